This design comes from an exercise in tuning for small area, a short achievable clock period and few clock cycles on the open sky130 flow, not from production work.
Where RTL was checked, it was by simulation tests only, not by an equivalence proof against the original.
The runs stand in the order in which they began. Some may have run side by side, so a run need not build on the results above it, and the first need not be the original design.
The series may have gaps, and a smaller design here may also do less where the tests do not look.
Only the layout flow was run in runs 5 to 8, 12, 13 and 20; the RTL was not checked for function there.
Power and IR drop assume default switching activity.

==> flow/design.v <==
module rbc_swap_mem (
  input  logic       clk,
  input  logic       rst,
  input  logic       wr_en,
  input  logic [4:0] wr_addr,
  input  logic [4:0] wr_data,
  input  logic       rd_en,
  input  logic [4:0] rd_addr,
  output logic [4:0] rd_data
);
  localparam int KEY_N = 32;
  logic [4:0]       mem [KEY_N];
  logic [KEY_N-1:0] written;
  logic [4:0]       q;
  logic [4:0]       q_addr;
  logic             q_valid;
  always_ff @(posedge clk) begin
    if (wr_en) begin
      mem[wr_addr] <= wr_data;
    end
    if (rd_en) begin
      q      <= mem[rd_addr];
      q_addr <= rd_addr;
    end
  end
  always_ff @(posedge clk) begin
    if (rst) begin
      written <= '0;
      q_valid <= 1'b0;
    end else begin
      if (wr_en) begin
        written[wr_addr] <= 1'b1;
      end
      if (rd_en) begin
        q_valid <= written[rd_addr];
      end
    end
  end
  assign rd_data = q_valid ? q : q_addr;
endmodule
module rotor_byte_cipher (
  input  logic        clk,
  input  logic        rst,
  input  logic        cfg_we,
  input  logic [1:0]  cfg_index,
  input  logic [59:0] cfg_data,
  input  logic        byte_valid,
  output logic        byte_ready,
  input  logic        restart,
  input  logic [7:0]  data_in,
  output logic        code_valid,
  input  logic        code_ready,
  output logic [7:0]  data_out
);
  localparam int KEY_N   = 32;
  localparam int ENTRY_W = 5;
  localparam int TYPE_W  = 3;
  localparam int PART2_W = 40;
  localparam logic [4:0] LAST_ENTRY = 5'd31;
  localparam logic [4:0] ENTRY_MAX  = 5'd31;
  localparam logic [2:0] TYPE_MAX   = 3'd7;
  localparam logic [1:0] REG_KEY0 = 2'd0;
  localparam logic [1:0] REG_KEY1 = 2'd1;
  localparam logic [1:0] REG_KEY2 = 2'd2;
  localparam logic [2:0] ST_IDLE  = 3'd0;
  localparam logic [2:0] ST_SWEEP = 3'd1;
  localparam logic [2:0] ST_LOOK1 = 3'd2;
  localparam logic [2:0] ST_LOOK2 = 3'd3;
  localparam logic [2:0] ST_LOOK3 = 3'd4;
  logic [59:0]            key_part0;
  logic [59:0]            key_part1;
  logic [PART2_W-1:0]     key_part2;
  logic [KEY_N*ENTRY_W-1:0] keys;
  logic [2:0]             state, state_next;
  logic [4:0]             cnt;
  logic [7:0]             x_q;
  logic [2:0]             trk_found, trk_found_next;
  logic [2:0]             trk_done, trk_done_next;
  logic [2:0][4:0]        trk_first, trk_first_next;
  logic [2:0][2:0]        trk_gap, trk_gap_next;
  logic [2:0][4:0]        vctr, vctr_next;
  logic [2:0][2:0]        tctr, tctr_next;
  logic [4:0]             vidx;
  logic [2:0]             tidx;
  logic [4:0]             sweep_entry;
  logic [4:0]             sweep_partner;
  logic [4:0]             key_at_vidx;
  logic                   mem_wr_en;
  logic [4:0]             mem_wr_addr;
  logic [4:0]             mem_wr_data;
  logic                   mem_rd_en;
  logic [4:0]             mem_rd_addr;
  logic [4:0]             rd_data;
  logic                   fire;
  always_ff @(posedge clk) begin
    if (rst) begin
      key_part0 <= '0;
      key_part1 <= '0;
      key_part2 <= '0;
    end else if (cfg_we) begin
      case (cfg_index)
        REG_KEY0: key_part0 <= cfg_data;
        REG_KEY1: key_part1 <= cfg_data;
        REG_KEY2: key_part2 <= cfg_data[PART2_W-1:0];
        default: begin
        end
      endcase
    end
  end
  assign keys = {key_part2, key_part1, key_part0};
  assign vidx = vctr[0] + vctr[1] + vctr[2];
  assign tidx = tctr[0] + tctr[1] + tctr[2];
  assign sweep_entry   = keys[cnt*ENTRY_W +: ENTRY_W];
  assign sweep_partner = keys[(LAST_ENTRY - cnt)*ENTRY_W +: ENTRY_W];
  assign key_at_vidx   = keys[vidx*ENTRY_W +: ENTRY_W];
  always_comb begin
    state_next = state;
    case (state)
      ST_IDLE: begin
        if (byte_valid) begin
          state_next = restart ? ST_SWEEP : ST_LOOK2;
        end
      end
      ST_SWEEP: begin
        if (cnt == LAST_ENTRY) begin
          state_next = ST_LOOK1;
        end
      end
      ST_LOOK1: state_next = ST_LOOK2;
      ST_LOOK2: state_next = ST_LOOK3;
      ST_LOOK3: begin
        if (!code_valid || code_ready) begin
          state_next = ST_IDLE;
        end
      end
      default: state_next = ST_IDLE;
    endcase
  end
  always_comb begin
    byte_ready  = 1'b0;
    fire        = 1'b0;
    mem_rd_en   = 1'b0;
    mem_rd_addr = data_in[ENTRY_W-1:0];
    mem_wr_en   = 1'b0;
    mem_wr_addr = sweep_entry;
    mem_wr_data = sweep_partner;
    case (state)
      ST_IDLE: begin
        byte_ready = 1'b1;
        mem_rd_en  = byte_valid && !restart;
      end
      ST_SWEEP: begin
        mem_wr_en = 1'b1;
      end
      ST_LOOK1: begin
        mem_rd_en   = 1'b1;
        mem_rd_addr = x_q[ENTRY_W-1:0];
      end
      ST_LOOK2: begin
        mem_rd_en   = 1'b1;
        mem_rd_addr = rd_data + key_at_vidx;
      end
      ST_LOOK3: begin
        fire = !code_valid || code_ready;
      end
      default: begin
      end
    endcase
  end
  always_comb begin
    trk_found_next = trk_found;
    trk_done_next  = trk_done;
    trk_first_next = trk_first;
    trk_gap_next   = trk_gap;
    for (int k = 0; k < 3; k++) begin
      if (sweep_entry == 5'(k) || sweep_entry == 5'(31 - k)) begin
        if (!trk_found[k]) begin
          trk_found_next[k] = 1'b1;
          trk_first_next[k] = cnt;
        end else if (!trk_done[k]) begin
          trk_done_next[k] = 1'b1;
          trk_gap_next[k]  = 3'(cnt - trk_first[k]);
        end
      end
    end
  end
  always_comb begin
    vctr_next[0] = vctr[0] + 5'd1;
    vctr_next[1] = vctr[1];
    vctr_next[2] = vctr[2];
    if (vctr[0] == ENTRY_MAX) begin
      vctr_next[1] = vctr[1] + 5'd1;
      if (vctr[1] == ENTRY_MAX) begin
        vctr_next[2] = vctr[2] + 5'd1;
      end
    end
    tctr_next[0] = tctr[0] + 3'd1;
    tctr_next[1] = tctr[1];
    tctr_next[2] = tctr[2];
    if (tctr[0] == TYPE_MAX) begin
      tctr_next[1] = tctr[1] + 3'd1;
      if (tctr[1] == TYPE_MAX) begin
        tctr_next[2] = tctr[2] + 3'd1;
      end
    end
  end
  always_ff @(posedge clk) begin
    if (rst) begin
      state      <= ST_IDLE;
      cnt        <= '0;
      code_valid <= 1'b0;
      trk_found  <= '0;
      trk_done   <= '0;
      trk_first  <= '0;
      trk_gap    <= '0;
      vctr       <= '0;
      tctr       <= '0;
    end else begin
      state <= state_next;
      if (byte_valid && byte_ready) begin
        x_q       <= data_in;
        cnt       <= '0;
        trk_found <= '0;
        trk_done  <= '0;
        trk_first <= '0;
        trk_gap   <= '0;
      end
      if (state == ST_SWEEP) begin
        cnt       <= cnt + 5'd1;
        trk_found <= trk_found_next;
        trk_done  <= trk_done_next;
        trk_first <= trk_first_next;
        trk_gap   <= trk_gap_next;
        if (cnt == LAST_ENTRY) begin
          vctr <= '0;
          tctr <= trk_gap_next;
        end
      end
      if (fire) begin
        code_valid <= 1'b1;
        data_out   <= {3'(tidx + x_q[7:5]), rd_data};
        vctr       <= vctr_next;
        tctr       <= tctr_next;
      end else if (code_valid && code_ready) begin
        code_valid <= 1'b0;
      end
    end
  end
  rbc_swap_mem u_swap_mem (
    .clk     (clk),
    .rst     (rst),
    .wr_en   (mem_wr_en),
    .wr_addr (mem_wr_addr),
    .wr_data (mem_wr_data),
    .rd_en   (mem_rd_en),
    .rd_addr (mem_rd_addr),
    .rd_data (rd_data)
  );
endmodule
==> flow/run.sh <==
#!/bin/bash
# synth_recipe.tcl (not shown) runs the flow's synth.tcl, then flattens the netlist and writes it again
# the make line also repeats each setting of config.mk as NAME=value (left out here)
make -C /OpenROAD-flow-scripts/flow DESIGN_CONFIG=/design/flow/config.mk WORK_HOME=/design/flow/orfs CLKGATE_MAP_FILE= SYNTH_SCRIPT=/design/flow/synth_recipe.tcl finish
==> flow/config.mk <==
export PLATFORM = sky130hd
export DESIGN_NAME = rotor_byte_cipher
export DESIGN_NICKNAME = rotor_byte_cipher
export VERILOG_FILES = /design/flow/design.v
export SDC_FILE = /design/flow/constraint.sdc
export NUM_CORES = 4
export LEC_CHECK = 0
export CAP_MARGIN = 20
export CORE_MARGIN = 2
export CORE_UTILIZATION = 40
export PLACE_DENSITY = 0.6
export SLEW_MARGIN = 20
==> flow/constraint.sdc <==
create_clock -name core_clock -period 6.0 [get_ports {clk}]
set_input_delay 1.2000 -clock core_clock [delete_from_list [all_inputs] [get_ports {clk}]]
set_output_delay 1.2000 -clock core_clock [all_outputs]
set_load 0.01 [all_outputs]
==> results_tabular.tex, run 1 <==
\begin{tabular}{lr}
\hline
Metric & Value \\
\hline
\multicolumn{2}{l}{\textbf{Die}} \\
\quad Number of cell rows & 92 \\
\quad Core outline area & 0.06308 mm2 \\
\quad Vertical die dimension & 256.8 um \\
\quad Number of ports placed on the die boundary & 86 \\
\quad Die Footprint & 0.06594 mm2 \\
\quad Floorplan die width & 256.8 um \\
\quad Initial core utilization & 40.52\% \\
\multicolumn{2}{l}{\textbf{Setup path}} \\
\quad Most common cell on crit path & sky130\_fd\_sc\_hd\_\_mux4\_2 \\
\quad Maximum net fanout on the critical path & 30 \\
\quad Worst path cell trace & inv\_1 -> fa\_1 -> inv\_1 -> ha\_2 -> mux4\_2 -> mux4\_2 -> nand2\_1 -> nand2\_1 -> ha\_1 -> fa\_1 -> mux2i\_1 -> o21ai\_4 -> buf\_4 -> mux4\_2 -> mux2\_2 -> o211ai\_1 -> o21ai\_0 \\
\quad CP Launch Type & register \\
\quad Critical path class & register to register \\
\quad Arrival time worst endpoint & 5970 ps \\
\quad CP Capture Type & register \\
\quad Req. time, crit path & 6360 ps \\
\quad Cell with the biggest individual delay on the critical path & sky130\_fd\_sc\_hd\_\_ha\_2 \\
\quad CP max stage delay & 680 ps \\
\multicolumn{2}{l}{\textbf{Synthesis}} \\
\quad Synth area leader & sky130\_fd\_sc\_hd\_\_edfxtp\_1 \\
\quad Number of enable flip-flop cells after synthesis & 186 \\
\quad Commonest cells in the synthesized netlist & sky130\_fd\_sc\_hd\_\_nand2\_1 (503), sky130\_fd\_sc\_hd\_\_a21oi\_1 (262), sky130\_fd\_sc\_hd\_\_dfxtp\_1 (250) \\
\quad Post-synthesis instance area & 0.02556 mm2 \\
\quad Synthesis-stage register bit count & 436 \\
\quad Dominant cells by area after synthesis & sky130\_fd\_sc\_hd\_\_edfxtp\_1 (22\%), sky130\_fd\_sc\_hd\_\_dfxtp\_1 (20\%), sky130\_fd\_sc\_hd\_\_mux4\_2 (19\%) \\
\quad Ys Warns & 2 \\
\quad Gate Count Post-Synth & 2442 \\
\quad Average cell area after synthesis & 10.47 um2 \\
\quad Nets in the synthesized netlist & 2566 \\
\quad Fraction of post-synthesis cell area in the top cell type by area & 21.85\% \\
\quad Async SR Flop Fraction & 0\% \\
\quad Sequential share of the synthesized area & 41.43\% \\
\quad Number of unique standard cell types used by synthesis & 68 \\
\quad Most instantiated library cell after synthesis & sky130\_fd\_sc\_hd\_\_nand2\_1 \\
\quad Predominant post-synthesis flop cell & sky130\_fd\_sc\_hd\_\_dfxtp\_1 \\
\multicolumn{2}{l}{\textbf{Clocking}} \\
\quad H-tree depth & 2 \\
\quad PostCTS Resize Cnt & 0 \\
\quad CTS tree & done \\
\quad Count of buffers added by post-CTS timing repair for setup & 0 \\
\quad Maximum clock insertion buffer count & 3 \\
\quad Clock edge transition at the registers on the reported setup and hold paths & 60 ps \\
\quad Cell chosen for the clock root & sky130\_fd\_sc\_hd\_\_clkbuf\_16 \\
\quad Number of buffers added by the clock tree synthesis step & 50 \\
\quad Number of hold-repair buffers added at the cts stage & 0 \\
\quad Num Clock Sinks & 436 \\
\quad Clock insertion delay at the later pin of the skew report & 630 ps \\
\multicolumn{2}{l}{\textbf{Outcome}} \\
\quad Result of the run & no timing/DRC/antenna violations \\
\multicolumn{2}{l}{\textbf{Route}} \\
\quad Vias after detailed routing & 20510 \\
\quad Drt first-iter violations & 2326 \\
\quad Number of routed nets with antenna violations & 0 \\
\quad Number of iterations in the first detailed-routing pass & 5 \\
\quad Routed len/inst & 26.21 um \\
\quad Via/cell ratio & 6.157 \\
\quad Drt drc & 0 \\
\quad Detailed-route wire length & 87.31 mm \\
\multicolumn{2}{l}{\textbf{Timing}} \\
\quad Worst slew margin relative to its limit & 24.92\% \\
\quad Total negative slack for setup checks & 0 ps \\
\quad Crit share post-route & 93.50\% \\
\quad Min cycle time layout & 5610 ps \\
\quad Transition time at the pin with the least slew margin & 1098 ps \\
\quad Fmax & 178.3 MHz \\
\quad Final Hold Fails & 0 \\
\quad Final worst clock skew & 46.71 ps \\
\quad Final Slew Violations & 0 \\
\quad Worst hold margin & 451.1 ps \\
\quad RSZ-0062 raised after global routing & false \\
\quad Final setup violation count & 0 \\
\multicolumn{2}{l}{\textbf{Power}} \\
\quad Worst-case vdd ir drop & 0.1881 mV \\
\quad Total power per unit cell area & 272.1 mW/mm2 \\
\quad Leak Pwr & 0.009374 uW \\
\multicolumn{2}{l}{\textbf{Final layout}} \\
\quad Net count, final & 2569 \\
\quad Fillcell total & 5873 \\
\quad Post-synthesis to final-layout area growth & 13.14\% \\
\quad Share of post-route cells with drive strength above 1 & 17.08\% \\
\quad Post-layout utilization of the core & 45.85\% \\
\multicolumn{2}{l}{\textbf{Run}} \\
\quad Reported max-cap violation count & 0 \\
\multicolumn{2}{l}{\textbf{Global routing}} \\
\quad Overflow left after global routing & 0 \\
\quad Largest net degree at the start of global routing & 136 \\
\quad Global-route wire length before repair & 130.7 mm \\
\quad Number of antenna violations at the first check in global routing & 4 \\
\quad GRT Resource Usage Total & 26.20\% \\
\quad Number of global-route vias before repair & 19800 \\
\multicolumn{2}{l}{\textbf{Worst hold path}} \\
\quad Worst Hold Class & register to register \\
\multicolumn{2}{l}{\textbf{Place}} \\
\quad DP Wirelength & 63.71 mm \\
\quad Port-buffer cells & 85 \\
\quad Weighted congestion reported at the end of routability-driven placement & 1.041 \\
\hline
\end{tabular}
## kinds of logic (layout without fill, tap and decap cells)
kind of cell,Yosys count,count (layout),synth area share [%]
AND/OR/NAND/NOR,827,827,13.77
XOR/XNOR,35,35,1.229
flip-flops,436,436,41.43
multiplexers,389,389,26.12
other,0,2,0
adder cells (fa/ha/maj),48,48,2.731
AO/OA/AOI/OAI,470,470,10.81
buffers and inverters,237,278,3.906
## per-stage QoR
step	cell area [um2]	setup WS (ps)	std cells	total power, uW
2_1_floorplan	25570	75.42	2442	4320
3_3_place_gp	27210	477.6	3239	4805
3_5_place_dp	27210	397.2	3239	4829
4_1_cts	28920	395.9	3329	7897
5_1_grt	28920	129.9	3329	8141
6_report	28920	390.0	3331	7870
## worst max-delay path: cells and delay by family (launching register included)
kind                     cells  cell delay, ps
AO/OA/AOI/OAI                3             430
adder cells (fa/ha/maj)      4            1980
buffers and inverters        3             510
flip-flops                   1             370
multiplexers                 5            1890
AND/OR/NAND/NOR              2             150
## layout by cell type, fill, tap and decap left out, types with 32 or more instances in the layout
cell	netlist	layout
sky130_fd_sc_hd__clkbuf_16	0	50
sky130_fd_sc_hd__nand2_1	503	503
sky130_fd_sc_hd__a21oi_1	262	260
sky130_fd_sc_hd__o21ai_0	56	56
sky130_fd_sc_hd__buf_4	11	50
sky130_fd_sc_hd__ha_1	35	32
sky130_fd_sc_hd__mux4_2	220	220
sky130_fd_sc_hd__nor2_1	154	153
sky130_fd_sc_hd__nand3_1	41	41
sky130_fd_sc_hd__edfxtp_1	186	186
sky130_fd_sc_hd__clkdlybuf4s50_1	0	84
sky130_fd_sc_hd__mux2i_1	144	144
sky130_fd_sc_hd__dfxtp_1	250	248
sky130_fd_sc_hd__inv_1	47	46
## path summary, 6_finish.rpt
path,from,end,slack (ps),cells past startpoint
max reg2reg,vctr[1],u_swap_mem.q[4],390,17
max,vctr[1],u_swap_mem.q[4],390,17
min,trk_gap[7],trk_gap[7],450,2
min reg2reg,trk_gap[7],trk_gap[7],450,2
## routing by layer
layer  part of all wire [%]  track usage (%)
met2                     47            42.42
met5                  0.026                0
met4                    5.2            12.44
met1                     39            34.33
met3                    8.1            4.280
## power by group
| part | switching [uW] | internal (uW) |
|---|---|---|
| sequential | 133 | 3230 |
| clock | 1290 | 1800 |
| combinational | 858 | 562 |
| total | 2280 | 5590 |
## sequential cells by signal (all words and copies together), names as in the netlist, 15 cells and up
signal,count
u_swap_mem.mem,160
key_part0,60
key_part1,60
key_part2,40
vctr,15
u_swap_mem.written,32
## area by class of cell
| cell class | count | area, um2 | share of cell area (%) |
|---|---|---|---|
| multi-input cells | 1769 | 14080 | 48.69 |
| flip-flops and latches | 436 | 10600 | 36.64 |
| clock buffers | 64 | 1398 | 4.833 |
| repair buffers | 138 | 1287 | 4.452 |
| well taps | 846 | 1059 | 3.660 |
| clock inverters | 26 | 306.5 | 1.060 |
| inverters | 50 | 187.7 | 0.6490 |
| diodes | 2 | 5.005 | 0.01731 |
Testbench counts, summed over its fixed seeds: cycles 38,929.
==> run 2: changes to the inputs <==
==> flow/design.v (replaced) <==
module rbc_swap_mem (
  input  logic       clk,
  input  logic       rst,
  input  logic       wr_en,
  input  logic [4:0] wr_addr,
  input  logic [4:0] wr_data,
  input  logic [4:0] rd_addr_a,
  output logic [4:0] rd_data_a,
  input  logic [4:0] rd_addr_b,
  output logic [4:0] rd_data_b
);
  logic [4:0] mem [32];
  logic [4:0] d_one, d_zero;
  assign d_one  = wr_data | {5{rst}};
  assign d_zero = wr_data & ~{5{rst}};
  always_ff @(posedge clk) begin
    for (int e = 0; e < 32; e++) begin
      if (rst || (wr_en && wr_addr == 5'(e))) begin
        for (int b = 0; b < 5; b++) begin
          mem[e][b] <= e[b] ? d_one[b] : d_zero[b];
        end
      end
    end
  end
  assign rd_data_a = mem[rd_addr_a];
  assign rd_data_b = mem[rd_addr_b];
endmodule
module rotor_byte_cipher (
  input  logic        clk,
  input  logic        rst,
  input  logic        cfg_we,
  input  logic [1:0]  cfg_index,
  input  logic [59:0] cfg_data,
  input  logic        byte_valid,
  output logic        byte_ready,
  input  logic        restart,
  input  logic [7:0]  data_in,
  output logic        code_valid,
  input  logic        code_ready,
  output logic [7:0]  data_out
);
  logic [159:0] keys;
  logic [4:0] v0, v1, vsum;
  logic [2:0] t0, t1, t2;
  logic       dirty;         
  logic       sweeping;
  logic       sweep_done;    
  logic [4:0] cnt;
  logic [2:0] trk_found, trk_done;
  logic [2:0][2:0] trk_gap;   
  logic       s1_v, s1_wait;
  logic [4:0] s1_d, s1_kv;
  logic [2:0] s1_h;
  logic       s2_v;
  logic [4:0] s2_a;
  logic [2:0] s2_h;
  logic       o1_v;
  logic [7:0] o1_d;
  logic       rdy;
  logic [4:0] key_rd_addr, key_rd, key_part, key0;
  logic [4:0] tab_a, tab_b;
  logic       accept, take, s2_move, s1_move, sweep_step;
  logic [2:0] gsum, tsum;
  logic [2:0] g_found_hit;
  logic [2:0][2:0] gap;       
  logic       s1_v_n, s1_wait_n, s2_v_n, o0_v_n, o1_v_n;
  assign byte_ready = rdy;
  assign accept     = byte_valid && rdy;
  assign take       = code_valid && code_ready;
  assign s2_move    = s2_v && (!o1_v || take);
  assign s1_move    = s1_v && !s1_wait && (!s2_v || s2_move);
  assign sweep_step = sweeping && (!s2_v || !o1_v);
  logic [59:0] cfg_d;
  assign cfg_d = cfg_data & ~{60{rst}};
  always_ff @(posedge clk) begin
    if (rst || (cfg_we && cfg_index == 2'd0)) keys[59:0]    <= cfg_d;
    if (rst || (cfg_we && cfg_index == 2'd1)) keys[119:60]  <= cfg_d;
    if (rst || (cfg_we && cfg_index == 2'd2)) keys[159:120] <= cfg_d[39:0];
  end
  assign key_rd_addr = sweeping ? cnt : vsum;
  assign key_rd      = keys[key_rd_addr*5 +: 5];
  assign key_part    = keys[(5'd31 - cnt)*5 +: 5];
  assign key0        = keys[4:0];
  always_comb begin
    for (int k = 0; k < 3; k++) begin
      gap[k] = trk_done[k] ? trk_gap[k] : 3'd0;
    end
  end
  assign gsum = gap[0] + gap[1] + gap[2];
  assign s1_v_n    = accept || (s1_v && !s1_move);
  assign s1_wait_n = (accept && restart && dirty) || (s1_wait && !sweep_done);
  assign s2_v_n    = s1_move || (s2_v && !s2_move);
  assign o0_v_n    = take ? (o1_v || s2_move) : (code_valid || s2_move);
  assign o1_v_n    = take ? (o1_v && s2_move) : (o1_v || (code_valid && s2_move));
  assign tsum = t0 + t1 + t2;
  rbc_swap_mem u_swap_mem (
    .clk       (clk),
    .rst       (rst),
    .wr_en     (sweep_step),
    .wr_addr   (key_rd),
    .wr_data   (key_part),
    .rd_addr_a (s1_d),
    .rd_data_a (tab_a),
    .rd_addr_b (s2_a),
    .rd_data_b (tab_b)
  );
  always_comb begin
    for (int k = 0; k < 3; k++) begin
      g_found_hit[k] = (key_rd == 5'(k)) || (key_rd == 5'(31 - k));
    end
  end
  always_ff @(posedge clk) begin
    if (rst) begin
      dirty      <= 1'b1;
      sweeping   <= 1'b0;
      sweep_done <= 1'b0;
      s1_v       <= 1'b0;
      s1_wait    <= 1'b0;
      s2_v       <= 1'b0;
      code_valid <= 1'b0;
      o1_v       <= 1'b0;
      rdy        <= 1'b1;
      v0         <= '0;
      v1         <= '0;
      vsum       <= '0;
      t0         <= '0;
      t1         <= '0;
      t2         <= '0;
    end else begin
      if (take) begin
        if (o1_v) begin
          data_out <= o1_d;
          o1_v     <= s2_move;
          o1_d     <= {s2_h, tab_b};
        end else begin
          code_valid <= s2_move;
          data_out   <= {s2_h, tab_b};
        end
      end else if (s2_move) begin
        if (!code_valid) begin
          code_valid <= 1'b1;
          data_out   <= {s2_h, tab_b};
        end else begin
          o1_v <= 1'b1;
          o1_d <= {s2_h, tab_b};
        end
      end
      if (s1_move) begin
        s2_v <= 1'b1;
        s2_a <= tab_a + s1_kv;
        s2_h <= s1_h;
      end else if (s2_move) begin
        s2_v <= 1'b0;
      end
      if (accept) begin
        s1_v <= 1'b1;
        s1_d <= data_in[4:0];
        if (restart) begin
          s1_kv <= key0;
          v0    <= 5'd1;
          v1    <= 5'd0;
          vsum  <= 5'd1;
          if (dirty) begin
            s1_wait  <= 1'b1;
            sweeping <= 1'b1;
            cnt      <= '0;
            trk_found <= '0;
            trk_done  <= '0;
            trk_gap   <= '0;
            s1_h     <= data_in[7:5];
          end else begin
            s1_h <= data_in[7:5] + gsum;
            t0   <= gap[0] + 3'd1;
            t1   <= gap[1] + 3'(gap[0] == 3'd7);
            t2   <= gap[2] + 3'(gap[0] == 3'd7 && gap[1] == 3'd7);
          end
        end else begin
          s1_kv <= key_rd;
          s1_h  <= data_in[7:5] + tsum;
          v0    <= v0 + 5'd1;
          v1    <= v1 + 5'(v0 == 5'd31);
          vsum  <= vsum + 5'd1 + 5'(v0 == 5'd31) + 5'(v0 == 5'd31 && v1 == 5'd31);
          t0    <= t0 + 3'd1;
          t1    <= t1 + 3'(t0 == 3'd7);
          t2    <= t2 + 3'(t0 == 3'd7 && t1 == 3'd7);
        end
      end else if (s1_move) begin
        s1_v <= 1'b0;
      end
      if (sweep_step) begin
        cnt <= cnt + 5'd1;
        for (int k = 0; k < 3; k++) begin
          if (trk_found[k] && !trk_done[k]) begin
            trk_gap[k] <= trk_gap[k] + 3'd1;
          end
          if (g_found_hit[k]) begin
            trk_found[k] <= 1'b1;
            if (trk_found[k]) begin
              trk_done[k] <= 1'b1;
            end
          end
        end
        if (cnt == 5'd31) begin
          sweeping   <= 1'b0;
          sweep_done <= 1'b1;
        end
      end
      if (sweep_done) begin
        sweep_done <= 1'b0;
        dirty      <= 1'b0;
        s1_wait    <= 1'b0;
        s1_h       <= s1_h + gsum;
        t0         <= gap[0] + 3'd1;
        t1         <= gap[1] + 3'(gap[0] == 3'd7);
        t2         <= gap[2] + 3'(gap[0] == 3'd7 && gap[1] == 3'd7);
      end
      if (cfg_we && cfg_index != 2'd3) begin
        dirty <= 1'b1;
      end
      rdy <= !(s1_v_n && s2_v_n && o0_v_n && o1_v_n) && !s1_wait_n;
    end
  end
endmodule
==> results_tabular.tex, run 2 <==
\begin{tabular}{lr}
\hline
Metric & Value \\
\hline
\multicolumn{2}{l}{\textbf{Final layout}} \\
\quad Commonest cells after routing, fill and taps aside & sky130\_fd\_sc\_hd\_\_edfxtp\_1 (377), sky130\_fd\_sc\_hd\_\_nand2\_1 (253), sky130\_fd\_sc\_hd\_\_mux4\_2 (162), sky130\_fd\_sc\_hd\_\_mux2i\_1 (103) (was sky130\_fd\_sc\_hd\_\_nand2\_1 (503), sky130\_fd\_sc\_hd\_\_a21oi\_1 (260), sky130\_fd\_sc\_hd\_\_dfxtp\_1 (248), sky130\_fd\_sc\_hd\_\_mux4\_2 (220), sky130\_fd\_sc\_hd\_\_edfxtp\_1 (186)) \\
\quad Net count, final & 2227 (was 2569) \\
\quad Share of post-route cells with drive strength above 1 & 17.27\% (was 17.08\%) \\
\quad Post-synthesis to final-layout area growth & 13.39\% (was 13.14\%) \\
\quad Biggest registers after layout & keys (160), u\_swap\_mem.mem (160), trk\_gap (9) (was u\_swap\_mem.mem (160), key\_part0 (60), key\_part1 (60)) \\
\quad Commonest non-fill, non-tap cell in the layout & sky130\_fd\_sc\_hd\_\_edfxtp\_1 (was sky130\_fd\_sc\_hd\_\_nand2\_1) \\
\quad Antenna diodes & 0 (was 2) \\
\multicolumn{2}{l}{\textbf{Synthesis}} \\
\quad Fraction of post-synthesis cell area in the top cell type by area & 45.27\% (was 21.85\%) \\
\quad Commonest cells in the synthesized netlist & sky130\_fd\_sc\_hd\_\_edfxtp\_1 (377), sky130\_fd\_sc\_hd\_\_nand2\_1 (253), sky130\_fd\_sc\_hd\_\_mux4\_2 (162) (was sky130\_fd\_sc\_hd\_\_nand2\_1 (503), sky130\_fd\_sc\_hd\_\_a21oi\_1 (262), sky130\_fd\_sc\_hd\_\_dfxtp\_1 (250)) \\
\quad Average cell area after synthesis & 12.13 um2 (was 10.47 um2) \\
\quad Post-synthesis instance area & 0.02501 mm2 (was 0.02556 mm2) \\
\quad Number of enable flip-flop cells after synthesis & 377 (was 186) \\
\quad Sequential share of the synthesized area & 47.91\% (was 41.43\%) \\
\quad Most instantiated library cell after synthesis & sky130\_fd\_sc\_hd\_\_edfxtp\_1 (was sky130\_fd\_sc\_hd\_\_nand2\_1) \\
\quad Synth area leader & sky130\_fd\_sc\_hd\_\_edfxtp\_1 (unchanged) \\
\quad Gate Count Post-Synth & 2061 (was 2442) \\
\quad Dominant cells by area after synthesis & sky130\_fd\_sc\_hd\_\_edfxtp\_1 (45\%), sky130\_fd\_sc\_hd\_\_mux4\_2 (15\%), sky130\_fd\_sc\_hd\_\_mux2i\_1 (4.1\%) (was sky130\_fd\_sc\_hd\_\_edfxtp\_1 (22\%), sky130\_fd\_sc\_hd\_\_dfxtp\_1 (20\%), sky130\_fd\_sc\_hd\_\_mux4\_2 (19\%)) \\
\quad Synthesis-stage register bit count & 410 (was 436) \\
\quad Ys Warns & 3 (was 2) \\
\quad Number of unique standard cell types used by synthesis & 79 (was 68) \\
\quad Async SR Flop Fraction & 0\% (unchanged) \\
\quad Predominant post-synthesis flop cell & sky130\_fd\_sc\_hd\_\_edfxtp\_1 (was sky130\_fd\_sc\_hd\_\_dfxtp\_1) \\
\quad Nets in the synthesized netlist & 2186 (was 2566) \\
\multicolumn{2}{l}{\textbf{Die}} \\
\quad Vertical die dimension & 254.0 um (was 256.8 um) \\
\quad Floorplan die width & 254.0 um (was 256.8 um) \\
\quad Initial core utilization & 40.52\% (about the same) \\
\quad Die Footprint & 0.06454 mm2 (was 0.06594 mm2) \\
\quad Number of cell rows & 91 (was 92) \\
\quad Number of ports placed on the die boundary & 86 (unchanged) \\
\quad Core outline area & 0.06171 mm2 (was 0.06308 mm2) \\
\multicolumn{2}{l}{\textbf{Route}} \\
\quad Vias after detailed routing & 19640 (was 20510) \\
\quad Drt drc & 0 (unchanged) \\
\quad Routed len/inst & 33.14 um (was 26.21 um) \\
\quad Detailed-route wire length & 98.56 mm (was 87.31 mm) \\
\quad Number of routed nets with antenna violations & 0 (unchanged) \\
\quad Drt first-iter violations & 2586 (was 2326) \\
\quad Number of iterations in the first detailed-routing pass & 6 (was 5) \\
\quad Via/cell ratio & 6.603 (was 6.157) \\
\multicolumn{2}{l}{\textbf{Global routing}} \\
\quad Largest net degree at the start of global routing & 140 (was 136) \\
\quad Number of antenna violations at the first check in global routing & 0 (was 4) \\
\quad Global-route wire length before repair & 139.2 mm (was 130.7 mm) \\
\quad Overflow left after global routing & 0 (unchanged) \\
\quad GRT Resource Usage Total & 30.37\% (was 26.20\%) \\
\quad Number of global-route vias before repair & 18990 (was 19800) \\
\multicolumn{2}{l}{\textbf{Place}} \\
\quad Port-buffer cells & 85 (unchanged) \\
\quad Worst slack, placed & 857.2 ps (was 397.2 ps) \\
\quad Weighted congestion reported at the end of routability-driven placement & 1.061 (was 1.041) \\
\quad DP Wirelength & 74.34 mm (was 63.71 mm) \\
\multicolumn{2}{l}{\textbf{Clocking}} \\
\quad Number of hold-repair buffers added at the cts stage & 0 (unchanged) \\
\quad Maximum clock insertion buffer count & 3 (unchanged) \\
\quad Cell chosen for the clock root & sky130\_fd\_sc\_hd\_\_clkbuf\_16 (unchanged) \\
\quad Num Clock Sinks & 410 (was 436) \\
\quad PostCTS Resize Cnt & 0 (unchanged) \\
\quad H-tree depth & 2 (unchanged) \\
\quad CTS tree & done (unchanged) \\
\quad Clock edge transition at the registers on the reported setup and hold paths & 60 ps (about the same) \\
\quad Number of buffers added by the clock tree synthesis step & 45 (was 50) \\
\quad Clock insertion delay at the later pin of the skew report & 610 ps (was 630 ps) \\
\quad Count of buffers added by post-CTS timing repair for setup & 0 (unchanged) \\
\multicolumn{2}{l}{\textbf{Setup path}} \\
\quad Kind of cell with the highest combined delay on the critical path & simple AND/OR/NAND/NOR gates (was adder cells) \\
\quad Buffers and inverters on the worst path & 1 (was 3) \\
\quad Maximum net fanout on the critical path & 19 (was 30) \\
\quad Req. time, crit path & 6220 ps (was 6360 ps) \\
\quad Cell with the biggest individual delay on the critical path & sky130\_fd\_sc\_hd\_\_mux2i\_4 (was sky130\_fd\_sc\_hd\_\_ha\_2) \\
\quad CP Launch Type & register (unchanged) \\
\quad Arrival time worst endpoint & 5480 ps (was 5970 ps) \\
\quad Setup slack, reg-to-reg & 730 ps (was 390 ps) \\
\quad Critical path class & register to register (unchanged) \\
\quad CP Capture Type & register (unchanged) \\
\quad CP max stage delay & 950 ps (was 680 ps) \\
\quad Worst path cell trace & buf\_4 -> mux2i\_4 -> and2\_1 -> a32oi\_1 -> nand3\_1 -> nand4\_1 -> nor2\_1 -> nand2\_1 -> o21ai\_0 (was inv\_1 -> fa\_1 -> inv\_1 -> ha\_2 -> mux4\_2 -> mux4\_2 -> nand2\_1 -> nand2\_1 -> ha\_1 -> fa\_1 -> mux2i\_1 -> o21ai\_4 -> buf\_4 -> mux4\_2 -> mux2\_2 -> o211ai\_1 -> o21ai\_0) \\
\multicolumn{2}{l}{\textbf{Timing}} \\
\quad Crit share post-route & 87.78\% (was 93.50\%) \\
\quad Final Hold Fails & 0 (unchanged) \\
\quad Final worst clock skew & 32.55 ps (was 46.71 ps) \\
\quad Min cycle time layout & 5267 ps (was 5610 ps) \\
\quad Worst slew margin relative to its limit & 24.96\% (was 24.92\%) \\
\quad Final Slew Violations & 0 (unchanged) \\
\quad Fmax & 189.9 MHz (was 178.3 MHz) \\
\quad Post-route worst setup slack & 733.1 ps (was 390.0 ps) \\
\quad Final setup violation count & 0 (unchanged) \\
\quad RSZ-0062 raised after global routing & false (unchanged) \\
\quad Transition time at the pin with the least slew margin & 1102 ps (was 1098 ps) \\
\multicolumn{2}{l}{\textbf{Power}} \\
\quad Leak Pwr & 0.009905 uW (was 0.009374 uW) \\
\quad Total power per unit cell area & 310.8 mW/mm2 (was 272.1 mW/mm2) \\
\quad Worst-case vdd ir drop & 0.2021 mV (was 0.1881 mV) \\
\quad Total chip power & 8815 uW (was 7870 uW) \\
\multicolumn{2}{l}{\textbf{Worst hold path}} \\
\quad Worst Hold Class & register to register (unchanged) \\
\multicolumn{2}{l}{\textbf{Outcome}} \\
\quad Result of the run & no timing/DRC/antenna violations (unchanged) \\
\multicolumn{2}{l}{\textbf{Run}} \\
\quad Reported max-cap violation count & 0 (unchanged) \\
\hline
\end{tabular}
-- run 2: changes by cell type after synthesis, sizes merged, moves of 47 or more --
cell    previous run  this run
nand2            503       253
nor2b             16        77
edfxtp           186       377
a21oi            262        66
mux4             220       162
a22oi             11        58
nor2             155        97
dfxtp            250        33
-- run 2: path summary, 6_finish.rpt --
path / start / endpoint / depth (start not counted)
min: s2_h[1] / o1_d[6] / 0
max reg2reg: sweeping / u_swap_mem.mem[24][2] / 9
max: sweeping / u_swap_mem.mem[24][2] / 9
min reg2reg: s2_h[1] / o1_d[6] / 0
-- run 2: logic make-up after synthesis --
logic type	after synthesis	synth area share, %
fa+ha+maj	50	2.792
mux	308	20.74
simple gates	620	11.80
compound gates	431	11.89
flops	410	47.91
buf+inv	207	3.642
xor+xnor	35	1.226
-- run 2: metal layers --
metal  up-vias  GRT usage (%)  part of all wire (%)
met5         -              0                     0
met4         0          20.92                   8.0
met3       368          5.900                   8.9
met2      1298          48.22                    46
met1      9784          37.50                    37
li1       8188              -                     -
-- run 2: final cells by class --
cell class / count / area [um2]
Tap cell: 837 / 1047
Timing Repair Buffer: 148 / 1346
Multi-Input combinational cell: 1444 / 12210
Fill cell: 5649 / 33350
Sequential cell: 410 / 11980
Clock inverter: 31 / 414.1
Clock buffer: 51 / 1159
Inverter: 53 / 198.9
-- run 2: report_power, final --
group	switching (uW)	internal, uW
clock network	1200	1760
registers	477	3550
logic	1080	752
total	2760	6060
-- run 2: through the flow --
step	cell area (um2)	TNS [ps]	hold WS (ps)	std cells	util, %
final	28360	0	459.7	2974	45.95
after global routing	28360	0	469.7	2974	45.95
after CTS	28360	0	459.0	2974	45.95
after detailed placement	26780	0	441.8	2892	43.40
after global placement	26780	0	447.2	2892	43.40
after floorplan	25010	-15530	420.4	2061	-
Testbench counts for the RTL of run 2, summed over its fixed seeds: cycles 12,417.
==> run 3: changes to the inputs <==
--- a/flow/config.mk
+++ b/flow/config.mk
@@ -7,2 +7,3 @@
 export LEC_CHECK = 0
+export ABC_CLOCK_PERIOD_IN_PS = 3000
 export CAP_MARGIN = 20
@@ -11,2 +12,3 @@
 export PLACE_DENSITY = 0.6
+export SETUP_SLACK_MARGIN = 2.9
 export SLEW_MARGIN = 20
==> results_tabular.tex, run 3 <==
\begin{tabular}{lr}
\hline
Metric & Value \\
\hline
\multicolumn{2}{l}{\textbf{Outcome}} \\
\quad Result of the run & no timing/DRC/antenna violations (unchanged) \\
\multicolumn{2}{l}{\textbf{Global routing}} \\
\quad Number of antenna violations at the first check in global routing & 2 (was 0) \\
\quad Overflow left after global routing & 0 (unchanged) \\
\quad Met3 capacity usage during global routing & 7.959\% (was 5.900\%) \\
\quad Global-route wire length before repair & 155.5 mm (was 139.2 mm) \\
\quad GRT Resource Usage Total & 34.04\% (was 30.37\%) \\
\quad Met2 GRT Util & 53.53\% (was 48.22\%) \\
\quad Global routing's busiest layer & met2 (unchanged) \\
\quad Largest net degree at the start of global routing & 61 (was 140) \\
\quad Fraction of met1 tracks used by global routing & 41.00\% (was 37.50\%) \\
\quad Number of global-route vias before repair & 20950 (was 18990) \\
\multicolumn{2}{l}{\textbf{Setup path}} \\
\quad CP Launch Type & register (unchanged) \\
\quad Setup slack, reg-to-reg & 2350 ps (was 730 ps) \\
\quad Req. time, crit path & 6320 ps (was 6220 ps) \\
\quad CP Capture Type & register (unchanged) \\
\quad Maximum net fanout on the critical path & 5 (was 19) \\
\quad Arrival time worst endpoint & 3970 ps (was 5480 ps) \\
\quad Reg2Reg Depth & 15 (was 9) \\
\quad Critical path class & register to register (unchanged) \\
\quad Critical register-to-register path endpoint & u\_swap\_mem.mem[2][3] (was u\_swap\_mem.mem[24][2]) \\
\quad Source of the worst register-to-register timing path & cnt[0] (was sweeping) \\
\multicolumn{2}{l}{\textbf{Timing}} \\
\quad Fmax & 274.0 MHz (was 189.9 MHz) \\
\quad Total negative slack for setup checks & 0 ps (unchanged) \\
\quad Min cycle time layout & 3650 ps (was 5267 ps) \\
\quad Final Slew Violations & 0 (unchanged) \\
\quad Worst slew margin relative to its limit & 27.77\% (was 24.96\%) \\
\quad Worst hold margin & 461.5 ps (was 459.7 ps) \\
\quad Crit share post-route & 60.83\% (was 87.78\%) \\
\quad Final worst clock skew & 35.54 ps (was 32.55 ps) \\
\quad RSZ-0062 raised after global routing & true (was false) \\
\quad Final Hold Fails & 0 (unchanged) \\
\quad Transition time at the pin with the least slew margin & 1082 ps (was 1102 ps) \\
\quad Final setup violation count & 0 (unchanged) \\
\multicolumn{2}{l}{\textbf{Worst hold path}} \\
\quad Hold-critical path endpoint & v0[4] (was o1\_d[6]) \\
\quad Depth of the worst hold-timing path & 2 (was 0) \\
\quad Startpoint of the worst hold path & v0[4] (was s2\_h[1]) \\
\quad Worst Hold Class & register to register (unchanged) \\
\multicolumn{2}{l}{\textbf{Clocking}} \\
\quad H-tree depth & 2 (unchanged) \\
\quad Number of hold-repair buffers added at the cts stage & 0 (unchanged) \\
\quad Cell chosen for the clock root & sky130\_fd\_sc\_hd\_\_clkbuf\_16 (unchanged) \\
\quad Clock insertion delay at the later pin of the skew report & 620 ps (was 610 ps) \\
\quad Number of buffers added by the clock tree synthesis step & 46 (was 45) \\
\quad Clock edge transition at the registers on the reported setup and hold paths & 60 ps (about the same) \\
\quad Num Clock Sinks & 410 (unchanged) \\
\quad Maximum clock insertion buffer count & 3 (unchanged) \\
\quad CTS tree & done (unchanged) \\
\multicolumn{2}{l}{\textbf{Synthesis}} \\
\quad Fraction of post-synthesis cell area in the top cell type by area & 45.27\% (unchanged) \\
\quad Average cell area after synthesis & 12.13 um2 (unchanged) \\
\quad Dominant cells by area after synthesis & sky130\_fd\_sc\_hd\_\_edfxtp\_1 (45\%), sky130\_fd\_sc\_hd\_\_mux4\_2 (15\%), sky130\_fd\_sc\_hd\_\_mux2i\_1 (4.1\%) (unchanged) \\
\quad Sequential share of the synthesized area & 47.91\% (unchanged) \\
\quad Number of unique standard cell types used by synthesis & 79 (unchanged) \\
\quad Post-synthesis instance area & 0.02501 mm2 (unchanged) \\
\quad Gate Count Post-Synth & 2061 (unchanged) \\
\quad Most instantiated library cell after synthesis & sky130\_fd\_sc\_hd\_\_edfxtp\_1 (unchanged) \\
\quad Async SR Flop Fraction & 0\% (unchanged) \\
\quad Ys Warns & 3 (unchanged) \\
\quad Synthesis-stage register bit count & 410 (unchanged) \\
\quad Predominant post-synthesis flop cell & sky130\_fd\_sc\_hd\_\_edfxtp\_1 (unchanged) \\
\quad Commonest cells in the synthesized netlist & sky130\_fd\_sc\_hd\_\_edfxtp\_1 (377), sky130\_fd\_sc\_hd\_\_nand2\_1 (253), sky130\_fd\_sc\_hd\_\_mux4\_2 (162) (unchanged) \\
\quad Nets in the synthesized netlist & 2186 (unchanged) \\
\quad Number of enable flip-flop cells after synthesis & 377 (unchanged) \\
\quad Synth area leader & sky130\_fd\_sc\_hd\_\_edfxtp\_1 (unchanged) \\
\multicolumn{2}{l}{\textbf{Final layout}} \\
\quad Commonest cells after routing, fill and taps aside & sky130\_fd\_sc\_hd\_\_edfxtp\_1 (377), sky130\_fd\_sc\_hd\_\_nand2\_1 (234), sky130\_fd\_sc\_hd\_\_mux4\_2 (162), sky130\_fd\_sc\_hd\_\_buf\_4 (153), sky130\_fd\_sc\_hd\_\_mux2i\_1 (91) (was sky130\_fd\_sc\_hd\_\_edfxtp\_1 (377), sky130\_fd\_sc\_hd\_\_nand2\_1 (253), sky130\_fd\_sc\_hd\_\_mux4\_2 (162), sky130\_fd\_sc\_hd\_\_mux2i\_1 (103)) \\
\quad Biggest registers after layout & keys (160), u\_swap\_mem.mem (160), trk\_gap (9) (unchanged) \\
\quad Commonest non-fill, non-tap cell in the layout & sky130\_fd\_sc\_hd\_\_edfxtp\_1 (unchanged) \\
\quad Number of standard cells in the layout, taps in and fillers out & 3189 (was 2974) \\
\quad Net count, final & 2440 (was 2227) \\
\quad Share of post-route cells with drive strength above 1 & 32.71\% (was 17.27\%) \\
\quad Final instance area & 0.03260 mm2 (was 0.02836 mm2) \\
\quad Post-synthesis to final-layout area growth & 30.35\% (was 13.39\%) \\
\multicolumn{2}{l}{\textbf{Die}} \\
\quad Core outline area & 0.06171 mm2 (unchanged) \\
\quad Vertical die dimension & 254.0 um (unchanged) \\
\quad Floorplan die width & 254.0 um (unchanged) \\
\quad Initial core utilization & 40.52\% (unchanged) \\
\quad Number of ports placed on the die boundary & 86 (unchanged) \\
\quad Die Footprint & 0.06454 mm2 (unchanged) \\
\quad Number of cell rows & 91 (unchanged) \\
\multicolumn{2}{l}{\textbf{Place}} \\
\quad DP Wirelength & 73.51 mm (was 74.34 mm) \\
\quad Placed Instances & 2884 (was 2892) \\
\quad Weighted congestion reported at the end of routability-driven placement & 1.088 (was 1.061) \\
\quad Port-buffer cells & 85 (unchanged) \\
\quad Cell area after placement & 0.02686 mm2 (was 0.02678 mm2) \\
\multicolumn{2}{l}{\textbf{Route}} \\
\quad Number of iterations in the first detailed-routing pass & 6 (unchanged) \\
\quad Vias after detailed routing & 21440 (was 19640) \\
\quad Detailed-route wire length & 110.4 mm (was 98.56 mm) \\
\quad Drt first-iter violations & 3161 (was 2586) \\
\quad Number of routed nets with antenna violations & 0 (unchanged) \\
\quad Routed len/inst & 34.61 um (was 33.14 um) \\
\quad Drt drc & 0 (unchanged) \\
\quad Via/cell ratio & 6.724 (was 6.603) \\
\multicolumn{2}{l}{\textbf{Power}} \\
\quad Total power per unit cell area & 297.9 mW/mm2 (was 310.8 mW/mm2) \\
\quad Worst-case vdd ir drop & 0.2370 mV (was 0.2021 mV) \\
\quad Leak Pwr & 0.01166 uW (was 0.009905 uW) \\
\multicolumn{2}{l}{\textbf{Run}} \\
\quad Reported max-cap violation count & 0 (unchanged) \\
\hline
\end{tabular}
run 3: cell types whose count changed in the layout (fill, tap and decap cells not counted), moves of 12 or more:
cell	change
sky130_fd_sc_hd__buf_12	+28
sky130_fd_sc_hd__buf_16	+14
sky130_fd_sc_hd__buf_4	+91
sky130_fd_sc_hd__buf_6	+54
sky130_fd_sc_hd__mux2i_1	-12
sky130_fd_sc_hd__nand2_1	-19
sky130_fd_sc_hd__nand3_1	-16
sky130_fd_sc_hd__nor2_1	-12
sky130_fd_sc_hd__o21ai_0	-33
sky130_fd_sc_hd__o21ai_4	+26
run 3: worst max path at each step:
stage,slack (ps),to,cells past startpoint,startpoint
after global placement,1010,u_swap_mem.mem[22][3],7,sweeping
after CTS,2450,u_swap_mem.mem[10][0],14,cnt[0]
after global routing,2290,u_swap_mem.mem[22][0],14,cnt[0]
after detailed placement,1130,u_swap_mem.mem[30][0],8,cnt[0]
final,2350,u_swap_mem.mem[2][3],15,cnt[0]
after floorplan,2170,u_swap_mem.mem[11][0],16,cnt[1]
run 3: final cells by class:
cell class | instances | area, um2
Inverter | 53 | 235.2
Timing Repair Buffer | 350 | 3975
Antenna cell | 1 | 2.502
Tap cell | 837 | 1047
Multi-Input combinational cell | 1454 | 13770
Sequential cell | 410 | 11990
Clock inverter | 30 | 392.9
Clock buffer | 54 | 1191
Fill cell | 5253 | 29110
run 3: cells by family after synthesis:
family	share of synthesized area [%]
flops	47.91
xor+xnor	1.226
simple gates	11.80
compound gates	11.89
fa+ha+maj	2.792
buf+inv	3.642
mux	20.74
run 3: through the flow:
stage          worst slack [ps]  total power [uW]  utilization, %
5_1_grt                    2292              9921           52.82
3_5_place_dp               1131              5851           43.53
6_report                   2350              9710           52.82
3_3_place_gp               1008              5859           43.49
2_1_floorplan              2170              4995               -
4_1_cts                    2447              9453           51.36
run 3: report_power, final:
group          total [uW]  internal (uW)  switching, uW
clock network        2980           1740           1240
logic                2720           1250           1470
registers            4010           3550            464
run 3: worst max-delay path, stage by stage, from the launching register on:
cell	delay, ps
sky130_fd_sc_hd__edfxtp_1	460
sky130_fd_sc_hd__buf_6	160
sky130_fd_sc_hd__buf_6	110
sky130_fd_sc_hd__buf_6	110
sky130_fd_sc_hd__buf_16	140
sky130_fd_sc_hd__mux2_8	340
sky130_fd_sc_hd__buf_6	140
sky130_fd_sc_hd__buf_12	130
sky130_fd_sc_hd__nand2_4	70
sky130_fd_sc_hd__nand3_4	170
sky130_fd_sc_hd__nand4_1	190
sky130_fd_sc_hd__nand4_1	210
sky130_fd_sc_hd__buf_4	210
sky130_fd_sc_hd__a21o_4	200
sky130_fd_sc_hd__or4_4	560
sky130_fd_sc_hd__nand2_8	140
run 3: repair_timing:
item	CTS	global route
pin swaps	75	71
endpoints found under the setup margin	344	337
setup buffers	142	48
cloned	27	3
hold endpoints to repair	0	0
gates resized for setup	312	108
run 3: layer usage:
| layer | routed length (um) | share of wire (%) |
|---|---|---|
| met1 | 39000 | 35 |
| met2 | 49730 | 45 |
| met3 | 11260 | 10 |
| met4 | 10370 | 9.4 |
| met5 | 0 | 0 |
==> run 4: changes to the inputs <==
--- a/flow/config.mk
+++ b/flow/config.mk
@@ -7,3 +7,3 @@
 export LEC_CHECK = 0
-export ABC_CLOCK_PERIOD_IN_PS = 3000
+export ABC_CLOCK_PERIOD_IN_PS = 2500
 export CAP_MARGIN = 20
@@ -12,3 +12,3 @@
 export PLACE_DENSITY = 0.6
-export SETUP_SLACK_MARGIN = 2.9
+export SETUP_SLACK_MARGIN = 3.4
 export SLEW_MARGIN = 20
==> results_tabular.tex, run 4 <==
\begin{tabular}{lr}
\hline
Metric & Value \\
\hline
\multicolumn{2}{l}{\textbf{Outcome}} \\
\quad Result of the run & no timing/DRC/antenna violations (unchanged) \\
\multicolumn{2}{l}{\textbf{Power}} \\
\quad Leak Pwr & 0.01217 uW (was 0.01166 uW) \\
\quad Total chip power & 9659 uW (was 9710 uW) \\
\quad Switching share of power & 33.10\% (was 32.67\%) \\
\quad Combinational power share & 29.0\% (was 28.0\%) \\
\quad Share of power burned in the clock network & 29.5\% (was 30.7\%) \\
\quad Total power per unit cell area & 286.6 mW/mm2 (was 297.9 mW/mm2) \\
\quad Worst-case vdd ir drop & 0.2409 mV (was 0.2370 mV) \\
\quad Sequential Power Share & 41.6\% (was 41.3\%) \\
\quad Pint & 6462 uW (was 6538 uW) \\
\quad NetSw & 3197 uW (was 3172 uW) \\
\multicolumn{2}{l}{\textbf{Clocking}} \\
\quad CTS tree & done (unchanged) \\
\quad H-tree depth & 2 (unchanged) \\
\quad Maximum clock insertion buffer count & 3 (unchanged) \\
\quad Num Clock Sinks & 410 (unchanged) \\
\quad Clock edge transition at the registers on the reported setup and hold paths & 60 ps (about the same) \\
\quad Number of hold-repair buffers added at the cts stage & 0 (unchanged) \\
\quad Clock insertion delay at the later pin of the skew report & 630 ps (was 620 ps) \\
\quad Cell chosen for the clock root & sky130\_fd\_sc\_hd\_\_clkbuf\_16 (unchanged) \\
\quad Number of buffers added by the clock tree synthesis step & 45 (was 46) \\
\multicolumn{2}{l}{\textbf{Final layout}} \\
\quad Fillcell total & 5186 (was 5253) \\
\quad Post-synthesis to final-layout area growth & 34.75\% (was 30.35\%) \\
\quad Commonest non-fill, non-tap cell in the layout & sky130\_fd\_sc\_hd\_\_edfxtp\_1 (unchanged) \\
\quad Biggest registers after layout & keys (160), u\_swap\_mem.mem (160), trk\_gap (9) (unchanged) \\
\quad Share of post-route cells with drive strength above 1 & 37.35\% (was 32.71\%) \\
\quad Net count, final & 2502 (was 2440) \\
\quad Commonest cells after routing, fill and taps aside & sky130\_fd\_sc\_hd\_\_edfxtp\_1 (377), sky130\_fd\_sc\_hd\_\_nand2\_1 (232), sky130\_fd\_sc\_hd\_\_buf\_4 (171), sky130\_fd\_sc\_hd\_\_mux4\_2 (162), sky130\_fd\_sc\_hd\_\_mux2i\_1 (89) (was sky130\_fd\_sc\_hd\_\_edfxtp\_1 (377), sky130\_fd\_sc\_hd\_\_nand2\_1 (234), sky130\_fd\_sc\_hd\_\_mux4\_2 (162), sky130\_fd\_sc\_hd\_\_buf\_4 (153), sky130\_fd\_sc\_hd\_\_mux2i\_1 (91)) \\
\quad Antenna diodes & 0 (was 1) \\
\multicolumn{2}{l}{\textbf{Die}} \\
\quad Die Footprint & 0.06454 mm2 (unchanged) \\
\quad Number of cell rows & 91 (unchanged) \\
\quad Vertical die dimension & 254.0 um (unchanged) \\
\quad Number of ports placed on the die boundary & 86 (unchanged) \\
\quad Initial core utilization & 40.52\% (unchanged) \\
\quad Core outline area & 0.06171 mm2 (unchanged) \\
\quad Floorplan die width & 254.0 um (unchanged) \\
\multicolumn{2}{l}{\textbf{Synthesis}} \\
\quad Predominant post-synthesis flop cell & sky130\_fd\_sc\_hd\_\_edfxtp\_1 (unchanged) \\
\quad Async SR Flop Fraction & 0\% (unchanged) \\
\quad Sequential share of the synthesized area & 47.91\% (unchanged) \\
\quad Average cell area after synthesis & 12.13 um2 (unchanged) \\
\quad Most instantiated library cell after synthesis & sky130\_fd\_sc\_hd\_\_edfxtp\_1 (unchanged) \\
\quad Mux share of post-synthesis cell area & 20.74\% (unchanged) \\
\quad Nets in the synthesized netlist & 2186 (unchanged) \\
\quad Number of unique standard cell types used by synthesis & 79 (unchanged) \\
\quad Post-synthesis instance area & 0.02501 mm2 (unchanged) \\
\quad Fraction of the mapped netlist area in compound gates & 11.89\% (unchanged) \\
\quad Adder-cell area share of the yosys netlist & 2.792\% (unchanged) \\
\quad Fraction of post-synthesis cell area in the top cell type by area & 45.27\% (unchanged) \\
\quad Gate Count Post-Synth & 2061 (unchanged) \\
\quad Dominant cells by area after synthesis & sky130\_fd\_sc\_hd\_\_edfxtp\_1 (45\%), sky130\_fd\_sc\_hd\_\_mux4\_2 (15\%), sky130\_fd\_sc\_hd\_\_mux2i\_1 (4.1\%) (unchanged) \\
\quad Number of enable flip-flop cells after synthesis & 377 (unchanged) \\
\quad Synth area leader & sky130\_fd\_sc\_hd\_\_edfxtp\_1 (unchanged) \\
\quad Combinational family with the most area after synthesis & multiplexers (unchanged) \\
\quad Post-synthesis share of cell area spent on xor and xnor gates & 1.226\% (unchanged) \\
\quad Simple-gate share of the synthesized area & 11.80\% (unchanged) \\
\quad Commonest cells in the synthesized netlist & sky130\_fd\_sc\_hd\_\_edfxtp\_1 (377), sky130\_fd\_sc\_hd\_\_nand2\_1 (253), sky130\_fd\_sc\_hd\_\_mux4\_2 (162) (unchanged) \\
\quad Synthesis-stage register bit count & 410 (unchanged) \\
\quad Ys Warns & 3 (unchanged) \\
\multicolumn{2}{l}{\textbf{Global routing}} \\
\quad Largest net degree at the start of global routing & 62 (was 61) \\
\quad Overflow left after global routing & 0 (unchanged) \\
\quad Number of antenna violations at the first check in global routing & 1 (was 2) \\
\quad Number of global-route vias before repair & 20990 (was 20950) \\
\quad Global-route wire length before repair & 154.8 mm (was 155.5 mm) \\
\quad GRT Resource Usage Total & 34.01\% (was 34.04\%) \\
\multicolumn{2}{l}{\textbf{Setup path}} \\
\quad Buffers and inverters on the worst path & 4 (was 7) \\
\quad CP Capture Type & register (unchanged) \\
\quad Arrival time worst endpoint & 3800 ps (was 3970 ps) \\
\quad Kind of cell with the highest combined delay on the critical path & adder cells (was simple AND/OR/NAND/NOR gates) \\
\quad CP Launch Type & register (unchanged) \\
\quad Worst path cell trace & inv\_2 -> ha\_4 -> ha\_4 -> inv\_2 -> fa\_2 -> buf\_6 -> xnor2\_4 -> buf\_6 -> mux2\_4 -> mux4\_2 -> nand4\_1 -> o2111ai\_4 -> nand2b\_4 (was buf\_6 -> buf\_6 -> buf\_6 -> buf\_16 -> mux2\_8 -> buf\_6 -> buf\_12 -> nand2\_4 -> nand3\_4 -> nand4\_1 -> nand4\_1 -> buf\_4 -> a21o\_4 -> or4\_4 -> nand2\_8) \\
\quad Cell with the biggest individual delay on the critical path & sky130\_fd\_sc\_hd\_\_mux4\_2 (was sky130\_fd\_sc\_hd\_\_or4\_4) \\
\quad Critical path class & register to register (unchanged) \\
\quad Req. time, crit path & 6280 ps (was 6320 ps) \\
\quad CP max stage delay & 460 ps (was 560 ps) \\
\quad Maximum net fanout on the critical path & 8 (was 5) \\
\multicolumn{2}{l}{\textbf{Timing}} \\
\quad Worst hold margin & 455.9 ps (was 461.5 ps) \\
\quad Fmax & 284.5 MHz (was 274.0 MHz) \\
\quad Final worst clock skew & 39.67 ps (was 35.54 ps) \\
\quad Crit share post-route & 58.59\% (was 60.83\%) \\
\quad Final Slew Violations & 0 (unchanged) \\
\quad Transition time at the pin with the least slew margin & 1030 ps (was 1082 ps) \\
\quad Final setup violation count & 0 (unchanged) \\
\quad Worst slew margin relative to its limit & 31.37\% (was 27.77\%) \\
\quad Total negative slack for setup checks & 0 ps (unchanged) \\
\quad Final Hold Fails & 0 (unchanged) \\
\quad Min cycle time layout & 3515 ps (was 3650 ps) \\
\quad RSZ-0062 raised after global routing & true (unchanged) \\
\multicolumn{2}{l}{\textbf{Route}} \\
\quad Detailed-route wire length & 112.4 mm (was 110.4 mm) \\
\quad Number of iterations in the first detailed-routing pass & 6 (unchanged) \\
\quad Via/cell ratio & 6.690 (was 6.724) \\
\quad Vias after detailed routing & 21740 (was 21440) \\
\quad Drt first-iter violations & 3050 (was 3161) \\
\quad Drt drc & 0 (unchanged) \\
\quad Routed len/inst & 34.58 um (was 34.61 um) \\
\quad Number of routed nets with antenna violations & 0 (unchanged) \\
\multicolumn{2}{l}{\textbf{Place}} \\
\quad DP Wirelength & 72.12 mm (was 73.51 mm) \\
\quad Weighted congestion reported at the end of routability-driven placement & 1.024 (was 1.088) \\
\quad Port-buffer cells & 85 (unchanged) \\
\multicolumn{2}{l}{\textbf{Run}} \\
\quad Reported max-cap violation count & 0 (unchanged) \\
\multicolumn{2}{l}{\textbf{Worst hold path}} \\
\quad Worst Hold Class & register to register (unchanged) \\
\hline
\end{tabular}
## run 4: cell counts after synthesis
Identical to the previous run, type by type.
## run 4: logic make-up (layout without fill, tap and decap cells)
| family | Yosys count | after routing |
|---|---|---|
| buffers and inverters | 207 | 545 |
| flip-flops | 410 | 410 |
| multiplexers | 308 | 315 |
| adder cells (fa/ha/maj) | 50 | 50 |
| AND/OR/NAND/NOR | 620 | 624 |
| AO/OA/AOI/OAI | 431 | 432 |
| XOR/XNOR | 35 | 36 |
## run 4: layout make-up
class / instances / area (um2) / area share (%)
inverter: 53 / 226.5 / 0.6721
sequential: 410 / 11990 / 35.58
clock buffer: 53 / 1196 / 3.550
multi-input combinational: 1457 / 14240 / 42.25
timing repair buffer: 410 / 4692 / 13.92
clock inverter: 29 / 309.0 / 0.9171
tap: 837 / 1047 / 3.108
## run 4: layer usage
metal,global-route usage (%),wire length [um]
met5,0,0
met4,24.25,10780
met3,8.891,11550
met2,53.04,50290
met1,41.01,39740
## run 4: repair_timing
action | 4_1_cts | 5_1_grt
gates resized for setup | 410 | 170
cloned | 25 | 12
setup buffers | 190 | 66
pin swaps | 89 | 94
setup endpoints to repair | 527 | 426
## run 4: worst paths after layout
| kind | from | end | slack [ps] | cells past startpoint |
|---|---|---|---|---|
| hold / removal | s2_h[2] | o1_d[7] | 460 | 0 |
| hold reg to reg | s2_h[2] | o1_d[7] | 460 | 0 |
| setup / recovery | cnt[3] | u_swap_mem.mem[17][4] | 2480 | 13 |
| setup reg to reg | cnt[3] | u_swap_mem.mem[17][4] | 2480 | 13 |
## run 4: through the flow
step | instances | cell area, um2 | setup WS [ps] | util [%]
after floorplan | 2061 | 25250 | 2170 | -
after global placement | 2874 | 26780 | 839.1 | 43.39
after detailed placement | 2874 | 26780 | 887.8 | 43.40
after CTS | 3171 | 32160 | 2485 | 52.11
after global routing | 3249 | 33700 | 2402 | 54.60
final | 3249 | 33700 | 2485 | 54.60
## run 4: power by group through the flow
stage               clock [uW]  sequential, uW  combinational (uW)
floorplan                    0            3750                1250
global placement             0            4040                1800
detailed placement           0            4030                1800
CTS                       2870            3970                2450
global route              2980            4010                2890
finish                    2840            4010                2800
## run 4: worst reg2reg max path: stages, from the launching register on
cell	delay (ps)
sky130_fd_sc_hd__edfxtp_1	380
sky130_fd_sc_hd__inv_2	70
sky130_fd_sc_hd__ha_4	270
sky130_fd_sc_hd__ha_4	120
sky130_fd_sc_hd__inv_2	40
sky130_fd_sc_hd__fa_2	450
sky130_fd_sc_hd__buf_6	160
sky130_fd_sc_hd__xnor2_4	190
sky130_fd_sc_hd__buf_6	150
sky130_fd_sc_hd__mux2_4	300
sky130_fd_sc_hd__mux4_2	460
sky130_fd_sc_hd__nand4_1	150
sky130_fd_sc_hd__o2111ai_4	180
sky130_fd_sc_hd__nand2b_4	280
==> run 5: changes to the inputs <==
--- a/flow/design.v
+++ b/flow/design.v
@@ -42,2 +42,3 @@
   logic [159:0] keys;
+  logic [2:0]   key_zero;    
   logic [4:0] v0, v1, vsum;
@@ -45,5 +46,6 @@
   logic       dirty;         
-  logic       sweeping;
+  logic       sweeping;      
+  logic       wr_v, wr_last;
+  logic [4:0] wr_addr, wr_data;
   logic       sweep_done;    
-  logic [4:0] cnt;
   logic [2:0] trk_found, trk_done;
@@ -51,3 +53,3 @@
   logic       s1_v, s1_wait;
-  logic [4:0] s1_d, s1_kv;
+  logic [4:0] s1_d, s1_vi;
   logic [2:0] s1_h;
@@ -59,3 +61,3 @@
   logic       rdy;
-  logic [4:0] key_rd_addr, key_rd, key_part, key0;
+  logic [4:0] key_v, key_w, key_v_raw, key_w_raw, s1_wi;
   logic [4:0] tab_a, tab_b;
@@ -63,3 +65,3 @@
   logic [2:0] gsum, tsum;
-  logic [2:0] g_found_hit;
+  logic [2:0] hit;
   logic [2:0][2:0] gap;       
@@ -72,13 +74,15 @@
   assign sweep_step = sweeping && (!s2_v || !o1_v);
-  logic [59:0] cfg_d;
-  assign cfg_d = cfg_data & ~{60{rst}};
   always_ff @(posedge clk) begin
-    if (rst || (cfg_we && cfg_index == 2'd0)) keys[59:0]    <= cfg_d;
-    if (rst || (cfg_we && cfg_index == 2'd1)) keys[119:60]  <= cfg_d;
-    if (rst || (cfg_we && cfg_index == 2'd2)) keys[159:120] <= cfg_d[39:0];
-  end
-  assign key_rd_addr = sweeping ? cnt : vsum;
-  assign key_rd      = keys[key_rd_addr*5 +: 5];
-  assign key_part    = keys[(5'd31 - cnt)*5 +: 5];
-  assign key0        = keys[4:0];
+    if (cfg_we && cfg_index == 2'd0) keys[59:0]    <= cfg_data;
+    if (cfg_we && cfg_index == 2'd1) keys[119:60]  <= cfg_data;
+    if (cfg_we && cfg_index == 2'd2) keys[159:120] <= cfg_data[39:0];
+  end
+  function automatic logic part_zero(input logic [4:0] i, input logic [2:0] z);
+    part_zero = (i < 5'd12) ? z[0] : ((i < 5'd24) ? z[1] : z[2]);
+  endfunction
+  assign key_v_raw = keys[s1_vi*5 +: 5];
+  assign s1_wi     = ~s1_vi;
+  assign key_w_raw = keys[s1_wi*5 +: 5];
+  assign key_v     = part_zero(s1_vi, key_zero) ? 5'd0 : key_v_raw;
+  assign key_w     = part_zero(s1_wi, key_zero) ? 5'd0 : key_w_raw;
   always_comb begin
@@ -86,2 +90,3 @@
       gap[k] = trk_done[k] ? trk_gap[k] : 3'd0;
+      hit[k] = (wr_addr == 5'(k)) || (wr_addr == 5'(31 - k));
     end
@@ -89,2 +94,3 @@
   assign gsum = gap[0] + gap[1] + gap[2];
+  assign tsum = t0 + t1 + t2;
   assign s1_v_n    = accept || (s1_v && !s1_move);
@@ -94,3 +100,2 @@
   assign o1_v_n    = take ? (o1_v && s2_move) : (o1_v || (code_valid && s2_move));
-  assign tsum = t0 + t1 + t2;
   rbc_swap_mem u_swap_mem (
@@ -98,5 +103,5 @@
     .rst       (rst),
-    .wr_en     (sweep_step),
-    .wr_addr   (key_rd),
-    .wr_data   (key_part),
+    .wr_en     (wr_v),
+    .wr_addr   (wr_addr),
+    .wr_data   (wr_data),
     .rd_addr_a (s1_d),
@@ -106,11 +111,8 @@
   );
-  always_comb begin
-    for (int k = 0; k < 3; k++) begin
-      g_found_hit[k] = (key_rd == 5'(k)) || (key_rd == 5'(31 - k));
-    end
-  end
   always_ff @(posedge clk) begin
     if (rst) begin
+      key_zero   <= '1;
       dirty      <= 1'b1;
       sweeping   <= 1'b0;
+      wr_v       <= 1'b0;
       sweep_done <= 1'b0;
@@ -149,3 +151,3 @@
         s2_v <= 1'b1;
-        s2_a <= tab_a + s1_kv;
+        s2_a <= tab_a + key_v;
         s2_h <= s1_h;
@@ -158,3 +160,3 @@
         if (restart) begin
-          s1_kv <= key0;
+          s1_vi <= 5'd0;
           v0    <= 5'd1;
@@ -163,5 +165,4 @@
           if (dirty) begin
-            s1_wait  <= 1'b1;
-            sweeping <= 1'b1;
-            cnt      <= '0;
+            s1_wait   <= 1'b1;
+            sweeping  <= 1'b1;
             trk_found <= '0;
@@ -169,3 +170,3 @@
             trk_gap   <= '0;
-            s1_h     <= data_in[7:5];
+            s1_h      <= data_in[7:5];
           end else begin
@@ -177,3 +178,3 @@
         end else begin
-          s1_kv <= key_rd;
+          s1_vi <= vsum;
           s1_h  <= data_in[7:5] + tsum;
@@ -189,4 +190,13 @@
       end
+      wr_v <= sweep_step;
       if (sweep_step) begin
-        cnt <= cnt + 5'd1;
+        s1_vi   <= s1_vi + 5'd1;
+        wr_addr <= key_v;
+        wr_data <= key_w;
+        wr_last <= (s1_vi == 5'd31);
+        if (s1_vi == 5'd31) begin
+          sweeping <= 1'b0;
+        end
+      end
+      if (wr_v) begin
         for (int k = 0; k < 3; k++) begin
@@ -195,3 +205,3 @@
           end
-          if (g_found_hit[k]) begin
+          if (hit[k]) begin
             trk_found[k] <= 1'b1;
@@ -202,15 +212,11 @@
         end
-        if (cnt == 5'd31) begin
-          sweeping   <= 1'b0;
-          sweep_done <= 1'b1;
-        end
-      end
+      end
+      sweep_done <= wr_v && wr_last;
       if (sweep_done) begin
-        sweep_done <= 1'b0;
-        dirty      <= 1'b0;
-        s1_wait    <= 1'b0;
-        s1_h       <= s1_h + gsum;
-        t0         <= gap[0] + 3'd1;
-        t1         <= gap[1] + 3'(gap[0] == 3'd7);
-        t2         <= gap[2] + 3'(gap[0] == 3'd7 && gap[1] == 3'd7);
+        dirty   <= 1'b0;
+        s1_wait <= 1'b0;
+        s1_h    <= s1_h + gsum;
+        t0      <= gap[0] + 3'd1;
+        t1      <= gap[1] + 3'(gap[0] == 3'd7);
+        t2      <= gap[2] + 3'(gap[0] == 3'd7 && gap[1] == 3'd7);
       end
@@ -218,2 +224,3 @@
         dirty <= 1'b1;
+        key_zero[cfg_index] <= 1'b0;
       end
--- a/flow/config.mk
+++ b/flow/config.mk
@@ -7,3 +7,2 @@
 export LEC_CHECK = 0
-export ABC_CLOCK_PERIOD_IN_PS = 2500
 export CAP_MARGIN = 20
@@ -12,3 +11,3 @@
 export PLACE_DENSITY = 0.6
-export SETUP_SLACK_MARGIN = 3.4
+export SETUP_SLACK_MARGIN = 3.5
 export SLEW_MARGIN = 20
==> results_tabular.tex, run 5 <==
\begin{tabular}{lr}
\hline
Metric & Value \\
\hline
\multicolumn{2}{l}{\textbf{Outcome}} \\
\quad Result of the run & no timing/DRC/antenna violations (unchanged) \\
\multicolumn{2}{l}{\textbf{Route}} \\
\quad Drt first-iter violations & 2164 (was 3050) \\
\quad Drt drc & 0 (unchanged) \\
\quad Number of iterations in the first detailed-routing pass & 8 (was 6) \\
\quad Detailed-route wire length & 76.24 mm (was 112.4 mm) \\
\quad Routed len/inst & 30.66 um (was 34.58 um) \\
\quad Number of routed nets with antenna violations & 0 (unchanged) \\
\quad Via/cell ratio & 6.347 (was 6.690) \\
\quad Vias after detailed routing & 15790 (was 21740) \\
\multicolumn{2}{l}{\textbf{Die}} \\
\quad Die Footprint & 0.05456 mm2 (was 0.06454 mm2) \\
\quad Floorplan die width & 233.6 um (was 254.0 um) \\
\quad Number of cell rows & 84 (was 91) \\
\quad Core outline area & 0.05234 mm2 (was 0.06171 mm2) \\
\quad Vertical die dimension & 233.6 um (was 254.0 um) \\
\quad Initial core utilization & 40.28\% (was 40.52\%) \\
\quad Number of ports placed on the die boundary & 86 (unchanged) \\
\multicolumn{2}{l}{\textbf{Setup path}} \\
\quad Req. time, crit path & 6350 ps (was 6280 ps) \\
\quad CP Launch Type & register (unchanged) \\
\quad CP Capture Type & register (unchanged) \\
\quad Buffers and inverters on the worst path & 4 (unchanged) \\
\quad Kind of cell with the highest combined delay on the critical path & compound AO/OA/AOI/OAI gates (was adder cells) \\
\quad Setup slack, reg-to-reg & 2740 ps (was 2480 ps) \\
\quad Cell with the biggest individual delay on the critical path & sky130\_fd\_sc\_hd\_\_edfxtp\_1 (was sky130\_fd\_sc\_hd\_\_mux4\_2) \\
\quad Arrival time worst endpoint & 3610 ps (was 3800 ps) \\
\quad CP max stage delay & 500 ps (was 460 ps) \\
\quad Critical register-to-register path endpoint & s2\_a[4] (was u\_swap\_mem.mem[17][4]) \\
\quad Maximum net fanout on the critical path & 6 (was 8) \\
\quad Worst path cell trace & buf\_6 -> buf\_4 -> and2\_4 -> a22oi\_1 -> a2bb2oi\_2 -> o2111ai\_2 -> nor3\_4 -> a31oi\_4 -> ha\_4 -> inv\_2 -> fa\_2 -> inv\_1 -> a21o\_1 -> a21oi\_2 -> xnor3\_1 (was inv\_2 -> ha\_4 -> ha\_4 -> inv\_2 -> fa\_2 -> buf\_6 -> xnor2\_4 -> buf\_6 -> mux2\_4 -> mux4\_2 -> nand4\_1 -> o2111ai\_4 -> nand2b\_4) \\
\quad Reg2Reg Depth & 15 (was 13) \\
\quad Critical path class & register to register (unchanged) \\
\quad Source of the worst register-to-register timing path & s1\_d[0] (was cnt[3]) \\
\multicolumn{2}{l}{\textbf{Timing}} \\
\quad Fmax & 306.4 MHz (was 284.5 MHz) \\
\quad Final worst clock skew & 33.26 ps (was 39.67 ps) \\
\quad Min cycle time layout & 3264 ps (was 3515 ps) \\
\quad Post-route worst setup slack & 2736 ps (was 2485 ps) \\
\quad Final Slew Violations & 0 (unchanged) \\
\quad Total negative slack for setup checks & 0 ps (unchanged) \\
\quad Crit share post-route & 54.40\% (was 58.59\%) \\
\quad Final setup violation count & 0 (unchanged) \\
\quad Worst slew margin relative to its limit & 21.83\% (was 31.37\%) \\
\quad RSZ-0062 raised after global routing & true (unchanged) \\
\quad Transition time at the pin with the least slew margin & 1167 ps (was 1030 ps) \\
\quad Worst hold margin & 447.6 ps (was 455.9 ps) \\
\quad Final Hold Fails & 0 (unchanged) \\
\multicolumn{2}{l}{\textbf{Synthesis}} \\
\quad Nets in the synthesized netlist & 1684 (was 2186) \\
\quad Synthesis-stage register bit count & 420 (was 410) \\
\quad Async SR Flop Fraction & 0\% (unchanged) \\
\quad Predominant post-synthesis flop cell & sky130\_fd\_sc\_hd\_\_edfxtp\_1 (unchanged) \\
\quad Ys Warns & 3 (unchanged) \\
\quad Sequential share of the synthesized area & 58.06\% (was 47.91\%) \\
\quad Commonest cells in the synthesized netlist & sky130\_fd\_sc\_hd\_\_edfxtp\_1 (383), sky130\_fd\_sc\_hd\_\_nand2\_1 (135), sky130\_fd\_sc\_hd\_\_nand3\_1 (97) (was sky130\_fd\_sc\_hd\_\_edfxtp\_1 (377), sky130\_fd\_sc\_hd\_\_nand2\_1 (253), sky130\_fd\_sc\_hd\_\_mux4\_2 (162)) \\
\quad Post-synthesis instance area & 0.02108 mm2 (was 0.02501 mm2) \\
\quad Gate Count Post-Synth & 1566 (was 2061) \\
\quad Synth area leader & sky130\_fd\_sc\_hd\_\_edfxtp\_1 (unchanged) \\
\quad Fraction of post-synthesis cell area in the top cell type by area & 54.55\% (was 45.27\%) \\
\quad Dominant cells by area after synthesis & sky130\_fd\_sc\_hd\_\_edfxtp\_1 (55\%), sky130\_fd\_sc\_hd\_\_mux4\_2 (9.9\%), sky130\_fd\_sc\_hd\_\_dfxtp\_1 (3.5\%) (was sky130\_fd\_sc\_hd\_\_edfxtp\_1 (45\%), sky130\_fd\_sc\_hd\_\_mux4\_2 (15\%), sky130\_fd\_sc\_hd\_\_mux2i\_1 (4.1\%)) \\
\quad Most instantiated library cell after synthesis & sky130\_fd\_sc\_hd\_\_edfxtp\_1 (unchanged) \\
\quad Number of unique standard cell types used by synthesis & 80 (was 79) \\
\quad Average cell area after synthesis & 13.46 um2 (was 12.13 um2) \\
\quad Number of enable flip-flop cells after synthesis & 383 (was 377) \\
\multicolumn{2}{l}{\textbf{Final layout}} \\
\quad Post-layout utilization of the core & 50.98\% (was 54.60\%) \\
\quad Net count, final & 1878 (was 2502) \\
\quad Post-synthesis to final-layout area growth & 26.54\% (was 34.75\%) \\
\quad Biggest registers after layout & keys (160), u\_swap\_mem.mem (160), trk\_gap (9) (unchanged) \\
\quad Antenna diodes & 0 (unchanged) \\
\quad Commonest cells after routing, fill and taps aside & sky130\_fd\_sc\_hd\_\_edfxtp\_1 (383), sky130\_fd\_sc\_hd\_\_buf\_4 (123), sky130\_fd\_sc\_hd\_\_nand2\_1 (121), sky130\_fd\_sc\_hd\_\_mux4\_2 (93), sky130\_fd\_sc\_hd\_\_nand3\_1 (93) (was sky130\_fd\_sc\_hd\_\_edfxtp\_1 (377), sky130\_fd\_sc\_hd\_\_nand2\_1 (232), sky130\_fd\_sc\_hd\_\_buf\_4 (171), sky130\_fd\_sc\_hd\_\_mux4\_2 (162), sky130\_fd\_sc\_hd\_\_mux2i\_1 (89)) \\
\quad Number of standard cells in the layout, taps in and fillers out & 2487 (was 3249) \\
\quad Share of post-route cells with drive strength above 1 & 29.29\% (was 37.35\%) \\
\quad Commonest non-fill, non-tap cell in the layout & sky130\_fd\_sc\_hd\_\_edfxtp\_1 (unchanged) \\
\multicolumn{2}{l}{\textbf{Clocking}} \\
\quad Clock edge transition at the registers on the reported setup and hold paths & 60 ps (about the same) \\
\quad Clock insertion delay at the later pin of the skew report & 610 ps (was 630 ps) \\
\quad CTS tree & done (unchanged) \\
\quad Num Clock Sinks & 420 (was 410) \\
\quad Cell chosen for the clock root & sky130\_fd\_sc\_hd\_\_clkbuf\_16 (unchanged) \\
\quad Maximum clock insertion buffer count & 3 (unchanged) \\
\quad H-tree depth & 2 (unchanged) \\
\quad Number of hold-repair buffers added at the cts stage & 0 (unchanged) \\
\quad Number of buffers added by the clock tree synthesis step & 47 (was 45) \\
\multicolumn{2}{l}{\textbf{Place}} \\
\quad Worst slack, placed & 2063 ps (was 887.8 ps) \\
\quad Weighted congestion reported at the end of routability-driven placement & 1.034 (was 1.024) \\
\quad Port-buffer cells & 85 (unchanged) \\
\quad Placed Instances & 2259 (was 2874) \\
\quad DP Wirelength & 47.52 mm (was 72.12 mm) \\
\multicolumn{2}{l}{\textbf{Global routing}} \\
\quad Number of antenna violations at the first check in global routing & 0 (was 1) \\
\quad Overflow left after global routing & 0 (unchanged) \\
\quad Largest net degree at the start of global routing & 62 (unchanged) \\
\quad Global-route wire length before repair & 107.6 mm (was 154.8 mm) \\
\quad Number of global-route vias before repair & 15520 (was 20990) \\
\quad GRT Resource Usage Total & 27.58\% (was 34.01\%) \\
\multicolumn{2}{l}{\textbf{Worst hold path}} \\
\quad Startpoint of the worst hold path & s2\_h[0] (was s2\_h[2]) \\
\quad Hold-critical path endpoint & o1\_d[5] (was o1\_d[7]) \\
\quad Depth of the worst hold-timing path & 0 (unchanged) \\
\quad Worst Hold Class & register to register (unchanged) \\
\multicolumn{2}{l}{\textbf{Power}} \\
\quad Total power per unit cell area & 283.2 mW/mm2 (was 286.6 mW/mm2) \\
\quad Leak Pwr & 0.009420 uW (was 0.01217 uW) \\
\quad Worst-case vdd ir drop & 0.2047 mV (was 0.2409 mV) \\
\multicolumn{2}{l}{\textbf{Run}} \\
\quad Reported max-cap violation count & 0 (unchanged) \\
\hline
\end{tabular}
## run 5: changes by cell type after synthesis, sizes merged, moves of 13 or more
cell / delta
nor2b: -49
o221ai: -13
nor2: -32
mux4: -62
mux2i: -78
nand3: +24
o21ai: -35
nand2: -118
clkbuf: -37
a21oi: -21
a221oi: -15
a211oi: -15
a22oi: -37
mux2: -19
## run 5: metrics by stage
stage	power, uW	cell area (um2)
after floorplan	4018	21290
after global placement	4324	22700
after detailed placement	4336	22700
after CTS	7518	26120
after global routing	7772	26680
final	7555	26680
## run 5: kinds of logic (layout without fill, tap and decap cells)
group	Yosys count	after routing	synth area share, %
and+or+nand+nor	489	490	12.03
DFF	420	420	58.06
AOI/OAI and AO/OA	270	270	9.009
buffers and inverters	163	395	3.311
muxes	149	149	13.26
adders and majority gates	43	43	2.860
xor gates and xnor gates	32	32	1.466
## run 5: power by group
part           leakage (uW)  total (uW)  switching, uW  internal (uW)
registers           0.00390        3480            118           3360
logic               0.00476        1050            555            498
clock network      0.000762        3020           1250           1780
total               0.00942        7550           1920           5630
## run 5: how the worst max path moves through the flow
stage / to / cells past startpoint / startpoint / slack [ps]
global placement: s2_a[4] / 14 / s1_d[1] / 2140
global route: s2_a[4] / 15 / s1_d[0] / 2650
finish: s2_a[4] / 15 / s1_d[0] / 2740
detailed placement: s2_a[4] / 14 / s1_d[1] / 2060
CTS: s2_a[4] / 12 / s1_d[1] / 2840
floorplan: keys[0] / 1 / cfg_we / 2800
## run 5: final cells by class
class | count | area (um2)
Clock buffer | 54 | 1224
Clock inverter | 34 | 392.9
Fill cell | 4500 | 25660
Inverter | 44 | 172.7
Multi-Input combinational cell | 984 | 8976
Sequential cell | 420 | 12240
Tap cell | 688 | 860.8
Timing Repair Buffer | 263 | 2810
## run 5: worst reg2reg max path, stage by stage, from the launching register on
cell and delay, ps:
sky130_fd_sc_hd__edfxtp_1 500, sky130_fd_sc_hd__buf_6 180, sky130_fd_sc_hd__buf_4 160, sky130_fd_sc_hd__and2_4 180, sky130_fd_sc_hd__a22oi_1 220, sky130_fd_sc_hd__a2bb2oi_2 190
sky130_fd_sc_hd__o2111ai_2 160, sky130_fd_sc_hd__nor3_4 280, sky130_fd_sc_hd__a31oi_4 150, sky130_fd_sc_hd__ha_4 190, sky130_fd_sc_hd__inv_2 50, sky130_fd_sc_hd__fa_2 190
sky130_fd_sc_hd__inv_1 40, sky130_fd_sc_hd__a21o_1 150, sky130_fd_sc_hd__a21oi_2 140, sky130_fd_sc_hd__xnor3_1 230
## run 5: repair_timing
item,CTS,global route
endpoints found under the setup margin,229,239
gates cloned,16,2
setup buffers,93,29
pin swaps,42,28
gates resized for setup,175,81
## run 5: per-layer routing
metal  GRT usage, %  up-vias  wire length (um)
met3          6.641      300              7828
met5              0        -                 0
met1          35.40     7886             29050
li1               -     6549                 -
met4          14.83        0              4983
met2          43.20     1050             34390
==> run 6: changes to the inputs <==
--- a/flow/config.mk
+++ b/flow/config.mk
@@ -7,2 +7,3 @@
 export LEC_CHECK = 0
+export ABC_AREA = 1
 export CAP_MARGIN = 20
==> results_tabular.tex, run 6 <==
\begin{tabular}{lr}
\hline
Metric & Value \\
\hline
\multicolumn{2}{l}{\textbf{Clocking}} \\
\quad H-tree depth & 2 (unchanged) \\
\quad Maximum clock insertion buffer count & 3 (unchanged) \\
\quad Cell chosen for the clock root & sky130\_fd\_sc\_hd\_\_clkbuf\_16 (unchanged) \\
\quad Number of buffers added by the clock tree synthesis step & 48 (was 47) \\
\quad Clock insertion delay at the later pin of the skew report & 610 ps (about the same) \\
\quad Clock edge transition at the registers on the reported setup and hold paths & 60 ps (about the same) \\
\quad CTS tree & done (unchanged) \\
\quad Num Clock Sinks & 420 (unchanged) \\
\quad Number of hold-repair buffers added at the cts stage & 0 (unchanged) \\
\multicolumn{2}{l}{\textbf{Route}} \\
\quad Routed len/inst & 22.42 um (was 30.66 um) \\
\quad Detailed-route wire length & 70.89 mm (was 76.24 mm) \\
\quad Drt drc & 0 (unchanged) \\
\quad Vias after detailed routing & 17480 (was 15790) \\
\quad Drt first-iter violations & 1826 (was 2164) \\
\quad Number of iterations in the first detailed-routing pass & 5 (was 8) \\
\quad Via/cell ratio & 5.529 (was 6.347) \\
\quad Number of routed nets with antenna violations & 0 (unchanged) \\
\multicolumn{2}{l}{\textbf{Power}} \\
\quad Sequential Power Share & 46.5\% (was 46.0\%) \\
\quad Pint & 5480 uW (was 5634 uW) \\
\quad NetSw & 1935 uW (was 1920 uW) \\
\quad Total chip power & 7415 uW (was 7555 uW) \\
\quad Share of power burned in the clock network & 41.1\% (was 40.0\%) \\
\quad Combinational power share & 12.4\% (was 13.9\%) \\
\quad Switching share of power & 26.09\% (was 25.42\%) \\
\quad Leak Pwr & 0.01032 uW (was 0.009420 uW) \\
\quad Worst-case vdd ir drop & 0.2295 mV (was 0.2047 mV) \\
\quad Total power per unit cell area & 285.6 mW/mm2 (was 283.2 mW/mm2) \\
\multicolumn{2}{l}{\textbf{Die}} \\
\quad Number of ports placed on the die boundary & 86 (unchanged) \\
\quad Die Footprint & 0.05458 mm2 (was 0.05456 mm2) \\
\quad Core outline area & 0.05234 mm2 (unchanged) \\
\quad Initial core utilization & 40.29\% (was 40.28\%) \\
\quad Number of cell rows & 84 (unchanged) \\
\quad Floorplan die width & 233.6 um (about the same) \\
\quad Vertical die dimension & 233.6 um (about the same) \\
\multicolumn{2}{l}{\textbf{Place}} \\
\quad DP Wirelength & 48.77 mm (was 47.52 mm) \\
\quad Cell area after placement & 0.02264 mm2 (was 0.02270 mm2) \\
\quad Port-buffer cells & 85 (unchanged) \\
\quad Weighted congestion reported at the end of routability-driven placement & 1.037 (was 1.034) \\
\multicolumn{2}{l}{\textbf{Final layout}} \\
\quad Fillcell total & 4896 (was 4500) \\
\quad Final instance area & 0.02596 mm2 (was 0.02668 mm2) \\
\quad Biggest registers after layout & keys (160), u\_swap\_mem.mem (160), trk\_gap (9) (unchanged) \\
\quad Share of post-route cells with drive strength above 1 & 14.87\% (was 29.29\%) \\
\quad Commonest non-fill, non-tap cell in the layout & sky130\_fd\_sc\_hd\_\_nand2\_1 (was sky130\_fd\_sc\_hd\_\_edfxtp\_1) \\
\quad Commonest cells after routing, fill and taps aside & sky130\_fd\_sc\_hd\_\_nand2\_1 (511), sky130\_fd\_sc\_hd\_\_edfxtp\_1 (383), sky130\_fd\_sc\_hd\_\_inv\_1 (248), sky130\_fd\_sc\_hd\_\_o21ai\_0 (212), sky130\_fd\_sc\_hd\_\_nor2\_1 (177) (was sky130\_fd\_sc\_hd\_\_edfxtp\_1 (383), sky130\_fd\_sc\_hd\_\_buf\_4 (123), sky130\_fd\_sc\_hd\_\_nand2\_1 (121), sky130\_fd\_sc\_hd\_\_mux4\_2 (93), sky130\_fd\_sc\_hd\_\_nand3\_1 (93)) \\
\quad Area of combinational cells with multiple inputs & 0.008174 mm2 (was 0.008976 mm2) \\
\quad Net count, final & 2554 (was 1878) \\
\quad Area taken by flip-flops and latches & 0.01225 mm2 (was 0.01224 mm2) \\
\quad Post-synthesis to final-layout area growth & 23.12\% (was 26.54\%) \\
\quad Post-layout utilization of the core & 49.61\% (was 50.98\%) \\
\quad Antenna diodes & 0 (unchanged) \\
\multicolumn{2}{l}{\textbf{Global routing}} \\
\quad Largest net degree at the start of global routing & 87 (was 62) \\
\quad Number of antenna violations at the first check in global routing & 0 (unchanged) \\
\quad Global-route wire length before repair & 104.2 mm (was 107.6 mm) \\
\quad Number of global-route vias before repair & 17060 (was 15520) \\
\quad GRT Resource Usage Total & 25.65\% (was 27.58\%) \\
\quad Overflow left after global routing & 0 (unchanged) \\
\multicolumn{2}{l}{\textbf{Synthesis}} \\
\quad Commonest cells in the synthesized netlist & sky130\_fd\_sc\_hd\_\_nand2\_1 (549), sky130\_fd\_sc\_hd\_\_edfxtp\_1 (383), sky130\_fd\_sc\_hd\_\_inv\_1 (268) (was sky130\_fd\_sc\_hd\_\_edfxtp\_1 (383), sky130\_fd\_sc\_hd\_\_nand2\_1 (135), sky130\_fd\_sc\_hd\_\_nand3\_1 (97)) \\
\quad Predominant post-synthesis flop cell & sky130\_fd\_sc\_hd\_\_edfxtp\_1 (unchanged) \\
\quad Number of enable flip-flop cells after synthesis & 383 (unchanged) \\
\quad Most instantiated library cell after synthesis & sky130\_fd\_sc\_hd\_\_nand2\_1 (was sky130\_fd\_sc\_hd\_\_edfxtp\_1) \\
\quad Async SR Flop Fraction & 0\% (unchanged) \\
\quad Post-synthesis instance area & 0.02109 mm2 (was 0.02108 mm2) \\
\quad Synth area leader & sky130\_fd\_sc\_hd\_\_edfxtp\_1 (unchanged) \\
\quad Synthesis-stage register bit count & 420 (unchanged) \\
\quad Dominant cells by area after synthesis & sky130\_fd\_sc\_hd\_\_edfxtp\_1 (55\%), sky130\_fd\_sc\_hd\_\_nand2\_1 (9.8\%), sky130\_fd\_sc\_hd\_\_o21ai\_0 (5.6\%) (was sky130\_fd\_sc\_hd\_\_edfxtp\_1 (55\%), sky130\_fd\_sc\_hd\_\_mux4\_2 (9.9\%), sky130\_fd\_sc\_hd\_\_dfxtp\_1 (3.5\%)) \\
\quad Gate Count Post-Synth & 2287 (was 1566) \\
\quad Average cell area after synthesis & 9.221 um2 (was 13.46 um2) \\
\quad Nets in the synthesized netlist & 2405 (was 1684) \\
\quad Number of unique standard cell types used by synthesis & 47 (was 80) \\
\quad Ys Warns & 3 (unchanged) \\
\quad Sequential share of the synthesized area & 58.05\% (was 58.06\%) \\
\quad Fraction of post-synthesis cell area in the top cell type by area & 54.54\% (was 54.55\%) \\
\multicolumn{2}{l}{\textbf{Timing}} \\
\quad Worst slew margin relative to its limit & 23.41\% (was 21.83\%) \\
\quad RSZ-0062 raised after global routing & true (unchanged) \\
\quad Final Hold Fails & 0 (unchanged) \\
\quad Total negative slack for setup checks & 0 ps (unchanged) \\
\quad Fmax & 325.9 MHz (was 306.4 MHz) \\
\quad Final Slew Violations & 0 (unchanged) \\
\quad Final worst clock skew & 27.69 ps (was 33.26 ps) \\
\quad Worst hold margin & 455.6 ps (was 447.6 ps) \\
\quad Crit share post-route & 51.14\% (was 54.40\%) \\
\quad Transition time at the pin with the least slew margin & 1137 ps (was 1167 ps) \\
\quad Final setup violation count & 0 (unchanged) \\
\quad Min cycle time layout & 3069 ps (was 3264 ps) \\
\multicolumn{2}{l}{\textbf{Worst hold path}} \\
\quad Depth of the worst hold-timing path & 0 (unchanged) \\
\quad Worst Hold Class & register to register (unchanged) \\
\multicolumn{2}{l}{\textbf{Setup path}} \\
\quad CP Capture Type & register (unchanged) \\
\quad Req. time, crit path & 6350 ps (about the same) \\
\quad Critical register-to-register path endpoint & s2\_a[4] (unchanged) \\
\quad Capturing instance or port of the critical path & s2\_a[4] (unchanged) \\
\quad Worst setup startpoint & s1\_d[2] (was s1\_d[0]) \\
\quad Maximum net fanout on the critical path & 5 (was 6) \\
\quad Setup slack, reg-to-reg & 2930 ps (was 2740 ps) \\
\quad Reg2Reg Depth & 22 (was 15) \\
\quad Arrival time worst endpoint & 3420 ps (was 3610 ps) \\
\quad Source of the worst register-to-register timing path & s1\_d[2] (was s1\_d[0]) \\
\quad Critical path class & register to register (unchanged) \\
\quad CP Launch Type & register (unchanged) \\
\multicolumn{2}{l}{\textbf{Outcome}} \\
\quad Result of the run & no timing/DRC/antenna violations (unchanged) \\
\multicolumn{2}{l}{\textbf{Run}} \\
\quad Reported max-cap violation count & 0 (unchanged) \\
\hline
\end{tabular}
## run 6: per-layer routing
layer | part of all wire, % | wire length [um] | GRT usage (%) | vias to the layer above
met2 | 48 | 34190 | 43.78 | 738
met1 | 40 | 28310 | 31.80 | 8430
met5 | 0 | 0 | 0 | -
met4 | 5.4 | 3859 | 12.50 | 0
li1 | - | - | - | 8126
met3 | 6.4 | 4525 | 3.748 | 188
## run 6: cell type report
class	count	share of cell area [%]
flip-flops and latches	420	47.16
clock inverters	31	1.320
repair inverters	2	0.06746
multi-input cells	1506	31.48
inverters	282	4.400
repair buffers	176	7.301
clock buffers	57	4.954
well taps	688	3.315
## run 6: logic make-up after synthesis
group           after synthesis  synth area share [%]
simple gates                974                 19.26
compound gates              472                 12.28
flops                       420                 58.05
buf+inv                     363                 6.930
fa+ha+maj                    42                 2.812
xor+xnor                     16                0.6645
## run 6: critical path: stages, from the launching register on
cell,delay [ps]
sky130_fd_sc_hd__edfxtp_1,510
sky130_fd_sc_hd__buf_4,190
sky130_fd_sc_hd__buf_4,130
sky130_fd_sc_hd__nor2_4,120
sky130_fd_sc_hd__nand2_2,80
sky130_fd_sc_hd__nor2_4,210
sky130_fd_sc_hd__nand2_2,80
sky130_fd_sc_hd__nand2_1,120
sky130_fd_sc_hd__nor4_2,70
sky130_fd_sc_hd__nand3_1,130
sky130_fd_sc_hd__nand2_2,80
sky130_fd_sc_hd__inv_2,70
sky130_fd_sc_hd__ha_4,130
sky130_fd_sc_hd__inv_2,40
sky130_fd_sc_hd__fa_2,350
sky130_fd_sc_hd__inv_2,80
sky130_fd_sc_hd__a31oi_4,90
sky130_fd_sc_hd__inv_2,60
sky130_fd_sc_hd__nand3_2,80
sky130_fd_sc_hd__nand2_1,80
sky130_fd_sc_hd__nand2_1,50
sky130_fd_sc_hd__nand2_1,50
sky130_fd_sc_hd__inv_1,30
## run 6: power by group through the flow
stage / Sequential [uW] / Clock (uW) / Combinational (uW)
5_1_grt: 3460 / 3210 / 997
2_1_floorplan: 3470 / 0 / 484
3_3_place_gp: 3510 / 0 / 736
4_1_cts: 3440 / 3090 / 840
3_5_place_dp: 3510 / 0 / 750
6_report: 3450 / 3050 / 920
## run 6: worst min-delay path by stage
stage / from / endpoint / slack [ps]
detailed placement: s2_h[2] / o1_d[7] / 440
floorplan: v0[3] / v0[3] / 410
finish: s2_h[2] / o1_d[7] / 460
global placement: s2_h[0] / o1_d[5] / 430
global route: s2_h[2] / o1_d[7] / 460
CTS: v0[3] / v0[3] / 460
## run 6: repair_timing
action | in CTS | in global routing
resized for setup | 166 | 112
setup buffers | 47 | 17
pin swaps | 33 | 31
endpoints found under the hold margin | 0 | 0
cloned | 6 | 6
endpoints found under the setup margin | 469 | 204
## run 6: metrics by stage
step	setup WS, ps	std cells
after detailed placement	2054	2998
after global placement	2136	2996
final	2931	3162
after floorplan	2778	2287
after CTS	2914	3139
after global routing	2844	3162
==> run 7: changes to the inputs <==
--- a/flow/design.v
+++ b/flow/design.v
@@ -52,4 +52,4 @@
   logic [2:0][2:0] trk_gap;   
-  logic       s1_v, s1_wait;
-  logic [4:0] s1_d, s1_vi;
+  logic       s1_v, s1_wait, s1_alt;
+  logic [4:0] s1_x, s1_xr, s1_kv;
   logic [2:0] s1_h;
@@ -61,5 +61,5 @@
   logic       rdy;
-  logic [4:0] key_v, key_w, key_v_raw, key_w_raw, s1_wi;
+  logic [4:0] key_v, key_w, key_0, key_31, vsum_w;
   logic [4:0] tab_a, tab_b;
-  logic       accept, take, s2_move, s1_move, sweep_step;
+  logic       accept, take, s2_move, s1_move, wr_go, sweep_step;
   logic [2:0] gsum, tsum;
@@ -73,3 +73,4 @@
   assign s1_move    = s1_v && !s1_wait && (!s2_v || s2_move);
-  assign sweep_step = sweeping && (!s2_v || !o1_v);
+  assign wr_go      = wr_v && (!s2_v || !o1_v);
+  assign sweep_step = sweeping && (!wr_v || wr_go);
   always_ff @(posedge clk) begin
@@ -82,7 +83,7 @@
   endfunction
-  assign key_v_raw = keys[s1_vi*5 +: 5];
-  assign s1_wi     = ~s1_vi;
-  assign key_w_raw = keys[s1_wi*5 +: 5];
-  assign key_v     = part_zero(s1_vi, key_zero) ? 5'd0 : key_v_raw;
-  assign key_w     = part_zero(s1_wi, key_zero) ? 5'd0 : key_w_raw;
+  assign vsum_w = ~vsum;
+  assign key_v  = part_zero(vsum, key_zero)   ? 5'd0 : keys[vsum*5 +: 5];
+  assign key_w  = part_zero(vsum_w, key_zero) ? 5'd0 : keys[vsum_w*5 +: 5];
+  assign key_0  = key_zero[0] ? 5'd0 : keys[4:0];
+  assign key_31 = key_zero[2] ? 5'd0 : keys[159:155];
   always_comb begin
@@ -103,6 +104,6 @@
     .rst       (rst),
-    .wr_en     (wr_v),
+    .wr_en     (wr_go),
     .wr_addr   (wr_addr),
     .wr_data   (wr_data),
-    .rd_addr_a (s1_d),
+    .rd_addr_a (data_in[4:0]),
     .rd_data_a (tab_a),
@@ -151,3 +152,3 @@
         s2_v <= 1'b1;
-        s2_a <= tab_a + key_v;
+        s2_a <= (s1_alt ? s1_xr : s1_x) + s1_kv;
         s2_h <= s1_h;
@@ -157,6 +158,7 @@
       if (accept) begin
-        s1_v <= 1'b1;
-        s1_d <= data_in[4:0];
+        s1_v   <= 1'b1;
+        s1_x   <= tab_a;
+        s1_alt <= 1'b0;
         if (restart) begin
-          s1_vi <= 5'd0;
+          s1_kv <= key_0;
           v0    <= 5'd1;
@@ -166,3 +168,9 @@
             s1_wait   <= 1'b1;
+            s1_alt    <= 1'b1;
+            s1_xr     <= data_in[4:0];
             sweeping  <= 1'b1;
+            wr_v      <= 1'b1;
+            wr_last   <= 1'b0;
+            wr_addr   <= key_0;
+            wr_data   <= key_31;
             trk_found <= '0;
@@ -178,3 +186,3 @@
         end else begin
-          s1_vi <= vsum;
+          s1_kv <= key_v;
           s1_h  <= data_in[7:5] + tsum;
@@ -190,13 +198,4 @@
       end
-      wr_v <= sweep_step;
-      if (sweep_step) begin
-        s1_vi   <= s1_vi + 5'd1;
-        wr_addr <= key_v;
-        wr_data <= key_w;
-        wr_last <= (s1_vi == 5'd31);
-        if (s1_vi == 5'd31) begin
-          sweeping <= 1'b0;
-        end
-      end
-      if (wr_v) begin
+      if (wr_go) begin
+        wr_v <= 1'b0;
         for (int k = 0; k < 3; k++) begin
@@ -213,3 +212,18 @@
       end
-      sweep_done <= wr_v && wr_last;
+      if (sweep_step) begin
+        wr_v    <= 1'b1;
+        wr_addr <= key_v;
+        wr_data <= key_w;
+        wr_last <= (vsum == 5'd31);
+        if (vsum == 5'd31) begin
+          sweeping <= 1'b0;
+          vsum     <= 5'd1;
+        end else begin
+          vsum     <= vsum + 5'd1;
+        end
+      end
+      sweep_done <= wr_go && wr_last;
+      if (wr_go && wr_last) begin
+        s2_a <= s1_xr;
+      end
       if (sweep_done) begin
@@ -217,2 +231,3 @@
         s1_wait <= 1'b0;
+        s1_xr   <= tab_b;
         s1_h    <= s1_h + gsum;
--- a/flow/config.mk
+++ b/flow/config.mk
@@ -7,3 +7,2 @@
 export LEC_CHECK = 0
-export ABC_AREA = 1
 export CAP_MARGIN = 20
@@ -12,3 +11,3 @@
 export PLACE_DENSITY = 0.6
-export SETUP_SLACK_MARGIN = 3.5
+export SETUP_SLACK_MARGIN = 3.6
 export SLEW_MARGIN = 20
==> results_tabular.tex, run 7 <==
\begin{tabular}{lr}
\hline
Metric & Value \\
\hline
\multicolumn{2}{l}{\textbf{Timing}} \\
\quad Total negative slack for setup checks & 0 ps (unchanged) \\
\quad Fmax & 350.6 MHz (was 325.9 MHz) \\
\quad Worst slew margin relative to its limit & 18.93\% (was 23.41\%) \\
\quad Final setup violation count & 0 (unchanged) \\
\quad Crit share post-route & 47.54\% (was 51.14\%) \\
\quad Min cycle time layout & 2853 ps (was 3069 ps) \\
\quad Final Hold Fails & 0 (unchanged) \\
\quad Final worst clock skew & 34.18 ps (was 27.69 ps) \\
\quad RSZ-0062 raised after global routing & true (unchanged) \\
\quad Transition time at the pin with the least slew margin & 1211 ps (was 1137 ps) \\
\quad Post-route worst setup slack & 3147 ps (was 2931 ps) \\
\quad Final Slew Violations & 0 (unchanged) \\
\multicolumn{2}{l}{\textbf{Final layout}} \\
\quad Post-layout utilization of the core & 51.27\% (was 49.61\%) \\
\quad Share of post-route cells with drive strength above 1 & 28.99\% (was 14.87\%) \\
\quad Biggest registers after layout & keys (160), u\_swap\_mem.mem (160), trk\_gap (9) (unchanged) \\
\quad Commonest cells after routing, fill and taps aside & sky130\_fd\_sc\_hd\_\_edfxtp\_1 (389), sky130\_fd\_sc\_hd\_\_nand2\_1 (109), sky130\_fd\_sc\_hd\_\_buf\_4 (102), sky130\_fd\_sc\_hd\_\_nand3\_1 (93), sky130\_fd\_sc\_hd\_\_mux4\_2 (80) (was sky130\_fd\_sc\_hd\_\_nand2\_1 (511), sky130\_fd\_sc\_hd\_\_edfxtp\_1 (383), sky130\_fd\_sc\_hd\_\_inv\_1 (248), sky130\_fd\_sc\_hd\_\_o21ai\_0 (212), sky130\_fd\_sc\_hd\_\_nor2\_1 (177)) \\
\quad Net count, final & 1937 (was 2554) \\
\quad Antenna diodes & 0 (unchanged) \\
\quad Commonest non-fill, non-tap cell in the layout & sky130\_fd\_sc\_hd\_\_edfxtp\_1 (was sky130\_fd\_sc\_hd\_\_nand2\_1) \\
\quad Final instance area & 0.02705 mm2 (was 0.02596 mm2) \\
\quad Post-synthesis to final-layout area growth & 26.42\% (was 23.12\%) \\
\quad Fillcell total & 4473 (was 4896) \\
\multicolumn{2}{l}{\textbf{Power}} \\
\quad Sequential Power Share & 46.1\% (was 46.5\%) \\
\quad Share of power burned in the clock network & 37.9\% (was 41.1\%) \\
\quad Leak Pwr & 0.009297 uW (was 0.01032 uW) \\
\quad NetSw & 2058 uW (was 1935 uW) \\
\quad Pint & 5699 uW (was 5480 uW) \\
\quad Combinational power share & 16.0\% (was 12.4\%) \\
\quad Switching share of power & 26.53\% (was 26.09\%) \\
\quad Worst-case vdd ir drop & 0.2408 mV (was 0.2295 mV) \\
\quad Total chip power & 7756 uW (was 7415 uW) \\
\quad Total power per unit cell area & 286.7 mW/mm2 (was 285.6 mW/mm2) \\
\multicolumn{2}{l}{\textbf{Global routing}} \\
\quad Number of antenna violations at the first check in global routing & 2 (was 0) \\
\quad Global-route wire length before repair & 112.8 mm (was 104.2 mm) \\
\quad Largest net degree at the start of global routing & 62 (was 87) \\
\quad GRT Resource Usage Total & 28.15\% (was 25.65\%) \\
\quad Number of global-route vias before repair & 15980 (was 17060) \\
\quad Overflow left after global routing & 0 (unchanged) \\
\multicolumn{2}{l}{\textbf{Synthesis}} \\
\quad Post-synthesis instance area & 0.02140 mm2 (was 0.02109 mm2) \\
\quad Fraction of the mapped netlist area in compound gates & 11.21\% (was 12.28\%) \\
\quad Combinational family with the most area after synthesis & simple AND/OR/NAND/NOR gates (unchanged) \\
\quad Ys Warns & 3 (unchanged) \\
\quad Mux share of post-synthesis cell area & 11.33\% (was 0\%) \\
\quad Sequential share of the synthesized area & 58.06\% (was 58.05\%) \\
\quad Number of unique standard cell types used by synthesis & 72 (was 47) \\
\quad Synthesis-stage register bit count & 426 (was 420) \\
\quad Simple-gate share of the synthesized area & 12.02\% (was 19.26\%) \\
\quad Fraction of post-synthesis cell area in the top cell type by area & 54.59\% (was 54.54\%) \\
\quad Number of enable flip-flop cells after synthesis & 389 (was 383) \\
\quad Average cell area after synthesis & 13.02 um2 (was 9.221 um2) \\
\quad Nets in the synthesized netlist & 1759 (was 2405) \\
\quad Adder-cell area share of the yosys netlist & 2.620\% (was 2.812\%) \\
\quad Synth area leader & sky130\_fd\_sc\_hd\_\_edfxtp\_1 (unchanged) \\
\quad Predominant post-synthesis flop cell & sky130\_fd\_sc\_hd\_\_edfxtp\_1 (unchanged) \\
\quad Post-synthesis share of cell area spent on xor and xnor gates & 1.520\% (was 0.6645\%) \\
\quad Dominant cells by area after synthesis & sky130\_fd\_sc\_hd\_\_edfxtp\_1 (55\%), sky130\_fd\_sc\_hd\_\_mux4\_2 (8.4\%), sky130\_fd\_sc\_hd\_\_dfxtp\_1 (3.5\%) (was sky130\_fd\_sc\_hd\_\_edfxtp\_1 (55\%), sky130\_fd\_sc\_hd\_\_nand2\_1 (9.8\%), sky130\_fd\_sc\_hd\_\_o21ai\_0 (5.6\%)) \\
\quad Gate Count Post-Synth & 1643 (was 2287) \\
\quad Most instantiated library cell after synthesis & sky130\_fd\_sc\_hd\_\_edfxtp\_1 (was sky130\_fd\_sc\_hd\_\_nand2\_1) \\
\quad Async SR Flop Fraction & 0\% (unchanged) \\
\quad Commonest cells in the synthesized netlist & sky130\_fd\_sc\_hd\_\_edfxtp\_1 (389), sky130\_fd\_sc\_hd\_\_nand2\_1 (123), sky130\_fd\_sc\_hd\_\_nand3\_1 (103) (was sky130\_fd\_sc\_hd\_\_nand2\_1 (549), sky130\_fd\_sc\_hd\_\_edfxtp\_1 (383), sky130\_fd\_sc\_hd\_\_inv\_1 (268)) \\
\multicolumn{2}{l}{\textbf{Setup path}} \\
\quad Critical path class & register to register (unchanged) \\
\quad Maximum net fanout on the critical path & 4 (was 5) \\
\quad CP Launch Type & register (unchanged) \\
\quad Source of the worst register-to-register timing path & trk\_done[1] (was s1\_d[2]) \\
\quad Arrival time worst endpoint & 3180 ps (was 3420 ps) \\
\quad Worst setup startpoint & trk\_done[1] (was s1\_d[2]) \\
\quad Req. time, crit path & 6330 ps (was 6350 ps) \\
\quad CP Capture Type & register (unchanged) \\
\multicolumn{2}{l}{\textbf{Clocking}} \\
\quad Maximum clock insertion buffer count & 3 (unchanged) \\
\quad CTS tree & done (unchanged) \\
\quad Clock edge transition at the registers on the reported setup and hold paths & 70 ps (was 60 ps) \\
\quad Clock insertion delay at the later pin of the skew report & 620 ps (was 610 ps) \\
\quad Cell chosen for the clock root & sky130\_fd\_sc\_hd\_\_clkbuf\_16 (unchanged) \\
\quad Number of hold-repair buffers added at the cts stage & 0 (unchanged) \\
\quad H-tree depth & 2 (unchanged) \\
\quad Num Clock Sinks & 426 (was 420) \\
\quad Number of buffers added by the clock tree synthesis step & 46 (was 48) \\
\multicolumn{2}{l}{\textbf{Die}} \\
\quad Initial core utilization & 40.55\% (was 40.29\%) \\
\quad Core outline area & 0.05276 mm2 (was 0.05234 mm2) \\
\quad Number of cell rows & 84 (unchanged) \\
\quad Number of ports placed on the die boundary & 86 (unchanged) \\
\quad Vertical die dimension & 235.3 um (was 233.6 um) \\
\quad Die Footprint & 0.05536 mm2 (was 0.05458 mm2) \\
\quad Floorplan die width & 235.3 um (was 233.6 um) \\
\multicolumn{2}{l}{\textbf{Route}} \\
\quad Routed len/inst & 31.46 um (was 22.42 um) \\
\quad Drt first-iter violations & 2172 (was 1826) \\
\quad Drt drc & 0 (unchanged) \\
\quad Via/cell ratio & 6.466 (was 5.529) \\
\quad Detailed-route wire length & 80.14 mm (was 70.89 mm) \\
\quad Vias after detailed routing & 16470 (was 17480) \\
\quad Number of routed nets with antenna violations & 0 (unchanged) \\
\quad Number of iterations in the first detailed-routing pass & 5 (unchanged) \\
\multicolumn{2}{l}{\textbf{Run}} \\
\quad Reported max-cap violation count & 0 (unchanged) \\
\multicolumn{2}{l}{\textbf{Place}} \\
\quad Weighted congestion reported at the end of routability-driven placement & 1.072 (was 1.037) \\
\quad Port-buffer cells & 85 (unchanged) \\
\quad DP Wirelength & 52.39 mm (was 48.77 mm) \\
\quad Worst slack, placed & 1849 ps (was 2054 ps) \\
\quad Cell area after placement & 0.02299 mm2 (was 0.02264 mm2) \\
\multicolumn{2}{l}{\textbf{Worst hold path}} \\
\quad Startpoint of the worst hold path & s2\_h[1] (was s2\_h[2]) \\
\quad Worst Hold Class & register to register (unchanged) \\
\multicolumn{2}{l}{\textbf{Outcome}} \\
\quad Result of the run & no timing/DRC/antenna violations (unchanged) \\
\hline
\end{tabular}
-- run 7: changes by cell type after synthesis, moves of 50 or more --
cell and delta:
sky130_fd_sc_hd__o21ai_0 -145, sky130_fd_sc_hd__a21oi_1 -78, sky130_fd_sc_hd__nand2_1 -426, sky130_fd_sc_hd__mux4_2 +80
sky130_fd_sc_hd__inv_1 -227, sky130_fd_sc_hd__nor2_1 -155, sky130_fd_sc_hd__a22oi_1 +50
-- run 7: power groups by stage --
stage	Sequential, uW	Clock [uW]	Combinational (uW)
finish	3570	2940	1240
global route	3580	3110	1310
CTS	3560	2990	1140
detailed placement	3640	0	934
global placement	3640	0	923
floorplan	3540	0	643
-- run 7: cells by family (layout without fill, tap and decap cells) --
| kind of cell | after synthesis | count (layout) |
|---|---|---|
| buf+inv | 161 | 375 |
| fa+ha+maj | 40 | 40 |
| xor+xnor | 34 | 34 |
| compound gates | 350 | 350 |
| simple gates | 494 | 496 |
| flops | 426 | 426 |
| mux | 138 | 138 |
-- run 7: area by class of cell --
type	count	area, um2	share of cell area (%)
flip-flops and latches	426	12440	45.99
multi-input cells	1058	9198	34.00
repair buffers	247	2813	10.40
clock buffers	58	1280	4.732
well taps	688	860.8	3.182
clock inverters	28	286.5	1.059
inverters	41	167.7	0.6198
repair inverters	1	5.005	0.01850
-- run 7: worst max-delay path: stages (launching register included) --
cell                       delay, ps
sky130_fd_sc_hd__edfxtp_1        450
sky130_fd_sc_hd__and2_4          180
sky130_fd_sc_hd__fa_1            510
sky130_fd_sc_hd__ha_4            310
sky130_fd_sc_hd__inv_4            40
sky130_fd_sc_hd__fa_2            340
sky130_fd_sc_hd__xnor3_1         350
sky130_fd_sc_hd__nor2b_4         140
sky130_fd_sc_hd__xnor2_2         140
sky130_fd_sc_hd__a31oi_1         100
-- run 7: final timing paths --
check                  to  slack (ps)  cells after the start
setup / recovery  s1_h[2]        3150                      9
hold / removal    o1_d[6]         450                      0
setup reg to reg  s1_h[2]        3150                      9
hold reg to reg   o1_d[6]         450                      0
-- run 7: stage by stage --
stage,hold WS [ps],cells
final,449.0,2547
after global routing,470.6,2547
after CTS,449.4,2517
after detailed placement,432.9,2336
after global placement,433.6,2336
after floorplan,420.4,1643
-- run 7: what timing repair did --
item                       4_1_cts  5_1_grt
pin swaps                       40       52
cloned                          10        5
setup buffers                   85       24
setup endpoints to repair      408      235
resized for setup              251      105
-- run 7: routing by layer --
layer  vias up  part of all wire (%)  track usage (%)
met3       302                   9.9            6.965
met2      1072                    46            44.37
met5         -                 0.016                0
li1       6881                     -                -
met4         2                   6.7            16.81
met1      8211                    38            35.25
==> run 8: changes to the inputs <==
--- a/flow/config.mk
+++ b/flow/config.mk
@@ -7,2 +7,3 @@
 export LEC_CHECK = 0
+export ABC_AREA = 1
 export CAP_MARGIN = 20
==> results_tabular.tex, run 8 <==
\begin{tabular}{lr}
\hline
Metric & Value \\
\hline
\multicolumn{2}{l}{\textbf{Setup path}} \\
\quad Critical register-to-register path endpoint & s1\_h[2] (unchanged) \\
\quad Critical path class & input port to register (was register to register) \\
\quad Source of the worst register-to-register timing path & trk\_done[2] (was trk\_done[1]) \\
\quad Req. time, crit path & 6340 ps (was 6330 ps) \\
\quad CP Launch Type & input port (was register) \\
\quad Arrival time worst endpoint & 3220 ps (was 3180 ps) \\
\quad Maximum net fanout on the critical path & 2 (was 4) \\
\quad Setup slack, reg-to-reg & 3390 ps (was 3150 ps) \\
\quad Reg2Reg Depth & 14 (was 9) \\
\quad CP Capture Type & register (unchanged) \\
\multicolumn{2}{l}{\textbf{Die}} \\
\quad Core outline area & 0.05287 mm2 (was 0.05276 mm2) \\
\quad Initial core utilization & 40.62\% (was 40.55\%) \\
\quad Number of cell rows & 84 (unchanged) \\
\quad Number of ports placed on the die boundary & 86 (unchanged) \\
\quad Floorplan die width & 235.7 um (was 235.3 um) \\
\quad Vertical die dimension & 235.7 um (was 235.3 um) \\
\quad Die Footprint & 0.05556 mm2 (was 0.05536 mm2) \\
\multicolumn{2}{l}{\textbf{Global routing}} \\
\quad GRT Resource Usage Total & 28.70\% (was 28.15\%) \\
\quad Global-route wire length before repair & 116.7 mm (was 112.8 mm) \\
\quad Largest net degree at the start of global routing & 96 (was 62) \\
\quad Number of global-route vias before repair & 17530 (was 15980) \\
\quad Number of antenna violations at the first check in global routing & 0 (was 2) \\
\quad Overflow left after global routing & 0 (unchanged) \\
\multicolumn{2}{l}{\textbf{Final layout}} \\
\quad Final instance area & 0.02682 mm2 (was 0.02705 mm2) \\
\quad Commonest non-fill, non-tap cell in the layout & sky130\_fd\_sc\_hd\_\_nand2\_1 (was sky130\_fd\_sc\_hd\_\_edfxtp\_1) \\
\quad Fillcell total & 4856 (was 4473) \\
\quad Antenna diodes & 0 (unchanged) \\
\quad Biggest registers after layout & keys (160), u\_swap\_mem.mem (160), trk\_gap (9) (unchanged) \\
\quad Net count, final & 2622 (was 1937) \\
\quad Share of post-route cells with drive strength above 1 & 17.26\% (was 28.99\%) \\
\quad Commonest cells after routing, fill and taps aside & sky130\_fd\_sc\_hd\_\_nand2\_1 (397), sky130\_fd\_sc\_hd\_\_edfxtp\_1 (389), sky130\_fd\_sc\_hd\_\_inv\_1 (275), sky130\_fd\_sc\_hd\_\_o21ai\_0 (238), sky130\_fd\_sc\_hd\_\_nor2\_1 (194) (was sky130\_fd\_sc\_hd\_\_edfxtp\_1 (389), sky130\_fd\_sc\_hd\_\_nand2\_1 (109), sky130\_fd\_sc\_hd\_\_buf\_4 (102), sky130\_fd\_sc\_hd\_\_nand3\_1 (93), sky130\_fd\_sc\_hd\_\_mux4\_2 (80)) \\
\quad Post-synthesis to final-layout area growth & 24.89\% (was 26.42\%) \\
\multicolumn{2}{l}{\textbf{Place}} \\
\quad Weighted congestion reported at the end of routability-driven placement & 0.9949 (was 1.072) \\
\quad Port-buffer cells & 85 (unchanged) \\
\quad Worst slack, placed & 2102 ps (was 1849 ps) \\
\quad Cell area after placement & 0.02310 mm2 (was 0.02299 mm2) \\
\quad DP Wirelength & 59.35 mm (was 52.39 mm) \\
\multicolumn{2}{l}{\textbf{Synthesis}} \\
\quad Most instantiated library cell after synthesis & sky130\_fd\_sc\_hd\_\_nand2\_1 (was sky130\_fd\_sc\_hd\_\_edfxtp\_1) \\
\quad Average cell area after synthesis & 9.158 um2 (was 13.02 um2) \\
\quad Async SR Flop Fraction & 0\% (unchanged) \\
\quad Predominant post-synthesis flop cell & sky130\_fd\_sc\_hd\_\_edfxtp\_1 (unchanged) \\
\quad Number of unique standard cell types used by synthesis & 41 (was 72) \\
\quad Number of enable flip-flop cells after synthesis & 389 (unchanged) \\
\quad Commonest cells in the synthesized netlist & sky130\_fd\_sc\_hd\_\_nand2\_1 (448), sky130\_fd\_sc\_hd\_\_edfxtp\_1 (389), sky130\_fd\_sc\_hd\_\_inv\_1 (298) (was sky130\_fd\_sc\_hd\_\_edfxtp\_1 (389), sky130\_fd\_sc\_hd\_\_nand2\_1 (123), sky130\_fd\_sc\_hd\_\_nand3\_1 (103)) \\
\quad Dominant cells by area after synthesis & sky130\_fd\_sc\_hd\_\_edfxtp\_1 (54\%), sky130\_fd\_sc\_hd\_\_nand2\_1 (7.8\%), sky130\_fd\_sc\_hd\_\_o21ai\_0 (6.5\%) (was sky130\_fd\_sc\_hd\_\_edfxtp\_1 (55\%), sky130\_fd\_sc\_hd\_\_mux4\_2 (8.4\%), sky130\_fd\_sc\_hd\_\_dfxtp\_1 (3.5\%)) \\
\quad Synth area leader & sky130\_fd\_sc\_hd\_\_edfxtp\_1 (unchanged) \\
\quad Fraction of post-synthesis cell area in the top cell type by area & 54.39\% (was 54.59\%) \\
\quad Gate Count Post-Synth & 2345 (was 1643) \\
\quad Post-synthesis instance area & 0.02148 mm2 (was 0.02140 mm2) \\
\quad Nets in the synthesized netlist & 2461 (was 1759) \\
\quad Ys Warns & 3 (unchanged) \\
\quad Synthesis-stage register bit count & 426 (unchanged) \\
\quad Sequential share of the synthesized area & 57.84\% (was 58.06\%) \\
\multicolumn{2}{l}{\textbf{Clocking}} \\
\quad Number of hold-repair buffers added at the cts stage & 0 (unchanged) \\
\quad Clock insertion delay at the later pin of the skew report & 600 ps (was 620 ps) \\
\quad Clock edge transition at the registers on the reported setup and hold paths & 60 ps (was 70 ps) \\
\quad Number of buffers added by the clock tree synthesis step & 48 (was 46) \\
\quad H-tree depth & 2 (unchanged) \\
\quad Num Clock Sinks & 426 (unchanged) \\
\quad Cell chosen for the clock root & sky130\_fd\_sc\_hd\_\_clkbuf\_16 (unchanged) \\
\quad CTS tree & done (unchanged) \\
\quad Maximum clock insertion buffer count & 3 (unchanged) \\
\multicolumn{2}{l}{\textbf{Power}} \\
\quad Leak Pwr & 0.01040 uW (was 0.009297 uW) \\
\quad Total chip power & 7847 uW (was 7756 uW) \\
\quad Total power per unit cell area & 292.6 mW/mm2 (was 286.7 mW/mm2) \\
\quad Worst-case vdd ir drop & 0.2883 mV (was 0.2408 mV) \\
\multicolumn{2}{l}{\textbf{Route}} \\
\quad Length of routed wiring on met1 & 34.93 mm (was 30.29 mm) \\
\quad Detailed-route wire length & 81.60 mm (was 80.14 mm) \\
\quad Highest routed layer & met4 (was met5) \\
\quad Drt drc & 0 (unchanged) \\
\quad Via/cell ratio & 5.713 (was 6.466) \\
\quad Routed len/inst & 25.25 um (was 31.46 um) \\
\quad Number of iterations in the first detailed-routing pass & 8 (was 5) \\
\quad Drt first-iter violations & 1934 (was 2172) \\
\quad Vias after detailed routing & 18460 (was 16470) \\
\quad WL met2 & 37.56 mm (was 36.57 mm) \\
\quad Length of routed met3 wiring & 5.492 mm (was 7.904 mm) \\
\quad Number of routed nets with antenna violations & 0 (unchanged) \\
\multicolumn{2}{l}{\textbf{Timing}} \\
\quad Final worst clock skew & 31.90 ps (was 34.18 ps) \\
\quad Post-route worst setup slack & 3123 ps (was 3147 ps) \\
\quad Crit share post-route & 47.95\% (was 47.54\%) \\
\quad Total negative slack for setup checks & 0 ps (unchanged) \\
\quad Final Hold Fails & 0 (unchanged) \\
\quad Worst slew margin relative to its limit & 41.12\% (was 18.93\%) \\
\quad Final Slew Violations & 0 (unchanged) \\
\quad Final setup violation count & 0 (unchanged) \\
\quad Fmax & 347.6 MHz (was 350.6 MHz) \\
\quad RSZ-0062 raised after global routing & true (unchanged) \\
\quad Transition time at the pin with the least slew margin & 879.9 ps (was 1211 ps) \\
\quad Min cycle time layout & 2877 ps (was 2853 ps) \\
\multicolumn{2}{l}{\textbf{Worst hold path}} \\
\quad Worst Hold Class & register to register (unchanged) \\
\quad Startpoint of the worst hold path & v1[3] (was s2\_h[1]) \\
\quad Hold-critical path endpoint & v1[3] (was o1\_d[6]) \\
\quad Depth of the worst hold-timing path & 1 (was 0) \\
\multicolumn{2}{l}{\textbf{Run}} \\
\quad Reported max-cap violation count & 0 (unchanged) \\
\multicolumn{2}{l}{\textbf{Outcome}} \\
\quad Result of the run & no timing/DRC/antenna violations (unchanged) \\
\hline
\end{tabular}
-- run 8: changes by cell type after synthesis, moves of 42 or more --
cell and change:
sky130_fd_sc_hd__nand2_1 +325, sky130_fd_sc_hd__inv_1 +257, sky130_fd_sc_hd__nor2_1 +188, sky130_fd_sc_hd__o21ai_0 +187, sky130_fd_sc_hd__mux4_2 -80, sky130_fd_sc_hd__a21oi_1 +79
sky130_fd_sc_hd__nand3_1 +53, sky130_fd_sc_hd__o22ai_1 +43, sky130_fd_sc_hd__a22oi_1 -42
-- run 8: cells by family (layout without fill, tap and decap cells) --
family | count (synthesis) | in the layout | share of synthesized area [%]
AOI/OAI and AO/OA | 542 | 542 | 13.94
xor gates and xnor gates | 18 | 18 | 0.7341
adders and majority gates | 40 | 40 | 2.610
buffers and inverters | 400 | 597 | 7.172
DFF | 426 | 426 | 57.84
muxes | 3 | 3 | 0.1457
and+or+nand+nor | 916 | 918 | 17.56
-- run 8: repair_timing --
action,4_1_cts,5_1_grt
resized for setup,269,117
setup endpoints to repair,548,283
cloned,6,2
setup buffers,71,25
pin swaps,34,32
-- run 8: per-layer routing --
layer  vias to the layer above  GRT usage, %
met4                         0         11.21
met5                         -             0
met2                       838         46.39
met1                      9032         39.54
li1                       8426             -
met3                       168         3.459
-- run 8: critical path, stage by stage --
cell and delay [ps]:
sky130_fd_sc_hd__buf_8 100, sky130_fd_sc_hd__fa_1 530, sky130_fd_sc_hd__inv_1 50, sky130_fd_sc_hd__fa_1 490
sky130_fd_sc_hd__inv_2 50, sky130_fd_sc_hd__ha_4 140, sky130_fd_sc_hd__xor2_1 160, sky130_fd_sc_hd__xnor2_1 140
sky130_fd_sc_hd__xnor2_1 130, sky130_fd_sc_hd__nand2_1 60, sky130_fd_sc_hd__nand2_1 60, sky130_fd_sc_hd__nand2_1 50
sky130_fd_sc_hd__nand2_1 50
-- run 8: how the worst max path moves through the flow --
stage / from / end / slack, ps / depth (start not counted)
global placement: data_in[4] / s1_x[4] / 2030 / 10
global route: data_in[6] / s1_h[2] / 3050 / 13
floorplan: data_in[6] / s1_h[2] / 2760 / 12
CTS: data_in[6] / s1_h[2] / 3160 / 13
finish: data_in[6] / s1_h[2] / 3120 / 13
detailed placement: data_in[4] / s1_x[0] / 2100 / 10
-- run 8: cell type report --
cell class / instances / area, um2 / share of cell area, %
clock buffers: 71 / 1369 / 5.104
clock inverters: 17 / 277.8 / 1.036
inverters: 306 / 1230 / 4.586
multi-input cells: 1521 / 8597 / 32.05
flip-flops and latches: 426 / 12440 / 46.38
well taps: 688 / 860.8 / 3.210
repair buffers: 200 / 2019 / 7.529
repair inverters: 3 / 26.28 / 0.09797
-- run 8: where the power goes --
| group | internal [uW] | total (uW) | switching [uW] |
|---|---|---|---|
| sequential | 3430 | 3550 | 117 |
| clock | 1880 | 3090 | 1210 |
| combinational | 414 | 1210 | 799 |
| total | 5720 | 7850 | 2120 |
-- run 8: per-stage QoR --
step                utilization [%]  hold WS (ps)  instances
CTS                           49.51         451.4       3205
floorplan                         -         422.8       2345
finish                        50.73         450.8       3232
global route                  50.73         467.4       3232
detailed placement            43.70         441.4       3040
global placement              43.70         437.5       3040
==> run 9: changes to the inputs <==
--- a/flow/design.v
+++ b/flow/design.v
@@ -44,3 +44,3 @@
   logic [4:0] v0, v1, vsum;
-  logic [2:0] t0, t1, t2;
+  logic [2:0] t0, t1, tsum;
   logic       dirty;         
@@ -54,3 +54,3 @@
   logic [4:0] s1_x, s1_xr, s1_kv;
-  logic [2:0] s1_h;
+  logic [2:0] s1_t, s1_dh;
   logic       s2_v;
@@ -64,3 +64,4 @@
   logic       accept, take, s2_move, s1_move, wr_go, sweep_step;
-  logic [2:0] gsum, tsum;
+  logic [2:0] gsum;
+  logic       gc1, gc2, tc1, tc2;
   logic [2:0] hit;
@@ -95,3 +96,6 @@
   assign gsum = gap[0] + gap[1] + gap[2];
-  assign tsum = t0 + t1 + t2;
+  assign gc1  = (gap[0] == 3'd7);
+  assign gc2  = gc1 && (gap[1] == 3'd7);
+  assign tc1  = (t0 == 3'd7);
+  assign tc2  = tc1 && (t1 == 3'd7);
   assign s1_v_n    = accept || (s1_v && !s1_move);
@@ -130,3 +134,3 @@
       t1         <= '0;
-      t2         <= '0;
+      tsum       <= '0;
     end else begin
@@ -153,3 +157,3 @@
         s2_a <= (s1_alt ? s1_xr : s1_x) + s1_kv;
-        s2_h <= s1_h;
+        s2_h <= s1_dh + s1_t;
       end else if (s2_move) begin
@@ -160,2 +164,3 @@
         s1_x   <= tab_a;
+        s1_dh  <= data_in[7:5];
         s1_alt <= 1'b0;
@@ -178,8 +183,7 @@
             trk_gap   <= '0;
-            s1_h      <= data_in[7:5];
           end else begin
-            s1_h <= data_in[7:5] + gsum;
+            s1_t <= gsum;
             t0   <= gap[0] + 3'd1;
-            t1   <= gap[1] + 3'(gap[0] == 3'd7);
-            t2   <= gap[2] + 3'(gap[0] == 3'd7 && gap[1] == 3'd7);
+            t1   <= gap[1] + 3'(gc1);
+            tsum <= gsum + 3'd1 + 3'(gc1) + 3'(gc2);
           end
@@ -187,3 +191,3 @@
           s1_kv <= key_v;
-          s1_h  <= data_in[7:5] + tsum;
+          s1_t  <= tsum;
           v0    <= v0 + 5'd1;
@@ -192,4 +196,4 @@
           t0    <= t0 + 3'd1;
-          t1    <= t1 + 3'(t0 == 3'd7);
-          t2    <= t2 + 3'(t0 == 3'd7 && t1 == 3'd7);
+          t1    <= t1 + 3'(tc1);
+          tsum  <= tsum + 3'd1 + 3'(tc1) + 3'(tc2);
         end
@@ -232,6 +236,6 @@
         s1_xr   <= tab_b;
-        s1_h    <= s1_h + gsum;
+        s1_t    <= gsum;
         t0      <= gap[0] + 3'd1;
-        t1      <= gap[1] + 3'(gap[0] == 3'd7);
-        t2      <= gap[2] + 3'(gap[0] == 3'd7 && gap[1] == 3'd7);
+        t1      <= gap[1] + 3'(gc1);
+        tsum    <= gsum + 3'd1 + 3'(gc1) + 3'(gc2);
       end
==> results_tabular.tex, run 9 <==
\begin{tabular}{lr}
\hline
Metric & Value \\
\hline
\multicolumn{2}{l}{\textbf{Final layout}} \\
\quad Fillcell total & 4845 (was 4856) \\
\quad Biggest registers after layout & keys (160), u\_swap\_mem.mem (160), trk\_gap (9) (unchanged) \\
\quad Final instance area & 0.02575 mm2 (was 0.02682 mm2) \\
\quad Post-layout utilization of the core & 48.80\% (was 50.73\%) \\
\quad Net count, final & 2585 (was 2622) \\
\quad Area of combinational cells with multiple inputs & 0.008378 mm2 (was 0.008597 mm2) \\
\quad Commonest cells after routing, fill and taps aside & sky130\_fd\_sc\_hd\_\_nand2\_1 (566), sky130\_fd\_sc\_hd\_\_edfxtp\_1 (392), sky130\_fd\_sc\_hd\_\_nor2\_1 (238), sky130\_fd\_sc\_hd\_\_o21ai\_0 (214), sky130\_fd\_sc\_hd\_\_nand3\_1 (198) (was sky130\_fd\_sc\_hd\_\_nand2\_1 (397), sky130\_fd\_sc\_hd\_\_edfxtp\_1 (389), sky130\_fd\_sc\_hd\_\_inv\_1 (275), sky130\_fd\_sc\_hd\_\_o21ai\_0 (238), sky130\_fd\_sc\_hd\_\_nor2\_1 (194)) \\
\quad Antenna diodes & 0 (unchanged) \\
\quad Commonest non-fill, non-tap cell in the layout & sky130\_fd\_sc\_hd\_\_nand2\_1 (unchanged) \\
\quad Post-synthesis to final-layout area growth & 20.11\% (was 24.89\%) \\
\quad Area taken by flip-flops and latches & 0.01253 mm2 (was 0.01244 mm2) \\
\quad Number of standard cells in the layout, taps in and fillers out & 3200 (was 3232) \\
\quad Share of post-route cells with drive strength above 1 & 12.06\% (was 17.26\%) \\
\multicolumn{2}{l}{\textbf{Timing}} \\
\quad Final worst clock skew & 20.67 ps (was 31.90 ps) \\
\quad Crit share post-route & 40.51\% (was 47.95\%) \\
\quad Total negative slack for setup checks & 0 ps (unchanged) \\
\quad Final setup violation count & 0 (unchanged) \\
\quad Min cycle time layout & 2431 ps (was 2877 ps) \\
\quad RSZ-0062 raised after global routing & true (unchanged) \\
\quad Fmax & 411.4 MHz (was 347.6 MHz) \\
\quad Final Hold Fails & 0 (unchanged) \\
\quad Worst slew margin relative to its limit & 29.98\% (was 41.12\%) \\
\quad Final Slew Violations & 0 (unchanged) \\
\quad Transition time at the pin with the least slew margin & 1046 ps (was 879.9 ps) \\
\multicolumn{2}{l}{\textbf{Worst hold path}} \\
\quad Worst Hold Class & register to register (unchanged) \\
\quad Startpoint of the worst hold path & v0[3] (was v1[3]) \\
\multicolumn{2}{l}{\textbf{Route}} \\
\quad Highest routed layer & met4 (unchanged) \\
\quad Number of routed nets with antenna violations & 0 (unchanged) \\
\quad Vias after detailed routing & 17650 (was 18460) \\
\quad Via/cell ratio & 5.515 (was 5.713) \\
\quad WL met2 & 32.47 mm (was 37.56 mm) \\
\quad Drt drc & 0 (unchanged) \\
\quad Number of iterations in the first detailed-routing pass & 5 (was 8) \\
\quad Detailed-route wire length & 65.63 mm (was 81.60 mm) \\
\quad Routed len/inst & 20.51 um (was 25.25 um) \\
\quad Drt first-iter violations & 1467 (was 1934) \\
\quad Length of routed wiring on met1 & 26.97 mm (was 34.93 mm) \\
\quad Length of routed met3 wiring & 3.627 mm (was 5.492 mm) \\
\multicolumn{2}{l}{\textbf{Die}} \\
\quad Number of cell rows & 84 (unchanged) \\
\quad Number of ports placed on the die boundary & 86 (unchanged) \\
\quad Floorplan die width & 235.5 um (was 235.7 um) \\
\quad Die Footprint & 0.05546 mm2 (was 0.05556 mm2) \\
\quad Core outline area & 0.05276 mm2 (was 0.05287 mm2) \\
\quad Vertical die dimension & 235.5 um (was 235.7 um) \\
\quad Initial core utilization & 40.63\% (was 40.62\%) \\
\multicolumn{2}{l}{\textbf{Global routing}} \\
\quad Largest net degree at the start of global routing & 96 (unchanged) \\
\quad Number of antenna violations at the first check in global routing & 0 (unchanged) \\
\quad Number of global-route vias before repair & 16860 (was 17530) \\
\quad Overflow left after global routing & 0 (unchanged) \\
\quad GRT Resource Usage Total & 23.06\% (was 28.70\%) \\
\quad Global-route wire length before repair & 98.31 mm (was 116.7 mm) \\
\multicolumn{2}{l}{\textbf{Clocking}} \\
\quad Number of buffers added by the clock tree synthesis step & 49 (was 48) \\
\quad Num Clock Sinks & 429 (was 426) \\
\quad CTS tree & done (unchanged) \\
\quad Clock edge transition at the registers on the reported setup and hold paths & 60 ps (about the same) \\
\quad Maximum clock insertion buffer count & 3 (unchanged) \\
\quad Number of hold-repair buffers added at the cts stage & 0 (unchanged) \\
\quad H-tree depth & 2 (unchanged) \\
\quad Cell chosen for the clock root & sky130\_fd\_sc\_hd\_\_clkbuf\_16 (unchanged) \\
\quad Clock insertion delay at the later pin of the skew report & 610 ps (was 600 ps) \\
\multicolumn{2}{l}{\textbf{Setup path}} \\
\quad Worst setup startpoint & trk\_done[0] (was data\_in[6]) \\
\quad Arrival time worst endpoint & 2910 ps (was 3220 ps) \\
\quad Reg2Reg Depth & 12 (was 14) \\
\quad Critical register-to-register path endpoint & tsum[1] (was s1\_h[2]) \\
\quad CP Launch Type & register (was input port) \\
\quad CP Capture Type & register (unchanged) \\
\quad Worst path cell trace & nand2\_2 -> xor2\_1 -> ha\_1 -> inv\_2 -> ha\_4 -> inv\_4 -> ha\_4 -> inv\_2 -> fa\_2 -> nor2\_1 -> a21oi\_1 -> a21oi\_1 (was buf\_8 -> fa\_1 -> inv\_1 -> fa\_1 -> inv\_2 -> ha\_4 -> xor2\_1 -> xnor2\_1 -> xnor2\_1 -> nand2\_1 -> nand2\_1 -> nand2\_1 -> nand2\_1) \\
\quad Critical path class & register to register (was input port to register) \\
\quad CP max stage delay & 520 ps (was 530 ps) \\
\quad Req. time, crit path & 6480 ps (was 6340 ps) \\
\quad Capturing instance or port of the critical path & tsum[1] (was s1\_h[2]) \\
\quad Source of the worst register-to-register timing path & trk\_done[0] (was trk\_done[2]) \\
\quad Setup slack, reg-to-reg & 3570 ps (was 3390 ps) \\
\quad Maximum net fanout on the critical path & 4 (was 2) \\
\quad Cell with the biggest individual delay on the critical path & sky130\_fd\_sc\_hd\_\_fa\_2 (was sky130\_fd\_sc\_hd\_\_fa\_1) \\
\multicolumn{2}{l}{\textbf{Place}} \\
\quad Placed Instances & 3061 (was 3040) \\
\quad DP Wirelength & 45.19 mm (was 59.35 mm) \\
\quad Weighted congestion reported at the end of routability-driven placement & 0.9405 (was 0.9949) \\
\quad Port-buffer cells & 85 (unchanged) \\
\quad Cell area after placement & 0.02299 mm2 (was 0.02310 mm2) \\
\multicolumn{2}{l}{\textbf{Synthesis}} \\
\quad Post-synthesis instance area & 0.02144 mm2 (was 0.02148 mm2) \\
\quad Async SR Flop Fraction & 0\% (unchanged) \\
\quad Synth area leader & sky130\_fd\_sc\_hd\_\_edfxtp\_1 (unchanged) \\
\quad Average cell area after synthesis & 9.064 um2 (was 9.158 um2) \\
\quad Dominant cells by area after synthesis & sky130\_fd\_sc\_hd\_\_edfxtp\_1 (55\%), sky130\_fd\_sc\_hd\_\_nand2\_1 (10\%), sky130\_fd\_sc\_hd\_\_o21ai\_0 (5.5\%) (was sky130\_fd\_sc\_hd\_\_edfxtp\_1 (54\%), sky130\_fd\_sc\_hd\_\_nand2\_1 (7.8\%), sky130\_fd\_sc\_hd\_\_o21ai\_0 (6.5\%)) \\
\quad Number of enable flip-flop cells after synthesis & 392 (was 389) \\
\quad Predominant post-synthesis flop cell & sky130\_fd\_sc\_hd\_\_edfxtp\_1 (unchanged) \\
\quad Sequential share of the synthesized area & 58.37\% (was 57.84\%) \\
\quad Number of unique standard cell types used by synthesis & 40 (was 41) \\
\quad Nets in the synthesized netlist & 2476 (was 2461) \\
\quad Commonest cells in the synthesized netlist & sky130\_fd\_sc\_hd\_\_nand2\_1 (588), sky130\_fd\_sc\_hd\_\_edfxtp\_1 (392), sky130\_fd\_sc\_hd\_\_nor2\_1 (273) (was sky130\_fd\_sc\_hd\_\_nand2\_1 (448), sky130\_fd\_sc\_hd\_\_edfxtp\_1 (389), sky130\_fd\_sc\_hd\_\_inv\_1 (298)) \\
\quad Fraction of post-synthesis cell area in the top cell type by area & 54.91\% (was 54.39\%) \\
\quad Synthesis-stage register bit count & 429 (was 426) \\
\quad Ys Warns & 3 (unchanged) \\
\quad Gate Count Post-Synth & 2365 (was 2345) \\
\quad Most instantiated library cell after synthesis & sky130\_fd\_sc\_hd\_\_nand2\_1 (unchanged) \\
\multicolumn{2}{l}{\textbf{Power}} \\
\quad Leak Pwr & 0.01008 uW (was 0.01040 uW) \\
\quad Total power per unit cell area & 297.0 mW/mm2 (was 292.6 mW/mm2) \\
\quad Worst-case vdd ir drop & 0.2305 mV (was 0.2883 mV) \\
\quad Total chip power & 7647 uW (was 7847 uW) \\
\multicolumn{2}{l}{\textbf{Run}} \\
\quad Reported max-cap violation count & 0 (unchanged) \\
\multicolumn{2}{l}{\textbf{Outcome}} \\
\quad Result of the run & no timing/DRC/antenna violations (unchanged) \\
\hline
\end{tabular}
==> run 9: cell types whose count changed in the layout (fill, tap and decap cells not counted), sizes merged, moves of 9 or more <==
cell and change:
nand2 +140, inv -95, nand3 +53, o21ai -49
buf -47, o22ai -34, nand4 +30, nor2 +27
a21oi -13, o2111ai -9
==> run 9: critical path: cells and delay by family, from the launching register on <==
family / cells / cell delay [ps]
fa+ha+maj: 4 / 1110
flops: 1 / 460
xor+xnor: 1 / 180
compound gates: 2 / 210
buf+inv: 3 / 180
simple gates: 2 / 180
==> run 9: timing repair <==
action                     CTS  global route
pin swaps                   22            24
setup buffers               26            21
setup endpoints to repair  498           247
cloned                       2             1
resized for setup          170           118
==> run 9: where the power goes <==
| group | internal [uW] | switching (uW) | leakage [uW] | total, uW |
|---|---|---|---|---|
| clock network | 1770 | 1250 | 0.000768 | 3020 |
| registers | 3460 | 105 | 0.00399 | 3560 |
| logic | 342 | 718 | 0.00532 | 1060 |
| total | 5570 | 2070 | 0.0101 | 7650 |
==> run 9: kinds of logic after synthesis <==
logic type | synth area share, %
buffers and inverters | 5.609
AO/OA/AOI/OAI | 10.93
adder cells (fa/ha/maj) | 2.253
multiplexers | 0.09922
AND/OR/NAND/NOR | 22.30
XOR/XNOR | 0.4494
flip-flops | 58.37
==> run 9: worst min-delay path by stage <==
stage / endpoint / slack [ps] / depth (start not counted)
2_1_floorplan: v0[3] / 420 / 1
3_3_place_gp: v0[3] / 450 / 1
3_5_place_dp: v0[3] / 450 / 1
4_1_cts: v0[3] / 460 / 1
5_1_grt: v0[3] / 480 / 1
6_report: v0[3] / 450 / 1
==> run 9: routing by layer <==
layer | vias to the layer above | track usage [%]
li1 | 8379 | -
met1 | 8495 | 28.86
met2 | 633 | 40.39
met3 | 141 | 3.377
met4 | 0 | 8.666
met5 | - | 0
==> run 9: cell type report <==
cell class | instances | area share [%]
clock inverter | 27 | 1.268
inverter | 208 | 3.358
sequential | 429 | 48.65
timing repair buffer | 154 | 5.826
multi-input combinational | 1630 | 32.54
tap | 688 | 3.343
timing repair inverter | 2 | 0.06317
clock buffer | 62 | 4.952
==> run 9: stage by stage <==
| step | worst slack (ps) | hold slack (ps) |
|---|---|---|
| 3_5_place_dp | 2194 | 447.9 |
| 5_1_grt | 3463 | 479.2 |
| 3_3_place_gp | 2162 | 447.4 |
| 6_report | 3569 | 453.8 |
| 4_1_cts | 3436 | 456.6 |
| 2_1_floorplan | 3364 | 422.8 |
Testbench counts for the RTL of run 9, summed over its fixed seeds: cycles 12,417.
==> run 10: changes to the inputs <==
--- a/flow/design.v
+++ b/flow/design.v
@@ -52,2 +52,3 @@
   logic [2:0][2:0] trk_gap;   
+  logic [2:0] gsum;           
   logic       s1_v, s1_wait, s1_alt;
@@ -64,4 +65,4 @@
   logic       accept, take, s2_move, s1_move, wr_go, sweep_step;
-  logic [2:0] gsum;
   logic       gc1, gc2, tc1, tc2;
+  logic [2:0] gadd;
   logic [2:0] hit;
@@ -94,4 +95,9 @@
     end
-  end
-  assign gsum = gap[0] + gap[1] + gap[2];
+    gadd = '0;
+    for (int k = 0; k < 3; k++) begin
+      if (hit[k] && trk_found[k] && !trk_done[k]) begin
+        gadd = gadd | (trk_gap[k] + 3'd1);
+      end
+    end
+  end
   assign gc1  = (gap[0] == 3'd7);
@@ -183,2 +189,3 @@
             trk_gap   <= '0;
+            gsum      <= '0;
           end else begin
@@ -204,2 +211,3 @@
         wr_v <= 1'b0;
+        gsum <= gsum + gadd;
         for (int k = 0; k < 3; k++) begin
==> flow/flow/run.sh (new file) <==
#!/bin/bash
# layout flow: the standard flow, with plain buffers on the ports (instead of
# the delay cells buffer_ports picks by default) and resizing not tied to footprints
bash standard.sh MATCH_CELL_FOOTPRINT=0 "BUFFER_PORTS_ARGS=-buffer_cell sky130_fd_sc_hd__buf_2" finish > standard.log 2>&1
==> flow/standard.sh (new file) <==
#!/bin/bash
# synth_recipe.tcl (not shown) runs the flow's synth.tcl, then flattens the netlist and writes it again
# the make line also repeats each setting of config.mk as NAME=value (left out here)
make -C /OpenROAD-flow-scripts/flow DESIGN_CONFIG=/design/flow/config.mk WORK_HOME=/design/flow/orfs CLKGATE_MAP_FILE= SYNTH_SCRIPT=/design/flow/synth_recipe.tcl "${@:-finish}"
removed: flow/run.sh
==> results_tabular.tex, run 10 <==
\begin{tabular}{lr}
\hline
Metric & Value \\
\hline
\multicolumn{2}{l}{\textbf{Outcome}} \\
\quad Result of the run & no timing/DRC/antenna violations (unchanged) \\
\multicolumn{2}{l}{\textbf{Final layout}} \\
\quad Share of post-route cells with drive strength above 1 & 14.52\% (was 12.06\%) \\
\quad Post-layout utilization of the core & 47.10\% (was 48.80\%) \\
\quad Net count, final & 2584 (was 2585) \\
\quad Commonest non-fill, non-tap cell in the layout & sky130\_fd\_sc\_hd\_\_nand2\_1 (unchanged) \\
\quad Antenna diodes & 0 (unchanged) \\
\quad Post-synthesis to final-layout area growth & 16.57\% (was 20.11\%) \\
\quad Final instance area & 0.02529 mm2 (was 0.02575 mm2) \\
\quad Biggest registers after layout & keys (160), u\_swap\_mem.mem (160), trk\_gap (9) (unchanged) \\
\quad Fillcell total & 5042 (was 4845) \\
\quad Commonest cells after routing, fill and taps aside & sky130\_fd\_sc\_hd\_\_nand2\_1 (608), sky130\_fd\_sc\_hd\_\_edfxtp\_1 (395), sky130\_fd\_sc\_hd\_\_nor2\_1 (227), sky130\_fd\_sc\_hd\_\_o21ai\_0 (191), sky130\_fd\_sc\_hd\_\_nand3\_1 (180) (was sky130\_fd\_sc\_hd\_\_nand2\_1 (566), sky130\_fd\_sc\_hd\_\_edfxtp\_1 (392), sky130\_fd\_sc\_hd\_\_nor2\_1 (238), sky130\_fd\_sc\_hd\_\_o21ai\_0 (214), sky130\_fd\_sc\_hd\_\_nand3\_1 (198)) \\
\multicolumn{2}{l}{\textbf{Timing}} \\
\quad Transition time at the pin with the least slew margin & 1128 ps (was 1046 ps) \\
\quad Crit share post-route & 40.64\% (was 40.51\%) \\
\quad Worst slew margin relative to its limit & 24.71\% (was 29.98\%) \\
\quad Total negative slack for setup checks & 0 ps (unchanged) \\
\quad Final Slew Violations & 0 (unchanged) \\
\quad Min cycle time layout & 2438 ps (was 2431 ps) \\
\quad Final setup violation count & 0 (unchanged) \\
\quad Final Hold Fails & 0 (unchanged) \\
\quad RSZ-0062 raised after global routing & true (unchanged) \\
\quad Final worst clock skew & 13.58 ps (was 20.67 ps) \\
\quad Fmax & 410.1 MHz (was 411.4 MHz) \\
\multicolumn{2}{l}{\textbf{Synthesis}} \\
\quad Combinational family with the most area after synthesis & simple AND/OR/NAND/NOR gates (unchanged) \\
\quad Number of unique standard cell types used by synthesis & 42 (was 40) \\
\quad Dominant cells by area after synthesis & sky130\_fd\_sc\_hd\_\_edfxtp\_1 (55\%), sky130\_fd\_sc\_hd\_\_nand2\_1 (11\%), sky130\_fd\_sc\_hd\_\_o21ai\_0 (5.0\%) (was sky130\_fd\_sc\_hd\_\_edfxtp\_1 (55\%), sky130\_fd\_sc\_hd\_\_nand2\_1 (10\%), sky130\_fd\_sc\_hd\_\_o21ai\_0 (5.5\%)) \\
\quad Async SR Flop Fraction & 0\% (unchanged) \\
\quad Nets in the synthesized netlist & 2504 (was 2476) \\
\quad Adder-cell area share of the yosys netlist & 2.168\% (was 2.253\%) \\
\quad Post-synthesis instance area & 0.02170 mm2 (was 0.02144 mm2) \\
\quad Synth area leader & sky130\_fd\_sc\_hd\_\_edfxtp\_1 (unchanged) \\
\quad Number of enable flip-flop cells after synthesis & 395 (was 392) \\
\quad Post-synthesis share of cell area spent on xor and xnor gates & 0.4844\% (was 0.4494\%) \\
\quad Gate Count Post-Synth & 2394 (was 2365) \\
\quad Fraction of the mapped netlist area in compound gates & 10.66\% (was 10.93\%) \\
\quad Mux share of post-synthesis cell area & 0\% (was 0.09922\%) \\
\quad Most instantiated library cell after synthesis & sky130\_fd\_sc\_hd\_\_nand2\_1 (unchanged) \\
\quad Synthesis-stage register bit count & 432 (was 429) \\
\quad Predominant post-synthesis flop cell & sky130\_fd\_sc\_hd\_\_edfxtp\_1 (unchanged) \\
\quad Ys Warns & 3 (unchanged) \\
\quad Commonest cells in the synthesized netlist & sky130\_fd\_sc\_hd\_\_nand2\_1 (627), sky130\_fd\_sc\_hd\_\_edfxtp\_1 (395), sky130\_fd\_sc\_hd\_\_nor2\_1 (261) (was sky130\_fd\_sc\_hd\_\_nand2\_1 (588), sky130\_fd\_sc\_hd\_\_edfxtp\_1 (392), sky130\_fd\_sc\_hd\_\_nor2\_1 (273)) \\
\quad Sequential share of the synthesized area & 58.08\% (was 58.37\%) \\
\quad Average cell area after synthesis & 9.064 um2 (about the same) \\
\quad Simple-gate share of the synthesized area & 22.86\% (was 22.30\%) \\
\quad Fraction of post-synthesis cell area in the top cell type by area & 54.66\% (was 54.91\%) \\
\multicolumn{2}{l}{\textbf{Place}} \\
\quad Port-buffer cells & 85 (unchanged) \\
\quad DP Wirelength & 48.26 mm (was 45.19 mm) \\
\quad Cell area after placement & 0.02285 mm2 (was 0.02299 mm2) \\
\quad Weighted congestion reported at the end of routability-driven placement & 0.9278 (was 0.9405) \\
\multicolumn{2}{l}{\textbf{Clocking}} \\
\quad Clock insertion delay at the later pin of the skew report & 590 ps (was 610 ps) \\
\quad Cell chosen for the clock root & sky130\_fd\_sc\_hd\_\_clkbuf\_16 (unchanged) \\
\quad Number of buffers added by the clock tree synthesis step & 47 (was 49) \\
\quad Clock edge transition at the registers on the reported setup and hold paths & 60 ps (about the same) \\
\quad Maximum clock insertion buffer count & 3 (unchanged) \\
\quad H-tree depth & 2 (unchanged) \\
\quad CTS tree & done (unchanged) \\
\quad Number of hold-repair buffers added at the cts stage & 0 (unchanged) \\
\quad Num Clock Sinks & 432 (was 429) \\
\multicolumn{2}{l}{\textbf{Route}} \\
\quad Via/cell ratio & 5.526 (was 5.515) \\
\quad Vias after detailed routing & 17700 (was 17650) \\
\quad Number of routed nets with antenna violations & 0 (unchanged) \\
\quad Routed len/inst & 21.34 um (was 20.51 um) \\
\quad Drt drc & 0 (unchanged) \\
\quad Drt first-iter violations & 1439 (was 1467) \\
\quad Number of iterations in the first detailed-routing pass & 7 (was 5) \\
\quad Detailed-route wire length & 68.37 mm (was 65.63 mm) \\
\multicolumn{2}{l}{\textbf{Die}} \\
\quad Initial core utilization & 40.40\% (was 40.63\%) \\
\quad Die Footprint & 0.05612 mm2 (was 0.05546 mm2) \\
\quad Floorplan die width & 236.9 um (was 235.5 um) \\
\quad Vertical die dimension & 236.9 um (was 235.5 um) \\
\quad Number of cell rows & 85 (was 84) \\
\quad Core outline area & 0.05371 mm2 (was 0.05276 mm2) \\
\quad Number of ports placed on the die boundary & 86 (unchanged) \\
\multicolumn{2}{l}{\textbf{Run}} \\
\quad Reported max-cap violation count & 0 (unchanged) \\
\multicolumn{2}{l}{\textbf{Global routing}} \\
\quad Largest net degree at the start of global routing & 113 (was 96) \\
\quad GRT Resource Usage Total & 23.96\% (was 23.06\%) \\
\quad Number of antenna violations at the first check in global routing & 1 (was 0) \\
\quad Global-route wire length before repair & 101.6 mm (was 98.31 mm) \\
\quad Number of global-route vias before repair & 17320 (was 16860) \\
\quad Overflow left after global routing & 0 (unchanged) \\
\multicolumn{2}{l}{\textbf{Setup path}} \\
\quad Worst path cell trace & inv\_1 -> nor2\_2 -> nand2\_2 -> nor2\_4 -> a21oi\_2 -> nor2\_2 -> inv\_2 -> o221ai\_1 -> fa\_2 -> xor2\_2 -> nand2\_1 -> nand2\_1 -> nor2\_1 (was nand2\_2 -> xor2\_1 -> ha\_1 -> inv\_2 -> ha\_4 -> inv\_4 -> ha\_4 -> inv\_2 -> fa\_2 -> nor2\_1 -> a21oi\_1 -> a21oi\_1) \\
\quad CP Launch Type & register (unchanged) \\
\quad Critical path class & register to register (unchanged) \\
\quad CP max stage delay & 540 ps (was 520 ps) \\
\quad Arrival time worst endpoint & 2780 ps (was 2910 ps) \\
\quad Maximum net fanout on the critical path & 6 (was 4) \\
\quad Req. time, crit path & 6340 ps (was 6480 ps) \\
\quad Source of the worst register-to-register timing path & wr\_addr[1] (was trk\_done[0]) \\
\quad Worst setup startpoint & wr\_addr[1] (was trk\_done[0]) \\
\quad Cell with the biggest individual delay on the critical path & sky130\_fd\_sc\_hd\_\_edfxtp\_1 (was sky130\_fd\_sc\_hd\_\_fa\_2) \\
\quad Reg2Reg Depth & 13 (was 12) \\
\quad CP Capture Type & register (unchanged) \\
\multicolumn{2}{l}{\textbf{Power}} \\
\quad NetSw & 1968 uW (was 2073 uW) \\
\quad Sequential Power Share & 48.2\% (was 46.6\%) \\
\quad Switching share of power & 26.44\% (was 27.11\%) \\
\quad Share of power burned in the clock network & 38.6\% (was 39.5\%) \\
\quad Leak Pwr & 0.01008 uW (about the same) \\
\quad Combinational power share & 13.2\% (was 13.9\%) \\
\quad Total chip power & 7442 uW (was 7647 uW) \\
\quad Worst-case vdd ir drop & 0.2257 mV (was 0.2305 mV) \\
\quad Total power per unit cell area & 294.2 mW/mm2 (was 297.0 mW/mm2) \\
\quad Pint & 5474 uW (was 5574 uW) \\
\multicolumn{2}{l}{\textbf{Worst hold path}} \\
\quad Worst Hold Class & register to register (unchanged) \\
\quad Startpoint of the worst hold path & v0[3] (unchanged) \\
\quad Depth of the worst hold-timing path & 1 (unchanged) \\
\hline
\end{tabular}
## run 10: cell families (layout without fill, tap and decap cells)
| group | Yosys count | after routing |
|---|---|---|
| AOI/OAI and AO/OA | 422 | 422 |
| xor gates and xnor gates | 12 | 12 |
| adders and majority gates | 34 | 34 |
| buffers and inverters | 314 | 427 |
| DFF | 432 | 432 |
| and+or+nand+nor | 1180 | 1180 |
## run 10: timing repair
action	4_1_cts	5_1_grt
setup buffers	18	17
cloned	0	1
endpoints found under the setup margin	269	144
pin swaps	12	28
gates resized for setup	85	105
## run 10: area by class of cell
type | count | area (um2) | area share, %
Inverter | 203 | 868.3 | 3.433
Timing Repair inverter | 1 | 11.26 | 0.04452
Sequential cell | 432 | 12610 | 49.87
Timing Repair Buffer | 141 | 955.9 | 3.779
Tap cell | 696 | 870.8 | 3.443
Clock buffer | 62 | 1359 | 5.372
Clock inverter | 20 | 168.9 | 0.6678
Multi-Input combinational cell | 1648 | 8446 | 33.39
## run 10: worst paths after layout
kind,to,slack [ps]
max,gsum[2],3560
min,v0[3],460
max reg2reg,gsum[2],3560
min reg2reg,v0[3],460
## run 10: through the flow
step | worst slack [ps] | cells | hold WS (ps)
after floorplan | 3393 | 2394 | 423.0
after global placement | 2713 | 3084 | 437.2
after detailed placement | 2618 | 3085 | 442.3
after CTS | 3542 | 3185 | 453.7
after global routing | 3446 | 3203 | 466.0
final | 3562 | 3203 | 455.9
## run 10: critical path, delay by kind of cell (launching register included)
| kind | cells | cell delay [ps] |
|---|---|---|
| simple gates | 7 | 720 |
| flops | 1 | 540 |
| compound gates | 2 | 330 |
| fa+ha+maj | 1 | 290 |
| xor+xnor | 1 | 170 |
| buf+inv | 2 | 150 |
## run 10: power groups by stage
stage	Combinational (uW)	Clock (uW)	Sequential, uW
2_1_floorplan	601	0	3590
3_3_place_gp	851	0	3650
3_5_place_dp	869	0	3660
4_1_cts	919	2930	3590
5_1_grt	1070	3060	3600
6_report	980	2880	3590
## run 10: routing by layer
metal	up-vias	wire length [um]	global-route usage, %
met3	135	3703	3.136
met4	0	2887	9.724
met1	8556	27560	29.44
met2	617	34210	42.58
li1	8393	-	-
met5	-	0	0
Testbench counts for the RTL of run 10, summed over its fixed seeds: cycles 12,417.
==> run 11: changes to the inputs <==
==> flow/run.sh (new file) <==
#!/bin/bash
# synth_recipe.tcl (not shown) runs the flow's synth.tcl, then flattens the netlist and writes it again
# the make line also repeats each setting of config.mk as NAME=value (left out here)
make -C /OpenROAD-flow-scripts/flow DESIGN_CONFIG=/design/flow/config.mk WORK_HOME=/design/flow/orfs CLKGATE_MAP_FILE= SYNTH_SCRIPT=/design/flow/synth_recipe.tcl finish
removed: flow/flow/run.sh
removed: flow/standard.sh
==> results_tabular.tex, run 11 <==
\begin{tabular}{lr}
\hline
Metric & Value \\
\hline
\multicolumn{2}{l}{\textbf{Power}} \\
\quad Worst-case vdd ir drop & 0.2258 mV (was 0.2257 mV) \\
\quad NetSw & 2036 uW (was 1968 uW) \\
\quad Switching share of power & 26.83\% (was 26.44\%) \\
\quad Pint & 5552 uW (was 5474 uW) \\
\quad Sequential Power Share & 47.3\% (was 48.2\%) \\
\quad Total power per unit cell area & 290.9 mW/mm2 (was 294.2 mW/mm2) \\
\quad Combinational power share & 13.8\% (was 13.2\%) \\
\quad Share of power burned in the clock network & 38.9\% (was 38.6\%) \\
\quad Total chip power & 7588 uW (was 7442 uW) \\
\quad Leak Pwr & 0.01025 uW (was 0.01008 uW) \\
\multicolumn{2}{l}{\textbf{Setup path}} \\
\quad CP Capture Type & register (unchanged) \\
\quad Source of the worst register-to-register timing path & wr\_addr[2] (was wr\_addr[1]) \\
\quad Arrival time worst endpoint & 2790 ps (was 2780 ps) \\
\quad Maximum net fanout on the critical path & 5 (was 6) \\
\quad CP max stage delay & 510 ps (was 540 ps) \\
\quad Worst setup startpoint & wr\_addr[2] (was wr\_addr[1]) \\
\quad CP Launch Type & register (unchanged) \\
\quad Critical path class & register to register (unchanged) \\
\quad Setup slack, reg-to-reg & 3570 ps (was 3560 ps) \\
\quad Req. time, crit path & 6350 ps (was 6340 ps) \\
\quad Cell with the biggest individual delay on the critical path & sky130\_fd\_sc\_hd\_\_edfxtp\_1 (unchanged) \\
\quad Worst path cell trace & nor2\_4 -> nand2\_2 -> nor2\_4 -> a21oi\_2 -> nor2\_1 -> inv\_1 -> o221ai\_2 -> ha\_2 -> fa\_2 -> inv\_1 -> nor2\_1 (was inv\_1 -> nor2\_2 -> nand2\_2 -> nor2\_4 -> a21oi\_2 -> nor2\_2 -> inv\_2 -> o221ai\_1 -> fa\_2 -> xor2\_2 -> nand2\_1 -> nand2\_1 -> nor2\_1) \\
\multicolumn{2}{l}{\textbf{Final layout}} \\
\quad Antenna diodes & 0 (unchanged) \\
\quad Biggest registers after layout & keys (160), u\_swap\_mem.mem (160), trk\_gap (9) (unchanged) \\
\quad Share of post-route cells with drive strength above 1 & 13.52\% (was 14.52\%) \\
\quad Number of standard cells in the layout, taps in and fillers out & 3233 (was 3203) \\
\quad Post-synthesis to final-layout area growth & 20.23\% (was 16.57\%) \\
\quad Final instance area & 0.02609 mm2 (was 0.02529 mm2) \\
\quad Fillcell total & 4945 (was 5042) \\
\quad Commonest cells after routing, fill and taps aside & sky130\_fd\_sc\_hd\_\_nand2\_1 (601), sky130\_fd\_sc\_hd\_\_edfxtp\_1 (395), sky130\_fd\_sc\_hd\_\_nor2\_1 (228), sky130\_fd\_sc\_hd\_\_o21ai\_0 (191), sky130\_fd\_sc\_hd\_\_nand3\_1 (181) (was sky130\_fd\_sc\_hd\_\_nand2\_1 (608), sky130\_fd\_sc\_hd\_\_edfxtp\_1 (395), sky130\_fd\_sc\_hd\_\_nor2\_1 (227), sky130\_fd\_sc\_hd\_\_o21ai\_0 (191), sky130\_fd\_sc\_hd\_\_nand3\_1 (180)) \\
\quad Net count, final & 2611 (was 2584) \\
\quad Commonest non-fill, non-tap cell in the layout & sky130\_fd\_sc\_hd\_\_nand2\_1 (unchanged) \\
\multicolumn{2}{l}{\textbf{Clocking}} \\
\quad Number of hold-repair buffers added at the cts stage & 0 (unchanged) \\
\quad Cell chosen for the clock root & sky130\_fd\_sc\_hd\_\_clkbuf\_16 (unchanged) \\
\quad H-tree depth & 2 (unchanged) \\
\quad Number of buffers added by the clock tree synthesis step & 47 (unchanged) \\
\quad Clock insertion delay at the later pin of the skew report & 600 ps (was 590 ps) \\
\quad Num Clock Sinks & 432 (unchanged) \\
\quad Clock edge transition at the registers on the reported setup and hold paths & 60 ps (about the same) \\
\quad CTS tree & done (unchanged) \\
\quad Maximum clock insertion buffer count & 3 (unchanged) \\
\multicolumn{2}{l}{\textbf{Timing}} \\
\quad Final Hold Fails & 0 (unchanged) \\
\quad Final worst clock skew & 12.91 ps (was 13.58 ps) \\
\quad Final Slew Violations & 0 (unchanged) \\
\quad Total negative slack for setup checks & 0 ps (unchanged) \\
\quad Transition time at the pin with the least slew margin & 802.9 ps (was 1128 ps) \\
\quad RSZ-0062 raised after global routing & true (unchanged) \\
\quad Crit share post-route & 40.57\% (was 40.64\%) \\
\quad Fmax & 410.8 MHz (was 410.1 MHz) \\
\quad Min cycle time layout & 2434 ps (was 2438 ps) \\
\quad Final setup violation count & 0 (unchanged) \\
\quad Worst slew margin relative to its limit & 46.28\% (was 24.71\%) \\
\multicolumn{2}{l}{\textbf{Synthesis}} \\
\quad Predominant post-synthesis flop cell & sky130\_fd\_sc\_hd\_\_edfxtp\_1 (unchanged) \\
\quad Dominant cells by area after synthesis & sky130\_fd\_sc\_hd\_\_edfxtp\_1 (55\%), sky130\_fd\_sc\_hd\_\_nand2\_1 (11\%), sky130\_fd\_sc\_hd\_\_o21ai\_0 (5.0\%) (unchanged) \\
\quad Post-synthesis instance area & 0.02170 mm2 (unchanged) \\
\quad Fraction of post-synthesis cell area in the top cell type by area & 54.66\% (unchanged) \\
\quad Number of enable flip-flop cells after synthesis & 395 (unchanged) \\
\quad Number of unique standard cell types used by synthesis & 42 (unchanged) \\
\quad Average cell area after synthesis & 9.064 um2 (unchanged) \\
\quad Commonest cells in the synthesized netlist & sky130\_fd\_sc\_hd\_\_nand2\_1 (627), sky130\_fd\_sc\_hd\_\_edfxtp\_1 (395), sky130\_fd\_sc\_hd\_\_nor2\_1 (261) (unchanged) \\
\quad Nets in the synthesized netlist & 2504 (unchanged) \\
\quad Async SR Flop Fraction & 0\% (unchanged) \\
\quad Most instantiated library cell after synthesis & sky130\_fd\_sc\_hd\_\_nand2\_1 (unchanged) \\
\quad Sequential share of the synthesized area & 58.08\% (unchanged) \\
\quad Gate Count Post-Synth & 2394 (unchanged) \\
\quad Synth area leader & sky130\_fd\_sc\_hd\_\_edfxtp\_1 (unchanged) \\
\quad Synthesis-stage register bit count & 432 (unchanged) \\
\quad Ys Warns & 3 (unchanged) \\
\multicolumn{2}{l}{\textbf{Die}} \\
\quad Floorplan die width & 236.9 um (unchanged) \\
\quad Initial core utilization & 40.40\% (unchanged) \\
\quad Number of ports placed on the die boundary & 86 (unchanged) \\
\quad Vertical die dimension & 236.9 um (unchanged) \\
\quad Number of cell rows & 85 (unchanged) \\
\quad Die Footprint & 0.05612 mm2 (unchanged) \\
\quad Core outline area & 0.05371 mm2 (unchanged) \\
\multicolumn{2}{l}{\textbf{Route}} \\
\quad Number of routed nets with antenna violations & 0 (unchanged) \\
\quad Detailed-route wire length & 70.56 mm (was 68.37 mm) \\
\quad Drt first-iter violations & 1627 (was 1439) \\
\quad Drt drc & 0 (unchanged) \\
\quad Routed len/inst & 21.82 um (was 21.34 um) \\
\quad Via/cell ratio & 5.531 (was 5.526) \\
\quad Vias after detailed routing & 17880 (was 17700) \\
\quad Number of iterations in the first detailed-routing pass & 6 (was 7) \\
\multicolumn{2}{l}{\textbf{Global routing}} \\
\quad Largest net degree at the start of global routing & 92 (was 113) \\
\quad Number of global-route vias before repair & 17230 (was 17320) \\
\quad Number of antenna violations at the first check in global routing & 0 (was 1) \\
\quad Global-route wire length before repair & 103.6 mm (was 101.6 mm) \\
\quad GRT Resource Usage Total & 24.64\% (was 23.96\%) \\
\quad Overflow left after global routing & 0 (unchanged) \\
\multicolumn{2}{l}{\textbf{Place}} \\
\quad Weighted congestion reported at the end of routability-driven placement & 0.9965 (was 0.9278) \\
\quad Cell area after placement & 0.02324 mm2 (was 0.02285 mm2) \\
\quad Placed Instances & 3083 (was 3085) \\
\quad Port-buffer cells & 85 (unchanged) \\
\quad DP Wirelength & 49.17 mm (was 48.26 mm) \\
\multicolumn{2}{l}{\textbf{Outcome}} \\
\quad Result of the run & no timing/DRC/antenna violations (unchanged) \\
\multicolumn{2}{l}{\textbf{Worst hold path}} \\
\quad Startpoint of the worst hold path & s2\_h[2] (was v0[3]) \\
\quad Worst Hold Class & register to register (unchanged) \\
\multicolumn{2}{l}{\textbf{Run}} \\
\quad Reported max-cap violation count & 0 (unchanged) \\
\hline
\end{tabular}
-- run 11: cell counts after synthesis --
Identical to the previous run, type by type.
-- run 11: final timing paths --
path | end | cells past startpoint
worst min-delay path | o1_d[7] | 0
worst max-delay path | gsum[1] | 11
worst max register to register | gsum[1] | 11
worst min register to register | o1_d[7] | 0
-- run 11: power groups by stage --
stage,Combinational [uW],Clock [uW],Sequential [uW]
6_report,1050,2950,3590
5_1_grt,1140,3120,3600
4_1_cts,969,3000,3600
3_5_place_dp,886,0,3670
3_3_place_gp,871,0,3670
2_1_floorplan,601,0,3590
-- run 11: stage by stage --
step	hold WS, ps	util (%)	setup slack [ps]
floorplan	423.0	-	3382
CTS	450.6	47.53	3550
finish	447.6	48.57	3566
global placement	431.3	43.25	2321
global route	465.4	48.57	3417
detailed placement	436.8	43.26	2285
-- run 11: repair_timing --
action                                  4_1_cts  5_1_grt
endpoints found under the setup margin      555      212
resized for setup                           198       82
pin swaps                                    20       26
gates cloned                                  1        2
setup buffers                                31       31
-- run 11: cell type report --
type                    instances  area, um2  area share [%]
flip-flops and latches        432      12620           48.37
clock inverters                22      250.2          0.9592
well taps                     696      870.8           3.338
multi-input cells            1648       8527           32.69
inverters                     203      867.1           3.324
clock buffers                  63       1299           4.978
repair buffers                169       1655           6.345
-- run 11: cell families after synthesis --
logic type | Yosys count | share of synthesized area (%)
AO/OA/AOI/OAI | 422 | 10.66
XOR/XNOR | 12 | 0.4844
adder cells (fa/ha/maj) | 34 | 2.168
buffers and inverters | 314 | 5.749
flip-flops | 432 | 58.08
AND/OR/NAND/NOR | 1180 | 22.86
-- run 11: worst max-delay path: cells and delay by family, from the launching register on --
kind,cells,cell delay (ps)
and+or+nand+nor,5,660
DFF,1,510
adders and majority gates,2,640
AOI/OAI and AO/OA,2,230
buffers and inverters,2,160
-- run 11: metal layers --
layer	routed length, um	vias up	track usage (%)
met1	28050	8522	30.48
met5	0	-	0
met4	3235	0	11.70
li1	-	8468	-
met2	35040	737	43.04
met3	4228	155	2.821
==> run 12: changes to the inputs <==
--- a/flow/design.v
+++ b/flow/design.v
@@ -4,3 +4,4 @@
   input  logic       wr_en,
-  input  logic [4:0] wr_addr,
+  input  logic [3:0] wr_sel_lo,
+  input  logic [7:0] wr_sel_hi,
   input  logic [4:0] wr_data,
@@ -17,3 +18,3 @@
     for (int e = 0; e < 32; e++) begin
-      if (rst || (wr_en && wr_addr == 5'(e))) begin
+      if (rst || (wr_en && wr_sel_lo[e % 4] && wr_sel_hi[e / 4])) begin
         for (int b = 0; b < 5; b++) begin
@@ -48,3 +49,5 @@
   logic       wr_v, wr_last;
-  logic [4:0] wr_addr, wr_data;
+  logic [4:0] wr_data;
+  logic [3:0] wr_lo;         
+  logic [7:0] wr_hi;         
   logic       sweep_done;    
@@ -82,2 +85,8 @@
   end
+  function automatic logic [3:0] onehot_lo(input logic [4:0] a);
+    onehot_lo = 4'b0001 << a[1:0];
+  endfunction
+  function automatic logic [7:0] onehot_hi(input logic [4:0] a);
+    onehot_hi = 8'b0000_0001 << a[4:2];
+  endfunction
   function automatic logic part_zero(input logic [4:0] i, input logic [2:0] z);
@@ -93,4 +102,6 @@
       gap[k] = trk_done[k] ? trk_gap[k] : 3'd0;
-      hit[k] = (wr_addr == 5'(k)) || (wr_addr == 5'(31 - k));
-    end
+    end
+    hit[0] = (wr_lo[0] && wr_hi[0]) || (wr_lo[3] && wr_hi[7]);
+    hit[1] = (wr_lo[1] && wr_hi[0]) || (wr_lo[2] && wr_hi[7]);
+    hit[2] = (wr_lo[2] && wr_hi[0]) || (wr_lo[1] && wr_hi[7]);
     gadd = '0;
@@ -98,3 +109,3 @@
       if (hit[k] && trk_found[k] && !trk_done[k]) begin
-        gadd = gadd | (trk_gap[k] + 3'd1);
+        gadd = gadd | trk_gap[k];
       end
@@ -115,3 +126,4 @@
     .wr_en     (wr_go),
-    .wr_addr   (wr_addr),
+    .wr_sel_lo (wr_lo),
+    .wr_sel_hi (wr_hi),
     .wr_data   (wr_data),
@@ -184,3 +196,4 @@
             wr_last   <= 1'b0;
-            wr_addr   <= key_0;
+            wr_lo     <= onehot_lo(key_0);
+            wr_hi     <= onehot_hi(key_0);
             wr_data   <= key_31;
@@ -213,11 +226,12 @@
         for (int k = 0; k < 3; k++) begin
-          if (trk_found[k] && !trk_done[k]) begin
+          if (hit[k]) begin
+            trk_found[k] <= 1'b1;
+            if (!trk_found[k]) begin
+              trk_gap[k] <= 3'd1;
+            end else begin
+              trk_done[k] <= 1'b1;
+            end
+          end else if (trk_found[k] && !trk_done[k]) begin
             trk_gap[k] <= trk_gap[k] + 3'd1;
           end
-          if (hit[k]) begin
-            trk_found[k] <= 1'b1;
-            if (trk_found[k]) begin
-              trk_done[k] <= 1'b1;
-            end
-          end
         end
@@ -226,3 +240,4 @@
         wr_v    <= 1'b1;
-        wr_addr <= key_v;
+        wr_lo   <= onehot_lo(key_v);
+        wr_hi   <= onehot_hi(key_v);
         wr_data <= key_w;
==> results_tabular.tex, run 12 <==
\begin{tabular}{lr}
\hline
Metric & Value \\
\hline
\multicolumn{2}{l}{\textbf{Synthesis}} \\
\quad Adder-cell area share of the yosys netlist & 2.133\% (was 2.168\%) \\
\quad Post-synthesis share of cell area spent on xor and xnor gates & 0.4765\% (was 0.4844\%) \\
\quad Sequential share of the synthesized area & 58.09\% (was 58.08\%) \\
\quad Fraction of the mapped netlist area in compound gates & 12.26\% (was 10.66\%) \\
\quad Predominant post-synthesis flop cell & sky130\_fd\_sc\_hd\_\_edfxtp\_1 (unchanged) \\
\quad Gate Count Post-Synth & 2419 (was 2394) \\
\quad Average cell area after synthesis & 9.118 um2 (was 9.064 um2) \\
\quad Combinational family with the most area after synthesis & simple AND/OR/NAND/NOR gates (unchanged) \\
\quad Mux share of post-synthesis cell area & 0.05106\% (was 0\%) \\
\quad Number of enable flip-flop cells after synthesis & 402 (was 395) \\
\quad Synthesis-stage register bit count & 439 (was 432) \\
\quad Post-synthesis instance area & 0.02206 mm2 (was 0.02170 mm2) \\
\quad Number of unique standard cell types used by synthesis & 45 (was 42) \\
\quad Most instantiated library cell after synthesis & sky130\_fd\_sc\_hd\_\_nand2\_1 (unchanged) \\
\quad Fraction of post-synthesis cell area in the top cell type by area & 54.73\% (was 54.66\%) \\
\quad Commonest cells in the synthesized netlist & sky130\_fd\_sc\_hd\_\_nand2\_1 (604), sky130\_fd\_sc\_hd\_\_edfxtp\_1 (402), sky130\_fd\_sc\_hd\_\_inv\_1 (305) (was sky130\_fd\_sc\_hd\_\_nand2\_1 (627), sky130\_fd\_sc\_hd\_\_edfxtp\_1 (395), sky130\_fd\_sc\_hd\_\_nor2\_1 (261)) \\
\quad Dominant cells by area after synthesis & sky130\_fd\_sc\_hd\_\_edfxtp\_1 (55\%), sky130\_fd\_sc\_hd\_\_nand2\_1 (10\%), sky130\_fd\_sc\_hd\_\_inv\_1 (5.2\%) (was sky130\_fd\_sc\_hd\_\_edfxtp\_1 (55\%), sky130\_fd\_sc\_hd\_\_nand2\_1 (11\%), sky130\_fd\_sc\_hd\_\_o21ai\_0 (5.0\%)) \\
\quad Synth area leader & sky130\_fd\_sc\_hd\_\_edfxtp\_1 (unchanged) \\
\quad Simple-gate share of the synthesized area & 19.66\% (was 22.86\%) \\
\quad Nets in the synthesized netlist & 2529 (was 2504) \\
\quad Async SR Flop Fraction & 0\% (unchanged) \\
\quad Ys Warns & 3 (unchanged) \\
\multicolumn{2}{l}{\textbf{Timing}} \\
\quad Worst slew margin relative to its limit & 39.38\% (was 46.28\%) \\
\quad RSZ-0062 raised after global routing & true (unchanged) \\
\quad Total negative slack for setup checks & 0 ps (unchanged) \\
\quad Crit share post-route & 40.78\% (was 40.57\%) \\
\quad Final setup violation count & 0 (unchanged) \\
\quad Final Hold Fails & 0 (unchanged) \\
\quad Min cycle time layout & 2447 ps (was 2434 ps) \\
\quad Fmax & 408.7 MHz (was 410.8 MHz) \\
\quad Final worst clock skew & 49.03 ps (was 12.91 ps) \\
\quad Transition time at the pin with the least slew margin & 908.3 ps (was 802.9 ps) \\
\quad Final Slew Violations & 0 (unchanged) \\
\quad Post-route worst setup slack & 3553 ps (was 3566 ps) \\
\multicolumn{2}{l}{\textbf{Global routing}} \\
\quad Overflow left after global routing & 0 (unchanged) \\
\quad Largest net degree at the start of global routing & 115 (was 92) \\
\quad GRT Resource Usage Total & 25.01\% (was 24.64\%) \\
\quad Number of antenna violations at the first check in global routing & 0 (unchanged) \\
\quad Global-route wire length before repair & 106.8 mm (was 103.6 mm) \\
\quad Number of global-route vias before repair & 17620 (was 17230) \\
\multicolumn{2}{l}{\textbf{Run}} \\
\quad Reported max-cap violation count & 0 (unchanged) \\
\multicolumn{2}{l}{\textbf{Final layout}} \\
\quad Area of combinational cells with multiple inputs & 0.008431 mm2 (was 0.008527 mm2) \\
\quad Post-layout utilization of the core & 48.80\% (was 48.57\%) \\
\quad Share of post-route cells with drive strength above 1 & 14.30\% (was 13.52\%) \\
\quad Net count, final & 2658 (was 2611) \\
\quad Fillcell total & 5085 (was 4945) \\
\quad Biggest registers after layout & keys (160), u\_swap\_mem.mem (160), trk\_gap (9) (unchanged) \\
\quad Commonest non-fill, non-tap cell in the layout & sky130\_fd\_sc\_hd\_\_nand2\_1 (unchanged) \\
\quad Post-synthesis to final-layout area growth & 21.18\% (was 20.23\%) \\
\quad Number of standard cells in the layout, taps in and fillers out & 3292 (was 3233) \\
\quad Antenna diodes & 0 (unchanged) \\
\quad Commonest cells after routing, fill and taps aside & sky130\_fd\_sc\_hd\_\_nand2\_1 (570), sky130\_fd\_sc\_hd\_\_edfxtp\_1 (402), sky130\_fd\_sc\_hd\_\_inv\_1 (290), sky130\_fd\_sc\_hd\_\_o21ai\_0 (186), sky130\_fd\_sc\_hd\_\_nand3\_1 (172) (was sky130\_fd\_sc\_hd\_\_nand2\_1 (601), sky130\_fd\_sc\_hd\_\_edfxtp\_1 (395), sky130\_fd\_sc\_hd\_\_nor2\_1 (228), sky130\_fd\_sc\_hd\_\_o21ai\_0 (191), sky130\_fd\_sc\_hd\_\_nand3\_1 (181)) \\
\quad Area taken by flip-flops and latches & 0.01283 mm2 (was 0.01262 mm2) \\
\quad Final instance area & 0.02673 mm2 (was 0.02609 mm2) \\
\multicolumn{2}{l}{\textbf{Setup path}} \\
\quad Arrival time worst endpoint & 2880 ps (was 2790 ps) \\
\quad Maximum net fanout on the critical path & 5 (unchanged) \\
\quad Reg2Reg Depth & 11 (unchanged) \\
\quad CP Capture Type & register (unchanged) \\
\quad CP Launch Type & register (unchanged) \\
\quad Critical path class & register to register (unchanged) \\
\quad Req. time, crit path & 6440 ps (was 6350 ps) \\
\multicolumn{2}{l}{\textbf{Route}} \\
\quad Number of iterations in the first detailed-routing pass & 6 (unchanged) \\
\quad WL met2 & 35.28 mm (was 35.04 mm) \\
\quad Number of routed nets with antenna violations & 0 (unchanged) \\
\quad Length of routed wiring on met1 & 29.96 mm (was 28.05 mm) \\
\quad Drt drc & 0 (unchanged) \\
\quad Drt first-iter violations & 1851 (was 1627) \\
\quad Length of routed met3 wiring & 4.147 mm (was 4.228 mm) \\
\quad Vias after detailed routing & 18260 (was 17880) \\
\quad Detailed-route wire length & 72.96 mm (was 70.56 mm) \\
\quad Routed len/inst & 22.16 um (was 21.82 um) \\
\quad Highest routed layer & met4 (unchanged) \\
\quad Via/cell ratio & 5.548 (was 5.531) \\
\multicolumn{2}{l}{\textbf{Clocking}} \\
\quad H-tree depth & 2 (unchanged) \\
\quad Cell chosen for the clock root & sky130\_fd\_sc\_hd\_\_clkbuf\_16 (unchanged) \\
\quad Num Clock Sinks & 439 (was 432) \\
\quad Clock insertion delay at the later pin of the skew report & 640 ps (was 600 ps) \\
\quad Maximum clock insertion buffer count & 3 (unchanged) \\
\quad Clock edge transition at the registers on the reported setup and hold paths & 50 ps (was 60 ps) \\
\quad Number of hold-repair buffers added at the cts stage & 0 (unchanged) \\
\quad Number of buffers added by the clock tree synthesis step & 50 (was 47) \\
\quad CTS tree & done (unchanged) \\
\multicolumn{2}{l}{\textbf{Die}} \\
\quad Floorplan die width & 238.8 um (was 236.9 um) \\
\quad Vertical die dimension & 238.8 um (was 236.9 um) \\
\quad Number of ports placed on the die boundary & 86 (unchanged) \\
\quad Core outline area & 0.05477 mm2 (was 0.05371 mm2) \\
\quad Initial core utilization & 40.27\% (was 40.40\%) \\
\quad Die Footprint & 0.05704 mm2 (was 0.05612 mm2) \\
\quad Number of cell rows & 86 (was 85) \\
\multicolumn{2}{l}{\textbf{Worst hold path}} \\
\quad Worst Hold Class & register to register (unchanged) \\
\quad Depth of the worst hold-timing path & 0 (unchanged) \\
\multicolumn{2}{l}{\textbf{Place}} \\
\quad Weighted congestion reported at the end of routability-driven placement & 1.041 (was 0.9965) \\
\quad Worst slack, placed & 1942 ps (was 2285 ps) \\
\quad Cell area after placement & 0.02362 mm2 (was 0.02324 mm2) \\
\quad Port-buffer cells & 85 (unchanged) \\
\quad DP Wirelength & 50.48 mm (was 49.17 mm) \\
\quad Placed Instances & 3129 (was 3083) \\
\multicolumn{2}{l}{\textbf{Outcome}} \\
\quad Result of the run & no timing/DRC/antenna violations (unchanged) \\
\multicolumn{2}{l}{\textbf{Power}} \\
\quad Total power per unit cell area & 291.5 mW/mm2 (was 290.9 mW/mm2) \\
\quad Leak Pwr & 0.01063 uW (was 0.01025 uW) \\
\quad Worst-case vdd ir drop & 0.2195 mV (was 0.2258 mV) \\
\hline
\end{tabular}
==> run 12: cell count changes after synthesis, moves of 14 or more <==
cell,change
sky130_fd_sc_hd__clkbuf_1,-18
sky130_fd_sc_hd__inv_1,+109
sky130_fd_sc_hd__nand2_1,-23
sky130_fd_sc_hd__nand4_1,-52
sky130_fd_sc_hd__nor2_1,-59
sky130_fd_sc_hd__nor3_1,+14
sky130_fd_sc_hd__o211ai_1,+20
==> run 12: per-layer routing <==
| metal | vias to the layer above | track usage, % |
|---|---|---|
| met5 | - | 0 |
| li1 | 8542 | - |
| met3 | 180 | 2.783 |
| met4 | 0 | 11.27 |
| met1 | 8783 | 32.06 |
| met2 | 759 | 42.67 |
==> run 12: where the power goes <==
group          internal [uW]  leakage (uW)  switching (uW)
logic                    369       0.00577             753
registers               3550       0.00409             120
clock network           1700      0.000768            1300
total                   5620        0.0106            2170
==> run 12: critical path, cell delays in order, from the launching register on <==
cell	delay, ps
sky130_fd_sc_hd__edfxtp_1	500
sky130_fd_sc_hd__inv_1	170
sky130_fd_sc_hd__nand2_1	80
sky130_fd_sc_hd__nor2_1	270
sky130_fd_sc_hd__nand2_1	220
sky130_fd_sc_hd__o21ai_0	420
sky130_fd_sc_hd__nor2_1	110
sky130_fd_sc_hd__nand2_1	90
sky130_fd_sc_hd__nor2_1	50
sky130_fd_sc_hd__nand2_1	90
sky130_fd_sc_hd__nand2_2	100
sky130_fd_sc_hd__o21ai_0	170
==> run 12: metrics by stage <==
step / hold slack, ps / total power, uW
floorplan: 422.2 / 4305
global placement: 437.5 / 4658
detailed placement: 440.9 / 4677
CTS: 454.2 / 7747
global route: 464.5 / 8068
finish: 453.0 / 7792
==> run 12: cell type report <==
cell class / instances / share of cell area, %
sequential: 439 / 47.99
multi-input combinational: 1575 / 31.54
timing repair buffer: 167 / 6.287
clock buffer: 63 / 4.939
inverter: 314 / 4.836
tap: 704 / 3.296
clock inverter: 29 / 1.067
timing repair inverter: 1 / 0.04213
==> run 12: cell families (layout without fill, tap and decap cells) <==
logic type | after synthesis | count (layout)
AO/OA/AOI/OAI | 475 | 475
XOR/XNOR | 12 | 12
adder cells (fa/ha/maj) | 34 | 34
buffers and inverters | 407 | 574
flip-flops | 439 | 439
multiplexers | 1 | 1
AND/OR/NAND/NOR | 1051 | 1053
==> run 12: final timing paths <==
check                           startpoint       end  slack [ps]
worst max register to register     s2_a[0]  s1_xr[2]        3550
worst min-delay path               s2_h[1]   o1_d[6]         450
worst min register to register     s2_h[1]   o1_d[6]         450
worst max-delay path               s2_a[0]  s1_xr[2]        3550
==> run 12: repair_timing <==
action / in CTS / in global routing
pin swaps: 15 / 23
setup endpoints to repair: 563 / 255
setup buffers: 26 / 39
resized for setup: 220 / 113
gates cloned: 3 / 3
==> run 13: changes to the inputs <==
==> flow/flow/run.sh (new file) <==
#!/bin/bash
# layout flow: the standard flow, with plain buffers on the ports (instead of
# the delay cells buffer_ports picks by default) and resizing not tied to footprints
bash standard.sh MATCH_CELL_FOOTPRINT=0 "BUFFER_PORTS_ARGS=-buffer_cell sky130_fd_sc_hd__buf_2" finish > standard.log 2>&1
==> flow/standard.sh (new file) <==
#!/bin/bash
# synth_recipe.tcl (not shown) runs the flow's synth.tcl, then flattens the netlist and writes it again
# the make line also repeats each setting of config.mk as NAME=value (left out here)
make -C /OpenROAD-flow-scripts/flow DESIGN_CONFIG=/design/flow/config.mk WORK_HOME=/design/flow/orfs CLKGATE_MAP_FILE= SYNTH_SCRIPT=/design/flow/synth_recipe.tcl "${@:-finish}"
removed: flow/run.sh
==> results_tabular.tex, run 13 <==
\begin{tabular}{lr}
\hline
Metric & Value \\
\hline
\multicolumn{2}{l}{\textbf{Outcome}} \\
\quad Result of the run & no timing/DRC/antenna violations (unchanged) \\
\multicolumn{2}{l}{\textbf{Synthesis}} \\
\quad Ys Warns & 3 (unchanged) \\
\quad Gate Count Post-Synth & 2419 (unchanged) \\
\quad Commonest cells in the synthesized netlist & sky130\_fd\_sc\_hd\_\_nand2\_1 (604), sky130\_fd\_sc\_hd\_\_edfxtp\_1 (402), sky130\_fd\_sc\_hd\_\_inv\_1 (305) (unchanged) \\
\quad Synth area leader & sky130\_fd\_sc\_hd\_\_edfxtp\_1 (unchanged) \\
\quad Predominant post-synthesis flop cell & sky130\_fd\_sc\_hd\_\_edfxtp\_1 (unchanged) \\
\quad Fraction of post-synthesis cell area in the top cell type by area & 54.73\% (unchanged) \\
\quad Post-synthesis instance area & 0.02206 mm2 (unchanged) \\
\quad Average cell area after synthesis & 9.118 um2 (unchanged) \\
\quad Number of unique standard cell types used by synthesis & 45 (unchanged) \\
\quad Synthesis-stage register bit count & 439 (unchanged) \\
\quad Dominant cells by area after synthesis & sky130\_fd\_sc\_hd\_\_edfxtp\_1 (55\%), sky130\_fd\_sc\_hd\_\_nand2\_1 (10\%), sky130\_fd\_sc\_hd\_\_inv\_1 (5.2\%) (unchanged) \\
\quad Async SR Flop Fraction & 0\% (unchanged) \\
\quad Most instantiated library cell after synthesis & sky130\_fd\_sc\_hd\_\_nand2\_1 (unchanged) \\
\quad Nets in the synthesized netlist & 2529 (unchanged) \\
\quad Number of enable flip-flop cells after synthesis & 402 (unchanged) \\
\quad Sequential share of the synthesized area & 58.09\% (unchanged) \\
\multicolumn{2}{l}{\textbf{Die}} \\
\quad Floorplan die width & 238.8 um (unchanged) \\
\quad Die Footprint & 0.05704 mm2 (unchanged) \\
\quad Core outline area & 0.05477 mm2 (unchanged) \\
\quad Number of cell rows & 86 (unchanged) \\
\quad Initial core utilization & 40.27\% (unchanged) \\
\quad Vertical die dimension & 238.8 um (unchanged) \\
\quad Number of ports placed on the die boundary & 86 (unchanged) \\
\multicolumn{2}{l}{\textbf{Worst hold path}} \\
\quad Worst Hold Class & register to register (unchanged) \\
\multicolumn{2}{l}{\textbf{Timing}} \\
\quad Final worst clock skew & 28.20 ps (was 49.03 ps) \\
\quad Final Hold Fails & 0 (unchanged) \\
\quad Min cycle time layout & 2415 ps (was 2447 ps) \\
\quad Crit share post-route & 40.25\% (was 40.78\%) \\
\quad Final setup violation count & 0 (unchanged) \\
\quad Worst slew margin relative to its limit & 23.92\% (was 39.38\%) \\
\quad Final Slew Violations & 0 (unchanged) \\
\quad Fmax & 414.1 MHz (was 408.7 MHz) \\
\quad Total negative slack for setup checks & 0 ps (unchanged) \\
\quad RSZ-0062 raised after global routing & true (unchanged) \\
\quad Transition time at the pin with the least slew margin & 1140 ps (was 908.3 ps) \\
\multicolumn{2}{l}{\textbf{Final layout}} \\
\quad Area of combinational cells with multiple inputs & 0.008399 mm2 (was 0.008431 mm2) \\
\quad Area taken by flip-flops and latches & 0.01282 mm2 (was 0.01283 mm2) \\
\quad Post-synthesis to final-layout area growth & 18.41\% (was 21.18\%) \\
\quad Fillcell total & 5158 (was 5085) \\
\quad Share of post-route cells with drive strength above 1 & 16.20\% (was 14.30\%) \\
\quad Commonest non-fill, non-tap cell in the layout & sky130\_fd\_sc\_hd\_\_nand2\_1 (unchanged) \\
\quad Net count, final & 2633 (was 2658) \\
\quad Commonest cells after routing, fill and taps aside & sky130\_fd\_sc\_hd\_\_nand2\_1 (573), sky130\_fd\_sc\_hd\_\_edfxtp\_1 (402), sky130\_fd\_sc\_hd\_\_inv\_1 (287), sky130\_fd\_sc\_hd\_\_o21ai\_0 (190), sky130\_fd\_sc\_hd\_\_nand3\_1 (172) (was sky130\_fd\_sc\_hd\_\_nand2\_1 (570), sky130\_fd\_sc\_hd\_\_edfxtp\_1 (402), sky130\_fd\_sc\_hd\_\_inv\_1 (290), sky130\_fd\_sc\_hd\_\_o21ai\_0 (186), sky130\_fd\_sc\_hd\_\_nand3\_1 (172)) \\
\quad Biggest registers after layout & keys (160), u\_swap\_mem.mem (160), trk\_gap (9) (unchanged) \\
\quad Number of standard cells in the layout, taps in and fillers out & 3266 (was 3292) \\
\multicolumn{2}{l}{\textbf{Global routing}} \\
\quad Overflow left after global routing & 0 (unchanged) \\
\quad GRT Resource Usage Total & 25.00\% (was 25.01\%) \\
\quad Number of antenna violations at the first check in global routing & 1 (was 0) \\
\quad Largest net degree at the start of global routing & 118 (was 115) \\
\quad Number of global-route vias before repair & 17380 (was 17620) \\
\quad Global-route wire length before repair & 106.7 mm (was 106.8 mm) \\
\multicolumn{2}{l}{\textbf{Place}} \\
\quad DP Wirelength & 51.12 mm (was 50.48 mm) \\
\quad Port-buffer cells & 85 (unchanged) \\
\quad Weighted congestion reported at the end of routability-driven placement & 1.024 (was 1.041) \\
\quad Placed Instances & 3127 (was 3129) \\
\multicolumn{2}{l}{\textbf{Route}} \\
\quad Drt first-iter violations & 1701 (was 1851) \\
\quad Vias after detailed routing & 18000 (was 18260) \\
\quad Via/cell ratio & 5.513 (was 5.548) \\
\quad Number of iterations in the first detailed-routing pass & 5 (was 6) \\
\quad Routed len/inst & 21.92 um (was 22.16 um) \\
\quad Drt drc & 0 (unchanged) \\
\quad Number of routed nets with antenna violations & 0 (unchanged) \\
\quad Detailed-route wire length & 71.60 mm (was 72.96 mm) \\
\multicolumn{2}{l}{\textbf{Clocking}} \\
\quad Clock insertion delay at the later pin of the skew report & 610 ps (was 640 ps) \\
\quad Cell chosen for the clock root & sky130\_fd\_sc\_hd\_\_clkbuf\_16 (unchanged) \\
\quad Number of buffers added by the clock tree synthesis step & 49 (was 50) \\
\quad H-tree depth & 2 (unchanged) \\
\quad CTS tree & done (unchanged) \\
\quad Num Clock Sinks & 439 (unchanged) \\
\quad Clock edge transition at the registers on the reported setup and hold paths & 60 ps (was 50 ps) \\
\quad Number of hold-repair buffers added at the cts stage & 0 (unchanged) \\
\quad Maximum clock insertion buffer count & 3 (unchanged) \\
\multicolumn{2}{l}{\textbf{Setup path}} \\
\quad CP Launch Type & input port (was register) \\
\quad Worst path cell trace & buf\_2 -> nand2\_1 -> inv\_1 -> nand3\_1 -> o22ai\_1 -> nor2\_1 -> nand4\_1 -> nor3\_2 -> nand3\_1 (was inv\_1 -> nand2\_1 -> nor2\_1 -> nand2\_1 -> o21ai\_0 -> nor2\_1 -> nand2\_1 -> nor2\_1 -> nand2\_1 -> nand2\_2 -> o21ai\_0) \\
\quad Critical path class & input port to register (was register to register) \\
\quad Most common cell on crit path & sky130\_fd\_sc\_hd\_\_nand3\_1 (was sky130\_fd\_sc\_hd\_\_nand2\_1) \\
\quad Cell with the biggest individual delay on the critical path & sky130\_fd\_sc\_hd\_\_nor3\_2 (was sky130\_fd\_sc\_hd\_\_edfxtp\_1) \\
\quad CP max stage delay & 310 ps (was 500 ps) \\
\quad Arrival time worst endpoint & 2770 ps (was 2880 ps) \\
\quad Maximum net fanout on the critical path & 5 (unchanged) \\
\quad Req. time, crit path & 6350 ps (was 6440 ps) \\
\quad CP Capture Type & register (unchanged) \\
\multicolumn{2}{l}{\textbf{Run}} \\
\quad Reported max-cap violation count & 0 (unchanged) \\
\multicolumn{2}{l}{\textbf{Power}} \\
\quad Worst-case vdd ir drop & 0.2469 mV (was 0.2195 mV) \\
\quad Leak Pwr & 0.01045 uW (was 0.01063 uW) \\
\quad Total power per unit cell area & 301.4 mW/mm2 (was 291.5 mW/mm2) \\
\hline
\end{tabular}
[run 13: cell counts after synthesis]
Identical to the previous run, type by type.
[run 13: where the power goes]
part | internal [uW] | total [uW] | switching, uW | leakage, uW
clock | 1880 | 3150 | 1270 | 0.000798
sequential | 3550 | 3660 | 113 | 0.00409
combinational | 322 | 1060 | 739 | 0.00556
total | 5750 | 7870 | 2120 | 0.0105
[run 13: per-layer routing]
| layer | vias up | GRT usage [%] | routed length (um) |
|---|---|---|---|
| met5 | - | 0 | 0 |
| met4 | 0 | 10.38 | 3270 |
| met3 | 159 | 3.152 | 4094 |
| met2 | 665 | 42.50 | 34430 |
| met1 | 8697 | 32.29 | 29810 |
| li1 | 8483 | - | - |
[run 13: worst max-delay path, delay by kind of cell]
family	cells	cell delay [ps]
buffers and inverters	2	390
AND/OR/NAND/NOR	6	1080
AO/OA/AOI/OAI	1	100
[run 13: path summary, 6_finish.rpt]
kind         startpoint       end  slack [ps]  cells after the start
min             s2_h[1]   o1_d[6]         460                      0
min reg2reg     s2_h[1]   o1_d[6]         460                      0
max          data_in[1]   s1_x[0]        3590                      9
max reg2reg     s2_a[0]  s1_xr[3]        3630                     12
[run 13: per-stage QoR]
step | power, uW | hold slack (ps) | utilization (%) | setup slack [ps] | area [um2]
floorplan | 4304 | 422.2 | - | 3384 | 22220
global placement | 4623 | 438.6 | 42.33 | 2149 | 23180
detailed placement | 4644 | 443.8 | 42.34 | 2163 | 23190
CTS | 7861 | 458.7 | 46.47 | 3517 | 25450
global route | 8170 | 465.3 | 47.68 | 3475 | 26120
finish | 7872 | 456.2 | 47.69 | 3585 | 26120
[run 13: timing repair]
item                       in CTS  in global routing
setup buffers                  21                 24
pin swaps                      15                 23
setup endpoints to repair     390                312
gates resized for setup       150                113
cloned                          3                  1
[run 13: final cells by class]
| cell class | instances | share of cell area, % |
|---|---|---|
| sequential | 439 | 49.10 |
| multi-input combinational | 1575 | 32.16 |
| clock buffer | 62 | 4.958 |
| inverter | 314 | 4.954 |
| timing repair buffer | 143 | 4.015 |
| tap | 704 | 3.373 |
| clock inverter | 27 | 1.413 |
| timing repair inverter | 1 | 0.01916 |
| antenna | 1 | 0.009581 |
[run 13: kinds of logic (layout without fill, tap and decap cells)]
| logic type | count (synthesis) | count (layout) | synth area share, % |
|---|---|---|---|
| DFF | 439 | 439 | 58.09 |
| and+or+nand+nor | 1051 | 1053 | 19.66 |
| buffers and inverters | 407 | 547 | 7.329 |
| AOI/OAI and AO/OA | 475 | 475 | 12.26 |
| xor gates and xnor gates | 12 | 12 | 0.4765 |
| other | 0 | 1 | 0 |
| adders and majority gates | 34 | 34 | 2.133 |
| muxes | 1 | 1 | 0.05105 |
==> run 14: changes to the inputs <==
==> flow/design.v: back to that of run 10 <==
==> flow/run.sh (new file) <==
#!/bin/bash
# synth_recipe.tcl (not shown) runs the flow's synth.tcl, then flattens the netlist and writes it again
# the make line also repeats each setting of config.mk as NAME=value (left out here)
make -C /OpenROAD-flow-scripts/flow DESIGN_CONFIG=/design/flow/config.mk WORK_HOME=/design/flow/orfs CLKGATE_MAP_FILE= SYNTH_SCRIPT=/design/flow/synth_recipe.tcl finish
--- a/flow/config.mk
+++ b/flow/config.mk
@@ -11,2 +11,4 @@
 export CORE_UTILIZATION = 40
+export CTS_CLUSTER_DIAMETER = 100
+export CTS_CLUSTER_SIZE = 30
 export PLACE_DENSITY = 0.6
removed: flow/flow/run.sh
removed: flow/standard.sh
==> results_tabular.tex, run 14 <==
\begin{tabular}{lr}
\hline
Metric & Value \\
\hline
\multicolumn{2}{l}{\textbf{Clocking}} \\
\quad H-tree depth & 1 (was 2) \\
\quad Number of buffers added by the clock tree synthesis step & 19 (was 49) \\
\quad Cell chosen for the clock root & sky130\_fd\_sc\_hd\_\_clkbuf\_16 (unchanged) \\
\quad Num Clock Sinks & 432 (was 439) \\
\quad CTS tree & done (unchanged) \\
\quad Clock insertion delay at the later pin of the skew report & 580 ps (was 610 ps) \\
\quad Maximum clock insertion buffer count & 3 (unchanged) \\
\quad Clock edge transition at the registers on the reported setup and hold paths & 120 ps (was 60 ps) \\
\multicolumn{2}{l}{\textbf{Synthesis}} \\
\quad Gate Count Post-Synth & 2394 (was 2419) \\
\quad Number of unique standard cell types used by synthesis & 42 (was 45) \\
\quad Most instantiated library cell after synthesis & sky130\_fd\_sc\_hd\_\_nand2\_1 (unchanged) \\
\quad Commonest cells in the synthesized netlist & sky130\_fd\_sc\_hd\_\_nand2\_1 (627), sky130\_fd\_sc\_hd\_\_edfxtp\_1 (395), sky130\_fd\_sc\_hd\_\_nor2\_1 (261) (was sky130\_fd\_sc\_hd\_\_nand2\_1 (604), sky130\_fd\_sc\_hd\_\_edfxtp\_1 (402), sky130\_fd\_sc\_hd\_\_inv\_1 (305)) \\
\quad Dominant cells by area after synthesis & sky130\_fd\_sc\_hd\_\_edfxtp\_1 (55\%), sky130\_fd\_sc\_hd\_\_nand2\_1 (11\%), sky130\_fd\_sc\_hd\_\_o21ai\_0 (5.0\%) (was sky130\_fd\_sc\_hd\_\_edfxtp\_1 (55\%), sky130\_fd\_sc\_hd\_\_nand2\_1 (10\%), sky130\_fd\_sc\_hd\_\_inv\_1 (5.2\%)) \\
\quad Synthesis-stage register bit count & 432 (was 439) \\
\quad Ys Warns & 3 (unchanged) \\
\quad Fraction of post-synthesis cell area in the top cell type by area & 54.66\% (was 54.73\%) \\
\quad Synth area leader & sky130\_fd\_sc\_hd\_\_edfxtp\_1 (unchanged) \\
\quad Post-synthesis instance area & 0.02170 mm2 (was 0.02206 mm2) \\
\quad Average cell area after synthesis & 9.064 um2 (was 9.118 um2) \\
\quad Sequential share of the synthesized area & 58.08\% (was 58.09\%) \\
\quad Predominant post-synthesis flop cell & sky130\_fd\_sc\_hd\_\_edfxtp\_1 (unchanged) \\
\quad Number of enable flip-flop cells after synthesis & 395 (was 402) \\
\quad Async SR Flop Fraction & 0\% (unchanged) \\
\quad Nets in the synthesized netlist & 2504 (was 2529) \\
\multicolumn{2}{l}{\textbf{Timing}} \\
\quad RSZ-0062 raised after global routing & true (unchanged) \\
\quad Final Slew Violations & 0 (unchanged) \\
\quad Transition time at the pin with the least slew margin & 934.9 ps (was 1140 ps) \\
\quad Min cycle time layout & 2404 ps (was 2415 ps) \\
\quad Final worst clock skew & 22.43 ps (was 28.20 ps) \\
\quad Post-route worst setup slack & 3596 ps (was 3585 ps) \\
\quad Fmax & 416.0 MHz (was 414.1 MHz) \\
\quad Total negative slack for setup checks & 0 ps (unchanged) \\
\quad Worst slew margin relative to its limit & 37.61\% (was 23.92\%) \\
\quad Crit share post-route & 40.06\% (was 40.25\%) \\
\quad Final setup violation count & 0 (unchanged) \\
\quad Final Hold Fails & 0 (unchanged) \\
\multicolumn{2}{l}{\textbf{Route}} \\
\quad Via/cell ratio & 5.533 (was 5.513) \\
\quad Drt drc & 0 (unchanged) \\
\quad Number of iterations in the first detailed-routing pass & 6 (was 5) \\
\quad Number of routed nets with antenna violations & 0 (unchanged) \\
\quad Vias after detailed routing & 17610 (was 18000) \\
\quad Drt first-iter violations & 1621 (was 1701) \\
\quad Detailed-route wire length & 69.39 mm (was 71.60 mm) \\
\quad Routed len/inst & 21.81 um (was 21.92 um) \\
\multicolumn{2}{l}{\textbf{Place}} \\
\quad Worst slack, placed & 2285 ps (was 2163 ps) \\
\quad Port-buffer cells & 85 (unchanged) \\
\quad Placed Instances & 3083 (was 3127) \\
\quad Weighted congestion reported at the end of routability-driven placement & 0.9965 (was 1.024) \\
\quad DP Wirelength & 49.17 mm (was 51.12 mm) \\
\multicolumn{2}{l}{\textbf{Setup path}} \\
\quad Setup slack, reg-to-reg & 3600 ps (was 3630 ps) \\
\quad Source of the worst register-to-register timing path & wr\_addr[2] (was s2\_a[0]) \\
\quad Req. time, crit path & 6520 ps (was 6350 ps) \\
\quad Critical register-to-register path endpoint & gsum[2] (was s1\_xr[3]) \\
\quad Critical path class & input port to register (unchanged) \\
\quad Maximum net fanout on the critical path & 27 (was 5) \\
\quad Reg2Reg Depth & 12 (unchanged) \\
\quad CP Capture Type & register (unchanged) \\
\quad Arrival time worst endpoint & 2930 ps (was 2770 ps) \\
\quad CP Launch Type & input port (unchanged) \\
\multicolumn{2}{l}{\textbf{Final layout}} \\
\quad Post-synthesis to final-layout area growth & 15.93\% (was 18.41\%) \\
\quad Fillcell total & 5042 (was 5158) \\
\quad Post-layout utilization of the core & 46.84\% (was 47.69\%) \\
\quad Biggest registers after layout & keys (160), u\_swap\_mem.mem (160), trk\_gap (9) (unchanged) \\
\quad Commonest cells after routing, fill and taps aside & sky130\_fd\_sc\_hd\_\_nand2\_1 (599), sky130\_fd\_sc\_hd\_\_edfxtp\_1 (395), sky130\_fd\_sc\_hd\_\_nor2\_1 (228), sky130\_fd\_sc\_hd\_\_o21ai\_0 (191), sky130\_fd\_sc\_hd\_\_nand3\_1 (180) (was sky130\_fd\_sc\_hd\_\_nand2\_1 (573), sky130\_fd\_sc\_hd\_\_edfxtp\_1 (402), sky130\_fd\_sc\_hd\_\_inv\_1 (287), sky130\_fd\_sc\_hd\_\_o21ai\_0 (190), sky130\_fd\_sc\_hd\_\_nand3\_1 (172)) \\
\quad Net count, final & 2583 (was 2633) \\
\quad Number of standard cells in the layout, taps in and fillers out & 3182 (was 3266) \\
\quad Share of post-route cells with drive strength above 1 & 12.15\% (was 16.20\%) \\
\quad Antenna diodes & 0 (was 1) \\
\quad Commonest non-fill, non-tap cell in the layout & sky130\_fd\_sc\_hd\_\_nand2\_1 (unchanged) \\
\multicolumn{2}{l}{\textbf{Die}} \\
\quad Number of cell rows & 85 (was 86) \\
\quad Initial core utilization & 40.40\% (was 40.27\%) \\
\quad Core outline area & 0.05371 mm2 (was 0.05477 mm2) \\
\quad Die Footprint & 0.05612 mm2 (was 0.05704 mm2) \\
\quad Vertical die dimension & 236.9 um (was 238.8 um) \\
\quad Floorplan die width & 236.9 um (was 238.8 um) \\
\quad Number of ports placed on the die boundary & 86 (unchanged) \\
\multicolumn{2}{l}{\textbf{Global routing}} \\
\quad Global-route wire length before repair & 102.5 mm (was 106.7 mm) \\
\quad GRT Resource Usage Total & 24.16\% (was 25.00\%) \\
\quad Largest net degree at the start of global routing & 92 (was 118) \\
\quad Overflow left after global routing & 0 (unchanged) \\
\quad Number of global-route vias before repair & 16970 (was 17380) \\
\quad Number of antenna violations at the first check in global routing & 0 (was 1) \\
\multicolumn{2}{l}{\textbf{Worst hold path}} \\
\quad Worst Hold Class & register to register (unchanged) \\
\quad Hold-critical path endpoint & o1\_d[7] (was o1\_d[6]) \\
\quad Depth of the worst hold-timing path & 0 (unchanged) \\
\quad Startpoint of the worst hold path & s2\_h[2] (was s2\_h[1]) \\
\multicolumn{2}{l}{\textbf{Run}} \\
\quad Reported max-cap violation count & 0 (unchanged) \\
\multicolumn{2}{l}{\textbf{Power}} \\
\quad Worst-case vdd ir drop & 0.1828 mV (was 0.2469 mV) \\
\quad Sequential Power Share & 57.4\% (was 46.5\%) \\
\quad Total power per unit cell area & 248.1 mW/mm2 (was 301.4 mW/mm2) \\
\quad NetSw & 1786 uW (was 2122 uW) \\
\quad Leak Pwr & 0.009819 uW (was 0.01045 uW) \\
\quad Pint & 4454 uW (was 5750 uW) \\
\quad Combinational power share & 16.7\% (was 13.5\%) \\
\quad Share of power burned in the clock network & 25.9\% (was 40.0\%) \\
\quad Switching share of power & 28.62\% (was 26.95\%) \\
\multicolumn{2}{l}{\textbf{Outcome}} \\
\quad Result of the run & no timing/DRC/antenna violations (unchanged) \\
\hline
\end{tabular}
-- run 14: cell count changes in the layout (fill, tap and decap cells not counted), sizes merged, moves of 8 or more --
cell           change
buf               -52
bufinv             -8
clkbuf            -30
clkdlybuf4s50     +69
clkinv            -13
inv              -106
nand2             +24
nand4             +52
nor2              +67
nor3              -14
o2111ai           -12
o211ai            -20
o21ai             -13
-- run 14: cells by family after synthesis --
group                    share of synthesized area [%]
AO/OA/AOI/OAI                                    10.66
XOR/XNOR                                        0.4844
adder cells (fa/ha/maj)                          2.168
buffers and inverters                            5.749
flip-flops                                       58.08
AND/OR/NAND/NOR                                  22.86
-- run 14: worst max-delay path, stage by stage --
cell	delay [ps]
sky130_fd_sc_hd__clkdlybuf4s50_1	430
sky130_fd_sc_hd__buf_6	220
sky130_fd_sc_hd__inv_8	220
sky130_fd_sc_hd__buf_16	250
sky130_fd_sc_hd__nand2_1	100
sky130_fd_sc_hd__o21ai_1	190
sky130_fd_sc_hd__o21ai_0	160
sky130_fd_sc_hd__a21oi_1	130
-- run 14: cell type report --
| class | count | area, um2 | share of cell area, % |
|---|---|---|---|
| multi-input cells | 1648 | 8576 | 34.09 |
| clock inverters | 6 | 63.81 | 0.2537 |
| well taps | 696 | 870.8 | 3.462 |
| repair buffers | 169 | 1635 | 6.501 |
| clock buffers | 28 | 530.5 | 2.109 |
| flip-flops and latches | 432 | 12620 | 50.17 |
| inverters | 203 | 857.1 | 3.407 |
-- run 14: repair_timing --
| item | CTS | global route |
|---|---|---|
| resized for setup | 206 | 78 |
| cloned | 1 | 1 |
| pin swaps | 26 | 29 |
| setup buffers | 44 | 19 |
| setup endpoints to repair | 586 | 139 |
| hold buffers | 0 | 0 |
-- run 14: worst max path at each step --
stage                       from                     to  cells after the start
detailed placement           rst  u_swap_mem.mem[18][2]                      5
floorplan           cfg_index[0]                keys[0]                      3
CTS                      vsum[0]               s1_kv[0]                     10
finish                       rst                  v0[2]                      8
global route          wr_addr[0]                gsum[2]                     13
global placement      data_in[4]                s1_x[1]                      9
-- run 14: per-stage QoR --
stage          total power (uW)  hold slack [ps]  area, um2
6_report                   6241            460.7      25150
5_1_grt                    6487            478.3      25150
4_1_cts                    6224            464.7      24730
3_5_place_dp               4555            436.8      23240
3_3_place_gp               4538            431.3      23230
2_1_floorplan              4196            423.0      21860
-- run 14: per-layer routing --
| layer | up-vias | routed length, um | global-route usage [%] |
|---|---|---|---|
| met1 | 8442 | 27790 | 30.22 |
| met3 | 145 | 3700 | 2.250 |
| met4 | 0 | 3393 | 10.11 |
| li1 | 8387 | - | - |
| met5 | - | 0 | 0 |
| met2 | 633 | 34500 | 42.85 |
-- run 14: power by group through the flow --
stage / combinational, uW / clock (uW) / sequential (uW)
after floorplan: 601 / 0 / 3590
after global placement: 871 / 0 / 3670
final: 1040 / 1620 / 3580
after global routing: 1140 / 1750 / 3600
after CTS: 985 / 1650 / 3590
after detailed placement: 886 / 0 / 3670
Testbench counts for the RTL of run 14, summed over its fixed seeds: cycles 12,417.
==> run 15: changes to the inputs <==
--- a/flow/config.mk
+++ b/flow/config.mk
@@ -10,6 +10,6 @@
 export CORE_MARGIN = 2
-export CORE_UTILIZATION = 40
+export CORE_UTILIZATION = 55
 export CTS_CLUSTER_DIAMETER = 100
 export CTS_CLUSTER_SIZE = 30
-export PLACE_DENSITY = 0.6
+export PLACE_DENSITY = 0.7
 export SETUP_SLACK_MARGIN = 3.6
==> results_tabular.tex, run 15 <==
\begin{tabular}{lr}
\hline
Metric & Value \\
\hline
\multicolumn{2}{l}{\textbf{Timing}} \\
\quad Final worst clock skew & 20.45 ps (was 22.43 ps) \\
\quad Worst hold margin & 460.1 ps (was 460.7 ps) \\
\quad Final setup violation count & 0 (unchanged) \\
\quad Post-route worst setup slack & 3572 ps (was 3596 ps) \\
\quad Final Hold Fails & 0 (unchanged) \\
\quad Transition time at the pin with the least slew margin & 1024 ps (was 934.9 ps) \\
\quad Crit share post-route & 40.47\% (was 40.06\%) \\
\quad Fmax & 411.8 MHz (was 416.0 MHz) \\
\quad Min cycle time layout & 2428 ps (was 2404 ps) \\
\quad Final Slew Violations & 0 (unchanged) \\
\quad RSZ-0062 raised after global routing & true (unchanged) \\
\quad Total negative slack for setup checks & 0 ps (unchanged) \\
\quad Worst slew margin relative to its limit & 31.68\% (was 37.61\%) \\
\multicolumn{2}{l}{\textbf{Die}} \\
\quad Number of cell rows & 72 (was 85) \\
\quad Floorplan die width & 202.6 um (was 236.9 um) \\
\quad Number of ports placed on the die boundary & 86 (unchanged) \\
\quad Core outline area & 0.03883 mm2 (was 0.05371 mm2) \\
\quad Initial core utilization & 55.88\% (was 40.40\%) \\
\quad Die Footprint & 0.04106 mm2 (was 0.05612 mm2) \\
\quad Vertical die dimension & 202.6 um (was 236.9 um) \\
\multicolumn{2}{l}{\textbf{Final layout}} \\
\quad Net count, final & 2583 (unchanged) \\
\quad Share of post-route cells with drive strength above 1 & 12.07\% (was 12.15\%) \\
\quad Commonest cells after routing, fill and taps aside & sky130\_fd\_sc\_hd\_\_nand2\_1 (597), sky130\_fd\_sc\_hd\_\_edfxtp\_1 (395), sky130\_fd\_sc\_hd\_\_nor2\_1 (219), sky130\_fd\_sc\_hd\_\_o21ai\_0 (201), sky130\_fd\_sc\_hd\_\_nand3\_1 (181) (was sky130\_fd\_sc\_hd\_\_nand2\_1 (599), sky130\_fd\_sc\_hd\_\_edfxtp\_1 (395), sky130\_fd\_sc\_hd\_\_nor2\_1 (228), sky130\_fd\_sc\_hd\_\_o21ai\_0 (191), sky130\_fd\_sc\_hd\_\_nand3\_1 (180)) \\
\quad Biggest registers after layout & keys (160), u\_swap\_mem.mem (160), trk\_gap (9) (unchanged) \\
\quad Commonest non-fill, non-tap cell in the layout & sky130\_fd\_sc\_hd\_\_nand2\_1 (unchanged) \\
\quad Antenna diodes & 0 (unchanged) \\
\quad Post-synthesis to final-layout area growth & 14.79\% (was 15.93\%) \\
\quad Fillcell total & 3169 (was 5042) \\
\quad Post-layout utilization of the core & 64.15\% (was 46.84\%) \\
\multicolumn{2}{l}{\textbf{Clocking}} \\
\quad Clock edge transition at the registers on the reported setup and hold paths & 120 ps (about the same) \\
\quad Maximum clock insertion buffer count & 3 (unchanged) \\
\quad H-tree depth & 1 (unchanged) \\
\quad Number of hold-repair buffers added at the cts stage & 0 (unchanged) \\
\quad Clock insertion delay at the later pin of the skew report & 560 ps (was 580 ps) \\
\quad Number of buffers added by the clock tree synthesis step & 18 (was 19) \\
\quad Cell chosen for the clock root & sky130\_fd\_sc\_hd\_\_clkbuf\_16 (unchanged) \\
\quad CTS tree & done (unchanged) \\
\quad Num Clock Sinks & 432 (unchanged) \\
\multicolumn{2}{l}{\textbf{Route}} \\
\quad Detailed-route wire length & 66.30 mm (was 69.39 mm) \\
\quad Via/cell ratio & 5.977 (was 5.533) \\
\quad Drt drc & 0 (unchanged) \\
\quad Drt first-iter violations & 1837 (was 1621) \\
\quad Number of iterations in the first detailed-routing pass & 6 (unchanged) \\
\quad Routed len/inst & 22.08 um (was 21.81 um) \\
\quad Vias after detailed routing & 17950 (was 17610) \\
\quad Number of routed nets with antenna violations & 0 (unchanged) \\
\multicolumn{2}{l}{\textbf{Synthesis}} \\
\quad Average cell area after synthesis & 9.064 um2 (unchanged) \\
\quad Gate Count Post-Synth & 2394 (unchanged) \\
\quad Sequential share of the synthesized area & 58.08\% (unchanged) \\
\quad Ys Warns & 3 (unchanged) \\
\quad Nets in the synthesized netlist & 2504 (unchanged) \\
\quad Adder-cell area share of the yosys netlist & 2.168\% (unchanged) \\
\quad Simple-gate share of the synthesized area & 22.86\% (unchanged) \\
\quad Fraction of the mapped netlist area in compound gates & 10.66\% (unchanged) \\
\quad Mux share of post-synthesis cell area & 0\% (unchanged) \\
\quad Post-synthesis share of cell area spent on xor and xnor gates & 0.4844\% (unchanged) \\
\quad Combinational family with the most area after synthesis & simple AND/OR/NAND/NOR gates (unchanged) \\
\quad Most instantiated library cell after synthesis & sky130\_fd\_sc\_hd\_\_nand2\_1 (unchanged) \\
\quad Synth area leader & sky130\_fd\_sc\_hd\_\_edfxtp\_1 (unchanged) \\
\quad Async SR Flop Fraction & 0\% (unchanged) \\
\quad Post-synthesis instance area & 0.02170 mm2 (unchanged) \\
\quad Predominant post-synthesis flop cell & sky130\_fd\_sc\_hd\_\_edfxtp\_1 (unchanged) \\
\quad Number of enable flip-flop cells after synthesis & 395 (unchanged) \\
\quad Commonest cells in the synthesized netlist & sky130\_fd\_sc\_hd\_\_nand2\_1 (627), sky130\_fd\_sc\_hd\_\_edfxtp\_1 (395), sky130\_fd\_sc\_hd\_\_nor2\_1 (261) (unchanged) \\
\quad Fraction of post-synthesis cell area in the top cell type by area & 54.66\% (unchanged) \\
\quad Number of unique standard cell types used by synthesis & 42 (unchanged) \\
\quad Synthesis-stage register bit count & 432 (unchanged) \\
\quad Dominant cells by area after synthesis & sky130\_fd\_sc\_hd\_\_edfxtp\_1 (55\%), sky130\_fd\_sc\_hd\_\_nand2\_1 (11\%), sky130\_fd\_sc\_hd\_\_o21ai\_0 (5.0\%) (unchanged) \\
\multicolumn{2}{l}{\textbf{Power}} \\
\quad Total power per unit cell area & 247.1 mW/mm2 (was 248.1 mW/mm2) \\
\quad Pint & 4416 uW (was 4454 uW) \\
\quad Switching share of power & 28.24\% (was 28.62\%) \\
\quad NetSw & 1738 uW (was 1786 uW) \\
\quad Share of power burned in the clock network & 24.9\% (was 25.9\%) \\
\quad Sequential Power Share & 58.2\% (was 57.4\%) \\
\quad Leak Pwr & 0.009785 uW (was 0.009819 uW) \\
\quad Combinational power share & 16.9\% (was 16.7\%) \\
\quad Worst-case vdd ir drop & 0.2419 mV (was 0.1828 mV) \\
\multicolumn{2}{l}{\textbf{Setup path}} \\
\quad Arrival time worst endpoint & 2740 ps (was 2930 ps) \\
\quad Req. time, crit path & 6310 ps (was 6520 ps) \\
\quad Source of the worst register-to-register timing path & wr\_addr[1] (was wr\_addr[2]) \\
\quad CP Capture Type & register (unchanged) \\
\quad Critical register-to-register path endpoint & gsum[2] (unchanged) \\
\quad Reg2Reg Depth & 12 (unchanged) \\
\quad Maximum net fanout on the critical path & 6 (was 27) \\
\quad Setup slack, reg-to-reg & 3590 ps (was 3600 ps) \\
\quad Critical path class & input port to register (unchanged) \\
\quad CP Launch Type & input port (unchanged) \\
\multicolumn{2}{l}{\textbf{Global routing}} \\
\quad Overflow left after global routing & 0 (unchanged) \\
\quad Largest net degree at the start of global routing & 113 (was 92) \\
\quad Number of antenna violations at the first check in global routing & 0 (unchanged) \\
\quad Number of global-route vias before repair & 16710 (was 16970) \\
\quad Global-route wire length before repair & 97.74 mm (was 102.5 mm) \\
\quad GRT Resource Usage Total & 31.41\% (was 24.16\%) \\
\multicolumn{2}{l}{\textbf{Run}} \\
\quad Reported max-cap violation count & 0 (unchanged) \\
\multicolumn{2}{l}{\textbf{Place}} \\
\quad Port-buffer cells & 85 (unchanged) \\
\quad DP Wirelength & 46.56 mm (was 49.17 mm) \\
\quad Worst slack, placed & 2212 ps (was 2285 ps) \\
\quad Weighted congestion reported at the end of routability-driven placement & 0.9864 (was 0.9965) \\
\multicolumn{2}{l}{\textbf{Outcome}} \\
\quad Result of the run & no timing/DRC/antenna violations (unchanged) \\
\multicolumn{2}{l}{\textbf{Worst hold path}} \\
\quad Worst Hold Class & register to register (unchanged) \\
\quad Depth of the worst hold-timing path & 1 (was 0) \\
\quad Hold-critical path endpoint & v1[4] (was o1\_d[7]) \\
\quad Startpoint of the worst hold path & v1[4] (was s2\_h[2]) \\
\hline
\end{tabular}
run 15: cell counts after synthesis:
No cell type changed its count.
run 15: per-stage QoR:
step | area [um2] | instances | power (uW)
after floorplan | 21860 | 2394 | 4196
after global placement | 23020 | 2906 | 4520
after detailed placement | 23040 | 2907 | 4546
after CTS | 24310 | 2970 | 6080
after global routing | 24910 | 3003 | 6366
final | 24910 | 3003 | 6154
run 15: worst max-delay path, cell delays in order:
cell	delay [ps]
sky130_fd_sc_hd__clkdlybuf4s15_2	310
sky130_fd_sc_hd__nand2_4	210
sky130_fd_sc_hd__nor2_4	80
sky130_fd_sc_hd__nand2_1	90
sky130_fd_sc_hd__inv_2	80
sky130_fd_sc_hd__nand2_1	80
sky130_fd_sc_hd__o21ai_0	80
sky130_fd_sc_hd__nor2_1	260
sky130_fd_sc_hd__nand2_1	100
sky130_fd_sc_hd__nor2_1	130
sky130_fd_sc_hd__nand3_1	110
run 15: power groups by stage:
stage | Combinational (uW) | Sequential (uW) | Clock (uW)
after global routing | 1140 | 3600 | 1630
after floorplan | 601 | 3590 | 0
after detailed placement | 893 | 3650 | 0
final | 1040 | 3580 | 1530
after global placement | 870 | 3650 | 0
after CTS | 954 | 3590 | 1540
run 15: cell families (layout without fill, tap and decap cells):
logic type               count (synthesis)  in the layout
flip-flops                             432            432
AO/OA/AOI/OAI                          422            422
AND/OR/NAND/NOR                       1180           1180
buffers and inverters                  314            405
XOR/XNOR                                12             12
adder cells (fa/ha/maj)                 34             34
run 15: worst max path at each step:
stage,start,end,depth (start not counted)
6_report,data_in[2],s1_x[4],11
5_1_grt,wr_addr[1],gsum[1],12
4_1_cts,v0[1],vsum[4],16
3_5_place_dp,data_in[4],s1_x[0],10
3_3_place_gp,data_in[4],s1_x[0],10
2_1_floorplan,cfg_index[0],keys[0],3
run 15: layout make-up:
type / count / area (um2) / share of cell area [%]
Tap cell: 518 / 648.1 / 2.602
Timing Repair inverter: 1 / 7.507 / 0.03014
Clock inverter: 3 / 25.02 / 0.1005
Timing Repair Buffer: 169 / 1690 / 6.787
Inverter: 203 / 867.1 / 3.481
Multi-Input combinational cell: 1648 / 8538 / 34.28
Sequential cell: 432 / 12620 / 50.66
Clock buffer: 29 / 513.0 / 2.060
run 15: per-layer routing:
layer  up-vias  wire [um]  track usage, %
met5         -          0               0
met3       155       4637           3.772
li1       8386          -               -
met1      8607      26440           41.16
met2       802      32020           53.35
met4         0       3200           12.93
run 15: what timing repair did:
item,4_1_cts,5_1_grt
gates resized for setup,177,92
pin swaps,24,21
hold endpoints to repair,0,0
gates cloned,1,3
endpoints found under the setup margin,562,158
setup buffers,30,30
==> run 16: changes to the inputs <==
--- a/flow/config.mk
+++ b/flow/config.mk
@@ -10,6 +10,7 @@
 export CORE_MARGIN = 2
-export CORE_UTILIZATION = 55
-export CTS_CLUSTER_DIAMETER = 100
-export CTS_CLUSTER_SIZE = 30
-export PLACE_DENSITY = 0.7
+export CORE_UTILIZATION = 40
+export CTS_BUF_LIST = sky130_fd_sc_hd__clkbuf_8
+export CTS_CLUSTER_DIAMETER = 60
+export CTS_CLUSTER_SIZE = 14
+export PLACE_DENSITY = 0.6
 export SETUP_SLACK_MARGIN = 3.6
==> results_tabular.tex, run 16 <==
\begin{tabular}{lr}
\hline
Metric & Value \\
\hline
\multicolumn{2}{l}{\textbf{Synthesis}} \\
\quad Gate Count Post-Synth & 2394 (unchanged) \\
\quad Nets in the synthesized netlist & 2504 (unchanged) \\
\quad Most instantiated library cell after synthesis & sky130\_fd\_sc\_hd\_\_nand2\_1 (unchanged) \\
\quad Ys Warns & 3 (unchanged) \\
\quad Fraction of the mapped netlist area in compound gates & 10.66\% (unchanged) \\
\quad Adder-cell area share of the yosys netlist & 2.168\% (unchanged) \\
\quad Predominant post-synthesis flop cell & sky130\_fd\_sc\_hd\_\_edfxtp\_1 (unchanged) \\
\quad Mux share of post-synthesis cell area & 0\% (unchanged) \\
\quad Commonest cells in the synthesized netlist & sky130\_fd\_sc\_hd\_\_nand2\_1 (627), sky130\_fd\_sc\_hd\_\_edfxtp\_1 (395), sky130\_fd\_sc\_hd\_\_nor2\_1 (261) (unchanged) \\
\quad Number of unique standard cell types used by synthesis & 42 (unchanged) \\
\quad Synth area leader & sky130\_fd\_sc\_hd\_\_edfxtp\_1 (unchanged) \\
\quad Fraction of post-synthesis cell area in the top cell type by area & 54.66\% (unchanged) \\
\quad Synthesis-stage register bit count & 432 (unchanged) \\
\quad Number of enable flip-flop cells after synthesis & 395 (unchanged) \\
\quad Sequential share of the synthesized area & 58.08\% (unchanged) \\
\quad Average cell area after synthesis & 9.064 um2 (unchanged) \\
\quad Post-synthesis instance area & 0.02170 mm2 (unchanged) \\
\quad Simple-gate share of the synthesized area & 22.86\% (unchanged) \\
\quad Dominant cells by area after synthesis & sky130\_fd\_sc\_hd\_\_edfxtp\_1 (55\%), sky130\_fd\_sc\_hd\_\_nand2\_1 (11\%), sky130\_fd\_sc\_hd\_\_o21ai\_0 (5.0\%) (unchanged) \\
\quad Async SR Flop Fraction & 0\% (unchanged) \\
\quad Post-synthesis share of cell area spent on xor and xnor gates & 0.4844\% (unchanged) \\
\quad Combinational family with the most area after synthesis & simple AND/OR/NAND/NOR gates (unchanged) \\
\multicolumn{2}{l}{\textbf{Place}} \\
\quad Cell area after placement & 0.02324 mm2 (was 0.02304 mm2) \\
\quad DP Wirelength & 49.17 mm (was 46.56 mm) \\
\quad Weighted congestion reported at the end of routability-driven placement & 0.9965 (was 0.9864) \\
\quad Port-buffer cells & 85 (unchanged) \\
\multicolumn{2}{l}{\textbf{Die}} \\
\quad Initial core utilization & 40.40\% (was 55.88\%) \\
\quad Vertical die dimension & 236.9 um (was 202.6 um) \\
\quad Number of cell rows & 85 (was 72) \\
\quad Core outline area & 0.05371 mm2 (was 0.03883 mm2) \\
\quad Number of ports placed on the die boundary & 86 (unchanged) \\
\quad Die Footprint & 0.05612 mm2 (was 0.04106 mm2) \\
\quad Floorplan die width & 236.9 um (was 202.6 um) \\
\multicolumn{2}{l}{\textbf{Timing}} \\
\quad Total negative slack for setup checks & 0 ps (unchanged) \\
\quad Transition time at the pin with the least slew margin & 941.8 ps (was 1024 ps) \\
\quad Crit share post-route & 39.77\% (was 40.47\%) \\
\quad Final Slew Violations & 0 (unchanged) \\
\quad Final Hold Fails & 0 (unchanged) \\
\quad Worst slew margin relative to its limit & 37.14\% (was 31.68\%) \\
\quad Fmax & 419.0 MHz (was 411.8 MHz) \\
\quad Min cycle time layout & 2386 ps (was 2428 ps) \\
\quad Final worst clock skew & 39.93 ps (was 20.45 ps) \\
\quad RSZ-0062 raised after global routing & true (unchanged) \\
\quad Final setup violation count & 0 (unchanged) \\
\multicolumn{2}{l}{\textbf{Power}} \\
\quad Combinational power share & 16.0\% (was 16.9\%) \\
\quad Total power per unit cell area & 255.6 mW/mm2 (was 247.1 mW/mm2) \\
\quad Share of power burned in the clock network & 28.7\% (was 24.9\%) \\
\quad Pint & 4599 uW (was 4416 uW) \\
\quad NetSw & 1876 uW (was 1738 uW) \\
\quad Worst-case vdd ir drop & 0.1876 mV (was 0.2419 mV) \\
\quad Switching share of power & 28.97\% (was 28.24\%) \\
\quad Sequential Power Share & 55.4\% (was 58.2\%) \\
\quad Leak Pwr & 0.009948 uW (was 0.009785 uW) \\
\multicolumn{2}{l}{\textbf{Final layout}} \\
\quad Fillcell total & 5016 (was 3169) \\
\quad Biggest registers after layout & keys (160), u\_swap\_mem.mem (160), trk\_gap (9) (unchanged) \\
\quad Share of post-route cells with drive strength above 1 & 12.97\% (was 12.07\%) \\
\quad Commonest cells after routing, fill and taps aside & sky130\_fd\_sc\_hd\_\_nand2\_1 (599), sky130\_fd\_sc\_hd\_\_edfxtp\_1 (395), sky130\_fd\_sc\_hd\_\_nor2\_1 (229), sky130\_fd\_sc\_hd\_\_o21ai\_0 (190), sky130\_fd\_sc\_hd\_\_inv\_1 (186) (was sky130\_fd\_sc\_hd\_\_nand2\_1 (597), sky130\_fd\_sc\_hd\_\_edfxtp\_1 (395), sky130\_fd\_sc\_hd\_\_nor2\_1 (219), sky130\_fd\_sc\_hd\_\_o21ai\_0 (201), sky130\_fd\_sc\_hd\_\_nand3\_1 (181)) \\
\quad Area of combinational cells with multiple inputs & 0.008539 mm2 (was 0.008538 mm2) \\
\quad Net count, final & 2606 (was 2583) \\
\quad Commonest non-fill, non-tap cell in the layout & sky130\_fd\_sc\_hd\_\_nand2\_1 (unchanged) \\
\quad Post-synthesis to final-layout area growth & 16.72\% (was 14.79\%) \\
\quad Final instance area & 0.02533 mm2 (was 0.02491 mm2) \\
\quad Area taken by flip-flops and latches & 0.01262 mm2 (about the same) \\
\multicolumn{2}{l}{\textbf{Setup path}} \\
\quad Arrival time worst endpoint & 2790 ps (was 2740 ps) \\
\quad Critical register-to-register path endpoint & data\_out[0] (was gsum[2]) \\
\quad CP Capture Type & register (unchanged) \\
\quad Critical path class & register to register (was input port to register) \\
\quad CP Launch Type & register (was input port) \\
\quad Req. time, crit path & 6400 ps (was 6310 ps) \\
\quad Worst setup startpoint & s2\_a[1] (was data\_in[2]) \\
\quad Maximum net fanout on the critical path & 5 (was 6) \\
\quad Source of the worst register-to-register timing path & s2\_a[1] (was wr\_addr[1]) \\
\quad Setup slack, reg-to-reg & 3610 ps (was 3590 ps) \\
\quad Reg2Reg Depth & 11 (was 12) \\
\multicolumn{2}{l}{\textbf{Worst hold path}} \\
\quad Hold-critical path endpoint & o1\_d[7] (was v1[4]) \\
\quad Depth of the worst hold-timing path & 0 (was 1) \\
\quad Startpoint of the worst hold path & s2\_h[2] (was v1[4]) \\
\quad Worst Hold Class & register to register (unchanged) \\
\multicolumn{2}{l}{\textbf{Global routing}} \\
\quad Number of antenna violations at the first check in global routing & 1 (was 0) \\
\quad Global-route wire length before repair & 103.9 mm (was 97.74 mm) \\
\quad GRT Resource Usage Total & 24.68\% (was 31.41\%) \\
\quad Number of global-route vias before repair & 17270 (was 16710) \\
\quad Overflow left after global routing & 0 (unchanged) \\
\quad Largest net degree at the start of global routing & 92 (was 113) \\
\multicolumn{2}{l}{\textbf{Clocking}} \\
\quad Cell chosen for the clock root & sky130\_fd\_sc\_hd\_\_clkbuf\_8 (was sky130\_fd\_sc\_hd\_\_clkbuf\_16) \\
\quad Number of buffers added by the clock tree synthesis step & 41 (was 18) \\
\quad Maximum clock insertion buffer count & 3 (unchanged) \\
\quad Clock insertion delay at the later pin of the skew report & 650 ps (was 560 ps) \\
\quad Clock edge transition at the registers on the reported setup and hold paths & 90 ps (was 120 ps) \\
\quad Num Clock Sinks & 432 (unchanged) \\
\quad CTS tree & done (unchanged) \\
\quad Number of hold-repair buffers added at the cts stage & 0 (unchanged) \\
\quad H-tree depth & 2 (was 1) \\
\multicolumn{2}{l}{\textbf{Route}} \\
\quad Drt drc & 0 (unchanged) \\
\quad Number of routed nets with antenna violations & 0 (unchanged) \\
\quad Routed len/inst & 21.83 um (was 22.08 um) \\
\quad Detailed-route wire length & 70.24 mm (was 66.30 mm) \\
\quad Vias after detailed routing & 17800 (was 17950) \\
\quad Via/cell ratio & 5.533 (was 5.977) \\
\quad Drt first-iter violations & 1668 (was 1837) \\
\quad Number of iterations in the first detailed-routing pass & 6 (unchanged) \\
\multicolumn{2}{l}{\textbf{Outcome}} \\
\quad Result of the run & no timing/DRC/antenna violations (unchanged) \\
\multicolumn{2}{l}{\textbf{Run}} \\
\quad Reported max-cap violation count & 0 (unchanged) \\
\hline
\end{tabular}
[run 16: power by group through the flow]
stage	sequential (uW)	combinational (uW)	clock (uW)
finish	3580	1030	1860
global route	3600	1130	2010
CTS	3580	986	1900
detailed placement	3670	886	0
global placement	3670	871	0
floorplan	3590	601	0
[run 16: per-stage QoR]
stage	util, %	cells	power [uW]	hold slack (ps)	setup slack (ps)
floorplan	-	2394	4196	423.0	3382
global placement	43.25	3083	4538	431.3	2321
detailed placement	43.26	3083	4555	436.8	2285
CTS	46.29	3197	6474	459.0	3569
global route	47.16	3218	6742	475.1	3519
finish	47.16	3218	6474	455.3	3614
[run 16: worst max-delay path, stage by stage (launching register included)]
cell	delay (ps)
sky130_fd_sc_hd__edfxtp_1	570
sky130_fd_sc_hd__inv_1	210
sky130_fd_sc_hd__nand2_4	200
sky130_fd_sc_hd__nor2_1	120
sky130_fd_sc_hd__nand3_1	80
sky130_fd_sc_hd__nand2_1	60
sky130_fd_sc_hd__nor2_1	180
sky130_fd_sc_hd__nand2_1	170
sky130_fd_sc_hd__nor2_1	230
sky130_fd_sc_hd__nand3_2	150
sky130_fd_sc_hd__nor2_1	110
sky130_fd_sc_hd__nor2_1	60
[run 16: logic make-up (layout without fill, tap and decap cells)]
kind of cell    count (synthesis)  in the layout
simple gates                 1180           1180
flops                         432            432
compound gates                422            422
buf+inv                       314            441
fa+ha+maj                      34             34
xor+xnor                       12             12
other cells                     0              1
[run 16: metal layers]
layer  share of wire (%)  track usage (%)  vias to the layer above  wire, um
met5                   0                0                        -         0
met4                 4.5            11.89                        0      3171
met3                 5.5            2.611                      148      3872
met2                  50            43.10                      673     34820
met1                  40            30.61                     8538     28380
li1                    -                -                     8445         -
[run 16: final cells by class]
class                      count  area share (%)
antenna                        1        0.009880
clock buffer                  42           2.282
clock inverter                26          0.8695
inverter                     203           3.364
multi-input combinational   1648           33.72
sequential                   432           49.83
tap                          696           3.438
timing repair buffer         170           6.487
[run 16: worst max-delay path by stage]
| stage | to |
|---|---|
| finish | data_out[0] |
| detailed placement | u_swap_mem.mem[18][2] |
| CTS | data_out[1] |
| global route | vsum[4] |
| floorplan | keys[0] |
| global placement | s1_x[1] |
[run 16: repair_timing]
action / in CTS / in global routing
pin swaps: 27 / 32
endpoints found under the setup margin: 508 / 206
cloned: 1 / 1
gates resized for setup: 193 / 87
setup buffers: 45 / 19
==> run 17: changes to the inputs <==
==> flow/flow/run.sh (new file) <==
#!/bin/bash
# layout flow: the standard flow, with plain buffers on the ports (instead of
# the delay cells buffer_ports picks by default) and resizing not tied to footprints
bash standard.sh MATCH_CELL_FOOTPRINT=0 "BUFFER_PORTS_ARGS=-buffer_cell sky130_fd_sc_hd__buf_2" finish > standard.log 2>&1
==> flow/standard.sh (new file) <==
#!/bin/bash
# synth_recipe.tcl (not shown) runs the flow's synth.tcl, then flattens the netlist and writes it again
# the make line also repeats each setting of config.mk as NAME=value (left out here)
make -C /OpenROAD-flow-scripts/flow DESIGN_CONFIG=/design/flow/config.mk WORK_HOME=/design/flow/orfs CLKGATE_MAP_FILE= SYNTH_SCRIPT=/design/flow/synth_recipe.tcl "${@:-finish}"
--- a/flow/config.mk
+++ b/flow/config.mk
@@ -11,5 +11,4 @@
 export CORE_UTILIZATION = 40
-export CTS_BUF_LIST = sky130_fd_sc_hd__clkbuf_8
-export CTS_CLUSTER_DIAMETER = 60
-export CTS_CLUSTER_SIZE = 14
+export CTS_CLUSTER_DIAMETER = 100
+export CTS_CLUSTER_SIZE = 30
 export PLACE_DENSITY = 0.6
removed: flow/run.sh
==> results_tabular.tex, run 17 <==
\begin{tabular}{lr}
\hline
Metric & Value \\
\hline
\multicolumn{2}{l}{\textbf{Clocking}} \\
\quad CTS tree & done (unchanged) \\
\quad Cell chosen for the clock root & sky130\_fd\_sc\_hd\_\_clkbuf\_16 (was sky130\_fd\_sc\_hd\_\_clkbuf\_8) \\
\quad H-tree depth & 1 (was 2) \\
\quad Number of hold-repair buffers added at the cts stage & 0 (unchanged) \\
\quad Clock edge transition at the registers on the reported setup and hold paths & 120 ps (was 90 ps) \\
\quad Number of buffers added by the clock tree synthesis step & 19 (was 41) \\
\quad Clock insertion delay at the later pin of the skew report & 570 ps (was 650 ps) \\
\quad Maximum clock insertion buffer count & 3 (unchanged) \\
\quad Num Clock Sinks & 432 (unchanged) \\
\multicolumn{2}{l}{\textbf{Route}} \\
\quad Drt drc & 0 (unchanged) \\
\quad Drt first-iter violations & 1584 (was 1668) \\
\quad Number of iterations in the first detailed-routing pass & 6 (unchanged) \\
\quad Vias after detailed routing & 17520 (was 17800) \\
\quad Via/cell ratio & 5.531 (was 5.533) \\
\quad Routed len/inst & 21.46 um (was 21.83 um) \\
\quad Detailed-route wire length & 67.96 mm (was 70.24 mm) \\
\quad Number of routed nets with antenna violations & 0 (unchanged) \\
\multicolumn{2}{l}{\textbf{Global routing}} \\
\quad Largest net degree at the start of global routing & 113 (was 92) \\
\quad Number of global-route vias before repair & 17020 (was 17270) \\
\quad Number of antenna violations at the first check in global routing & 0 (was 1) \\
\quad GRT Resource Usage Total & 23.64\% (was 24.68\%) \\
\quad Global-route wire length before repair & 100.6 mm (was 103.9 mm) \\
\quad Overflow left after global routing & 0 (unchanged) \\
\multicolumn{2}{l}{\textbf{Die}} \\
\quad Floorplan die width & 236.9 um (unchanged) \\
\quad Initial core utilization & 40.40\% (unchanged) \\
\quad Core outline area & 0.05371 mm2 (unchanged) \\
\quad Vertical die dimension & 236.9 um (unchanged) \\
\quad Die Footprint & 0.05612 mm2 (unchanged) \\
\quad Number of ports placed on the die boundary & 86 (unchanged) \\
\quad Number of cell rows & 85 (unchanged) \\
\multicolumn{2}{l}{\textbf{Setup path}} \\
\quad CP Launch Type & register (unchanged) \\
\quad Worst path cell trace & inv\_2 -> nor2\_4 -> nand2\_2 -> nor2\_4 -> a21oi\_4 -> nor2\_2 -> inv\_2 -> o221ai\_2 -> ha\_2 -> fa\_2 -> xor2\_2 -> nand2\_1 -> nand2\_1 -> nor2\_1 (was inv\_1 -> nand2\_4 -> nor2\_1 -> nand3\_1 -> nand2\_1 -> nor2\_1 -> nand2\_1 -> nor2\_1 -> nand3\_2 -> nor2\_1 -> nor2\_1) \\
\quad Critical path class & register to register (unchanged) \\
\quad Cell with the biggest individual delay on the critical path & sky130\_fd\_sc\_hd\_\_edfxtp\_1 (unchanged) \\
\quad CP Capture Type & register (unchanged) \\
\quad Maximum net fanout on the critical path & 4 (was 5) \\
\quad CP max stage delay & 510 ps (was 570 ps) \\
\quad Req. time, crit path & 6350 ps (was 6400 ps) \\
\quad Arrival time worst endpoint & 2750 ps (was 2790 ps) \\
\quad Reg2Reg Depth & 14 (was 11) \\
\multicolumn{2}{l}{\textbf{Timing}} \\
\quad Total negative slack for setup checks & 0 ps (unchanged) \\
\quad Final Hold Fails & 0 (unchanged) \\
\quad Transition time at the pin with the least slew margin & 1105 ps (was 941.8 ps) \\
\quad Final worst clock skew & 23.49 ps (was 39.93 ps) \\
\quad Fmax & 416.2 MHz (was 419.0 MHz) \\
\quad Final Slew Violations & 0 (unchanged) \\
\quad Min cycle time layout & 2403 ps (was 2386 ps) \\
\quad Final setup violation count & 0 (unchanged) \\
\quad Crit share post-route & 40.05\% (was 39.77\%) \\
\quad Worst slew margin relative to its limit & 26.24\% (was 37.14\%) \\
\quad RSZ-0062 raised after global routing & true (unchanged) \\
\multicolumn{2}{l}{\textbf{Synthesis}} \\
\quad Combinational family with the most area after synthesis & simple AND/OR/NAND/NOR gates (unchanged) \\
\quad Predominant post-synthesis flop cell & sky130\_fd\_sc\_hd\_\_edfxtp\_1 (unchanged) \\
\quad Number of unique standard cell types used by synthesis & 42 (unchanged) \\
\quad Adder-cell area share of the yosys netlist & 2.168\% (unchanged) \\
\quad Fraction of the mapped netlist area in compound gates & 10.66\% (unchanged) \\
\quad Average cell area after synthesis & 9.064 um2 (unchanged) \\
\quad Nets in the synthesized netlist & 2504 (unchanged) \\
\quad Simple-gate share of the synthesized area & 22.86\% (unchanged) \\
\quad Post-synthesis instance area & 0.02170 mm2 (unchanged) \\
\quad Mux share of post-synthesis cell area & 0\% (unchanged) \\
\quad Synth area leader & sky130\_fd\_sc\_hd\_\_edfxtp\_1 (unchanged) \\
\quad Gate Count Post-Synth & 2394 (unchanged) \\
\quad Dominant cells by area after synthesis & sky130\_fd\_sc\_hd\_\_edfxtp\_1 (55\%), sky130\_fd\_sc\_hd\_\_nand2\_1 (11\%), sky130\_fd\_sc\_hd\_\_o21ai\_0 (5.0\%) (unchanged) \\
\quad Post-synthesis share of cell area spent on xor and xnor gates & 0.4844\% (unchanged) \\
\quad Number of enable flip-flop cells after synthesis & 395 (unchanged) \\
\quad Ys Warns & 3 (unchanged) \\
\quad Most instantiated library cell after synthesis & sky130\_fd\_sc\_hd\_\_nand2\_1 (unchanged) \\
\quad Commonest cells in the synthesized netlist & sky130\_fd\_sc\_hd\_\_nand2\_1 (627), sky130\_fd\_sc\_hd\_\_edfxtp\_1 (395), sky130\_fd\_sc\_hd\_\_nor2\_1 (261) (unchanged) \\
\quad Sequential share of the synthesized area & 58.08\% (unchanged) \\
\quad Async SR Flop Fraction & 0\% (unchanged) \\
\quad Synthesis-stage register bit count & 432 (unchanged) \\
\quad Fraction of post-synthesis cell area in the top cell type by area & 54.66\% (unchanged) \\
\multicolumn{2}{l}{\textbf{Power}} \\
\quad Leak Pwr & 0.009711 uW (was 0.009948 uW) \\
\quad Total power per unit cell area & 253.0 mW/mm2 (was 255.6 mW/mm2) \\
\quad Worst-case vdd ir drop & 0.2364 mV (was 0.1876 mV) \\
\multicolumn{2}{l}{\textbf{Place}} \\
\quad Port-buffer cells & 85 (unchanged) \\
\quad DP Wirelength & 48.26 mm (was 49.17 mm) \\
\quad Weighted congestion reported at the end of routability-driven placement & 0.9278 (was 0.9965) \\
\multicolumn{2}{l}{\textbf{Final layout}} \\
\quad Post-synthesis to final-layout area growth & 13.10\% (was 16.72\%) \\
\quad Antenna diodes & 0 (was 1) \\
\quad Net count, final & 2569 (was 2606) \\
\quad Commonest cells after routing, fill and taps aside & sky130\_fd\_sc\_hd\_\_nand2\_1 (607), sky130\_fd\_sc\_hd\_\_edfxtp\_1 (395), sky130\_fd\_sc\_hd\_\_nor2\_1 (225), sky130\_fd\_sc\_hd\_\_o21ai\_0 (192), sky130\_fd\_sc\_hd\_\_nand3\_1 (180) (was sky130\_fd\_sc\_hd\_\_nand2\_1 (599), sky130\_fd\_sc\_hd\_\_edfxtp\_1 (395), sky130\_fd\_sc\_hd\_\_nor2\_1 (229), sky130\_fd\_sc\_hd\_\_o21ai\_0 (190), sky130\_fd\_sc\_hd\_\_inv\_1 (186)) \\
\quad Post-layout utilization of the core & 45.69\% (was 47.16\%) \\
\quad Biggest registers after layout & keys (160), u\_swap\_mem.mem (160), trk\_gap (9) (unchanged) \\
\quad Commonest non-fill, non-tap cell in the layout & sky130\_fd\_sc\_hd\_\_nand2\_1 (unchanged) \\
\quad Fillcell total & 5137 (was 5016) \\
\quad Share of post-route cells with drive strength above 1 & 13.80\% (was 12.97\%) \\
\multicolumn{2}{l}{\textbf{Worst hold path}} \\
\quad Worst Hold Class & register to register (unchanged) \\
\quad Depth of the worst hold-timing path & 1 (was 0) \\
\multicolumn{2}{l}{\textbf{Run}} \\
\quad Reported max-cap violation count & 0 (unchanged) \\
\multicolumn{2}{l}{\textbf{Outcome}} \\
\quad Result of the run & no timing/DRC/antenna violations (unchanged) \\
\hline
\end{tabular}
-- run 17: changes by cell type in the layout (fill, tap and decap cells not counted), moves of 7 or more --
cell,change
sky130_fd_sc_hd__clkdlybuf4s50_1,-69
sky130_fd_sc_hd__nand2_1,+8
sky130_fd_sc_hd__buf_2,+73
sky130_fd_sc_hd__buf_4,-8
sky130_fd_sc_hd__clkbuf_8,-41
sky130_fd_sc_hd__inv_1,-7
sky130_fd_sc_hd__clkinvlp_4,-8
sky130_fd_sc_hd__clkbuf_16,+19
sky130_fd_sc_hd__buf_6,-7
sky130_fd_sc_hd__nor2_2,+10
-- run 17: path summary, 6_finish.rpt --
kind                                  from       to  slack, ps
worst min register to register       v1[4]    v1[4]        460
worst min-delay path                 v1[4]    v1[4]        460
worst max-delay path            wr_addr[0]  gsum[2]       3600
worst max register to register  wr_addr[0]  gsum[2]       3600
-- run 17: final cells by class --
class	instances	area [um2]	share of cell area, %
clock buffer	26	523.0	2.131
timing repair buffer	154	1107	4.512
sequential	432	12620	51.41
tap	696	870.8	3.548
inverter	203	873.3	3.559
clock inverter	7	72.57	0.2957
multi-input combinational	1648	8467	34.50
timing repair inverter	1	11.26	0.04589
-- run 17: metrics by stage --
step | total power [uW] | cell area, um2 | std cells | hold WS (ps) | setup WS, ps
5_1_grt | 6451 | 24540 | 3167 | 482.5 | 3429
4_1_cts | 6171 | 23890 | 3138 | 462.6 | 3532
3_3_place_gp | 4506 | 22830 | 3084 | 437.2 | 2713
2_1_floorplan | 4196 | 21870 | 2394 | 423.0 | 3393
3_5_place_dp | 4526 | 22850 | 3085 | 442.3 | 2618
6_report | 6210 | 24540 | 3167 | 464.8 | 3597
-- run 17: repair_timing --
| action | 4_1_cts | 5_1_grt |
|---|---|---|
| setup buffers | 20 | 28 |
| resized for setup | 89 | 111 |
| endpoints found under the setup margin | 273 | 153 |
| cloned | 0 | 1 |
| pin swaps | 12 | 33 |
-- run 17: where the power goes --
part | internal (uW) | switching (uW) | total (uW)
combinational | 298 | 701 | 999
sequential | 3470 | 103 | 3580
clock | 662 | 972 | 1630
-- run 17: worst max-delay path, delay by kind of cell, from the launching register on --
family / cells / cell delay [ps]
adders and majority gates: 2 / 600
xor gates and xnor gates: 1 / 160
and+or+nand+nor: 7 / 430
AOI/OAI and AO/OA: 2 / 260
buffers and inverters: 2 / 210
DFF: 1 / 510
-- run 17: cells by family (layout without fill, tap and decap cells) --
kind of cell | Yosys count | in the layout
and+or+nand+nor | 1180 | 1180
DFF | 432 | 432
AOI/OAI and AO/OA | 422 | 422
buffers and inverters | 314 | 391
adders and majority gates | 34 | 34
xor gates and xnor gates | 12 | 12
-- run 17: metal layers --
metal  GRT usage (%)  up-vias  part of all wire, %
met5               0        -                    0
met1           29.40     8561                   40
li1                -     8333                    -
met4           7.883        0                  3.9
met3           2.623      101                  5.0
met2           42.74      523                   51
==> run 18: changes to the inputs <==
--- a/flow/config.mk
+++ b/flow/config.mk
@@ -12,3 +12,3 @@
 export CTS_CLUSTER_DIAMETER = 100
-export CTS_CLUSTER_SIZE = 30
+export CTS_CLUSTER_SIZE = 24
 export PLACE_DENSITY = 0.6
==> results_tabular.tex, run 18 <==
\begin{tabular}{lr}
\hline
Metric & Value \\
\hline
\multicolumn{2}{l}{\textbf{Route}} \\
\quad Routed len/inst & 21.38 um (was 21.46 um) \\
\quad Number of iterations in the first detailed-routing pass & 7 (was 6) \\
\quad Via/cell ratio & 5.559 (was 5.531) \\
\quad Detailed-route wire length & 67.73 mm (was 67.96 mm) \\
\quad Drt drc & 0 (unchanged) \\
\quad Drt first-iter violations & 1524 (was 1584) \\
\quad Number of routed nets with antenna violations & 0 (unchanged) \\
\quad Vias after detailed routing & 17610 (was 17520) \\
\multicolumn{2}{l}{\textbf{Timing}} \\
\quad Fmax & 409.8 MHz (was 416.2 MHz) \\
\quad Min cycle time layout & 2440 ps (was 2403 ps) \\
\quad Final worst clock skew & 17.25 ps (was 23.49 ps) \\
\quad Final Slew Violations & 0 (unchanged) \\
\quad Final Hold Fails & 0 (unchanged) \\
\quad Crit share post-route & 40.67\% (was 40.05\%) \\
\quad Final setup violation count & 0 (unchanged) \\
\quad Worst slew margin relative to its limit & 26.30\% (was 26.24\%) \\
\quad Total negative slack for setup checks & 0 ps (unchanged) \\
\quad Transition time at the pin with the least slew margin & 1104 ps (was 1105 ps) \\
\quad Worst hold margin & 461.4 ps (was 464.8 ps) \\
\quad RSZ-0062 raised after global routing & true (unchanged) \\
\multicolumn{2}{l}{\textbf{Clocking}} \\
\quad Number of hold-repair buffers added at the cts stage & 0 (unchanged) \\
\quad Number of buffers added by the clock tree synthesis step & 22 (was 19) \\
\quad H-tree depth & 1 (unchanged) \\
\quad CTS tree & done (unchanged) \\
\quad Clock insertion delay at the later pin of the skew report & 570 ps (about the same) \\
\quad Maximum clock insertion buffer count & 3 (unchanged) \\
\quad Num Clock Sinks & 432 (unchanged) \\
\quad Clock edge transition at the registers on the reported setup and hold paths & 100 ps (was 120 ps) \\
\quad Cell chosen for the clock root & sky130\_fd\_sc\_hd\_\_clkbuf\_16 (unchanged) \\
\multicolumn{2}{l}{\textbf{Final layout}} \\
\quad Biggest registers after layout & keys (160), u\_swap\_mem.mem (160), trk\_gap (9) (unchanged) \\
\quad Fillcell total & 5131 (was 5137) \\
\quad Net count, final & 2566 (was 2569) \\
\quad Commonest cells after routing, fill and taps aside & sky130\_fd\_sc\_hd\_\_nand2\_1 (608), sky130\_fd\_sc\_hd\_\_edfxtp\_1 (395), sky130\_fd\_sc\_hd\_\_nor2\_1 (230), sky130\_fd\_sc\_hd\_\_o21ai\_0 (193), sky130\_fd\_sc\_hd\_\_nand3\_1 (181) (was sky130\_fd\_sc\_hd\_\_nand2\_1 (607), sky130\_fd\_sc\_hd\_\_edfxtp\_1 (395), sky130\_fd\_sc\_hd\_\_nor2\_1 (225), sky130\_fd\_sc\_hd\_\_o21ai\_0 (192), sky130\_fd\_sc\_hd\_\_nand3\_1 (180)) \\
\quad Share of post-route cells with drive strength above 1 & 13.31\% (was 13.80\%) \\
\quad Post-synthesis to final-layout area growth & 12.86\% (was 13.10\%) \\
\quad Antenna diodes & 0 (unchanged) \\
\quad Commonest non-fill, non-tap cell in the layout & sky130\_fd\_sc\_hd\_\_nand2\_1 (unchanged) \\
\multicolumn{2}{l}{\textbf{Global routing}} \\
\quad Global-route wire length before repair & 100.9 mm (was 100.6 mm) \\
\quad Met3 capacity usage during global routing & 2.495\% (was 2.623\%) \\
\quad Largest net degree at the start of global routing & 113 (unchanged) \\
\quad Number of antenna violations at the first check in global routing & 0 (unchanged) \\
\quad GRT Resource Usage Total & 23.65\% (was 23.64\%) \\
\quad Global routing's busiest layer & met2 (unchanged) \\
\quad Met2 GRT Util & 42.31\% (was 42.74\%) \\
\quad Number of global-route vias before repair & 17080 (was 17020) \\
\quad Fraction of met1 tracks used by global routing & 29.70\% (was 29.40\%) \\
\quad Overflow left after global routing & 0 (unchanged) \\
\multicolumn{2}{l}{\textbf{Synthesis}} \\
\quad Synth area leader & sky130\_fd\_sc\_hd\_\_edfxtp\_1 (unchanged) \\
\quad Dominant cells by area after synthesis & sky130\_fd\_sc\_hd\_\_edfxtp\_1 (55\%), sky130\_fd\_sc\_hd\_\_nand2\_1 (11\%), sky130\_fd\_sc\_hd\_\_o21ai\_0 (5.0\%) (unchanged) \\
\quad Nets in the synthesized netlist & 2504 (unchanged) \\
\quad Most instantiated library cell after synthesis & sky130\_fd\_sc\_hd\_\_nand2\_1 (unchanged) \\
\quad Fraction of post-synthesis cell area in the top cell type by area & 54.66\% (unchanged) \\
\quad Average cell area after synthesis & 9.064 um2 (unchanged) \\
\quad Post-synthesis instance area & 0.02170 mm2 (unchanged) \\
\quad Number of unique standard cell types used by synthesis & 42 (unchanged) \\
\quad Commonest cells in the synthesized netlist & sky130\_fd\_sc\_hd\_\_nand2\_1 (627), sky130\_fd\_sc\_hd\_\_edfxtp\_1 (395), sky130\_fd\_sc\_hd\_\_nor2\_1 (261) (unchanged) \\
\quad Synthesis-stage register bit count & 432 (unchanged) \\
\quad Predominant post-synthesis flop cell & sky130\_fd\_sc\_hd\_\_edfxtp\_1 (unchanged) \\
\quad Gate Count Post-Synth & 2394 (unchanged) \\
\quad Number of enable flip-flop cells after synthesis & 395 (unchanged) \\
\quad Async SR Flop Fraction & 0\% (unchanged) \\
\quad Ys Warns & 3 (unchanged) \\
\quad Sequential share of the synthesized area & 58.08\% (unchanged) \\
\multicolumn{2}{l}{\textbf{Setup path}} \\
\quad CP Launch Type & register (unchanged) \\
\quad Setup slack, reg-to-reg & 3560 ps (was 3600 ps) \\
\quad Req. time, crit path & 6340 ps (was 6350 ps) \\
\quad Arrival time worst endpoint & 2780 ps (was 2750 ps) \\
\quad Maximum net fanout on the critical path & 4 (unchanged) \\
\quad Reg2Reg Depth & 13 (was 14) \\
\quad Critical path class & register to register (unchanged) \\
\quad CP Capture Type & register (unchanged) \\
\multicolumn{2}{l}{\textbf{Die}} \\
\quad Vertical die dimension & 236.9 um (unchanged) \\
\quad Floorplan die width & 236.9 um (unchanged) \\
\quad Core outline area & 0.05371 mm2 (unchanged) \\
\quad Number of ports placed on the die boundary & 86 (unchanged) \\
\quad Initial core utilization & 40.40\% (unchanged) \\
\quad Die Footprint & 0.05612 mm2 (unchanged) \\
\quad Number of cell rows & 85 (unchanged) \\
\multicolumn{2}{l}{\textbf{Power}} \\
\quad Worst-case vdd ir drop & 0.2734 mV (was 0.2364 mV) \\
\quad Total power per unit cell area & 256.0 mW/mm2 (was 253.0 mW/mm2) \\
\quad Leak Pwr & 0.009679 uW (was 0.009711 uW) \\
\multicolumn{2}{l}{\textbf{Place}} \\
\quad DP Wirelength & 48.26 mm (unchanged) \\
\quad Port-buffer cells & 85 (unchanged) \\
\quad Weighted congestion reported at the end of routability-driven placement & 0.9278 (unchanged) \\
\multicolumn{2}{l}{\textbf{Run}} \\
\quad Reported max-cap violation count & 0 (unchanged) \\
\multicolumn{2}{l}{\textbf{Worst hold path}} \\
\quad Depth of the worst hold-timing path & 1 (unchanged) \\
\quad Worst Hold Class & register to register (unchanged) \\
\multicolumn{2}{l}{\textbf{Outcome}} \\
\quad Result of the run & no timing/DRC/antenna violations (unchanged) \\
\hline
\end{tabular}
==> run 18: critical path, cell delays in order, from the launching register on <==
cell	delay, ps
sky130_fd_sc_hd__edfxtp_1	460
sky130_fd_sc_hd__buf_4	170
sky130_fd_sc_hd__nand2_2	100
sky130_fd_sc_hd__nor2_1	80
sky130_fd_sc_hd__a21oi_2	220
sky130_fd_sc_hd__nor2_1	90
sky130_fd_sc_hd__nand2_1	90
sky130_fd_sc_hd__o221ai_2	90
sky130_fd_sc_hd__ha_2	190
sky130_fd_sc_hd__fa_2	370
sky130_fd_sc_hd__xor2_2	170
sky130_fd_sc_hd__nand2_1	70
sky130_fd_sc_hd__nand2_1	60
sky130_fd_sc_hd__nor2_1	40
==> run 18: path summary, 6_finish.rpt <==
| kind | start | to |
|---|---|---|
| worst max-delay path | wr_addr[0] | gsum[2] |
| worst min-delay path | v0[3] | v0[3] |
| worst max register to register | wr_addr[0] | gsum[2] |
| worst min register to register | v0[3] | v0[3] |
==> run 18: report_power, final <==
part | internal, uW | leakage, uW | total (uW) | switching, uW
clock | 740 | 0.000324 | 1700 | 959
sequential | 3470 | 0.00402 | 3580 | 103
combinational | 294 | 0.00533 | 993 | 699
==> run 18: stage by stage <==
stage          area [um2]  setup WS [ps]  power [uW]  utilization, %  std cells
2_1_floorplan       21870           3393        4196               -       2394
3_3_place_gp        22830           2713        4506           42.51       3084
3_5_place_dp        22850           2618        4526           42.55       3085
4_1_cts             23950           3523        6246           44.59       3145
5_1_grt             24490           3418        6530           45.60       3168
6_report            24490           3560        6268           45.60       3168
==> run 18: repair_timing <==
action	4_1_cts	5_1_grt
cloned	0	1
setup buffers	20	22
hold endpoints to repair	0	0
pin swaps	12	29
gates resized for setup	85	97
setup endpoints to repair	273	146
==> run 18: area by class of cell <==
cell class / count / area, um2 / share of cell area, %
clock buffers: 36 / 634.4 / 2.590
multi-input cells: 1648 / 8399 / 34.30
flip-flops and latches: 432 / 12620 / 51.51
repair buffers: 148 / 1061 / 4.333
inverters: 203 / 868.3 / 3.546
clock inverters: 4 / 28.78 / 0.1175
repair inverters: 1 / 11.26 / 0.04598
well taps: 696 / 870.8 / 3.556
==> run 18: layer usage <==
layer,up-vias,share of wire (%)
met5,-,0
met4,0,4.2
met2,557,50
met3,134,5.1
li1,8338,-
met1,8583,41
==> run 18: kinds of logic after synthesis <==
logic type | count (synthesis) | synth area share (%)
AO/OA/AOI/OAI | 422 | 10.66
adder cells (fa/ha/maj) | 34 | 2.168
flip-flops | 432 | 58.08
buffers and inverters | 314 | 5.749
XOR/XNOR | 12 | 0.4844
AND/OR/NAND/NOR | 1180 | 22.86
==> run 19: changes to the inputs <==
--- a/flow/config.mk
+++ b/flow/config.mk
@@ -14,3 +14,3 @@
 export PLACE_DENSITY = 0.6
-export SETUP_SLACK_MARGIN = 3.6
+export SETUP_SLACK_MARGIN = 3.8
 export SLEW_MARGIN = 20
==> results_tabular.tex, run 19 <==
\begin{tabular}{lr}
\hline
Metric & Value \\
\hline
\multicolumn{2}{l}{\textbf{Outcome}} \\
\quad Result of the run & no timing/DRC/antenna violations (unchanged) \\
\multicolumn{2}{l}{\textbf{Timing}} \\
\quad Final Hold Fails & 0 (unchanged) \\
\quad Final worst clock skew & 43.96 ps (was 17.25 ps) \\
\quad Final Slew Violations & 0 (unchanged) \\
\quad Crit share post-route & 40.74\% (was 40.67\%) \\
\quad Transition time at the pin with the least slew margin & 1005 ps (was 1104 ps) \\
\quad Final setup violation count & 0 (unchanged) \\
\quad RSZ-0062 raised after global routing & true (unchanged) \\
\quad Total negative slack for setup checks & 0 ps (unchanged) \\
\quad Worst slew margin relative to its limit & 32.93\% (was 26.30\%) \\
\quad Min cycle time layout & 2444 ps (was 2440 ps) \\
\quad Fmax & 409.1 MHz (was 409.8 MHz) \\
\multicolumn{2}{l}{\textbf{Die}} \\
\quad Floorplan die width & 236.9 um (unchanged) \\
\quad Core outline area & 0.05371 mm2 (unchanged) \\
\quad Initial core utilization & 40.40\% (unchanged) \\
\quad Die Footprint & 0.05612 mm2 (unchanged) \\
\quad Number of ports placed on the die boundary & 86 (unchanged) \\
\quad Number of cell rows & 85 (unchanged) \\
\quad Vertical die dimension & 236.9 um (unchanged) \\
\multicolumn{2}{l}{\textbf{Global routing}} \\
\quad Overflow left after global routing & 0 (unchanged) \\
\quad Global-route wire length before repair & 102.9 mm (was 100.9 mm) \\
\quad Number of global-route vias before repair & 17310 (was 17080) \\
\quad Number of antenna violations at the first check in global routing & 4 (was 0) \\
\quad Largest net degree at the start of global routing & 101 (was 113) \\
\quad GRT Resource Usage Total & 24.11\% (was 23.65\%) \\
\multicolumn{2}{l}{\textbf{Route}} \\
\quad Drt drc & 0 (unchanged) \\
\quad Via/cell ratio & 5.626 (was 5.559) \\
\quad Detailed-route wire length & 70.51 mm (was 67.73 mm) \\
\quad Number of routed nets with antenna violations & 0 (unchanged) \\
\quad Vias after detailed routing & 18090 (was 17610) \\
\quad Routed len/inst & 21.93 um (was 21.38 um) \\
\quad Number of iterations in the first detailed-routing pass & 6 (was 7) \\
\quad Drt first-iter violations & 1945 (was 1524) \\
\multicolumn{2}{l}{\textbf{Place}} \\
\quad DP Wirelength & 48.11 mm (was 48.26 mm) \\
\quad Placed Instances & 3082 (was 3085) \\
\quad Port-buffer cells & 85 (unchanged) \\
\quad Weighted congestion reported at the end of routability-driven placement & 1.020 (was 0.9278) \\
\multicolumn{2}{l}{\textbf{Synthesis}} \\
\quad Gate Count Post-Synth & 2394 (unchanged) \\
\quad Sequential share of the synthesized area & 58.08\% (unchanged) \\
\quad Number of unique standard cell types used by synthesis & 42 (unchanged) \\
\quad Synth area leader & sky130\_fd\_sc\_hd\_\_edfxtp\_1 (unchanged) \\
\quad Number of enable flip-flop cells after synthesis & 395 (unchanged) \\
\quad Predominant post-synthesis flop cell & sky130\_fd\_sc\_hd\_\_edfxtp\_1 (unchanged) \\
\quad Commonest cells in the synthesized netlist & sky130\_fd\_sc\_hd\_\_nand2\_1 (627), sky130\_fd\_sc\_hd\_\_edfxtp\_1 (395), sky130\_fd\_sc\_hd\_\_nor2\_1 (261) (unchanged) \\
\quad Most instantiated library cell after synthesis & sky130\_fd\_sc\_hd\_\_nand2\_1 (unchanged) \\
\quad Async SR Flop Fraction & 0\% (unchanged) \\
\quad Dominant cells by area after synthesis & sky130\_fd\_sc\_hd\_\_edfxtp\_1 (55\%), sky130\_fd\_sc\_hd\_\_nand2\_1 (11\%), sky130\_fd\_sc\_hd\_\_o21ai\_0 (5.0\%) (unchanged) \\
\quad Post-synthesis instance area & 0.02170 mm2 (unchanged) \\
\quad Nets in the synthesized netlist & 2504 (unchanged) \\
\quad Ys Warns & 3 (unchanged) \\
\quad Synthesis-stage register bit count & 432 (unchanged) \\
\quad Average cell area after synthesis & 9.064 um2 (unchanged) \\
\quad Fraction of post-synthesis cell area in the top cell type by area & 54.66\% (unchanged) \\
\multicolumn{2}{l}{\textbf{Power}} \\
\quad Leak Pwr & 0.01014 uW (was 0.009679 uW) \\
\quad Combinational power share & 17.3\% (was 15.8\%) \\
\quad Switching share of power & 28.49\% (was 28.10\%) \\
\quad Total power per unit cell area & 251.0 mW/mm2 (was 256.0 mW/mm2) \\
\quad Worst-case vdd ir drop & 0.2140 mV (was 0.2734 mV) \\
\quad NetSw & 1835 uW (was 1761 uW) \\
\quad Share of power burned in the clock network & 27.1\% (about the same) \\
\quad Sequential Power Share & 55.6\% (was 57.0\%) \\
\quad Pint & 4605 uW (was 4507 uW) \\
\multicolumn{2}{l}{\textbf{Setup path}} \\
\quad Maximum net fanout on the critical path & 4 (unchanged) \\
\quad Arrival time worst endpoint & 2780 ps (about the same) \\
\quad Req. time, crit path & 6340 ps (about the same) \\
\quad CP Launch Type & register (unchanged) \\
\quad CP Capture Type & register (unchanged) \\
\quad Source of the worst register-to-register timing path & wr\_addr[0] (unchanged) \\
\quad Reg2Reg Depth & 12 (was 13) \\
\quad Critical path class & register to register (unchanged) \\
\quad Critical register-to-register path endpoint & gsum[1] (was gsum[2]) \\
\quad Setup slack, reg-to-reg & 3560 ps (about the same) \\
\multicolumn{2}{l}{\textbf{Clocking}} \\
\quad Maximum clock insertion buffer count & 3 (unchanged) \\
\quad Cell chosen for the clock root & sky130\_fd\_sc\_hd\_\_clkbuf\_16 (unchanged) \\
\quad Num Clock Sinks & 432 (unchanged) \\
\quad Number of buffers added by the clock tree synthesis step & 22 (unchanged) \\
\quad Clock insertion delay at the later pin of the skew report & 590 ps (was 570 ps) \\
\quad Clock edge transition at the registers on the reported setup and hold paths & 100 ps (about the same) \\
\quad CTS tree & done (unchanged) \\
\quad H-tree depth & 1 (unchanged) \\
\multicolumn{2}{l}{\textbf{Worst hold path}} \\
\quad Startpoint of the worst hold path & v0[3] (unchanged) \\
\quad Worst Hold Class & register to register (unchanged) \\
\quad Hold-critical path endpoint & v0[3] (unchanged) \\
\quad Depth of the worst hold-timing path & 1 (unchanged) \\
\multicolumn{2}{l}{\textbf{Final layout}} \\
\quad Post-synthesis to final-layout area growth & 18.26\% (was 12.86\%) \\
\quad Commonest non-fill, non-tap cell in the layout & sky130\_fd\_sc\_hd\_\_nand2\_1 (unchanged) \\
\quad Net count, final & 2611 (was 2566) \\
\quad Biggest registers after layout & keys (160), u\_swap\_mem.mem (160), trk\_gap (9) (unchanged) \\
\quad Commonest cells after routing, fill and taps aside & sky130\_fd\_sc\_hd\_\_nand2\_1 (586), sky130\_fd\_sc\_hd\_\_edfxtp\_1 (395), sky130\_fd\_sc\_hd\_\_nor2\_1 (190), sky130\_fd\_sc\_hd\_\_o21ai\_0 (188), sky130\_fd\_sc\_hd\_\_inv\_1 (173) (was sky130\_fd\_sc\_hd\_\_nand2\_1 (608), sky130\_fd\_sc\_hd\_\_edfxtp\_1 (395), sky130\_fd\_sc\_hd\_\_nor2\_1 (230), sky130\_fd\_sc\_hd\_\_o21ai\_0 (193), sky130\_fd\_sc\_hd\_\_nand3\_1 (181)) \\
\quad Share of post-route cells with drive strength above 1 & 18.32\% (was 13.31\%) \\
\quad Number of standard cells in the layout, taps in and fillers out & 3215 (was 3168) \\
\multicolumn{2}{l}{\textbf{Run}} \\
\quad Reported max-cap violation count & 0 (unchanged) \\
\hline
\end{tabular}
## run 19: cell counts after synthesis
Identical to the previous run, type by type.
## run 19: cell families after synthesis
kind of cell | count (synthesis) | synth area share [%]
AOI/OAI and AO/OA | 422 | 10.66
xor gates and xnor gates | 12 | 0.4844
adders and majority gates | 34 | 2.168
buffers and inverters | 314 | 5.749
DFF | 432 | 58.08
and+or+nand+nor | 1180 | 22.86
## run 19: per-layer routing
| metal | vias up | wire length (um) | GRT usage, % |
|---|---|---|---|
| li1 | 8450 | - | - |
| met1 | 8687 | 27760 | 29.83 |
| met2 | 780 | 34710 | 42.83 |
| met3 | 168 | 4562 | 2.775 |
| met4 | 2 | 3463 | 9.916 |
| met5 | - | 11 | 0 |
## run 19: area by class of cell
| class | instances | area [um2] |
|---|---|---|
| Timing Repair Buffer | 191 | 1613 |
| Tap cell | 696 | 870.8 |
| Timing Repair inverter | 2 | 21.27 |
| Fill cell | 4941 | 28050 |
| Clock buffer | 36 | 665.6 |
| Sequential cell | 432 | 12620 |
| Clock inverter | 4 | 22.52 |
| Inverter | 203 | 888.4 |
| Multi-Input combinational cell | 1649 | 8952 |
| Antenna cell | 2 | 5.005 |
## run 19: through the flow
stage,utilization [%],instance area [um2],setup WS (ps),total power (uW),hold WS (ps)
CTS,46.25,24840,3542,6353,462.5
floorplan,-,22280,3393,4224,423.0
global placement,43.08,23140,2452,4528,433.5
finish,47.78,25660,3556,6440,460.9
detailed placement,43.09,23140,2314,4546,441.7
global route,47.77,25660,3415,6674,477.9
## run 19: worst max-delay path, stage by stage, from the launching register on
cell and delay, ps:
sky130_fd_sc_hd__edfxtp_1 520, sky130_fd_sc_hd__inv_2 130, sky130_fd_sc_hd__nor2_4 120, sky130_fd_sc_hd__nand2_2 70, sky130_fd_sc_hd__nor2_2 140, sky130_fd_sc_hd__a21oi_2 60, sky130_fd_sc_hd__nor2_1 150, sky130_fd_sc_hd__inv_1 80
sky130_fd_sc_hd__o221ai_2 180, sky130_fd_sc_hd__ha_2 210, sky130_fd_sc_hd__fa_2 430, sky130_fd_sc_hd__inv_1 70, sky130_fd_sc_hd__nor2_1 40
## run 19: worst max-delay path by stage
stage	startpoint	to	cells after the start	slack [ps]
after floorplan	cfg_index[0]	keys[0]	3	3390
after global placement	rst	u_swap_mem.mem[21][0]	4	2450
after detailed placement	rst	u_swap_mem.mem[23][0]	4	2310
after CTS	v0[1]	vsum[4]	16	3540
after global routing	wr_addr[0]	gsum[2]	14	3410
final	wr_addr[0]	gsum[1]	12	3560
## run 19: what timing repair did
action                                  CTS  global route
pin swaps                                32            44
endpoints found under the setup margin  418           221
setup buffers                            55            27
gates resized for setup                 143           123
hold buffers                              0             0
gates cloned                              2             6
endpoints found under the hold margin     0             0
## run 19: power by group through the flow
stage / registers (uW) / clock network, uW / logic, uW
floorplan: 3600 / 0 / 628
global placement: 3660 / 0 / 865
detailed placement: 3670 / 0 / 881
CTS: 3580 / 1770 / 999
global route: 3600 / 1870 / 1210
finish: 3580 / 1740 / 1110
==> run 20: changes to the inputs <==
--- a/flow/design.v
+++ b/flow/design.v
@@ -62,2 +62,3 @@
   logic       rdy;
+  logic       rst_q;         
   logic [4:0] key_v, key_w, key_0, key_31, vsum_w;
@@ -98,3 +99,3 @@
       if (hit[k] && trk_found[k] && !trk_done[k]) begin
-        gadd = gadd | (trk_gap[k] + 3'd1);
+        gadd = gadd | trk_gap[k];
       end
@@ -113,3 +114,3 @@
     .clk       (clk),
-    .rst       (rst),
+    .rst       (rst_q),
     .wr_en     (wr_go),
@@ -122,2 +123,5 @@
   );
+  always_ff @(posedge clk) begin
+    rst_q <= rst;
+  end
   always_ff @(posedge clk) begin
@@ -134,3 +138,3 @@
       o1_v       <= 1'b0;
-      rdy        <= 1'b1;
+      rdy        <= 1'b0;
       v0         <= '0;
@@ -213,10 +217,11 @@
         for (int k = 0; k < 3; k++) begin
-          if (trk_found[k] && !trk_done[k]) begin
-            trk_gap[k] <= trk_gap[k] + 3'd1;
-          end
           if (hit[k]) begin
             trk_found[k] <= 1'b1;
-            if (trk_found[k]) begin
+            if (!trk_found[k]) begin
+              trk_gap[k] <= 3'd1;
+            end else begin
               trk_done[k] <= 1'b1;
             end
+          end else if (trk_found[k] && !trk_done[k]) begin
+            trk_gap[k] <= trk_gap[k] + 3'd1;
           end
@@ -253,3 +258,3 @@
       end
-      rdy <= !(s1_v_n && s2_v_n && o0_v_n && o1_v_n) && !s1_wait_n;
+      rdy <= rst_q || (!(s1_v_n && s2_v_n && o0_v_n && o1_v_n) && !s1_wait_n);
     end
--- a/flow/config.mk
+++ b/flow/config.mk
@@ -14,3 +14,3 @@
 export PLACE_DENSITY = 0.6
-export SETUP_SLACK_MARGIN = 3.8
+export SETUP_SLACK_MARGIN = 3.6
 export SLEW_MARGIN = 20
==> results_tabular.tex, run 20 <==
\begin{tabular}{lr}
\hline
Metric & Value \\
\hline
\multicolumn{2}{l}{\textbf{Outcome}} \\
\quad Result of the run & no timing/DRC/antenna violations (unchanged) \\
\multicolumn{2}{l}{\textbf{Timing}} \\
\quad Final worst clock skew & 25.63 ps (was 43.96 ps) \\
\quad RSZ-0062 raised after global routing & true (unchanged) \\
\quad Min cycle time layout & 2453 ps (was 2444 ps) \\
\quad Transition time at the pin with the least slew margin & 1135 ps (was 1005 ps) \\
\quad Total negative slack for setup checks & 0 ps (unchanged) \\
\quad Final Slew Violations & 0 (unchanged) \\
\quad Crit share post-route & 40.88\% (was 40.74\%) \\
\quad Post-route worst setup slack & 3547 ps (was 3556 ps) \\
\quad Worst slew margin relative to its limit & 24.24\% (was 32.93\%) \\
\quad Final Hold Fails & 0 (unchanged) \\
\quad Final setup violation count & 0 (unchanged) \\
\quad Fmax & 407.7 MHz (was 409.1 MHz) \\
\multicolumn{2}{l}{\textbf{Global routing}} \\
\quad Number of global-route vias before repair & 17000 (was 17310) \\
\quad Met3 capacity usage during global routing & 2.564\% (was 2.775\%) \\
\quad GRT Resource Usage Total & 25.06\% (was 24.11\%) \\
\quad Overflow left after global routing & 0 (unchanged) \\
\quad Global routing's busiest layer & met2 (unchanged) \\
\quad Global-route wire length before repair & 106.5 mm (was 102.9 mm) \\
\quad Met2 GRT Util & 42.48\% (was 42.83\%) \\
\quad Fraction of met1 tracks used by global routing & 33.41\% (was 29.83\%) \\
\quad Largest net degree at the start of global routing & 101 (unchanged) \\
\quad Number of antenna violations at the first check in global routing & 0 (was 4) \\
\multicolumn{2}{l}{\textbf{Synthesis}} \\
\quad Most instantiated library cell after synthesis & sky130\_fd\_sc\_hd\_\_nand2\_1 (unchanged) \\
\quad Dominant cells by area after synthesis & sky130\_fd\_sc\_hd\_\_edfxtp\_1 (54\%), sky130\_fd\_sc\_hd\_\_nand2\_1 (11\%), sky130\_fd\_sc\_hd\_\_nand3\_1 (5.8\%) (was sky130\_fd\_sc\_hd\_\_edfxtp\_1 (55\%), sky130\_fd\_sc\_hd\_\_nand2\_1 (11\%), sky130\_fd\_sc\_hd\_\_o21ai\_0 (5.0\%)) \\
\quad Async SR Flop Fraction & 0\% (unchanged) \\
\quad Sequential share of the synthesized area & 57.18\% (was 58.08\%) \\
\quad Predominant post-synthesis flop cell & sky130\_fd\_sc\_hd\_\_edfxtp\_1 (unchanged) \\
\quad Gate Count Post-Synth & 2451 (was 2394) \\
\quad Ys Warns & 3 (unchanged) \\
\quad Number of enable flip-flop cells after synthesis & 395 (unchanged) \\
\quad Synth area leader & sky130\_fd\_sc\_hd\_\_edfxtp\_1 (unchanged) \\
\quad Fraction of post-synthesis cell area in the top cell type by area & 53.74\% (was 54.66\%) \\
\quad Average cell area after synthesis & 9.006 um2 (was 9.064 um2) \\
\quad Mux share of post-synthesis cell area & 0\% (unchanged) \\
\quad Post-synthesis share of cell area spent on xor and xnor gates & 0.4365\% (was 0.4844\%) \\
\quad Nets in the synthesized netlist & 2561 (was 2504) \\
\quad Combinational family with the most area after synthesis & simple AND/OR/NAND/NOR gates (unchanged) \\
\quad Post-synthesis instance area & 0.02207 mm2 (was 0.02170 mm2) \\
\quad Number of unique standard cell types used by synthesis & 40 (was 42) \\
\quad Commonest cells in the synthesized netlist & sky130\_fd\_sc\_hd\_\_nand2\_1 (665), sky130\_fd\_sc\_hd\_\_edfxtp\_1 (395), sky130\_fd\_sc\_hd\_\_nand3\_1 (257) (was sky130\_fd\_sc\_hd\_\_nand2\_1 (627), sky130\_fd\_sc\_hd\_\_edfxtp\_1 (395), sky130\_fd\_sc\_hd\_\_nor2\_1 (261)) \\
\quad Simple-gate share of the synthesized area & 22.98\% (was 22.86\%) \\
\quad Fraction of the mapped netlist area in compound gates & 10.68\% (was 10.66\%) \\
\quad Adder-cell area share of the yosys netlist & 2.131\% (was 2.168\%) \\
\quad Synthesis-stage register bit count & 433 (was 432) \\
\multicolumn{2}{l}{\textbf{Clocking}} \\
\quad Num Clock Sinks & 433 (was 432) \\
\quad H-tree depth & 1 (unchanged) \\
\quad CTS tree & done (unchanged) \\
\quad Number of hold-repair buffers added at the cts stage & 0 (unchanged) \\
\quad Cell chosen for the clock root & sky130\_fd\_sc\_hd\_\_clkbuf\_16 (unchanged) \\
\quad Clock insertion delay at the later pin of the skew report & 590 ps (about the same) \\
\quad Number of buffers added by the clock tree synthesis step & 23 (was 22) \\
\quad Maximum clock insertion buffer count & 3 (unchanged) \\
\quad Clock edge transition at the registers on the reported setup and hold paths & 90 ps (was 100 ps) \\
\multicolumn{2}{l}{\textbf{Power}} \\
\quad Total power per unit cell area & 246.0 mW/mm2 (was 251.0 mW/mm2) \\
\quad Share of power burned in the clock network & 28.3\% (was 27.1\%) \\
\quad Combinational power share & 13.9\% (was 17.3\%) \\
\quad Worst-case vdd ir drop & 0.2169 mV (was 0.2140 mV) \\
\quad Leak Pwr & 0.01006 uW (was 0.01014 uW) \\
\quad NetSw & 1705 uW (was 1835 uW) \\
\quad Sequential Power Share & 57.8\% (was 55.6\%) \\
\quad Switching share of power & 27.70\% (was 28.49\%) \\
\quad Pint & 4451 uW (was 4605 uW) \\
\multicolumn{2}{l}{\textbf{Final layout}} \\
\quad Commonest cells after routing, fill and taps aside & sky130\_fd\_sc\_hd\_\_nand2\_1 (643), sky130\_fd\_sc\_hd\_\_edfxtp\_1 (395), sky130\_fd\_sc\_hd\_\_nand3\_1 (255), sky130\_fd\_sc\_hd\_\_inv\_1 (236), sky130\_fd\_sc\_hd\_\_nor2\_1 (160) (was sky130\_fd\_sc\_hd\_\_nand2\_1 (586), sky130\_fd\_sc\_hd\_\_edfxtp\_1 (395), sky130\_fd\_sc\_hd\_\_nor2\_1 (190), sky130\_fd\_sc\_hd\_\_o21ai\_0 (188), sky130\_fd\_sc\_hd\_\_inv\_1 (173)) \\
\quad Antenna diodes & 0 (was 2) \\
\quad Net count, final & 2641 (was 2611) \\
\quad Post-synthesis to final-layout area growth & 13.37\% (was 18.26\%) \\
\quad Fillcell total & 5283 (was 4941) \\
\quad Share of post-route cells with drive strength above 1 & 12.88\% (was 18.32\%) \\
\quad Post-layout utilization of the core & 45.60\% (was 47.78\%) \\
\quad Biggest registers after layout & keys (160), u\_swap\_mem.mem (160), trk\_gap (9) (unchanged) \\
\quad Area of combinational cells with multiple inputs & 0.008601 mm2 (was 0.008952 mm2) \\
\quad Area taken by flip-flops and latches & 0.01263 mm2 (was 0.01262 mm2) \\
\quad Commonest non-fill, non-tap cell in the layout & sky130\_fd\_sc\_hd\_\_nand2\_1 (unchanged) \\
\multicolumn{2}{l}{\textbf{Route}} \\
\quad Via/cell ratio & 5.649 (was 5.626) \\
\quad Detailed-route wire length & 74.60 mm (was 70.51 mm) \\
\quad Routed len/inst & 22.95 um (was 21.93 um) \\
\quad Number of iterations in the first detailed-routing pass & 6 (unchanged) \\
\quad Number of routed nets with antenna violations & 0 (unchanged) \\
\quad Drt drc & 0 (unchanged) \\
\quad Vias after detailed routing & 18370 (was 18090) \\
\quad Drt first-iter violations & 2016 (was 1945) \\
\multicolumn{2}{l}{\textbf{Setup path}} \\
\quad Maximum net fanout on the critical path & 28 (was 4) \\
\quad Worst path cell trace & inv\_1 -> buf\_4 -> nand2\_1 (was inv\_2 -> nor2\_4 -> nand2\_2 -> nor2\_2 -> a21oi\_2 -> nor2\_1 -> inv\_1 -> o221ai\_2 -> ha\_2 -> fa\_2 -> inv\_1 -> nor2\_1) \\
\quad Arrival time worst endpoint & 2540 ps (was 2780 ps) \\
\quad CP Capture Type & register (unchanged) \\
\quad Source of the worst register-to-register timing path & rst\_q (was wr\_addr[0]) \\
\quad CP max stage delay & 690 ps (was 520 ps) \\
\quad Cell with the biggest individual delay on the critical path & sky130\_fd\_sc\_hd\_\_nand2\_1 (was sky130\_fd\_sc\_hd\_\_edfxtp\_1) \\
\quad Critical path class & register to register (unchanged) \\
\quad CP Launch Type & register (unchanged) \\
\quad Req. time, crit path & 6090 ps (was 6340 ps) \\
\quad Worst setup startpoint & rst\_q (was wr\_addr[0]) \\
\multicolumn{2}{l}{\textbf{Die}} \\
\quad Initial core utilization & 40.22\% (was 40.40\%) \\
\quad Core outline area & 0.05488 mm2 (was 0.05371 mm2) \\
\quad Vertical die dimension & 238.9 um (was 236.9 um) \\
\quad Number of cell rows & 86 (was 85) \\
\quad Number of ports placed on the die boundary & 86 (unchanged) \\
\quad Die Footprint & 0.05708 mm2 (was 0.05612 mm2) \\
\quad Floorplan die width & 238.9 um (was 236.9 um) \\
\multicolumn{2}{l}{\textbf{Place}} \\
\quad Worst slack, placed & 2469 ps (was 2314 ps) \\
\quad Weighted congestion reported at the end of routability-driven placement & 0.9599 (was 1.020) \\
\quad Port-buffer cells & 85 (unchanged) \\
\quad DP Wirelength & 52.37 mm (was 48.11 mm) \\
\multicolumn{2}{l}{\textbf{Worst hold path}} \\
\quad Worst Hold Class & register to register (unchanged) \\
\quad Startpoint of the worst hold path & v1[3] (was v0[3]) \\
\multicolumn{2}{l}{\textbf{Run}} \\
\quad Reported max-cap violation count & 0 (unchanged) \\
\hline
\end{tabular}
[run 20: cell types whose count changed after synthesis, moves of 6 or more]
cell                       delta
sky130_fd_sc_hd__inv_1       +50
sky130_fd_sc_hd__buf_4        +6
sky130_fd_sc_hd__o22ai_1     +15
sky130_fd_sc_hd__nor2_1      -64
sky130_fd_sc_hd__nand3_1     +73
sky130_fd_sc_hd__nand4_1     -14
sky130_fd_sc_hd__o211ai_1    +45
sky130_fd_sc_hd__nand2_1     +38
sky130_fd_sc_hd__o21ai_0     -71
sky130_fd_sc_hd__a21oi_1     -14
sky130_fd_sc_hd__clkbuf_1     -8
[run 20: area by class of cell]
type / instances / area share (%)
clock buffer: 35 / 2.480
sequential: 433 / 50.49
timing repair buffer: 157 / 4.760
clock inverter: 6 / 0.2350
tap: 704 / 3.520
timing repair inverter: 2 / 0.06000
multi-input combinational: 1658 / 34.37
inverter: 256 / 4.090
[run 20: power by group through the flow]
stage               Combinational, uW  Clock, uW  Sequential (uW)
floorplan                         518          0             3570
global placement                  726          0             3620
detailed placement                740          0             3630
CTS                               782       1790             3560
global route                      938       1880             3570
finish                            856       1740             3560
[run 20: timing repair]
item | CTS | global route
cloned | 2 | 7
setup buffers | 26 | 28
setup endpoints to repair | 239 | 264
resized for setup | 82 | 105
pin swaps | 13 | 19
[run 20: per-layer routing]
| metal | vias up | wire length, um |
|---|---|---|
| li1 | 8579 | - |
| met3 | 147 | 4972 |
| met1 | 8864 | 30680 |
| met2 | 776 | 35580 |
| met5 | - | 0 |
| met4 | 0 | 3362 |
[run 20: worst max-delay path: cells and delay by family (launching register included)]
family        cells  cell delay (ps)
buf+inv           2              860
simple gates      1              690
flops             1              400
[run 20: path summary, 6_finish.rpt]
| check | endpoint | slack (ps) | cells past startpoint |
|---|---|---|---|
| hold reg to reg | v1[3] | 450 | 1 |
| hold / removal | v1[3] | 450 | 1 |
| setup / recovery | u_swap_mem.mem[28][2] | 3550 | 3 |
| setup reg to reg | u_swap_mem.mem[28][2] | 3550 | 3 |
[run 20: logic make-up (layout without fill, tap and decap cells)]
group | Yosys count | in the layout
AOI/OAI and AO/OA | 402 | 402
DFF | 433 | 433
and+or+nand+nor | 1207 | 1211
xor gates and xnor gates | 11 | 11
adders and majority gates | 34 | 34
buffers and inverters | 364 | 456
[run 20: through the flow]
| stage | area (um2) | power, uW | hold WS [ps] | std cells |
|---|---|---|---|---|
| after global placement | 23150 | 4350 | 434.8 | 3147 |
| after global routing | 25020 | 6385 | 473.1 | 3251 |
| after floorplan | 22200 | 4087 | 421.7 | 2451 |
| final | 25020 | 6156 | 453.2 | 3251 |
| after CTS | 24290 | 6128 | 460.2 | 3216 |
| after detailed placement | 23150 | 4367 | 442.7 | 3147 |
==> run 21: changes to the inputs <==
--- a/flow/design.v
+++ b/flow/design.v
@@ -5,3 +5,4 @@
   input  logic [4:0] wr_addr,
-  input  logic [4:0] wr_data,
+  input  logic [4:0] wr_one,
+  input  logic [4:0] wr_zero,
   input  logic [4:0] rd_addr_a,
@@ -12,5 +13,2 @@
   logic [4:0] mem [32];
-  logic [4:0] d_one, d_zero;
-  assign d_one  = wr_data | {5{rst}};
-  assign d_zero = wr_data & ~{5{rst}};
   always_ff @(posedge clk) begin
@@ -19,3 +17,3 @@
         for (int b = 0; b < 5; b++) begin
-          mem[e][b] <= e[b] ? d_one[b] : d_zero[b];
+          mem[e][b] <= e[b] ? wr_one[b] : wr_zero[b];
         end
@@ -48,3 +46,4 @@
   logic       wr_v, wr_last;
-  logic [4:0] wr_addr, wr_data;
+  logic [4:0] wr_addr;
+  logic [4:0] wr_one, wr_zero;   
   logic       sweep_done;    
@@ -117,3 +116,4 @@
     .wr_addr   (wr_addr),
-    .wr_data   (wr_data),
+    .wr_one    (wr_one),
+    .wr_zero   (wr_zero),
     .rd_addr_a (data_in[4:0]),
@@ -139,2 +139,4 @@
       rdy        <= 1'b0;
+      wr_one     <= '1;
+      wr_zero    <= '0;
       v0         <= '0;
@@ -189,3 +191,4 @@
             wr_addr   <= key_0;
-            wr_data   <= key_31;
+            wr_one    <= key_31;
+            wr_zero   <= key_31;
             trk_found <= '0;
@@ -232,3 +235,4 @@
         wr_addr <= key_v;
-        wr_data <= key_w;
+        wr_one  <= key_w;
+        wr_zero <= key_w;
         wr_last <= (vsum == 5'd31);
--- a/flow/config.mk
+++ b/flow/config.mk
@@ -13,3 +13,3 @@
 export CTS_CLUSTER_SIZE = 24
-export PLACE_DENSITY = 0.6
+export PLACE_DENSITY = 0.65
 export SETUP_SLACK_MARGIN = 3.6
==> results_tabular.tex, run 21 <==
\begin{tabular}{lr}
\hline
Metric & Value \\
\hline
\multicolumn{2}{l}{\textbf{Outcome}} \\
\quad Result of the run & no timing/DRC/antenna violations (unchanged) \\
\multicolumn{2}{l}{\textbf{Global routing}} \\
\quad Number of global-route vias before repair & 17270 (was 17000) \\
\quad GRT Resource Usage Total & 22.57\% (was 25.06\%) \\
\quad Overflow left after global routing & 0 (unchanged) \\
\quad Number of antenna violations at the first check in global routing & 2 (was 0) \\
\quad Largest net degree at the start of global routing & 98 (was 101) \\
\quad Global-route wire length before repair & 99.11 mm (was 106.5 mm) \\
\multicolumn{2}{l}{\textbf{Setup path}} \\
\quad CP Launch Type & register (unchanged) \\
\quad Setup slack, reg-to-reg & 3610 ps (was 3550 ps) \\
\quad Capturing instance or port of the critical path & s1\_xr[4] (was u\_swap\_mem.mem[28][2]) \\
\quad Critical path class & register to register (unchanged) \\
\quad Critical register-to-register path endpoint & s1\_xr[4] (was u\_swap\_mem.mem[28][2]) \\
\quad CP Capture Type & register (unchanged) \\
\quad Arrival time worst endpoint & 2770 ps (was 2540 ps) \\
\quad Source of the worst register-to-register timing path & s2\_a[4] (was rst\_q) \\
\quad Reg2Reg Depth & 10 (was 3) \\
\quad Worst setup startpoint & s2\_a[4] (was rst\_q) \\
\quad Maximum net fanout on the critical path & 8 (was 28) \\
\quad Req. time, crit path & 6380 ps (was 6090 ps) \\
\multicolumn{2}{l}{\textbf{Route}} \\
\quad Drt drc & 0 (unchanged) \\
\quad Number of iterations in the first detailed-routing pass & 8 (was 6) \\
\quad Detailed-route wire length & 65.57 mm (was 74.60 mm) \\
\quad Number of routed nets with antenna violations & 0 (unchanged) \\
\quad Via/cell ratio & 5.476 (was 5.649) \\
\quad Drt first-iter violations & 1780 (was 2016) \\
\quad Routed len/inst & 19.97 um (was 22.95 um) \\
\quad Vias after detailed routing & 17980 (was 18370) \\
\multicolumn{2}{l}{\textbf{Die}} \\
\quad Number of ports placed on the die boundary & 86 (unchanged) \\
\quad Core outline area & 0.05413 mm2 (was 0.05488 mm2) \\
\quad Die Footprint & 0.05692 mm2 (was 0.05708 mm2) \\
\quad Floorplan die width & 238.6 um (was 238.9 um) \\
\quad Vertical die dimension & 238.6 um (was 238.9 um) \\
\quad Number of cell rows & 85 (was 86) \\
\quad Initial core utilization & 40.66\% (was 40.22\%) \\
\multicolumn{2}{l}{\textbf{Place}} \\
\quad Worst slack, placed & 2481 ps (was 2469 ps) \\
\quad Cell area after placement & 0.02311 mm2 (was 0.02315 mm2) \\
\quad Port-buffer cells & 85 (unchanged) \\
\quad DP Wirelength & 45.80 mm (was 52.37 mm) \\
\quad Placed Instances & 3167 (was 3147) \\
\quad Weighted congestion reported at the end of routability-driven placement & 0.9589 (was 0.9599) \\
\multicolumn{2}{l}{\textbf{Timing}} \\
\quad Worst slew margin relative to its limit & 24.23\% (was 24.24\%) \\
\quad RSZ-0062 raised after global routing & true (unchanged) \\
\quad Crit share post-route & 39.89\% (was 40.88\%) \\
\quad Final Hold Fails & 0 (unchanged) \\
\quad Min cycle time layout & 2393 ps (was 2453 ps) \\
\quad Post-route worst setup slack & 3607 ps (was 3547 ps) \\
\quad Transition time at the pin with the least slew margin & 1125 ps (was 1135 ps) \\
\quad Fmax & 417.9 MHz (was 407.7 MHz) \\
\quad Total negative slack for setup checks & 0 ps (unchanged) \\
\quad Final worst clock skew & 23.28 ps (was 25.63 ps) \\
\quad Final setup violation count & 0 (unchanged) \\
\quad Final Slew Violations & 0 (unchanged) \\
\multicolumn{2}{l}{\textbf{Final layout}} \\
\quad Biggest registers after layout & keys (160), u\_swap\_mem.mem (160), trk\_gap (9) (unchanged) \\
\quad Final instance area & 0.02516 mm2 (was 0.02502 mm2) \\
\quad Commonest cells after routing, fill and taps aside & sky130\_fd\_sc\_hd\_\_nand2\_1 (638), sky130\_fd\_sc\_hd\_\_edfxtp\_1 (390), sky130\_fd\_sc\_hd\_\_inv\_1 (305), sky130\_fd\_sc\_hd\_\_nand3\_1 (217), sky130\_fd\_sc\_hd\_\_nor2\_1 (185) (was sky130\_fd\_sc\_hd\_\_nand2\_1 (643), sky130\_fd\_sc\_hd\_\_edfxtp\_1 (395), sky130\_fd\_sc\_hd\_\_nand3\_1 (255), sky130\_fd\_sc\_hd\_\_inv\_1 (236), sky130\_fd\_sc\_hd\_\_nor2\_1 (160)) \\
\quad Post-layout utilization of the core & 46.49\% (was 45.60\%) \\
\quad Share of post-route cells with drive strength above 1 & 12.92\% (was 12.88\%) \\
\quad Number of standard cells in the layout, taps in and fillers out & 3283 (was 3251) \\
\quad Fillcell total & 5094 (was 5283) \\
\quad Post-synthesis to final-layout area growth & 14.32\% (was 13.37\%) \\
\quad Commonest non-fill, non-tap cell in the layout & sky130\_fd\_sc\_hd\_\_nand2\_1 (unchanged) \\
\quad Net count, final & 2677 (was 2641) \\
\multicolumn{2}{l}{\textbf{Clocking}} \\
\quad Number of hold-repair buffers added at the cts stage & 0 (unchanged) \\
\quad Number of buffers added by the clock tree synthesis step & 24 (was 23) \\
\quad Clock edge transition at the registers on the reported setup and hold paths & 100 ps (was 90 ps) \\
\quad Clock insertion delay at the later pin of the skew report & 590 ps (about the same) \\
\quad Maximum clock insertion buffer count & 3 (unchanged) \\
\quad Num Clock Sinks & 438 (was 433) \\
\quad Cell chosen for the clock root & sky130\_fd\_sc\_hd\_\_clkbuf\_16 (unchanged) \\
\quad H-tree depth & 1 (unchanged) \\
\quad CTS tree & done (unchanged) \\
\multicolumn{2}{l}{\textbf{Synthesis}} \\
\quad Gate Count Post-Synth & 2464 (was 2451) \\
\quad Predominant post-synthesis flop cell & sky130\_fd\_sc\_hd\_\_edfxtp\_1 (unchanged) \\
\quad Most instantiated library cell after synthesis & sky130\_fd\_sc\_hd\_\_nand2\_1 (unchanged) \\
\quad Post-synthesis instance area & 0.02201 mm2 (was 0.02207 mm2) \\
\quad Number of unique standard cell types used by synthesis & 47 (was 40) \\
\quad Synth area leader & sky130\_fd\_sc\_hd\_\_edfxtp\_1 (unchanged) \\
\quad Number of enable flip-flop cells after synthesis & 390 (was 395) \\
\quad Fraction of post-synthesis cell area in the top cell type by area & 53.20\% (was 53.74\%) \\
\quad Async SR Flop Fraction & 0\% (unchanged) \\
\quad Average cell area after synthesis & 8.934 um2 (was 9.006 um2) \\
\quad Dominant cells by area after synthesis & sky130\_fd\_sc\_hd\_\_edfxtp\_1 (53\%), sky130\_fd\_sc\_hd\_\_nand2\_1 (11\%), sky130\_fd\_sc\_hd\_\_inv\_1 (5.5\%) (was sky130\_fd\_sc\_hd\_\_edfxtp\_1 (54\%), sky130\_fd\_sc\_hd\_\_nand2\_1 (11\%), sky130\_fd\_sc\_hd\_\_nand3\_1 (5.8\%)) \\
\quad Nets in the synthesized netlist & 2574 (was 2561) \\
\quad Commonest cells in the synthesized netlist & sky130\_fd\_sc\_hd\_\_nand2\_1 (655), sky130\_fd\_sc\_hd\_\_edfxtp\_1 (390), sky130\_fd\_sc\_hd\_\_inv\_1 (325) (was sky130\_fd\_sc\_hd\_\_nand2\_1 (665), sky130\_fd\_sc\_hd\_\_edfxtp\_1 (395), sky130\_fd\_sc\_hd\_\_nand3\_1 (257)) \\
\quad Ys Warns & 3 (unchanged) \\
\quad Sequential share of the synthesized area & 57.57\% (was 57.18\%) \\
\quad Synthesis-stage register bit count & 438 (was 433) \\
\multicolumn{2}{l}{\textbf{Power}} \\
\quad Leak Pwr & 0.01025 uW (was 0.01006 uW) \\
\quad Worst-case vdd ir drop & 0.2764 mV (was 0.2169 mV) \\
\quad Total power per unit cell area & 250.7 mW/mm2 (was 246.0 mW/mm2) \\
\multicolumn{2}{l}{\textbf{Worst hold path}} \\
\quad Worst Hold Class & register to register (unchanged) \\
\quad Startpoint of the worst hold path & s2\_h[1] (was v1[3]) \\
\multicolumn{2}{l}{\textbf{Run}} \\
\quad Reported max-cap violation count & 0 (unchanged) \\
\hline
\end{tabular}
## run 21: cell count changes after synthesis, moves of 22 or more
cell	delta
sky130_fd_sc_hd__nand3_1	-31
sky130_fd_sc_hd__inv_1	+79
sky130_fd_sc_hd__o21ai_1	+22
sky130_fd_sc_hd__o211ai_1	-61
sky130_fd_sc_hd__nand4_1	-27
## run 21: what timing repair did
item / CTS / global route
setup buffers: 40 / 23
cloned: 2 / 4
pin swaps: 28 / 21
endpoints found under the setup margin: 283 / 79
gates resized for setup: 109 / 83
hold endpoints to repair: 0 / 0
## run 21: worst min-delay path by stage
stage,endpoint,slack [ps],cells after the start
6_report,o1_d[6],470,0
5_1_grt,o1_d[6],480,0
4_1_cts,v0[3],470,1
3_5_place_dp,o1_d[6],450,0
3_3_place_gp,v0[3],440,1
2_1_floorplan,o1_d[5],430,0
## run 21: where the power goes
group          switching, uW  internal (uW)
logic                    579            279
registers                111           3490
clock network           1030            816
total                   1720           4580
## run 21: layout make-up
cell class	count	area [um2]	share of cell area [%]
antenna	2	5.005	0.01989
clock buffer	36	676.9	2.690
clock inverter	8	85.08	0.3381
inverter	336	1330	5.285
multi-input combinational	1600	8198	32.58
sequential	438	12680	50.39
tap	696	870.8	3.461
timing repair buffer	167	1319	5.241
## run 21: per-stage QoR
step                      total power (uW)  hold slack (ps)
after global placement                4394            444.4
final                                 6308            466.7
after CTS                             6289            472.8
after floorplan                       4141            426.8
after detailed placement              4414            451.6
after global routing                  6557            484.1
## run 21: routing by layer
| layer | wire length [um] | global-route usage, % | up-vias |
|---|---|---|---|
| li1 | - | - | 8522 |
| met1 | 26810 | 29.41 | 8621 |
| met2 | 32140 | 38.64 | 699 |
| met3 | 3963 | 2.217 | 137 |
| met4 | 2657 | 9.167 | 0 |
| met5 | 0 | 0 | - |
## run 21: kinds of logic (layout without fill, tap and decap cells)
logic type | Yosys count | in the layout | synth area share (%)
AO/OA/AOI/OAI | 397 | 397 | 10.27
flip-flops | 438 | 438 | 57.57
other | 0 | 2 | 0
AND/OR/NAND/NOR | 1152 | 1153 | 21.70
XOR/XNOR | 12 | 12 | 0.4775
adder cells (fa/ha/maj) | 34 | 34 | 2.137
multiplexers | 4 | 4 | 0.1819
buffers and inverters | 427 | 547 | 7.668
## run 21: worst max-delay path, cell delays in order (launching register included)
cell and delay [ps]:
sky130_fd_sc_hd__edfxtp_1 560, sky130_fd_sc_hd__buf_4 210, sky130_fd_sc_hd__nor3_4 380, sky130_fd_sc_hd__nand2_1 230, sky130_fd_sc_hd__o22ai_1 210, sky130_fd_sc_hd__nor2_1 100
sky130_fd_sc_hd__nand2_1 100, sky130_fd_sc_hd__nor2_1 60, sky130_fd_sc_hd__nand3_2 110, sky130_fd_sc_hd__nand2_1 60, sky130_fd_sc_hd__o21ai_0 150
Testbench counts for the RTL of run 21, summed over its fixed seeds: cycles 12,417.
==> run 22: changes to the inputs <==
--- a/flow/config.mk
+++ b/flow/config.mk
@@ -13,3 +13,3 @@
 export CTS_CLUSTER_SIZE = 24
-export PLACE_DENSITY = 0.65
+export PLACE_DENSITY = 0.6
 export SETUP_SLACK_MARGIN = 3.6
==> results_tabular.tex, run 22 <==
\begin{tabular}{lr}
\hline
Metric & Value \\
\hline
\multicolumn{2}{l}{\textbf{Outcome}} \\
\quad Result of the run & no timing/DRC/antenna violations (unchanged) \\
\multicolumn{2}{l}{\textbf{Global routing}} \\
\quad Number of antenna violations at the first check in global routing & 1 (was 2) \\
\quad GRT Resource Usage Total & 22.87\% (was 22.57\%) \\
\quad Largest net degree at the start of global routing & 74 (was 98) \\
\quad Number of global-route vias before repair & 17020 (was 17270) \\
\quad Overflow left after global routing & 0 (unchanged) \\
\quad Global-route wire length before repair & 99.99 mm (was 99.11 mm) \\
\multicolumn{2}{l}{\textbf{Place}} \\
\quad Weighted congestion reported at the end of routability-driven placement & 0.9537 (was 0.9589) \\
\quad Port-buffer cells & 85 (unchanged) \\
\quad Worst slack, placed & 1877 ps (was 2481 ps) \\
\quad Placed Instances & 3167 (unchanged) \\
\quad DP Wirelength & 47.27 mm (was 45.80 mm) \\
\multicolumn{2}{l}{\textbf{Synthesis}} \\
\quad Post-synthesis instance area & 0.02201 mm2 (unchanged) \\
\quad Number of enable flip-flop cells after synthesis & 390 (unchanged) \\
\quad Average cell area after synthesis & 8.934 um2 (unchanged) \\
\quad Commonest cells in the synthesized netlist & sky130\_fd\_sc\_hd\_\_nand2\_1 (655), sky130\_fd\_sc\_hd\_\_edfxtp\_1 (390), sky130\_fd\_sc\_hd\_\_inv\_1 (325) (unchanged) \\
\quad Synth area leader & sky130\_fd\_sc\_hd\_\_edfxtp\_1 (unchanged) \\
\quad Dominant cells by area after synthesis & sky130\_fd\_sc\_hd\_\_edfxtp\_1 (53\%), sky130\_fd\_sc\_hd\_\_nand2\_1 (11\%), sky130\_fd\_sc\_hd\_\_inv\_1 (5.5\%) (unchanged) \\
\quad Sequential share of the synthesized area & 57.57\% (unchanged) \\
\quad Number of unique standard cell types used by synthesis & 47 (unchanged) \\
\quad Synthesis-stage register bit count & 438 (unchanged) \\
\quad Ys Warns & 3 (unchanged) \\
\quad Nets in the synthesized netlist & 2574 (unchanged) \\
\quad Fraction of post-synthesis cell area in the top cell type by area & 53.20\% (unchanged) \\
\quad Predominant post-synthesis flop cell & sky130\_fd\_sc\_hd\_\_edfxtp\_1 (unchanged) \\
\quad Async SR Flop Fraction & 0\% (unchanged) \\
\quad Most instantiated library cell after synthesis & sky130\_fd\_sc\_hd\_\_nand2\_1 (unchanged) \\
\quad Gate Count Post-Synth & 2464 (unchanged) \\
\multicolumn{2}{l}{\textbf{Clocking}} \\
\quad Clock edge transition at the registers on the reported setup and hold paths & 90 ps (was 100 ps) \\
\quad Maximum clock insertion buffer count & 3 (unchanged) \\
\quad CTS tree & done (unchanged) \\
\quad Clock insertion delay at the later pin of the skew report & 590 ps (about the same) \\
\quad Number of buffers added by the clock tree synthesis step & 23 (was 24) \\
\quad H-tree depth & 1 (unchanged) \\
\quad Cell chosen for the clock root & sky130\_fd\_sc\_hd\_\_clkbuf\_16 (unchanged) \\
\quad Num Clock Sinks & 438 (unchanged) \\
\multicolumn{2}{l}{\textbf{Timing}} \\
\quad Min cycle time layout & 2358 ps (was 2393 ps) \\
\quad Worst slew margin relative to its limit & 26.56\% (was 24.23\%) \\
\quad Crit share post-route & 39.29\% (was 39.89\%) \\
\quad RSZ-0062 raised after global routing & true (unchanged) \\
\quad Final Hold Fails & 0 (unchanged) \\
\quad Transition time at the pin with the least slew margin & 1090 ps (was 1125 ps) \\
\quad Total negative slack for setup checks & 0 ps (unchanged) \\
\quad Final Slew Violations & 0 (unchanged) \\
\quad Fmax & 424.1 MHz (was 417.9 MHz) \\
\quad Final setup violation count & 0 (unchanged) \\
\quad Final worst clock skew & 21.52 ps (was 23.28 ps) \\
\quad Post-route worst setup slack & 3642 ps (was 3607 ps) \\
\multicolumn{2}{l}{\textbf{Die}} \\
\quad Vertical die dimension & 238.6 um (unchanged) \\
\quad Floorplan die width & 238.6 um (unchanged) \\
\quad Initial core utilization & 40.66\% (unchanged) \\
\quad Core outline area & 0.05413 mm2 (unchanged) \\
\quad Number of cell rows & 85 (unchanged) \\
\quad Die Footprint & 0.05692 mm2 (unchanged) \\
\quad Number of ports placed on the die boundary & 86 (unchanged) \\
\multicolumn{2}{l}{\textbf{Setup path}} \\
\quad CP Launch Type & register (unchanged) \\
\quad CP max stage delay & 420 ps (was 560 ps) \\
\quad Req. time, crit path & 4800 ps (was 6380 ps) \\
\quad Maximum net fanout on the critical path & 3 (was 8) \\
\quad Arrival time worst endpoint & 1160 ps (was 2770 ps) \\
\quad CP Capture Type & output port (was register) \\
\quad Critical path class & register to output port (was register to register) \\
\quad Buffers and inverters on the worst path & 1 (unchanged) \\
\quad Worst path cell trace & buf\_2 (was buf\_4 -> nor3\_4 -> nand2\_1 -> o22ai\_1 -> nor2\_1 -> nand2\_1 -> nor2\_1 -> nand3\_2 -> nand2\_1 -> o21ai\_0) \\
\quad Kind of cell with the highest combined delay on the critical path & flip-flops (was simple AND/OR/NAND/NOR gates) \\
\quad Cell with the biggest individual delay on the critical path & sky130\_fd\_sc\_hd\_\_dfxtp\_1 (was sky130\_fd\_sc\_hd\_\_edfxtp\_1) \\
\multicolumn{2}{l}{\textbf{Final layout}} \\
\quad Net count, final & 2676 (was 2677) \\
\quad Commonest non-fill, non-tap cell in the layout & sky130\_fd\_sc\_hd\_\_nand2\_1 (unchanged) \\
\quad Fillcell total & 5120 (was 5094) \\
\quad Area taken by flip-flops and latches & 0.01268 mm2 (unchanged) \\
\quad Number of standard cells in the layout, taps in and fillers out & 3280 (was 3283) \\
\quad Area of combinational cells with multiple inputs & 0.008258 mm2 (was 0.008198 mm2) \\
\quad Commonest cells after routing, fill and taps aside & sky130\_fd\_sc\_hd\_\_nand2\_1 (634), sky130\_fd\_sc\_hd\_\_edfxtp\_1 (390), sky130\_fd\_sc\_hd\_\_inv\_1 (304), sky130\_fd\_sc\_hd\_\_nand3\_1 (217), sky130\_fd\_sc\_hd\_\_nor2\_1 (170) (was sky130\_fd\_sc\_hd\_\_nand2\_1 (638), sky130\_fd\_sc\_hd\_\_edfxtp\_1 (390), sky130\_fd\_sc\_hd\_\_inv\_1 (305), sky130\_fd\_sc\_hd\_\_nand3\_1 (217), sky130\_fd\_sc\_hd\_\_nor2\_1 (185)) \\
\quad Share of post-route cells with drive strength above 1 & 13.78\% (was 12.92\%) \\
\quad Post-synthesis to final-layout area growth & 13.94\% (was 14.32\%) \\
\quad Biggest registers after layout & keys (160), u\_swap\_mem.mem (160), trk\_gap (9) (unchanged) \\
\multicolumn{2}{l}{\textbf{Worst hold path}} \\
\quad Worst Hold Class & register to register (unchanged) \\
\multicolumn{2}{l}{\textbf{Power}} \\
\quad Leak Pwr & 0.01017 uW (was 0.01025 uW) \\
\quad Total power per unit cell area & 248.6 mW/mm2 (was 250.7 mW/mm2) \\
\quad Worst-case vdd ir drop & 0.2223 mV (was 0.2764 mV) \\
\multicolumn{2}{l}{\textbf{Route}} \\
\quad Number of iterations in the first detailed-routing pass & 8 (unchanged) \\
\quad Drt first-iter violations & 1657 (was 1780) \\
\quad Vias after detailed routing & 17760 (was 17980) \\
\quad Detailed-route wire length & 66.42 mm (was 65.57 mm) \\
\quad Number of routed nets with antenna violations & 0 (unchanged) \\
\quad Via/cell ratio & 5.416 (was 5.476) \\
\quad Routed len/inst & 20.25 um (was 19.97 um) \\
\quad Drt drc & 0 (unchanged) \\
\multicolumn{2}{l}{\textbf{Run}} \\
\quad Reported max-cap violation count & 0 (unchanged) \\
\hline
\end{tabular}
==> run 22: cell count changes in the layout (fill, tap and decap cells not counted), moves of 4 or more <==
| cell | delta |
|---|---|
| sky130_fd_sc_hd__buf_4 | +6 |
| sky130_fd_sc_hd__clkbuf_16 | -5 |
| sky130_fd_sc_hd__nand2_1 | -4 |
| sky130_fd_sc_hd__nand2_2 | +5 |
| sky130_fd_sc_hd__nor2_1 | -15 |
| sky130_fd_sc_hd__nor2_2 | +12 |
| sky130_fd_sc_hd__o21ai_1 | -5 |
| sky130_fd_sc_hd__o21ai_2 | +10 |
==> run 22: metrics by stage <==
step	hold slack (ps)	area (um2)	total power [uW]	util (%)
global placement	449.0	23080	4407	42.64
finish	464.1	25080	6235	46.33
CTS	472.0	24390	6228	45.06
global route	501.9	25080	6488	46.33
detailed placement	449.4	23110	4424	42.69
floorplan	426.8	22110	4141	-
==> run 22: path summary, 6_finish.rpt <==
| check | from | endpoint | slack (ps) | depth (start not counted) |
|---|---|---|---|---|
| setup / recovery | rdy | byte_ready | 3640 | 1 |
| hold / removal | s2_h[1] | o1_d[6] | 460 | 0 |
| setup reg to reg | s2_a[1] | s1_xr[1] | 3650 | 12 |
| hold reg to reg | s2_h[1] | o1_d[6] | 460 | 0 |
==> run 22: where the power goes <==
| part | switching [uW] | leakage (uW) | total, uW | internal, uW |
|---|---|---|---|---|
| Combinational | 585 | 0.00582 | 856 | 271 |
| Sequential | 110 | 0.00401 | 3600 | 3490 |
| Clock | 1020 | 0.000340 | 1780 | 764 |
| Total | 1710 | 0.0102 | 6230 | 4520 |
==> run 22: worst register-to-register path, cell delays in order (launching register included) <==
cell,delay [ps]
sky130_fd_sc_hd__edfxtp_1,510
sky130_fd_sc_hd__nand2_1,180
sky130_fd_sc_hd__inv_1,90
sky130_fd_sc_hd__nand2_2,150
sky130_fd_sc_hd__nor2_1,120
sky130_fd_sc_hd__nand2_1,80
sky130_fd_sc_hd__nand2_1,50
sky130_fd_sc_hd__nor2_1,140
sky130_fd_sc_hd__nand2_1,150
sky130_fd_sc_hd__nor2_2,240
sky130_fd_sc_hd__nand3_2,180
sky130_fd_sc_hd__nand2_1,90
sky130_fd_sc_hd__o21ai_0,100
==> run 22: what timing repair did <==
action | 4_1_cts | 5_1_grt
resized for setup | 115 | 102
gates cloned | 2 | 1
pin swaps | 15 | 15
endpoints found under the setup margin | 329 | 97
hold endpoints to repair | 0 | 0
hold buffers | 0 | 0
setup buffers | 30 | 37
==> run 22: logic make-up (layout without fill, tap and decap cells) <==
| family | count (synthesis) | in the layout | share of synthesized area (%) |
|---|---|---|---|
| simple gates | 1152 | 1153 | 21.70 |
| compound gates | 397 | 397 | 10.27 |
| xor+xnor | 12 | 12 | 0.4775 |
| buf+inv | 427 | 545 | 7.668 |
| flops | 438 | 438 | 57.57 |
| other cells | 0 | 1 | 0 |
| fa+ha+maj | 34 | 34 | 2.137 |
| mux | 4 | 4 | 0.1819 |
==> run 22: metal layers <==
| metal | routed length, um | vias to the layer above | track usage, % |
|---|---|---|---|
| li1 | - | 8514 | - |
| met1 | 28470 | 8518 | 30.43 |
| met2 | 32040 | 613 | 39.30 |
| met3 | 3340 | 119 | 1.952 |
| met4 | 2560 | 0 | 7.860 |
| met5 | 0 | - | 0 |
==> run 22: layout make-up <==
class	instances	area share [%]
inverter	336	5.428
antenna	1	0.009978
clock buffer	35	2.559
sequential	438	50.56
timing repair buffer	166	4.799
multi-input combinational	1600	32.93
timing repair inverter	1	0.01996
tap	696	3.472
clock inverter	7	0.2295
==> run 23: changes to the inputs <==
--- a/flow/config.mk
+++ b/flow/config.mk
@@ -7,3 +7,2 @@
 export LEC_CHECK = 0
-export ABC_AREA = 1
 export CAP_MARGIN = 20
==> results_tabular.tex, run 23 <==
\begin{tabular}{lr}
\hline
Metric & Value \\
\hline
\multicolumn{2}{l}{\textbf{Final layout}} \\
\quad Biggest registers after layout & keys (160), u\_swap\_mem.mem (160), trk\_gap (9) (unchanged) \\
\quad Commonest cells after routing, fill and taps aside & sky130\_fd\_sc\_hd\_\_edfxtp\_1 (390), sky130\_fd\_sc\_hd\_\_nand3\_1 (124), sky130\_fd\_sc\_hd\_\_nand2\_1 (117), sky130\_fd\_sc\_hd\_\_buf\_4 (105), sky130\_fd\_sc\_hd\_\_buf\_2 (79) (was sky130\_fd\_sc\_hd\_\_nand2\_1 (634), sky130\_fd\_sc\_hd\_\_edfxtp\_1 (390), sky130\_fd\_sc\_hd\_\_inv\_1 (304), sky130\_fd\_sc\_hd\_\_nand3\_1 (217), sky130\_fd\_sc\_hd\_\_nor2\_1 (170)) \\
\quad Post-synthesis to final-layout area growth & 18.44\% (was 13.94\%) \\
\quad Commonest non-fill, non-tap cell in the layout & sky130\_fd\_sc\_hd\_\_edfxtp\_1 (was sky130\_fd\_sc\_hd\_\_nand2\_1) \\
\quad Share of post-route cells with drive strength above 1 & 26.73\% (was 13.78\%) \\
\quad Net count, final & 1997 (was 2676) \\
\quad Post-layout utilization of the core & 48.05\% (was 46.33\%) \\
\quad Final instance area & 0.02596 mm2 (was 0.02508 mm2) \\
\multicolumn{2}{l}{\textbf{Global routing}} \\
\quad Overflow left after global routing & 0 (unchanged) \\
\quad Number of antenna violations at the first check in global routing & 2 (was 1) \\
\quad Largest net degree at the start of global routing & 62 (was 74) \\
\quad Number of global-route vias before repair & 15840 (was 17020) \\
\quad GRT Resource Usage Total & 27.50\% (was 22.87\%) \\
\quad Global-route wire length before repair & 112.5 mm (was 99.99 mm) \\
\multicolumn{2}{l}{\textbf{Power}} \\
\quad Total power per unit cell area & 250.5 mW/mm2 (was 248.6 mW/mm2) \\
\quad Pint & 4726 uW (was 4523 uW) \\
\quad NetSw & 1777 uW (was 1712 uW) \\
\quad Switching share of power & 27.33\% (was 27.45\%) \\
\quad Leak Pwr & 0.008837 uW (was 0.01017 uW) \\
\quad Share of power burned in the clock network & 27.7\% (was 28.6\%) \\
\quad Combinational power share & 13.9\% (was 13.7\%) \\
\quad Worst-case vdd ir drop & 0.2164 mV (was 0.2223 mV) \\
\quad Sequential Power Share & 58.4\% (was 57.7\%) \\
\multicolumn{2}{l}{\textbf{Setup path}} \\
\quad Maximum net fanout on the critical path & 7 (was 3) \\
\quad CP Launch Type & register (unchanged) \\
\quad Worst setup startpoint & s2\_a[0] (was rdy) \\
\quad Cell with the biggest individual delay on the critical path & sky130\_fd\_sc\_hd\_\_or4\_4 (was sky130\_fd\_sc\_hd\_\_dfxtp\_1) \\
\quad Kind of cell with the highest combined delay on the critical path & simple AND/OR/NAND/NOR gates (was flip-flops) \\
\quad Buffers and inverters on the worst path & 4 (was 1) \\
\quad Critical path class & register to register (was register to output port) \\
\quad CP max stage delay & 550 ps (was 420 ps) \\
\quad Arrival time worst endpoint & 3050 ps (was 1160 ps) \\
\quad Req. time, crit path & 6360 ps (was 4800 ps) \\
\quad Worst path cell trace & buf\_6 -> buf\_8 -> nor2b\_4 -> buf\_8 -> buf\_8 -> nand3\_2 -> nand4\_1 -> or4\_4 -> o22a\_4 -> mux2\_4 (was buf\_2) \\
\quad Most common cell on crit path & sky130\_fd\_sc\_hd\_\_buf\_8 \\
\quad CP Capture Type & register (was output port) \\
\quad Source of the worst register-to-register timing path & s2\_a[0] (was s2\_a[1]) \\
\multicolumn{2}{l}{\textbf{Timing}} \\
\quad Final Slew Violations & 0 (unchanged) \\
\quad Final worst clock skew & 27.12 ps (was 21.52 ps) \\
\quad Crit share post-route & 44.90\% (was 39.29\%) \\
\quad Fmax & 371.2 MHz (was 424.1 MHz) \\
\quad Final Hold Fails & 0 (unchanged) \\
\quad RSZ-0062 raised after global routing & true (unchanged) \\
\quad Post-route worst setup slack & 3306 ps (was 3642 ps) \\
\quad Worst hold margin & 465.2 ps (was 464.1 ps) \\
\quad Worst slew margin relative to its limit & 31.37\% (was 26.56\%) \\
\quad Final setup violation count & 0 (unchanged) \\
\quad Total negative slack for setup checks & 0 ps (unchanged) \\
\quad Min cycle time layout & 2694 ps (was 2358 ps) \\
\quad Transition time at the pin with the least slew margin & 1021 ps (was 1090 ps) \\
\multicolumn{2}{l}{\textbf{Route}} \\
\quad Number of routed nets with antenna violations & 0 (unchanged) \\
\quad Routed len/inst & 30.86 um (was 20.25 um) \\
\quad Vias after detailed routing & 16710 (was 17760) \\
\quad Drt first-iter violations & 2259 (was 1657) \\
\quad Drt drc & 0 (unchanged) \\
\quad Number of iterations in the first detailed-routing pass & 8 (unchanged) \\
\quad Detailed-route wire length & 80.26 mm (was 66.42 mm) \\
\quad Via/cell ratio & 6.424 (was 5.416) \\
\multicolumn{2}{l}{\textbf{Die}} \\
\quad Vertical die dimension & 238.1 um (was 238.6 um) \\
\quad Floorplan die width & 238.1 um (was 238.6 um) \\
\quad Core outline area & 0.05403 mm2 (was 0.05413 mm2) \\
\quad Number of cell rows & 85 (unchanged) \\
\quad Initial core utilization & 40.57\% (was 40.66\%) \\
\quad Number of ports placed on the die boundary & 86 (unchanged) \\
\quad Die Footprint & 0.05668 mm2 (was 0.05692 mm2) \\
\multicolumn{2}{l}{\textbf{Clocking}} \\
\quad H-tree depth & 1 (unchanged) \\
\quad CTS tree & done (unchanged) \\
\quad Num Clock Sinks & 438 (unchanged) \\
\quad Cell chosen for the clock root & sky130\_fd\_sc\_hd\_\_clkbuf\_16 (unchanged) \\
\quad Clock insertion delay at the later pin of the skew report & 600 ps (was 590 ps) \\
\quad Number of buffers added by the clock tree synthesis step & 23 (unchanged) \\
\quad Clock edge transition at the registers on the reported setup and hold paths & 100 ps (was 90 ps) \\
\quad Maximum clock insertion buffer count & 3 (unchanged) \\
\multicolumn{2}{l}{\textbf{Synthesis}} \\
\quad Predominant post-synthesis flop cell & sky130\_fd\_sc\_hd\_\_edfxtp\_1 (unchanged) \\
\quad Synth area leader & sky130\_fd\_sc\_hd\_\_edfxtp\_1 (unchanged) \\
\quad Average cell area after synthesis & 12.47 um2 (was 8.934 um2) \\
\quad Gate Count Post-Synth & 1758 (was 2464) \\
\quad Post-synthesis instance area & 0.02192 mm2 (was 0.02201 mm2) \\
\quad Ys Warns & 3 (unchanged) \\
\quad Most instantiated library cell after synthesis & sky130\_fd\_sc\_hd\_\_edfxtp\_1 (was sky130\_fd\_sc\_hd\_\_nand2\_1) \\
\quad Synthesis-stage register bit count & 438 (unchanged) \\
\quad Nets in the synthesized netlist & 1868 (was 2574) \\
\quad Fraction of post-synthesis cell area in the top cell type by area & 53.43\% (was 53.20\%) \\
\quad Number of unique standard cell types used by synthesis & 78 (was 47) \\
\quad Async SR Flop Fraction & 0\% (unchanged) \\
\quad Commonest cells in the synthesized netlist & sky130\_fd\_sc\_hd\_\_edfxtp\_1 (390), sky130\_fd\_sc\_hd\_\_nand3\_1 (137), sky130\_fd\_sc\_hd\_\_nand2\_1 (121) (was sky130\_fd\_sc\_hd\_\_nand2\_1 (655), sky130\_fd\_sc\_hd\_\_edfxtp\_1 (390), sky130\_fd\_sc\_hd\_\_inv\_1 (325)) \\
\quad Dominant cells by area after synthesis & sky130\_fd\_sc\_hd\_\_edfxtp\_1 (53\%), sky130\_fd\_sc\_hd\_\_mux4\_2 (5.8\%), sky130\_fd\_sc\_hd\_\_dfxtp\_1 (4.4\%) (was sky130\_fd\_sc\_hd\_\_edfxtp\_1 (53\%), sky130\_fd\_sc\_hd\_\_nand2\_1 (11\%), sky130\_fd\_sc\_hd\_\_inv\_1 (5.5\%)) \\
\quad Sequential share of the synthesized area & 57.82\% (was 57.57\%) \\
\quad Number of enable flip-flop cells after synthesis & 390 (unchanged) \\
\multicolumn{2}{l}{\textbf{Run}} \\
\quad Reported max-cap violation count & 0 (unchanged) \\
\multicolumn{2}{l}{\textbf{Place}} \\
\quad Worst slack, placed & 2343 ps (was 1877 ps) \\
\quad Port-buffer cells & 85 (unchanged) \\
\quad Cell area after placement & 0.02305 mm2 (was 0.02311 mm2) \\
\quad DP Wirelength & 56.55 mm (was 47.27 mm) \\
\quad Weighted congestion reported at the end of routability-driven placement & 1.012 (was 0.9537) \\
\multicolumn{2}{l}{\textbf{Worst hold path}} \\
\quad Worst Hold Class & register to register (unchanged) \\
\quad Startpoint of the worst hold path & s2\_h[0] (was s2\_h[1]) \\
\multicolumn{2}{l}{\textbf{Outcome}} \\
\quad Result of the run & no timing/DRC/antenna violations (unchanged) \\
\hline
\end{tabular}
run 23: area by class of cell:
| cell class | instances | area [um2] |
|---|---|---|
| diodes | 1 | 2.502 |
| clock buffers | 39 | 666.9 |
| inverters | 37 | 142.6 |
| fillers | 4742 | 28070 |
| flip-flops and latches | 438 | 12690 |
| clock inverters | 3 | 66.31 |
| well taps | 696 | 870.8 |
| repair buffers | 234 | 2107 |
| multi-input cells | 1153 | 9409 |
run 23: power groups by stage:
stage / logic [uW] / clock network (uW) / registers [uW]
after floorplan: 509 / 0 / 3690
after global placement: 708 / 0 / 3870
after detailed placement: 711 / 0 / 3860
after CTS: 835 / 1840 / 3770
after global routing: 961 / 1940 / 3800
final: 907 / 1800 / 3800
run 23: logic make-up (layout without fill, tap and decap cells):
logic type / Yosys count / in the layout / synth area share, %
AO/OA/AOI/OAI: 374 / 374 / 11.66
AND/OR/NAND/NOR: 570 / 570 / 13.73
other: 0 / 1 / 0
buffers and inverters: 167 / 313 / 3.283
multiplexers: 154 / 154 / 10.46
adder cells (fa/ha/maj): 35 / 35 / 2.192
XOR/XNOR: 20 / 20 / 0.8620
flip-flops: 438 / 438 / 57.82
run 23: what timing repair did:
action / CTS / global route
pin swaps: 39 / 56
hold buffers: 0 / 0
gates resized for setup: 191 / 91
hold endpoints to repair: 0 / 0
cloned: 5 / 5
setup buffers: 55 / 50
endpoints found under the setup margin: 114 / 86
run 23: final timing paths:
| path | to | slack [ps] | depth (start not counted) |
|---|---|---|---|
| worst max-delay path | s1_xr[4] | 3310 | 10 |
| worst min-delay path | o1_d[5] | 470 | 0 |
| worst max register to register | s1_xr[4] | 3310 | 10 |
| worst min register to register | o1_d[5] | 470 | 0 |
run 23: through the flow:
stage	cells	power [uW]
after global placement	2442	4578
after CTS	2545	6451
after floorplan	1758	4195
after detailed placement	2443	4575
final	2601	6503
after global routing	2600	6702
run 23: metal layers:
layer	routed length, um	up-vias	GRT usage, %
li1	-	7162	-
met1	31390	8390	36.38
met2	37130	943	44.13
met3	7204	214	5.194
met4	4526	0	12.48
met5	0	-	0
==> run 24: changes to the inputs <==
--- a/flow/config.mk
+++ b/flow/config.mk
@@ -7,2 +7,3 @@
 export LEC_CHECK = 0
+export ABC_AREA = 1
 export CAP_MARGIN = 20
@@ -12,3 +13,3 @@
 export CTS_CLUSTER_SIZE = 24
-export PLACE_DENSITY = 0.6
+export PLACE_DENSITY = 0.55
 export SETUP_SLACK_MARGIN = 3.6
==> results_tabular.tex, run 24 <==
\begin{tabular}{lr}
\hline
Metric & Value \\
\hline
\multicolumn{2}{l}{\textbf{Synthesis}} \\
\quad Commonest cells in the synthesized netlist & sky130\_fd\_sc\_hd\_\_nand2\_1 (655), sky130\_fd\_sc\_hd\_\_edfxtp\_1 (390), sky130\_fd\_sc\_hd\_\_inv\_1 (325) (was sky130\_fd\_sc\_hd\_\_edfxtp\_1 (390), sky130\_fd\_sc\_hd\_\_nand3\_1 (137), sky130\_fd\_sc\_hd\_\_nand2\_1 (121)) \\
\quad Number of unique standard cell types used by synthesis & 47 (was 78) \\
\quad Post-synthesis instance area & 0.02201 mm2 (was 0.02192 mm2) \\
\quad Ys Warns & 3 (unchanged) \\
\quad Combinational family with the most area after synthesis & simple AND/OR/NAND/NOR gates (unchanged) \\
\quad Nets in the synthesized netlist & 2574 (was 1868) \\
\quad Mux share of post-synthesis cell area & 0.1819\% (was 10.46\%) \\
\quad Most instantiated library cell after synthesis & sky130\_fd\_sc\_hd\_\_nand2\_1 (was sky130\_fd\_sc\_hd\_\_edfxtp\_1) \\
\quad Synthesis-stage register bit count & 438 (unchanged) \\
\quad Sequential share of the synthesized area & 57.57\% (was 57.82\%) \\
\quad Post-synthesis share of cell area spent on xor and xnor gates & 0.4775\% (was 0.8620\%) \\
\quad Async SR Flop Fraction & 0\% (unchanged) \\
\quad Predominant post-synthesis flop cell & sky130\_fd\_sc\_hd\_\_edfxtp\_1 (unchanged) \\
\quad Number of enable flip-flop cells after synthesis & 390 (unchanged) \\
\quad Adder-cell area share of the yosys netlist & 2.137\% (was 2.192\%) \\
\quad Dominant cells by area after synthesis & sky130\_fd\_sc\_hd\_\_edfxtp\_1 (53\%), sky130\_fd\_sc\_hd\_\_nand2\_1 (11\%), sky130\_fd\_sc\_hd\_\_inv\_1 (5.5\%) (was sky130\_fd\_sc\_hd\_\_edfxtp\_1 (53\%), sky130\_fd\_sc\_hd\_\_mux4\_2 (5.8\%), sky130\_fd\_sc\_hd\_\_dfxtp\_1 (4.4\%)) \\
\quad Average cell area after synthesis & 8.934 um2 (was 12.47 um2) \\
\quad Simple-gate share of the synthesized area & 21.70\% (was 13.73\%) \\
\quad Fraction of post-synthesis cell area in the top cell type by area & 53.20\% (was 53.43\%) \\
\quad Gate Count Post-Synth & 2464 (was 1758) \\
\quad Synth area leader & sky130\_fd\_sc\_hd\_\_edfxtp\_1 (unchanged) \\
\quad Fraction of the mapped netlist area in compound gates & 10.27\% (was 11.66\%) \\
\multicolumn{2}{l}{\textbf{Clocking}} \\
\quad Clock insertion delay at the later pin of the skew report & 580 ps (was 600 ps) \\
\quad Cell chosen for the clock root & sky130\_fd\_sc\_hd\_\_clkbuf\_16 (unchanged) \\
\quad Num Clock Sinks & 438 (unchanged) \\
\quad Clock edge transition at the registers on the reported setup and hold paths & 100 ps (about the same) \\
\quad CTS tree & done (unchanged) \\
\quad Number of buffers added by the clock tree synthesis step & 23 (unchanged) \\
\quad Maximum clock insertion buffer count & 3 (unchanged) \\
\quad Number of hold-repair buffers added at the cts stage & 0 (unchanged) \\
\quad H-tree depth & 1 (unchanged) \\
\multicolumn{2}{l}{\textbf{Power}} \\
\quad Leak Pwr & 0.01024 uW (was 0.008837 uW) \\
\quad Share of power burned in the clock network & 28.8\% (was 27.7\%) \\
\quad Sequential Power Share & 57.7\% (was 58.4\%) \\
\quad Pint & 4558 uW (was 4726 uW) \\
\quad NetSw & 1704 uW (was 1777 uW) \\
\quad Total power per unit cell area & 248.8 mW/mm2 (was 250.5 mW/mm2) \\
\quad Worst-case vdd ir drop & 0.3002 mV (was 0.2164 mV) \\
\quad Total chip power & 6262 uW (was 6503 uW) \\
\quad Switching share of power & 27.21\% (was 27.33\%) \\
\quad Combinational power share & 13.6\% (was 13.9\%) \\
\multicolumn{2}{l}{\textbf{Setup path}} \\
\quad CP max stage delay & 380 ps (was 550 ps) \\
\quad Worst path cell trace & ha\_4 -> inv\_4 -> nor2\_4 -> ha\_4 -> inv\_2 -> nor4\_2 -> nand3\_1 -> fa\_2 -> inv\_2 -> ha\_4 -> inv\_4 -> nor2\_4 -> a21oi\_2 -> nand3b\_1 -> a31oi\_1 (was buf\_6 -> buf\_8 -> nor2b\_4 -> buf\_8 -> buf\_8 -> nand3\_2 -> nand4\_1 -> or4\_4 -> o22a\_4 -> mux2\_4) \\
\quad Cell with the biggest individual delay on the critical path & sky130\_fd\_sc\_hd\_\_fa\_2 (was sky130\_fd\_sc\_hd\_\_or4\_4) \\
\quad Kind of cell with the highest combined delay on the critical path & adder cells (was simple AND/OR/NAND/NOR gates) \\
\quad CP Launch Type & register (unchanged) \\
\quad Arrival time worst endpoint & 2910 ps (was 3050 ps) \\
\quad CP Capture Type & register (unchanged) \\
\quad Maximum net fanout on the critical path & 3 (was 7) \\
\quad Req. time, crit path & 6500 ps (was 6360 ps) \\
\quad Critical path class & register to register (unchanged) \\
\quad Buffers and inverters on the worst path & 4 (unchanged) \\
\quad Most common cell on crit path & sky130\_fd\_sc\_hd\_\_ha\_4 (was sky130\_fd\_sc\_hd\_\_buf\_8) \\
\multicolumn{2}{l}{\textbf{Die}} \\
\quad Floorplan die width & 238.6 um (was 238.1 um) \\
\quad Number of ports placed on the die boundary & 86 (unchanged) \\
\quad Die Footprint & 0.05692 mm2 (was 0.05668 mm2) \\
\quad Core outline area & 0.05413 mm2 (was 0.05403 mm2) \\
\quad Initial core utilization & 40.66\% (was 40.57\%) \\
\quad Number of cell rows & 85 (unchanged) \\
\quad Vertical die dimension & 238.6 um (was 238.1 um) \\
\multicolumn{2}{l}{\textbf{Place}} \\
\quad Placed Instances & 3165 (was 2443) \\
\quad Weighted congestion reported at the end of routability-driven placement & 0.9222 (was 1.012) \\
\quad DP Wirelength & 47.10 mm (was 56.55 mm) \\
\quad Port-buffer cells & 85 (unchanged) \\
\quad Cell area after placement & 0.02308 mm2 (was 0.02305 mm2) \\
\quad Worst slack, placed & 1869 ps (was 2343 ps) \\
\multicolumn{2}{l}{\textbf{Timing}} \\
\quad Final setup violation count & 0 (unchanged) \\
\quad Crit share post-route & 40.09\% (was 44.90\%) \\
\quad Final Slew Violations & 0 (unchanged) \\
\quad Fmax & 415.8 MHz (was 371.2 MHz) \\
\quad Min cycle time layout & 2405 ps (was 2694 ps) \\
\quad Post-route worst setup slack & 3595 ps (was 3306 ps) \\
\quad Worst slew margin relative to its limit & 26.69\% (was 31.37\%) \\
\quad Total negative slack for setup checks & 0 ps (unchanged) \\
\quad RSZ-0062 raised after global routing & true (unchanged) \\
\quad Final worst clock skew & 21.04 ps (was 27.12 ps) \\
\quad Final Hold Fails & 0 (unchanged) \\
\quad Transition time at the pin with the least slew margin & 1098 ps (was 1021 ps) \\
\multicolumn{2}{l}{\textbf{Route}} \\
\quad Detailed-route wire length & 67.19 mm (was 80.26 mm) \\
\quad Vias after detailed routing & 17750 (was 16710) \\
\quad Drt first-iter violations & 1415 (was 2259) \\
\quad Via/cell ratio & 5.402 (was 6.424) \\
\quad Number of routed nets with antenna violations & 0 (unchanged) \\
\quad Drt drc & 0 (unchanged) \\
\quad Number of iterations in the first detailed-routing pass & 6 (was 8) \\
\quad Routed len/inst & 20.45 um (was 30.86 um) \\
\multicolumn{2}{l}{\textbf{Final layout}} \\
\quad Commonest non-fill, non-tap cell in the layout & sky130\_fd\_sc\_hd\_\_nand2\_1 (was sky130\_fd\_sc\_hd\_\_edfxtp\_1) \\
\quad Commonest cells after routing, fill and taps aside & sky130\_fd\_sc\_hd\_\_nand2\_1 (630), sky130\_fd\_sc\_hd\_\_edfxtp\_1 (390), sky130\_fd\_sc\_hd\_\_inv\_1 (302), sky130\_fd\_sc\_hd\_\_nand3\_1 (213), sky130\_fd\_sc\_hd\_\_nor2\_1 (177) (was sky130\_fd\_sc\_hd\_\_edfxtp\_1 (390), sky130\_fd\_sc\_hd\_\_nand3\_1 (124), sky130\_fd\_sc\_hd\_\_nand2\_1 (117), sky130\_fd\_sc\_hd\_\_buf\_4 (105), sky130\_fd\_sc\_hd\_\_buf\_2 (79)) \\
\quad Antenna diodes & 0 (was 1) \\
\quad Final instance area & 0.02517 mm2 (was 0.02596 mm2) \\
\quad Biggest registers after layout & keys (160), u\_swap\_mem.mem (160), trk\_gap (9) (unchanged) \\
\quad Net count, final & 2683 (was 1997) \\
\quad Post-synthesis to final-layout area growth & 14.36\% (was 18.44\%) \\
\quad Fillcell total & 5120 (was 4742) \\
\quad Number of standard cells in the layout, taps in and fillers out & 3285 (was 2601) \\
\quad Share of post-route cells with drive strength above 1 & 14.37\% (was 26.73\%) \\
\multicolumn{2}{l}{\textbf{Outcome}} \\
\quad Result of the run & no timing/DRC/antenna violations (unchanged) \\
\multicolumn{2}{l}{\textbf{Global routing}} \\
\quad Largest net degree at the start of global routing & 103 (was 62) \\
\quad Global routing's busiest layer & met2 (unchanged) \\
\quad Number of global-route vias before repair & 16900 (was 15840) \\
\quad Overflow left after global routing & 0 (unchanged) \\
\quad GRT Resource Usage Total & 23.29\% (was 27.50\%) \\
\quad Fraction of met1 tracks used by global routing & 30.16\% (was 36.38\%) \\
\quad Met2 GRT Util & 41.59\% (was 44.13\%) \\
\quad Number of antenna violations at the first check in global routing & 1 (was 2) \\
\quad Global-route wire length before repair & 100.8 mm (was 112.5 mm) \\
\quad Met3 capacity usage during global routing & 1.871\% (was 5.194\%) \\
\multicolumn{2}{l}{\textbf{Run}} \\
\quad Reported max-cap violation count & 0 (unchanged) \\
\multicolumn{2}{l}{\textbf{Worst hold path}} \\
\quad Worst Hold Class & register to register (unchanged) \\
\hline
\end{tabular}
-- run 24: power by group through the flow --
stage / Sequential (uW) / Combinational [uW] / Clock, uW
after global routing: 3630 / 943 / 1950
final: 3610 / 851 / 1800
after CTS: 3620 / 792 / 1850
after detailed placement: 3700 / 728 / 0
after floorplan: 3610 / 527 / 0
after global placement: 3690 / 715 / 0
-- run 24: cell families (layout without fill, tap and decap cells) --
group                      count (synthesis)  count (layout)
AOI/OAI and AO/OA                        397             397
xor gates and xnor gates                  12              12
adders and majority gates                 34              34
buffers and inverters                    427             551
DFF                                      438             438
muxes                                      4               4
and+or+nand+nor                         1152            1153
-- run 24: per-layer routing --
layer | up-vias | share of wire, %
met1 | 8586 | 42
met4 | 0 | 3.2
met3 | 93 | 4.3
met5 | - | 0
li1 | 8527 | -
met2 | 541 | 50
-- run 24: layout make-up --
type                       instances  area [um2]  area share [%]
sequential                       438       12680           50.39
multi-input combinational       1600        8287           32.92
inverter                         336        1340           5.323
timing repair buffer             174        1276           5.070
tap                              696       870.8           3.459
clock buffer                      36       655.6           2.605
clock inverter                     5       60.06          0.2386
-- run 24: final timing paths --
| path | startpoint | end | slack (ps) | cells after the start |
|---|---|---|---|---|
| hold reg to reg | v0[3] | v0[3] | 470 | 1 |
| setup / recovery | v0[1] | vsum[4] | 3590 | 15 |
| setup reg to reg | v0[1] | vsum[4] | 3590 | 15 |
| hold / removal | v0[3] | v0[3] | 470 | 1 |
-- run 24: timing repair --
action,in CTS,in global routing
pin swaps,29,35
gates cloned,1,0
endpoints found under the hold margin,0,0
setup endpoints to repair,238,58
resized for setup,115,98
setup buffers,45,33
-- run 24: per-stage QoR --
stage / utilization (%) / hold WS, ps
finish: 46.50 / 469.9
global route: 46.50 / 489.6
CTS: 45.31 / 474.9
detailed placement: 42.63 / 451.0
global placement: 42.62 / 444.0
floorplan: - / 426.8
==> run 25: changes to the inputs <==
--- a/flow/config.mk
+++ b/flow/config.mk
@@ -8,3 +8,3 @@
 export ABC_AREA = 1
-export CAP_MARGIN = 20
+export CAP_MARGIN = 5
 export CORE_MARGIN = 2
@@ -13,4 +13,4 @@
 export CTS_CLUSTER_SIZE = 24
-export PLACE_DENSITY = 0.55
+export PLACE_DENSITY = 0.6
 export SETUP_SLACK_MARGIN = 3.6
-export SLEW_MARGIN = 20
+export SLEW_MARGIN = 5
==> results_tabular.tex, run 25 <==
\begin{tabular}{lr}
\hline
Metric & Value \\
\hline
\multicolumn{2}{l}{\textbf{Clocking}} \\
\quad Cell chosen for the clock root & sky130\_fd\_sc\_hd\_\_clkbuf\_16 (unchanged) \\
\quad Clock insertion delay at the later pin of the skew report & 590 ps (was 580 ps) \\
\quad Maximum clock insertion buffer count & 3 (unchanged) \\
\quad H-tree depth & 1 (unchanged) \\
\quad Clock edge transition at the registers on the reported setup and hold paths & 90 ps (was 100 ps) \\
\quad CTS tree & done (unchanged) \\
\quad Number of buffers added by the clock tree synthesis step & 23 (unchanged) \\
\quad Num Clock Sinks & 438 (unchanged) \\
\multicolumn{2}{l}{\textbf{Setup path}} \\
\quad Critical path class & input port to register (was register to register) \\
\quad Arrival time worst endpoint & 2700 ps (was 2910 ps) \\
\quad Req. time, crit path & 6310 ps (was 6500 ps) \\
\quad CP Launch Type & input port (was register) \\
\quad CP Capture Type & register (unchanged) \\
\quad Maximum net fanout on the critical path & 6 (was 3) \\
\multicolumn{2}{l}{\textbf{Synthesis}} \\
\quad Number of enable flip-flop cells after synthesis & 390 (unchanged) \\
\quad Number of unique standard cell types used by synthesis & 47 (unchanged) \\
\quad Post-synthesis instance area & 0.02201 mm2 (unchanged) \\
\quad Synthesis-stage register bit count & 438 (unchanged) \\
\quad Gate Count Post-Synth & 2464 (unchanged) \\
\quad Average cell area after synthesis & 8.934 um2 (unchanged) \\
\quad Nets in the synthesized netlist & 2574 (unchanged) \\
\quad Dominant cells by area after synthesis & sky130\_fd\_sc\_hd\_\_edfxtp\_1 (53\%), sky130\_fd\_sc\_hd\_\_nand2\_1 (11\%), sky130\_fd\_sc\_hd\_\_inv\_1 (5.5\%) (unchanged) \\
\quad Most instantiated library cell after synthesis & sky130\_fd\_sc\_hd\_\_nand2\_1 (unchanged) \\
\quad Sequential share of the synthesized area & 57.57\% (unchanged) \\
\quad Ys Warns & 3 (unchanged) \\
\quad Async SR Flop Fraction & 0\% (unchanged) \\
\quad Fraction of post-synthesis cell area in the top cell type by area & 53.20\% (unchanged) \\
\quad Synth area leader & sky130\_fd\_sc\_hd\_\_edfxtp\_1 (unchanged) \\
\quad Predominant post-synthesis flop cell & sky130\_fd\_sc\_hd\_\_edfxtp\_1 (unchanged) \\
\quad Commonest cells in the synthesized netlist & sky130\_fd\_sc\_hd\_\_nand2\_1 (655), sky130\_fd\_sc\_hd\_\_edfxtp\_1 (390), sky130\_fd\_sc\_hd\_\_inv\_1 (325) (unchanged) \\
\multicolumn{2}{l}{\textbf{Route}} \\
\quad Detailed-route wire length & 66.45 mm (was 67.19 mm) \\
\quad Number of routed nets with antenna violations & 0 (unchanged) \\
\quad Routed len/inst & 20.25 um (was 20.45 um) \\
\quad Drt first-iter violations & 1676 (was 1415) \\
\quad Via/cell ratio & 5.402 (about the same) \\
\quad Drt drc & 0 (unchanged) \\
\quad Vias after detailed routing & 17730 (was 17750) \\
\quad Number of iterations in the first detailed-routing pass & 6 (unchanged) \\
\multicolumn{2}{l}{\textbf{Final layout}} \\
\quad Fillcell total & 5106 (was 5120) \\
\quad Net count, final & 2677 (was 2683) \\
\quad Post-synthesis to final-layout area growth & 13.74\% (was 14.36\%) \\
\quad Commonest cells after routing, fill and taps aside & sky130\_fd\_sc\_hd\_\_nand2\_1 (632), sky130\_fd\_sc\_hd\_\_edfxtp\_1 (390), sky130\_fd\_sc\_hd\_\_inv\_1 (306), sky130\_fd\_sc\_hd\_\_nand3\_1 (213), sky130\_fd\_sc\_hd\_\_nor2\_1 (180) (was sky130\_fd\_sc\_hd\_\_nand2\_1 (630), sky130\_fd\_sc\_hd\_\_edfxtp\_1 (390), sky130\_fd\_sc\_hd\_\_inv\_1 (302), sky130\_fd\_sc\_hd\_\_nand3\_1 (213), sky130\_fd\_sc\_hd\_\_nor2\_1 (177)) \\
\quad Biggest registers after layout & keys (160), u\_swap\_mem.mem (160), trk\_gap (9) (unchanged) \\
\quad Commonest non-fill, non-tap cell in the layout & sky130\_fd\_sc\_hd\_\_nand2\_1 (unchanged) \\
\quad Number of standard cells in the layout, taps in and fillers out & 3282 (was 3285) \\
\quad Share of post-route cells with drive strength above 1 & 13.54\% (was 14.37\%) \\
\multicolumn{2}{l}{\textbf{Power}} \\
\quad Switching share of power & 27.53\% (was 27.21\%) \\
\quad Worst-case vdd ir drop & 0.2681 mV (was 0.3002 mV) \\
\quad Share of power burned in the clock network & 28.4\% (was 28.8\%) \\
\quad Leak Pwr & 0.01017 uW (was 0.01024 uW) \\
\quad Pint & 4501 uW (was 4558 uW) \\
\quad Combinational power share & 13.7\% (was 13.6\%) \\
\quad NetSw & 1710 uW (was 1704 uW) \\
\quad Total power per unit cell area & 248.0 mW/mm2 (was 248.8 mW/mm2) \\
\quad Sequential Power Share & 57.9\% (was 57.7\%) \\
\multicolumn{2}{l}{\textbf{Timing}} \\
\quad Final Hold Fails & 0 (unchanged) \\
\quad Final Slew Violations & 0 (unchanged) \\
\quad Crit share post-route & 39.87\% (was 40.09\%) \\
\quad Transition time at the pin with the least slew margin & 1085 ps (was 1098 ps) \\
\quad RSZ-0062 raised after global routing & true (unchanged) \\
\quad Fmax & 418.0 MHz (was 415.8 MHz) \\
\quad Final setup violation count & 0 (unchanged) \\
\quad Final worst clock skew & 21.60 ps (was 21.04 ps) \\
\quad Worst slew margin relative to its limit & 27.43\% (was 26.69\%) \\
\quad Total negative slack for setup checks & 0 ps (unchanged) \\
\quad Min cycle time layout & 2392 ps (was 2405 ps) \\
\multicolumn{2}{l}{\textbf{Worst hold path}} \\
\quad Worst Hold Class & register to register (unchanged) \\
\multicolumn{2}{l}{\textbf{Place}} \\
\quad Weighted congestion reported at the end of routability-driven placement & 0.9537 (was 0.9222) \\
\quad DP Wirelength & 47.17 mm (was 47.10 mm) \\
\quad Placed Instances & 3166 (was 3165) \\
\quad Port-buffer cells & 85 (unchanged) \\
\multicolumn{2}{l}{\textbf{Die}} \\
\quad Floorplan die width & 238.6 um (unchanged) \\
\quad Number of ports placed on the die boundary & 86 (unchanged) \\
\quad Die Footprint & 0.05692 mm2 (unchanged) \\
\quad Core outline area & 0.05413 mm2 (unchanged) \\
\quad Vertical die dimension & 238.6 um (unchanged) \\
\quad Number of cell rows & 85 (unchanged) \\
\quad Initial core utilization & 40.66\% (unchanged) \\
\multicolumn{2}{l}{\textbf{Run}} \\
\quad Reported max-cap violation count & 0 (unchanged) \\
\multicolumn{2}{l}{\textbf{Global routing}} \\
\quad Overflow left after global routing & 0 (unchanged) \\
\quad Number of global-route vias before repair & 16940 (was 16900) \\
\quad Number of antenna violations at the first check in global routing & 3 (was 1) \\
\quad GRT Resource Usage Total & 22.74\% (was 23.29\%) \\
\quad Largest net degree at the start of global routing & 74 (was 103) \\
\quad Global-route wire length before repair & 99.32 mm (was 100.8 mm) \\
\multicolumn{2}{l}{\textbf{Outcome}} \\
\quad Result of the run & no timing/DRC/antenna violations (unchanged) \\
\hline
\end{tabular}
-- run 25: cell count changes in the layout (fill, tap and decap cells not counted), sizes merged --
cell / delta
clkbuf: +2
inv: +4
clkinv: -2
buf: -9
diode: +2
bufinv: -1
clkinvlp: +1
-- run 25: final cells by class --
type | instances | area, um2 | share of cell area, %
timing repair buffer | 167 | 1194 | 4.768
clock buffer | 36 | 624.3 | 2.494
inverter | 336 | 1340 | 5.352
timing repair inverter | 1 | 7.507 | 0.02999
sequential | 438 | 12680 | 50.64
antenna | 2 | 5.005 | 0.01999
clock inverter | 6 | 61.31 | 0.2449
multi-input combinational | 1600 | 8254 | 32.97
tap | 696 | 870.8 | 3.478
-- run 25: stage by stage --
step	hold slack, ps	utilization (%)	power, uW	setup WS [ps]	instance area, um2
after floorplan	426.8	-	4141	3393	22110
after global placement	449.0	42.64	4407	1976	23080
after detailed placement	439.2	42.64	4422	1858	23080
after CTS	461.9	44.96	6214	3545	24340
after global routing	495.4	46.25	6457	3494	25040
final	458.9	46.25	6210	3608	25040
-- run 25: kinds of logic after synthesis --
family	synth area share [%]
AND/OR/NAND/NOR	21.70
flip-flops	57.57
buffers and inverters	7.668
AO/OA/AOI/OAI	10.27
adder cells (fa/ha/maj)	2.137
XOR/XNOR	0.4775
multiplexers	0.1819
-- run 25: worst max-delay path: stages --
cell	delay [ps]
sky130_fd_sc_hd__buf_2	150
sky130_fd_sc_hd__inv_1	150
sky130_fd_sc_hd__nand2_2	180
sky130_fd_sc_hd__inv_1	160
sky130_fd_sc_hd__nand2_2	160
sky130_fd_sc_hd__o22ai_1	110
sky130_fd_sc_hd__nor2_1	230
sky130_fd_sc_hd__nand4_1	120
sky130_fd_sc_hd__nor2_1	140
sky130_fd_sc_hd__nand3_1	90
-- run 25: path summary, 6_finish.rpt --
kind / endpoint / cells past startpoint / slack (ps) / from
max reg2reg: gsum[1] / 11 / 3640 / wr_addr[0]
max: s1_x[0] / 10 / 3610 / data_in[2]
min reg2reg: o1_d[6] / 0 / 460 / s2_h[1]
min: o1_d[6] / 0 / 460 / s2_h[1]
-- run 25: per-layer routing --
metal	global-route usage, %	wire [um]	up-vias
li1	-	-	8512
met1	30.15	28550	8521
met2	39.22	32310	598
met3	2.125	3334	98
met4	7.500	2241	2
met5	0	13	-
-- run 25: power by group through the flow --
| stage | clock network [uW] | logic, uW | registers (uW) |
|---|---|---|---|
| after global placement | 0 | 735 | 3670 |
| final | 1760 | 850 | 3600 |
| after CTS | 1820 | 797 | 3600 |
| after global routing | 1910 | 937 | 3610 |
| after floorplan | 0 | 527 | 3610 |
| after detailed placement | 0 | 747 | 3670 |
-- run 25: timing repair --
action,CTS,global route
endpoints found under the setup margin,343,84
pin swaps,15,23
hold buffers,0,0
gates cloned,2,1
resized for setup,122,85
setup buffers,24,45
==> run 26: changes to the inputs <==
--- a/flow/config.mk
+++ b/flow/config.mk
@@ -8,3 +8,3 @@
 export ABC_AREA = 1
-export CAP_MARGIN = 5
+export CAP_MARGIN = 20
 export CORE_MARGIN = 2
@@ -14,3 +14,3 @@
 export PLACE_DENSITY = 0.6
-export SETUP_SLACK_MARGIN = 3.6
-export SLEW_MARGIN = 5
+export SETUP_SLACK_MARGIN = 3.5
+export SLEW_MARGIN = 20
==> results_tabular.tex, run 26 <==
\begin{tabular}{lr}
\hline
Metric & Value \\
\hline
\multicolumn{2}{l}{\textbf{Synthesis}} \\
\quad Fraction of post-synthesis cell area in the top cell type by area & 53.20\% (unchanged) \\
\quad Most instantiated library cell after synthesis & sky130\_fd\_sc\_hd\_\_nand2\_1 (unchanged) \\
\quad Number of enable flip-flop cells after synthesis & 390 (unchanged) \\
\quad Synth area leader & sky130\_fd\_sc\_hd\_\_edfxtp\_1 (unchanged) \\
\quad Post-synthesis instance area & 0.02201 mm2 (unchanged) \\
\quad Sequential share of the synthesized area & 57.57\% (unchanged) \\
\quad Gate Count Post-Synth & 2464 (unchanged) \\
\quad Async SR Flop Fraction & 0\% (unchanged) \\
\quad Average cell area after synthesis & 8.934 um2 (unchanged) \\
\quad Synthesis-stage register bit count & 438 (unchanged) \\
\quad Commonest cells in the synthesized netlist & sky130\_fd\_sc\_hd\_\_nand2\_1 (655), sky130\_fd\_sc\_hd\_\_edfxtp\_1 (390), sky130\_fd\_sc\_hd\_\_inv\_1 (325) (unchanged) \\
\quad Predominant post-synthesis flop cell & sky130\_fd\_sc\_hd\_\_edfxtp\_1 (unchanged) \\
\quad Number of unique standard cell types used by synthesis & 47 (unchanged) \\
\quad Ys Warns & 3 (unchanged) \\
\quad Nets in the synthesized netlist & 2574 (unchanged) \\
\quad Dominant cells by area after synthesis & sky130\_fd\_sc\_hd\_\_edfxtp\_1 (53\%), sky130\_fd\_sc\_hd\_\_nand2\_1 (11\%), sky130\_fd\_sc\_hd\_\_inv\_1 (5.5\%) (unchanged) \\
\multicolumn{2}{l}{\textbf{Final layout}} \\
\quad Fillcell total & 5161 (was 5106) \\
\quad Share of post-route cells with drive strength above 1 & 11.25\% (was 13.54\%) \\
\quad Post-synthesis to final-layout area growth & 12.25\% (was 13.74\%) \\
\quad Area taken by flip-flops and latches & 0.01268 mm2 (about the same) \\
\quad Biggest registers after layout & keys (160), u\_swap\_mem.mem (160), trk\_gap (9) (unchanged) \\
\quad Commonest non-fill, non-tap cell in the layout & sky130\_fd\_sc\_hd\_\_nand2\_1 (unchanged) \\
\quad Commonest cells after routing, fill and taps aside & sky130\_fd\_sc\_hd\_\_nand2\_1 (644), sky130\_fd\_sc\_hd\_\_edfxtp\_1 (390), sky130\_fd\_sc\_hd\_\_inv\_1 (310), sky130\_fd\_sc\_hd\_\_nand3\_1 (221), sky130\_fd\_sc\_hd\_\_nor2\_1 (185) (was sky130\_fd\_sc\_hd\_\_nand2\_1 (632), sky130\_fd\_sc\_hd\_\_edfxtp\_1 (390), sky130\_fd\_sc\_hd\_\_inv\_1 (306), sky130\_fd\_sc\_hd\_\_nand3\_1 (213), sky130\_fd\_sc\_hd\_\_nor2\_1 (180)) \\
\quad Area of combinational cells with multiple inputs & 0.008130 mm2 (was 0.008254 mm2) \\
\quad Net count, final & 2642 (was 2677) \\
\quad Antenna diodes & 0 (was 2) \\
\quad Post-layout utilization of the core & 45.64\% (was 46.25\%) \\
\multicolumn{2}{l}{\textbf{Global routing}} \\
\quad GRT Resource Usage Total & 21.71\% (was 22.74\%) \\
\quad Global-route wire length before repair & 95.30 mm (was 99.32 mm) \\
\quad Largest net degree at the start of global routing & 108 (was 74) \\
\quad Overflow left after global routing & 0 (unchanged) \\
\quad Number of antenna violations at the first check in global routing & 0 (was 3) \\
\quad Number of global-route vias before repair & 16510 (was 16940) \\
\multicolumn{2}{l}{\textbf{Clocking}} \\
\quad Maximum clock insertion buffer count & 3 (unchanged) \\
\quad Num Clock Sinks & 438 (unchanged) \\
\quad Number of hold-repair buffers added at the cts stage & 0 (unchanged) \\
\quad CTS tree & done (unchanged) \\
\quad Clock insertion delay at the later pin of the skew report & 590 ps (about the same) \\
\quad H-tree depth & 1 (unchanged) \\
\quad Cell chosen for the clock root & sky130\_fd\_sc\_hd\_\_clkbuf\_16 (unchanged) \\
\quad Number of buffers added by the clock tree synthesis step & 24 (was 23) \\
\quad Clock edge transition at the registers on the reported setup and hold paths & 90 ps (about the same) \\
\multicolumn{2}{l}{\textbf{Die}} \\
\quad Initial core utilization & 40.66\% (unchanged) \\
\quad Number of ports placed on the die boundary & 86 (unchanged) \\
\quad Vertical die dimension & 238.6 um (unchanged) \\
\quad Core outline area & 0.05413 mm2 (unchanged) \\
\quad Floorplan die width & 238.6 um (unchanged) \\
\quad Die Footprint & 0.05692 mm2 (unchanged) \\
\quad Number of cell rows & 85 (unchanged) \\
\multicolumn{2}{l}{\textbf{Timing}} \\
\quad Worst slew margin relative to its limit & 21.37\% (was 27.43\%) \\
\quad Min cycle time layout & 2514 ps (was 2392 ps) \\
\quad Final Hold Fails & 0 (unchanged) \\
\quad Crit share post-route & 41.90\% (was 39.87\%) \\
\quad Total negative slack for setup checks & 0 ps (unchanged) \\
\quad Final Slew Violations & 0 (unchanged) \\
\quad RSZ-0062 raised after global routing & true (unchanged) \\
\quad Transition time at the pin with the least slew margin & 1175 ps (was 1085 ps) \\
\quad Fmax & 397.8 MHz (was 418.0 MHz) \\
\quad Final worst clock skew & 22.56 ps (was 21.60 ps) \\
\quad Final setup violation count & 0 (unchanged) \\
\multicolumn{2}{l}{\textbf{Setup path}} \\
\quad Critical path class & register to register (was input port to register) \\
\quad Arrival time worst endpoint & 2770 ps (was 2700 ps) \\
\quad Req. time, crit path & 6260 ps (was 6310 ps) \\
\quad CP Capture Type & register (unchanged) \\
\quad Maximum net fanout on the critical path & 5 (was 6) \\
\quad CP Launch Type & register (was input port) \\
\multicolumn{2}{l}{\textbf{Route}} \\
\quad Number of routed nets with antenna violations & 0 (unchanged) \\
\quad Routed len/inst & 19.64 um (was 20.25 um) \\
\quad Vias after detailed routing & 17600 (was 17730) \\
\quad Drt drc & 0 (unchanged) \\
\quad Drt first-iter violations & 1718 (was 1676) \\
\quad Via/cell ratio & 5.421 (was 5.402) \\
\quad Detailed-route wire length & 63.75 mm (was 66.45 mm) \\
\quad Number of iterations in the first detailed-routing pass & 6 (unchanged) \\
\multicolumn{2}{l}{\textbf{Place}} \\
\quad Weighted congestion reported at the end of routability-driven placement & 0.9772 (was 0.9537) \\
\quad DP Wirelength & 44.95 mm (was 47.17 mm) \\
\quad Port-buffer cells & 85 (unchanged) \\
\multicolumn{2}{l}{\textbf{Outcome}} \\
\quad Result of the run & no timing/DRC/antenna violations (unchanged) \\
\multicolumn{2}{l}{\textbf{Power}} \\
\quad Total power per unit cell area & 253.7 mW/mm2 (was 248.0 mW/mm2) \\
\quad Leak Pwr & 0.01000 uW (was 0.01017 uW) \\
\quad Worst-case vdd ir drop & 0.2486 mV (was 0.2681 mV) \\
\multicolumn{2}{l}{\textbf{Worst hold path}} \\
\quad Worst Hold Class & register to register (unchanged) \\
\multicolumn{2}{l}{\textbf{Run}} \\
\quad Reported max-cap violation count & 0 (unchanged) \\
\hline
\end{tabular}
## run 26: cell counts after synthesis
Identical to the previous run, type by type.
## run 26: final timing paths
| path | cells past startpoint | slack, ps | start | to |
|---|---|---|---|---|
| worst min register to register | 0 | 470 | s2_h[1] | o1_d[6] |
| worst min-delay path | 0 | 470 | s2_h[1] | o1_d[6] |
| worst max-delay path | 12 | 3490 | s2_a[0] | s1_xr[2] |
| worst max register to register | 12 | 3490 | s2_a[0] | s1_xr[2] |
## run 26: through the flow
step           worst slack, ps  area (um2)  total power [uW]  instances  hold slack, ps
4_1_cts                   3368       24110              6256       3216           473.0
3_5_place_dp              2407       23080              4413       3167           450.1
2_1_floorplan             3393       22100              4140       2464           426.8
6_report                  3486       24710              6268       3246           466.2
5_1_grt                   3480       24710              6513       3246           488.7
3_3_place_gp              2476       23080              4399       3167           442.0
## run 26: power by group
part / internal [uW] / switching [uW] / total (uW)
Sequential: 3490 / 114 / 3600
Clock: 810 / 1040 / 1850
Combinational: 253 / 558 / 811
## run 26: kinds of logic (layout without fill, tap and decap cells)
| kind of cell | after synthesis | after routing | share of synthesized area [%] |
|---|---|---|---|
| flip-flops | 438 | 438 | 57.57 |
| AND/OR/NAND/NOR | 1152 | 1152 | 21.70 |
| XOR/XNOR | 12 | 12 | 0.4775 |
| adder cells (fa/ha/maj) | 34 | 34 | 2.137 |
| AO/OA/AOI/OAI | 397 | 397 | 10.27 |
| multiplexers | 4 | 4 | 0.1819 |
| buffers and inverters | 427 | 513 | 7.668 |
## run 26: layer usage
layer  vias up  GRT usage [%]  routed length [um]  part of all wire [%]
li1       8442              -                   -                     -
met3       129          2.379                3655                   5.7
met2       666          37.42               30870                    48
met5         -              0                   0                     0
met4         0          7.462                2632                   4.1
met1      8359          28.44               26580                    42
## run 26: layout make-up
cell class,count,share of cell area [%]
Multi-Input combinational cell,1599,32.90
Inverter,336,5.317
Sequential cell,438,51.33
Tap cell,696,3.524
Timing Repair Buffer,133,3.859
Clock inverter,5,0.3241
Clock buffer,39,2.745
## run 26: what timing repair did
item / CTS / global route
setup endpoints to repair: 220 / 188
resized for setup: 83 / 83
gates cloned: 0 / 2
pin swaps: 5 / 20
setup buffers: 5 / 28
## run 26: worst max-delay path: stages, from the launching register on
cell and delay, ps:
sky130_fd_sc_hd__edfxtp_1 480, sky130_fd_sc_hd__inv_1 120, sky130_fd_sc_hd__nor2_1 70, sky130_fd_sc_hd__nand2_2 180, sky130_fd_sc_hd__nor2_1 140, sky130_fd_sc_hd__nand2_1 80
sky130_fd_sc_hd__nand2_1 50, sky130_fd_sc_hd__nor2_1 200, sky130_fd_sc_hd__nand2_1 140, sky130_fd_sc_hd__nor2_1 200, sky130_fd_sc_hd__nand3_1 240, sky130_fd_sc_hd__nand2_1 110
sky130_fd_sc_hd__o21ai_0 180
==> run 27: changes to the inputs <==
--- a/flow/config.mk
+++ b/flow/config.mk
@@ -14,3 +14,3 @@
 export PLACE_DENSITY = 0.6
-export SETUP_SLACK_MARGIN = 3.5
+export SETUP_SLACK_MARGIN = 3.7
 export SLEW_MARGIN = 20
==> results_tabular.tex, run 27 <==
\begin{tabular}{lr}
\hline
Metric & Value \\
\hline
\multicolumn{2}{l}{\textbf{Timing}} \\
\quad Worst hold margin & 459.5 ps (was 466.2 ps) \\
\quad Final Slew Violations & 0 (unchanged) \\
\quad Total negative slack for setup checks & 0 ps (unchanged) \\
\quad Final Hold Fails & 0 (unchanged) \\
\quad Min cycle time layout & 2346 ps (was 2514 ps) \\
\quad Final setup violation count & 0 (unchanged) \\
\quad Crit share post-route & 39.11\% (was 41.90\%) \\
\quad Final worst clock skew & 25.25 ps (was 22.56 ps) \\
\quad Transition time at the pin with the least slew margin & 1016 ps (was 1175 ps) \\
\quad Worst slew margin relative to its limit & 32.17\% (was 21.37\%) \\
\quad RSZ-0062 raised after global routing & true (unchanged) \\
\quad Fmax & 426.2 MHz (was 397.8 MHz) \\
\multicolumn{2}{l}{\textbf{Global routing}} \\
\quad Largest net degree at the start of global routing & 68 (was 108) \\
\quad GRT Resource Usage Total & 22.35\% (was 21.71\%) \\
\quad Number of antenna violations at the first check in global routing & 0 (unchanged) \\
\quad Global-route wire length before repair & 98.24 mm (was 95.30 mm) \\
\quad Overflow left after global routing & 0 (unchanged) \\
\quad Number of global-route vias before repair & 17100 (was 16510) \\
\multicolumn{2}{l}{\textbf{Setup path}} \\
\quad CP max stage delay & 520 ps (was 480 ps) \\
\quad Kind of cell with the highest combined delay on the critical path & adder cells (was simple AND/OR/NAND/NOR gates) \\
\quad Buffers and inverters on the worst path & 2 (was 1) \\
\quad Req. time, crit path & 6480 ps (was 6260 ps) \\
\quad CP Capture Type & register (unchanged) \\
\quad Cell with the biggest individual delay on the critical path & sky130\_fd\_sc\_hd\_\_fa\_2 (was sky130\_fd\_sc\_hd\_\_edfxtp\_1) \\
\quad Source of the worst register-to-register timing path & trk\_gap[1] (was s2\_a[0]) \\
\quad Worst path cell trace & nand2\_1 -> inv\_1 -> ha\_2 -> ha\_4 -> nand2\_1 -> ha\_1 -> inv\_1 -> ha\_1 -> fa\_2 -> nor2\_1 -> o32ai\_2 (was inv\_1 -> nor2\_1 -> nand2\_2 -> nor2\_1 -> nand2\_1 -> nand2\_1 -> nor2\_1 -> nand2\_1 -> nor2\_1 -> nand3\_1 -> nand2\_1 -> o21ai\_0) \\
\quad Arrival time worst endpoint & 2830 ps (was 2770 ps) \\
\quad CP Launch Type & register (unchanged) \\
\quad Critical path class & register to register (unchanged) \\
\quad Worst setup startpoint & trk\_gap[1] (was s2\_a[0]) \\
\quad Maximum net fanout on the critical path & 4 (was 5) \\
\multicolumn{2}{l}{\textbf{Synthesis}} \\
\quad Most instantiated library cell after synthesis & sky130\_fd\_sc\_hd\_\_nand2\_1 (unchanged) \\
\quad Ys Warns & 3 (unchanged) \\
\quad Number of unique standard cell types used by synthesis & 47 (unchanged) \\
\quad Sequential share of the synthesized area & 57.57\% (unchanged) \\
\quad Async SR Flop Fraction & 0\% (unchanged) \\
\quad Gate Count Post-Synth & 2464 (unchanged) \\
\quad Average cell area after synthesis & 8.934 um2 (unchanged) \\
\quad Synth area leader & sky130\_fd\_sc\_hd\_\_edfxtp\_1 (unchanged) \\
\quad Predominant post-synthesis flop cell & sky130\_fd\_sc\_hd\_\_edfxtp\_1 (unchanged) \\
\quad Commonest cells in the synthesized netlist & sky130\_fd\_sc\_hd\_\_nand2\_1 (655), sky130\_fd\_sc\_hd\_\_edfxtp\_1 (390), sky130\_fd\_sc\_hd\_\_inv\_1 (325) (unchanged) \\
\quad Synthesis-stage register bit count & 438 (unchanged) \\
\quad Fraction of post-synthesis cell area in the top cell type by area & 53.20\% (unchanged) \\
\quad Dominant cells by area after synthesis & sky130\_fd\_sc\_hd\_\_edfxtp\_1 (53\%), sky130\_fd\_sc\_hd\_\_nand2\_1 (11\%), sky130\_fd\_sc\_hd\_\_inv\_1 (5.5\%) (unchanged) \\
\quad Post-synthesis instance area & 0.02201 mm2 (unchanged) \\
\quad Nets in the synthesized netlist & 2574 (unchanged) \\
\quad Number of enable flip-flop cells after synthesis & 390 (unchanged) \\
\multicolumn{2}{l}{\textbf{Clocking}} \\
\quad Num Clock Sinks & 438 (unchanged) \\
\quad Number of hold-repair buffers added at the cts stage & 0 (unchanged) \\
\quad Cell chosen for the clock root & sky130\_fd\_sc\_hd\_\_clkbuf\_16 (unchanged) \\
\quad H-tree depth & 1 (unchanged) \\
\quad Clock insertion delay at the later pin of the skew report & 580 ps (was 590 ps) \\
\quad Clock edge transition at the registers on the reported setup and hold paths & 100 ps (was 90 ps) \\
\quad Number of buffers added by the clock tree synthesis step & 22 (was 24) \\
\quad Maximum clock insertion buffer count & 3 (unchanged) \\
\quad CTS tree & done (unchanged) \\
\multicolumn{2}{l}{\textbf{Final layout}} \\
\quad Biggest registers after layout & keys (160), u\_swap\_mem.mem (160), trk\_gap (9) (unchanged) \\
\quad Fillcell total & 5105 (was 5161) \\
\quad Post-synthesis to final-layout area growth & 14.82\% (was 12.25\%) \\
\quad Share of post-route cells with drive strength above 1 & 15.24\% (was 11.25\%) \\
\quad Post-layout utilization of the core & 46.69\% (was 45.64\%) \\
\quad Antenna diodes & 0 (unchanged) \\
\quad Commonest cells after routing, fill and taps aside & sky130\_fd\_sc\_hd\_\_nand2\_1 (626), sky130\_fd\_sc\_hd\_\_edfxtp\_1 (390), sky130\_fd\_sc\_hd\_\_inv\_1 (300), sky130\_fd\_sc\_hd\_\_nand3\_1 (209), sky130\_fd\_sc\_hd\_\_nor2\_1 (165) (was sky130\_fd\_sc\_hd\_\_nand2\_1 (644), sky130\_fd\_sc\_hd\_\_edfxtp\_1 (390), sky130\_fd\_sc\_hd\_\_inv\_1 (310), sky130\_fd\_sc\_hd\_\_nand3\_1 (221), sky130\_fd\_sc\_hd\_\_nor2\_1 (185)) \\
\quad Area taken by flip-flops and latches & 0.01269 mm2 (was 0.01268 mm2) \\
\quad Commonest non-fill, non-tap cell in the layout & sky130\_fd\_sc\_hd\_\_nand2\_1 (unchanged) \\
\quad Area of combinational cells with multiple inputs & 0.008419 mm2 (was 0.008130 mm2) \\
\quad Net count, final & 2673 (was 2642) \\
\multicolumn{2}{l}{\textbf{Route}} \\
\quad WL met2 & 31.91 mm (was 30.87 mm) \\
\quad Length of routed wiring on met1 & 27.08 mm (was 26.58 mm) \\
\quad Drt drc & 0 (unchanged) \\
\quad Length of routed met3 wiring & 3.462 mm (was 3.655 mm) \\
\quad Drt first-iter violations & 1677 (was 1718) \\
\quad Highest routed layer & met4 (unchanged) \\
\quad Detailed-route wire length & 64.90 mm (was 63.75 mm) \\
\quad Via/cell ratio & 5.435 (was 5.421) \\
\quad Vias after detailed routing & 17800 (was 17600) \\
\quad Number of routed nets with antenna violations & 0 (unchanged) \\
\quad Number of iterations in the first detailed-routing pass & 6 (unchanged) \\
\quad Routed len/inst & 19.82 um (was 19.64 um) \\
\multicolumn{2}{l}{\textbf{Outcome}} \\
\quad Result of the run & no timing/DRC/antenna violations (unchanged) \\
\multicolumn{2}{l}{\textbf{Power}} \\
\quad Total chip power & 6185 uW (was 6268 uW) \\
\quad Leak Pwr & 0.01021 uW (was 0.01000 uW) \\
\quad Total power per unit cell area & 244.7 mW/mm2 (was 253.7 mW/mm2) \\
\quad Worst-case vdd ir drop & 0.3077 mV (was 0.2486 mV) \\
\multicolumn{2}{l}{\textbf{Run}} \\
\quad Reported max-cap violation count & 0 (unchanged) \\
\multicolumn{2}{l}{\textbf{Die}} \\
\quad Number of cell rows & 85 (unchanged) \\
\quad Die Footprint & 0.05692 mm2 (unchanged) \\
\quad Core outline area & 0.05413 mm2 (unchanged) \\
\quad Vertical die dimension & 238.6 um (unchanged) \\
\quad Number of ports placed on the die boundary & 86 (unchanged) \\
\quad Initial core utilization & 40.66\% (unchanged) \\
\quad Floorplan die width & 238.6 um (unchanged) \\
\multicolumn{2}{l}{\textbf{Worst hold path}} \\
\quad Startpoint of the worst hold path & v0[3] (was s2\_h[1]) \\
\quad Worst Hold Class & register to register (unchanged) \\
\multicolumn{2}{l}{\textbf{Place}} \\
\quad Weighted congestion reported at the end of routability-driven placement & 1.002 (was 0.9772) \\
\quad Port-buffer cells & 85 (unchanged) \\
\quad DP Wirelength & 45.40 mm (was 44.95 mm) \\
\hline
\end{tabular}
-- run 27: power breakdown --
| part | leakage [uW] | internal, uW | switching, uW |
|---|---|---|---|
| combinational | 0.00588 | 282 | 589 |
| clock | 0.000317 | 742 | 971 |
| sequential | 0.00401 | 3490 | 112 |
| total | 0.0102 | 4510 | 1670 |
-- run 27: repair_timing --
action	CTS	global route
setup buffers	36	27
gates resized for setup	154	109
pin swaps	20	33
gates cloned	3	3
setup endpoints to repair	329	148
-- run 27: final cells by class --
| cell class | count | area share, % |
|---|---|---|
| timing repair buffer | 165 | 5.084 |
| tap | 696 | 3.446 |
| sequential | 438 | 50.20 |
| multi-input combinational | 1600 | 33.31 |
| clock buffer | 38 | 2.540 |
| clock inverter | 2 | 0.07921 |
| inverter | 336 | 5.342 |
-- run 27: worst paths after layout --
path	to	slack, ps	cells after the start
setup / recovery	tsum[1]	3650	11
hold / removal	v0[3]	460	1
setup reg to reg	tsum[1]	3650	11
hold reg to reg	v0[3]	460	1
-- run 27: cells by family after synthesis --
kind of cell               synth area share [%]
AOI/OAI and AO/OA                         10.27
xor gates and xnor gates                 0.4775
adders and majority gates                 2.137
buffers and inverters                     7.668
DFF                                       57.57
muxes                                    0.1819
and+or+nand+nor                           21.70
-- run 27: metrics by stage --
stage               instance area, um2  instances  setup WS (ps)
floorplan                        22150       2464           3393
global placement                 23120       3166           2117
detailed placement               23120       3166           2039
CTS                              24600       3245           3589
global route                     25270       3275           3544
finish                           25270       3275           3654
-- run 27: per-layer routing --
metal | track usage [%] | vias to the layer above
li1 | - | 8515
met4 | 7.557 | 0
met3 | 2.494 | 136
met5 | 0 | -
met2 | 39.03 | 645
met1 | 28.87 | 8504

-- separate check: timing with driven ports --
The flow's constraints put no driver on any port. The routed layouts listed below were extracted and timed again, unchanged, in two steps.
Step 1, drivers: a clkbuf_16 drives clk and a buf_2 each remaining input, both assumed.
Step 2 times the ports against the registers' clock, not the clock port: input delays grow and output delays shrink by t, the midpoint of the rising clock arrivals with the driver on.
a / b / c = ideal / step 1 / step 2; a / b = the first two.
| run | t, ns | setup slack, ns | worst setup path after step 2 |
|---|---|---|---|
| run 1 | 0.672 | 0.390 / 0.390 / 0.390 | register to register |
| run 2 | 0.655 | 0.733 / 0.733 / 0.733 | register to register |
| run 3 | 0.661 | 2.350 / 2.350 / 2.040 | input to register |
| run 4 | 0.677 | 2.485 / 2.485 / 2.191 | input to register |
| run 5 | 0.648 | 2.736 / 2.736 / 2.636 | input to register |
| run 6 | 0.656 | 2.931 / 2.931 / 2.505 | input to register |
| run 7 | 0.657 | 3.147 / 3.142 / 2.543 | input to register |
| run 8 | 0.645 | 3.123 / 3.135 / 2.490 | input to register |
| run 9 | 0.653 | 3.569 / 3.569 / 3.006 | input to register |
| run 10 | 0.638 | 3.562 / 3.562 / 3.070 | input to register |
| run 11 | 0.651 | 3.566 / 3.566 / 3.009 | input to register |
| run 12 | 0.670 | 3.553 / 3.553 / 2.975 | input to register |
| run 13 | 0.658 | 3.585 / 3.607 / 2.965 | input to register |
| run 14 | 0.626 | 3.596 / 3.583 / 3.008 | input to register |
| run 15 | 0.609 | 3.572 / 3.588 / 2.995 | input to register |
| run 16 | 0.678 | 3.614 / 3.571 / 2.975 | input to register |
| run 17 | 0.623 | 3.597 / 3.597 / 3.009 | input to register |
| run 18 | 0.623 | 3.560 / 3.560 / 3.070 | input to register |
| run 19 | 0.628 | 3.556 / 3.556 / 3.234 | input to register |
| run 20 | 0.633 | 3.547 / 3.547 / 3.057 | input to register |
| run 21 | 0.641 | 3.607 / 3.562 / 3.039 | input to register |
| run 22 | 0.639 | 3.642 / 3.582 / 3.062 | input to register |
| run 23 | 0.645 | 3.306 / 3.306 / 2.939 | input to register |
| run 24 | 0.623 | 3.595 / 3.595 / 2.981 | input to register |
| run 25 | 0.635 | 3.608 / 3.578 / 2.944 | input to register |
| run 26 | 0.637 | 3.486 / 3.486 / 2.994 | input to register |
| run 27 | 0.627 | 3.654 / 3.654 / 3.090 | input to register |
After both steps setup and hold are still met in every run listed. The setup slack of run 25, which loses most, moves by -0.030 ns with the drivers and by -0.664 ns with both steps.
